From an optimization exercise on the open Yosys and OpenROAD flow, aimed at small area and a short achievable clock period; shortcuts taken in it are not production practice. At most, simulation tests tie the RTL to the original design; equivalence was not proved. The runs stand in the order in which they began. Some may have run side by side, so a run need not build on the results above it, and the first need not be the original design. Not every run is shown, and edits may drop behaviour that the tests do not exercise. The RTL of runs 2 to 6, 9 to 11, 15, 16, 18, 20 and 27 to 29 was laid out without a check of its function.

`flow/config.mk`:
```
export PLATFORM = sky130hd
export DESIGN_NAME = ycbcr_rgb_color_convert
export DESIGN_NICKNAME = ycbcr_rgb_color_convert
export VERILOG_FILES = /design/flow/design.v
export SDC_FILE = /design/flow/constraint.sdc
export NUM_CORES = 4
export LEC_CHECK = 0
export CAP_MARGIN = 20
export CORE_MARGIN = 2
export CORE_UTILIZATION = 40
export SLEW_MARGIN = 20
```
`flow/constraint.sdc`:
```
create_clock -name core_clock -period 6.5 [get_ports {clk}]
set_input_delay 1.3000 -clock core_clock [delete_from_list [all_inputs] [get_ports {clk}]]
set_output_delay 1.3000 -clock core_clock [all_outputs]
set_load 0.01 [all_outputs]
```
`flow/design.v`:
```
package ycc_pkg;
	localparam int COMP_W  = 8;
	localparam int X_W     = 9;
	localparam int COEF_W  = 18;
	localparam int PROD_W  = X_W + COEF_W;
	localparam int ACC_W   = PROD_W + 1;
	localparam int FRAC_W  = 16;
	localparam int CFG_IDX_W  = 2;
	localparam int CFG_DATA_W = 9;
	localparam logic [CFG_IDX_W-1:0] REG_DIRECTION = 2'd0;
	localparam logic [CFG_IDX_W-1:0] REG_LUMA_OFS  = 2'd1;
	localparam logic [CFG_IDX_W-1:0] REG_SWAP_GB   = 2'd2;
	localparam logic DIR_YCC_TO_RGB = 1'b0;
	localparam logic DIR_RGB_TO_YCC = 1'b1;
	typedef logic signed [X_W-1:0]    x_t;
	typedef logic signed [COEF_W-1:0] coef_t;
	typedef logic signed [PROD_W-1:0] prod_t;
	typedef logic signed [ACC_W-1:0]  acc_t;
	typedef struct packed {
		logic valid;
		logic last;
		logic swap;
	} ctl_t;
	function automatic coef_t coef_of(input logic dir, input int k, input int j);
		coef_t c;
		c = '0;
		if (dir == DIR_YCC_TO_RGB) begin
			case (k * 3 + j)
				0: c = 18'sd65536;
				1: c = 18'sd0;
				2: c = 18'sd91881;
				3: c = 18'sd65536;
				4: c = -18'sd22554;
				5: c = -18'sd46820;
				6: c = 18'sd65536;
				7: c = 18'sd116130;
				default: c = 18'sd0;
			endcase
		end else begin
			case (k * 3 + j)
				0: c = 18'sd19595;
				1: c = 18'sd38470;
				2: c = 18'sd7471;
				3: c = -18'sd11056;
				4: c = -18'sd21712;
				5: c = 18'sd32768;
				6: c = 18'sd32768;
				7: c = -18'sd27440;
				default: c = -18'sd5328;
			endcase
		end
		coef_of = c;
	endfunction
	function automatic acc_t base_of(input logic dir, input int k);
		if (dir == DIR_RGB_TO_YCC && k != 0)
			base_of = 28'sd8388608;
		else
			base_of = 28'sd0;
	endfunction
endpackage
import ycc_pkg::*;
module ycc_sat
(
	input  logic              clk,
	input  logic              arst_n,
	input  ycc_pkg::ctl_t              ctl_s3,
	input  logic [2:0][ACC_W-1:0] acc_s3,
	output logic              done,
	output logic              last_pixel,
	output logic [COMP_W-1:0] out0,
	output logic [COMP_W-1:0] out1,
	output logic [COMP_W-1:0] out2
);
	logic [2:0][COMP_W-1:0] sat;
	always_comb begin
		for (int k = 0; k < 3; k++) begin
			if (acc_s3[k][ACC_W-1]) begin
				sat[k] = '0;
			end else if (|acc_s3[k][ACC_W-2:FRAC_W+COMP_W]) begin
				sat[k] = '1;
			end else begin
				sat[k] = acc_s3[k][FRAC_W+COMP_W-1:FRAC_W];
			end
		end
	end
	always_ff @(posedge clk or negedge arst_n) begin
		if (!arst_n) begin
			done <= 1'b0;
		end else begin
			done <= ctl_s3.valid;
		end
	end
	always_ff @(posedge clk) begin
		last_pixel <= ctl_s3.last;
		out0       <= sat[0];
		out1       <= ctl_s3.swap ? sat[2] : sat[1];
		out2       <= ctl_s3.swap ? sat[1] : sat[2];
	end
endmodule
import ycc_pkg::*;
module ycc_mac
(
	input  logic                  clk,
	input  logic                  arst_n,
	input  ycc_pkg::ctl_t                  ctl_s1,
	input  logic                  dir_s1,
	input  logic [2:0][X_W-1:0]   x_s1,
	output ycc_pkg::ctl_t                  ctl_s3,
	output logic [2:0][ACC_W-1:0] acc_s3
);
	ycc_pkg::ctl_t  ctl_s2;
	logic  dir_s2;
	logic [8:0][PROD_W-1:0] prod_s2;
	always_ff @(posedge clk or negedge arst_n) begin
		if (!arst_n) begin
			ctl_s2 <= '0;
			ctl_s3 <= '0;
		end else begin
			ctl_s2 <= ctl_s1;
			ctl_s3 <= ctl_s2;
		end
	end
	always_ff @(posedge clk) begin
		dir_s2 <= dir_s1;
		for (int k = 0; k < 3; k++) begin
			for (int j = 0; j < 3; j++) begin
				prod_s2[k*3+j] <= PROD_W'(ycc_pkg::coef_of(dir_s1, k, j)) * PROD_W'($signed(x_s1[j]));
			end
		end
	end
	always_ff @(posedge clk) begin
		for (int k = 0; k < 3; k++) begin
			acc_s3[k] <= ycc_pkg::base_of(dir_s2, k) + ACC_W'($signed(prod_s2[k*3]))
				+ ACC_W'($signed(prod_s2[k*3+1])) + ACC_W'($signed(prod_s2[k*3+2]));
		end
	end
endmodule
import ycc_pkg::*;
module ycbcr_rgb_color_convert
(
	input  logic                  clk,
	input  logic                  arst_n,
	input  logic                  start,
	output logic                  busy,
	input  logic [COMP_W-1:0]     comp0,
	input  logic [COMP_W-1:0]     comp1,
	input  logic [COMP_W-1:0]     comp2,
	input  logic                  frame_end,
	output logic                  done,
	output logic [COMP_W-1:0]     out0,
	output logic [COMP_W-1:0]     out1,
	output logic [COMP_W-1:0]     out2,
	output logic                  last_pixel,
	input  logic                  cfg_wr_en,
	input  logic [CFG_IDX_W-1:0]  cfg_index,
	input  logic [CFG_DATA_W-1:0] cfg_data
);
	logic                   direction_q;
	logic signed [X_W-1:0]  luma_offset_q;
	logic                   swap_q;
	logic signed [X_W:0]    y_sum;
	logic [COMP_W-1:0]      y_clamp;
	logic [2:0][X_W-1:0]    x_in;
	ycc_pkg::ctl_t ctl_s1;
	logic dir_s1;
	logic [2:0][X_W-1:0] x_s1;
	ycc_pkg::ctl_t ctl_s3;
	logic [2:0][ACC_W-1:0] acc_s3;
	assign busy = 1'b0;
	always_ff @(posedge clk or negedge arst_n) begin
		if (!arst_n) begin
			direction_q   <= DIR_YCC_TO_RGB;
			luma_offset_q <= '0;
			swap_q        <= 1'b0;
		end else if (cfg_wr_en) begin
			case (cfg_index)
				REG_DIRECTION: direction_q   <= cfg_data[0];
				REG_LUMA_OFS:  luma_offset_q <= cfg_data;
				REG_SWAP_GB:   swap_q        <= cfg_data[0];
				default: ;
			endcase
		end
	end
	always_comb begin
		y_sum = $signed({2'b00, comp0}) + {luma_offset_q[X_W-1], luma_offset_q};
		if (y_sum[X_W]) begin
			y_clamp = '0;
		end else if (y_sum[X_W-1]) begin
			y_clamp = '1;
		end else begin
			y_clamp = y_sum[COMP_W-1:0];
		end
		if (direction_q == DIR_RGB_TO_YCC) begin
			x_in[0] = {1'b0, comp0};
			x_in[1] = {1'b0, comp1};
			x_in[2] = {1'b0, comp2};
		end else begin
			x_in[0] = {1'b0, y_clamp};
			x_in[1] = {~comp1[COMP_W-1], ~comp1[COMP_W-1], comp1[COMP_W-2:0]};
			x_in[2] = {~comp2[COMP_W-1], ~comp2[COMP_W-1], comp2[COMP_W-2:0]};
		end
	end
	always_ff @(posedge clk or negedge arst_n) begin
		if (!arst_n) begin
			ctl_s1 <= '0;
		end else begin
			ctl_s1.valid <= start;
			ctl_s1.last  <= frame_end;
			ctl_s1.swap  <= swap_q & (direction_q == DIR_YCC_TO_RGB);
		end
	end
	always_ff @(posedge clk) begin
		dir_s1 <= direction_q;
		for (int j = 0; j < 3; j++) begin
			x_s1[j] <= x_in[j];
		end
	end
	ycc_mac u_mac (
		.clk    (clk),
		.arst_n (arst_n),
		.ctl_s1 (ctl_s1),
		.dir_s1 (dir_s1),
		.x_s1   (x_s1),
		.ctl_s3 (ctl_s3),
		.acc_s3 (acc_s3)
	);
	ycc_sat u_sat (
		.clk        (clk),
		.arst_n     (arst_n),
		.ctl_s3     (ctl_s3),
		.acc_s3     (acc_s3),
		.done       (done),
		.last_pixel (last_pixel),
		.out0       (out0),
		.out1       (out1),
		.out2       (out2)
	);
endmodule
```
`flow/run.sh`:
```
#!/bin/bash
# synth_recipe.tcl (not shown) runs the flow's synth.tcl, then flattens the netlist and writes it again
# the make line also repeats each setting of config.mk as NAME=value (left out here)
make -C /OpenROAD-flow-scripts/flow DESIGN_CONFIG=/design/flow/config.mk WORK_HOME=/design/flow/orfs CLKGATE_MAP_FILE= SYNTH_SCRIPT=/design/flow/synth_recipe.tcl finish
```
==> results.py, run 1 <==
metrics = {
    "sta": {
        "tns_ns": 0,
        "setup_viol": 0,
        "drv_slew": 0,
        "max_freq_mhz": 166,
        "relSlewSlack_pct": 34.8,
        "rsz0062_at_grt": "false",
        "final.period_utilization_pct": 92.5,
        "worst_pin_slew_ns": 0.954,
        "finalHoldViolations": 0,
        "finClkSkew_ns": 0.0373,
        "layout_min_cycle_time_ns": 6.02,
        "setup_ws_ns": 0.485,
    },
    "clock_tree": {
        "clk_pin_slew_worst_paths_ns": 0.06,
        "cts_root_buf": "clkbuf_16",
        "cts_sinks": 314,
        "ctsHoldBuffers": 0,
        "cts_setup_buffers": 0,
        "ctsLongestPathBuffers": 3,
        "cts_tree": "built",
        "clock_latency_ns": 0.60,
        "ctsHtreeMaxLevel": 2,
        "cts_made_buffers": 41,
    },
    "setup_path": {
        "crit_path_top_delay_cell": "nor2b_1",
        "end_kind": "register",
        "arrival_ns": 6.51,
        "crit_type": "register to register",
        "cp_max_fo": 5,
        "crit_top_cell": "fa_1",
        "cp-start-kind": "register",
        "slowest_delay_ns": 0.62,
        "path_cells": "nor2b_1 > fa_1 > fa_1 > fa_1 > fa_1 > fa_1 > ha_1 > o21ai_0 > o21ai_1 > a311oi_1 > o21ai_1 > a31oi_1 > nor2b_1 > o21a_1 > o41ai_1 > xnor2_1",
        "cp.required_ns": 7.00,
    },
    "logic_synthesis": {
        "synth.avg_cell_area_sq_um": 10.2,
        "synth-main-ff-cell": "dfxtp_1",
        "synth_area_sq_um": 34600,
        "synth-edff-count": 0,
        "synth_cell_types": 75,
        "synth-seq-cells": 314,
        "synthArstFlopShare_pct": 6.69,
        "ys_seq_area_share_pct": 18.5,
        "ys_warn_count": 3,
        "syn_inst": 3385,
    },
    "die": {
        "dieArea_sq_um": 88900,
        "io_pins": 67,
        "die-height_um": 298,
        "rows": 107,
        "initial_core_util_pct": 40.5,
        "core_region_area_sq_um": 85400,
        "die_x_um": 298,
    },
    "status": {
        "status": "no timing/DRC/antenna violations",
    },
    "global_route": {
        "first_global_vias": 24540,
        "gr-total-overflow": 0,
        "grt_max_degree": 22,
        "gr-usage-all-layers_pct": 19.3,
        "antenna_found_initial": 4,
        "grt_pass1_wl_mm": 133,
    },
    "finish": {
        "n_antenna_cell": 0,
        "syn_to_final_growth_pct": 10.7,
        "fin_nets": 4739,
        "most-common-layout-cells": "707 x ha_1, 668 x inv_1, 470 x fa_1",
        "final_area_sq_um": 38300,
        "drive_gt1_share_pct": 4.59,
        "fillers": 8257,
        "mostFrequentLayoutCell": "ha_1",
        "fin_cells": 4697,
    },
    "route": {
        "drtIter0Drc": 1003,
        "via_per_inst": 4.88,
        "drtPass1Iterations": 5,
        "vias": 22921,
        "drc": 0,
        "routed_wl_mm": 83.0,
        "post_drt_wl_per_cell_um": 17.7,
        "ant_nets": 0,
    },
    "placed_design": {
        "dp_hpwl_mm": 72.6,
        "dp_cells": 4623,
        "dpl_worst_slack_ns": 0.466,
        "place.gp.congestion": 0.947,
        "dpl_cell_area_sq_um": 37000,
        "io_buffer_count": 65,
    },
    "run": {
        "max_cap_violations": 0,
    },
    "worst_hold_path": {
        "worst_hold_path_type": "register to register",
    },
}
[metrics by stage]
stage,hold slack (ns),util (%)
floorplan,0.324,-
global placement,0.329,43.3
detailed placement,0.335,43.3
CTS,0.344,44.8
global route,0.348,44.9
finish,0.341,44.9
[path summary, 6_finish.rpt]
check,from,endpoint,slack [ns],depth (start not counted)
min in group asynchronous,arst_n,luma_offset_q[4],1.22,1
worst min-delay path,u_mac.ctl_s3[1],u_sat.last_pixel,0.34,0
worst max-delay path,x_s1[20],u_mac.prod_s2[79],0.48,16
worst max register to register,x_s1[20],u_mac.prod_s2[79],0.48,16
max in group asynchronous,arst_n,luma_offset_q[0],4.72,1
worst min register to register,u_mac.ctl_s3[1],u_sat.last_pixel,0.34,0
[critical path, delay by kind of cell, from the launching register on]
family	cells	cell delay, ns
fa+ha+maj	6	2.92
compound gates	7	1.64
simple gates	2	0.70
flops	1	0.52
xor+xnor	1	0.16
[cell type report]
| cell class | count | area, sq um | area share, % |
|---|---|---|---|
| clock buffers | 52 | 1110 | 2.89 |
| clock inverters | 22 | 243 | 0.634 |
| inverters | 670 | 2510 | 6.56 |
| multi-input cells | 2389 | 25600 | 66.9 |
| flip-flops and latches | 314 | 6390 | 16.7 |
| well taps | 1144 | 1430 | 3.74 |
| repair buffers | 106 | 971 | 2.53 |
[synthesized netlist by cell type (4+ instances only)]
| cell | n | area share [%] |
|---|---|---|
| a211oi_1 | 16 | 0.35 |
| a21o_1 | 40 | 0.87 |
| a21oi_1 | 119 | 1.7 |
| a31o_2 | 6 | 0.15 |
| a31oi_1 | 18 | 0.33 |
| and2_1 | 14 | 0.25 |
| and3_1 | 16 | 0.29 |
| buf_1 | 4 | 0.043 |
| clkbuf_1 | 38 | 0.41 |
| dfrtp_1 | 21 | 1.5 |
| dfxtp_1 | 293 | 17 |
| fa_1 | 470 | 27 |
| ha_1 | 707 | 26 |
| inv_1 | 668 | 7.2 |
| mux2_2 | 27 | 0.88 |
| nand2_1 | 129 | 1.4 |
| nand2b_1 | 24 | 0.43 |
| nand3_1 | 32 | 0.46 |
| nand4_1 | 8 | 0.14 |
| nor2_1 | 187 | 2.0 |
| nor2b_1 | 26 | 0.47 |
| nor3_1 | 40 | 0.58 |
| nor4_1 | 5 | 0.090 |
| o2111ai_1 | 7 | 0.18 |
| o211ai_1 | 8 | 0.17 |
| o21a_1 | 28 | 0.61 |
| o21ai_0 | 81 | 1.2 |
| o21ai_1 | 10 | 0.14 |
| o21bai_1 | 18 | 0.39 |
| o41ai_1 | 4 | 0.10 |
| or2_2 | 15 | 0.27 |
| or3_1 | 14 | 0.25 |
| or4_1 | 6 | 0.13 |
| xnor2_1 | 178 | 4.5 |
| xor2_1 | 41 | 1.0 |
[per-layer routing]
layer  track usage (%)  vias to the layer above  part of all wire [%]
li1                  -                    11207                     -
met1              25.5                    11142                    46
met2              30.9                      422                    45
met3              3.68                      148                   5.2
met4              7.81                        2                   4.4
met5                 0                        -                 0.016
[sequential cells by signal, indices dropped and copies added, names as in the netlist, 3 cells and up]
name           count
x_s1              26
u_mac.ctl_s3       3
u_mac.prod_s2    204
ctl_s1             3
luma_offset_q      9
u_sat.out1         8
u_mac.acc_s3      36
u_sat.out0         8
u_mac.ctl_s2       3
u_sat.out2         8
[repair_timing]
action	in CTS	in global routing
setup endpoints to repair	0	2
hold endpoints to repair	0	0
resized for setup	0	3
[kinds of logic after synthesis]
kind of cell / share of synthesized area (%)
adder cells (fa/ha/maj): 52.8
AO/OA/AOI/OAI: 7.47
flip-flops: 18.5
buffers and inverters: 7.75
XOR/XNOR: 5.54
other: 0.0217
AND/OR/NAND/NOR: 7.08
multiplexers: 0.908
Power of run 1 is left out: the tool's default activity adds up to more than one toggle a clock period on the data nets, which glitch-free logic cannot reach.
==> run 2: too many edits to list; what changed since run 1 <==
flow/design.v: 238 -> 2316 lines; modules unchanged: 0
  ycc_sat: edited, 38 -> 6 lines
  ycc_mac: edited, 37 -> 2236 lines, shown in part
  ycbcr_rgb_color_convert: edited, 100 -> 68 lines
  code outside the modules changed too, not shown
==> module ycc_sat as of run 2 <==
module ycc_sat (
	input  logic [9:0] t,
	output logic [7:0] y
);
	assign y = t[9] ? 8'hff : (t[8] ? t[7:0] : 8'h00);
endmodule
==> module ycc_mac, changes in run 2, first 80 of 2272 lines <==
@@ -1,37 +1,2236 @@
-module ycc_mac
-(
-	input  logic                  clk,
-	input  logic                  arst_n,
-	input  ycc_pkg::ctl_t                  ctl_s1,
-	input  logic                  dir_s1,
-	input  logic [2:0][X_W-1:0]   x_s1,
-	output ycc_pkg::ctl_t                  ctl_s3,
-	output logic [2:0][ACC_W-1:0] acc_s3
+module ycc_mac (
+	input  logic       clk,
+	input  logic       dir,
+	input  logic [7:0] x0,
+	input  logic [7:0] x1,
+	input  logic [7:0] x2,
+	output logic [7:0] o0,
+	output logic [7:0] o1,
+	output logic [7:0] o2
 );
-	ycc_pkg::ctl_t  ctl_s2;
-	logic  dir_s2;
-	logic [8:0][PROD_W-1:0] prod_s2;
-	always_ff @(posedge clk or negedge arst_n) begin
-		if (!arst_n) begin
-			ctl_s2 <= '0;
-			ctl_s3 <= '0;
-		end else begin
-			ctl_s2 <= ctl_s1;
-			ctl_s3 <= ctl_s2;
-		end
-	end
-	always_ff @(posedge clk) begin
-		dir_s2 <= dir_s1;
-		for (int k = 0; k < 3; k++) begin
-			for (int j = 0; j < 3; j++) begin
-				prod_s2[k*3+j] <= PROD_W'(ycc_pkg::coef_of(dir_s1, k, j)) * PROD_W'($signed(x_s1[j]));
-			end
-		end
-	end
-	always_ff @(posedge clk) begin
-		for (int k = 0; k < 3; k++) begin
-			acc_s3[k] <= ycc_pkg::base_of(dir_s2, k) + ACC_W'($signed(prod_s2[k*3]))
-				+ ACC_W'($signed(prod_s2[k*3+1])) + ACC_W'($signed(prod_s2[k*3+2]));
-		end
-	end
+	logic p0_1;
+	logic p0_2;
+	logic p0_3;
+	logic p0_4;
+	logic p0_5;
+	logic p0_6;
+	logic p0_7;
+	logic p0_8;
+	logic p0_9;
+	logic p0_10;
+	logic p0_11;
+	logic p0_12;
+	logic p0_13;
+	logic p0_14;
+	logic p0_15;
+	logic p0_16;
+	logic p0_17;
+	logic p0_18;
+	logic p0_19;
+	logic p0_20;
+	logic p0_21;
+	logic p0_22;
+	logic p0_23;
+	logic p0_24;
+	logic p0_25;
+	logic p0_26;
+	logic p0_27;
+	logic p0_28;
+	logic p0_29;
+	logic p0_30;
+	logic p0_31;
+	logic p0_32;
+	logic p0_33;
+	logic p0_34;
==> module ycbcr_rgb_color_convert as of run 2 <==
module ycbcr_rgb_color_convert
(
	input  logic                  clk,
	input  logic                  arst_n,
	input  logic                  start,
	output logic                  busy,
	input  logic [COMP_W-1:0]     comp0,
	input  logic [COMP_W-1:0]     comp1,
	input  logic [COMP_W-1:0]     comp2,
	input  logic                  frame_end,
	output logic                  done,
	output logic [COMP_W-1:0]     out0,
	output logic [COMP_W-1:0]     out1,
	output logic [COMP_W-1:0]     out2,
	output logic                  last_pixel,
	input  logic                  cfg_wr_en,
	input  logic [CFG_IDX_W-1:0]  cfg_index,
	input  logic [CFG_DATA_W-1:0] cfg_data
);
	logic       dir_q, swap_q;
	logic [8:0] ofs_q;
	logic [9:0] ysum;
	logic [7:0] y;
	logic       v1, l1, s1, d1;
	logic [7:0] x0_1, x1_1, x2_1;
	logic [7:0] o0, o1, o2;
	assign busy = 1'b0;
	always_ff @(posedge clk or negedge arst_n) begin
		if (!arst_n) begin
			dir_q  <= 1'b0;
			ofs_q  <= '0;
			swap_q <= 1'b0;
		end else if (cfg_wr_en) begin
			case (cfg_index)
				2'd0: dir_q  <= cfg_data[0];
				2'd1: ofs_q  <= cfg_data;
				2'd2: swap_q <= cfg_data[0];
				default: ;
			endcase
		end
	end
	assign ysum = {2'b00, comp0} + {ofs_q[8], ofs_q};
	assign y = ysum[9] ? 8'h00 : (ysum[8] ? 8'hff : ysum[7:0]);
	always_ff @(posedge clk or negedge arst_n) begin
		if (!arst_n) begin
			v1 <= 1'b0;
			done <= 1'b0;
		end else begin
			v1 <= start;
			done <= v1;
		end
	end
	always_ff @(posedge clk) begin
		l1   <= frame_end;
		s1   <= swap_q & ~dir_q;
		d1   <= dir_q;
		x0_1 <= dir_q ? comp0 : y;
		x1_1 <= comp1;
		x2_1 <= comp2;
	end
	ycc_mac u_mac (.clk(clk), .dir(d1), .x0(x0_1), .x1(x1_1), .x2(x2_1), .o0(o0), .o1(o1), .o2(o2));
	always_ff @(posedge clk) begin
		last_pixel <= l1;
		out0 <= o0;
		out1 <= s1 ? o2 : o1;
		out2 <= s1 ? o1 : o2;
	end
endmodule
==> run 2 against run 1 <==
Compared with the run above: register-to-register slack got worse by 0.26 ns; non-clock buffer count rose by 32; routed wire length fell by 43%; die area fell by 59%; cell count fell by 56%; sequential share of layout area fell by 8.1 points; via count fell by 53%; synthesized area fell by 60%; critical path depth rose by 7; first-iteration DRC count fell by 26%; clock skew fell by 0.0096 ns; clock-buffer cell count fell by 42.
==> results.py, run 2 <==
metrics = {
    "clock_tree": {
        "cts_setup_buffers": 0,
        "clk_pin_slew_worst_paths_ns": 0.09,
        "ctsLongestPathBuffers": 2,
        "cts_sinks": 65,
        "cts_tree": "built",
        "cts_made_buffers": 9,
        "clock_latency_ns": 0.38,
        "ctsResizeCount": 0,
        "cts_root_buf": "clkbuf_16",
        "ctsHoldBuffers": 0,
        "ctsHtreeMaxLevel": 3,
    },
    "worst_hold_path": {
        "whs_path_depth": 0,
        "worst_hold_path_type": "register to register",
        "min_from": "l1",
        "min_to": "last_pixel",
    },
    "placed_design": {
        "place.gp.congestion": 1.03,
        "io_buffer_count": 65,
        "dp_hpwl_mm": 41.0,
    },
    "setup_path": {
        "cp.required_ns": 6.76,
        "crit_type": "register to register",
        "arrival_ns": 6.53,
        "worstRegToRegCells": 23,
        "end_kind": "register",
        "r2r_start": "d1",
        "r2r_slack_ns": 0.23,
        "cp-start-kind": "register",
        "r2r_end": "out0[3]",
        "cp_max_fo": 28,
    },
    "logic_synthesis": {
        "synth.avg_cell_area_sq_um": 9.25,
        "ys_seq_area_share_pct": 9.85,
        "yosysTopAreaCell": "fa_1",
        "synthArstFlopShare_pct": 20.0,
        "synth-seq-cells": 65,
        "synth_commonest_cells": "348 x inv_1, 267 x fa_1, 168 x ha_1",
        "ys_warn_count": 1,
        "syn_inst": 1500,
        "yosysTopAreaCellShare_pct": 38.5,
        "synth-edff-count": 0,
        "synth_cell_types": 61,
        "synth-main-ff-cell": "dfxtp_1",
        "synth_area_sq_um": 13900,
        "synth_area_leaders": "fa_1 39%, ha_1 15%, inv_1 9.4%",
        "yosysMostFrequentCell": "inv_1",
    },
    "die": {
        "die-height_um": 190,
        "initial_core_util_pct": 40.4,
        "io_pins": 67,
        "dieArea_sq_um": 36200,
        "die_x_um": 190,
        "core_region_area_sq_um": 34400,
        "rows": 68,
    },
    "finish": {
        "drive_gt1_share_pct": 8.36,
        "fin_nets": 2097,
        "regMostFlops": "ofs_q",
        "mostFrequentLayoutCell": "inv_1",
        "largest_reg_flops": 9,
        "syn_to_final_growth_pct": 14.7,
        "fillers": 3379,
        "most-common-layout-cells": "347 x inv_1, 267 x fa_1, 168 x ha_1",
    },
    "sta": {
        "rsz0062_at_grt": "false",
        "worst_pin_slew_ns": 0.934,
        "tns_ns": 0,
        "finalHoldViolations": 0,
        "final.period_utilization_pct": 96.5,
        "relSlewSlack_pct": 37.1,
        "finClkSkew_ns": 0.0277,
        "layout_min_cycle_time_ns": 6.27,
        "drv_slew": 0,
        "max_freq_mhz": 159,
        "setup_viol": 0,
    },
    "global_route": {
        "first_global_vias": 11760,
        "gr-total-overflow": 0,
        "grt_max_degree": 29,
        "gr-usage-all-layers_pct": 27.5,
        "antenna_found_initial": 1,
        "grt_pass1_wl_mm": 71.6,
    },
    "status": {
        "status": "no timing/DRC/antenna violations",
    },
    "route": {
        "ant_nets": 0,
        "vias": 10884,
        "drc": 0,
        "post_drt_wl_per_cell_um": 22.6,
        "drtPass1Iterations": 5,
        "drtIter0Drc": 745,
        "routed_wl_mm": 47.0,
        "via_per_inst": 5.23,
    },
    "run": {
        "max_cap_violations": 0,
    },
}
[run 2: cell types whose count changed after synthesis, moves of 48 or more]
cell / change
a21oi_1: -48
dfxtp_1: -241
fa_1: -203
ha_1: -539
inv_1: -320
nor2_1: -66
xnor2_1: -128
[run 2: critical path, stage by stage, from the launching register on]
cell       delay [ns]
dfxtp_4          0.53
inv_2            0.16
buf_12           0.20
ha_1             0.31
inv_1            0.05
ha_1             0.29
xor2_1           0.19
fa_1             0.52
inv_1            0.05
fa_1             0.53
inv_1            0.07
fa_1             0.50
fa_1             0.51
inv_1            0.04
ha_1             0.28
or2_2            0.28
a21oi_1          0.14
a21oi_1          0.09
o2bb2ai_1        0.21
o31ai_4          0.34
o2111ai_4        0.21
o31ai_4          0.29
xor2_4           0.16
a21o_1           0.20
[run 2: cell families after synthesis]
group	share of synthesized area [%]
compound gates	9.61
xor+xnor	4.73
fa+ha+maj	53.9
buf+inv	10.3
flops	9.85
mux	1.04
other cells	0.0541
simple gates	10.6
[run 2: how the worst max path moves through the flow]
stage / startpoint / to / slack (ns) / cells past startpoint
after floorplan: d1 / out0[0] / 0.04 / 23
after global placement: x2_1[5] / out0[7] / 0.31 / 20
after detailed placement: x2_1[5] / out0[3] / 0.15 / 20
after CTS: x2_1[5] / out0[3] / 0.13 / 20
after global routing: d1 / out1[5] / 0.02 / 19
final: d1 / out0[3] / 0.23 / 23
[run 2: layer usage]
layer	vias up	global-route usage, %	wire length (um)
met5	-	0	0
met4	0	15.9	3140
met3	145	4.29	3040
met2	449	43.9	21300
met1	5415	35.6	19500
li1	4875	-	-
[run 2: cell type report]
type	count	area (sq um)	area share (%)
multi-input combinational	1059	11100	69.9
sequential	65	1370	8.61
inverter	349	1310	8.23
timing repair buffer	138	1230	7.71
tap	455	569	3.58
clock buffer	10	250	1.57
clock inverter	6	53.8	0.338
antenna	1	2.50	0.0157
[run 2: through the flow]
stage | utilization (%) | hold WS [ns] | instance area (sq um) | setup slack, ns | std cells
6_report | 46.3 | 0.327 | 15900 | 0.226 | 2083
5_1_grt | 46.3 | 0.332 | 15900 | 0.0239 | 2082
4_1_cts | 46.2 | 0.330 | 15900 | 0.128 | 2082
3_5_place_dp | 45.3 | 0.314 | 15600 | 0.145 | 2066
3_3_place_gp | 45.3 | 0.312 | 15600 | 0.309 | 2066
2_1_floorplan | - | 0.310 | 13900 | 0.0426 | 1501
Power of run 2 is left out for the same reason.
==> run 3: too many edits to list; what changed since run 2 <==
flow/design.v: 2316 -> 2150 lines; modules unchanged: 1
  ycc_mac: edited, 2236 -> 2055 lines, shown in part
  ycc_fa: new, 4 lines
  ycc_ha: new, 4 lines
  ycbcr_rgb_color_convert: edited, 68 -> 75 lines
==> module ycc_mac, changes in run 3, first 54 of 2017 lines <==
@@ -8,6 +8,19 @@
 	output logic [7:0] o1,
 	output logic [7:0] o2
 );
+	logic [7:0] nx0, nx1, nx2;
+	logic [25:0] a0, b0;
+	logic [25:0] a0_q, b0_q;
+	logic [25:0] t0;
+	logic [24:0] a1, b1;
+	logic [24:0] a1_q, b1_q;
+	logic [24:0] t1;
+	logic [21:0] a2, b2;
+	logic [21:0] a2_q, b2_q;
+	logic [21:0] t2;
+	assign nx0 = ~x0;
+	assign nx1 = ~x1;
+	assign nx2 = ~x2;
 	logic p0_1;
 	logic p0_2;
 	logic p0_3;
@@ -1121,466 +1134,320 @@
 	assign p0_6 = (dir ? x1[5] : x2[5]);
 	assign p0_7 = (dir ? x1[6] : x2[6]);
 	assign p0_8 = (dir ? x1[7] : x2[7]);
-	assign p0_9 = (dir ? x2[0] : ~x2[0]);
-	assign p0_10 = (dir ? x2[1] : ~x2[1]);
-	assign p0_11 = (dir ? x2[2] : ~x2[2]);
-	assign p0_12 = (dir ? x2[3] : ~x2[3]);
-	assign p0_13 = (dir ? x2[4] : ~x2[4]);
-	assign p0_14 = (dir ? x2[5] : ~x2[5]);
-	assign p0_15 = (dir ? x2[6] : ~x2[6]);
-	assign p0_16 = (dir ? x2[7] : ~x2[7]);
-	assign p0_17 = (dir ? ~x1[0] : x2[0]);
-	assign p0_18 = (dir ? ~x1[1] : x2[1]);
-	assign p0_19 = (dir ? ~x1[2] : x2[2]);
-	assign p0_20 = (dir ? ~x1[3] : x2[3]);
-	assign p0_21 = (dir ? ~x1[4] : x2[4]);
-	assign p0_22 = (dir ? ~x1[5] : x2[5]);
-	assign p0_23 = (dir ? ~x1[6] : x2[6]);
-	assign p0_24 = (dir ? ~x1[7] : x2[7]);
-	assign p0_25 = (dir ? x1[0] : ~x2[0]);
-	assign p0_26 = (dir ? x1[1] : ~x2[1]);
-	assign p0_27 = (dir ? x1[2] : ~x2[2]);
-	assign p0_28 = (dir ? x1[3] : ~x2[3]);
-	assign p0_29 = (dir ? x1[4] : ~x2[4]);
-	assign p0_30 = (dir ? x1[5] : ~x2[5]);
-	assign p0_31 = (dir ? x1[6] : ~x2[6]);
-	assign p0_32 = (dir ? x1[7] : ~x2[7]);
-	assign p0_33 = (dir ? x1[0] : ~x2[0]);
-	assign p0_34 = (dir ? x1[1] : ~x2[1]);
-	assign p0_35 = (dir ? x1[2] : ~x2[2]);
-	assign p0_36 = (dir ? x1[3] : ~x2[3]);
-	assign p0_37 = (dir ? x1[4] : ~x2[4]);
-	assign p0_38 = (dir ? x1[5] : ~x2[5]);
==> module ycc_fa as of run 3 <==
module ycc_fa (input logic a, b, c, output logic s, co);
	assign s  = a ^ b ^ c;
	assign co = (a & b) | (a & c) | (b & c);
endmodule
==> module ycc_ha as of run 3 <==
module ycc_ha (input logic a, b, output logic s, co);
	assign s  = a ^ b;
	assign co = a & b;
endmodule
==> module ycbcr_rgb_color_convert, changes in run 3 <==
@@ -24,6 +24,7 @@
 	logic       v1, l1, s1, d1;
 	logic [7:0] x0_1, x1_1, x2_1;
 	logic [7:0] o0, o1, o2;
+	logic       v2, l2, s2;
 	assign busy = 1'b0;
 	always_ff @(posedge clk or negedge arst_n) begin
 		if (!arst_n) begin
@@ -44,10 +45,12 @@
 	always_ff @(posedge clk or negedge arst_n) begin
 		if (!arst_n) begin
 			v1 <= 1'b0;
+			v2 <= 1'b0;
 			done <= 1'b0;
 		end else begin
 			v1 <= start;
-			done <= v1;
+			v2 <= v1;
+			done <= v2;
 		end
 	end
 	always_ff @(posedge clk) begin
@@ -60,9 +63,13 @@
 	end
 	ycc_mac u_mac (.clk(clk), .dir(d1), .x0(x0_1), .x1(x1_1), .x2(x2_1), .o0(o0), .o1(o1), .o2(o2));
 	always_ff @(posedge clk) begin
-		last_pixel <= l1;
+		l2 <= l1;
+		s2 <= s1;
+	end
+	always_ff @(posedge clk) begin
+		last_pixel <= l2;
 		out0 <= o0;
-		out1 <= s1 ? o2 : o1;
-		out2 <= s1 ? o1 : o2;
+		out1 <= s2 ? o2 : o1;
+		out2 <= s2 ? o1 : o2;
 	end
 endmodule
--- a/flow/config.mk
+++ b/flow/config.mk
@@ -9,3 +9,4 @@
 export CORE_MARGIN = 2
 export CORE_UTILIZATION = 40
 export SLEW_MARGIN = 20
+export SYNTH_HIERARCHICAL = 1
==> run 3 against run 2 <==
Compared with the run above: first-iteration DRC count fell by 9.1%; critical path depth fell by 14; sequential share of layout area rose by 15 points; cell area rose by 12%; synthesized area rose by 13%; global-route usage fell by 5.9 points; die area rose by 13%; worst hold slack barely moved; highest routed layer unchanged; critical path type unchanged; clock skew rose by 0.00055 ns; non-clock buffer count fell by 65.
==> results.py, run 3 <==
metrics = {
    "status": {
        "status": "no timing/DRC/antenna violations",
    },
    "sta": {
        "layout_min_cycle_time_ns": 4.93,
        "rsz0062_at_grt": "false",
        "tns_ns": 0,
        "final.period_utilization_pct": 75.9,
        "relSlewSlack_pct": 27.5,
        "finalHoldViolations": 0,
        "setup_ws_ns": 1.57,
        "worst_pin_slew_ns": 1.08,
        "finClkSkew_ns": 0.0282,
        "max_freq_mhz": 203,
        "setup_viol": 0,
        "drv_slew": 0,
    },
    "setup_path": {
        "endpoint": "u_mac.a0_q[12]",
        "r2r_end": "u_mac.a0_q[12]",
        "r2r_start": "d1",
        "crit_path_start": "d1",
        "crit_type": "register to register",
        "end_kind": "register",
        "cp-start-kind": "register",
        "cp_max_fo": 58,
        "cp.required_ns": 6.91,
        "r2r_slack_ns": 1.57,
        "arrival_ns": 5.34,
        "worstRegToRegCells": 9,
    },
    "finish": {
        "syn_to_final_growth_pct": 13.4,
        "fillers": 3524,
        "top_regs": "u_mac.b0_q: 26 flops, u_mac.a0_q: 25 flops, u_mac.b1_q: 24 flops",
        "most-common-layout-cells": "301 x fa_1, 194 x dfxtp_1, 153 x ha_1",
        "multi_input_area_sq_um": 11000,
        "n_antenna_cell": 0,
        "mostFrequentLayoutCell": "fa_1",
        "seq_area_sq_um": 4260,
        "largest_reg_flops": 26,
        "fin_nets": 1851,
        "regMostFlops": "u_mac.b0_q",
        "drive_gt1_share_pct": 8.80,
    },
    "logic_synthesis": {
        "synth_area_sq_um": 15700,
        "synth_commonest_cells": "301 x fa_1, 195 x dfxtp_1, 153 x ha_1",
        "synth.avg_cell_area_sq_um": 12.3,
        "synth_cell_types": 56,
        "ys_seq_area_share_pct": 27.1,
        "synth-seq-cells": 209,
        "yosysTopAreaCellShare_pct": 38.5,
        "synth_area_leaders": "fa_1 38%, dfxtp_1 25%, ha_1 12%",
        "yosysMostFrequentCell": "fa_1",
        "yosysTopAreaCell": "fa_1",
        "synth-main-ff-cell": "dfxtp_1",
        "ys_warn_count": 10,
        "synth-edff-count": 0,
        "synthArstFlopShare_pct": 6.70,
        "syn_inst": 1277,
    },
    "worst_hold_path": {
        "worst_hold_path_type": "register to register",
    },
    "clock_tree": {
        "cts_made_buffers": 25,
        "cts_sinks": 209,
        "cts_root_buf": "clkbuf_16",
        "clk_pin_slew_worst_paths_ns": 0.06,
        "ctsHtreeMaxLevel": 1,
        "ctsResizeCount": 0,
        "clock_latency_ns": 0.55,
        "ctsHoldBuffers": 0,
        "ctsLongestPathBuffers": 3,
        "cts_tree": "built",
        "cts_setup_buffers": 0,
    },
    "global_route": {
        "gr-usage-all-layers_pct": 21.6,
        "gr-total-overflow": 0,
        "grt_pass1_wl_mm": 65.4,
        "antenna_found_initial": 0,
        "first_global_vias": 11213,
        "grt_max_degree": 59,
    },
    "placed_design": {
        "dpl_worst_slack_ns": 1.62,
        "dp_hpwl_mm": 33.9,
        "io_buffer_count": 65,
        "place.gp.congestion": 0.992,
    },
    "route": {
        "via_per_inst": 5.19,
        "vias": 9824,
        "routed_wl_mm": 41.9,
        "ant_nets": 0,
        "drc": 0,
        "drtIter0Drc": 677,
        "post_drt_wl_per_cell_um": 22.1,
        "drtPass1Iterations": 5,
    },
    "die": {
        "dieArea_sq_um": 40800,
        "die_x_um": 202,
        "initial_core_util_pct": 40.5,
        "rows": 72,
        "die-height_um": 202,
        "io_pins": 67,
        "core_region_area_sq_um": 38600,
    },
    "run": {
        "max_cap_violations": 0,
    },
}
run 3: cell count changes in the layout (fill, tap and decap cells not counted), moves of 15 or more:
| cell | before | now |
|---|---|---|
| buf_4 | 70 | 8 |
| xnor2_1 | 48 | 18 |
| clkbuf_16 | 10 | 26 |
| nor2_1 | 117 | 94 |
| fa_1 | 267 | 301 |
| or2_2 | 14 | 34 |
| inv_1 | 347 | 87 |
| o21ai_0 | 62 | 22 |
| dfxtp_1 | 51 | 194 |
| a21o_1 | 18 | 39 |
| ha_1 | 168 | 153 |
| a21oi_1 | 70 | 34 |
run 3: stage by stage:
stage,std cells,cell area [sq um],hold slack (ns),utilization [%]
CTS,1893,17800,0.330,46.0
floorplan,1277,15700,0.310,-
detailed placement,1848,16900,0.316,43.7
global route,1893,17800,0.331,46.0
global placement,1848,16900,0.316,43.7
finish,1893,17800,0.328,46.0
run 3: how the worst min path moves through the flow:
stage / slack, ns / depth (start not counted) / start / endpoint
5_1_grt: 0.33 / 0 / l2 / last_pixel
3_5_place_dp: 0.32 / 0 / l2 / last_pixel
2_1_floorplan: 0.31 / 0 / l1 / l2
6_report: 0.33 / 0 / l2 / last_pixel
3_3_place_gp: 0.32 / 0 / s1 / s2
4_1_cts: 0.33 / 0 / l2 / last_pixel
run 3: modules after synthesis (local to each module, per instance):
module	copies in the design	cells inside
ycc_ha	39	1
ycc_mac	1	746
ycbcr_rgb_color_convert	1	162
ycc_fa	300	1
ycc_sat	3	10
run 3: critical path, stage by stage (launching register included):
cell	delay [ns]
dfxtp_4	0.62
buf_4	0.69
nand2_1	0.20
inv_1	0.55
nor2_1	0.15
fa_1	0.55
fa_1	0.43
fa_1	0.53
fa_1	0.59
fa_1	0.42
run 3: kinds of logic (layout without fill, tap and decap cells):
| logic type | count (synthesis) | count (layout) | synth area share, % |
|---|---|---|---|
| AO/OA/AOI/OAI | 146 | 146 | 6.45 |
| AND/OR/NAND/NOR | 298 | 298 | 8.91 |
| XOR/XNOR | 34 | 34 | 1.95 |
| flip-flops | 209 | 209 | 27.1 |
| buffers and inverters | 108 | 206 | 2.91 |
| other | 1 | 1 | 0.0239 |
| adder cells (fa/ha/maj) | 454 | 454 | 50.7 |
| multiplexers | 27 | 27 | 1.94 |
run 3: routing by layer:
metal / wire [um] / global-route usage, % / vias up
met2: 19600 / 34.9 / 364
met1: 18000 / 29.7 / 5039
met3: 2910 / 3.76 / 86
li1: - / - / 4335
met5: 0 / 0 / -
met4: 1420 / 6.75 / 0
run 3: area by class of cell:
class / count / area share (%)
clock buffer: 34 / 4.17
clock inverter: 11 / 0.662
inverter: 88 / 1.86
multi-input combinational: 960 / 61.7
sequential: 209 / 24.0
tap: 518 / 3.65
timing repair buffer: 73 / 4.00
Power of run 3 is not shown: the default activity estimate is doubtful for this run.
==> run 4: changes to the inputs <==
--- a/flow/design.v
+++ b/flow/design.v
@@ -10,7 +10,6 @@
 	assign y = t[9] ? 8'hff : (t[8] ? t[7:0] : 8'h00);
 endmodule
 module ycc_mac (
-	input  logic       clk,
 	input  logic       dir,
 	input  logic [7:0] x0,
 	input  logic [7:0] x1,
@@ -21,13 +20,10 @@
 );
 	logic [7:0] nx0, nx1, nx2;
 	logic [25:0] a0, b0;
-	logic [25:0] a0_q, b0_q;
 	logic [25:0] t0;
 	logic [24:0] a1, b1;
-	logic [24:0] a1_q, b1_q;
 	logic [24:0] t1;
 	logic [21:0] a2, b2;
-	logic [21:0] a2_q, b2_q;
 	logic [21:0] t2;
 	assign nx0 = ~x0;
 	assign nx1 = ~x1;
@@ -1909,159 +1905,11 @@
 	ycc_fa u_s2_1104 (.a(p2_873), .b(c2_1063), .c(~dir), .s(s2_1104), .co(c2_1105));
 	assign a2 = {~dir, s2_1104, s2_1102, s2_1100, s2_1098, s2_1096, s2_1094, s2_1092, s2_1090, s2_1088, s2_1086, s2_1084, s2_1082, s2_1080, s2_1078, s2_1076, s2_1074, s2_1072, s2_1070, s2_1068, s2_1066, dir};
 	assign b2 = {c2_1105, c2_1103, c2_1101, c2_1099, c2_1097, c2_1095, c2_1093, c2_1091, c2_1089, c2_1087, c2_1085, c2_1083, c2_1081, c2_1079, c2_1077, c2_1075, c2_1073, c2_1071, c2_1069, c2_1067, c2_1065, s2_1064};
-	always_ff @(posedge clk) begin
-		a0_q[0] <= a0[0];
-		a0_q[1] <= a0[1];
-		a0_q[2] <= a0[2];
-		a0_q[3] <= a0[3];
-		a0_q[4] <= a0[4];
-		a0_q[5] <= a0[5];
-		a0_q[6] <= a0[6];
-		a0_q[7] <= a0[7];
-		a0_q[8] <= a0[8];
-		a0_q[9] <= a0[9];
-		a0_q[10] <= a0[10];
-		a0_q[11] <= a0[11];
-		a0_q[12] <= a0[12];
-		a0_q[13] <= a0[13];
-		a0_q[14] <= a0[14];
-		a0_q[15] <= a0[15];
-		a0_q[16] <= a0[16];
-		a0_q[17] <= a0[17];
-		a0_q[18] <= a0[18];
-		a0_q[19] <= a0[19];
-		a0_q[20] <= a0[20];
-		a0_q[21] <= a0[21];
-		a0_q[22] <= a0[22];
-		a0_q[23] <= a0[23];
-		a0_q[24] <= a0[24];
-		a0_q[25] <= a0[25];
-		b0_q[0] <= b0[0];
-		b0_q[1] <= b0[1];
-		b0_q[2] <= b0[2];
-		b0_q[3] <= b0[3];
-		b0_q[4] <= b0[4];
-		b0_q[5] <= b0[5];
-		b0_q[6] <= b0[6];
-		b0_q[7] <= b0[7];
-		b0_q[8] <= b0[8];
-		b0_q[9] <= b0[9];
-		b0_q[10] <= b0[10];
-		b0_q[11] <= b0[11];
-		b0_q[12] <= b0[12];
-		b0_q[13] <= b0[13];
-		b0_q[14] <= b0[14];
-		b0_q[15] <= b0[15];
-		b0_q[16] <= b0[16];
-		b0_q[17] <= b0[17];
-		b0_q[18] <= b0[18];
-		b0_q[19] <= b0[19];
-		b0_q[20] <= b0[20];
-		b0_q[21] <= b0[21];
-		b0_q[22] <= b0[22];
-		b0_q[23] <= b0[23];
-		b0_q[24] <= b0[24];
-		b0_q[25] <= b0[25];
-		a1_q[0] <= a1[0];
-		a1_q[1] <= a1[1];
-		a1_q[2] <= a1[2];
-		a1_q[3] <= a1[3];
-		a1_q[4] <= a1[4];
-		a1_q[5] <= a1[5];
-		a1_q[6] <= a1[6];
-		a1_q[7] <= a1[7];
-		a1_q[8] <= a1[8];
-		a1_q[9] <= a1[9];
-		a1_q[10] <= a1[10];
-		a1_q[11] <= a1[11];
-		a1_q[12] <= a1[12];
-		a1_q[13] <= a1[13];
-		a1_q[14] <= a1[14];
-		a1_q[15] <= a1[15];
-		a1_q[16] <= a1[16];
-		a1_q[17] <= a1[17];
-		a1_q[18] <= a1[18];
-		a1_q[19] <= a1[19];
-		a1_q[20] <= a1[20];
-		a1_q[21] <= a1[21];
-		a1_q[22] <= a1[22];
-		a1_q[23] <= a1[23];
-		b1_q[0] <= b1[0];
-		b1_q[1] <= b1[1];
-		b1_q[2] <= b1[2];
-		b1_q[3] <= b1[3];
-		b1_q[4] <= b1[4];
-		b1_q[5] <= b1[5];
-		b1_q[6] <= b1[6];
-		b1_q[7] <= b1[7];
-		b1_q[8] <= b1[8];
-		b1_q[9] <= b1[9];
-		b1_q[10] <= b1[10];
-		b1_q[11] <= b1[11];
-		b1_q[12] <= b1[12];
-		b1_q[13] <= b1[13];
-		b1_q[14] <= b1[14];
-		b1_q[15] <= b1[15];
-		b1_q[16] <= b1[16];
-		b1_q[17] <= b1[17];
-		b1_q[18] <= b1[18];
-		b1_q[19] <= b1[19];
-		b1_q[20] <= b1[20];
-		b1_q[21] <= b1[21];
-		b1_q[22] <= b1[22];
-		b1_q[23] <= b1[23];
-		a2_q[0] <= a2[0];
-		a2_q[1] <= a2[1];
-		a2_q[2] <= a2[2];
-		a2_q[3] <= a2[3];
-		a2_q[4] <= a2[4];
-		a2_q[5] <= a2[5];
-		a2_q[6] <= a2[6];
-		a2_q[7] <= a2[7];
-		a2_q[8] <= a2[8];
-		a2_q[9] <= a2[9];
-		a2_q[10] <= a2[10];
-		a2_q[11] <= a2[11];
-		a2_q[12] <= a2[12];
-		a2_q[13] <= a2[13];
-		a2_q[14] <= a2[14];
-		a2_q[15] <= a2[15];
-		a2_q[16] <= a2[16];
-		a2_q[17] <= a2[17];
-		a2_q[18] <= a2[18];
-		a2_q[19] <= a2[19];
-		a2_q[20] <= a2[20];
-		a2_q[21] <= a2[21];
-		b2_q[0] <= b2[0];
-		b2_q[1] <= b2[1];
-		b2_q[2] <= b2[2];
-		b2_q[3] <= b2[3];
-		b2_q[4] <= b2[4];
-		b2_q[5] <= b2[5];
-		b2_q[6] <= b2[6];
-		b2_q[7] <= b2[7];
-		b2_q[8] <= b2[8];
-		b2_q[9] <= b2[9];
-		b2_q[10] <= b2[10];
-		b2_q[11] <= b2[11];
-		b2_q[12] <= b2[12];
-		b2_q[13] <= b2[13];
-		b2_q[14] <= b2[14];
-		b2_q[15] <= b2[15];
-		b2_q[16] <= b2[16];
-		b2_q[17] <= b2[17];
-		b2_q[18] <= b2[18];
-		b2_q[19] <= b2[19];
-		b2_q[20] <= b2[20];
-		b2_q[21] <= b2[21];
-	end
-	assign a1_q[24] = 1'b0;
-	assign b1_q[24] = 1'b0;
-	assign t0 = a0_q + b0_q;
+	assign t0 = a0 + b0;
 	ycc_sat u_sat0 (.t(t0[25:16]), .y(o0));
-	assign t1 = a1_q + b1_q;
+	assign t1 = a1 + b1;
 	ycc_sat u_sat1 (.t(t1[24:15]), .y(o1));
-	assign t2 = a2_q + b2_q;
+	assign t2 = a2 + b2;
 	ycc_sat u_sat2 (.t(t2[21:12]), .y(o2));
 endmodule
 module ycc_fa (input logic a, b, c, output logic s, co);
@@ -2099,7 +1947,6 @@
 	logic       v1, l1, s1, d1;
 	logic [7:0] x0_1, x1_1, x2_1;
 	logic [7:0] o0, o1, o2;
-	logic       v2, l2, s2;
 	assign busy = 1'b0;
 	always_ff @(posedge clk or negedge arst_n) begin
 		if (!arst_n) begin
@@ -2120,12 +1967,10 @@
 	always_ff @(posedge clk or negedge arst_n) begin
 		if (!arst_n) begin
 			v1 <= 1'b0;
-			v2 <= 1'b0;
 			done <= 1'b0;
 		end else begin
 			v1 <= start;
-			v2 <= v1;
-			done <= v2;
+			done <= v1;
 		end
 	end
 	always_ff @(posedge clk) begin
@@ -2136,15 +1981,11 @@
 		x1_1 <= comp1;
 		x2_1 <= comp2;
 	end
-	ycc_mac u_mac (.clk(clk), .dir(d1), .x0(x0_1), .x1(x1_1), .x2(x2_1), .o0(o0), .o1(o1), .o2(o2));
-	always_ff @(posedge clk) begin
-		l2 <= l1;
-		s2 <= s1;
-	end
+	ycc_mac u_mac (.dir(d1), .x0(x0_1), .x1(x1_1), .x2(x2_1), .o0(o0), .o1(o1), .o2(o2));
 	always_ff @(posedge clk) begin
-		last_pixel <= l2;
+		last_pixel <= l1;
 		out0 <= o0;
-		out1 <= s2 ? o2 : o1;
-		out2 <= s2 ? o1 : o2;
+		out1 <= s1 ? o2 : o1;
+		out2 <= s1 ? o1 : o2;
 	end
 endmodule
==> run 4 against run 3 <==
Compared with the run above: worst hold slack about the same; sequential cell count decreased by 144; synthesized cell count decreased by 6.7%; register-to-register slack got worse by 1.2 ns; clock-buffer cell count decreased by 24; setup slack got worse by 1.2 ns; sequential share of layout area decreased by 15 points; via count decreased by 4.1%; global-route usage increased by 2.8 points; first-iteration DRC count increased by 0.74%; clock skew decreased by 0.0067 ns; synthesized area decreased by 16%.
==> results.py, run 4 <==
metrics = {
    "logic_synthesis": {
        "ys_seq_area_share_pct": 10.4,
        "synth_cell_types": 63,
        "ys_warn_count": 7,
        "synth_area_sq_um": 13100,
        "synth_area_leaders": "fa_1 46%, ha_1 15%, dfxtp_1 7.9%",
        "synthArstFlopShare_pct": 20.0,
        "yosysTopAreaCell": "fa_1",
        "syn_inst": 1191,
        "synth-edff-count": 0,
        "synth-seq-cells": 65,
        "synth.avg_cell_area_sq_um": 11.0,
        "synth-main-ff-cell": "dfxtp_1",
        "yosysTopAreaCellShare_pct": 45.9,
        "yosysMostFrequentCell": "fa_1",
        "synth_commonest_cells": "301 x fa_1, 153 x ha_1, 103 x nor2_1",
    },
    "finish": {
        "most-common-layout-cells": "301 x fa_1, 153 x ha_1, 102 x nor2_1",
        "seq_area_sq_um": 1370,
        "multi_input_area_sq_um": 11300,
        "fin_nets": 1784,
        "drive_gt1_share_pct": 10.6,
        "syn_to_final_growth_pct": 13.5,
        "largest_reg_flops": 9,
        "fillers": 3032,
        "regMostFlops": "ofs_q",
        "mostFrequentLayoutCell": "fa_1",
    },
    "route": {
        "drc": 0,
        "routed_wl_mm": 38.8,
        "via_per_inst": 5.42,
        "post_drt_wl_per_cell_um": 22.4,
        "drtIter0Drc": 682,
        "vias": 9419,
        "ant_nets": 0,
        "drtPass1Iterations": 6,
    },
    "setup_path": {
        "cp-start-kind": "register",
        "cp.required_ns": 6.73,
        "r2r_slack_ns": 0.36,
        "arrival_ns": 6.37,
        "cp_max_fo": 77,
        "crit_type": "register to register",
        "end_kind": "register",
    },
    "sta": {
        "max_freq_mhz": 163,
        "finalHoldViolations": 0,
        "drv_slew": 0,
        "setup_viol": 0,
        "relSlewSlack_pct": 37.9,
        "finClkSkew_ns": 0.0215,
        "layout_min_cycle_time_ns": 6.14,
        "rsz0062_at_grt": "false",
        "tns_ns": 0,
        "worst_pin_slew_ns": 0.929,
        "final.period_utilization_pct": 94.4,
    },
    "status": {
        "status": "no timing/DRC/antenna violations",
    },
    "global_route": {
        "gr-total-overflow": 0,
        "grt_max_degree": 78,
        "grt_pass1_wl_mm": 60.6,
        "first_global_vias": 10546,
        "gr-usage-all-layers_pct": 24.4,
        "antenna_found_initial": 0,
    },
    "die": {
        "initial_core_util_pct": 40.4,
        "die_x_um": 185,
        "core_region_area_sq_um": 32500,
        "die-height_um": 185,
        "io_pins": 67,
        "rows": 66,
        "dieArea_sq_um": 34300,
    },
    "clock_tree": {
        "clk_pin_slew_worst_paths_ns": 0.08,
        "clock_latency_ns": 0.36,
        "cts_made_buffers": 9,
        "ctsHoldBuffers": 0,
        "ctsHtreeMaxLevel": 3,
        "cts_setup_buffers": 0,
        "cts_root_buf": "clkbuf_16",
        "cts_tree": "built",
        "cts_sinks": 65,
        "ctsLongestPathBuffers": 2,
        "ctsResizeCount": 0,
    },
    "run": {
        "max_cap_violations": 0,
    },
    "placed_design": {
        "dp_hpwl_mm": 33.3,
        "io_buffer_count": 65,
        "place.gp.congestion": 0.974,
    },
    "worst_hold_path": {
        "worst_hold_path_type": "register to register",
    },
}
[run 4: cell type report]
cell class,instances,area share [%]
Sequential cell,65,9.19
Tap cell,442,3.71
Multi-Input combinational cell,1008,76.0
Clock inverter,6,0.269
Antenna cell,1,0.0168
Clock buffer,10,1.60
Timing Repair Buffer,109,6.75
Inverter,97,2.44
[run 4: metrics by stage]
| step | std cells | util, % | cell area [sq um] | setup WS (ns) | hold WS, ns |
|---|---|---|---|---|---|
| detailed placement | 1721 | 44.9 | 14600 | 0.200 | 0.322 |
| floorplan | 1191 | - | 13100 | 0.0653 | 0.310 |
| finish | 1738 | 45.9 | 14900 | 0.362 | 0.328 |
| CTS | 1737 | 45.7 | 14800 | 0.160 | 0.333 |
| global route | 1737 | 45.9 | 14900 | 0.0280 | 0.334 |
| global placement | 1721 | 44.9 | 14600 | 0.196 | 0.313 |
[run 4: per-module statistics from Yosys, one instance, submodules excluded]
module                   area (sq um)  copies in the design  flip-flops and latches
ycbcr_rgb_color_convert          2190                     1                      65
ycc_fa                           20.0                   300                       0
ycc_ha                           12.5                    39                       0
ycc_mac                          4190                     1                       0
ycc_sat                          82.6                     3                       0
[run 4: worst paths after layout]
check,cells after the start,start,end
worst max register to register,17,d1,out2[7]
worst min-delay path,0,l1,last_pixel
max in group asynchronous,1,arst_n,swap_q
min in group asynchronous,1,arst_n,dir_q
worst min register to register,0,l1,last_pixel
worst max-delay path,17,d1,out2[7]
[run 4: cells by family after synthesis]
| logic type | count (synthesis) | synth area share [%] |
|---|---|---|
| flops | 65 | 10.4 |
| simple gates | 316 | 11.3 |
| fa+ha+maj | 454 | 60.5 |
| xor+xnor | 27 | 1.86 |
| other cells | 1 | 0.0286 |
| compound gates | 181 | 9.72 |
| buf+inv | 118 | 3.76 |
| mux | 29 | 2.47 |
[run 4: layer usage]
layer,global-route usage (%),routed length (um),vias to the layer above,part of all wire [%]
met5,0,0,-,0
met1,31.7,15700,4775,41
li1,-,-,4149,-
met3,6.76,3640,83,9.4
met4,9.43,1590,0,4.1
met2,38.9,17900,412,46
[run 4: critical path, cell delays in order, from the launching register on]
cell and delay [ns]:
dfxtp_4 0.37, buf_12 0.35, nand2_1 0.16, inv_1 0.43
nor2_1 0.22, fa_1 0.50, fa_1 0.55, fa_1 0.58
fa_1 0.42, ha_1 0.29, and3_1 0.20, nand4_1 0.16
o31ai_1 0.53, o21ai_1 0.14, a21oi_1 0.33, xor2_2 0.21
a21o_1 0.21, mux2_1 0.30
Power of run 4 is not shown: default switching activity piles up to over one toggle a cycle in this logic, so the estimate is an artifact.
## Run 5: large edit since run 4, in outline
flow/design.v: 1991 -> 1586 lines; modules unchanged: 3
  ycc_ch0: new, 624 lines, shown in part
  ycc_ch1: new, 530 lines, not shown
  ycc_ch2: new, 332 lines, not shown
  ycbcr_rgb_color_convert: edited, 68 -> 80 lines
  removed: ycc_mac
==> module ycc_ch0 as of run 5, first 122 of 624 lines <==
module ycc_ch0 (
	input  logic       clk,
	input  logic       dir_in,
	input  logic [7:0] x0,
	input  logic [8:0] x1,
	input  logic [8:0] x2,
	output logic [7:0] o
);
	logic dir, ndir;
	logic [25:0] a0, b0;
	logic [25:0] a0_q, b0_q;
	logic [25:0] t0;
	logic p0_1;
	logic p0_2;
	logic p0_3;
	logic p0_4;
	logic p0_5;
	logic p0_6;
	logic p0_7;
	logic p0_8;
	logic p0_9;
	logic p0_10;
	logic p0_11;
	logic p0_12;
	logic p0_13;
	logic p0_14;
	logic p0_15;
	logic p0_16;
	logic p0_17;
	logic p0_18;
	logic p0_19;
	logic p0_20;
	logic p0_21;
	logic p0_22;
	logic p0_23;
	logic p0_24;
	logic p0_25;
	logic p0_26;
	logic p0_27;
	logic p0_28;
	logic p0_29;
	logic p0_30;
	logic p0_31;
	logic p0_32;
	logic p0_33;
	logic p0_34;
	logic p0_35;
	logic p0_36;
	logic p0_37;
	logic p0_38;
	logic p0_39;
	logic p0_40;
	logic p0_41;
	logic p0_42;
	logic p0_43;
	logic p0_44;
	logic p0_45;
	logic p0_46;
	logic p0_47;
	logic p0_48;
	logic p0_49;
	logic p0_50;
	logic p0_51;
	logic p0_52;
	logic p0_53;
	logic p0_54;
	logic p0_55;
	logic p0_56;
	logic p0_57;
	logic p0_58;
	logic p0_59;
	logic p0_60;
	logic p0_61;
	logic p0_62;
	logic p0_63;
	logic p0_64;
	logic p0_65;
	logic p0_66;
	logic p0_67;
	logic p0_68;
	logic p0_69;
	logic p0_70;
	logic p0_71;
	logic p0_72;
	logic p0_73;
	logic p0_74;
	logic p0_75;
	logic p0_76;
	logic p0_77;
	logic p0_78;
	logic p0_79;
	logic p0_80;
	logic p0_81;
	logic p0_82;
	logic p0_83;
	logic p0_84;
	logic p0_85;
	logic p0_86;
	logic p0_87;
	logic p0_88;
	logic p0_89;
	logic p0_90;
	logic p0_91;
	logic p0_92;
	logic p0_93;
	logic p0_94;
	logic p0_95;
	logic p0_96;
	logic p0_97;
	logic p0_98;
	logic p0_99;
	logic p0_100;
	logic p0_101;
	logic p0_102;
	logic p0_103;
	logic p0_104;
	logic p0_105;
	logic p0_106;
	logic p0_107;
	logic p0_108;
	logic p0_109;
	logic p0_110;
==> module ycbcr_rgb_color_convert as of run 5 <==
module ycbcr_rgb_color_convert
(
	input  logic                  clk,
	input  logic                  arst_n,
	input  logic                  start,
	output logic                  busy,
	input  logic [COMP_W-1:0]     comp0,
	input  logic [COMP_W-1:0]     comp1,
	input  logic [COMP_W-1:0]     comp2,
	input  logic                  frame_end,
	output logic                  done,
	output logic [COMP_W-1:0]     out0,
	output logic [COMP_W-1:0]     out1,
	output logic [COMP_W-1:0]     out2,
	output logic                  last_pixel,
	input  logic                  cfg_wr_en,
	input  logic [CFG_IDX_W-1:0]  cfg_index,
	input  logic [CFG_DATA_W-1:0] cfg_data
);
	logic       dir_q, swap_q;
	logic [8:0] ofs_q;
	logic [9:0] ysum;
	logic [7:0] y;
	logic [8:0] dr, db;
	logic       v1, l1, s1;
	logic [7:0] x0_1;
	logic [8:0] x1_1, x2_1;
	logic [7:0] o0, o1, o2;
	logic       v2, l2, s2;
	assign busy = 1'b0;
	always_ff @(posedge clk or negedge arst_n) begin
		if (!arst_n) begin
			dir_q  <= 1'b0;
			ofs_q  <= '0;
			swap_q <= 1'b0;
		end else if (cfg_wr_en) begin
			case (cfg_index)
				2'd0: dir_q  <= cfg_data[0];
				2'd1: ofs_q  <= cfg_data;
				2'd2: swap_q <= cfg_data[0];
				default: ;
			endcase
		end
	end
	assign ysum = {2'b00, comp0} + {ofs_q[8], ofs_q};
	assign y = ysum[9] ? 8'h00 : (ysum[8] ? 8'hff : ysum[7:0]);
	assign dr = {1'b0, comp0} - {1'b0, comp1};
	assign db = {1'b0, comp2} - {1'b0, comp1};
	always_ff @(posedge clk or negedge arst_n) begin
		if (!arst_n) begin
			v1 <= 1'b0;
			v2 <= 1'b0;
			done <= 1'b0;
		end else begin
			v1 <= start;
			v2 <= v1;
			done <= v2;
		end
	end
	always_ff @(posedge clk) begin
		l1   <= frame_end;
		s1   <= swap_q & ~dir_q;
		x0_1 <= dir_q ? comp1 : y;
		x1_1 <= dir_q ? {~dr[8], dr[7:0]} : {1'b0, comp2};
		x2_1 <= dir_q ? {~db[8], db[7:0]} : {1'b0, comp1};
	end
	ycc_ch0 u_ch0 (.clk(clk), .dir_in(dir_q), .x0(x0_1), .x1(x1_1), .x2(x2_1), .o(o0));
	ycc_ch1 u_ch1 (.clk(clk), .dir_in(dir_q), .x0(x0_1), .x1(x1_1), .x2(x2_1), .o(o1));
	ycc_ch2 u_ch2 (.clk(clk), .dir_in(dir_q), .x0(x0_1), .x1(x1_1), .x2(x2_1), .o(o2));
	always_ff @(posedge clk) begin
		l2 <= l1;
		s2 <= s1;
	end
	always_ff @(posedge clk) begin
		last_pixel <= l2;
		out0 <= o0;
		out1 <= s2 ? o2 : o1;
		out2 <= s2 ? o1 : o2;
	end
endmodule
--- a/flow/config.mk
+++ b/flow/config.mk
@@ -8,5 +8,6 @@
 export CAP_MARGIN = 20
 export CORE_MARGIN = 2
 export CORE_UTILIZATION = 40
+export SETUP_SLACK_MARGIN = 3.5
 export SLEW_MARGIN = 20
 export SYNTH_HIERARCHICAL = 1
==> run 5 against run 4 <==
Compared with the run above: critical path type unchanged; utilization increased by 2.3 points; fmax increased by 97%; still clean on timing, DRC and antenna; synthesized area up 14%; sequential share of layout area rose by 16 points; register-to-register slack gained 3.0 ns.
==> results.py, run 5 <==
metrics = {
    "logic_synthesis": {
        "yosysTopAreaCell": "dfxtp_1",
        "syn_inst": 1356,
        "synth-edff-count": 0,
        "synth-seq-cells": 213,
        "ys_warn_count": 13,
        "ys_seq_area_share_pct": 29.0,
        "yosysMostFrequentCell": "dfxtp_1",
        "synth_area_leaders": "dfxtp_1 27%, fa_1 26%, ha_1 14%",
        "synth.avg_cell_area_sq_um": 11.0,
        "synth-main-ff-cell": "dfxtp_1",
        "synthArstFlopShare_pct": 6.57,
        "yosysTopAreaCellShare_pct": 26.6,
        "synth_commonest_cells": "199 x dfxtp_1, 196 x fa_1, 164 x ha_1",
        "synth_cell_types": 79,
        "synth_area_sq_um": 15000,
    },
    "setup_path": {
        "crit_type": "register to register",
        "cp_max_fo": 7,
        "slowest_delay_ns": 0.59,
        "path_delay_family": "adder cells",
        "cp-start-kind": "register",
        "crit_path_top_delay_cell": "fa_2",
        "arrival_ns": 3.62,
        "end_kind": "register",
        "path_cells": "buf_12 > buf_6 > and2_4 > or2_4 > inv_4 > fa_1 > fa_2 > fa_1 > fa_2",
        "cp.required_ns": 7.00,
        "path_buf_inv": 3,
    },
    "sta": {
        "rsz0062_at_grt": "true",
        "setup_viol": 0,
        "tns_ns": 0,
        "max_freq_mhz": 321,
        "drv_slew": 0,
        "layout_min_cycle_time_ns": 3.12,
        "finClkSkew_ns": 0.0229,
        "worst_pin_slew_ns": 0.928,
        "final.period_utilization_pct": 47.9,
        "finalHoldViolations": 0,
        "relSlewSlack_pct": 37.7,
    },
    "clock_tree": {
        "cts_root_buf": "clkbuf_16",
        "clock_latency_ns": 0.55,
        "clk_pin_slew_worst_paths_ns": 0.06,
        "ctsHtreeMaxLevel": 1,
        "ctsLongestPathBuffers": 3,
        "cts_tree": "built",
        "cts_sinks": 213,
        "cts_made_buffers": 25,
    },
    "run": {
        "max_cap_violations": 0,
    },
    "worst_hold_path": {
        "worst_hold_path_type": "register to register",
    },
    "placed_design": {
        "place.gp.congestion": 0.923,
        "dpl_cell_area_sq_um": 16100,
        "dp_cells": 1861,
        "dp_hpwl_mm": 29.8,
        "io_buffer_count": 65,
    },
    "status": {
        "status": "no timing/DRC/antenna violations",
    },
    "global_route": {
        "gr-total-overflow": 0,
        "first_global_vias": 10927,
        "gr-usage-all-layers_pct": 19.9,
        "antenna_found_initial": 0,
        "grt_pass1_wl_mm": 59.7,
        "grt_max_degree": 47,
    },
    "finish": {
        "fillers": 3296,
        "final_area_sq_um": 17700,
        "mostFrequentLayoutCell": "dfxtp_1",
        "most-common-layout-cells": "179 x dfxtp_1, 176 x fa_1, 159 x ha_1",
        "drive_gt1_share_pct": 16.6,
        "fin_nets": 1861,
        "seq_area_sq_um": 4400,
        "multi_input_area_sq_um": 10400,
        "top_regs": "u_ch0.a0_q: 26 flops, u_ch0.b0_q: 26 flops, u_ch1.b1_q: 24 flops",
        "n_antenna_cell": 0,
        "syn_to_final_growth_pct": 18.2,
        "fin_cells": 1948,
    },
    "route": {
        "drc": 0,
        "drtIter0Drc": 725,
        "routed_wl_mm": 37.4,
        "ant_nets": 0,
        "drtPass1Iterations": 7,
        "vias": 10244,
        "post_drt_wl_per_cell_um": 19.2,
        "via_per_inst": 5.26,
    },
    "die": {
        "rows": 70,
        "initial_core_util_pct": 40.8,
        "die_x_um": 197,
        "die-height_um": 197,
        "dieArea_sq_um": 38900,
        "core_region_area_sq_um": 36700,
        "io_pins": 67,
    },
}
run 5: cell types whose count changed after synthesis, sizes merged, moves of 11 or more:
cell / delta
dfxtp: +147
fa: -105
o21ai: +45
a21oi: +30
nand2b: -20
nor2: -20
nor2b: +19
and2: +17
nand2: -13
ha: +11
or2: -11
run 5: logic make-up (layout without fill, tap and decap cells):
family / count (synthesis) / after routing / share of synthesized area (%)
other cells: 1 / 1 / 0.0251
compound gates: 277 / 277 / 12.3
buf+inv: 123 / 247 / 3.54
xor+xnor: 35 / 35 / 2.05
mux: 33 / 33 / 2.43
flops: 213 / 213 / 29.0
fa+ha+maj: 360 / 360 / 40.0
simple gates: 314 / 314 / 10.7
run 5: area by class of cell:
class	instances	area share, %
clock inverter	13	1.13
inverter	94	2.15
sequential	213	24.9
multi-input combinational	1020	58.5
timing repair inverter	1	0.0425
timing repair buffer	106	5.89
tap	468	3.31
clock buffer	33	4.05
run 5: path summary, 6_finish.rpt:
path	start	endpoint	slack, ns	cells past startpoint
max in group asynchronous	arst_n	dir_q	4.94	1
max	u_ch0.dir	u_ch0.a0_q[14]	3.38	9
min in group asynchronous	arst_n	ofs_q[6]	1.14	1
min	l2	last_pixel	0.34	0
min reg2reg	l2	last_pixel	0.34	0
max reg2reg	u_ch0.dir	u_ch0.a0_q[14]	3.38	9
run 5: per-layer routing:
metal	track usage, %	routed length (um)
met1	28.2	17300
met2	31.6	17100
met3	3.18	1930
met4	5.46	971
met5	0	0
run 5: Yosys stat by module (local to each module, per instance):
| module | flops+latches | cells inside | copies in the design | area (sq um) |
|---|---|---|---|---|
| ycc_ha | 0 | 1 | 38 | 12.5 |
| ycc_ch1 | 48 | 300 | 1 | 2740 |
| ycc_ch0 | 53 | 247 | 1 | 2310 |
| ycc_ch2 | 43 | 259 | 1 | 2210 |
| ycc_fa | 0 | 1 | 193 | 20.0 |
| ycbcr_rgb_color_convert | 69 | 289 | 1 | 3100 |
| ycc_sat | 0 | 10 | 3 | 82.6 |
run 5: through the flow:
stage | utilization [%] | hold WS, ns | setup WS [ns]
3_3_place_gp | 44.0 | 0.311 | 2.61
5_1_grt | 48.2 | 0.345 | 3.33
3_5_place_dp | 44.0 | 0.314 | 2.47
2_1_floorplan | - | 0.310 | 2.94
4_1_cts | 47.6 | 0.338 | 3.38
6_report | 48.2 | 0.337 | 3.38
run 5: timing repair:
action	CTS	global route
setup buffers	29	11
resized for setup	75	36
hold endpoints to repair	0	0
hold buffers	0	0
pin swaps	40	42
setup endpoints to repair	72	68
gates cloned	1	0
Power of run 5 is not shown: the default activity estimate is doubtful for this run.
==> run 6: changes to the inputs <==
--- a/flow/config.mk
+++ b/flow/config.mk
@@ -8,6 +8,6 @@
 export CAP_MARGIN = 20
 export CORE_MARGIN = 2
 export CORE_UTILIZATION = 40
-export SETUP_SLACK_MARGIN = 3.5
+export SETUP_SLACK_MARGIN = 3.0
 export SLEW_MARGIN = 20
 export SYNTH_HIERARCHICAL = 1
==> run 6 against run 5 <==
Compared with the run above: non-clock buffer count down 30; clock-buffer cell count shrank 3; register-to-register slack lost 0.26 ns; critical endpoint is now u_ch0.a0_q[15]; still clean on timing, DRC and antenna; fmax down 7.8%; highest routed layer unchanged.
==> results.py, run 6 <==
metrics = {
    "status": {
        "status": "no timing/DRC/antenna violations",
    },
    "run": {
        "max_cap_violations": 0,
    },
    "sta": {
        "tns_ns": 0,
        "relSlewSlack_pct": 38.7,
        "max_freq_mhz": 296,
        "finClkSkew_ns": 0.00840,
        "layout_min_cycle_time_ns": 3.38,
        "finalHoldViolations": 0,
        "final.period_utilization_pct": 52.0,
        "worst_pin_slew_ns": 0.913,
        "setup_viol": 0,
        "drv_slew": 0,
        "rsz0062_at_grt": "false",
    },
    "logic_synthesis": {
        "yosysMostFrequentCell": "dfxtp_1",
        "synthArstFlopShare_pct": 6.57,
        "syn_inst": 1356,
        "synth_area_leaders": "dfxtp_1 27%, fa_1 26%, ha_1 14%",
        "ys_seq_area_share_pct": 29.0,
        "synth_area_sq_um": 15000,
        "synth_cell_types": 79,
        "synth-edff-count": 0,
        "synth.avg_cell_area_sq_um": 11.0,
        "synth-seq-cells": 213,
        "synth_commonest_cells": "199 x dfxtp_1, 196 x fa_1, 164 x ha_1",
        "yosysTopAreaCellShare_pct": 26.6,
        "synth-main-ff-cell": "dfxtp_1",
        "yosysTopAreaCell": "dfxtp_1",
        "ys_warn_count": 13,
    },
    "finish": {
        "most-common-layout-cells": "196 x fa_1, 193 x dfxtp_1, 162 x ha_1",
        "seq_area_sq_um": 4340,
        "n_antenna_cell": 0,
        "multi_input_area_sq_um": 10100,
        "top_regs": "u_ch0.a0_q: 26 flops, u_ch0.b0_q: 26 flops, u_ch1.b1_q: 24 flops",
        "drive_gt1_share_pct": 10.5,
        "fin_nets": 1833,
        "mostFrequentLayoutCell": "fa_1",
        "syn_to_final_growth_pct": 14.3,
        "fillers": 3417,
    },
    "route": {
        "via_per_inst": 5.24,
        "drtPass1Iterations": 5,
        "drc": 0,
        "routed_wl_mm": 37.1,
        "post_drt_wl_per_cell_um": 19.3,
        "drtIter0Drc": 512,
        "vias": 10063,
        "ant_nets": 0,
    },
    "global_route": {
        "gr-total-overflow": 0,
        "top_usage_layer": "met2",
        "first_global_vias": 10650,
        "antenna_found_initial": 0,
        "grtUsageMet2_pct": 31.5,
        "grt_max_degree": 48,
        "grt_use_met3_pct": 2.53,
        "use_met1_pct": 27.2,
        "grt_pass1_wl_mm": 58.5,
        "gr-usage-all-layers_pct": 19.5,
    },
    "setup_path": {
        "cp_max_fo": 9,
        "crit_type": "register to register",
        "crit_path_top_delay_cell": "dfxtp_1",
        "cp.required_ns": 6.93,
        "slowest_delay_ns": 0.70,
        "arrival_ns": 3.81,
        "crit_top_cell": "fa_1",
        "end_kind": "register",
        "cp-start-kind": "register",
        "path_cells": "nor2b_1 > nor2_1 > fa_1 > fa_1 > fa_1 > fa_1",
    },
    "worst_hold_path": {
        "worst_hold_path_type": "register to register",
    },
    "clock_tree": {
        "cts_tree": "built",
        "cts_root_buf": "clkbuf_16",
        "ctsLongestPathBuffers": 3,
        "clk_pin_slew_worst_paths_ns": 0.06,
        "cts_made_buffers": 26,
        "ctsHtreeMaxLevel": 1,
        "clock_latency_ns": 0.55,
        "cts_sinks": 213,
    },
    "die": {
        "io_pins": 67,
        "die_x_um": 197,
        "initial_core_util_pct": 40.8,
        "die-height_um": 197,
        "core_region_area_sq_um": 36700,
        "rows": 70,
        "dieArea_sq_um": 38900,
    },
    "placed_design": {
        "dp_hpwl_mm": 30.1,
        "io_buffer_count": 65,
        "place.gp.congestion": 0.983,
    },
}
==> run 6: repair_timing <==
item	CTS	global route
endpoints found under the hold margin	0	0
hold buffers	0	0
endpoints found under the setup margin	59	23
resized for setup	8	5
cloned	2	1
setup buffers	7	1
==> run 6: cell families (layout without fill, tap and decap cells) <==
group,Yosys count,count (layout),synth area share [%]
flip-flops,213,213,29.0
buffers and inverters,123,220,3.54
adder cells (fa/ha/maj),360,360,40.0
other,1,1,0.0251
multiplexers,33,33,2.43
XOR/XNOR,35,35,2.05
AND/OR/NAND/NOR,314,314,10.7
AO/OA/AOI/OAI,277,277,12.3
==> run 6: path summary, 6_finish.rpt <==
check	to	from	slack (ns)	depth (start not counted)
min reg2reg	l2	l1	0.33	0
max	u_ch0.a0_q[15]	x1_1[7]	3.12	6
min in group asynchronous	ofs_q[1]	arst_n	1.13	1
max reg2reg	u_ch0.a0_q[15]	x1_1[7]	3.12	6
min	l2	l1	0.33	0
max in group asynchronous	swap_q	arst_n	4.96	1
==> run 6: cell type report <==
cell class | instances | share of cell area [%]
Sequential cell | 213 | 25.4
Clock inverter | 18 | 1.20
Timing Repair Buffer | 76 | 4.51
Tap cell | 468 | 3.43
Clock buffer | 30 | 4.01
Multi-Input combinational cell | 1020 | 59.2
Timing Repair inverter | 2 | 0.0732
Inverter | 94 | 2.11
==> run 6: critical path, delay by kind of cell, from the launching register on <==
kind / cells / cell delay [ns]
DFF: 1 / 0.70
adders and majority gates: 4 / 2.01
and+or+nand+nor: 2 / 0.56
==> run 6: metal layers <==
layer	share of wire, %	up-vias
met2	46	255
met3	4.2	70
met5	0	-
met1	47	4945
met4	2.8	0
li1	-	4793
==> run 6: modules after synthesis (local to each module, per instance) <==
module | area, sq um | times used | flops+latches | cells inside
ycbcr_rgb_color_convert | 3100 | 1 | 69 | 289
ycc_ch1 | 2740 | 1 | 48 | 300
ycc_ch0 | 2310 | 1 | 53 | 247
ycc_ch2 | 2210 | 1 | 43 | 259
ycc_sat | 82.6 | 3 | 0 | 10
ycc_fa | 20.0 | 193 | 0 | 1
ycc_ha | 12.5 | 38 | 0 | 1
==> run 6: through the flow <==
| stage | cells | cell area (sq um) | util, % | hold slack [ns] | worst slack (ns) |
|---|---|---|---|---|---|
| floorplan | 1356 | 15000 | - | 0.310 | 2.94 |
| global placement | 1862 | 16100 | 43.8 | 0.313 | 2.54 |
| detailed placement | 1862 | 16100 | 43.8 | 0.318 | 2.50 |
| CTS | 1919 | 17000 | 46.4 | 0.337 | 3.00 |
| global route | 1921 | 17100 | 46.6 | 0.343 | 3.01 |
| finish | 1921 | 17100 | 46.6 | 0.332 | 3.12 |
Power of run 6 is not shown: the default activity estimate is doubtful for this run.
==> run 7: changes to the inputs <==
==> flow/design.v (replaced) <==
package ycc_pkg;
	localparam int COMP_W     = 8;
	localparam int CFG_IDX_W  = 2;
	localparam int CFG_DATA_W = 9;
endpackage
module ycc_sat (
	input  logic [9:0] t,
	output logic [7:0] y
);
	assign y = t[9] ? 8'hff : (t[8] ? t[7:0] : 8'h00);
endmodule
module ycc_ch0 (
	input  logic       clk,
	input  logic       dir_in,
	input  logic [7:0] x0,
	input  logic [8:0] x1,
	input  logic [8:0] x2,
	output logic [7:0] o
);
	logic dir, ndir;
	logic [19:0] a, b, a_q, b_q, t;
	logic c, c_q;
	logic p0_1;
	logic p0_2;
	logic p0_3;
	logic p0_4;
	logic p0_5;
	logic p0_6;
	logic p0_7;
	logic p0_8;
	logic p0_9;
	logic p0_10;
	logic p0_11;
	logic p0_12;
	logic p0_13;
	logic p0_14;
	logic p0_15;
	logic p0_16;
	logic p0_17;
	logic p0_18;
	logic p0_19;
	logic p0_20;
	logic p0_21;
	logic p0_22;
	logic p0_23;
	logic p0_24;
	logic p0_25;
	logic p0_26;
	logic p0_27;
	logic p0_28;
	logic p0_29;
	logic p0_30;
	logic p0_31;
	logic p0_32;
	logic p0_33;
	logic p0_34;
	logic p0_35;
	logic p0_36;
	logic p0_37;
	logic p0_38;
	logic p0_39;
	logic p0_40;
	logic p0_41;
	logic p0_42;
	logic p0_43;
	logic p0_44;
	logic p0_45;
	logic p0_46;
	logic p0_47;
	logic p0_48;
	logic p0_49;
	logic p0_50;
	logic p0_51;
	logic p0_52;
	logic p0_53;
	logic p0_54;
	logic p0_55;
	logic p0_56;
	logic p0_57;
	logic p0_58;
	logic p0_59;
	logic p0_60;
	logic p0_61;
	logic p0_62;
	logic p0_63;
	logic p0_64;
	logic p0_65;
	logic p0_66;
	logic p0_67;
	logic p0_68;
	logic p0_69;
	logic p0_70;
	logic p0_71;
	logic p0_72;
	logic p0_73;
	logic p0_74;
	logic p0_75;
	logic p0_76;
	logic p0_77;
	logic p0_78;
	logic p0_79;
	logic p0_80;
	logic p0_81;
	logic p0_82;
	logic p0_83;
	logic p0_84;
	logic p0_85;
	logic p0_86;
	logic p0_87;
	logic p0_88;
	logic p0_89;
	logic p0_90;
	logic p0_91;
	logic p0_92;
	logic p0_93;
	logic p0_94;
	logic p0_95;
	logic p0_96;
	logic p0_97;
	logic p0_98;
	logic p0_99;
	logic p0_100;
	logic p0_101;
	logic p0_102;
	logic p0_103;
	logic p0_104;
	logic p0_105;
	logic p0_106;
	logic p0_107;
	logic p0_108;
	logic p0_109;
	logic p0_110;
	logic p0_111;
	logic s0_112;
	logic c0_113;
	logic s0_114;
	logic c0_115;
	logic s0_116;
	logic c0_117;
	logic s0_118;
	logic c0_119;
	logic s0_120;
	logic c0_121;
	logic s0_122;
	logic c0_123;
	logic s0_124;
	logic c0_125;
	logic s0_126;
	logic c0_127;
	logic s0_128;
	logic c0_129;
	logic s0_130;
	logic c0_131;
	logic s0_132;
	logic c0_133;
	logic s0_134;
	logic c0_135;
	logic s0_136;
	logic c0_137;
	logic s0_138;
	logic c0_139;
	logic s0_140;
	logic c0_141;
	logic s0_142;
	logic c0_143;
	logic s0_144;
	logic c0_145;
	logic s0_146;
	logic c0_147;
	logic s0_148;
	logic c0_149;
	logic s0_150;
	logic c0_151;
	logic s0_152;
	logic c0_153;
	logic s0_154;
	logic c0_155;
	logic s0_156;
	logic c0_157;
	logic s0_158;
	logic c0_159;
	logic s0_160;
	logic c0_161;
	logic s0_162;
	logic c0_163;
	logic s0_164;
	logic c0_165;
	logic s0_166;
	logic c0_167;
	logic s0_168;
	logic c0_169;
	logic s0_170;
	logic c0_171;
	logic s0_172;
	logic c0_173;
	logic s0_174;
	logic c0_175;
	logic s0_176;
	logic c0_177;
	logic s0_178;
	logic c0_179;
	logic s0_180;
	logic c0_181;
	logic s0_182;
	logic c0_183;
	logic s0_184;
	logic c0_185;
	logic s0_186;
	logic c0_187;
	logic s0_188;
	logic c0_189;
	logic s0_190;
	logic c0_191;
	logic s0_192;
	logic c0_193;
	logic s0_194;
	logic c0_195;
	logic s0_196;
	logic c0_197;
	logic s0_198;
	logic c0_199;
	logic s0_200;
	logic c0_201;
	logic s0_202;
	logic c0_203;
	logic s0_204;
	logic c0_205;
	logic s0_206;
	logic c0_207;
	logic s0_208;
	logic c0_209;
	logic s0_210;
	logic c0_211;
	logic s0_212;
	logic c0_213;
	logic s0_214;
	logic c0_215;
	logic s0_216;
	logic c0_217;
	logic s0_218;
	logic c0_219;
	logic s0_220;
	logic c0_221;
	logic s0_222;
	logic c0_223;
	logic s0_224;
	logic c0_225;
	logic s0_226;
	logic c0_227;
	logic s0_228;
	logic c0_229;
	logic s0_230;
	logic c0_231;
	logic s0_232;
	logic c0_233;
	logic s0_234;
	logic c0_235;
	logic s0_236;
	logic c0_237;
	logic s0_238;
	logic c0_239;
	logic s0_240;
	logic c0_241;
	logic s0_242;
	logic c0_243;
	logic s0_244;
	logic c0_245;
	logic s0_246;
	logic c0_247;
	logic s0_248;
	logic c0_249;
	logic s0_250;
	logic c0_251;
	logic s0_252;
	logic c0_253;
	logic s0_254;
	logic c0_255;
	logic s0_256;
	logic c0_257;
	logic s0_258;
	logic c0_259;
	logic s0_260;
	logic c0_261;
	logic s0_262;
	logic c0_263;
	logic s0_264;
	logic c0_265;
	logic s0_266;
	logic c0_267;
	logic s0_268;
	logic c0_269;
	logic s0_270;
	logic c0_271;
	logic s0_272;
	logic c0_273;
	logic s0_274;
	logic c0_275;
	logic s0_276;
	logic c0_277;
	logic s0_278;
	logic c0_279;
	logic s0_280;
	logic c0_281;
	logic s0_282;
	logic c0_283;
	logic s0_284;
	logic c0_285;
	logic s0_286;
	logic c0_287;
	logic s0_288;
	logic c0_289;
	logic s0_290;
	logic c0_291;
	logic s0_292;
	logic c0_293;
	logic s0_294;
	logic c0_295;
	logic s0_296;
	logic c0_297;
	logic s0_298;
	logic c0_299;
	logic s0_300;
	logic c0_301;
	logic s0_302;
	logic c0_303;
	logic s0_304;
	logic c0_305;
	logic s0_306;
	logic c0_307;
	logic s0_308;
	logic c0_309;
	logic s0_310;
	logic c0_311;
	logic s0_312;
	logic c0_313;
	logic s0_314;
	logic c0_315;
	logic s0_316;
	logic c0_317;
	logic s0_318;
	logic c0_319;
	logic s0_320;
	logic c0_321;
	logic g0_322;
	logic q0_323;
	logic g0_324;
	logic q0_325;
	logic g0_326;
	logic q0_327;
	logic g0_328;
	logic q0_329;
	logic g0_330;
	logic q0_331;
	logic g0_332;
	logic q0_333;
	logic g0_334;
	logic q0_335;
	logic g0_336;
	logic q0_337;
	logic g0_338;
	logic q0_339;
	logic g0_340;
	logic q0_341;
	logic g0_342;
	logic q0_343;
	always_ff @(posedge clk) dir <= dir_in;
	assign ndir = ~dir;
	assign p0_1 = dir & ~x1[0];
	assign p0_2 = dir & ~x2[0];
	assign p0_3 = dir ? ~x1[1] : ~x2[0];
	assign p0_4 = dir ? ~x2[1] : 1'b1;
	assign p0_5 = ~x1[0];
	assign p0_6 = dir ? ~x1[2] : ~x2[1];
	assign p0_7 = dir ? ~x2[2] : 1'b1;
	assign p0_8 = ~x1[1];
	assign p0_9 = dir ? ~x1[3] : ~x2[2];
	assign p0_10 = ~dir & x2[0];
	assign p0_11 = dir & ~x2[3];
	assign p0_12 = ~x1[2];
	assign p0_13 = dir ? ~x1[4] : ~x2[3];
	assign p0_14 = dir ? ~x2[0] : x2[1];
	assign p0_15 = dir & x1[0];
	assign p0_16 = dir & ~x2[4];
	assign p0_17 = ~x1[3];
	assign p0_18 = dir ? ~x1[5] : ~x2[4];
	assign p0_19 = dir ? ~x2[1] : x2[2];
	assign p0_20 = dir ? x1[1] : ~x2[0];
	assign p0_21 = ~dir & x1[0];
	assign p0_22 = dir ? ~x2[5] : 1'b1;
	assign p0_23 = ~x1[4];
	assign p0_24 = dir ? ~x1[6] : ~x2[5];
	assign p0_25 = dir ? ~x2[2] : x2[3];
	assign p0_26 = dir ? x1[2] : ~x2[1];
	assign p0_27 = dir ? x2[0] : x1[1];
	assign p0_28 = dir & ~x2[6];
	assign p0_29 = ~x1[5];
	assign p0_30 = dir ? ~x1[7] : ~x2[6];
	assign p0_31 = dir ? ~x2[3] : x2[4];
	assign p0_32 = dir ? x1[3] : ~x2[2];
	assign p0_33 = dir ? x2[1] : x1[2];
	assign p0_34 = dir & x1[0];
	assign p0_35 = dir & ~x2[7];
	assign p0_36 = ~x1[6];
	assign p0_37 = dir ? x2[0] : x1[0];
	assign p0_38 = dir ? ~x1[8] : ~x2[7];
	assign p0_39 = dir ? ~x2[4] : x2[5];
	assign p0_40 = dir ? x1[4] : ~x2[3];
	assign p0_41 = dir ? x2[2] : x1[3];
	assign p0_42 = dir ? x1[1] : 1'b1;
	assign p0_43 = dir & ~x2[8];
	assign p0_44 = ~x1[7];
	assign p0_45 = dir ? x2[1] : x1[1];
	assign p0_46 = dir ? ~x2[5] : x2[6];
	assign p0_47 = dir ? x1[5] : ~x2[4];
	assign p0_48 = dir ? x2[3] : x1[4];
	assign p0_49 = dir & x1[2];
	assign p0_50 = ~x1[8];
	assign p0_51 = dir ? x2[2] : x1[2];
	assign p0_52 = dir ? ~x2[6] : x2[7];
	assign p0_53 = dir ? x1[6] : ~x2[5];
	assign p0_54 = dir ? x2[4] : x1[5];
	assign p0_55 = dir ? ~x1[0] : 1'b1;
	assign p0_56 = dir & ~x2[0];
	assign p0_57 = dir & x1[3];
	assign p0_58 = dir ? x2[3] : x1[3];
	assign p0_59 = dir & ~x2[7];
	assign p0_60 = dir ? x1[7] : ~x2[6];
	assign p0_61 = dir ? x2[5] : x1[6];
	assign p0_62 = dir ? ~x1[1] : x1[0];
	assign p0_63 = dir ? ~x2[1] : x2[0];
	assign p0_64 = dir & x1[4];
	assign p0_65 = dir ? x2[4] : x1[4];
	assign p0_66 = dir ? ~x2[8] : 1'b1;
	assign p0_67 = dir ? x1[8] : ~x2[7];
	assign p0_68 = dir ? x2[6] : x1[7];
	assign p0_69 = dir ? ~x1[2] : x1[1];
	assign p0_70 = dir ? ~x2[2] : x2[1];
	assign p0_71 = dir & x1[0];
	assign p0_72 = dir & x1[5];
	assign p0_73 = dir ? x2[5] : x1[5];
	assign p0_74 = dir & x2[7];
	assign p0_75 = dir ? ~x1[3] : x1[2];
	assign p0_76 = dir ? ~x2[3] : x2[2];
	assign p0_77 = dir & x1[1];
	assign p0_78 = dir & x1[6];
	assign p0_79 = dir ? x2[6] : x1[6];
	assign p0_80 = dir ? x2[8] : 1'b1;
	assign p0_81 = dir ? ~x1[4] : x1[3];
	assign p0_82 = dir ? ~x2[4] : x2[3];
	assign p0_83 = dir & x1[2];
	assign p0_84 = dir & x1[7];
	assign p0_85 = dir ? x2[7] : x1[7];
	assign p0_86 = dir ? ~x1[5] : x1[4];
	assign p0_87 = dir ? ~x2[5] : x2[4];
	assign p0_88 = dir ? x1[3] : ~x2[0];
	assign p0_89 = dir ? x1[8] : 1'b1;
	assign p0_90 = dir & x2[8];
	assign p0_91 = dir ? ~x1[6] : x1[5];
	assign p0_92 = dir ? ~x2[6] : x2[5];
	assign p0_93 = dir ? x1[4] : ~x2[1];
	assign p0_94 = ~dir & ~x1[0];
	assign p0_95 = dir ? ~x1[7] : x1[6];
	assign p0_96 = dir ? ~x2[7] : x2[6];
	assign p0_97 = dir ? x1[5] : ~x2[2];
	assign p0_98 = dir ? 1'b1 : ~x1[1];
	assign p0_99 = dir ? ~x1[8] : x1[7];
	assign p0_100 = dir ? ~x2[8] : x2[7];
	assign p0_101 = dir ? x1[6] : ~x2[3];
	assign p0_102 = dir ? 1'b1 : ~x1[2];
	assign p0_103 = dir ? x1[7] : ~x2[4];
	assign p0_104 = ~dir & ~x1[3];
	assign p0_105 = dir ? x1[8] : ~x2[5];
	assign p0_106 = ~dir & ~x1[4];
	assign p0_107 = ~dir & ~x2[6];
	assign p0_108 = ~dir & ~x1[5];
	assign p0_109 = ~dir & ~x2[7];
	assign p0_110 = ~dir & ~x1[6];
	assign p0_111 = dir ? 1'b1 : ~x1[7];
	ycc_ha u_s0_112 (.a(p0_29), .b(p0_30), .s(s0_112), .co(c0_113));
	ycc_fa u_s0_114 (.a(p0_36), .b(p0_37), .c(p0_38), .s(s0_114), .co(c0_115));
	ycc_ha u_s0_116 (.a(p0_39), .b(p0_40), .s(s0_116), .co(c0_117));
	ycc_fa u_s0_118 (.a(p0_44), .b(dir), .c(p0_45), .s(s0_118), .co(c0_119));
	ycc_ha u_s0_120 (.a(p0_46), .b(p0_47), .s(s0_120), .co(c0_121));
	ycc_fa u_s0_122 (.a(p0_50), .b(p0_51), .c(p0_52), .s(s0_122), .co(c0_123));
	ycc_fa u_s0_124 (.a(p0_53), .b(p0_54), .c(p0_55), .s(s0_124), .co(c0_125));
	ycc_fa u_s0_126 (.a(p0_58), .b(p0_59), .c(p0_60), .s(s0_126), .co(c0_127));
	ycc_ha u_s0_128 (.a(p0_61), .b(p0_62), .s(s0_128), .co(c0_129));
	ycc_fa u_s0_130 (.a(p0_65), .b(p0_66), .c(p0_67), .s(s0_130), .co(c0_131));
	ycc_fa u_s0_132 (.a(p0_68), .b(p0_69), .c(p0_70), .s(s0_132), .co(c0_133));
	ycc_fa u_s0_134 (.a(x2[0]), .b(dir), .c(p0_73), .s(s0_134), .co(c0_135));
	ycc_fa u_s0_136 (.a(p0_74), .b(p0_75), .c(p0_76), .s(s0_136), .co(c0_137));
	ycc_fa u_s0_138 (.a(x2[1]), .b(x1[0]), .c(p0_79), .s(s0_138), .co(c0_139));
	ycc_fa u_s0_140 (.a(p0_80), .b(p0_81), .c(p0_82), .s(s0_140), .co(c0_141));
	ycc_fa u_s0_142 (.a(x2[2]), .b(x1[1]), .c(p0_85), .s(s0_142), .co(c0_143));
	ycc_ha u_s0_144 (.a(p0_86), .b(p0_87), .s(s0_144), .co(c0_145));
	ycc_fa u_s0_146 (.a(x2[3]), .b(x1[2]), .c(x0[0]), .s(s0_146), .co(c0_147));
	ycc_fa u_s0_148 (.a(p0_90), .b(p0_91), .c(p0_92), .s(s0_148), .co(c0_149));
	ycc_fa u_s0_150 (.a(x2[4]), .b(x1[3]), .c(x0[1]), .s(s0_150), .co(c0_151));
	ycc_ha u_s0_152 (.a(p0_95), .b(p0_96), .s(s0_152), .co(c0_153));
	ycc_fa u_s0_154 (.a(x2[5]), .b(x1[4]), .c(x0[2]), .s(s0_154), .co(c0_155));
	ycc_ha u_s0_156 (.a(p0_99), .b(p0_100), .s(s0_156), .co(c0_157));
	ycc_fa u_s0_158 (.a(x2[6]), .b(x1[5]), .c(x0[3]), .s(s0_158), .co(c0_159));
	ycc_fa u_s0_160 (.a(p0_12), .b(dir), .c(p0_13), .s(s0_160), .co(c0_161));
	ycc_fa u_s0_162 (.a(p0_17), .b(p0_18), .c(p0_19), .s(s0_162), .co(c0_163));
	ycc_ha u_s0_164 (.a(p0_20), .b(p0_21), .s(s0_164), .co(c0_165));
	ycc_fa u_s0_166 (.a(p0_23), .b(p0_24), .c(p0_25), .s(s0_166), .co(c0_167));
	ycc_fa u_s0_168 (.a(p0_26), .b(p0_27), .c(p0_28), .s(s0_168), .co(c0_169));
	ycc_fa u_s0_170 (.a(p0_31), .b(p0_32), .c(p0_33), .s(s0_170), .co(c0_171));
	ycc_fa u_s0_172 (.a(p0_34), .b(p0_35), .c(s0_112), .s(s0_172), .co(c0_173));
	ycc_fa u_s0_174 (.a(p0_41), .b(p0_42), .c(p0_43), .s(s0_174), .co(c0_175));
	ycc_fa u_s0_176 (.a(c0_113), .b(s0_116), .c(s0_114), .s(s0_176), .co(c0_177));
	ycc_fa u_s0_178 (.a(p0_48), .b(p0_49), .c(c0_117), .s(s0_178), .co(c0_179));
	ycc_fa u_s0_180 (.a(s0_120), .b(c0_115), .c(s0_118), .s(s0_180), .co(c0_181));
	ycc_fa u_s0_182 (.a(p0_56), .b(p0_57), .c(c0_121), .s(s0_182), .co(c0_183));
	ycc_fa u_s0_184 (.a(c0_119), .b(s0_122), .c(s0_124), .s(s0_184), .co(c0_185));
	ycc_fa u_s0_186 (.a(p0_63), .b(p0_64), .c(s0_128), .s(s0_186), .co(c0_187));
	ycc_fa u_s0_188 (.a(c0_123), .b(c0_125), .c(s0_126), .s(s0_188), .co(c0_189));
	ycc_fa u_s0_190 (.a(p0_71), .b(p0_72), .c(c0_129), .s(s0_190), .co(c0_191));
	ycc_fa u_s0_192 (.a(c0_127), .b(s0_130), .c(s0_132), .s(s0_192), .co(c0_193));
	ycc_fa u_s0_194 (.a(p0_77), .b(p0_78), .c(c0_131), .s(s0_194), .co(c0_195));
	ycc_fa u_s0_196 (.a(c0_133), .b(s0_134), .c(s0_136), .s(s0_196), .co(c0_197));
	ycc_fa u_s0_198 (.a(p0_83), .b(p0_84), .c(c0_135), .s(s0_198), .co(c0_199));
	ycc_fa u_s0_200 (.a(c0_137), .b(s0_138), .c(s0_140), .s(s0_200), .co(c0_201));
	ycc_fa u_s0_202 (.a(p0_88), .b(p0_89), .c(s0_144), .s(s0_202), .co(c0_203));
	ycc_fa u_s0_204 (.a(c0_139), .b(c0_141), .c(s0_142), .s(s0_204), .co(c0_205));
	ycc_fa u_s0_206 (.a(p0_93), .b(p0_94), .c(s0_146), .s(s0_206), .co(c0_207));
	ycc_fa u_s0_208 (.a(c0_145), .b(c0_143), .c(s0_148), .s(s0_208), .co(c0_209));
	ycc_fa u_s0_210 (.a(c0_147), .b(p0_97), .c(p0_98), .s(s0_210), .co(c0_211));
	ycc_fa u_s0_212 (.a(s0_150), .b(s0_152), .c(c0_149), .s(s0_212), .co(c0_213));
	ycc_fa u_s0_214 (.a(c0_151), .b(p0_101), .c(p0_102), .s(s0_214), .co(c0_215));
	ycc_fa u_s0_216 (.a(s0_154), .b(c0_153), .c(s0_156), .s(s0_216), .co(c0_217));
	ycc_fa u_s0_218 (.a(ndir), .b(c0_155), .c(p0_103), .s(s0_218), .co(c0_219));
	ycc_fa u_s0_220 (.a(p0_104), .b(s0_158), .c(c0_157), .s(s0_220), .co(c0_221));
	ycc_fa u_s0_222 (.a(x2[7]), .b(x1[6]), .c(x0[4]), .s(s0_222), .co(c0_223));
	ycc_fa u_s0_224 (.a(c0_159), .b(p0_105), .c(p0_106), .s(s0_224), .co(c0_225));
	ycc_fa u_s0_226 (.a(x2[8]), .b(x1[7]), .c(x0[5]), .s(s0_226), .co(c0_227));
	ycc_ha u_s0_228 (.a(p0_107), .b(p0_108), .s(s0_228), .co(c0_229));
	ycc_fa u_s0_230 (.a(x1[8]), .b(x0[6]), .c(p0_109), .s(s0_230), .co(c0_231));
	ycc_ha u_s0_232 (.a(p0_5), .b(dir), .s(s0_232), .co(c0_233));
	ycc_fa u_s0_234 (.a(p0_8), .b(p0_9), .c(p0_10), .s(s0_234), .co(c0_235));
	ycc_fa u_s0_236 (.a(p0_14), .b(p0_15), .c(p0_16), .s(s0_236), .co(c0_237));
	ycc_fa u_s0_238 (.a(p0_22), .b(s0_164), .c(c0_161), .s(s0_238), .co(c0_239));
	ycc_fa u_s0_240 (.a(c0_165), .b(c0_163), .c(s0_166), .s(s0_240), .co(c0_241));
	ycc_fa u_s0_242 (.a(c0_167), .b(c0_169), .c(s0_170), .s(s0_242), .co(c0_243));
	ycc_fa u_s0_244 (.a(c0_171), .b(s0_174), .c(c0_173), .s(s0_244), .co(c0_245));
	ycc_fa u_s0_246 (.a(c0_175), .b(s0_178), .c(c0_177), .s(s0_246), .co(c0_247));
	ycc_fa u_s0_248 (.a(c0_179), .b(s0_182), .c(c0_181), .s(s0_248), .co(c0_249));
	ycc_fa u_s0_250 (.a(c0_183), .b(s0_186), .c(c0_185), .s(s0_250), .co(c0_251));
	ycc_fa u_s0_252 (.a(s0_190), .b(c0_187), .c(c0_189), .s(s0_252), .co(c0_253));
	ycc_fa u_s0_254 (.a(c0_191), .b(s0_194), .c(c0_193), .s(s0_254), .co(c0_255));
	ycc_fa u_s0_256 (.a(c0_195), .b(s0_198), .c(c0_197), .s(s0_256), .co(c0_257));
	ycc_fa u_s0_258 (.a(s0_202), .b(c0_199), .c(c0_201), .s(s0_258), .co(c0_259));
	ycc_fa u_s0_260 (.a(s0_206), .b(c0_203), .c(c0_205), .s(s0_260), .co(c0_261));
	ycc_fa u_s0_262 (.a(c0_207), .b(s0_210), .c(s0_212), .s(s0_262), .co(c0_263));
	ycc_fa u_s0_264 (.a(c0_211), .b(s0_214), .c(s0_216), .s(s0_264), .co(c0_265));
	ycc_fa u_s0_266 (.a(c0_215), .b(s0_218), .c(s0_220), .s(s0_266), .co(c0_267));
	ycc_fa u_s0_268 (.a(s0_222), .b(c0_219), .c(s0_224), .s(s0_268), .co(c0_269));
	ycc_fa u_s0_270 (.a(c0_223), .b(s0_226), .c(s0_228), .s(s0_270), .co(c0_271));
	ycc_fa u_s0_272 (.a(c0_227), .b(p0_110), .c(c0_229), .s(s0_272), .co(c0_273));
	ycc_ha u_s0_274 (.a(x0[7]), .b(p0_111), .s(s0_274), .co(c0_275));
	ycc_ha u_s0_276 (.a(dir), .b(p0_3), .s(s0_276), .co(c0_277));
	ycc_fa u_s0_278 (.a(s0_232), .b(p0_6), .c(p0_7), .s(s0_278), .co(c0_279));
	ycc_fa u_s0_280 (.a(c0_233), .b(p0_11), .c(s0_234), .s(s0_280), .co(c0_281));
	ycc_fa u_s0_282 (.a(c0_235), .b(s0_160), .c(s0_236), .s(s0_282), .co(c0_283));
	ycc_fa u_s0_284 (.a(c0_237), .b(s0_162), .c(s0_238), .s(s0_284), .co(c0_285));
	ycc_fa u_s0_286 (.a(s0_168), .b(c0_239), .c(s0_240), .s(s0_286), .co(c0_287));
	ycc_fa u_s0_288 (.a(s0_172), .b(c0_241), .c(s0_242), .s(s0_288), .co(c0_289));
	ycc_fa u_s0_290 (.a(c0_243), .b(s0_176), .c(s0_244), .s(s0_290), .co(c0_291));
	ycc_fa u_s0_292 (.a(s0_180), .b(c0_245), .c(s0_246), .s(s0_292), .co(c0_293));
	ycc_fa u_s0_294 (.a(s0_184), .b(c0_247), .c(s0_248), .s(s0_294), .co(c0_295));
	ycc_fa u_s0_296 (.a(s0_188), .b(c0_249), .c(s0_250), .s(s0_296), .co(c0_297));
	ycc_fa u_s0_298 (.a(s0_192), .b(c0_251), .c(s0_252), .s(s0_298), .co(c0_299));
	ycc_fa u_s0_300 (.a(s0_196), .b(c0_253), .c(s0_254), .s(s0_300), .co(c0_301));
	ycc_fa u_s0_302 (.a(s0_200), .b(c0_255), .c(s0_256), .s(s0_302), .co(c0_303));
	ycc_fa u_s0_304 (.a(s0_204), .b(c0_257), .c(s0_258), .s(s0_304), .co(c0_305));
	ycc_fa u_s0_306 (.a(s0_208), .b(c0_259), .c(s0_260), .s(s0_306), .co(c0_307));
	ycc_fa u_s0_308 (.a(c0_209), .b(c0_261), .c(s0_262), .s(s0_308), .co(c0_309));
	ycc_fa u_s0_310 (.a(c0_213), .b(s0_264), .c(c0_263), .s(s0_310), .co(c0_311));
	ycc_fa u_s0_312 (.a(c0_217), .b(s0_266), .c(c0_265), .s(s0_312), .co(c0_313));
	ycc_fa u_s0_314 (.a(c0_221), .b(s0_268), .c(c0_267), .s(s0_314), .co(c0_315));
	ycc_fa u_s0_316 (.a(c0_225), .b(s0_270), .c(c0_269), .s(s0_316), .co(c0_317));
	ycc_fa u_s0_318 (.a(s0_230), .b(s0_272), .c(c0_271), .s(s0_318), .co(c0_319));
	ycc_fa u_s0_320 (.a(s0_274), .b(c0_231), .c(c0_273), .s(s0_320), .co(c0_321));
	assign g0_322 = p0_1 & p0_2;
	assign q0_323 = p0_1 | p0_2;
	assign g0_324 = p0_4 & s0_276;
	assign q0_325 = p0_4 | s0_276;
	assign g0_326 = s0_278 & c0_277;
	assign q0_327 = s0_278 | c0_277;
	assign g0_328 = s0_280 & c0_279;
	assign q0_329 = s0_280 | c0_279;
	assign g0_330 = s0_282 & c0_281;
	assign q0_331 = s0_282 | c0_281;
	assign g0_332 = s0_284 & c0_283;
	assign q0_333 = s0_284 | c0_283;
	assign g0_334 = g0_324 | (q0_325 & g0_322);
	assign q0_335 = q0_325 & q0_323;
	assign g0_336 = g0_326 | (q0_327 & g0_334);
	assign q0_337 = q0_327 & q0_335;
	assign g0_338 = g0_328 | (q0_329 & g0_336);
	assign q0_339 = q0_329 & q0_337;
	assign g0_340 = g0_330 | (q0_331 & g0_338);
	assign q0_341 = q0_331 & q0_339;
	assign g0_342 = g0_332 | (q0_333 & g0_340);
	assign q0_343 = q0_333 & q0_341;
	assign a = {1'b0, c0_275, s0_320, s0_318, s0_316, s0_314, s0_312, s0_310, s0_308, s0_306, s0_304, s0_302, s0_300, s0_298, s0_296, s0_294, s0_292, s0_290, s0_288, s0_286};
	assign b = {1'b0, c0_321, c0_319, c0_317, c0_315, c0_313, c0_311, c0_309, c0_307, c0_305, c0_303, c0_301, c0_299, c0_297, c0_295, c0_293, c0_291, c0_289, c0_287, c0_285};
	assign c = g0_342;
	always_ff @(posedge clk) begin
		a_q[0] <= a[0];
		a_q[1] <= a[1];
		a_q[2] <= a[2];
		a_q[3] <= a[3];
		a_q[4] <= a[4];
		a_q[5] <= a[5];
		a_q[6] <= a[6];
		a_q[7] <= a[7];
		a_q[8] <= a[8];
		a_q[9] <= a[9];
		a_q[10] <= a[10];
		a_q[11] <= a[11];
		a_q[12] <= a[12];
		a_q[13] <= a[13];
		a_q[14] <= a[14];
		a_q[15] <= a[15];
		a_q[16] <= a[16];
		a_q[17] <= a[17];
		a_q[18] <= a[18];
		b_q[0] <= b[0];
		b_q[1] <= b[1];
		b_q[2] <= b[2];
		b_q[3] <= b[3];
		b_q[4] <= b[4];
		b_q[5] <= b[5];
		b_q[6] <= b[6];
		b_q[7] <= b[7];
		b_q[8] <= b[8];
		b_q[9] <= b[9];
		b_q[10] <= b[10];
		b_q[11] <= b[11];
		b_q[12] <= b[12];
		b_q[13] <= b[13];
		b_q[14] <= b[14];
		b_q[15] <= b[15];
		b_q[16] <= b[16];
		b_q[17] <= b[17];
		b_q[18] <= b[18];
		c_q <= c;
	end
	assign a_q[19] = 1'b0;
	assign b_q[19] = 1'b0;
	assign t = a_q + b_q + c_q;
	ycc_sat u_sat (.t(t[19:10]), .y(o));
endmodule
module ycc_ch1 (
	input  logic       clk,
	input  logic       dir_in,
	input  logic [7:0] x0,
	input  logic [8:0] x1,
	input  logic [8:0] x2,
	output logic [7:0] o
);
	logic dir, ndir;
	logic [12:0] a, b, a_q, b_q, t;
	logic c, c_q;
	logic p1_344;
	logic p1_345;
	logic p1_346;
	logic p1_347;
	logic p1_348;
	logic p1_349;
	logic p1_350;
	logic p1_351;
	logic p1_352;
	logic p1_353;
	logic p1_354;
	logic p1_355;
	logic p1_356;
	logic p1_357;
	logic p1_358;
	logic p1_359;
	logic p1_360;
	logic p1_361;
	logic p1_362;
	logic p1_363;
	logic p1_364;
	logic p1_365;
	logic p1_366;
	logic p1_367;
	logic p1_368;
	logic p1_369;
	logic p1_370;
	logic p1_371;
	logic p1_372;
	logic p1_373;
	logic p1_374;
	logic p1_375;
	logic p1_376;
	logic p1_377;
	logic p1_378;
	logic p1_379;
	logic p1_380;
	logic p1_381;
	logic p1_382;
	logic p1_383;
	logic p1_384;
	logic p1_385;
	logic p1_386;
	logic p1_387;
	logic p1_388;
	logic p1_389;
	logic p1_390;
	logic p1_391;
	logic p1_392;
	logic p1_393;
	logic p1_394;
	logic p1_395;
	logic p1_396;
	logic p1_397;
	logic p1_398;
	logic p1_399;
	logic p1_400;
	logic p1_401;
	logic p1_402;
	logic p1_403;
	logic p1_404;
	logic p1_405;
	logic p1_406;
	logic p1_407;
	logic p1_408;
	logic p1_409;
	logic p1_410;
	logic p1_411;
	logic p1_412;
	logic p1_413;
	logic p1_414;
	logic p1_415;
	logic p1_416;
	logic p1_417;
	logic s1_418;
	logic c1_419;
	logic s1_420;
	logic c1_421;
	logic s1_422;
	logic c1_423;
	logic s1_424;
	logic c1_425;
	logic s1_426;
	logic c1_427;
	logic s1_428;
	logic c1_429;
	logic s1_430;
	logic c1_431;
	logic s1_432;
	logic c1_433;
	logic s1_434;
	logic c1_435;
	logic s1_436;
	logic c1_437;
	logic s1_438;
	logic c1_439;
	logic s1_440;
	logic c1_441;
	logic s1_442;
	logic c1_443;
	logic s1_444;
	logic c1_445;
	logic s1_446;
	logic c1_447;
	logic s1_448;
	logic c1_449;
	logic s1_450;
	logic c1_451;
	logic s1_452;
	logic c1_453;
	logic s1_454;
	logic c1_455;
	logic s1_456;
	logic c1_457;
	logic s1_458;
	logic c1_459;
	logic s1_460;
	logic c1_461;
	logic s1_462;
	logic c1_463;
	logic s1_464;
	logic c1_465;
	logic s1_466;
	logic c1_467;
	logic s1_468;
	logic c1_469;
	logic s1_470;
	logic c1_471;
	logic s1_472;
	logic c1_473;
	logic s1_474;
	logic c1_475;
	logic s1_476;
	logic c1_477;
	logic s1_478;
	logic c1_479;
	logic s1_480;
	logic c1_481;
	logic s1_482;
	logic c1_483;
	logic s1_484;
	logic c1_485;
	logic s1_486;
	logic c1_487;
	logic s1_488;
	logic c1_489;
	logic s1_490;
	logic c1_491;
	logic s1_492;
	logic c1_493;
	logic s1_494;
	logic c1_495;
	logic s1_496;
	logic c1_497;
	logic s1_498;
	logic c1_499;
	logic s1_500;
	logic c1_501;
	logic s1_502;
	logic c1_503;
	logic s1_504;
	logic c1_505;
	logic s1_506;
	logic c1_507;
	logic s1_508;
	logic c1_509;
	logic s1_510;
	logic c1_511;
	logic s1_512;
	logic c1_513;
	logic s1_514;
	logic c1_515;
	logic s1_516;
	logic c1_517;
	logic s1_518;
	logic c1_519;
	logic s1_520;
	logic c1_521;
	logic g1_522;
	logic q1_523;
	logic g1_524;
	logic q1_525;
	logic g1_526;
	logic q1_527;
	logic g1_528;
	logic q1_529;
	logic g1_530;
	logic q1_531;
	logic g1_532;
	logic q1_533;
	logic g1_534;
	logic q1_535;
	logic g1_536;
	logic q1_537;
	logic g1_538;
	logic q1_539;
	logic g1_540;
	logic q1_541;
	logic g1_542;
	logic q1_543;
	logic g1_544;
	logic q1_545;
	logic g1_546;
	logic q1_547;
	logic g1_548;
	logic q1_549;
	logic g1_550;
	logic q1_551;
	logic g1_552;
	logic q1_553;
	logic g1_554;
	logic q1_555;
	always_ff @(posedge clk) dir <= dir_in;
	assign ndir = ~dir;
	assign p1_344 = ~dir & x1[0];
	assign p1_345 = dir ? x1[0] : x1[1];
	assign p1_346 = dir ? x1[1] : x1[2];
	assign p1_347 = ~dir & ~x1[0];
	assign p1_348 = dir ? x1[2] : x1[3];
	assign p1_349 = dir ? ~x1[0] : ~x1[1];
	assign p1_350 = dir ? x1[3] : x1[4];
	assign p1_351 = dir ? ~x1[1] : ~x1[2];
	assign p1_352 = dir ? x1[0] : ~x1[0];
	assign p1_353 = dir ? x1[4] : x1[5];
	assign p1_354 = dir ? ~x1[2] : ~x1[3];
	assign p1_355 = dir ? x1[1] : ~x1[1];
	assign p1_356 = dir ? x1[5] : x1[6];
	assign p1_357 = dir ? ~x1[3] : ~x1[4];
	assign p1_358 = dir ? x1[2] : ~x1[2];
	assign p1_359 = dir ? x1[6] : x1[7];
	assign p1_360 = dir ? ~x1[4] : ~x1[5];
	assign p1_361 = dir ? x1[0] : 1'b1;
	assign p1_362 = dir ? x1[3] : ~x1[3];
	assign p1_363 = dir ? x1[7] : 1'b1;
	assign p1_364 = dir ? ~x1[5] : ~x1[6];
	assign p1_365 = dir ? x1[1] : x1[0];
	assign p1_366 = dir ? x1[4] : ~x1[4];
	assign p1_367 = dir & x1[8];
	assign p1_368 = dir ? ~x1[6] : ~x1[7];
	assign p1_369 = dir ? x1[2] : x1[1];
	assign p1_370 = dir & x1[0];
	assign p1_371 = dir ? x1[5] : ~x1[5];
	assign p1_372 = dir & ~x1[7];
	assign p1_373 = dir ? x1[3] : x1[2];
	assign p1_374 = dir ? x1[1] : ~x1[0];
	assign p1_375 = dir ? x1[6] : ~x1[6];
	assign p1_376 = dir & ~x1[8];
	assign p1_377 = dir ? x1[4] : x1[3];
	assign p1_378 = dir ? x1[2] : ~x1[1];
	assign p1_379 = dir & ~x1[0];
	assign p1_380 = dir ? x1[7] : ~x1[7];
	assign p1_381 = dir ? x2[0] : ~x1[0];
	assign p1_382 = dir ? x1[5] : x1[4];
	assign p1_383 = dir ? x1[3] : ~x1[2];
	assign p1_384 = dir & ~x1[1];
	assign p1_385 = dir & x1[8];
	assign p1_386 = dir ? x2[1] : ~x1[1];
	assign p1_387 = dir ? x1[6] : x1[5];
	assign p1_388 = dir ? x1[4] : ~x1[3];
	assign p1_389 = dir ? ~x1[2] : x0[0];
	assign p1_390 = dir ? x2[2] : ~x1[2];
	assign p1_391 = dir ? x1[7] : x1[6];
	assign p1_392 = dir ? x1[5] : ~x1[4];
	assign p1_393 = dir ? ~x1[3] : x0[1];
	assign p1_394 = dir ? 1'b1 : x1[0];
	assign p1_395 = dir ? x2[3] : ~x1[3];
	assign p1_396 = dir ? x1[8] : x1[7];
	assign p1_397 = dir ? x1[6] : ~x1[5];
	assign p1_398 = dir ? ~x1[4] : x0[2];
	assign p1_399 = ~dir & x1[1];
	assign p1_400 = dir ? x2[4] : ~x1[4];
	assign p1_401 = dir ? x1[7] : ~x1[6];
	assign p1_402 = dir ? ~x1[5] : x0[3];
	assign p1_403 = dir ? 1'b1 : x1[2];
	assign p1_404 = dir ? x2[5] : ~x1[5];
	assign p1_405 = dir ? x1[8] : ~x1[7];
	assign p1_406 = dir ? ~x1[6] : x0[4];
	assign p1_407 = ~dir & x1[3];
	assign p1_408 = dir ? x2[6] : ~x1[6];
	assign p1_409 = dir ? ~x1[7] : x0[5];
	assign p1_410 = dir ? 1'b1 : x1[4];
	assign p1_411 = dir ? x2[7] : ~x1[7];
	assign p1_412 = dir ? ~x1[8] : x0[6];
	assign p1_413 = ~dir & x1[5];
	assign p1_414 = dir ? x2[8] : 1'b1;
	assign p1_415 = dir ? 1'b1 : x0[7];
	assign p1_416 = ~dir & x1[6];
	assign p1_417 = ~dir & x1[7];
	ycc_fa u_s1_418 (.a(dir), .b(p1_366), .c(p1_367), .s(s1_418), .co(c1_419));
	ycc_fa u_s1_420 (.a(dir), .b(p1_371), .c(p1_372), .s(s1_420), .co(c1_421));
	ycc_fa u_s1_422 (.a(dir), .b(p1_375), .c(p1_376), .s(s1_422), .co(c1_423));
	ycc_ha u_s1_424 (.a(p1_377), .b(p1_378), .s(s1_424), .co(c1_425));
	ycc_fa u_s1_426 (.a(dir), .b(p1_380), .c(p1_381), .s(s1_426), .co(c1_427));
	ycc_fa u_s1_428 (.a(p1_382), .b(p1_383), .c(p1_384), .s(s1_428), .co(c1_429));
	ycc_fa u_s1_430 (.a(p1_385), .b(p1_386), .c(p1_387), .s(s1_430), .co(c1_431));
	ycc_ha u_s1_432 (.a(p1_388), .b(p1_389), .s(s1_432), .co(c1_433));
	ycc_fa u_s1_434 (.a(p1_390), .b(p1_391), .c(p1_392), .s(s1_434), .co(c1_435));
	ycc_ha u_s1_436 (.a(p1_393), .b(p1_394), .s(s1_436), .co(c1_437));
	ycc_fa u_s1_438 (.a(ndir), .b(p1_395), .c(p1_396), .s(s1_438), .co(c1_439));
	ycc_fa u_s1_440 (.a(p1_397), .b(p1_398), .c(p1_399), .s(s1_440), .co(c1_441));
	ycc_fa u_s1_442 (.a(ndir), .b(p1_400), .c(p1_401), .s(s1_442), .co(c1_443));
	ycc_ha u_s1_444 (.a(p1_402), .b(p1_403), .s(s1_444), .co(c1_445));
	ycc_fa u_s1_446 (.a(p1_404), .b(p1_405), .c(p1_406), .s(s1_446), .co(c1_447));
	ycc_ha u_s1_448 (.a(ndir), .b(p1_408), .s(s1_448), .co(c1_449));
	ycc_ha u_s1_450 (.a(ndir), .b(p1_352), .s(s1_450), .co(c1_451));
	ycc_ha u_s1_452 (.a(p1_355), .b(p1_356), .s(s1_452), .co(c1_453));
	ycc_fa u_s1_454 (.a(p1_358), .b(p1_359), .c(p1_360), .s(s1_454), .co(c1_455));
	ycc_fa u_s1_456 (.a(p1_362), .b(p1_363), .c(p1_364), .s(s1_456), .co(c1_457));
	ycc_fa u_s1_458 (.a(p1_368), .b(p1_369), .c(p1_370), .s(s1_458), .co(c1_459));
	ycc_fa u_s1_460 (.a(p1_373), .b(p1_374), .c(c1_419), .s(s1_460), .co(c1_461));
	ycc_fa u_s1_462 (.a(p1_379), .b(s1_424), .c(c1_421), .s(s1_462), .co(c1_463));
	ycc_fa u_s1_464 (.a(c1_425), .b(c1_423), .c(s1_426), .s(s1_464), .co(c1_465));
	ycc_fa u_s1_466 (.a(s1_432), .b(c1_427), .c(c1_429), .s(s1_466), .co(c1_467));
	ycc_fa u_s1_468 (.a(c1_433), .b(s1_436), .c(c1_431), .s(s1_468), .co(c1_469));
	ycc_fa u_s1_470 (.a(c1_437), .b(c1_435), .c(s1_438), .s(s1_470), .co(c1_471));
	ycc_fa u_s1_472 (.a(s1_444), .b(c1_439), .c(c1_441), .s(s1_472), .co(c1_473));
	ycc_fa u_s1_474 (.a(p1_407), .b(c1_445), .c(c1_443), .s(s1_474), .co(c1_475));
	ycc_fa u_s1_476 (.a(p1_409), .b(p1_410), .c(s1_448), .s(s1_476), .co(c1_477));
	ycc_fa u_s1_478 (.a(p1_411), .b(p1_412), .c(p1_413), .s(s1_478), .co(c1_479));
	ycc_ha u_s1_480 (.a(p1_414), .b(p1_415), .s(s1_480), .co(c1_481));
	ycc_ha u_s1_482 (.a(ndir), .b(p1_346), .s(s1_482), .co(c1_483));
	ycc_fa u_s1_484 (.a(dir), .b(p1_348), .c(p1_349), .s(s1_484), .co(c1_485));
	ycc_ha u_s1_486 (.a(p1_350), .b(p1_351), .s(s1_486), .co(c1_487));
	ycc_fa u_s1_488 (.a(p1_353), .b(p1_354), .c(s1_450), .s(s1_488), .co(c1_489));
	ycc_fa u_s1_490 (.a(p1_357), .b(c1_451), .c(s1_452), .s(s1_490), .co(c1_491));
	ycc_fa u_s1_492 (.a(p1_361), .b(c1_453), .c(s1_454), .s(s1_492), .co(c1_493));
	ycc_fa u_s1_494 (.a(p1_365), .b(c1_455), .c(s1_456), .s(s1_494), .co(c1_495));
	ycc_fa u_s1_496 (.a(c1_457), .b(s1_418), .c(s1_458), .s(s1_496), .co(c1_497));
	ycc_fa u_s1_498 (.a(c1_459), .b(s1_420), .c(s1_460), .s(s1_498), .co(c1_499));
	ycc_fa u_s1_500 (.a(s1_422), .b(c1_461), .c(s1_462), .s(s1_500), .co(c1_501));
	ycc_fa u_s1_502 (.a(s1_428), .b(c1_463), .c(s1_464), .s(s1_502), .co(c1_503));
	ycc_fa u_s1_504 (.a(s1_430), .b(s1_466), .c(c1_465), .s(s1_504), .co(c1_505));
	ycc_fa u_s1_506 (.a(s1_434), .b(c1_467), .c(s1_468), .s(s1_506), .co(c1_507));
	ycc_fa u_s1_508 (.a(s1_440), .b(c1_469), .c(s1_470), .s(s1_508), .co(c1_509));
	ycc_fa u_s1_510 (.a(s1_442), .b(s1_472), .c(c1_471), .s(s1_510), .co(c1_511));
	ycc_fa u_s1_512 (.a(s1_446), .b(c1_473), .c(s1_474), .s(s1_512), .co(c1_513));
	ycc_fa u_s1_514 (.a(c1_447), .b(s1_476), .c(c1_475), .s(s1_514), .co(c1_515));
	ycc_fa u_s1_516 (.a(c1_449), .b(s1_478), .c(c1_477), .s(s1_516), .co(c1_517));
	ycc_fa u_s1_518 (.a(p1_416), .b(s1_480), .c(c1_479), .s(s1_518), .co(c1_519));
	ycc_fa u_s1_520 (.a(ndir), .b(p1_417), .c(c1_481), .s(s1_520), .co(c1_521));
	assign g1_522 = p1_347 & s1_482;
	assign q1_523 = p1_347 | s1_482;
	assign g1_524 = s1_484 & c1_483;
	assign q1_525 = s1_484 | c1_483;
	assign g1_526 = s1_486 & c1_485;
	assign q1_527 = s1_486 | c1_485;
	assign g1_528 = s1_488 & c1_487;
	assign q1_529 = s1_488 | c1_487;
	assign g1_530 = s1_490 & c1_489;
	assign q1_531 = s1_490 | c1_489;
	assign g1_532 = s1_492 & c1_491;
	assign q1_533 = s1_492 | c1_491;
	assign g1_534 = s1_494 & c1_493;
	assign q1_535 = s1_494 | c1_493;
	assign g1_536 = s1_496 & c1_495;
	assign q1_537 = s1_496 | c1_495;
	assign g1_538 = 1'b0 | (p1_345 & 1'b0);
	assign q1_539 = p1_345 & p1_344;
	assign g1_540 = g1_522 | (q1_523 & g1_538);
	assign q1_541 = q1_523 & q1_539;
	assign g1_542 = g1_526 | (q1_527 & g1_524);
	assign q1_543 = q1_527 & q1_525;
	assign g1_544 = g1_542 | (q1_543 & g1_540);
	assign q1_545 = q1_543 & q1_541;
	assign g1_546 = g1_530 | (q1_531 & g1_528);
	assign q1_547 = q1_531 & q1_529;
	assign g1_548 = g1_534 | (q1_535 & g1_532);
	assign q1_549 = q1_535 & q1_533;
	assign g1_550 = g1_546 | (q1_547 & g1_544);
	assign q1_551 = q1_547 & q1_545;
	assign g1_552 = g1_536 | (q1_537 & g1_548);
	assign q1_553 = q1_537 & q1_549;
	assign g1_554 = g1_552 | (q1_553 & g1_550);
	assign q1_555 = q1_553 & q1_551;
	assign a = {ndir, s1_520, s1_518, s1_516, s1_514, s1_512, s1_510, s1_508, s1_506, s1_504, s1_502, s1_500, s1_498};
	assign b = {c1_521, c1_519, c1_517, c1_515, c1_513, c1_511, c1_509, c1_507, c1_505, c1_503, c1_501, c1_499, c1_497};
	assign c = g1_554;
	always_ff @(posedge clk) begin
		a_q[0] <= a[0];
		a_q[1] <= a[1];
		a_q[2] <= a[2];
		a_q[3] <= a[3];
		a_q[4] <= a[4];
		a_q[5] <= a[5];
		a_q[6] <= a[6];
		a_q[7] <= a[7];
		a_q[8] <= a[8];
		a_q[9] <= a[9];
		a_q[10] <= a[10];
		a_q[11] <= a[11];
		a_q[12] <= a[12];
		b_q[0] <= b[0];
		b_q[1] <= b[1];
		b_q[2] <= b[2];
		b_q[3] <= b[3];
		b_q[4] <= b[4];
		b_q[5] <= b[5];
		b_q[6] <= b[6];
		b_q[7] <= b[7];
		b_q[8] <= b[8];
		b_q[9] <= b[9];
		b_q[10] <= b[10];
		b_q[11] <= b[11];
		b_q[12] <= b[12];
		c_q <= c;
	end
	assign t = a_q + b_q + c_q;
	ycc_sat u_sat (.t(t[12:3]), .y(o));
endmodule
module ycc_ch2 (
	input  logic       clk,
	input  logic       dir_in,
	input  logic [7:0] x0,
	input  logic [8:0] x1,
	input  logic [8:0] x2,
	output logic [7:0] o
);
	logic dir, ndir;
	logic [12:0] a, b, a_q, b_q, t;
	logic c, c_q;
	logic p2_556;
	logic p2_557;
	logic p2_558;
	logic p2_559;
	logic p2_560;
	logic p2_561;
	logic p2_562;
	logic p2_563;
	logic p2_564;
	logic p2_565;
	logic p2_566;
	logic p2_567;
	logic p2_568;
	logic p2_569;
	logic p2_570;
	logic p2_571;
	logic p2_572;
	logic p2_573;
	logic p2_574;
	logic p2_575;
	logic p2_576;
	logic p2_577;
	logic p2_578;
	logic p2_579;
	logic p2_580;
	logic p2_581;
	logic p2_582;
	logic p2_583;
	logic p2_584;
	logic p2_585;
	logic p2_586;
	logic p2_587;
	logic p2_588;
	logic p2_589;
	logic p2_590;
	logic p2_591;
	logic p2_592;
	logic p2_593;
	logic p2_594;
	logic p2_595;
	logic p2_596;
	logic p2_597;
	logic p2_598;
	logic p2_599;
	logic p2_600;
	logic p2_601;
	logic p2_602;
	logic p2_603;
	logic p2_604;
	logic p2_605;
	logic p2_606;
	logic p2_607;
	logic p2_608;
	logic p2_609;
	logic p2_610;
	logic p2_611;
	logic p2_612;
	logic p2_613;
	logic p2_614;
	logic p2_615;
	logic p2_616;
	logic p2_617;
	logic p2_618;
	logic p2_619;
	logic p2_620;
	logic p2_621;
	logic s2_622;
	logic c2_623;
	logic s2_624;
	logic c2_625;
	logic s2_626;
	logic c2_627;
	logic s2_628;
	logic c2_629;
	logic s2_630;
	logic c2_631;
	logic s2_632;
	logic c2_633;
	logic s2_634;
	logic c2_635;
	logic s2_636;
	logic c2_637;
	logic s2_638;
	logic c2_639;
	logic s2_640;
	logic c2_641;
	logic s2_642;
	logic c2_643;
	logic s2_644;
	logic c2_645;
	logic s2_646;
	logic c2_647;
	logic s2_648;
	logic c2_649;
	logic s2_650;
	logic c2_651;
	logic s2_652;
	logic c2_653;
	logic s2_654;
	logic c2_655;
	logic s2_656;
	logic c2_657;
	logic s2_658;
	logic c2_659;
	logic s2_660;
	logic c2_661;
	logic s2_662;
	logic c2_663;
	logic s2_664;
	logic c2_665;
	logic s2_666;
	logic c2_667;
	logic s2_668;
	logic c2_669;
	logic s2_670;
	logic c2_671;
	logic s2_672;
	logic c2_673;
	logic s2_674;
	logic c2_675;
	logic s2_676;
	logic c2_677;
	logic s2_678;
	logic c2_679;
	logic s2_680;
	logic c2_681;
	logic s2_682;
	logic c2_683;
	logic s2_684;
	logic c2_685;
	logic s2_686;
	logic c2_687;
	logic s2_688;
	logic c2_689;
	logic s2_690;
	logic c2_691;
	logic s2_692;
	logic c2_693;
	logic s2_694;
	logic c2_695;
	logic s2_696;
	logic c2_697;
	logic s2_698;
	logic c2_699;
	logic s2_700;
	logic c2_701;
	logic s2_702;
	logic c2_703;
	logic s2_704;
	logic c2_705;
	logic s2_706;
	logic c2_707;
	logic s2_708;
	logic c2_709;
	logic s2_710;
	logic c2_711;
	logic g2_712;
	logic q2_713;
	logic g2_714;
	logic q2_715;
	logic g2_716;
	logic q2_717;
	logic g2_718;
	logic q2_719;
	logic g2_720;
	logic q2_721;
	logic g2_722;
	logic q2_723;
	logic g2_724;
	logic q2_725;
	logic g2_726;
	logic q2_727;
	logic g2_728;
	logic q2_729;
	logic g2_730;
	logic q2_731;
	logic g2_732;
	logic q2_733;
	logic g2_734;
	logic q2_735;
	logic g2_736;
	logic q2_737;
	logic g2_738;
	logic q2_739;
	logic g2_740;
	logic q2_741;
	logic g2_742;
	logic q2_743;
	always_ff @(posedge clk) dir <= dir_in;
	assign ndir = ~dir;
	assign p2_556 = dir & ~x2[0];
	assign p2_557 = dir ? ~x2[1] : x2[0];
	assign p2_558 = dir ? ~x2[2] : x2[1];
	assign p2_559 = dir & x2[0];
	assign p2_560 = dir ? ~x2[3] : x2[2];
	assign p2_561 = dir ? x2[1] : ~x2[0];
	assign p2_562 = dir ? ~x2[4] : x2[3];
	assign p2_563 = dir ? x2[2] : ~x2[1];
	assign p2_564 = dir & ~x2[0];
	assign p2_565 = dir ? ~x2[5] : x2[4];
	assign p2_566 = dir ? x2[3] : ~x2[2];
	assign p2_567 = dir ? ~x2[1] : ~x2[0];
	assign p2_568 = dir ? ~x2[6] : x2[5];
	assign p2_569 = dir ? x2[4] : ~x2[3];
	assign p2_570 = dir ? ~x2[2] : ~x2[1];
	assign p2_571 = dir & ~x2[0];
	assign p2_572 = dir ? ~x2[7] : x2[6];
	assign p2_573 = dir ? x2[5] : ~x2[4];
	assign p2_574 = dir ? ~x2[3] : ~x2[2];
	assign p2_575 = dir ? ~x2[1] : x2[0];
	assign p2_576 = dir ? ~x2[8] : x2[7];
	assign p2_577 = dir ? x2[6] : ~x2[5];
	assign p2_578 = dir ? ~x2[4] : ~x2[3];
	assign p2_579 = dir ? ~x2[2] : x2[1];
	assign p2_580 = dir ? ~x2[0] : 1'b1;
	assign p2_581 = dir ? x2[7] : ~x2[6];
	assign p2_582 = dir ? ~x2[5] : ~x2[4];
	assign p2_583 = dir ? ~x2[3] : x2[2];
	assign p2_584 = dir ? ~x2[1] : 1'b1;
	assign p2_585 = dir ? x2[8] : ~x2[7];
	assign p2_586 = dir ? ~x2[6] : ~x2[5];
	assign p2_587 = dir ? ~x2[4] : x2[3];
	assign p2_588 = dir ? 1'b1 : ~x2[0];
	assign p2_589 = dir ? ~x2[2] : 1'b1;
	assign p2_590 = dir ? ~x2[7] : ~x2[6];
	assign p2_591 = dir ? ~x2[5] : x2[4];
	assign p2_592 = dir ? x1[0] : ~x2[1];
	assign p2_593 = dir ? ~x2[3] : 1'b1;
	assign p2_594 = dir ? ~x2[8] : ~x2[7];
	assign p2_595 = dir ? ~x2[6] : x2[5];
	assign p2_596 = dir ? x1[1] : ~x2[2];
	assign p2_597 = dir ? ~x2[4] : x0[0];
	assign p2_598 = dir ? ~x2[7] : x2[6];
	assign p2_599 = dir ? x1[2] : ~x2[3];
	assign p2_600 = dir ? ~x2[5] : x0[1];
	assign p2_601 = dir ? 1'b1 : x2[0];
	assign p2_602 = dir ? ~x2[8] : x2[7];
	assign p2_603 = dir ? x1[3] : ~x2[4];
	assign p2_604 = dir ? ~x2[6] : x0[2];
	assign p2_605 = ~dir & x2[1];
	assign p2_606 = dir ? x1[4] : ~x2[5];
	assign p2_607 = dir ? ~x2[7] : x0[3];
	assign p2_608 = dir ? 1'b1 : x2[2];
	assign p2_609 = dir ? x1[5] : ~x2[6];
	assign p2_610 = dir ? ~x2[8] : x0[4];
	assign p2_611 = ~dir & x2[3];
	assign p2_612 = dir ? x1[6] : ~x2[7];
	assign p2_613 = dir ? 1'b1 : x0[5];
	assign p2_614 = ~dir & x2[4];
	assign p2_615 = dir ? x1[7] : 1'b1;
	assign p2_616 = dir ? 1'b1 : x0[6];
	assign p2_617 = ~dir & x2[5];
	assign p2_618 = dir ? x1[8] : 1'b1;
	assign p2_619 = dir ? 1'b1 : x0[7];
	assign p2_620 = ~dir & x2[6];
	assign p2_621 = ~dir & x2[7];
	ycc_ha u_s2_622 (.a(dir), .b(p2_568), .s(s2_622), .co(c2_623));
	ycc_ha u_s2_624 (.a(p2_572), .b(p2_573), .s(s2_624), .co(c2_625));
	ycc_fa u_s2_626 (.a(p2_576), .b(p2_577), .c(p2_578), .s(s2_626), .co(c2_627));
	ycc_ha u_s2_628 (.a(p2_581), .b(p2_582), .s(s2_628), .co(c2_629));
	ycc_fa u_s2_630 (.a(p2_585), .b(p2_586), .c(p2_587), .s(s2_630), .co(c2_631));
	ycc_fa u_s2_632 (.a(dir), .b(p2_590), .c(p2_591), .s(s2_632), .co(c2_633));
	ycc_ha u_s2_634 (.a(p2_594), .b(p2_595), .s(s2_634), .co(c2_635));
	ycc_fa u_s2_636 (.a(ndir), .b(p2_598), .c(p2_599), .s(s2_636), .co(c2_637));
	ycc_ha u_s2_638 (.a(p2_602), .b(p2_603), .s(s2_638), .co(c2_639));
	ycc_ha u_s2_640 (.a(ndir), .b(p2_606), .s(s2_640), .co(c2_641));
	ycc_ha u_s2_642 (.a(ndir), .b(p2_609), .s(s2_642), .co(c2_643));
	ycc_ha u_s2_644 (.a(dir), .b(p2_562), .s(s2_644), .co(c2_645));
	ycc_fa u_s2_646 (.a(ndir), .b(p2_565), .c(p2_566), .s(s2_646), .co(c2_647));
	ycc_fa u_s2_648 (.a(p2_569), .b(p2_570), .c(p2_571), .s(s2_648), .co(c2_649));
	ycc_fa u_s2_650 (.a(p2_574), .b(p2_575), .c(c2_623), .s(s2_650), .co(c2_651));
	ycc_fa u_s2_652 (.a(p2_579), .b(p2_580), .c(c2_625), .s(s2_652), .co(c2_653));
	ycc_fa u_s2_654 (.a(p2_583), .b(p2_584), .c(s2_628), .s(s2_654), .co(c2_655));
	ycc_fa u_s2_656 (.a(p2_588), .b(p2_589), .c(c2_629), .s(s2_656), .co(c2_657));
	ycc_fa u_s2_658 (.a(p2_592), .b(p2_593), .c(c2_631), .s(s2_658), .co(c2_659));
	ycc_fa u_s2_660 (.a(p2_596), .b(p2_597), .c(s2_634), .s(s2_660), .co(c2_661));
	ycc_fa u_s2_662 (.a(p2_600), .b(p2_601), .c(c2_635), .s(s2_662), .co(c2_663));
	ycc_fa u_s2_664 (.a(p2_604), .b(p2_605), .c(s2_638), .s(s2_664), .co(c2_665));
	ycc_fa u_s2_666 (.a(p2_607), .b(p2_608), .c(c2_639), .s(s2_666), .co(c2_667));
	ycc_fa u_s2_668 (.a(p2_610), .b(p2_611), .c(c2_641), .s(s2_668), .co(c2_669));
	ycc_fa u_s2_670 (.a(p2_612), .b(p2_613), .c(p2_614), .s(s2_670), .co(c2_671));
	ycc_ha u_s2_672 (.a(p2_615), .b(p2_616), .s(s2_672), .co(c2_673));
	ycc_ha u_s2_674 (.a(p2_618), .b(p2_619), .s(s2_674), .co(c2_675));
	ycc_ha u_s2_676 (.a(ndir), .b(p2_560), .s(s2_676), .co(c2_677));
	ycc_fa u_s2_678 (.a(p2_563), .b(p2_564), .c(s2_644), .s(s2_678), .co(c2_679));
	ycc_fa u_s2_680 (.a(p2_567), .b(c2_645), .c(s2_646), .s(s2_680), .co(c2_681));
	ycc_fa u_s2_682 (.a(s2_622), .b(c2_647), .c(s2_648), .s(s2_682), .co(c2_683));
	ycc_fa u_s2_684 (.a(s2_624), .b(c2_649), .c(s2_650), .s(s2_684), .co(c2_685));
	ycc_fa u_s2_686 (.a(s2_626), .b(c2_651), .c(s2_652), .s(s2_686), .co(c2_687));
	ycc_fa u_s2_688 (.a(c2_627), .b(c2_653), .c(s2_654), .s(s2_688), .co(c2_689));
	ycc_fa u_s2_690 (.a(s2_630), .b(s2_656), .c(c2_655), .s(s2_690), .co(c2_691));
	ycc_fa u_s2_692 (.a(s2_632), .b(c2_657), .c(s2_658), .s(s2_692), .co(c2_693));
	ycc_fa u_s2_694 (.a(c2_633), .b(s2_660), .c(c2_659), .s(s2_694), .co(c2_695));
	ycc_fa u_s2_696 (.a(s2_636), .b(s2_662), .c(c2_661), .s(s2_696), .co(c2_697));
	ycc_fa u_s2_698 (.a(c2_637), .b(c2_663), .c(s2_664), .s(s2_698), .co(c2_699));
	ycc_fa u_s2_700 (.a(s2_640), .b(s2_666), .c(c2_665), .s(s2_700), .co(c2_701));
	ycc_fa u_s2_702 (.a(s2_642), .b(c2_667), .c(s2_668), .s(s2_702), .co(c2_703));
	ycc_fa u_s2_704 (.a(c2_643), .b(s2_670), .c(c2_669), .s(s2_704), .co(c2_705));
	ycc_fa u_s2_706 (.a(p2_617), .b(s2_672), .c(c2_671), .s(s2_706), .co(c2_707));
	ycc_fa u_s2_708 (.a(p2_620), .b(c2_673), .c(s2_674), .s(s2_708), .co(c2_709));
	ycc_fa u_s2_710 (.a(ndir), .b(p2_621), .c(c2_675), .s(s2_710), .co(c2_711));
	assign g2_712 = dir & p2_556;
	assign q2_713 = dir | p2_556;
	assign g2_714 = p2_558 & p2_559;
	assign q2_715 = p2_558 | p2_559;
	assign g2_716 = p2_561 & s2_676;
	assign q2_717 = p2_561 | s2_676;
	assign g2_718 = s2_678 & c2_677;
	assign q2_719 = s2_678 | c2_677;
	assign g2_720 = s2_680 & c2_679;
	assign q2_721 = s2_680 | c2_679;
	assign g2_722 = s2_682 & c2_681;
	assign q2_723 = s2_682 | c2_681;
	assign g2_724 = s2_684 & c2_683;
	assign q2_725 = s2_684 | c2_683;
	assign g2_726 = s2_686 & c2_685;
	assign q2_727 = s2_686 | c2_685;
	assign g2_728 = 1'b0 | (p2_557 & g2_712);
	assign q2_729 = p2_557 & q2_713;
	assign g2_730 = g2_714 | (q2_715 & g2_728);
	assign q2_731 = q2_715 & q2_729;
	assign g2_732 = g2_716 | (q2_717 & g2_730);
	assign q2_733 = q2_717 & q2_731;
	assign g2_734 = g2_718 | (q2_719 & g2_732);
	assign q2_735 = q2_719 & q2_733;
	assign g2_736 = g2_722 | (q2_723 & g2_720);
	assign q2_737 = q2_723 & q2_721;
	assign g2_738 = g2_736 | (q2_737 & g2_734);
	assign q2_739 = q2_737 & q2_735;
	assign g2_740 = g2_726 | (q2_727 & g2_724);
	assign q2_741 = q2_727 & q2_725;
	assign g2_742 = g2_740 | (q2_741 & g2_738);
	assign q2_743 = q2_741 & q2_739;
	assign a = {ndir, s2_710, s2_708, s2_706, s2_704, s2_702, s2_700, s2_698, s2_696, s2_694, s2_692, s2_690, s2_688};
	assign b = {c2_711, c2_709, c2_707, c2_705, c2_703, c2_701, c2_699, c2_697, c2_695, c2_693, c2_691, c2_689, c2_687};
	assign c = g2_742;
	always_ff @(posedge clk) begin
		a_q[0] <= a[0];
		a_q[1] <= a[1];
		a_q[2] <= a[2];
		a_q[3] <= a[3];
		a_q[4] <= a[4];
		a_q[5] <= a[5];
		a_q[6] <= a[6];
		a_q[7] <= a[7];
		a_q[8] <= a[8];
		a_q[9] <= a[9];
		a_q[10] <= a[10];
		a_q[11] <= a[11];
		a_q[12] <= a[12];
		b_q[0] <= b[0];
		b_q[1] <= b[1];
		b_q[2] <= b[2];
		b_q[3] <= b[3];
		b_q[4] <= b[4];
		b_q[5] <= b[5];
		b_q[6] <= b[6];
		b_q[7] <= b[7];
		b_q[8] <= b[8];
		b_q[9] <= b[9];
		b_q[10] <= b[10];
		b_q[11] <= b[11];
		b_q[12] <= b[12];
		c_q <= c;
	end
	assign t = a_q + b_q + c_q;
	ycc_sat u_sat (.t(t[12:3]), .y(o));
endmodule
module ycc_ha (input logic a, b, output logic s, co);
	assign s  = a ^ b;
	assign co = a & b;
endmodule
module ycc_fa (input logic a, b, c, output logic s, co);
	assign s  = a ^ b ^ c;
	assign co = (a & b) | (a & c) | (b & c);
endmodule
import ycc_pkg::*;
module ycbcr_rgb_color_convert
(
	input  logic                  clk,
	input  logic                  arst_n,
	input  logic                  start,
	output logic                  busy,
	input  logic [COMP_W-1:0]     comp0,
	input  logic [COMP_W-1:0]     comp1,
	input  logic [COMP_W-1:0]     comp2,
	input  logic                  frame_end,
	output logic                  done,
	output logic [COMP_W-1:0]     out0,
	output logic [COMP_W-1:0]     out1,
	output logic [COMP_W-1:0]     out2,
	output logic                  last_pixel,
	input  logic                  cfg_wr_en,
	input  logic [CFG_IDX_W-1:0]  cfg_index,
	input  logic [CFG_DATA_W-1:0] cfg_data
);
	logic       dir_q, swap_q;
	logic [8:0] ofs_q;
	logic [9:0] ysum;
	logic [7:0] y;
	logic [8:0] dr, db;
	logic       v1, l1, s1, d1;
	logic       v2, l2, s2, d2;
	logic [7:0] x0_1;
	logic [8:0] x1_1, x2_1;
	logic [7:0] o0, o1, o2;
	assign busy = 1'b0;
	always_ff @(posedge clk or negedge arst_n) begin
		if (!arst_n) begin
			dir_q  <= 1'b0;
			ofs_q  <= '0;
			swap_q <= 1'b0;
		end else if (cfg_wr_en) begin
			case (cfg_index)
				2'd0: dir_q  <= cfg_data[0];
				2'd1: ofs_q  <= cfg_data;
				2'd2: swap_q <= cfg_data[0];
				default: ;
			endcase
		end
	end
	assign ysum = {2'b00, comp0} + {ofs_q[8], ofs_q};
	assign y = ysum[9] ? 8'h00 : (ysum[8] ? 8'hff : ysum[7:0]);
	assign dr = {1'b0, comp0} - {1'b0, comp1};
	assign db = {1'b0, comp2} - {1'b0, comp1};
	always_ff @(posedge clk or negedge arst_n) begin
		if (!arst_n) begin
			v1   <= 1'b0;
			v2   <= 1'b0;
			done <= 1'b0;
		end else begin
			v1   <= start;
			v2   <= v1;
			done <= v2;
		end
	end
	always_ff @(posedge clk) begin
		l1   <= frame_end;
		s1   <= swap_q;
		d1   <= dir_q;
		x0_1 <= dir_q ? comp1 : y;
		x1_1 <= dir_q ? {~dr[8], dr[7:0]} : {1'b0, comp2};
		x2_1 <= dir_q ? {~db[8], db[7:0]} : {1'b0, comp1};
	end
	ycc_ch0 u_ch0 (.clk(clk), .dir_in(dir_q), .x0(x0_1), .x1(x1_1), .x2(x2_1), .o(o0));
	ycc_ch1 u_ch1 (.clk(clk), .dir_in(dir_q), .x0(x0_1), .x1(x1_1), .x2(x2_1), .o(o1));
	ycc_ch2 u_ch2 (.clk(clk), .dir_in(dir_q), .x0(x0_1), .x1(x1_1), .x2(x2_1), .o(o2));
	always_ff @(posedge clk) begin
		l2 <= l1;
		s2 <= s1;
		d2 <= d1;
	end
	always_ff @(posedge clk) begin
		last_pixel <= l2;
		out0 <= d2 ? o0 : o1;
		out1 <= d2 ? o1 : (s2 ? o2 : o0);
		out2 <= d2 ? o2 : (s2 ? o0 : o2);
	end
endmodule
--- a/flow/config.mk
+++ b/flow/config.mk
@@ -8,6 +8,6 @@
 export CAP_MARGIN = 20
 export CORE_MARGIN = 2
 export CORE_UTILIZATION = 40
-export SETUP_SLACK_MARGIN = 3.0
+export SETUP_SLACK_MARGIN = 3.8
 export SLEW_MARGIN = 20
 export SYNTH_HIERARCHICAL = 1
==> run 7 against run 6 <==
Compared with the run above: still clean on timing, DRC and antenna; first-iteration DRC count grew 57%; register-to-register slack gained 0.57 ns; fmax grew 20%; setup slack gained 0.57 ns; non-clock buffer count grew 47; worst hold slack is essentially flat; cell area shrank 7.6%; clock skew grew 0.0054 ns; sequential share of layout area shrank 3.4 points; die area shrank 15%; routed wire length shrank 12%; utilization grew 3.8 points; largest cell class unchanged.
==> results.py, run 7 <==
metrics = {
    "setup_path": {
        "slowest_delay_ns": 0.55,
        "end_kind": "register",
        "crit_top_cell": "fa_2",
        "crit_path_start": "u_ch0.dir",
        "arrival_ns": 3.20,
        "crit_path_top_delay_cell": "fa_2",
        "cp.required_ns": 6.89,
        "worstRegToRegCells": 7,
        "r2r_end": "u_ch0.a_q[7]",
        "r2r_start": "u_ch0.dir",
        "path_cells": "buf_6 > buf_12 > a21o_1 > fa_2 > fa_2 > fa_1 > fa_2",
        "cp_max_fo": 14,
        "crit_type": "register to register",
        "cp-start-kind": "register",
        "r2r_slack_ns": 3.69,
        "endpoint": "u_ch0.a_q[7]",
    },
    "route": {
        "drtPass1Iterations": 5,
        "dr.max_layer_used": "met4",
        "wl_met2_mm": 15.0,
        "ant_nets": 0,
        "met3WireLength_mm": 1.55,
        "routed_wl_mm": 32.5,
        "via_per_inst": 5.29,
        "vias": 9089,
        "met1Wirelength_mm": 15.0,
        "post_drt_wl_per_cell_um": 18.9,
        "drc": 0,
        "drtIter0Drc": 805,
    },
    "die": {
        "die-height_um": 182,
        "dieArea_sq_um": 33100,
        "die_x_um": 182,
        "rows": 65,
        "core_region_area_sq_um": 31400,
        "io_pins": 67,
        "initial_core_util_pct": 40.3,
    },
    "finish": {
        "fillers": 2802,
        "n_antenna_cell": 0,
        "seq_area_sq_um": 3480,
        "mostFrequentLayoutCell": "fa_1",
        "fin_nets": 1629,
        "multi_input_area_sq_um": 9590,
        "drive_gt1_share_pct": 25.9,
        "most-common-layout-cells": "149 x fa_1, 130 x dfxtp_1, 96 x nand2_1",
        "syn_to_final_growth_pct": 24.7,
        "top_regs": "u_ch0.a_q: 19 flops, u_ch0.b_q: 19 flops",
    },
    "clock_tree": {
        "clk_pin_slew_worst_paths_ns": 0.08,
        "cts_root_buf": "clkbuf_16",
        "clock_latency_ns": 0.45,
        "cts_tree": "built",
        "cts_made_buffers": 17,
        "ctsLongestPathBuffers": 2,
        "cts_sinks": 167,
        "ctsHtreeMaxLevel": 4,
    },
    "logic_synthesis": {
        "synth-edff-count": 0,
        "synth.avg_cell_area_sq_um": 10.6,
        "ys_seq_area_share_pct": 26.9,
        "synth_cell_types": 78,
        "syn_inst": 1195,
        "yosysMostFrequentCell": "fa_1",
        "synth_commonest_cells": "172 x fa_1, 153 x dfxtp_1, 114 x ha_1",
        "synth_area_leaders": "fa_1 27%, dfxtp_1 24%, ha_1 11%",
        "yosysTopAreaCell": "fa_1",
        "yosysTopAreaCellShare_pct": 27.2,
        "synth_area_sq_um": 12700,
        "synth-seq-cells": 167,
        "ys_warn_count": 12,
        "synthArstFlopShare_pct": 8.38,
        "synth-main-ff-cell": "dfxtp_1",
    },
    "global_route": {
        "antenna_found_initial": 0,
        "grt_max_degree": 28,
        "grt_pass1_wl_mm": 52.0,
        "first_global_vias": 9410,
        "gr-total-overflow": 0,
        "gr-usage-all-layers_pct": 20.4,
    },
    "sta": {
        "max_freq_mhz": 355,
        "finalHoldViolations": 0,
        "setup_viol": 0,
        "rsz0062_at_grt": "true",
        "layout_min_cycle_time_ns": 2.81,
        "tns_ns": 0,
        "worst_pin_slew_ns": 0.890,
        "finClkSkew_ns": 0.0138,
        "final.period_utilization_pct": 43.3,
        "relSlewSlack_pct": 40.6,
        "drv_slew": 0,
    },
    "worst_hold_path": {
        "worst_hold_path_type": "register to register",
    },
    "status": {
        "status": "no timing/DRC/antenna violations",
    },
    "placed_design": {
        "io_buffer_count": 65,
        "place.gp.congestion": 0.897,
        "dp_hpwl_mm": 24.2,
    },
    "run": {
        "max_cap_violations": 0,
    },
}
run 7: cell count changes after synthesis, moves of 5 or more:
| cell | before | now |
|---|---|---|
| a21oi_2 | 3 | 8 |
| a21oi_1 | 73 | 61 |
| or2_1 | 1 | 6 |
| or2_2 | 21 | 10 |
| dfxtp_1 | 199 | 153 |
| nand2_1 | 81 | 103 |
| nor3_1 | 17 | 11 |
| mux2i_1 | 6 | 13 |
| fa_1 | 196 | 172 |
| ha_1 | 164 | 114 |
| and2_1 | 19 | 8 |
| a211oi_1 | 7 | 1 |
| inv_1 | 94 | 66 |
| nor2b_1 | 29 | 21 |
run 7: cell families (layout without fill, tap and decap cells):
logic type | Yosys count | count (layout) | share of synthesized area [%]
muxes | 43 | 43 | 3.69
adders and majority gates | 290 | 290 | 38.8
buffers and inverters | 106 | 227 | 3.56
DFF | 167 | 167 | 26.9
AOI/OAI and AO/OA | 265 | 265 | 13.9
other | 1 | 1 | 0.0296
xor gates and xnor gates | 38 | 38 | 2.63
and+or+nand+nor | 285 | 285 | 10.4
run 7: how the worst min path moves through the flow:
stage | startpoint | endpoint | depth (start not counted)
detailed placement | l2 | last_pixel | 0
global placement | l1 | l2 | 0
floorplan | d1 | d2 | 0
finish | l1 | l2 | 0
CTS | l1 | l2 | 0
global route | l1 | l2 | 0
run 7: per-module statistics from Yosys, one instance, submodules excluded:
| module | cell area [sq um] | flops+latches | cells inside |
|---|---|---|---|
| ycbcr_rgb_color_convert | 3310 | 71 | 317 |
| ycc_ch0 | 2130 | 40 | 268 |
| ycc_ch1 | 1750 | 28 | 213 |
| ycc_ch2 | 1440 | 28 | 165 |
| ycc_sat | 82.6 | 0 | 10 |
| ycc_fa | 20.0 | 0 | 1 |
| ycc_ha | 12.5 | 0 | 1 |
run 7: layout make-up:
cell class | instances | share of cell area (%)
Inverter | 69 | 2.03
Clock buffer | 17 | 2.69
Tap cell | 402 | 3.18
Sequential cell | 167 | 22.0
Clock inverter | 15 | 1.37
Timing Repair Buffer | 123 | 7.79
Timing Repair inverter | 3 | 0.182
Multi-Input combinational cell | 922 | 60.7
run 7: metal layers:
| metal | track usage (%) | vias up |
|---|---|---|
| met5 | 0 | - |
| met4 | 7.03 | 0 |
| met3 | 3.03 | 65 |
| met2 | 33.1 | 283 |
| met1 | 28.0 | 4445 |
| li1 | - | 4296 |
run 7: worst max-delay path: cells and delay by family (launching register included):
kind | cells | cell delay (ns)
AO/OA/AOI/OAI | 1 | 0.19
buffers and inverters | 2 | 0.30
flip-flops | 1 | 0.39
adder cells (fa/ha/maj) | 4 | 1.88
run 7: timing repair:
action                                  4_1_cts  5_1_grt
gates resized for setup                     145       78
hold buffers                                  0        0
cloned                                        4        1
setup buffers                                35       19
endpoints found under the setup margin      101       67
pin swaps                                    39       36
run 7: through the flow:
step / hold slack, ns / cell area (sq um) / std cells / util [%] / setup WS, ns
finish: 0.332 / 15800 / 1718 / 50.3 / 3.69
floorplan: 0.310 / 13100 / 1195 / - / 3.54
CTS: 0.336 / 15300 / 1698 / 48.9 / 3.69
detailed placement: 0.316 / 13900 / 1627 / 44.3 / 2.85
global placement: 0.313 / 13900 / 1627 / 44.3 / 2.91
global route: 0.337 / 15800 / 1718 / 50.3 / 3.62
Power of run 7 is not shown: the default activity estimate is doubtful for this run.
==> run 8: changes to the inputs <==
--- a/flow/config.mk
+++ b/flow/config.mk
@@ -8,6 +8,6 @@
 export CAP_MARGIN = 20
 export CORE_MARGIN = 2
 export CORE_UTILIZATION = 40
-export SETUP_SLACK_MARGIN = 3.8
+export SETUP_SLACK_MARGIN = 3.5
 export SLEW_MARGIN = 20
 export SYNTH_HIERARCHICAL = 1
==> run 8 against run 7 <==
Compared with the run above: via count shrank 3.4%; sequential cell count is the same; utilization shrank 3.2 points; clock skew shrank 0.0019 ns; worst hold slack gained 0.0028 ns; cell count shrank 2.3%; register-to-register slack lost 0.14 ns; sequential share of layout area grew 1.4 points; synthesized cell count is the same; setup slack lost 0.16 ns.
==> results.py, run 8 <==
metrics = {
    "sta": {
        "tns_ns": 0,
        "final.period_utilization_pct": 45.7,
        "timing.hold.ws_ns": 0.335,
        "drv_slew": 0,
        "layout_min_cycle_time_ns": 2.97,
        "finalHoldViolations": 0,
        "max_freq_mhz": 336,
        "rsz0062_at_grt": "true",
        "worst_pin_slew_ns": 0.840,
        "finClkSkew_ns": 0.0119,
        "setup_viol": 0,
        "setup_ws_ns": 3.53,
        "relSlewSlack_pct": 43.9,
    },
    "logic_synthesis": {
        "synth_commonest_cells": "172 x fa_1, 153 x dfxtp_1, 114 x ha_1",
        "syn_inst": 1195,
        "synth_area_leaders": "fa_1 27%, dfxtp_1 24%, ha_1 11%",
        "yosysTopAreaCellShare_pct": 27.2,
        "synth_area_sq_um": 12700,
        "ys_warn_count": 12,
        "synth-edff-count": 0,
        "yosysMostFrequentCell": "fa_1",
        "synthArstFlopShare_pct": 8.38,
        "ys_seq_area_share_pct": 26.9,
        "synth-main-ff-cell": "dfxtp_1",
        "synth_cell_types": 78,
        "yosysTopAreaCell": "fa_1",
        "synth-seq-cells": 167,
        "synth.avg_cell_area_sq_um": 10.6,
    },
    "global_route": {
        "first_global_vias": 9287,
        "gr-usage-all-layers_pct": 20.1,
        "grt_max_degree": 36,
        "antenna_found_initial": 0,
        "gr-total-overflow": 0,
        "grt_pass1_wl_mm": 51.0,
    },
    "die": {
        "core_region_area_sq_um": 31400,
        "io_pins": 67,
        "initial_core_util_pct": 40.3,
        "die_x_um": 182,
        "dieArea_sq_um": 33100,
        "rows": 65,
        "die-height_um": 182,
    },
    "setup_path": {
        "end_kind": "register",
        "path_cells": "clkdlybuf4s50_1 > inv_1 > ha_1 > nor2b_1 > o21ai_2 > a21boi_2 > o21a_1 > or3_1 > a31o_2",
        "r2r_start": "u_ch2.dir",
        "arrival_ns": 3.31,
        "cp.required_ns": 6.84,
        "slowest_delay_ns": 0.45,
        "crit_path_top_delay_cell": "clkdlybuf4s50_1",
        "crit_path_start": "comp1[2]",
        "cp-start-kind": "input pin",
        "path_buf_inv": 2,
        "crit_type": "input pin to register",
        "path_delay_family": "compound AO/OA/AOI/OAI gates",
        "cp_max_fo": 4,
    },
    "run": {
        "max_cap_violations": 0,
    },
    "route": {
        "post_drt_wl_per_cell_um": 18.8,
        "routed_wl_mm": 31.6,
        "drc": 0,
        "ant_nets": 0,
        "via_per_inst": 5.23,
        "vias": 8779,
        "drtPass1Iterations": 4,
        "drtIter0Drc": 556,
    },
    "clock_tree": {
        "ctsHoldBuffers": 0,
        "cts_made_buffers": 17,
        "clk_pin_slew_worst_paths_ns": 0.08,
        "cts_root_buf": "clkbuf_16",
        "cts_tree": "built",
        "clock_latency_ns": 0.44,
        "ctsLongestPathBuffers": 2,
        "cts_sinks": 167,
        "ctsHtreeMaxLevel": 4,
    },
    "finish": {
        "drive_gt1_share_pct": 15.0,
        "mostFrequentLayoutCell": "fa_1",
        "syn_to_final_growth_pct": 16.8,
        "top_regs": "u_ch0.a_q: 19 flops, u_ch0.b_q: 19 flops",
        "fin_nets": 1589,
        "n_antenna_cell": 0,
        "most-common-layout-cells": "169 x fa_1, 134 x dfxtp_1, 106 x ha_1",
    },
    "placed_design": {
        "dpl_worst_slack_ns": 1.84,
        "place.gp.congestion": 0.907,
        "dp_hpwl_mm": 24.6,
        "io_buffer_count": 65,
    },
    "worst_hold_path": {
        "worst_hold_path_type": "register to register",
        "min_from": "l1",
    },
    "status": {
        "status": "no timing/DRC/antenna violations",
    },
}
-- run 8: cell counts after synthesis --
Identical to the previous run, type by type.
-- run 8: final cells by class --
| cell class | instances | area, sq um |
|---|---|---|
| clock buffer | 17 | 425 |
| clock inverter | 15 | 186 |
| multi-input combinational | 922 | 9000 |
| inverter | 69 | 284 |
| fill | 2899 | 16600 |
| timing repair buffer | 86 | 927 |
| tap | 402 | 503 |
| sequential | 167 | 3460 |
-- run 8: worst register-to-register path: stages (launching register included) --
cell       delay [ns]
dfxtp_4          0.38
buf_12           0.15
inv_12           0.07
nand2_2          0.10
and2_4           0.18
inv_1            0.05
fa_1             0.49
fa_1             0.44
and2_1           0.20
a221oi_2         0.18
nor3_1           0.09
maj3_1           0.37
o2bb2ai_1        0.13
-- run 8: final timing paths --
| check | end | slack, ns | depth (start not counted) |
|---|---|---|---|
| worst max-delay path | x1_1[6] | 3.53 | 9 |
| worst min-delay path | l2 | 0.33 | 0 |
| worst max register to register | u_ch2.c_q | 3.55 | 12 |
| worst min register to register | l2 | 0.33 | 0 |
| max in group asynchronous | ofs_q[1] | 4.84 | 1 |
| min in group asynchronous | ofs_q[7] | 1.25 | 1 |
-- run 8: layer usage --
metal,up-vias,wire length (um),share of wire (%),global-route usage (%)
met3,42,1410,4.5,2.59
met2,242,14400,46,32.1
met5,-,0,0,0
li1,4206,-,-,-
met4,0,621,2.0,6.71
met1,4289,15200,48,28.3
-- run 8: cell families after synthesis --
family          share of synthesized area, %
xor+xnor                                2.63
other cells                           0.0296
flops                                   26.9
buf+inv                                 3.56
fa+ha+maj                               38.8
mux                                     3.69
simple gates                            10.4
compound gates                          13.9
-- run 8: repair_timing --
action	4_1_cts	5_1_grt
setup buffers	10	5
resized for setup	58	39
gates cloned	2	0
endpoints found under the setup margin	52	30
pin swaps	5	8
hold endpoints to repair	0	0
-- run 8: Yosys stat by module, one instance, submodules excluded --
module / cells / copies in the design / flip-flops and latches
ycc_ch1: 213 / 1 / 28
ycc_sat: 10 / 3 / 0
ycc_ch0: 268 / 1 / 40
ycbcr_rgb_color_convert: 317 / 1 / 71
ycc_ch2: 165 / 1 / 28
ycc_ha: 1 / 33 / 0
ycc_fa: 1 / 169 / 0
-- run 8: metrics by stage --
step	instances	cell area [sq um]	utilization (%)
finish	1678	14800	47.1
CTS	1673	14600	46.5
floorplan	1195	12700	-
global route	1678	14800	47.1
detailed placement	1629	13700	43.6
global placement	1629	13700	43.6
Power of run 8 is not shown: the default activity estimate is doubtful for this run.
==> run 9: changes to the inputs <==
==> flow/design.v (replaced) <==
package ycc_pkg;
	localparam int COMP_W     = 8;
	localparam int CFG_IDX_W  = 2;
	localparam int CFG_DATA_W = 9;
endpackage
module ycc_sat (
	input  logic [9:0] t,
	output logic [7:0] y
);
	assign y = t[9] ? 8'hff : (t[8] ? t[7:0] : 8'h00);
endmodule
module ycc_ch0 (
	input  logic       clk,
	input  logic       dir_in,
	input  logic [7:0] x0,
	input  logic [8:0] x1,
	input  logic [8:0] x2,
	output logic [7:0] o
);
	logic dir, ndir;
	logic [21:0] r0, r0_q, r1, r1_q, r2, r2_q, r3, r3_q, t;
	logic c, c_q;
	logic p0_1;
	logic p0_2;
	logic p0_3;
	logic p0_4;
	logic p0_5;
	logic p0_6;
	logic p0_7;
	logic p0_8;
	logic p0_9;
	logic p0_10;
	logic p0_11;
	logic p0_12;
	logic p0_13;
	logic p0_14;
	logic p0_15;
	logic p0_16;
	logic p0_17;
	logic p0_18;
	logic p0_19;
	logic p0_20;
	logic p0_21;
	logic p0_22;
	logic p0_23;
	logic p0_24;
	logic p0_25;
	logic p0_26;
	logic p0_27;
	logic p0_28;
	logic p0_29;
	logic p0_30;
	logic p0_31;
	logic p0_32;
	logic p0_33;
	logic p0_34;
	logic p0_35;
	logic p0_36;
	logic p0_37;
	logic p0_38;
	logic p0_39;
	logic p0_40;
	logic p0_41;
	logic p0_42;
	logic p0_43;
	logic p0_44;
	logic p0_45;
	logic p0_46;
	logic p0_47;
	logic p0_48;
	logic p0_49;
	logic p0_50;
	logic p0_51;
	logic p0_52;
	logic p0_53;
	logic p0_54;
	logic p0_55;
	logic p0_56;
	logic p0_57;
	logic p0_58;
	logic p0_59;
	logic p0_60;
	logic p0_61;
	logic p0_62;
	logic p0_63;
	logic p0_64;
	logic p0_65;
	logic p0_66;
	logic p0_67;
	logic p0_68;
	logic p0_69;
	logic p0_70;
	logic p0_71;
	logic p0_72;
	logic p0_73;
	logic p0_74;
	logic p0_75;
	logic p0_76;
	logic p0_77;
	logic p0_78;
	logic p0_79;
	logic p0_80;
	logic p0_81;
	logic p0_82;
	logic p0_83;
	logic p0_84;
	logic p0_85;
	logic p0_86;
	logic p0_87;
	logic p0_88;
	logic p0_89;
	logic p0_90;
	logic p0_91;
	logic p0_92;
	logic p0_93;
	logic p0_94;
	logic p0_95;
	logic p0_96;
	logic p0_97;
	logic p0_98;
	logic p0_99;
	logic p0_100;
	logic p0_101;
	logic p0_102;
	logic p0_103;
	logic p0_104;
	logic p0_105;
	logic p0_106;
	logic p0_107;
	logic p0_108;
	logic p0_109;
	logic p0_110;
	logic p0_111;
	logic s0_112;
	logic c0_113;
	logic s0_114;
	logic c0_115;
	logic s0_116;
	logic c0_117;
	logic s0_118;
	logic c0_119;
	logic s0_120;
	logic c0_121;
	logic s0_122;
	logic c0_123;
	logic s0_124;
	logic c0_125;
	logic s0_126;
	logic c0_127;
	logic s0_128;
	logic c0_129;
	logic s0_130;
	logic c0_131;
	logic s0_132;
	logic c0_133;
	logic s0_134;
	logic c0_135;
	logic s0_136;
	logic c0_137;
	logic s0_138;
	logic c0_139;
	logic s0_140;
	logic c0_141;
	logic s0_142;
	logic c0_143;
	logic s0_144;
	logic c0_145;
	logic s0_146;
	logic c0_147;
	logic s0_148;
	logic c0_149;
	logic s0_150;
	logic c0_151;
	logic s0_152;
	logic c0_153;
	logic s0_154;
	logic c0_155;
	logic s0_156;
	logic c0_157;
	logic s0_158;
	logic c0_159;
	logic s0_160;
	logic c0_161;
	logic s0_162;
	logic c0_163;
	logic s0_164;
	logic c0_165;
	logic s0_166;
	logic c0_167;
	logic s0_168;
	logic c0_169;
	logic s0_170;
	logic c0_171;
	logic s0_172;
	logic c0_173;
	logic s0_174;
	logic c0_175;
	logic s0_176;
	logic c0_177;
	logic s0_178;
	logic c0_179;
	logic s0_180;
	logic c0_181;
	logic s0_182;
	logic c0_183;
	logic s0_184;
	logic c0_185;
	logic s0_186;
	logic c0_187;
	logic s0_188;
	logic c0_189;
	logic s0_190;
	logic c0_191;
	logic s0_192;
	logic c0_193;
	logic s0_194;
	logic c0_195;
	logic s0_196;
	logic c0_197;
	logic s0_198;
	logic c0_199;
	logic s0_200;
	logic c0_201;
	logic s0_202;
	logic c0_203;
	logic s0_204;
	logic c0_205;
	logic s0_206;
	logic c0_207;
	logic s0_208;
	logic c0_209;
	logic s0_210;
	logic c0_211;
	logic s0_212;
	logic c0_213;
	logic s0_214;
	logic c0_215;
	logic s0_216;
	logic c0_217;
	logic s0_218;
	logic c0_219;
	logic s0_220;
	logic c0_221;
	logic s0_222;
	logic c0_223;
	logic s0_224;
	logic c0_225;
	logic s0_226;
	logic c0_227;
	logic s0_228;
	logic c0_229;
	logic s0_230;
	logic c0_231;
	logic s0_232;
	logic c0_233;
	logic s0_234;
	logic c0_235;
	logic s0_236;
	logic c0_237;
	logic s0_238;
	logic c0_239;
	logic s0_240;
	logic c0_241;
	logic s0_242;
	logic c0_243;
	logic s0_244;
	logic c0_245;
	logic s0_246;
	logic c0_247;
	logic s0_248;
	logic c0_249;
	logic s0_250;
	logic c0_251;
	logic s0_252;
	logic c0_253;
	logic s0_254;
	logic c0_255;
	logic s0_256;
	logic c0_257;
	logic s0_258;
	logic c0_259;
	logic s0_260;
	logic c0_261;
	logic s0_262;
	logic c0_263;
	logic s0_264;
	logic c0_265;
	logic s0_266;
	logic c0_267;
	logic s0_268;
	logic c0_269;
	logic s0_270;
	logic c0_271;
	logic s0_272;
	logic c0_273;
	logic s0_274;
	logic c0_275;
	logic s0_276;
	logic c0_277;
	logic s0_278;
	logic c0_279;
	logic s0_280;
	logic c0_281;
	logic g0_282;
	logic q0_283;
	logic g0_284;
	logic q0_285;
	logic g0_286;
	logic q0_287;
	logic g0_288;
	logic q0_289;
	logic g0_290;
	logic q0_291;
	logic g0_292;
	logic q0_293;
	logic g0_294;
	logic q0_295;
	always_ff @(posedge clk) dir <= dir_in;
	assign ndir = ~dir;
	assign p0_1 = dir & ~x1[0];
	assign p0_2 = dir & ~x2[0];
	assign p0_3 = dir ? ~x1[1] : ~x2[0];
	assign p0_4 = dir ? ~x2[1] : 1'b1;
	assign p0_5 = ~x1[0];
	assign p0_6 = dir ? ~x1[2] : ~x2[1];
	assign p0_7 = dir ? ~x2[2] : 1'b1;
	assign p0_8 = ~x1[1];
	assign p0_9 = dir ? ~x1[3] : ~x2[2];
	assign p0_10 = ~dir & x2[0];
	assign p0_11 = dir & ~x2[3];
	assign p0_12 = ~x1[2];
	assign p0_13 = dir ? ~x1[4] : ~x2[3];
	assign p0_14 = dir ? ~x2[0] : x2[1];
	assign p0_15 = dir & x1[0];
	assign p0_16 = dir & ~x2[4];
	assign p0_17 = ~x1[3];
	assign p0_18 = dir ? ~x1[5] : ~x2[4];
	assign p0_19 = dir ? ~x2[1] : x2[2];
	assign p0_20 = dir ? x1[1] : ~x2[0];
	assign p0_21 = ~dir & x1[0];
	assign p0_22 = dir ? ~x2[5] : 1'b1;
	assign p0_23 = ~x1[4];
	assign p0_24 = dir ? ~x1[6] : ~x2[5];
	assign p0_25 = dir ? ~x2[2] : x2[3];
	assign p0_26 = dir ? x1[2] : ~x2[1];
	assign p0_27 = dir ? x2[0] : x1[1];
	assign p0_28 = dir & ~x2[6];
	assign p0_29 = ~x1[5];
	assign p0_30 = dir ? ~x1[7] : ~x2[6];
	assign p0_31 = dir ? ~x2[3] : x2[4];
	assign p0_32 = dir ? x1[3] : ~x2[2];
	assign p0_33 = dir ? x2[1] : x1[2];
	assign p0_34 = dir & x1[0];
	assign p0_35 = dir & ~x2[7];
	assign p0_36 = ~x1[6];
	assign p0_37 = dir ? x2[0] : x1[0];
	assign p0_38 = dir ? ~x1[8] : ~x2[7];
	assign p0_39 = dir ? ~x2[4] : x2[5];
	assign p0_40 = dir ? x1[4] : ~x2[3];
	assign p0_41 = dir ? x2[2] : x1[3];
	assign p0_42 = dir ? x1[1] : 1'b1;
	assign p0_43 = dir & ~x2[8];
	assign p0_44 = ~x1[7];
	assign p0_45 = dir ? x2[1] : x1[1];
	assign p0_46 = dir ? ~x2[5] : x2[6];
	assign p0_47 = dir ? x1[5] : ~x2[4];
	assign p0_48 = dir ? x2[3] : x1[4];
	assign p0_49 = dir & x1[2];
	assign p0_50 = ~x1[8];
	assign p0_51 = dir ? x2[2] : x1[2];
	assign p0_52 = dir ? ~x2[6] : x2[7];
	assign p0_53 = dir ? x1[6] : ~x2[5];
	assign p0_54 = dir ? x2[4] : x1[5];
	assign p0_55 = dir ? ~x1[0] : 1'b1;
	assign p0_56 = dir & ~x2[0];
	assign p0_57 = dir & x1[3];
	assign p0_58 = dir ? x2[3] : x1[3];
	assign p0_59 = dir & ~x2[7];
	assign p0_60 = dir ? x1[7] : ~x2[6];
	assign p0_61 = dir ? x2[5] : x1[6];
	assign p0_62 = dir ? ~x1[1] : x1[0];
	assign p0_63 = dir ? ~x2[1] : x2[0];
	assign p0_64 = dir & x1[4];
	assign p0_65 = dir ? x2[4] : x1[4];
	assign p0_66 = dir ? ~x2[8] : 1'b1;
	assign p0_67 = dir ? x1[8] : ~x2[7];
	assign p0_68 = dir ? x2[6] : x1[7];
	assign p0_69 = dir ? ~x1[2] : x1[1];
	assign p0_70 = dir ? ~x2[2] : x2[1];
	assign p0_71 = dir & x1[0];
	assign p0_72 = dir & x1[5];
	assign p0_73 = dir ? x2[5] : x1[5];
	assign p0_74 = dir & x2[7];
	assign p0_75 = dir ? ~x1[3] : x1[2];
	assign p0_76 = dir ? ~x2[3] : x2[2];
	assign p0_77 = dir & x1[1];
	assign p0_78 = dir & x1[6];
	assign p0_79 = dir ? x2[6] : x1[6];
	assign p0_80 = dir ? x2[8] : 1'b1;
	assign p0_81 = dir ? ~x1[4] : x1[3];
	assign p0_82 = dir ? ~x2[4] : x2[3];
	assign p0_83 = dir & x1[2];
	assign p0_84 = dir & x1[7];
	assign p0_85 = dir ? x2[7] : x1[7];
	assign p0_86 = dir ? ~x1[5] : x1[4];
	assign p0_87 = dir ? ~x2[5] : x2[4];
	assign p0_88 = dir ? x1[3] : ~x2[0];
	assign p0_89 = dir ? x1[8] : 1'b1;
	assign p0_90 = dir & x2[8];
	assign p0_91 = dir ? ~x1[6] : x1[5];
	assign p0_92 = dir ? ~x2[6] : x2[5];
	assign p0_93 = dir ? x1[4] : ~x2[1];
	assign p0_94 = ~dir & ~x1[0];
	assign p0_95 = dir ? ~x1[7] : x1[6];
	assign p0_96 = dir ? ~x2[7] : x2[6];
	assign p0_97 = dir ? x1[5] : ~x2[2];
	assign p0_98 = dir ? 1'b1 : ~x1[1];
	assign p0_99 = dir ? ~x1[8] : x1[7];
	assign p0_100 = dir ? ~x2[8] : x2[7];
	assign p0_101 = dir ? x1[6] : ~x2[3];
	assign p0_102 = dir ? 1'b1 : ~x1[2];
	assign p0_103 = dir ? x1[7] : ~x2[4];
	assign p0_104 = ~dir & ~x1[3];
	assign p0_105 = dir ? x1[8] : ~x2[5];
	assign p0_106 = ~dir & ~x1[4];
	assign p0_107 = ~dir & ~x2[6];
	assign p0_108 = ~dir & ~x1[5];
	assign p0_109 = ~dir & ~x2[7];
	assign p0_110 = ~dir & ~x1[6];
	assign p0_111 = dir ? 1'b1 : ~x1[7];
	ycc_ha u_s0_112 (.a(p0_29), .b(p0_30), .s(s0_112), .co(c0_113));
	ycc_fa u_s0_114 (.a(p0_36), .b(p0_37), .c(p0_38), .s(s0_114), .co(c0_115));
	ycc_ha u_s0_116 (.a(p0_39), .b(p0_40), .s(s0_116), .co(c0_117));
	ycc_fa u_s0_118 (.a(p0_44), .b(dir), .c(p0_45), .s(s0_118), .co(c0_119));
	ycc_ha u_s0_120 (.a(p0_46), .b(p0_47), .s(s0_120), .co(c0_121));
	ycc_fa u_s0_122 (.a(p0_50), .b(p0_51), .c(p0_52), .s(s0_122), .co(c0_123));
	ycc_fa u_s0_124 (.a(p0_53), .b(p0_54), .c(p0_55), .s(s0_124), .co(c0_125));
	ycc_fa u_s0_126 (.a(p0_58), .b(p0_59), .c(p0_60), .s(s0_126), .co(c0_127));
	ycc_ha u_s0_128 (.a(p0_61), .b(p0_62), .s(s0_128), .co(c0_129));
	ycc_fa u_s0_130 (.a(p0_65), .b(p0_66), .c(p0_67), .s(s0_130), .co(c0_131));
	ycc_fa u_s0_132 (.a(p0_68), .b(p0_69), .c(p0_70), .s(s0_132), .co(c0_133));
	ycc_fa u_s0_134 (.a(x2[0]), .b(dir), .c(p0_73), .s(s0_134), .co(c0_135));
	ycc_fa u_s0_136 (.a(p0_74), .b(p0_75), .c(p0_76), .s(s0_136), .co(c0_137));
	ycc_fa u_s0_138 (.a(x2[1]), .b(x1[0]), .c(p0_79), .s(s0_138), .co(c0_139));
	ycc_fa u_s0_140 (.a(p0_80), .b(p0_81), .c(p0_82), .s(s0_140), .co(c0_141));
	ycc_fa u_s0_142 (.a(x2[2]), .b(x1[1]), .c(p0_85), .s(s0_142), .co(c0_143));
	ycc_ha u_s0_144 (.a(p0_86), .b(p0_87), .s(s0_144), .co(c0_145));
	ycc_fa u_s0_146 (.a(x2[3]), .b(x1[2]), .c(x0[0]), .s(s0_146), .co(c0_147));
	ycc_fa u_s0_148 (.a(p0_90), .b(p0_91), .c(p0_92), .s(s0_148), .co(c0_149));
	ycc_fa u_s0_150 (.a(x2[4]), .b(x1[3]), .c(x0[1]), .s(s0_150), .co(c0_151));
	ycc_ha u_s0_152 (.a(p0_95), .b(p0_96), .s(s0_152), .co(c0_153));
	ycc_fa u_s0_154 (.a(x2[5]), .b(x1[4]), .c(x0[2]), .s(s0_154), .co(c0_155));
	ycc_ha u_s0_156 (.a(p0_99), .b(p0_100), .s(s0_156), .co(c0_157));
	ycc_fa u_s0_158 (.a(x2[6]), .b(x1[5]), .c(x0[3]), .s(s0_158), .co(c0_159));
	ycc_fa u_s0_160 (.a(p0_12), .b(dir), .c(p0_13), .s(s0_160), .co(c0_161));
	ycc_fa u_s0_162 (.a(p0_17), .b(p0_18), .c(p0_19), .s(s0_162), .co(c0_163));
	ycc_ha u_s0_164 (.a(p0_20), .b(p0_21), .s(s0_164), .co(c0_165));
	ycc_fa u_s0_166 (.a(p0_23), .b(p0_24), .c(p0_25), .s(s0_166), .co(c0_167));
	ycc_fa u_s0_168 (.a(p0_26), .b(p0_27), .c(p0_28), .s(s0_168), .co(c0_169));
	ycc_fa u_s0_170 (.a(p0_31), .b(p0_32), .c(p0_33), .s(s0_170), .co(c0_171));
	ycc_fa u_s0_172 (.a(p0_34), .b(p0_35), .c(s0_112), .s(s0_172), .co(c0_173));
	ycc_fa u_s0_174 (.a(p0_41), .b(p0_42), .c(p0_43), .s(s0_174), .co(c0_175));
	ycc_fa u_s0_176 (.a(c0_113), .b(s0_116), .c(s0_114), .s(s0_176), .co(c0_177));
	ycc_fa u_s0_178 (.a(p0_48), .b(p0_49), .c(c0_117), .s(s0_178), .co(c0_179));
	ycc_fa u_s0_180 (.a(s0_120), .b(c0_115), .c(s0_118), .s(s0_180), .co(c0_181));
	ycc_fa u_s0_182 (.a(p0_56), .b(p0_57), .c(c0_121), .s(s0_182), .co(c0_183));
	ycc_fa u_s0_184 (.a(c0_119), .b(s0_122), .c(s0_124), .s(s0_184), .co(c0_185));
	ycc_fa u_s0_186 (.a(p0_63), .b(p0_64), .c(s0_128), .s(s0_186), .co(c0_187));
	ycc_fa u_s0_188 (.a(c0_123), .b(c0_125), .c(s0_126), .s(s0_188), .co(c0_189));
	ycc_fa u_s0_190 (.a(p0_71), .b(p0_72), .c(c0_129), .s(s0_190), .co(c0_191));
	ycc_fa u_s0_192 (.a(c0_127), .b(s0_130), .c(s0_132), .s(s0_192), .co(c0_193));
	ycc_fa u_s0_194 (.a(p0_77), .b(p0_78), .c(c0_131), .s(s0_194), .co(c0_195));
	ycc_fa u_s0_196 (.a(c0_133), .b(s0_134), .c(s0_136), .s(s0_196), .co(c0_197));
	ycc_fa u_s0_198 (.a(p0_83), .b(p0_84), .c(c0_135), .s(s0_198), .co(c0_199));
	ycc_fa u_s0_200 (.a(c0_137), .b(s0_138), .c(s0_140), .s(s0_200), .co(c0_201));
	ycc_fa u_s0_202 (.a(p0_88), .b(p0_89), .c(s0_144), .s(s0_202), .co(c0_203));
	ycc_fa u_s0_204 (.a(c0_139), .b(c0_141), .c(s0_142), .s(s0_204), .co(c0_205));
	ycc_fa u_s0_206 (.a(p0_93), .b(p0_94), .c(s0_146), .s(s0_206), .co(c0_207));
	ycc_fa u_s0_208 (.a(c0_145), .b(c0_143), .c(s0_148), .s(s0_208), .co(c0_209));
	ycc_fa u_s0_210 (.a(c0_147), .b(p0_97), .c(p0_98), .s(s0_210), .co(c0_211));
	ycc_fa u_s0_212 (.a(s0_150), .b(s0_152), .c(c0_149), .s(s0_212), .co(c0_213));
	ycc_fa u_s0_214 (.a(c0_151), .b(p0_101), .c(p0_102), .s(s0_214), .co(c0_215));
	ycc_fa u_s0_216 (.a(s0_154), .b(c0_153), .c(s0_156), .s(s0_216), .co(c0_217));
	ycc_fa u_s0_218 (.a(ndir), .b(c0_155), .c(p0_103), .s(s0_218), .co(c0_219));
	ycc_fa u_s0_220 (.a(p0_104), .b(s0_158), .c(c0_157), .s(s0_220), .co(c0_221));
	ycc_fa u_s0_222 (.a(x2[7]), .b(x1[6]), .c(x0[4]), .s(s0_222), .co(c0_223));
	ycc_fa u_s0_224 (.a(c0_159), .b(p0_105), .c(p0_106), .s(s0_224), .co(c0_225));
	ycc_fa u_s0_226 (.a(x2[8]), .b(x1[7]), .c(x0[5]), .s(s0_226), .co(c0_227));
	ycc_ha u_s0_228 (.a(p0_107), .b(p0_108), .s(s0_228), .co(c0_229));
	ycc_fa u_s0_230 (.a(x1[8]), .b(x0[6]), .c(p0_109), .s(s0_230), .co(c0_231));
	ycc_ha u_s0_232 (.a(p0_5), .b(dir), .s(s0_232), .co(c0_233));
	ycc_fa u_s0_234 (.a(p0_8), .b(p0_9), .c(p0_10), .s(s0_234), .co(c0_235));
	ycc_fa u_s0_236 (.a(p0_14), .b(p0_15), .c(p0_16), .s(s0_236), .co(c0_237));
	ycc_fa u_s0_238 (.a(p0_22), .b(s0_164), .c(c0_161), .s(s0_238), .co(c0_239));
	ycc_fa u_s0_240 (.a(c0_165), .b(c0_163), .c(s0_166), .s(s0_240), .co(c0_241));
	ycc_fa u_s0_242 (.a(c0_167), .b(c0_169), .c(s0_170), .s(s0_242), .co(c0_243));
	ycc_fa u_s0_244 (.a(c0_171), .b(s0_174), .c(c0_173), .s(s0_244), .co(c0_245));
	ycc_fa u_s0_246 (.a(c0_175), .b(s0_178), .c(c0_177), .s(s0_246), .co(c0_247));
	ycc_fa u_s0_248 (.a(c0_179), .b(s0_182), .c(c0_181), .s(s0_248), .co(c0_249));
	ycc_fa u_s0_250 (.a(c0_183), .b(s0_186), .c(c0_185), .s(s0_250), .co(c0_251));
	ycc_fa u_s0_252 (.a(s0_190), .b(c0_187), .c(c0_189), .s(s0_252), .co(c0_253));
	ycc_fa u_s0_254 (.a(c0_191), .b(s0_194), .c(c0_193), .s(s0_254), .co(c0_255));
	ycc_fa u_s0_256 (.a(c0_195), .b(s0_198), .c(c0_197), .s(s0_256), .co(c0_257));
	ycc_fa u_s0_258 (.a(s0_202), .b(c0_199), .c(c0_201), .s(s0_258), .co(c0_259));
	ycc_fa u_s0_260 (.a(s0_206), .b(c0_203), .c(c0_205), .s(s0_260), .co(c0_261));
	ycc_fa u_s0_262 (.a(c0_207), .b(s0_210), .c(s0_212), .s(s0_262), .co(c0_263));
	ycc_fa u_s0_264 (.a(c0_211), .b(s0_214), .c(s0_216), .s(s0_264), .co(c0_265));
	ycc_fa u_s0_266 (.a(c0_215), .b(s0_218), .c(s0_220), .s(s0_266), .co(c0_267));
	ycc_fa u_s0_268 (.a(s0_222), .b(c0_219), .c(s0_224), .s(s0_268), .co(c0_269));
	ycc_fa u_s0_270 (.a(c0_223), .b(s0_226), .c(s0_228), .s(s0_270), .co(c0_271));
	ycc_fa u_s0_272 (.a(c0_227), .b(p0_110), .c(c0_229), .s(s0_272), .co(c0_273));
	ycc_ha u_s0_274 (.a(x0[7]), .b(p0_111), .s(s0_274), .co(c0_275));
	ycc_ha u_s0_276 (.a(dir), .b(p0_3), .s(s0_276), .co(c0_277));
	ycc_fa u_s0_278 (.a(s0_232), .b(p0_6), .c(p0_7), .s(s0_278), .co(c0_279));
	ycc_fa u_s0_280 (.a(c0_233), .b(p0_11), .c(s0_234), .s(s0_280), .co(c0_281));
	assign g0_282 = p0_1 & p0_2;
	assign q0_283 = p0_1 | p0_2;
	assign g0_284 = p0_4 & s0_276;
	assign q0_285 = p0_4 | s0_276;
	assign g0_286 = s0_278 & c0_277;
	assign q0_287 = s0_278 | c0_277;
	assign g0_288 = s0_280 & c0_279;
	assign q0_289 = s0_280 | c0_279;
	assign g0_290 = g0_284 | (q0_285 & g0_282);
	assign q0_291 = q0_285 & q0_283;
	assign g0_292 = g0_286 | (q0_287 & g0_290);
	assign q0_293 = q0_287 & q0_291;
	assign g0_294 = g0_288 | (q0_289 & g0_292);
	assign q0_295 = q0_289 & q0_293;
	assign r0 = {1'b0, c0_275, s0_274, s0_230, c0_225, c0_221, c0_217, c0_213, c0_209, s0_208, s0_204, s0_200, s0_196, s0_192, s0_188, s0_184, s0_180, c0_243, s0_172, s0_168, c0_237, c0_235};
	assign r1 = {1'b0, 1'b0, c0_231, s0_272, s0_270, s0_268, s0_266, s0_264, c0_261, c0_259, c0_257, c0_255, c0_253, c0_251, c0_249, c0_247, c0_245, s0_176, c0_241, c0_239, s0_162, s0_160};
	assign r2 = {1'b0, 1'b0, c0_273, c0_271, c0_269, c0_267, c0_265, c0_263, s0_262, s0_260, s0_258, s0_256, s0_254, s0_252, s0_250, s0_248, s0_246, s0_244, s0_242, s0_240, s0_238, s0_236};
	assign r3 = {1'b0, 1'b0, 1'b0, 1'b0, 1'b0, 1'b0, 1'b0, 1'b0, 1'b0, 1'b0, 1'b0, 1'b0, 1'b0, 1'b0, 1'b0, 1'b0, 1'b0, 1'b0, 1'b0, 1'b0, 1'b0, c0_281};
	assign c = g0_294;
	always_ff @(posedge clk) begin
		r0_q[0] <= r0[0];
		r0_q[1] <= r0[1];
		r0_q[2] <= r0[2];
		r0_q[3] <= r0[3];
		r0_q[4] <= r0[4];
		r0_q[5] <= r0[5];
		r0_q[6] <= r0[6];
		r0_q[7] <= r0[7];
		r0_q[8] <= r0[8];
		r0_q[9] <= r0[9];
		r0_q[10] <= r0[10];
		r0_q[11] <= r0[11];
		r0_q[12] <= r0[12];
		r0_q[13] <= r0[13];
		r0_q[14] <= r0[14];
		r0_q[15] <= r0[15];
		r0_q[16] <= r0[16];
		r0_q[17] <= r0[17];
		r0_q[18] <= r0[18];
		r0_q[19] <= r0[19];
		r0_q[20] <= r0[20];
		r1_q[0] <= r1[0];
		r1_q[1] <= r1[1];
		r1_q[2] <= r1[2];
		r1_q[3] <= r1[3];
		r1_q[4] <= r1[4];
		r1_q[5] <= r1[5];
		r1_q[6] <= r1[6];
		r1_q[7] <= r1[7];
		r1_q[8] <= r1[8];
		r1_q[9] <= r1[9];
		r1_q[10] <= r1[10];
		r1_q[11] <= r1[11];
		r1_q[12] <= r1[12];
		r1_q[13] <= r1[13];
		r1_q[14] <= r1[14];
		r1_q[15] <= r1[15];
		r1_q[16] <= r1[16];
		r1_q[17] <= r1[17];
		r1_q[18] <= r1[18];
		r1_q[19] <= r1[19];
		r2_q[0] <= r2[0];
		r2_q[1] <= r2[1];
		r2_q[2] <= r2[2];
		r2_q[3] <= r2[3];
		r2_q[4] <= r2[4];
		r2_q[5] <= r2[5];
		r2_q[6] <= r2[6];
		r2_q[7] <= r2[7];
		r2_q[8] <= r2[8];
		r2_q[9] <= r2[9];
		r2_q[10] <= r2[10];
		r2_q[11] <= r2[11];
		r2_q[12] <= r2[12];
		r2_q[13] <= r2[13];
		r2_q[14] <= r2[14];
		r2_q[15] <= r2[15];
		r2_q[16] <= r2[16];
		r2_q[17] <= r2[17];
		r2_q[18] <= r2[18];
		r2_q[19] <= r2[19];
		r3_q[0] <= r3[0];
		c_q <= c;
	end
	assign r0_q[21] = 1'b0;
	assign r1_q[20] = 1'b0;
	assign r1_q[21] = 1'b0;
	assign r2_q[20] = 1'b0;
	assign r2_q[21] = 1'b0;
	assign r3_q[1] = 1'b0;
	assign r3_q[2] = 1'b0;
	assign r3_q[3] = 1'b0;
	assign r3_q[4] = 1'b0;
	assign r3_q[5] = 1'b0;
	assign r3_q[6] = 1'b0;
	assign r3_q[7] = 1'b0;
	assign r3_q[8] = 1'b0;
	assign r3_q[9] = 1'b0;
	assign r3_q[10] = 1'b0;
	assign r3_q[11] = 1'b0;
	assign r3_q[12] = 1'b0;
	assign r3_q[13] = 1'b0;
	assign r3_q[14] = 1'b0;
	assign r3_q[15] = 1'b0;
	assign r3_q[16] = 1'b0;
	assign r3_q[17] = 1'b0;
	assign r3_q[18] = 1'b0;
	assign r3_q[19] = 1'b0;
	assign r3_q[20] = 1'b0;
	assign r3_q[21] = 1'b0;
	assign t = r0_q + r1_q + r2_q + r3_q + c_q;
	ycc_sat u_sat (.t(t[21:12]), .y(o));
endmodule
module ycc_ch1 (
	input  logic       clk,
	input  logic       dir_in,
	input  logic [7:0] x0,
	input  logic [8:0] x1,
	input  logic [8:0] x2,
	output logic [7:0] o
);
	logic dir, ndir;
	logic [15:0] r0, r0_q, r1, r1_q, t;
	logic c, c_q;
	logic p1_1;
	logic p1_2;
	logic p1_3;
	logic p1_4;
	logic p1_5;
	logic p1_6;
	logic p1_7;
	logic p1_8;
	logic p1_9;
	logic p1_10;
	logic p1_11;
	logic p1_12;
	logic p1_13;
	logic p1_14;
	logic p1_15;
	logic p1_16;
	logic p1_17;
	logic p1_18;
	logic p1_19;
	logic p1_20;
	logic p1_21;
	logic p1_22;
	logic p1_23;
	logic p1_24;
	logic p1_25;
	logic p1_26;
	logic p1_27;
	logic p1_28;
	logic p1_29;
	logic p1_30;
	logic p1_31;
	logic p1_32;
	logic p1_33;
	logic p1_34;
	logic p1_35;
	logic p1_36;
	logic p1_37;
	logic p1_38;
	logic p1_39;
	logic p1_40;
	logic p1_41;
	logic p1_42;
	logic p1_43;
	logic p1_44;
	logic p1_45;
	logic p1_46;
	logic p1_47;
	logic p1_48;
	logic p1_49;
	logic p1_50;
	logic p1_51;
	logic p1_52;
	logic p1_53;
	logic p1_54;
	logic p1_55;
	logic p1_56;
	logic p1_57;
	logic p1_58;
	logic p1_59;
	logic p1_60;
	logic p1_61;
	logic p1_62;
	logic p1_63;
	logic p1_64;
	logic p1_65;
	logic p1_66;
	logic p1_67;
	logic p1_68;
	logic p1_69;
	logic p1_70;
	logic p1_71;
	logic p1_72;
	logic p1_73;
	logic p1_74;
	logic s1_75;
	logic c1_76;
	logic s1_77;
	logic c1_78;
	logic s1_79;
	logic c1_80;
	logic s1_81;
	logic c1_82;
	logic s1_83;
	logic c1_84;
	logic s1_85;
	logic c1_86;
	logic s1_87;
	logic c1_88;
	logic s1_89;
	logic c1_90;
	logic s1_91;
	logic c1_92;
	logic s1_93;
	logic c1_94;
	logic s1_95;
	logic c1_96;
	logic s1_97;
	logic c1_98;
	logic s1_99;
	logic c1_100;
	logic s1_101;
	logic c1_102;
	logic s1_103;
	logic c1_104;
	logic s1_105;
	logic c1_106;
	logic s1_107;
	logic c1_108;
	logic s1_109;
	logic c1_110;
	logic s1_111;
	logic c1_112;
	logic s1_113;
	logic c1_114;
	logic s1_115;
	logic c1_116;
	logic s1_117;
	logic c1_118;
	logic s1_119;
	logic c1_120;
	logic s1_121;
	logic c1_122;
	logic s1_123;
	logic c1_124;
	logic s1_125;
	logic c1_126;
	logic s1_127;
	logic c1_128;
	logic s1_129;
	logic c1_130;
	logic s1_131;
	logic c1_132;
	logic s1_133;
	logic c1_134;
	logic s1_135;
	logic c1_136;
	logic s1_137;
	logic c1_138;
	logic s1_139;
	logic c1_140;
	logic s1_141;
	logic c1_142;
	logic s1_143;
	logic c1_144;
	logic s1_145;
	logic c1_146;
	logic s1_147;
	logic c1_148;
	logic s1_149;
	logic c1_150;
	logic s1_151;
	logic c1_152;
	logic s1_153;
	logic c1_154;
	logic s1_155;
	logic c1_156;
	logic s1_157;
	logic c1_158;
	logic s1_159;
	logic c1_160;
	logic s1_161;
	logic c1_162;
	logic s1_163;
	logic c1_164;
	logic s1_165;
	logic c1_166;
	logic s1_167;
	logic c1_168;
	logic s1_169;
	logic c1_170;
	logic s1_171;
	logic c1_172;
	logic s1_173;
	logic c1_174;
	logic s1_175;
	logic c1_176;
	logic s1_177;
	logic c1_178;
	logic g1_179;
	logic q1_180;
	logic g1_181;
	logic q1_182;
	logic g1_183;
	logic q1_184;
	logic g1_185;
	logic q1_186;
	logic g1_187;
	logic q1_188;
	logic g1_189;
	logic q1_190;
	logic g1_191;
	logic q1_192;
	logic g1_193;
	logic q1_194;
	logic g1_195;
	logic q1_196;
	logic g1_197;
	logic q1_198;
	logic g1_199;
	logic q1_200;
	always_ff @(posedge clk) dir <= dir_in;
	assign ndir = ~dir;
	assign p1_1 = ~dir & x1[0];
	assign p1_2 = dir ? x1[0] : x1[1];
	assign p1_3 = dir ? x1[1] : x1[2];
	assign p1_4 = ~dir & ~x1[0];
	assign p1_5 = dir ? x1[2] : x1[3];
	assign p1_6 = dir ? ~x1[0] : ~x1[1];
	assign p1_7 = dir ? x1[3] : x1[4];
	assign p1_8 = dir ? ~x1[1] : ~x1[2];
	assign p1_9 = dir ? x1[0] : ~x1[0];
	assign p1_10 = dir ? x1[4] : x1[5];
	assign p1_11 = dir ? ~x1[2] : ~x1[3];
	assign p1_12 = dir ? x1[1] : ~x1[1];
	assign p1_13 = dir ? x1[5] : x1[6];
	assign p1_14 = dir ? ~x1[3] : ~x1[4];
	assign p1_15 = dir ? x1[2] : ~x1[2];
	assign p1_16 = dir ? x1[6] : x1[7];
	assign p1_17 = dir ? ~x1[4] : ~x1[5];
	assign p1_18 = dir ? x1[0] : 1'b1;
	assign p1_19 = dir ? x1[3] : ~x1[3];
	assign p1_20 = dir ? x1[7] : 1'b1;
	assign p1_21 = dir ? ~x1[5] : ~x1[6];
	assign p1_22 = dir ? x1[1] : x1[0];
	assign p1_23 = dir ? x1[4] : ~x1[4];
	assign p1_24 = dir & x1[8];
	assign p1_25 = dir ? ~x1[6] : ~x1[7];
	assign p1_26 = dir ? x1[2] : x1[1];
	assign p1_27 = dir & x1[0];
	assign p1_28 = dir ? x1[5] : ~x1[5];
	assign p1_29 = dir & ~x1[7];
	assign p1_30 = dir ? x1[3] : x1[2];
	assign p1_31 = dir ? x1[1] : ~x1[0];
	assign p1_32 = dir ? x1[6] : ~x1[6];
	assign p1_33 = dir & ~x1[8];
	assign p1_34 = dir ? x1[4] : x1[3];
	assign p1_35 = dir ? x1[2] : ~x1[1];
	assign p1_36 = dir & ~x1[0];
	assign p1_37 = dir ? x1[7] : ~x1[7];
	assign p1_38 = dir ? x2[0] : ~x1[0];
	assign p1_39 = dir ? x1[5] : x1[4];
	assign p1_40 = dir ? x1[3] : ~x1[2];
	assign p1_41 = dir & ~x1[1];
	assign p1_42 = dir & x1[8];
	assign p1_43 = dir ? x2[1] : ~x1[1];
	assign p1_44 = dir ? x1[6] : x1[5];
	assign p1_45 = dir ? x1[4] : ~x1[3];
	assign p1_46 = dir ? ~x1[2] : x0[0];
	assign p1_47 = dir ? x2[2] : ~x1[2];
	assign p1_48 = dir ? x1[7] : x1[6];
	assign p1_49 = dir ? x1[5] : ~x1[4];
	assign p1_50 = dir ? ~x1[3] : x0[1];
	assign p1_51 = dir ? 1'b1 : x1[0];
	assign p1_52 = dir ? x2[3] : ~x1[3];
	assign p1_53 = dir ? x1[8] : x1[7];
	assign p1_54 = dir ? x1[6] : ~x1[5];
	assign p1_55 = dir ? ~x1[4] : x0[2];
	assign p1_56 = ~dir & x1[1];
	assign p1_57 = dir ? x2[4] : ~x1[4];
	assign p1_58 = dir ? x1[7] : ~x1[6];
	assign p1_59 = dir ? ~x1[5] : x0[3];
	assign p1_60 = dir ? 1'b1 : x1[2];
	assign p1_61 = dir ? x2[5] : ~x1[5];
	assign p1_62 = dir ? x1[8] : ~x1[7];
	assign p1_63 = dir ? ~x1[6] : x0[4];
	assign p1_64 = ~dir & x1[3];
	assign p1_65 = dir ? x2[6] : ~x1[6];
	assign p1_66 = dir ? ~x1[7] : x0[5];
	assign p1_67 = dir ? 1'b1 : x1[4];
	assign p1_68 = dir ? x2[7] : ~x1[7];
	assign p1_69 = dir ? ~x1[8] : x0[6];
	assign p1_70 = ~dir & x1[5];
	assign p1_71 = dir ? x2[8] : 1'b1;
	assign p1_72 = dir ? 1'b1 : x0[7];
	assign p1_73 = ~dir & x1[6];
	assign p1_74 = ~dir & x1[7];
	ycc_fa u_s1_75 (.a(dir), .b(p1_23), .c(p1_24), .s(s1_75), .co(c1_76));
	ycc_fa u_s1_77 (.a(dir), .b(p1_28), .c(p1_29), .s(s1_77), .co(c1_78));
	ycc_fa u_s1_79 (.a(dir), .b(p1_32), .c(p1_33), .s(s1_79), .co(c1_80));
	ycc_ha u_s1_81 (.a(p1_34), .b(p1_35), .s(s1_81), .co(c1_82));
	ycc_fa u_s1_83 (.a(dir), .b(p1_37), .c(p1_38), .s(s1_83), .co(c1_84));
	ycc_fa u_s1_85 (.a(p1_39), .b(p1_40), .c(p1_41), .s(s1_85), .co(c1_86));
	ycc_fa u_s1_87 (.a(p1_42), .b(p1_43), .c(p1_44), .s(s1_87), .co(c1_88));
	ycc_ha u_s1_89 (.a(p1_45), .b(p1_46), .s(s1_89), .co(c1_90));
	ycc_fa u_s1_91 (.a(p1_47), .b(p1_48), .c(p1_49), .s(s1_91), .co(c1_92));
	ycc_ha u_s1_93 (.a(p1_50), .b(p1_51), .s(s1_93), .co(c1_94));
	ycc_fa u_s1_95 (.a(ndir), .b(p1_52), .c(p1_53), .s(s1_95), .co(c1_96));
	ycc_fa u_s1_97 (.a(p1_54), .b(p1_55), .c(p1_56), .s(s1_97), .co(c1_98));
	ycc_fa u_s1_99 (.a(ndir), .b(p1_57), .c(p1_58), .s(s1_99), .co(c1_100));
	ycc_ha u_s1_101 (.a(p1_59), .b(p1_60), .s(s1_101), .co(c1_102));
	ycc_fa u_s1_103 (.a(p1_61), .b(p1_62), .c(p1_63), .s(s1_103), .co(c1_104));
	ycc_ha u_s1_105 (.a(ndir), .b(p1_65), .s(s1_105), .co(c1_106));
	ycc_ha u_s1_107 (.a(ndir), .b(p1_9), .s(s1_107), .co(c1_108));
	ycc_ha u_s1_109 (.a(p1_12), .b(p1_13), .s(s1_109), .co(c1_110));
	ycc_fa u_s1_111 (.a(p1_15), .b(p1_16), .c(p1_17), .s(s1_111), .co(c1_112));
	ycc_fa u_s1_113 (.a(p1_19), .b(p1_20), .c(p1_21), .s(s1_113), .co(c1_114));
	ycc_fa u_s1_115 (.a(p1_25), .b(p1_26), .c(p1_27), .s(s1_115), .co(c1_116));
	ycc_fa u_s1_117 (.a(p1_30), .b(p1_31), .c(c1_76), .s(s1_117), .co(c1_118));
	ycc_fa u_s1_119 (.a(p1_36), .b(s1_81), .c(c1_78), .s(s1_119), .co(c1_120));
	ycc_fa u_s1_121 (.a(c1_82), .b(c1_80), .c(s1_83), .s(s1_121), .co(c1_122));
	ycc_fa u_s1_123 (.a(s1_89), .b(c1_84), .c(c1_86), .s(s1_123), .co(c1_124));
	ycc_fa u_s1_125 (.a(c1_90), .b(s1_93), .c(c1_88), .s(s1_125), .co(c1_126));
	ycc_fa u_s1_127 (.a(c1_94), .b(c1_92), .c(s1_95), .s(s1_127), .co(c1_128));
	ycc_fa u_s1_129 (.a(s1_101), .b(c1_96), .c(c1_98), .s(s1_129), .co(c1_130));
	ycc_fa u_s1_131 (.a(p1_64), .b(c1_102), .c(c1_100), .s(s1_131), .co(c1_132));
	ycc_fa u_s1_133 (.a(p1_66), .b(p1_67), .c(s1_105), .s(s1_133), .co(c1_134));
	ycc_fa u_s1_135 (.a(p1_68), .b(p1_69), .c(p1_70), .s(s1_135), .co(c1_136));
	ycc_ha u_s1_137 (.a(p1_71), .b(p1_72), .s(s1_137), .co(c1_138));
	ycc_ha u_s1_139 (.a(ndir), .b(p1_3), .s(s1_139), .co(c1_140));
	ycc_fa u_s1_141 (.a(dir), .b(p1_5), .c(p1_6), .s(s1_141), .co(c1_142));
	ycc_ha u_s1_143 (.a(p1_7), .b(p1_8), .s(s1_143), .co(c1_144));
	ycc_fa u_s1_145 (.a(p1_10), .b(p1_11), .c(s1_107), .s(s1_145), .co(c1_146));
	ycc_fa u_s1_147 (.a(p1_14), .b(c1_108), .c(s1_109), .s(s1_147), .co(c1_148));
	ycc_fa u_s1_149 (.a(p1_18), .b(c1_110), .c(s1_111), .s(s1_149), .co(c1_150));
	ycc_fa u_s1_151 (.a(p1_22), .b(c1_112), .c(s1_113), .s(s1_151), .co(c1_152));
	ycc_fa u_s1_153 (.a(c1_114), .b(s1_75), .c(s1_115), .s(s1_153), .co(c1_154));
	ycc_fa u_s1_155 (.a(c1_116), .b(s1_77), .c(s1_117), .s(s1_155), .co(c1_156));
	ycc_fa u_s1_157 (.a(s1_79), .b(c1_118), .c(s1_119), .s(s1_157), .co(c1_158));
	ycc_fa u_s1_159 (.a(s1_85), .b(c1_120), .c(s1_121), .s(s1_159), .co(c1_160));
	ycc_fa u_s1_161 (.a(s1_87), .b(s1_123), .c(c1_122), .s(s1_161), .co(c1_162));
	ycc_fa u_s1_163 (.a(s1_91), .b(c1_124), .c(s1_125), .s(s1_163), .co(c1_164));
	ycc_fa u_s1_165 (.a(s1_97), .b(c1_126), .c(s1_127), .s(s1_165), .co(c1_166));
	ycc_fa u_s1_167 (.a(s1_99), .b(s1_129), .c(c1_128), .s(s1_167), .co(c1_168));
	ycc_fa u_s1_169 (.a(s1_103), .b(c1_130), .c(s1_131), .s(s1_169), .co(c1_170));
	ycc_fa u_s1_171 (.a(c1_104), .b(s1_133), .c(c1_132), .s(s1_171), .co(c1_172));
	ycc_fa u_s1_173 (.a(c1_106), .b(s1_135), .c(c1_134), .s(s1_173), .co(c1_174));
	ycc_fa u_s1_175 (.a(p1_73), .b(s1_137), .c(c1_136), .s(s1_175), .co(c1_176));
	ycc_fa u_s1_177 (.a(ndir), .b(p1_74), .c(c1_138), .s(s1_177), .co(c1_178));
	assign g1_179 = p1_4 & s1_139;
	assign q1_180 = p1_4 | s1_139;
	assign g1_181 = s1_141 & c1_140;
	assign q1_182 = s1_141 | c1_140;
	assign g1_183 = s1_143 & c1_142;
	assign q1_184 = s1_143 | c1_142;
	assign g1_185 = s1_145 & c1_144;
	assign q1_186 = s1_145 | c1_144;
	assign g1_187 = s1_147 & c1_146;
	assign q1_188 = s1_147 | c1_146;
	assign g1_189 = 1'b0 | (p1_2 & 1'b0);
	assign q1_190 = p1_2 & p1_1;
	assign g1_191 = g1_179 | (q1_180 & g1_189);
	assign q1_192 = q1_180 & q1_190;
	assign g1_193 = g1_183 | (q1_184 & g1_181);
	assign q1_194 = q1_184 & q1_182;
	assign g1_195 = g1_193 | (q1_194 & g1_191);
	assign q1_196 = q1_194 & q1_192;
	assign g1_197 = g1_187 | (q1_188 & g1_185);
	assign q1_198 = q1_188 & q1_186;
	assign g1_199 = g1_197 | (q1_198 & g1_195);
	assign q1_200 = q1_198 & q1_196;
	assign r0 = {ndir, s1_177, s1_175, s1_173, s1_171, s1_169, s1_167, s1_165, s1_163, s1_161, s1_159, s1_157, s1_155, s1_153, s1_151, s1_149};
	assign r1 = {c1_178, c1_176, c1_174, c1_172, c1_170, c1_168, c1_166, c1_164, c1_162, c1_160, c1_158, c1_156, c1_154, c1_152, c1_150, c1_148};
	assign c = g1_199;
	always_ff @(posedge clk) begin
		r0_q[0] <= r0[0];
		r0_q[1] <= r0[1];
		r0_q[2] <= r0[2];
		r0_q[3] <= r0[3];
		r0_q[4] <= r0[4];
		r0_q[5] <= r0[5];
		r0_q[6] <= r0[6];
		r0_q[7] <= r0[7];
		r0_q[8] <= r0[8];
		r0_q[9] <= r0[9];
		r0_q[10] <= r0[10];
		r0_q[11] <= r0[11];
		r0_q[12] <= r0[12];
		r0_q[13] <= r0[13];
		r0_q[14] <= r0[14];
		r0_q[15] <= r0[15];
		r1_q[0] <= r1[0];
		r1_q[1] <= r1[1];
		r1_q[2] <= r1[2];
		r1_q[3] <= r1[3];
		r1_q[4] <= r1[4];
		r1_q[5] <= r1[5];
		r1_q[6] <= r1[6];
		r1_q[7] <= r1[7];
		r1_q[8] <= r1[8];
		r1_q[9] <= r1[9];
		r1_q[10] <= r1[10];
		r1_q[11] <= r1[11];
		r1_q[12] <= r1[12];
		r1_q[13] <= r1[13];
		r1_q[14] <= r1[14];
		r1_q[15] <= r1[15];
		c_q <= c;
	end
	assign t = r0_q + r1_q + c_q;
	ycc_sat u_sat (.t(t[15:6]), .y(o));
endmodule
module ycc_ch2 (
	input  logic       clk,
	input  logic       dir_in,
	input  logic [7:0] x0,
	input  logic [8:0] x1,
	input  logic [8:0] x2,
	output logic [7:0] o
);
	logic dir, ndir;
	logic [15:0] r0, r0_q, r1, r1_q, t;
	logic c, c_q;
	logic p2_1;
	logic p2_2;
	logic p2_3;
	logic p2_4;
	logic p2_5;
	logic p2_6;
	logic p2_7;
	logic p2_8;
	logic p2_9;
	logic p2_10;
	logic p2_11;
	logic p2_12;
	logic p2_13;
	logic p2_14;
	logic p2_15;
	logic p2_16;
	logic p2_17;
	logic p2_18;
	logic p2_19;
	logic p2_20;
	logic p2_21;
	logic p2_22;
	logic p2_23;
	logic p2_24;
	logic p2_25;
	logic p2_26;
	logic p2_27;
	logic p2_28;
	logic p2_29;
	logic p2_30;
	logic p2_31;
	logic p2_32;
	logic p2_33;
	logic p2_34;
	logic p2_35;
	logic p2_36;
	logic p2_37;
	logic p2_38;
	logic p2_39;
	logic p2_40;
	logic p2_41;
	logic p2_42;
	logic p2_43;
	logic p2_44;
	logic p2_45;
	logic p2_46;
	logic p2_47;
	logic p2_48;
	logic p2_49;
	logic p2_50;
	logic p2_51;
	logic p2_52;
	logic p2_53;
	logic p2_54;
	logic p2_55;
	logic p2_56;
	logic p2_57;
	logic p2_58;
	logic p2_59;
	logic p2_60;
	logic p2_61;
	logic p2_62;
	logic p2_63;
	logic p2_64;
	logic p2_65;
	logic p2_66;
	logic s2_67;
	logic c2_68;
	logic s2_69;
	logic c2_70;
	logic s2_71;
	logic c2_72;
	logic s2_73;
	logic c2_74;
	logic s2_75;
	logic c2_76;
	logic s2_77;
	logic c2_78;
	logic s2_79;
	logic c2_80;
	logic s2_81;
	logic c2_82;
	logic s2_83;
	logic c2_84;
	logic s2_85;
	logic c2_86;
	logic s2_87;
	logic c2_88;
	logic s2_89;
	logic c2_90;
	logic s2_91;
	logic c2_92;
	logic s2_93;
	logic c2_94;
	logic s2_95;
	logic c2_96;
	logic s2_97;
	logic c2_98;
	logic s2_99;
	logic c2_100;
	logic s2_101;
	logic c2_102;
	logic s2_103;
	logic c2_104;
	logic s2_105;
	logic c2_106;
	logic s2_107;
	logic c2_108;
	logic s2_109;
	logic c2_110;
	logic s2_111;
	logic c2_112;
	logic s2_113;
	logic c2_114;
	logic s2_115;
	logic c2_116;
	logic s2_117;
	logic c2_118;
	logic s2_119;
	logic c2_120;
	logic s2_121;
	logic c2_122;
	logic s2_123;
	logic c2_124;
	logic s2_125;
	logic c2_126;
	logic s2_127;
	logic c2_128;
	logic s2_129;
	logic c2_130;
	logic s2_131;
	logic c2_132;
	logic s2_133;
	logic c2_134;
	logic s2_135;
	logic c2_136;
	logic s2_137;
	logic c2_138;
	logic s2_139;
	logic c2_140;
	logic s2_141;
	logic c2_142;
	logic s2_143;
	logic c2_144;
	logic s2_145;
	logic c2_146;
	logic s2_147;
	logic c2_148;
	logic s2_149;
	logic c2_150;
	logic s2_151;
	logic c2_152;
	logic s2_153;
	logic c2_154;
	logic s2_155;
	logic c2_156;
	logic g2_157;
	logic q2_158;
	logic g2_159;
	logic q2_160;
	logic g2_161;
	logic q2_162;
	logic g2_163;
	logic q2_164;
	logic g2_165;
	logic q2_166;
	logic g2_167;
	logic q2_168;
	logic g2_169;
	logic q2_170;
	logic g2_171;
	logic q2_172;
	logic g2_173;
	logic q2_174;
	logic g2_175;
	logic q2_176;
	always_ff @(posedge clk) dir <= dir_in;
	assign ndir = ~dir;
	assign p2_1 = dir & ~x2[0];
	assign p2_2 = dir ? ~x2[1] : x2[0];
	assign p2_3 = dir ? ~x2[2] : x2[1];
	assign p2_4 = dir & x2[0];
	assign p2_5 = dir ? ~x2[3] : x2[2];
	assign p2_6 = dir ? x2[1] : ~x2[0];
	assign p2_7 = dir ? ~x2[4] : x2[3];
	assign p2_8 = dir ? x2[2] : ~x2[1];
	assign p2_9 = dir & ~x2[0];
	assign p2_10 = dir ? ~x2[5] : x2[4];
	assign p2_11 = dir ? x2[3] : ~x2[2];
	assign p2_12 = dir ? ~x2[1] : ~x2[0];
	assign p2_13 = dir ? ~x2[6] : x2[5];
	assign p2_14 = dir ? x2[4] : ~x2[3];
	assign p2_15 = dir ? ~x2[2] : ~x2[1];
	assign p2_16 = dir & ~x2[0];
	assign p2_17 = dir ? ~x2[7] : x2[6];
	assign p2_18 = dir ? x2[5] : ~x2[4];
	assign p2_19 = dir ? ~x2[3] : ~x2[2];
	assign p2_20 = dir ? ~x2[1] : x2[0];
	assign p2_21 = dir ? ~x2[8] : x2[7];
	assign p2_22 = dir ? x2[6] : ~x2[5];
	assign p2_23 = dir ? ~x2[4] : ~x2[3];
	assign p2_24 = dir ? ~x2[2] : x2[1];
	assign p2_25 = dir ? ~x2[0] : 1'b1;
	assign p2_26 = dir ? x2[7] : ~x2[6];
	assign p2_27 = dir ? ~x2[5] : ~x2[4];
	assign p2_28 = dir ? ~x2[3] : x2[2];
	assign p2_29 = dir ? ~x2[1] : 1'b1;
	assign p2_30 = dir ? x2[8] : ~x2[7];
	assign p2_31 = dir ? ~x2[6] : ~x2[5];
	assign p2_32 = dir ? ~x2[4] : x2[3];
	assign p2_33 = dir ? 1'b1 : ~x2[0];
	assign p2_34 = dir ? ~x2[2] : 1'b1;
	assign p2_35 = dir ? ~x2[7] : ~x2[6];
	assign p2_36 = dir ? ~x2[5] : x2[4];
	assign p2_37 = dir ? x1[0] : ~x2[1];
	assign p2_38 = dir ? ~x2[3] : 1'b1;
	assign p2_39 = dir ? ~x2[8] : ~x2[7];
	assign p2_40 = dir ? ~x2[6] : x2[5];
	assign p2_41 = dir ? x1[1] : ~x2[2];
	assign p2_42 = dir ? ~x2[4] : x0[0];
	assign p2_43 = dir ? ~x2[7] : x2[6];
	assign p2_44 = dir ? x1[2] : ~x2[3];
	assign p2_45 = dir ? ~x2[5] : x0[1];
	assign p2_46 = dir ? 1'b1 : x2[0];
	assign p2_47 = dir ? ~x2[8] : x2[7];
	assign p2_48 = dir ? x1[3] : ~x2[4];
	assign p2_49 = dir ? ~x2[6] : x0[2];
	assign p2_50 = ~dir & x2[1];
	assign p2_51 = dir ? x1[4] : ~x2[5];
	assign p2_52 = dir ? ~x2[7] : x0[3];
	assign p2_53 = dir ? 1'b1 : x2[2];
	assign p2_54 = dir ? x1[5] : ~x2[6];
	assign p2_55 = dir ? ~x2[8] : x0[4];
	assign p2_56 = ~dir & x2[3];
	assign p2_57 = dir ? x1[6] : ~x2[7];
	assign p2_58 = dir ? 1'b1 : x0[5];
	assign p2_59 = ~dir & x2[4];
	assign p2_60 = dir ? x1[7] : 1'b1;
	assign p2_61 = dir ? 1'b1 : x0[6];
	assign p2_62 = ~dir & x2[5];
	assign p2_63 = dir ? x1[8] : 1'b1;
	assign p2_64 = dir ? 1'b1 : x0[7];
	assign p2_65 = ~dir & x2[6];
	assign p2_66 = ~dir & x2[7];
	ycc_ha u_s2_67 (.a(dir), .b(p2_13), .s(s2_67), .co(c2_68));
	ycc_ha u_s2_69 (.a(p2_17), .b(p2_18), .s(s2_69), .co(c2_70));
	ycc_fa u_s2_71 (.a(p2_21), .b(p2_22), .c(p2_23), .s(s2_71), .co(c2_72));
	ycc_ha u_s2_73 (.a(p2_26), .b(p2_27), .s(s2_73), .co(c2_74));
	ycc_fa u_s2_75 (.a(p2_30), .b(p2_31), .c(p2_32), .s(s2_75), .co(c2_76));
	ycc_fa u_s2_77 (.a(dir), .b(p2_35), .c(p2_36), .s(s2_77), .co(c2_78));
	ycc_ha u_s2_79 (.a(p2_39), .b(p2_40), .s(s2_79), .co(c2_80));
	ycc_fa u_s2_81 (.a(ndir), .b(p2_43), .c(p2_44), .s(s2_81), .co(c2_82));
	ycc_ha u_s2_83 (.a(p2_47), .b(p2_48), .s(s2_83), .co(c2_84));
	ycc_ha u_s2_85 (.a(ndir), .b(p2_51), .s(s2_85), .co(c2_86));
	ycc_ha u_s2_87 (.a(ndir), .b(p2_54), .s(s2_87), .co(c2_88));
	ycc_ha u_s2_89 (.a(dir), .b(p2_7), .s(s2_89), .co(c2_90));
	ycc_fa u_s2_91 (.a(ndir), .b(p2_10), .c(p2_11), .s(s2_91), .co(c2_92));
	ycc_fa u_s2_93 (.a(p2_14), .b(p2_15), .c(p2_16), .s(s2_93), .co(c2_94));
	ycc_fa u_s2_95 (.a(p2_19), .b(p2_20), .c(c2_68), .s(s2_95), .co(c2_96));
	ycc_fa u_s2_97 (.a(p2_24), .b(p2_25), .c(c2_70), .s(s2_97), .co(c2_98));
	ycc_fa u_s2_99 (.a(p2_28), .b(p2_29), .c(s2_73), .s(s2_99), .co(c2_100));
	ycc_fa u_s2_101 (.a(p2_33), .b(p2_34), .c(c2_74), .s(s2_101), .co(c2_102));
	ycc_fa u_s2_103 (.a(p2_37), .b(p2_38), .c(c2_76), .s(s2_103), .co(c2_104));
	ycc_fa u_s2_105 (.a(p2_41), .b(p2_42), .c(s2_79), .s(s2_105), .co(c2_106));
	ycc_fa u_s2_107 (.a(p2_45), .b(p2_46), .c(c2_80), .s(s2_107), .co(c2_108));
	ycc_fa u_s2_109 (.a(p2_49), .b(p2_50), .c(s2_83), .s(s2_109), .co(c2_110));
	ycc_fa u_s2_111 (.a(p2_52), .b(p2_53), .c(c2_84), .s(s2_111), .co(c2_112));
	ycc_fa u_s2_113 (.a(p2_55), .b(p2_56), .c(c2_86), .s(s2_113), .co(c2_114));
	ycc_fa u_s2_115 (.a(p2_57), .b(p2_58), .c(p2_59), .s(s2_115), .co(c2_116));
	ycc_ha u_s2_117 (.a(p2_60), .b(p2_61), .s(s2_117), .co(c2_118));
	ycc_ha u_s2_119 (.a(p2_63), .b(p2_64), .s(s2_119), .co(c2_120));
	ycc_ha u_s2_121 (.a(ndir), .b(p2_5), .s(s2_121), .co(c2_122));
	ycc_fa u_s2_123 (.a(p2_8), .b(p2_9), .c(s2_89), .s(s2_123), .co(c2_124));
	ycc_fa u_s2_125 (.a(p2_12), .b(c2_90), .c(s2_91), .s(s2_125), .co(c2_126));
	ycc_fa u_s2_127 (.a(s2_67), .b(c2_92), .c(s2_93), .s(s2_127), .co(c2_128));
	ycc_fa u_s2_129 (.a(s2_69), .b(c2_94), .c(s2_95), .s(s2_129), .co(c2_130));
	ycc_fa u_s2_131 (.a(s2_71), .b(c2_96), .c(s2_97), .s(s2_131), .co(c2_132));
	ycc_fa u_s2_133 (.a(c2_72), .b(c2_98), .c(s2_99), .s(s2_133), .co(c2_134));
	ycc_fa u_s2_135 (.a(s2_75), .b(s2_101), .c(c2_100), .s(s2_135), .co(c2_136));
	ycc_fa u_s2_137 (.a(s2_77), .b(c2_102), .c(s2_103), .s(s2_137), .co(c2_138));
	ycc_fa u_s2_139 (.a(c2_78), .b(s2_105), .c(c2_104), .s(s2_139), .co(c2_140));
	ycc_fa u_s2_141 (.a(s2_81), .b(s2_107), .c(c2_106), .s(s2_141), .co(c2_142));
	ycc_fa u_s2_143 (.a(c2_82), .b(c2_108), .c(s2_109), .s(s2_143), .co(c2_144));
	ycc_fa u_s2_145 (.a(s2_85), .b(s2_111), .c(c2_110), .s(s2_145), .co(c2_146));
	ycc_fa u_s2_147 (.a(s2_87), .b(c2_112), .c(s2_113), .s(s2_147), .co(c2_148));
	ycc_fa u_s2_149 (.a(c2_88), .b(s2_115), .c(c2_114), .s(s2_149), .co(c2_150));
	ycc_fa u_s2_151 (.a(p2_62), .b(s2_117), .c(c2_116), .s(s2_151), .co(c2_152));
	ycc_fa u_s2_153 (.a(p2_65), .b(c2_118), .c(s2_119), .s(s2_153), .co(c2_154));
	ycc_fa u_s2_155 (.a(ndir), .b(p2_66), .c(c2_120), .s(s2_155), .co(c2_156));
	assign g2_157 = dir & p2_1;
	assign q2_158 = dir | p2_1;
	assign g2_159 = p2_3 & p2_4;
	assign q2_160 = p2_3 | p2_4;
	assign g2_161 = p2_6 & s2_121;
	assign q2_162 = p2_6 | s2_121;
	assign g2_163 = s2_123 & c2_122;
	assign q2_164 = s2_123 | c2_122;
	assign g2_165 = s2_125 & c2_124;
	assign q2_166 = s2_125 | c2_124;
	assign g2_167 = 1'b0 | (p2_2 & g2_157);
	assign q2_168 = p2_2 & q2_158;
	assign g2_169 = g2_159 | (q2_160 & g2_167);
	assign q2_170 = q2_160 & q2_168;
	assign g2_171 = g2_161 | (q2_162 & g2_169);
	assign q2_172 = q2_162 & q2_170;
	assign g2_173 = g2_163 | (q2_164 & g2_171);
	assign q2_174 = q2_164 & q2_172;
	assign g2_175 = g2_165 | (q2_166 & g2_173);
	assign q2_176 = q2_166 & q2_174;
	assign r0 = {ndir, s2_155, s2_153, s2_151, s2_149, s2_147, s2_145, s2_143, s2_141, s2_139, s2_137, s2_135, s2_133, s2_131, s2_129, s2_127};
	assign r1 = {c2_156, c2_154, c2_152, c2_150, c2_148, c2_146, c2_144, c2_142, c2_140, c2_138, c2_136, c2_134, c2_132, c2_130, c2_128, c2_126};
	assign c = g2_175;
	always_ff @(posedge clk) begin
		r0_q[0] <= r0[0];
		r0_q[1] <= r0[1];
		r0_q[2] <= r0[2];
		r0_q[3] <= r0[3];
		r0_q[4] <= r0[4];
		r0_q[5] <= r0[5];
		r0_q[6] <= r0[6];
		r0_q[7] <= r0[7];
		r0_q[8] <= r0[8];
		r0_q[9] <= r0[9];
		r0_q[10] <= r0[10];
		r0_q[11] <= r0[11];
		r0_q[12] <= r0[12];
		r0_q[13] <= r0[13];
		r0_q[14] <= r0[14];
		r0_q[15] <= r0[15];
		r1_q[0] <= r1[0];
		r1_q[1] <= r1[1];
		r1_q[2] <= r1[2];
		r1_q[3] <= r1[3];
		r1_q[4] <= r1[4];
		r1_q[5] <= r1[5];
		r1_q[6] <= r1[6];
		r1_q[7] <= r1[7];
		r1_q[8] <= r1[8];
		r1_q[9] <= r1[9];
		r1_q[10] <= r1[10];
		r1_q[11] <= r1[11];
		r1_q[12] <= r1[12];
		r1_q[13] <= r1[13];
		r1_q[14] <= r1[14];
		r1_q[15] <= r1[15];
		c_q <= c;
	end
	assign t = r0_q + r1_q + c_q;
	ycc_sat u_sat (.t(t[15:6]), .y(o));
endmodule
module ycc_ha (input logic a, b, output logic s, co);
	assign s  = a ^ b;
	assign co = a & b;
endmodule
module ycc_fa (input logic a, b, c, output logic s, co);
	assign s  = a ^ b ^ c;
	assign co = (a & b) | (a & c) | (b & c);
endmodule
import ycc_pkg::*;
module ycbcr_rgb_color_convert
(
	input  logic                  clk,
	input  logic                  arst_n,
	input  logic                  start,
	output logic                  busy,
	input  logic [COMP_W-1:0]     comp0,
	input  logic [COMP_W-1:0]     comp1,
	input  logic [COMP_W-1:0]     comp2,
	input  logic                  frame_end,
	output logic                  done,
	output logic [COMP_W-1:0]     out0,
	output logic [COMP_W-1:0]     out1,
	output logic [COMP_W-1:0]     out2,
	output logic                  last_pixel,
	input  logic                  cfg_wr_en,
	input  logic [CFG_IDX_W-1:0]  cfg_index,
	input  logic [CFG_DATA_W-1:0] cfg_data
);
	logic       dir_q, swap_q;
	logic [8:0] ofs_q;
	logic [9:0] ysum;
	logic [7:0] y;
	logic [8:0] dr, db;
	logic       v1, l1, s1, d1;
	logic       v2, l2, s2, d2;
	logic [7:0] x0_1;
	logic [8:0] x1_1, x2_1;
	logic [7:0] o0, o1, o2;
	assign busy = 1'b0;
	always_ff @(posedge clk or negedge arst_n) begin
		if (!arst_n) begin
			dir_q  <= 1'b0;
			ofs_q  <= '0;
			swap_q <= 1'b0;
		end else if (cfg_wr_en) begin
			case (cfg_index)
				2'd0: dir_q  <= cfg_data[0];
				2'd1: ofs_q  <= cfg_data;
				2'd2: swap_q <= cfg_data[0];
				default: ;
			endcase
		end
	end
	assign ysum = {2'b00, comp0} + {ofs_q[8], ofs_q};
	assign y = ysum[9] ? 8'h00 : (ysum[8] ? 8'hff : ysum[7:0]);
	assign dr = {1'b0, comp0} - {1'b0, comp1};
	assign db = {1'b0, comp2} - {1'b0, comp1};
	always_ff @(posedge clk or negedge arst_n) begin
		if (!arst_n) begin
			v1   <= 1'b0;
			v2   <= 1'b0;
			done <= 1'b0;
		end else begin
			v1   <= start;
			v2   <= v1;
			done <= v2;
		end
	end
	always_ff @(posedge clk) begin
		l1   <= frame_end;
		s1   <= swap_q;
		d1   <= dir_q;
		x0_1 <= dir_q ? comp1 : y;
		x1_1 <= dir_q ? {~dr[8], dr[7:0]} : {1'b0, comp2};
		x2_1 <= dir_q ? {~db[8], db[7:0]} : {1'b0, comp1};
	end
	ycc_ch0 u_ch0 (.clk(clk), .dir_in(dir_q), .x0(x0_1), .x1(x1_1), .x2(x2_1), .o(o0));
	ycc_ch1 u_ch1 (.clk(clk), .dir_in(dir_q), .x0(x0_1), .x1(x1_1), .x2(x2_1), .o(o1));
	ycc_ch2 u_ch2 (.clk(clk), .dir_in(dir_q), .x0(x0_1), .x1(x1_1), .x2(x2_1), .o(o2));
	always_ff @(posedge clk) begin
		l2 <= l1;
		s2 <= s1;
		d2 <= d1;
	end
	always_ff @(posedge clk) begin
		last_pixel <= l2;
		out0 <= d2 ? o0 : o1;
		out1 <= d2 ? o1 : (s2 ? o2 : o0);
		out2 <= d2 ? o2 : (s2 ? o0 : o2);
	end
endmodule
--- a/flow/config.mk
+++ b/flow/config.mk
@@ -8,6 +8,6 @@
 export CAP_MARGIN = 20
 export CORE_MARGIN = 2
 export CORE_UTILIZATION = 40
-export SETUP_SLACK_MARGIN = 3.5
+export SETUP_SLACK_MARGIN = 3.8
 export SLEW_MARGIN = 20
 export SYNTH_HIERARCHICAL = 1
==> run 9 against run 8 <==
Compared with the run above: still clean on timing, DRC and antenna; critical path depth stayed put; worst hold slack lost 0.0056 ns; sequential share of layout area up 1.3 points; synthesized area is 11% higher; routed wire length is 15% higher; register-to-register slack got worse by 0.08 ns; largest cell class unchanged.
==> results.py, run 9 <==
metrics = {
    "worst_hold_path": {
        "min_from": "l2",
        "worst_hold_path_type": "register to register",
    },
    "logic_synthesis": {
        "synth_area_leaders": "dfxtp_1 27%, fa_1 25%, ha_1 11%",
        "synth_area_sq_um": 14000,
        "synth-seq-cells": 203,
        "synth_commonest_cells": "189 x dfxtp_1, 172 x fa_1, 122 x ha_1",
        "synthArstFlopShare_pct": 6.90,
        "synth.avg_cell_area_sq_um": 10.4,
        "ys_seq_area_share_pct": 29.5,
        "synth-edff-count": 0,
        "ys_warn_count": 36,
        "yosysMostFrequentCell": "dfxtp_1",
        "yosysTopAreaCellShare_pct": 27.0,
        "synth-main-ff-cell": "dfxtp_1",
        "syn_inst": 1340,
        "yosysTopAreaCell": "dfxtp_1",
        "synth_cell_types": 83,
    },
    "sta": {
        "max_freq_mhz": 330,
        "worst_pin_slew_ns": 0.840,
        "finalHoldViolations": 0,
        "setup_viol": 0,
        "finClkSkew_ns": 0.0235,
        "relSlewSlack_pct": 43.9,
        "layout_min_cycle_time_ns": 3.03,
        "drv_slew": 0,
        "rsz0062_at_grt": "true",
        "tns_ns": 0,
        "final.period_utilization_pct": 46.6,
    },
    "setup_path": {
        "r2r_start": "u_ch0.r2_q[0]",
        "cp.required_ns": 6.94,
        "cp-start-kind": "register",
        "cp_max_fo": 3,
        "path_cells": "fa_2 > ha_4 > a21oi_4 > o22ai_4 > a2111o_1 > a2111oi_2 > a311oi_1 > a21o_1 > mux2_2",
        "crit_path_start": "u_ch0.r2_q[0]",
        "arrival_ns": 3.46,
        "path_delay_family": "compound AO/OA/AOI/OAI gates",
        "path_buf_inv": 0,
        "slowest_delay_ns": 0.60,
        "end_kind": "register",
        "crit_type": "register to register",
        "crit_path_top_delay_cell": "fa_2",
    },
    "placed_design": {
        "io_buffer_count": 65,
        "dp_hpwl_mm": 27.4,
        "place.gp.congestion": 0.934,
    },
    "global_route": {
        "gr-total-overflow": 0,
        "gr-usage-all-layers_pct": 20.5,
        "grt_pass1_wl_mm": 57.7,
        "first_global_vias": 10576,
        "grt_max_degree": 28,
        "antenna_found_initial": 0,
    },
    "finish": {
        "largest_reg_flops": 21,
        "regMostFlops": "u_ch0.r0_q",
        "syn_to_final_growth_pct": 20.8,
        "mostFrequentLayoutCell": "fa_1",
        "fin_nets": 1761,
        "most-common-layout-cells": "168 x fa_1, 163 x dfxtp_1, 111 x nand2_1",
        "drive_gt1_share_pct": 18.8,
        "fillers": 3172,
        "top_regs": "u_ch0.r0_q: 21 flops, u_ch0.r1_q: 20 flops, u_ch0.r2_q: 20 flops",
        "seq_area_sq_um": 4180,
        "multi_input_area_sq_um": 10000,
        "n_antenna_cell": 0,
    },
    "die": {
        "rows": 68,
        "core_region_area_sq_um": 34500,
        "die-height_um": 191,
        "die_x_um": 191,
        "initial_core_util_pct": 40.5,
        "dieArea_sq_um": 36500,
        "io_pins": 67,
    },
    "route": {
        "vias": 10070,
        "ant_nets": 0,
        "post_drt_wl_per_cell_um": 19.1,
        "via_per_inst": 5.31,
        "drtIter0Drc": 882,
        "routed_wl_mm": 36.2,
        "drtPass1Iterations": 5,
        "drc": 0,
    },
    "clock_tree": {
        "cts_root_buf": "clkbuf_16",
        "cts_made_buffers": 24,
        "ctsLongestPathBuffers": 3,
        "clk_pin_slew_worst_paths_ns": 0.06,
        "ctsHtreeMaxLevel": 1,
        "clock_latency_ns": 0.55,
        "cts_tree": "built",
        "cts_sinks": 203,
        "ctsHoldBuffers": 0,
    },
    "status": {
        "status": "no timing/DRC/antenna violations",
    },
    "run": {
        "max_cap_violations": 0,
    },
}
[run 9: changes by cell type in the layout (fill, tap and decap cells not counted), sizes merged, moves of 8 or more]
cell           before  now
clkbuf             17   36
buf                19   35
a21oi              69   82
clkinv             12    4
ha                114  122
dlygate4sd2         2   29
inv                72   86
clkdlybuf4s50      61   22
nand2             103  111
dfxtp             153  189
nor3               11   19
[run 9: per-module statistics from Yosys, one instance, submodules excluded]
module	copies in the design	flops+latches
ycc_ch2	1	34
ycc_ch0	1	64
ycc_sat	3	0
ycbcr_rgb_color_convert	1	71
ycc_ha	33	0
ycc_fa	149	0
ycc_ch1	1	34
[run 9: area by class of cell]
cell class	count	share of cell area, %
Timing Repair inverter	2	0.0740
Multi-Input combinational cell	1007	59.3
Sequential cell	203	24.7
Clock inverter	8	0.621
Inverter	88	2.08
Clock buffer	33	3.87
Tap cell	455	3.37
Timing Repair Buffer	101	6.01
[run 9: kinds of logic after synthesis]
logic type,Yosys count,synth area share (%)
compound gates,302,13.9
xor+xnor,31,1.94
fa+ha+maj,296,35.6
buf+inv,130,4.01
flops,203,29.5
mux,45,3.49
other cells,1,0.0268
simple gates,332,11.4
[run 9: final timing paths]
check / end / slack (ns) / depth (start not counted)
worst max-delay path: out2[5] / 3.47 / 9
worst min-delay path: last_pixel / 0.33 / 0
worst max register to register: out2[5] / 3.47 / 9
worst min register to register: last_pixel / 0.33 / 0
max in group asynchronous: ofs_q[2] / 4.93 / 1
min in group asynchronous: ofs_q[7] / 1.14 / 1
[run 9: worst reg2reg max path, cell delays in order (launching register included)]
cell and delay [ns]:
dfxtp_2 0.32, fa_2 0.60, ha_4 0.22, a21oi_4 0.26, o22ai_4 0.13, a2111o_1 0.45
a2111oi_2 0.33, a311oi_1 0.12, a21o_1 0.24, mux2_2 0.27
[run 9: per-stage QoR]
stage               cell area, sq um  utilization, %  setup slack (ns)  instances  hold WS [ns]
CTS                            16600            47.9              3.52       1884         0.334
global route                   16900            49.0              3.40       1897         0.338
finish                         16900            49.0              3.47       1897         0.329
detailed placement             15100            43.8              2.53       1820         0.317
floorplan                      14100               -              3.52       1340         0.310
global placement               15100            43.8              2.52       1820         0.316
[run 9: layer usage]
layer / routed length (um) / global-route usage [%] / vias to the layer above / part of all wire (%)
li1: - / - / 4787 / -
met1: 16200 / 27.4 / 4896 / 45
met2: 16800 / 33.8 / 309 / 46
met3: 1950 / 3.07 / 78 / 5.4
met4: 1200 / 7.34 / 0 / 3.3
met5: 0 / 0 / - / 0
[run 9: repair_timing]
| action | 4_1_cts | 5_1_grt |
|---|---|---|
| endpoints found under the setup margin | 153 | 75 |
| resized for setup | 159 | 60 |
| setup buffers | 19 | 13 |
| pin swaps | 49 | 40 |
| cloned | 4 | 0 |
Power of run 9 is left out: the tool's default activity adds up to more than one toggle a clock period on the data nets, which glitch-free logic cannot reach.
==> run 10: changes to the inputs <==
--- a/flow/config.mk
+++ b/flow/config.mk
@@ -8,6 +8,6 @@
 export CAP_MARGIN = 20
 export CORE_MARGIN = 2
 export CORE_UTILIZATION = 40
-export SETUP_SLACK_MARGIN = 3.8
+export SETUP_SLACK_MARGIN = 4.0
 export SLEW_MARGIN = 20
 export SYNTH_HIERARCHICAL = 1
==> run 10 against run 9 <==
Compared with the run above: utilization grew 0.67 points; sequential cell count is the same; clock skew shrank 0.0027 ns.
==> results.py, run 10 <==
metrics = {
    "status": {
        "status": "no timing/DRC/antenna violations",
    },
    "setup_path": {
        "end_kind": "register",
        "cp_max_fo": 3,
        "r2r_slack_ns": 3.53,
        "crit_type": "register to register",
        "arrival_ns": 3.39,
        "r2r_start": "u_ch0.r0_q[0]",
        "worstRegToRegCells": 9,
        "r2r_end": "out0[5]",
        "cp-start-kind": "register",
        "cp.required_ns": 6.93,
    },
    "clock_tree": {
        "clock_latency_ns": 0.54,
        "ctsLongestPathBuffers": 3,
        "clk_pin_slew_worst_paths_ns": 0.06,
        "cts_sinks": 203,
        "ctsHoldBuffers": 0,
        "ctsHtreeMaxLevel": 1,
        "cts_tree": "built",
        "cts_root_buf": "clkbuf_16",
        "cts_made_buffers": 24,
    },
    "logic_synthesis": {
        "synth_area_leaders": "dfxtp_1 27%, fa_1 25%, ha_1 11%",
        "synth-edff-count": 0,
        "yosysTopAreaCell": "dfxtp_1",
        "synthArstFlopShare_pct": 6.90,
        "ys_warn_count": 36,
        "synth-seq-cells": 203,
        "synth-main-ff-cell": "dfxtp_1",
        "yosysTopAreaCellShare_pct": 27.0,
        "synthMuxAreaShare_pct": 3.49,
        "ys_seq_area_share_pct": 29.5,
        "synth_fa_ha_area_share_pct": 35.6,
        "synth-compound-area-share_pct": 13.9,
        "synth_commonest_cells": "189 x dfxtp_1, 172 x fa_1, 122 x ha_1",
        "synth.avg_cell_area_sq_um": 10.4,
        "yosys.area_share.xor_xnor_pct": 1.94,
        "synth_cell_types": 83,
        "yosysMostFrequentCell": "dfxtp_1",
        "syn_inst": 1340,
        "synth-simple-area-share_pct": 11.4,
        "synth_area_sq_um": 14000,
        "synth_comb_area_leader": "adder cells",
    },
    "sta": {
        "max_freq_mhz": 337,
        "worst_pin_slew_ns": 0.872,
        "rsz0062_at_grt": "true",
        "relSlewSlack_pct": 41.8,
        "drv_slew": 0,
        "finalHoldViolations": 0,
        "finClkSkew_ns": 0.0209,
        "layout_min_cycle_time_ns": 2.97,
        "final.period_utilization_pct": 45.6,
        "tns_ns": 0,
        "setup_viol": 0,
    },
    "finish": {
        "final_util_pct": 49.6,
        "drive_gt1_share_pct": 22.2,
        "most-common-layout-cells": "168 x dfxtp_1, 165 x fa_1, 110 x nand2_1",
        "fin_cells": 1922,
        "mostFrequentLayoutCell": "dfxtp_1",
        "top_regs": "u_ch0.r0_q: 21 flops, u_ch0.r1_q: 20 flops, u_ch0.r2_q: 20 flops",
        "syn_to_final_growth_pct": 22.4,
        "fillers": 3176,
        "seq_area_sq_um": 4200,
        "fin_nets": 1784,
        "multi_input_area_sq_um": 10100,
        "n_antenna_cell": 0,
        "regMostFlops": "u_ch0.r0_q",
        "largest_reg_flops": 21,
    },
    "route": {
        "routed_wl_mm": 36.0,
        "drtIter0Drc": 641,
        "ant_nets": 0,
        "post_drt_wl_per_cell_um": 18.7,
        "vias": 10194,
        "via_per_inst": 5.30,
        "drtPass1Iterations": 5,
        "drc": 0,
    },
    "placed_design": {
        "dp_cells": 1820,
        "dp_hpwl_mm": 26.9,
        "place.gp.congestion": 0.907,
        "io_buffer_count": 65,
    },
    "die": {
        "dieArea_sq_um": 36500,
        "rows": 68,
        "io_pins": 67,
        "die-height_um": 191,
        "core_region_area_sq_um": 34500,
        "initial_core_util_pct": 40.5,
        "die_x_um": 191,
    },
    "worst_hold_path": {
        "worst_hold_path_type": "register to register",
        "min_to": "last_pixel",
        "min_from": "l2",
        "whs_path_depth": 0,
    },
    "global_route": {
        "first_global_vias": 10885,
        "gr-usage-all-layers_pct": 20.2,
        "grt_max_degree": 28,
        "grt_pass1_wl_mm": 57.9,
        "antenna_found_initial": 0,
        "gr-total-overflow": 0,
    },
    "run": {
        "max_cap_violations": 0,
    },
}
==> run 10: cell counts after synthesis <==
Identical to the previous run, type by type.
==> run 10: worst max path at each step <==
stage	to	start	slack, ns	depth (start not counted)
floorplan	x0_1[7]	comp0[0]	3.52	8
global placement	x0_1[7]	comp0[0]	2.72	9
detailed placement	x0_1[7]	comp0[0]	2.69	9
CTS	out0[5]	u_ch0.r0_q[2]	3.53	11
global route	out1[5]	u_ch0.r0_q[2]	3.41	12
finish	out0[5]	u_ch0.r0_q[0]	3.53	9
==> run 10: stage by stage <==
stage | setup WS, ns | cell area [sq um] | hold slack, ns
global route | 3.41 | 17100 | 0.334
finish | 3.53 | 17100 | 0.327
detailed placement | 2.69 | 15300 | 0.316
CTS | 3.53 | 16800 | 0.332
floorplan | 3.52 | 14300 | 0.310
global placement | 2.72 | 15300 | 0.315
==> run 10: logic make-up after synthesis <==
logic type | Yosys count
adder cells (fa/ha/maj) | 296
buffers and inverters | 130
AO/OA/AOI/OAI | 302
multiplexers | 45
XOR/XNOR | 31
AND/OR/NAND/NOR | 332
flip-flops | 203
other | 1
==> run 10: metal layers <==
metal	GRT usage, %	routed length, um	part of all wire, %
met1	26.7	16100	45
met2	34.4	17100	48
met4	5.80	984	2.7
met3	3.14	1820	5.1
met5	0	0	0
==> run 10: final cells by class <==
| class | instances | area share (%) |
|---|---|---|
| timing repair buffer | 125 | 6.58 |
| inverter | 88 | 2.28 |
| multi-input combinational | 1007 | 58.8 |
| tap | 455 | 3.32 |
| sequential | 203 | 24.5 |
| clock buffer | 30 | 3.93 |
| clock inverter | 13 | 0.533 |
| timing repair inverter | 1 | 0.0438 |
==> run 10: critical path: stages (launching register included) <==
cell	delay, ns
dfxtp_1	0.31
fa_1	0.48
ha_1	0.32
a21oi_4	0.24
o22ai_4	0.13
a2111o_1	0.45
a2111oi_4	0.33
a311oi_2	0.09
a21o_4	0.25
mux2_4	0.26
==> run 10: modules after synthesis, one instance, submodules excluded <==
module | flip-flops and latches | cell area (sq um) | cells | copies in the design
ycc_ch1 | 34 | 1930 | 229 | 1
ycc_ch2 | 34 | 1780 | 212 | 1
ycc_ha | 0 | 12.5 | 1 | 33
ycc_ch0 | 64 | 3340 | 369 | 1
ycc_fa | 0 | 20.0 | 1 | 149
ycc_sat | 0 | 82.6 | 10 | 3
ycbcr_rgb_color_convert | 71 | 3310 | 318 | 1
==> run 10: repair_timing <==
action / in CTS / in global routing
gates resized for setup: 181 / 79
setup buffers: 42 / 16
pin swaps: 36 / 29
cloned: 1 / 0
setup endpoints to repair: 179 / 68
Power of run 10 is not shown: the default activity estimate is doubtful for this run.
## Run 11: large edit since run 10, in outline
flow/design.v: 1482 -> 1691 lines; modules unchanged: 4
  ycc_ch0: edited, 617 -> 703 lines, shown in part
  ycc_ch1: edited, 402 -> 461 lines, not shown
  ycc_ch2: edited, 361 -> 419 lines, not shown
  ycc_dsel: new, 6 lines
==> module ycc_ch0, changes in run 11, first 97 of 556 lines <==
@@ -6,8 +6,8 @@
 	input  logic [8:0] x2,
 	output logic [7:0] o
 );
-	logic dir, ndir;
-	logic [21:0] r0, r0_q, r1, r1_q, r2, r2_q, r3, r3_q, t;
+	logic [4:0] sel, nsel;
+	logic [19:0] r0, r0_q, r1, r1_q, t;
 	logic c, c_q;
 	logic p0_1;
 	logic p0_2;
@@ -290,137 +290,188 @@
 	logic c0_279;
 	logic s0_280;
 	logic c0_281;
-	logic g0_282;
-	logic q0_283;
-	logic g0_284;
-	logic q0_285;
-	logic g0_286;
-	logic q0_287;
-	logic g0_288;
-	logic q0_289;
-	logic g0_290;
-	logic q0_291;
-	logic g0_292;
-	logic q0_293;
-	logic g0_294;
-	logic q0_295;
-	always_ff @(posedge clk) dir <= dir_in;
-	assign ndir = ~dir;
-	assign p0_1 = dir & ~x1[0];
-	assign p0_2 = dir & ~x2[0];
-	assign p0_3 = dir ? ~x1[1] : ~x2[0];
-	assign p0_4 = dir ? ~x2[1] : 1'b1;
+	logic s0_282;
+	logic c0_283;
+	logic s0_284;
+	logic c0_285;
+	logic s0_286;
+	logic c0_287;
+	logic s0_288;
+	logic c0_289;
+	logic s0_290;
+	logic c0_291;
+	logic s0_292;
+	logic c0_293;
+	logic s0_294;
+	logic c0_295;
+	logic s0_296;
+	logic c0_297;
+	logic s0_298;
+	logic c0_299;
+	logic s0_300;
+	logic c0_301;
+	logic s0_302;
+	logic c0_303;
+	logic s0_304;
+	logic c0_305;
+	logic s0_306;
+	logic c0_307;
+	logic s0_308;
+	logic c0_309;
+	logic s0_310;
+	logic c0_311;
+	logic s0_312;
+	logic c0_313;
+	logic s0_314;
+	logic c0_315;
+	logic s0_316;
+	logic c0_317;
+	logic s0_318;
+	logic c0_319;
+	logic s0_320;
+	logic c0_321;
+	logic g0_322;
+	logic q0_323;
+	logic g0_324;
+	logic q0_325;
+	logic g0_326;
+	logic q0_327;
+	logic g0_328;
+	logic q0_329;
+	logic g0_330;
+	logic q0_331;
+	logic g0_332;
+	logic q0_333;
+	logic g0_334;
+	logic q0_335;
+	logic g0_336;
+	logic q0_337;
+	logic g0_338;
+	logic q0_339;
+	logic g0_340;
+	logic q0_341;
+	logic g0_342;
+	logic q0_343;
==> module ycc_dsel as of run 11 <==
module ycc_dsel (input logic clk, d, output logic q, qn);
	always_ff @(posedge clk) begin
		q  <= d;
		qn <= ~d;
	end
endmodule
removed: flow/run.sh
==> flow/flow/run.sh (new file) <==
#!/bin/bash
# Layout flow: the standard ORFS flow (standard.sh, unchanged synthesis), with plain buffers
# (buf_2) instead of the default delay-cell buffers on the input and output ports. Each tool's
# full output is kept: ORFS's per-step logs under orfs/logs/, and make's own output in
# flow_make.log in this folder.
set -euo pipefail
bash standard.sh "BUFFER_PORTS_ARGS=-buffer_cell sky130_fd_sc_hd__buf_2" finish > flow_make.log 2>&1
test -s out/final.def
==> flow/standard.sh (new file) <==
#!/bin/bash
# synth_recipe.tcl (not shown) runs the flow's synth.tcl, then flattens the netlist and writes it again
# the make line also repeats each setting of config.mk as NAME=value (left out here)
make -C /OpenROAD-flow-scripts/flow DESIGN_CONFIG=/design/flow/config.mk WORK_HOME=/design/flow/orfs CLKGATE_MAP_FILE= SYNTH_SCRIPT=/design/flow/synth_recipe.tcl "${@:-finish}"
--- a/flow/config.mk
+++ b/flow/config.mk
@@ -8,6 +8,6 @@
 export CAP_MARGIN = 20
 export CORE_MARGIN = 2
 export CORE_UTILIZATION = 40
-export SETUP_SLACK_MARGIN = 4.0
+export SETUP_SLACK_MARGIN = 3.7
 export SLEW_MARGIN = 20
 export SYNTH_HIERARCHICAL = 1
==> run 11 against run 10 <==
Compared with the run above: sequential share of layout area down 1.7 points; global-route usage rose by 0.42 points; die area is 1.4% higher; setup slack gained 0.15 ns; first-iteration DRC count increased by 39%; synthesized cell count up 6.5%; clock skew decreased by 0.0021 ns; non-clock buffer count grew 49; cell area is essentially flat; critical path type unchanged; cell count is 6.3% higher.
==> results.py, run 11 <==
metrics = {
    "status": {
        "status": "no timing/DRC/antenna violations",
    },
    "sta": {
        "finClkSkew_ns": 0.0188,
        "relSlewSlack_pct": 46.7,
        "finalHoldViolations": 0,
        "final.period_utilization_pct": 43.3,
        "timing.hold.ws_ns": 0.328,
        "max_freq_mhz": 356,
        "worst_pin_slew_ns": 0.798,
        "setup_viol": 0,
        "drv_slew": 0,
        "rsz0062_at_grt": "true",
        "layout_min_cycle_time_ns": 2.81,
        "tns_ns": 0,
    },
    "run": {
        "max_cap_violations": 0,
    },
    "setup_path": {
        "end_kind": "register",
        "r2r_end": "u_ch2.c_q",
        "cp-start-kind": "register",
        "r2r_start": "x2_1[3]",
        "crit_type": "register to register",
        "cp_max_fo": 6,
        "worstRegToRegCells": 11,
        "arrival_ns": 3.14,
        "cp.required_ns": 6.83,
        "r2r_slack_ns": 3.69,
    },
    "clock_tree": {
        "ctsLongestPathBuffers": 2,
        "cts_made_buffers": 17,
        "ctsHtreeMaxLevel": 4,
        "clk_pin_slew_worst_paths_ns": 0.08,
        "cts_sinks": 187,
        "clock_latency_ns": 0.45,
        "ctsHoldBuffers": 0,
        "cts_root_buf": "clkbuf_16",
        "cts_tree": "built",
    },
    "global_route": {
        "grt_pass1_wl_mm": 59.1,
        "gr-total-overflow": 0,
        "antenna_found_initial": 0,
        "gr-usage-all-layers_pct": 20.7,
        "first_global_vias": 11042,
        "grt_max_degree": 39,
    },
    "finish": {
        "mostFrequentLayoutCell": "nand2_1",
        "fin_cells": 2044,
        "top_regs": "u_ch0.r0_q: 19 flops, u_ch0.r1_q: 19 flops",
        "syn_to_final_growth_pct": 20.6,
        "fin_nets": 1925,
        "drive_gt1_share_pct": 24.3,
        "fillers": 3159,
        "most-common-layout-cells": "216 x nand2_1, 162 x fa_1, 140 x dfxtp_1",
        "final_area_sq_um": 17100,
        "n_antenna_cell": 0,
    },
    "logic_synthesis": {
        "ys_warn_count": 13,
        "syn_inst": 1427,
        "synth_area_sq_um": 14200,
        "synth.avg_cell_area_sq_um": 9.95,
    },
    "placed_design": {
        "dp_hpwl_mm": 26.9,
        "place.gp.congestion": 0.885,
        "dpl_cell_area_sq_um": 14900,
        "io_buffer_count": 65,
        "dp_cells": 1912,
    },
    "route": {
        "drc": 0,
        "ant_nets": 0,
        "drtPass1Iterations": 5,
        "post_drt_wl_per_cell_um": 18.5,
        "via_per_inst": 5.40,
        "routed_wl_mm": 37.9,
        "drtIter0Drc": 891,
        "vias": 11047,
    },
    "die": {
        "io_pins": 67,
        "die-height_um": 192,
        "dieArea_sq_um": 37000,
        "core_region_area_sq_um": 35200,
        "die_x_um": 192,
        "rows": 69,
        "initial_core_util_pct": 40.3,
    },
    "worst_hold_path": {
        "whs_path_depth": 0,
        "min_from": "d1",
        "min_to": "d2",
        "worst_hold_path_type": "register to register",
    },
}
## run 11: layer usage
| metal | global-route usage (%) | wire length, um | vias up |
|---|---|---|---|
| met4 | 7.57 | 1030 | 0 |
| met5 | 0 | 0 | - |
| met1 | 28.2 | 17100 | 5362 |
| met3 | 3.20 | 2220 | 81 |
| li1 | - | - | 5179 |
| met2 | 33.2 | 17500 | 425 |
## run 11: worst max path at each step
stage                   from             to  depth (start not counted)
3_5_place_dp         x1_1[7]  u_ch0.r0_q[7]                          6
5_1_grt              x2_1[2]      u_ch2.c_q                         11
2_1_floorplan       comp0[0]        x0_1[7]                          8
4_1_cts        u_ch0.r0_q[4]        out1[3]                         11
3_3_place_gp         x1_1[7]  u_ch0.r0_q[7]                          6
6_report             x2_1[3]      u_ch2.c_q                         11
## run 11: timing repair
action	CTS	global route
resized for setup	105	140
cloned	2	2
pin swaps	19	51
setup buffers	55	41
hold endpoints to repair	0	0
setup endpoints to repair	60	60
## run 11: area by class of cell
type	instances	area, sq um	area share (%)
multi-input combinational	1118	10400	60.8
sequential	187	3910	22.8
timing repair buffer	174	1330	7.79
clock inverter	11	101	0.592
clock buffer	20	447	2.61
tap	461	577	3.37
timing repair inverter	2	15.0	0.0877
inverter	71	338	1.97
## run 11: stage by stage
| stage | utilization (%) | setup WS, ns |
|---|---|---|
| global placement | 42.4 | 3.14 |
| detailed placement | 42.4 | 3.00 |
| finish | 48.6 | 3.69 |
| floorplan | - | 3.40 |
| global route | 48.6 | 3.58 |
| CTS | 46.1 | 3.65 |
## run 11: critical path, cell delays in order, from the launching register on
cell and delay, ns:
dfxtp_4 0.36, buf_12 0.11, nand2b_4 0.12, nand2_2 0.05
fa_1 0.56, fa_1 0.44, buf_4 0.16, o2111ai_2 0.16
o211ai_1 0.12, or3_1 0.37, nor3_2 0.16, nor4_1 0.07
Power of run 11 is not shown: the default activity estimate is doubtful for this run.
==> run 12: changes to the inputs <==
==> flow/design.v: back to that of run 7 <==
==> flow/run.sh (new file) <==
#!/bin/bash
# synth_recipe.tcl (not shown) runs the flow's synth.tcl, then flattens the netlist and writes it again
# the make line also repeats each setting of config.mk as NAME=value (left out here)
make -C /OpenROAD-flow-scripts/flow DESIGN_CONFIG=/design/flow/config.mk WORK_HOME=/design/flow/orfs CLKGATE_MAP_FILE= SYNTH_SCRIPT=/design/flow/synth_recipe.tcl finish
--- a/flow/config.mk
+++ b/flow/config.mk
@@ -8,6 +8,7 @@
 export CAP_MARGIN = 20
 export CORE_MARGIN = 2
 export CORE_UTILIZATION = 40
-export SETUP_SLACK_MARGIN = 3.7
+export CTS_BUF_LIST = sky130_fd_sc_hd__clkbuf_4 sky130_fd_sc_hd__clkbuf_8
+export SETUP_SLACK_MARGIN = 3.5
 export SLEW_MARGIN = 20
 export SYNTH_HIERARCHICAL = 1
removed: flow/flow/run.sh
removed: flow/standard.sh
==> run 12 against run 11 <==
Compared with the run above: die area is 11% lower; synthesized cell count is 16% lower; sequential cell count is 20 lower; utilization is 2.0 points lower; fmax is 4.7% lower; still clean on timing, DRC and antenna; cell area is 15% lower; synthesized area is 11% lower; clock skew is 0.0028 ns lower; routed wire length is 16% lower.
==> results.py, run 12 <==
metrics = {
    "global_route": {
        "first_global_vias": 9240,
        "gr-total-overflow": 0,
        "grt_max_degree": 36,
        "antenna_found_initial": 1,
        "gr-usage-all-layers_pct": 20.0,
        "grt_pass1_wl_mm": 50.8,
    },
    "finish": {
        "drive_gt1_share_pct": 14.8,
        "mostFrequentLayoutCell": "fa_1",
        "most-common-layout-cells": "169 x fa_1, 134 x dfxtp_1, 111 x ha_1",
        "top_regs": "u_ch0.a_q: 19 flops, u_ch0.b_q: 19 flops",
        "fillers": 2929,
        "syn_to_final_growth_pct": 15.6,
        "final_area_sq_um": 14600,
        "n_antenna_cell": 0,
        "fin_nets": 1594,
    },
    "setup_path": {
        "arrival_ns": 3.32,
        "r2r_start": "u_ch0.dir",
        "cp.required_ns": 6.86,
        "crit_type": "register to register",
        "end_kind": "register",
        "cp-start-kind": "register",
        "crit_path_start": "u_ch0.dir",
        "cp_max_fo": 6,
    },
    "worst_hold_path": {
        "worst_hold_path_type": "register to register",
        "min_from": "l1",
    },
    "logic_synthesis": {
        "synth-seq-cells": 167,
        "ys_seq_area_share_pct": 26.9,
        "synth-main-ff-cell": "dfxtp_1",
        "ys_warn_count": 12,
        "synthArstFlopShare_pct": 8.38,
        "yosysMostFrequentCell": "fa_1",
        "synth-edff-count": 0,
        "synth_area_sq_um": 12700,
        "synth.avg_cell_area_sq_um": 10.6,
        "synth_area_leaders": "fa_1 27%, dfxtp_1 24%, ha_1 11%",
        "syn_inst": 1195,
        "yosysTopAreaCellShare_pct": 27.2,
        "yosysTopAreaCell": "fa_1",
        "synth_cell_types": 78,
        "synth_commonest_cells": "172 x fa_1, 153 x dfxtp_1, 114 x ha_1",
    },
    "sta": {
        "relSlewSlack_pct": 43.0,
        "setup_viol": 0,
        "finalHoldViolations": 0,
        "drv_slew": 0,
        "finClkSkew_ns": 0.0160,
        "final.period_utilization_pct": 45.4,
        "max_freq_mhz": 339,
        "tns_ns": 0,
        "setup_ws_ns": 3.55,
        "worst_pin_slew_ns": 0.853,
        "layout_min_cycle_time_ns": 2.95,
        "rsz0062_at_grt": "true",
    },
    "clock_tree": {
        "cts_sinks": 167,
        "cts_made_buffers": 17,
        "cts_tree": "built",
        "ctsHtreeMaxLevel": 4,
        "ctsLongestPathBuffers": 2,
        "clock_latency_ns": 0.48,
        "clk_pin_slew_worst_paths_ns": 0.11,
        "cts_root_buf": "clkbuf_8",
    },
    "die": {
        "initial_core_util_pct": 40.3,
        "rows": 65,
        "die-height_um": 182,
        "die_x_um": 182,
        "core_region_area_sq_um": 31400,
        "io_pins": 67,
        "dieArea_sq_um": 33100,
    },
    "route": {
        "via_per_inst": 5.24,
        "vias": 8825,
        "ant_nets": 0,
        "drtPass1Iterations": 5,
        "drc": 0,
        "drtIter0Drc": 576,
        "routed_wl_mm": 31.8,
        "post_drt_wl_per_cell_um": 18.9,
    },
    "placed_design": {
        "io_buffer_count": 65,
        "place.gp.congestion": 0.907,
        "dpl_cell_area_sq_um": 13700,
        "dp_hpwl_mm": 24.6,
        "dpl_worst_slack_ns": 1.84,
    },
    "status": {
        "status": "no timing/DRC/antenna violations",
    },
    "run": {
        "max_cap_violations": 0,
    },
}
-- run 12: logic make-up after synthesis --
group	count (synthesis)	share of synthesized area [%]
AO/OA/AOI/OAI	265	13.9
XOR/XNOR	38	2.63
adder cells (fa/ha/maj)	290	38.8
buffers and inverters	106	3.56
flip-flops	167	26.9
multiplexers	43	3.69
other	1	0.0296
AND/OR/NAND/NOR	285	10.4
-- run 12: final cells by class --
cell class / count / area, sq um / share of cell area, %
Timing Repair Buffer: 91 / 978 / 6.68
Inverter: 69 / 288 / 1.97
Clock buffer: 17 / 234 / 1.60
Tap cell: 402 / 503 / 3.44
Clock inverter: 15 / 186 / 1.27
Multi-Input combinational cell: 922 / 8980 / 61.4
Sequential cell: 167 / 3470 / 23.7
-- run 12: per-module statistics from Yosys (local to each module, per instance) --
module | flip-flops and latches | cell area, sq um | cells inside
ycc_ha | 0 | 12.5 | 1
ycc_sat | 0 | 82.6 | 10
ycbcr_rgb_color_convert | 71 | 3310 | 317
ycc_ch2 | 28 | 1440 | 165
ycc_ch1 | 28 | 1750 | 213
ycc_fa | 0 | 20.0 | 1
ycc_ch0 | 40 | 2130 | 268
-- run 12: worst paths after layout --
path / to / slack [ns] / cells after the start
max in group asynchronous: ofs_q[0] / 4.89 / 1
hold / removal: l2 / 0.34 / 0
hold reg to reg: l2 / 0.34 / 0
setup reg to reg: u_ch0.a_q[11] / 3.55 / 7
setup / recovery: u_ch0.a_q[11] / 3.55 / 7
min in group asynchronous: ofs_q[7] / 1.19 / 1
-- run 12: layer usage --
metal	global-route usage, %	part of all wire (%)	up-vias
met2	31.8	45	260
met5	0	0.041	-
met3	2.77	5.1	53
met4	6.81	2.3	2
met1	28.1	48	4295
li1	-	-	4215
-- run 12: repair_timing --
action                                  4_1_cts  5_1_grt
setup buffers                                11        9
gates resized for setup                      53       38
cloned                                        2        0
endpoints found under the setup margin       51       39
pin swaps                                     1        9
hold buffers                                  0        0
-- run 12: worst max-delay path, stage by stage, from the launching register on --
cell     delay, ns
dfxtp_4       0.43
buf_2         0.22
nor2b_2       0.11
or2_2         0.30
fa_1          0.38
fa_1          0.47
fa_1          0.53
fa_1          0.41
-- run 12: per-stage QoR --
step / instances / util [%] / hold WS (ns)
finish: 1683 / 46.6 / 0.343
global placement: 1629 / 43.6 / 0.318
global route: 1683 / 46.6 / 0.353
CTS: 1674 / 45.9 / 0.348
floorplan: 1195 / - / 0.310
detailed placement: 1629 / 43.6 / 0.316
Power of run 12 is not shown: the default activity estimate is doubtful for this run.
--- run 13: outline of the changes from run 12 ---
flow/design.v: 1544 -> 1547 lines; modules unchanged: 3
  ycc_ch0: edited, 643 -> 642 lines, shown in part
  ycc_ch1: edited, 420 -> 419 lines, not shown
  ycc_ch2: edited, 379 -> 378 lines, not shown
  ycc_dsel: new, 6 lines
  ycbcr_rgb_color_convert: edited, 82 -> 82 lines, not shown
==> module ycc_ch0, changes in run 13, first 56 of 413 lines <==
@@ -6,8 +6,8 @@
 	input  logic [8:0] x2,
 	output logic [7:0] o
 );
-	logic dir, ndir;
-	logic [19:0] a, b, a_q, b_q, t;
+	logic [0:0] sel, nsel;
+	logic [19:0] r0, r0_q, r1, r1_q, t;
 	logic c, c_q;
 	logic p0_1;
 	logic p0_2;
@@ -352,123 +352,122 @@
 	logic q0_341;
 	logic g0_342;
 	logic q0_343;
-	always_ff @(posedge clk) dir <= dir_in;
-	assign ndir = ~dir;
-	assign p0_1 = dir & ~x1[0];
-	assign p0_2 = dir & ~x2[0];
-	assign p0_3 = dir ? ~x1[1] : ~x2[0];
-	assign p0_4 = dir ? ~x2[1] : 1'b1;
+	ycc_dsel u_dsel0 (.clk(clk), .d(dir_in), .q(sel[0]), .qn(nsel[0]));
+	assign p0_1 = sel[0] & ~x1[0];
+	assign p0_2 = sel[0] & ~x2[0];
+	assign p0_3 = sel[0] ? ~x1[1] : ~x2[0];
+	assign p0_4 = sel[0] ? ~x2[1] : 1'b1;
 	assign p0_5 = ~x1[0];
-	assign p0_6 = dir ? ~x1[2] : ~x2[1];
-	assign p0_7 = dir ? ~x2[2] : 1'b1;
+	assign p0_6 = sel[0] ? ~x1[2] : ~x2[1];
+	assign p0_7 = sel[0] ? ~x2[2] : 1'b1;
 	assign p0_8 = ~x1[1];
-	assign p0_9 = dir ? ~x1[3] : ~x2[2];
-	assign p0_10 = ~dir & x2[0];
-	assign p0_11 = dir & ~x2[3];
+	assign p0_9 = sel[0] ? ~x1[3] : ~x2[2];
+	assign p0_10 = nsel[0] & x2[0];
+	assign p0_11 = sel[0] & ~x2[3];
 	assign p0_12 = ~x1[2];
-	assign p0_13 = dir ? ~x1[4] : ~x2[3];
-	assign p0_14 = dir ? ~x2[0] : x2[1];
-	assign p0_15 = dir & x1[0];
-	assign p0_16 = dir & ~x2[4];
+	assign p0_13 = sel[0] ? ~x1[4] : ~x2[3];
+	assign p0_14 = sel[0] ? ~x2[0] : x2[1];
+	assign p0_15 = sel[0] & x1[0];
+	assign p0_16 = sel[0] & ~x2[4];
 	assign p0_17 = ~x1[3];
-	assign p0_18 = dir ? ~x1[5] : ~x2[4];
-	assign p0_19 = dir ? ~x2[1] : x2[2];
-	assign p0_20 = dir ? x1[1] : ~x2[0];
-	assign p0_21 = ~dir & x1[0];
-	assign p0_22 = dir ? ~x2[5] : 1'b1;
+	assign p0_18 = sel[0] ? ~x1[5] : ~x2[4];
+	assign p0_19 = sel[0] ? ~x2[1] : x2[2];
+	assign p0_20 = sel[0] ? x1[1] : ~x2[0];
==> module ycc_dsel as of run 13 <==
module ycc_dsel (input logic clk, d, output logic q, qn);
	always_ff @(posedge clk) begin
		q  <= d;
		qn <= ~d;
	end
endmodule
removed: flow/run.sh
==> flow/flow/run.sh (new file) <==
#!/bin/bash
# Layout flow: the standard ORFS flow (standard.sh, unchanged synthesis), with plain buffers
# (buf_1) instead of the default delay-cell buffers on the input and output ports. Each tool's
# full output is kept: ORFS's per-step logs under orfs/logs/, and make's own output in
# flow_make.log in this folder.
set -euo pipefail
bash standard.sh "BUFFER_PORTS_ARGS=-buffer_cell sky130_fd_sc_hd__buf_1" finish > flow_make.log 2>&1
test -s out/final.def
==> flow/standard.sh (new file) <==
#!/bin/bash
# synth_recipe.tcl (not shown) runs the flow's synth.tcl, then flattens the netlist and writes it again
# the make line also repeats each setting of config.mk as NAME=value (left out here)
make -C /OpenROAD-flow-scripts/flow DESIGN_CONFIG=/design/flow/config.mk WORK_HOME=/design/flow/orfs CLKGATE_MAP_FILE= SYNTH_SCRIPT=/design/flow/synth_recipe.tcl "${@:-finish}"
--- a/flow/config.mk
+++ b/flow/config.mk
@@ -7,8 +7,7 @@
 export LEC_CHECK = 0
 export CAP_MARGIN = 20
 export CORE_MARGIN = 2
-export CORE_UTILIZATION = 40
-export CTS_BUF_LIST = sky130_fd_sc_hd__clkbuf_4 sky130_fd_sc_hd__clkbuf_8
-export SETUP_SLACK_MARGIN = 3.5
+export CORE_UTILIZATION = 55
+export SETUP_SLACK_MARGIN = 3.6
 export SLEW_MARGIN = 20
 export SYNTH_HIERARCHICAL = 1
==> run 13 against run 12 <==
Compared with the run above: still clean on timing, DRC and antenna; global-route usage up 7.3 points; critical path depth unchanged; setup slack better by 0.078 ns; non-clock buffer count up 7; cell count up 0.59%; sequential cell count up 5; clock-buffer cell count up 1; clock skew up 0.0056 ns; register-to-register slack better by 0.08 ns; first-iteration DRC count up 45%; routed wire length up 2.9%; fmax up 2.7%; critical endpoint is now u_ch0.r0_q[5].
==> results.py, run 13 <==
metrics = {
    "status": {
        "status": "no timing/DRC/antenna violations",
    },
    "placed_design": {
        "dp_hpwl_mm": 24.7,
        "io_buffer_count": 65,
        "dpl_worst_slack_ns": 2.84,
        "dp_cells": 1627,
        "place.gp.congestion": 0.944,
    },
    "clock_tree": {
        "clk_pin_slew_worst_paths_ns": 0.08,
        "cts_made_buffers": 17,
        "clock_latency_ns": 0.44,
        "ctsHtreeMaxLevel": 4,
        "cts_tree": "built",
        "cts_root_buf": "clkbuf_16",
        "cts_sinks": 172,
        "ctsLongestPathBuffers": 2,
    },
    "sta": {
        "relSlewSlack_pct": 47.3,
        "setup_ws_ns": 3.63,
        "final.period_utilization_pct": 44.2,
        "drv_slew": 0,
        "max_freq_mhz": 348,
        "layout_min_cycle_time_ns": 2.87,
        "tns_ns": 0,
        "finClkSkew_ns": 0.0216,
        "setup_viol": 0,
        "rsz0062_at_grt": "true",
        "finalHoldViolations": 0,
        "worst_pin_slew_ns": 0.790,
    },
    "logic_synthesis": {
        "synth_area_sq_um": 13100,
        "synth_area_leaders": "fa_1 26%, dfxtp_1 24%, ha_1 10%",
        "syn_inst": 1280,
        "synth-seq-cells": 172,
        "synth.avg_cell_area_sq_um": 10.3,
        "ys_warn_count": 13,
        "yosysTopAreaCellShare_pct": 26.2,
        "synth_commonest_cells": "172 x fa_1, 158 x dfxtp_1, 119 x nand2_1",
        "synthArstFlopShare_pct": 8.14,
        "synth-main-ff-cell": "dfxtp_1",
        "yosysMostFrequentCell": "fa_1",
        "synth-edff-count": 0,
        "ys_seq_area_share_pct": 26.7,
        "yosysTopAreaCell": "fa_1",
        "synth_cell_types": 77,
    },
    "route": {
        "drc": 0,
        "vias": 9527,
        "ant_nets": 0,
        "routed_wl_mm": 32.7,
        "drtIter0Drc": 838,
        "via_per_inst": 5.63,
        "drtPass1Iterations": 6,
        "post_drt_wl_per_cell_um": 19.3,
    },
    "setup_path": {
        "cp-start-kind": "register",
        "cp.required_ns": 6.81,
        "arrival_ns": 3.18,
        "crit_type": "register to register",
        "cp_max_fo": 11,
        "end_kind": "register",
    },
    "finish": {
        "top_regs": "u_ch0.r0_q: 19 flops, u_ch0.r1_q: 19 flops",
        "fin_nets": 1682,
        "n_antenna_cell": 0,
        "fillers": 2011,
        "syn_to_final_growth_pct": 12.5,
        "multi_input_area_sq_um": 9290,
        "drive_gt1_share_pct": 14.1,
        "seq_area_sq_um": 3590,
        "mostFrequentLayoutCell": "fa_1",
        "most-common-layout-cells": "168 x fa_1, 137 x dfxtp_1, 115 x nand2_1",
        "final_util_pct": 63.0,
        "fin_cells": 1693,
    },
    "die": {
        "core_region_area_sq_um": 23500,
        "io_pins": 67,
        "rows": 56,
        "initial_core_util_pct": 56.0,
        "die-height_um": 159,
        "dieArea_sq_um": 25100,
        "die_x_um": 159,
    },
    "run": {
        "max_cap_violations": 0,
    },
    "global_route": {
        "gr-usage-all-layers_pct": 27.3,
        "grt_pass1_wl_mm": 51.5,
        "gr-total-overflow": 0,
        "grt_max_degree": 41,
        "antenna_found_initial": 0,
        "first_global_vias": 9533,
    },
    "worst_hold_path": {
        "worst_hold_path_type": "register to register",
    },
}
==> run 13: per-layer routing <==
| layer | track usage, % | routed length, um | vias up |
|---|---|---|---|
| met5 | 0 | 0 | - |
| met3 | 5.50 | 2110 | 76 |
| met4 | 7.85 | 882 | 0 |
| met2 | 42.9 | 14500 | 316 |
| met1 | 38.5 | 15200 | 4590 |
| li1 | - | - | 4545 |
==> run 13: kinds of logic (layout without fill, tap and decap cells) <==
| group | count (synthesis) | count (layout) | share of synthesized area, % |
|---|---|---|---|
| and+or+nand+nor | 341 | 341 | 12.5 |
| AOI/OAI and AO/OA | 286 | 286 | 13.9 |
| adders and majority gates | 282 | 282 | 36.7 |
| DFF | 172 | 172 | 26.7 |
| buffers and inverters | 115 | 209 | 3.80 |
| muxes | 56 | 56 | 4.58 |
| xor gates and xnor gates | 27 | 27 | 1.80 |
| other | 1 | 1 | 0.0285 |
==> run 13: path summary, 6_finish.rpt <==
check	from	endpoint	slack (ns)	depth (start not counted)
max in group asynchronous	arst_n	swap_q	5.14	1
min	l2	last_pixel	0.32	0
min in group asynchronous	arst_n	done	0.90	1
min reg2reg	l2	last_pixel	0.32	0
max	u_ch0.u_dsel0.q	u_ch0.r0_q[5]	3.63	7
max reg2reg	u_ch0.u_dsel0.q	u_ch0.r0_q[5]	3.63	7
==> run 13: what timing repair did <==
action | CTS | global route
gates cloned | 0 | 3
setup buffers | 13 | 18
pin swaps | 0 | 5
hold buffers | 0 | 0
hold endpoints to repair | 0 | 0
endpoints found under the setup margin | 40 | 30
gates resized for setup | 41 | 37
==> run 13: per-stage QoR <==
step	hold slack, ns	instance area [sq um]
after CTS	0.327	14500
after detailed placement	0.314	13700
after floorplan	0.310	13200
after global routing	0.328	14800
final	0.321	14800
after global placement	0.311	13700
==> run 13: worst max-delay path: stages, from the launching register on <==
cell and delay, ns:
dfxtp_4 0.43, buf_12 0.16, nor2b_1 0.07, a21oi_1 0.31
fa_1 0.48, fa_1 0.39, fa_1 0.51, fa_1 0.40
==> run 13: Yosys stat by module, one instance, submodules excluded <==
module	cells	copies in the design
ycc_ch1	220	1
ycc_ch2	172	1
ycc_ha	1	33
ycc_dsel	3	3
ycc_ch0	311	1
ycc_fa	1	169
ycbcr_rgb_color_convert	336	1
ycc_sat	10	3
==> run 13: cell type report <==
class,instances,area share [%]
clock buffer,18,2.90
clock inverter,14,1.04
inverter,77,2.18
multi-input combinational,993,62.8
sequential,172,24.3
tap,319,2.70
timing repair buffer,98,3.96
timing repair inverter,2,0.119
Power of run 13 is not shown: the default activity estimate is doubtful for this run.
==> run 14: changes to the inputs <==
--- a/flow/config.mk
+++ b/flow/config.mk
@@ -7,7 +7,7 @@
 export LEC_CHECK = 0
 export CAP_MARGIN = 20
 export CORE_MARGIN = 2
-export CORE_UTILIZATION = 55
+export CORE_UTILIZATION = 40
 export SETUP_SLACK_MARGIN = 3.6
 export SLEW_MARGIN = 20
 export SYNTH_HIERARCHICAL = 1
==> run 14 against run 13 <==
Compared with the run above: still clean on timing, DRC and antenna; first-iteration DRC count decreased by 19%; utilization decreased by 17 points; synthesized cell count unchanged; largest cell class unchanged; critical endpoint is now x0_1[8]; sequential share of layout area decreased by 0.50 points; setup slack improved by 0.042 ns; highest routed layer unchanged.
==> results.py, run 14 <==
metrics = {
    "sta": {
        "layout_min_cycle_time_ns": 2.83,
        "setup_viol": 0,
        "drv_slew": 0,
        "relSlewSlack_pct": 51.1,
        "max_freq_mhz": 353,
        "worst_pin_slew_ns": 0.732,
        "rsz0062_at_grt": "true",
        "finClkSkew_ns": 0.0137,
        "final.period_utilization_pct": 43.5,
        "finalHoldViolations": 0,
        "tns_ns": 0,
    },
    "logic_synthesis": {
        "synth_area_leaders": "fa_1 26%, dfxtp_1 24%, ha_1 10%",
        "synth_commonest_cells": "172 x fa_1, 158 x dfxtp_1, 119 x nand2_1",
        "synth-seq-cells": 172,
        "yosysMostFrequentCell": "fa_1",
        "synth_area_sq_um": 13100,
        "synth-edff-count": 0,
        "ys_seq_area_share_pct": 26.7,
        "syn_inst": 1280,
        "ys_warn_count": 13,
        "synthArstFlopShare_pct": 8.14,
        "yosysTopAreaCellShare_pct": 26.2,
        "yosysTopAreaCell": "fa_1",
        "synth_cell_types": 77,
        "synth-main-ff-cell": "dfxtp_1",
        "synth.avg_cell_area_sq_um": 10.3,
    },
    "setup_path": {
        "path_cells": "buf_1 > ha_4 > inv_2 > fa_2 > nor2b_4 > o31a_1 > or4_1 > a31oi_1 > mux2_1",
        "cp-start-kind": "input pin",
        "r2r_start": "u_ch1.u_dsel0.q",
        "end_kind": "register",
        "cp.required_ns": 6.83,
        "crit_path_top_delay_cell": "or4_1",
        "crit_path_start": "comp0[0]",
        "slowest_delay_ns": 0.42,
        "cp_max_fo": 3,
        "crit_type": "input pin to register",
        "arrival_ns": 3.16,
    },
    "global_route": {
        "grt_pass1_wl_mm": 52.8,
        "gr-usage-all-layers_pct": 20.3,
        "grt_use_met3_pct": 3.64,
        "top_usage_layer": "met2",
        "gr-total-overflow": 0,
        "antenna_found_initial": 0,
        "use_met1_pct": 27.4,
        "grtUsageMet2_pct": 33.5,
        "first_global_vias": 9694,
        "grt_max_degree": 40,
    },
    "route": {
        "via_per_inst": 5.27,
        "drtPass1Iterations": 5,
        "post_drt_wl_per_cell_um": 18.4,
        "routed_wl_mm": 33.7,
        "drc": 0,
        "ant_nets": 0,
        "vias": 9641,
        "drtIter0Drc": 682,
    },
    "clock_tree": {
        "cts_made_buffers": 17,
        "clock_latency_ns": 0.45,
        "clk_pin_slew_worst_paths_ns": 0.08,
        "ctsLongestPathBuffers": 2,
        "cts_tree": "built",
        "cts_sinks": 172,
        "ctsHoldBuffers": 0,
        "cts_root_buf": "clkbuf_16",
        "ctsHtreeMaxLevel": 4,
    },
    "placed_design": {
        "place.gp.congestion": 0.892,
        "dp_cells": 1753,
        "io_buffer_count": 65,
        "dp_hpwl_mm": 25.1,
    },
    "die": {
        "core_region_area_sq_um": 32500,
        "dieArea_sq_um": 34300,
        "rows": 66,
        "die-height_um": 185,
        "die_x_um": 185,
        "initial_core_util_pct": 40.5,
        "io_pins": 67,
    },
    "status": {
        "status": "no timing/DRC/antenna violations",
    },
    "finish": {
        "syn_to_final_growth_pct": 14.6,
        "fin_nets": 1694,
        "most-common-layout-cells": "169 x fa_1, 139 x dfxtp_1, 114 x nand2_1",
        "top_regs": "u_ch0.r0_q: 19 flops, u_ch0.r1_q: 19 flops",
        "fin_cells": 1828,
        "n_antenna_cell": 0,
        "mostFrequentLayoutCell": "fa_1",
        "drive_gt1_share_pct": 15.2,
    },
    "worst_hold_path": {
        "worst_hold_path_type": "register to register",
        "min_from": "l2",
    },
    "run": {
        "max_cap_violations": 0,
    },
}
-- run 14: cell count changes in the layout (fill, tap and decap cells not counted), sizes merged --
cell    previous run  this run
buf               97       110
clkbuf            19        17
inv               81        83
bufinv             1         0
-- run 14: worst max-delay path: cells and delay by family --
kind | cells | cell delay, ns
AND/OR/NAND/NOR | 2 | 0.47
AO/OA/AOI/OAI | 2 | 0.46
multiplexers | 1 | 0.34
adder cells (fa/ha/maj) | 2 | 0.41
buffers and inverters | 2 | 0.17
-- run 14: Yosys stat by module, one instance, submodules excluded, excerpt --
| module | copies in the design | cells | cell area (sq um) |
|---|---|---|---|
| ycc_ha | 33 | 1 | 12.5 |
| ycc_ch2 | 1 | 172 | 1530 |
| ycc_fa | 169 | 1 | 20.0 |
| ycc_ch0 | 1 | 311 | 2320 |
| ycc_ch1 | 1 | 220 | 1740 |
| ycc_dsel | 3 | 3 | 43.8 |
-- run 14: cell type report --
type                    instances  area [sq um]
fillers                      3062         17400
multi-input cells             993          9340
flip-flops and latches        172          3580
repair buffers                110           673
well taps                     442           553
clock buffers                  17           425
inverters                      77           322
clock inverters                15           146
repair inverters                2          17.5
-- run 14: what timing repair did --
| item | in CTS | in global routing |
|---|---|---|
| hold endpoints to repair | 0 | 0 |
| setup buffers | 14 | 27 |
| cloned | 0 | 2 |
| gates resized for setup | 41 | 45 |
| pin swaps | 4 | 8 |
| setup endpoints to repair | 44 | 39 |
-- run 14: path summary, 6_finish.rpt --
| path | endpoint | slack (ns) | depth (start not counted) |
|---|---|---|---|
| min in group asynchronous | v2 | 0.89 | 1 |
| worst max register to register | u_ch1.c_q | 3.68 | 10 |
| worst max-delay path | x0_1[8] | 3.67 | 9 |
| max in group asynchronous | ofs_q[0] | 5.15 | 1 |
| worst min-delay path | last_pixel | 0.32 | 0 |
| worst min register to register | last_pixel | 0.32 | 0 |
-- run 14: per-stage QoR --
| stage | hold slack [ns] | setup WS [ns] | area [sq um] | util (%) |
|---|---|---|---|---|
| 2_1_floorplan | 0.310 | 3.50 | 13200 | - |
| 3_3_place_gp | 0.317 | 2.80 | 13800 | 42.6 |
| 3_5_place_dp | 0.314 | 2.84 | 13800 | 42.6 |
| 4_1_cts | 0.329 | 3.61 | 14700 | 45.2 |
| 5_1_grt | 0.340 | 3.58 | 15100 | 46.4 |
| 6_report | 0.320 | 3.67 | 15100 | 46.4 |
-- run 14: kinds of logic (layout without fill, tap and decap cells) --
logic type / count (synthesis) / after routing / share of synthesized area (%)
buffers and inverters: 115 / 221 / 3.80
flip-flops: 172 / 172 / 26.7
adder cells (fa/ha/maj): 282 / 282 / 36.7
other: 1 / 1 / 0.0285
AND/OR/NAND/NOR: 341 / 341 / 12.5
XOR/XNOR: 27 / 27 / 1.80
multiplexers: 56 / 56 / 4.58
AO/OA/AOI/OAI: 286 / 286 / 13.9
-- run 14: metal layers --
layer  up-vias  wire (um)
met5         -          0
met4         0        641
met3        47       1930
met2       300      15800
met1      4708      15400
li1       4586          -
Power of run 14 is not shown: the default activity estimate is doubtful for this run.
==> run 15: too many edits to list; what changed since run 14 <==
flow/design.v: 1547 -> 1591 lines; modules unchanged: 5
  ycc_ch0: edited, 642 -> 625 lines, shown in part
  ycc_ch1: edited, 419 -> 453 lines, not shown
  ycc_ch2: edited, 378 -> 405 lines, not shown
==> module ycc_ch0, changes in run 15, first 90 of 534 lines <==
@@ -98,28 +98,28 @@
 	logic p0_87;
 	logic p0_88;
 	logic p0_89;
-	logic p0_90;
-	logic p0_91;
-	logic p0_92;
-	logic p0_93;
-	logic p0_94;
-	logic p0_95;
-	logic p0_96;
-	logic p0_97;
-	logic p0_98;
-	logic p0_99;
-	logic p0_100;
-	logic p0_101;
-	logic p0_102;
-	logic p0_103;
-	logic p0_104;
-	logic p0_105;
-	logic p0_106;
-	logic p0_107;
-	logic p0_108;
-	logic p0_109;
-	logic p0_110;
-	logic p0_111;
+	logic s0_90;
+	logic c0_91;
+	logic s0_92;
+	logic c0_93;
+	logic s0_94;
+	logic c0_95;
+	logic s0_96;
+	logic c0_97;
+	logic s0_98;
+	logic c0_99;
+	logic s0_100;
+	logic c0_101;
+	logic s0_102;
+	logic c0_103;
+	logic s0_104;
+	logic c0_105;
+	logic s0_106;
+	logic c0_107;
+	logic s0_108;
+	logic c0_109;
+	logic s0_110;
+	logic c0_111;
 	logic s0_112;
 	logic c0_113;
 	logic s0_114;
@@ -326,10 +326,10 @@
 	logic c0_315;
 	logic s0_316;
 	logic c0_317;
-	logic s0_318;
-	logic c0_319;
-	logic s0_320;
-	logic c0_321;
+	logic g0_318;
+	logic q0_319;
+	logic g0_320;
+	logic q0_321;
 	logic g0_322;
 	logic q0_323;
 	logic g0_324;
@@ -348,252 +348,235 @@
 	logic q0_337;
 	logic g0_338;
 	logic q0_339;
-	logic g0_340;
-	logic q0_341;
-	logic g0_342;
-	logic q0_343;
 	ycc_dsel u_dsel0 (.clk(clk), .d(dir_in), .q(sel[0]), .qn(nsel[0]));
 	assign p0_1 = sel[0] & ~x1[0];
 	assign p0_2 = sel[0] & ~x2[0];
 	assign p0_3 = sel[0] ? ~x1[1] : ~x2[0];
 	assign p0_4 = sel[0] ? ~x2[1] : 1'b1;
-	assign p0_5 = ~x1[0];
-	assign p0_6 = sel[0] ? ~x1[2] : ~x2[1];
-	assign p0_7 = sel[0] ? ~x2[2] : 1'b1;
-	assign p0_8 = ~x1[1];
-	assign p0_9 = sel[0] ? ~x1[3] : ~x2[2];
-	assign p0_10 = nsel[0] & x2[0];
-	assign p0_11 = sel[0] & ~x2[3];
-	assign p0_12 = ~x1[2];
-	assign p0_13 = sel[0] ? ~x1[4] : ~x2[3];
-	assign p0_14 = sel[0] ? ~x2[0] : x2[1];
-	assign p0_15 = sel[0] & x1[0];
==> run 15 against run 14 <==
Compared with the run above: worst hold slack improved by 0.010 ns; non-clock buffer count up 26; global-route usage barely moved; via count is 6.1% lower; setup slack lost 0.092 ns; synthesized cell count shrank 7.7%; critical path depth fell by 1.
==> results.py, run 15 <==
metrics = {
    "status": {
        "status": "no timing/DRC/antenna violations",
    },
    "sta": {
        "finClkSkew_ns": 0.0101,
        "drv_slew": 0,
        "finalHoldViolations": 0,
        "worst_pin_slew_ns": 0.770,
        "final.period_utilization_pct": 45.0,
        "timing.hold.ws_ns": 0.330,
        "max_freq_mhz": 342,
        "tns_ns": 0,
        "rsz0062_at_grt": "true",
        "relSlewSlack_pct": 48.6,
        "layout_min_cycle_time_ns": 2.92,
        "setup_viol": 0,
    },
    "die": {
        "rows": 65,
        "die_x_um": 184,
        "die-height_um": 184,
        "core_region_area_sq_um": 31700,
        "io_pins": 67,
        "initial_core_util_pct": 40.7,
        "dieArea_sq_um": 33800,
    },
    "placed_design": {
        "io_buffer_count": 65,
        "dpl_cell_area_sq_um": 13600,
        "place.gp.congestion": 0.879,
        "dp_cells": 1618,
        "dp_hpwl_mm": 23.9,
    },
    "route": {
        "ant_nets": 0,
        "vias": 9056,
        "routed_wl_mm": 32.9,
        "post_drt_wl_per_cell_um": 19.2,
        "drtPass1Iterations": 7,
        "via_per_inst": 5.28,
        "drc": 0,
        "drtIter0Drc": 677,
    },
    "finish": {
        "fin_nets": 1636,
        "multi_input_area_sq_um": 9260,
        "fillers": 2917,
        "most-common-layout-cells": "179 x fa_1, 135 x dfxtp_1, 99 x ha_1",
        "fin_cells": 1716,
        "drive_gt1_share_pct": 18.8,
        "syn_to_final_growth_pct": 16.2,
        "top_regs": "u_ch0.r0_q: 19 flops, u_ch0.r1_q: 19 flops",
        "mostFrequentLayoutCell": "fa_1",
        "seq_area_sq_um": 3500,
        "final_area_sq_um": 15000,
        "n_antenna_cell": 0,
    },
    "clock_tree": {
        "ctsHtreeMaxLevel": 4,
        "cts_made_buffers": 17,
        "cts_tree": "built",
        "cts_root_buf": "clkbuf_16",
        "clock_latency_ns": 0.43,
        "clk_pin_slew_worst_paths_ns": 0.06,
        "ctsLongestPathBuffers": 2,
        "cts_sinks": 168,
    },
    "global_route": {
        "gr-usage-all-layers_pct": 20.4,
        "first_global_vias": 9645,
        "grt_pass1_wl_mm": 51.8,
        "antenna_found_initial": 0,
        "gr-total-overflow": 0,
        "grt_max_degree": 47,
    },
    "logic_synthesis": {
        "syn_inst": 1181,
        "synth-seq-cells": 168,
        "synth.avg_cell_area_sq_um": 10.9,
        "synth_commonest_cells": "192 x fa_1, 154 x dfxtp_1, 102 x ha_1",
        "synth_cell_types": 76,
        "yosysTopAreaCell": "fa_1",
        "ys_seq_area_share_pct": 26.6,
        "synth_area_leaders": "fa_1 30%, dfxtp_1 24%, ha_1 9.9%",
        "ys_warn_count": 13,
        "yosysMostFrequentCell": "fa_1",
        "synthArstFlopShare_pct": 8.33,
        "synth_area_sq_um": 12900,
        "yosysTopAreaCellShare_pct": 29.7,
        "synth-edff-count": 0,
        "synth-main-ff-cell": "dfxtp_1",
    },
    "worst_hold_path": {
        "min_from": "l2",
        "worst_hold_path_type": "register to register",
    },
    "setup_path": {
        "crit_path_start": "u_ch0.u_dsel0.q",
        "cp_max_fo": 6,
        "crit_type": "register to register",
        "end_kind": "register",
        "cp-start-kind": "register",
        "cp.required_ns": 6.81,
        "arrival_ns": 3.23,
        "r2r_start": "u_ch0.u_dsel0.q",
    },
    "run": {
        "max_cap_violations": 0,
    },
}
## run 15: changes by cell type in the layout (fill, tap and decap cells not counted), sizes merged, moves of 9 or more
cell and delta:
mux2 +9, and3 -10, o21ai -11, a21oi -28, nor2 +17, buf +25
nand2 -49, nor2b +10, fa +20, mux2i -9, inv -21
## run 15: through the flow
step | util [%] | setup WS (ns)
2_1_floorplan | - | 3.50
3_3_place_gp | 42.8 | 3.20
6_report | 47.3 | 3.58
5_1_grt | 47.3 | 3.50
3_5_place_dp | 42.8 | 3.13
4_1_cts | 46.1 | 3.57
## run 15: area by class of cell
| cell class | count | share of cell area, % |
|---|---|---|
| Timing Repair Buffer | 136 | 5.81 |
| Tap cell | 402 | 3.35 |
| Multi-Input combinational cell | 916 | 61.6 |
| Sequential cell | 168 | 23.3 |
| Timing Repair inverter | 2 | 0.100 |
| Clock buffer | 20 | 3.11 |
| Clock inverter | 11 | 1.07 |
| Inverter | 61 | 1.63 |
## run 15: modules after synthesis, one instance, submodules excluded
module,copies in the design,cells,flops+latches,cell area [sq um]
ycc_ch2,1,173,25,1420
ycc_dsel,3,3,2,43.8
ycc_ha,37,1,0,12.5
ycc_fa,189,1,0,20.0
ycc_ch0,1,244,39,2070
ycbcr_rgb_color_convert,1,336,73,3360
ycc_sat,3,10,0,82.6
ycc_ch1,1,163,25,1450
## run 15: cell families (layout without fill, tap and decap cells)
group	count (synthesis)	after routing	share of synthesized area [%]
other cells	1	1	0.0290
mux	56	56	4.74
compound gates	248	248	13.0
flops	168	168	26.6
fa+ha+maj	297	297	39.9
buf+inv	97	230	3.29
simple gates	284	284	10.5
xor+xnor	30	30	2.03
## run 15: critical path, stage by stage (launching register included)
cell,delay [ns]
dfxtp_4,0.42
buf_6,0.14
clkinvlp_4,0.17
nor2_2,0.20
a21o_1,0.13
fa_1,0.44
fa_1,0.39
fa_1,0.50
fa_1,0.41
## run 15: final timing paths
kind / endpoint / slack [ns] / depth (start not counted)
min: last_pixel / 0.33 / 0
max: u_ch0.r0_q[4] / 3.58 / 8
min in group asynchronous: ofs_q[3] / 0.89 / 1
max reg2reg: u_ch0.r0_q[4] / 3.58 / 8
max in group asynchronous: ofs_q[4] / 5.16 / 1
min reg2reg: last_pixel / 0.33 / 0
## run 15: per-layer routing
metal | GRT usage, % | vias up | wire length [um]
met1 | 26.9 | 4491 | 14600
met5 | 0 | - | 0
met2 | 33.4 | 254 | 15600
met3 | 3.98 | 44 | 1860
li1 | - | 4267 | -
met4 | 7.17 | 0 | 864
## run 15: repair_timing
| action | 4_1_cts | 5_1_grt |
|---|---|---|
| cloned | 2 | 1 |
| pin swaps | 10 | 15 |
| gates resized for setup | 58 | 34 |
| hold endpoints to repair | 0 | 0 |
| setup buffers | 31 | 33 |
| hold buffers | 0 | 0 |
| endpoints found under the setup margin | 39 | 42 |
Power of run 15 is not shown: the default activity estimate is doubtful for this run.
--- run 16: outline of the changes from run 15 ---
flow/design.v: 1591 -> 1630 lines; modules unchanged: 5
  ycc_ch0: edited, 625 -> 743 lines, shown in part
  ycc_ch1: edited, 453 -> 413 lines, not shown
  ycc_ch2: edited, 405 -> 366 lines, not shown
==> module ycc_ch0, changes in run 16, first 109 of 770 lines <==
@@ -7,7 +7,7 @@
 	output logic [7:0] o
 );
 	logic [0:0] sel, nsel;
-	logic [19:0] r0, r0_q, r1, r1_q, t;
+	logic [20:0] r0, r0_q, r1, r1_q, r2, r2_q, r3, r3_q, t;
 	logic c, c_q;
 	logic p0_1;
 	logic p0_2;
@@ -98,28 +98,28 @@
 	logic p0_87;
 	logic p0_88;
 	logic p0_89;
-	logic s0_90;
-	logic c0_91;
-	logic s0_92;
-	logic c0_93;
-	logic s0_94;
-	logic c0_95;
-	logic s0_96;
-	logic c0_97;
-	logic s0_98;
-	logic c0_99;
-	logic s0_100;
-	logic c0_101;
-	logic s0_102;
-	logic c0_103;
-	logic s0_104;
-	logic c0_105;
-	logic s0_106;
-	logic c0_107;
-	logic s0_108;
-	logic c0_109;
-	logic s0_110;
-	logic c0_111;
+	logic p0_90;
+	logic p0_91;
+	logic p0_92;
+	logic p0_93;
+	logic p0_94;
+	logic p0_95;
+	logic p0_96;
+	logic p0_97;
+	logic p0_98;
+	logic p0_99;
+	logic p0_100;
+	logic p0_101;
+	logic p0_102;
+	logic p0_103;
+	logic p0_104;
+	logic p0_105;
+	logic p0_106;
+	logic p0_107;
+	logic p0_108;
+	logic p0_109;
+	logic p0_110;
+	logic p0_111;
 	logic s0_112;
 	logic c0_113;
 	logic s0_114;
@@ -292,291 +292,245 @@
 	logic c0_281;
 	logic s0_282;
 	logic c0_283;
-	logic s0_284;
-	logic c0_285;
-	logic s0_286;
-	logic c0_287;
-	logic s0_288;
-	logic c0_289;
-	logic s0_290;
-	logic c0_291;
-	logic s0_292;
-	logic c0_293;
-	logic s0_294;
-	logic c0_295;
-	logic s0_296;
-	logic c0_297;
-	logic s0_298;
-	logic c0_299;
-	logic s0_300;
-	logic c0_301;
-	logic s0_302;
-	logic c0_303;
-	logic s0_304;
-	logic c0_305;
-	logic s0_306;
-	logic c0_307;
-	logic s0_308;
-	logic c0_309;
-	logic s0_310;
-	logic c0_311;
-	logic s0_312;
-	logic c0_313;
-	logic s0_314;
-	logic c0_315;
-	logic s0_316;
-	logic c0_317;
-	logic g0_318;
-	logic q0_319;
-	logic g0_320;
-	logic q0_321;
-	logic g0_322;
-	logic q0_323;
-	logic g0_324;
-	logic q0_325;
-	logic g0_326;
-	logic q0_327;
-	logic g0_328;
--- a/flow/config.mk
+++ b/flow/config.mk
@@ -8,6 +8,6 @@
 export CAP_MARGIN = 20
 export CORE_MARGIN = 2
 export CORE_UTILIZATION = 40
-export SETUP_SLACK_MARGIN = 3.6
+export SETUP_SLACK_MARGIN = 3.9
 export SLEW_MARGIN = 20
 export SYNTH_HIERARCHICAL = 1
==> run 16 against run 15 <==
Compared with the run above: utilization grew 0.22 points; clock skew is 0.0053 ns higher; worst hold slack better by 0.0021 ns; critical path depth grew 5; non-clock buffer count decreased by 17; synthesized area grew 9.4%; die area is 9.2% higher; clock-buffer cell count shrank 1; sequential share of layout area grew 1.6 points; global-route usage shrank 0.18 points; first-iteration DRC count decreased by 5.8%; highest routed layer unchanged.
==> results.py, run 16 <==
metrics = {
    "sta": {
        "relSlewSlack_pct": 34.4,
        "final.period_utilization_pct": 51.1,
        "setup_viol": 0,
        "finalHoldViolations": 0,
        "setup_ws_ns": 3.18,
        "max_freq_mhz": 301,
        "layout_min_cycle_time_ns": 3.32,
        "tns_ns": 0,
        "worst_pin_slew_ns": 0.982,
        "rsz0062_at_grt": "true",
        "drv_slew": 0,
        "finClkSkew_ns": 0.0154,
    },
    "setup_path": {
        "cp-start-kind": "register",
        "r2r_start": "u_ch0.r0_q[1]",
        "crit_path_start": "u_ch0.r0_q[1]",
        "end_kind": "register",
        "r2r_end": "out1[4]",
        "cp_max_fo": 8,
        "cp.required_ns": 6.87,
        "endpoint": "out1[4]",
        "worstRegToRegCells": 13,
        "crit_type": "register to register",
        "arrival_ns": 3.70,
        "r2r_slack_ns": 3.18,
    },
    "die": {
        "die-height_um": 192,
        "rows": 68,
        "io_pins": 67,
        "initial_core_util_pct": 40.7,
        "core_region_area_sq_um": 34700,
        "dieArea_sq_um": 36900,
        "die_x_um": 192,
    },
    "placed_design": {
        "place.gp.congestion": 0.956,
        "dpl_worst_slack_ns": 2.74,
        "io_buffer_count": 65,
        "dp_hpwl_mm": 26.8,
    },
    "clock_tree": {
        "clock_latency_ns": 0.45,
        "ctsHoldBuffers": 0,
        "cts_tree": "built",
        "cts_made_buffers": 17,
        "ctsHtreeMaxLevel": 4,
        "cts_root_buf": "clkbuf_16",
        "cts_sinks": 199,
        "ctsLongestPathBuffers": 2,
        "clk_pin_slew_worst_paths_ns": 0.07,
    },
    "route": {
        "post_drt_wl_per_cell_um": 18.5,
        "routed_wl_mm": 35.6,
        "via_per_inst": 5.24,
        "drtIter0Drc": 638,
        "drc": 0,
        "vias": 10089,
        "drtPass1Iterations": 5,
        "ant_nets": 0,
    },
    "logic_synthesis": {
        "synth_area_leaders": "dfxtp_1 26%, fa_1 24%, ha_1 12%",
        "ys_warn_count": 36,
        "synth_cell_types": 73,
        "yosysMostFrequentCell": "dfxtp_1",
        "synth-edff-count": 0,
        "synth_area_sq_um": 14100,
        "yosysTopAreaCellShare_pct": 26.2,
        "ys_seq_area_share_pct": 28.7,
        "synth_commonest_cells": "185 x dfxtp_1, 172 x fa_1, 133 x ha_1",
        "yosysTopAreaCell": "dfxtp_1",
        "syn_inst": 1365,
        "synth.avg_cell_area_sq_um": 10.4,
        "synthArstFlopShare_pct": 7.04,
        "synth-main-ff-cell": "dfxtp_1",
        "synth-seq-cells": 199,
    },
    "global_route": {
        "gr-usage-all-layers_pct": 20.2,
        "gr-total-overflow": 0,
        "grt_pass1_wl_mm": 56.7,
        "antenna_found_initial": 0,
        "first_global_vias": 10635,
        "grt_max_degree": 41,
    },
    "finish": {
        "seq_area_sq_um": 4100,
        "top_regs": "u_ch0.r0_q: 20 flops, u_ch0.r1_q: 19 flops, u_ch0.r2_q: 19 flops",
        "n_antenna_cell": 0,
        "multi_input_area_sq_um": 10000,
        "most-common-layout-cells": "167 x dfxtp_1, 165 x fa_1, 122 x nand2_1, 122 x ha_1",
        "drive_gt1_share_pct": 17.6,
        "mostFrequentLayoutCell": "dfxtp_1",
        "fillers": 3206,
        "syn_to_final_growth_pct": 16.7,
        "regMostFlops": "u_ch0.r0_q",
        "fin_nets": 1804,
        "largest_reg_flops": 20,
    },
    "run": {
        "max_cap_violations": 0,
    },
    "status": {
        "status": "no timing/DRC/antenna violations",
    },
    "worst_hold_path": {
        "worst_hold_path_type": "register to register",
    },
}
run 16: cell types whose count changed in the layout (fill, tap and decap cells not counted), sizes merged, moves of 10 or more:
| cell | change |
|---|---|
| nor2 | -14 |
| nor2b | -10 |
| o21ai | +14 |
| ha | +31 |
| nand2 | +54 |
| inv | +23 |
| buf | -23 |
| a21oi | +32 |
| fa | -20 |
| dfxtp | +31 |
run 16: worst min-delay path by stage:
stage                     from         end  slack (ns)  cells past startpoint
after floorplan             d1          d2        0.31                      0
after global placement      l2  last_pixel        0.32                      0
after detailed placement    l2  last_pixel        0.31                      0
after CTS                   l2  last_pixel        0.34                      0
after global routing        l1          l2        0.35                      0
final                       l1          l2        0.33                      0
run 16: critical path: stages, from the launching register on:
cell      delay [ns]
dfxtp_1         0.32
fa_1            0.55
fa_1            0.42
ha_1            0.28
nand4_1         0.14
a211oi_2        0.31
o31ai_4         0.14
a21oi_4         0.23
nor2_2          0.08
a311oi_4        0.24
buf_12          0.16
a21o_1          0.13
mux2i_1         0.09
o21ai_1         0.14
run 16: routing by layer:
layer | up-vias | part of all wire [%] | track usage [%]
li1 | 4862 | - | -
met1 | 4912 | 46 | 26.5
met2 | 275 | 47 | 33.9
met3 | 40 | 4.7 | 3.80
met4 | 0 | 1.8 | 5.90
met5 | - | 0 | 0
run 16: kinds of logic after synthesis:
group / share of synthesized area, %
and+or+nand+nor: 11.4
adders and majority gates: 36.4
AOI/OAI and AO/OA: 13.4
DFF: 28.7
buffers and inverters: 3.80
muxes: 4.26
xor gates and xnor gates: 1.98
other: 0.0265
run 16: cell type report:
class                   instances  area share [%]
inverters                      82            2.03
well taps                     455            3.45
clock buffers                  19            2.81
repair inverters                1          0.0530
flip-flops and latches        199            24.9
multi-input cells            1039            60.8
clock inverters                13           0.796
repair buffers                119            5.21
run 16: timing repair:
| item | in CTS | in global routing |
|---|---|---|
| gates cloned | 3 | 2 |
| pin swaps | 20 | 32 |
| setup buffers | 25 | 15 |
| resized for setup | 77 | 54 |
| setup endpoints to repair | 111 | 47 |
run 16: through the flow:
step           std cells  cell area [sq um]  hold slack, ns  utilization [%]
2_1_floorplan       1365              14300           0.310                -
3_3_place_gp        1850              15000           0.315             43.1
3_5_place_dp        1850              15000           0.314             43.1
4_1_cts             1910              16100           0.337             46.5
5_1_grt             1927              16500           0.347             47.6
6_report            1927              16500           0.332             47.6
run 16: modules after synthesis, one instance, submodules excluded:
module,flip-flops and latches,area [sq um]
ycc_ch1,29,1850
ycc_ha,0,12.5
ycbcr_rgb_color_convert,73,3360
ycc_fa,0,20.0
ycc_sat,0,82.6
ycc_ch0,60,2650
ycc_ch2,31,1850
ycc_dsel,2,43.8
Power of run 16 is left out: the tool's default activity adds up to more than one toggle a clock period on the data nets, which glitch-free logic cannot reach.
==> run 17: changes to the inputs <==
==> flow/design.v: back to that of run 13 <==
--- a/flow/config.mk
+++ b/flow/config.mk
@@ -7,7 +7,8 @@
 export LEC_CHECK = 0
 export CAP_MARGIN = 20
 export CORE_MARGIN = 2
-export CORE_UTILIZATION = 40
-export SETUP_SLACK_MARGIN = 3.9
+export CORE_UTILIZATION = 55
+export PLACE_DENSITY = 0.8
+export SETUP_SLACK_MARGIN = 3.6
 export SLEW_MARGIN = 20
 export SYNTH_HIERARCHICAL = 1
==> run 17 against run 16 <==
Compared with the run above: non-clock buffer count decreased by 17; utilization increased by 16 points; register-to-register slack improved by 0.40 ns; critical path depth decreased by 6; cell area decreased by 10%; clock skew decreased by 0.0013 ns; critical endpoint is now u_ch0.r0_q[6].
==> results.py, run 17 <==
metrics = {
    "route": {
        "vias": 9992,
        "post_drt_wl_per_cell_um": 19.7,
        "drc": 0,
        "drtPass1Iterations": 5,
        "routed_wl_mm": 33.4,
        "via_per_inst": 5.89,
        "ant_nets": 0,
        "drtIter0Drc": 772,
    },
    "logic_synthesis": {
        "yosysTopAreaCell": "fa_1",
        "synth-seq-cells": 172,
        "synth_commonest_cells": "172 x fa_1, 158 x dfxtp_1, 119 x nand2_1",
        "synth-main-ff-cell": "dfxtp_1",
        "synth_area_sq_um": 13100,
        "synth_cell_types": 77,
        "synth.avg_cell_area_sq_um": 10.3,
        "yosysMostFrequentCell": "fa_1",
        "synth-edff-count": 0,
        "synthArstFlopShare_pct": 8.14,
        "synth_area_leaders": "fa_1 26%, dfxtp_1 24%, ha_1 10%",
        "yosysTopAreaCellShare_pct": 26.2,
        "syn_inst": 1280,
        "ys_warn_count": 13,
        "ys_seq_area_share_pct": 26.7,
    },
    "setup_path": {
        "cp.required_ns": 6.83,
        "crit_type": "register to register",
        "path_delay_family": "adder cells",
        "path_buf_inv": 1,
        "path_cells": "buf_4 > nand2_1 > o21ai_1 > fa_2 > fa_1 > fa_2 > fa_1",
        "slowest_delay_ns": 0.55,
        "cp_max_fo": 7,
        "crit_path_top_delay_cell": "fa_2",
        "arrival_ns": 3.26,
        "end_kind": "register",
        "cp-start-kind": "register",
    },
    "finish": {
        "mostFrequentLayoutCell": "fa_1",
        "most-common-layout-cells": "166 x fa_1, 141 x dfxtp_1, 114 x nand2_1",
        "top_regs": "u_ch0.r0_q: 19 flops, u_ch0.r1_q: 19 flops",
        "syn_to_final_growth_pct": 12.9,
        "n_antenna_cell": 0,
        "fillers": 1839,
        "fin_nets": 1685,
        "drive_gt1_share_pct": 14.7,
    },
    "sta": {
        "worst_pin_slew_ns": 0.699,
        "relSlewSlack_pct": 53.4,
        "finClkSkew_ns": 0.0141,
        "layout_min_cycle_time_ns": 2.93,
        "tns_ns": 0,
        "max_freq_mhz": 342,
        "rsz0062_at_grt": "true",
        "drv_slew": 0,
        "final.period_utilization_pct": 45.0,
        "finalHoldViolations": 0,
        "setup_viol": 0,
    },
    "die": {
        "io_pins": 67,
        "initial_core_util_pct": 56.0,
        "die-height_um": 159,
        "core_region_area_sq_um": 23500,
        "rows": 56,
        "die_x_um": 159,
        "dieArea_sq_um": 25100,
    },
    "global_route": {
        "first_global_vias": 10192,
        "grt_pass1_wl_mm": 52.6,
        "gr-total-overflow": 0,
        "grt_max_degree": 40,
        "antenna_found_initial": 0,
        "gr-usage-all-layers_pct": 27.6,
    },
    "placed_design": {
        "place.gp.congestion": 0.959,
        "dp_hpwl_mm": 24.2,
        "io_buffer_count": 65,
    },
    "worst_hold_path": {
        "worst_hold_path_type": "register to register",
    },
    "status": {
        "status": "no timing/DRC/antenna violations",
    },
    "clock_tree": {
        "ctsHoldBuffers": 0,
        "cts_tree": "built",
        "cts_sinks": 172,
        "cts_made_buffers": 17,
        "ctsLongestPathBuffers": 2,
        "clock_latency_ns": 0.44,
        "ctsHtreeMaxLevel": 4,
        "clk_pin_slew_worst_paths_ns": 0.08,
        "cts_root_buf": "clkbuf_16",
    },
    "run": {
        "max_cap_violations": 0,
    },
}
-- run 17: cell types whose count changed after synthesis, moves of 4 or more --
| cell | delta |
|---|---|
| dfxtp_1 | -27 |
| ha_1 | -24 |
| nand2_1 | -8 |
| buf_2 | -6 |
| inv_1 | -6 |
| o21ai_0 | -6 |
| a31oi_1 | -5 |
| and3_1 | +5 |
| o211ai_1 | -4 |
-- run 17: final cells by class --
class | count | area, sq um | share of cell area (%)
well taps | 319 | 399 | 2.69
multi-input cells | 993 | 9310 | 62.8
repair buffers | 102 | 622 | 4.19
inverters | 77 | 310 | 2.09
clock inverters | 15 | 186 | 1.26
clock buffers | 17 | 425 | 2.87
repair inverters | 1 | 8.76 | 0.0591
flip-flops and latches | 172 | 3570 | 24.1
-- run 17: final timing paths --
kind	start	endpoint	slack, ns	depth (start not counted)
max	u_ch0.u_dsel0.q	u_ch0.r0_q[6]	3.57	7
max in group asynchronous	arst_n	ofs_q[4]	5.18	1
max reg2reg	u_ch0.u_dsel0.q	u_ch0.r0_q[6]	3.57	7
min in group asynchronous	arst_n	ofs_q[5]	0.87	1
min	s1	s2	0.33	0
min reg2reg	s1	s2	0.33	0
-- run 17: metal layers --
metal | track usage [%] | vias to the layer above | wire length [um]
met2 | 45.3 | 453 | 16000
met1 | 36.2 | 4897 | 13800
li1 | - | 4564 | -
met4 | 10.1 | 0 | 1090
met5 | 0 | - | 0
met3 | 5.96 | 78 | 2560
-- run 17: logic make-up (layout without fill, tap and decap cells) --
| logic type | count (synthesis) | count (layout) | synth area share (%) |
|---|---|---|---|
| AND/OR/NAND/NOR | 341 | 341 | 12.5 |
| buffers and inverters | 115 | 212 | 3.80 |
| adder cells (fa/ha/maj) | 282 | 282 | 36.7 |
| other | 1 | 1 | 0.0285 |
| multiplexers | 56 | 56 | 4.58 |
| XOR/XNOR | 27 | 27 | 1.80 |
| AO/OA/AOI/OAI | 286 | 286 | 13.9 |
| flip-flops | 172 | 172 | 26.7 |
-- run 17: per-stage QoR --
stage | utilization (%) | hold WS (ns) | cells | worst slack (ns) | instance area [sq um]
final | 63.2 | 0.331 | 1696 | 3.57 | 14800
after CTS | 61.9 | 0.333 | 1675 | 3.58 | 14500
after floorplan | - | 0.310 | 1280 | 3.50 | 13200
after detailed placement | 58.3 | 0.312 | 1631 | 2.90 | 13700
after global placement | 58.3 | 0.316 | 1631 | 2.87 | 13700
after global routing | 63.2 | 0.334 | 1696 | 3.50 | 14800
-- run 17: timing repair --
action                                  in CTS  in global routing
endpoints found under the setup margin      43                 44
gates resized for setup                     35                 40
setup buffers                               12                 19
pin swaps                                    5                 10
cloned                                       0                  2
-- run 17: worst register-to-register path: cells and delay by family (launching register included) --
kind,cells,cell delay [ns]
AO/OA/AOI/OAI,1,0.20
buffers and inverters,1,0.20
flip-flops,1,0.44
adder cells (fa/ha/maj),4,1.86
AND/OR/NAND/NOR,1,0.11
-- run 17: per-module statistics from Yosys, one instance, submodules excluded, a selection --
module | copies in the design | cells inside | flip-flops and latches | area, sq um
ycc_ch1 | 1 | 220 | 27 | 1740
ycc_ch2 | 1 | 172 | 27 | 1530
ycc_ha | 33 | 1 | 0 | 12.5
ycc_sat | 3 | 10 | 0 | 82.6
ycc_ch0 | 1 | 311 | 39 | 2320
ycbcr_rgb_color_convert | 1 | 336 | 73 | 3360
Power of run 17 is not shown: the default activity estimate is doubtful for this run.
==> run 18: changes to the inputs <==
--- a/flow/design.v
+++ b/flow/design.v
@@ -17,7 +17,7 @@
 	input  logic [8:0] x2,
 	output logic [7:0] o
 );
-	logic [0:0] sel, nsel;
+	logic [2:0] sel, nsel;
 	logic [19:0] r0, r0_q, r1, r1_q, t;
 	logic c, c_q;
 	logic p0_1;
@@ -364,6 +364,8 @@
 	logic g0_342;
 	logic q0_343;
 	ycc_dsel u_dsel0 (.clk(clk), .d(dir_in), .q(sel[0]), .qn(nsel[0]));
+	ycc_dsel u_dsel1 (.clk(clk), .d(dir_in), .q(sel[1]), .qn(nsel[1]));
+	ycc_dsel u_dsel2 (.clk(clk), .d(dir_in), .q(sel[2]), .qn(nsel[2]));
 	assign p0_1 = sel[0] & ~x1[0];
 	assign p0_2 = sel[0] & ~x2[0];
 	assign p0_3 = sel[0] ? ~x1[1] : ~x2[0];
@@ -412,69 +414,69 @@
 	assign p0_46 = sel[0] ? ~x2[5] : x2[6];
 	assign p0_47 = sel[0] ? x1[5] : ~x2[4];
 	assign p0_48 = sel[0] ? x2[3] : x1[4];
-	assign p0_49 = sel[0] & x1[2];
+	assign p0_49 = sel[1] & x1[2];
 	assign p0_50 = ~x1[8];
-	assign p0_51 = sel[0] ? x2[2] : x1[2];
-	assign p0_52 = sel[0] ? ~x2[6] : x2[7];
-	assign p0_53 = sel[0] ? x1[6] : ~x2[5];
-	assign p0_54 = sel[0] ? x2[4] : x1[5];
-	assign p0_55 = sel[0] ? ~x1[0] : 1'b1;
-	assign p0_56 = sel[0] & ~x2[0];
-	assign p0_57 = sel[0] & x1[3];
-	assign p0_58 = sel[0] ? x2[3] : x1[3];
-	assign p0_59 = sel[0] & ~x2[7];
-	assign p0_60 = sel[0] ? x1[7] : ~x2[6];
-	assign p0_61 = sel[0] ? x2[5] : x1[6];
-	assign p0_62 = sel[0] ? ~x1[1] : x1[0];
-	assign p0_63 = sel[0] ? ~x2[1] : x2[0];
-	assign p0_64 = sel[0] & x1[4];
-	assign p0_65 = sel[0] ? x2[4] : x1[4];
-	assign p0_66 = sel[0] ? ~x2[8] : 1'b1;
-	assign p0_67 = sel[0] ? x1[8] : ~x2[7];
-	assign p0_68 = sel[0] ? x2[6] : x1[7];
-	assign p0_69 = sel[0] ? ~x1[2] : x1[1];
-	assign p0_70 = sel[0] ? ~x2[2] : x2[1];
-	assign p0_71 = sel[0] & x1[0];
-	assign p0_72 = sel[0] & x1[5];
-	assign p0_73 = sel[0] ? x2[5] : x1[5];
-	assign p0_74 = sel[0] & x2[7];
-	assign p0_75 = sel[0] ? ~x1[3] : x1[2];
-	assign p0_76 = sel[0] ? ~x2[3] : x2[2];
-	assign p0_77 = sel[0] & x1[1];
-	assign p0_78 = sel[0] & x1[6];
-	assign p0_79 = sel[0] ? x2[6] : x1[6];
-	assign p0_80 = sel[0] ? x2[8] : 1'b1;
-	assign p0_81 = sel[0] ? ~x1[4] : x1[3];
-	assign p0_82 = sel[0] ? ~x2[4] : x2[3];
-	assign p0_83 = sel[0] & x1[2];
-	assign p0_84 = sel[0] & x1[7];
-	assign p0_85 = sel[0] ? x2[7] : x1[7];
-	assign p0_86 = sel[0] ? ~x1[5] : x1[4];
-	assign p0_87 = sel[0] ? ~x2[5] : x2[4];
-	assign p0_88 = sel[0] ? x1[3] : ~x2[0];
-	assign p0_89 = sel[0] ? x1[8] : 1'b1;
-	assign p0_90 = sel[0] & x2[8];
-	assign p0_91 = sel[0] ? ~x1[6] : x1[5];
-	assign p0_92 = sel[0] ? ~x2[6] : x2[5];
-	assign p0_93 = sel[0] ? x1[4] : ~x2[1];
-	assign p0_94 = nsel[0] & ~x1[0];
-	assign p0_95 = sel[0] ? ~x1[7] : x1[6];
-	assign p0_96 = sel[0] ? ~x2[7] : x2[6];
-	assign p0_97 = sel[0] ? x1[5] : ~x2[2];
-	assign p0_98 = sel[0] ? 1'b1 : ~x1[1];
-	assign p0_99 = sel[0] ? ~x1[8] : x1[7];
-	assign p0_100 = sel[0] ? ~x2[8] : x2[7];
-	assign p0_101 = sel[0] ? x1[6] : ~x2[3];
-	assign p0_102 = sel[0] ? 1'b1 : ~x1[2];
-	assign p0_103 = sel[0] ? x1[7] : ~x2[4];
-	assign p0_104 = nsel[0] & ~x1[3];
-	assign p0_105 = sel[0] ? x1[8] : ~x2[5];
-	assign p0_106 = nsel[0] & ~x1[4];
-	assign p0_107 = nsel[0] & ~x2[6];
-	assign p0_108 = nsel[0] & ~x1[5];
-	assign p0_109 = nsel[0] & ~x2[7];
-	assign p0_110 = nsel[0] & ~x1[6];
-	assign p0_111 = sel[0] ? 1'b1 : ~x1[7];
+	assign p0_51 = sel[1] ? x2[2] : x1[2];
+	assign p0_52 = sel[1] ? ~x2[6] : x2[7];
+	assign p0_53 = sel[1] ? x1[6] : ~x2[5];
+	assign p0_54 = sel[1] ? x2[4] : x1[5];
+	assign p0_55 = sel[1] ? ~x1[0] : 1'b1;
+	assign p0_56 = sel[1] & ~x2[0];
+	assign p0_57 = sel[1] & x1[3];
+	assign p0_58 = sel[1] ? x2[3] : x1[3];
+	assign p0_59 = sel[1] & ~x2[7];
+	assign p0_60 = sel[1] ? x1[7] : ~x2[6];
+	assign p0_61 = sel[1] ? x2[5] : x1[6];
+	assign p0_62 = sel[1] ? ~x1[1] : x1[0];
+	assign p0_63 = sel[1] ? ~x2[1] : x2[0];
+	assign p0_64 = sel[1] & x1[4];
+	assign p0_65 = sel[1] ? x2[4] : x1[4];
+	assign p0_66 = sel[1] ? ~x2[8] : 1'b1;
+	assign p0_67 = sel[1] ? x1[8] : ~x2[7];
+	assign p0_68 = sel[1] ? x2[6] : x1[7];
+	assign p0_69 = sel[1] ? ~x1[2] : x1[1];
+	assign p0_70 = sel[1] ? ~x2[2] : x2[1];
+	assign p0_71 = sel[1] & x1[0];
+	assign p0_72 = sel[1] & x1[5];
+	assign p0_73 = sel[1] ? x2[5] : x1[5];
+	assign p0_74 = sel[1] & x2[7];
+	assign p0_75 = sel[1] ? ~x1[3] : x1[2];
+	assign p0_76 = sel[1] ? ~x2[3] : x2[2];
+	assign p0_77 = sel[1] & x1[1];
+	assign p0_78 = sel[1] & x1[6];
+	assign p0_79 = sel[1] ? x2[6] : x1[6];
+	assign p0_80 = sel[1] ? x2[8] : 1'b1;
+	assign p0_81 = sel[1] ? ~x1[4] : x1[3];
+	assign p0_82 = sel[1] ? ~x2[4] : x2[3];
+	assign p0_83 = sel[1] & x1[2];
+	assign p0_84 = sel[1] & x1[7];
+	assign p0_85 = sel[1] ? x2[7] : x1[7];
+	assign p0_86 = sel[1] ? ~x1[5] : x1[4];
+	assign p0_87 = sel[1] ? ~x2[5] : x2[4];
+	assign p0_88 = sel[1] ? x1[3] : ~x2[0];
+	assign p0_89 = sel[1] ? x1[8] : 1'b1;
+	assign p0_90 = sel[2] & x2[8];
+	assign p0_91 = sel[2] ? ~x1[6] : x1[5];
+	assign p0_92 = sel[2] ? ~x2[6] : x2[5];
+	assign p0_93 = sel[2] ? x1[4] : ~x2[1];
+	assign p0_94 = nsel[2] & ~x1[0];
+	assign p0_95 = sel[2] ? ~x1[7] : x1[6];
+	assign p0_96 = sel[2] ? ~x2[7] : x2[6];
+	assign p0_97 = sel[2] ? x1[5] : ~x2[2];
+	assign p0_98 = sel[2] ? 1'b1 : ~x1[1];
+	assign p0_99 = sel[2] ? ~x1[8] : x1[7];
+	assign p0_100 = sel[2] ? ~x2[8] : x2[7];
+	assign p0_101 = sel[2] ? x1[6] : ~x2[3];
+	assign p0_102 = sel[2] ? 1'b1 : ~x1[2];
+	assign p0_103 = sel[2] ? x1[7] : ~x2[4];
+	assign p0_104 = nsel[2] & ~x1[3];
+	assign p0_105 = sel[2] ? x1[8] : ~x2[5];
+	assign p0_106 = nsel[2] & ~x1[4];
+	assign p0_107 = nsel[2] & ~x2[6];
+	assign p0_108 = nsel[2] & ~x1[5];
+	assign p0_109 = nsel[2] & ~x2[7];
+	assign p0_110 = nsel[2] & ~x1[6];
+	assign p0_111 = sel[2] ? 1'b1 : ~x1[7];
 	ycc_ha u_s0_112 (.a(p0_29), .b(p0_30), .s(s0_112), .co(c0_113));
 	ycc_fa u_s0_114 (.a(p0_36), .b(p0_37), .c(p0_38), .s(s0_114), .co(c0_115));
 	ycc_ha u_s0_116 (.a(p0_39), .b(p0_40), .s(s0_116), .co(c0_117));
@@ -659,7 +661,7 @@
 	input  logic [8:0] x2,
 	output logic [7:0] o
 );
-	logic [0:0] sel, nsel;
+	logic [1:0] sel, nsel;
 	logic [12:0] r0, r0_q, r1, r1_q, t;
 	logic c, c_q;
 	logic p1_1;
@@ -875,6 +877,7 @@
 	logic g1_211;
 	logic q1_212;
 	ycc_dsel u_dsel0 (.clk(clk), .d(dir_in), .q(sel[0]), .qn(nsel[0]));
+	ycc_dsel u_dsel1 (.clk(clk), .d(dir_in), .q(sel[1]), .qn(nsel[1]));
 	assign p1_1 = nsel[0] & x1[0];
 	assign p1_2 = sel[0] ? x1[0] : x1[1];
 	assign p1_3 = sel[0] ? x1[1] : x1[2];
@@ -915,40 +918,40 @@
 	assign p1_38 = sel[0] ? x2[0] : ~x1[0];
 	assign p1_39 = sel[0] ? x1[5] : x1[4];
 	assign p1_40 = sel[0] ? x1[3] : ~x1[2];
-	assign p1_41 = sel[0] & ~x1[1];
-	assign p1_42 = sel[0] & x1[8];
-	assign p1_43 = sel[0] ? x2[1] : ~x1[1];
-	assign p1_44 = sel[0] ? x1[6] : x1[5];
-	assign p1_45 = sel[0] ? x1[4] : ~x1[3];
-	assign p1_46 = sel[0] ? ~x1[2] : x0[0];
-	assign p1_47 = sel[0] ? x2[2] : ~x1[2];
-	assign p1_48 = sel[0] ? x1[7] : x1[6];
-	assign p1_49 = sel[0] ? x1[5] : ~x1[4];
-	assign p1_50 = sel[0] ? ~x1[3] : x0[1];
-	assign p1_51 = sel[0] ? 1'b1 : x1[0];
-	assign p1_52 = sel[0] ? x2[3] : ~x1[3];
-	assign p1_53 = sel[0] ? x1[8] : x1[7];
-	assign p1_54 = sel[0] ? x1[6] : ~x1[5];
-	assign p1_55 = sel[0] ? ~x1[4] : x0[2];
-	assign p1_56 = nsel[0] & x1[1];
-	assign p1_57 = sel[0] ? x2[4] : ~x1[4];
-	assign p1_58 = sel[0] ? x1[7] : ~x1[6];
-	assign p1_59 = sel[0] ? ~x1[5] : x0[3];
-	assign p1_60 = sel[0] ? 1'b1 : x1[2];
-	assign p1_61 = sel[0] ? x2[5] : ~x1[5];
-	assign p1_62 = sel[0] ? x1[8] : ~x1[7];
-	assign p1_63 = sel[0] ? ~x1[6] : x0[4];
-	assign p1_64 = nsel[0] & x1[3];
-	assign p1_65 = sel[0] ? x2[6] : ~x1[6];
-	assign p1_66 = sel[0] ? ~x1[7] : x0[5];
-	assign p1_67 = sel[0] ? 1'b1 : x1[4];
-	assign p1_68 = sel[0] ? x2[7] : ~x1[7];
-	assign p1_69 = sel[0] ? ~x1[8] : x0[6];
-	assign p1_70 = nsel[0] & x1[5];
-	assign p1_71 = sel[0] ? x2[8] : 1'b1;
-	assign p1_72 = sel[0] ? 1'b1 : x0[7];
-	assign p1_73 = nsel[0] & x1[6];
-	assign p1_74 = nsel[0] & x1[7];
+	assign p1_41 = sel[1] & ~x1[1];
+	assign p1_42 = sel[1] & x1[8];
+	assign p1_43 = sel[1] ? x2[1] : ~x1[1];
+	assign p1_44 = sel[1] ? x1[6] : x1[5];
+	assign p1_45 = sel[1] ? x1[4] : ~x1[3];
+	assign p1_46 = sel[1] ? ~x1[2] : x0[0];
+	assign p1_47 = sel[1] ? x2[2] : ~x1[2];
+	assign p1_48 = sel[1] ? x1[7] : x1[6];
+	assign p1_49 = sel[1] ? x1[5] : ~x1[4];
+	assign p1_50 = sel[1] ? ~x1[3] : x0[1];
+	assign p1_51 = sel[1] ? 1'b1 : x1[0];
+	assign p1_52 = sel[1] ? x2[3] : ~x1[3];
+	assign p1_53 = sel[1] ? x1[8] : x1[7];
+	assign p1_54 = sel[1] ? x1[6] : ~x1[5];
+	assign p1_55 = sel[1] ? ~x1[4] : x0[2];
+	assign p1_56 = nsel[1] & x1[1];
+	assign p1_57 = sel[1] ? x2[4] : ~x1[4];
+	assign p1_58 = sel[1] ? x1[7] : ~x1[6];
+	assign p1_59 = sel[1] ? ~x1[5] : x0[3];
+	assign p1_60 = sel[1] ? 1'b1 : x1[2];
+	assign p1_61 = sel[1] ? x2[5] : ~x1[5];
+	assign p1_62 = sel[1] ? x1[8] : ~x1[7];
+	assign p1_63 = sel[1] ? ~x1[6] : x0[4];
+	assign p1_64 = nsel[1] & x1[3];
+	assign p1_65 = sel[1] ? x2[6] : ~x1[6];
+	assign p1_66 = sel[1] ? ~x1[7] : x0[5];
+	assign p1_67 = sel[1] ? 1'b1 : x1[4];
+	assign p1_68 = sel[1] ? x2[7] : ~x1[7];
+	assign p1_69 = sel[1] ? ~x1[8] : x0[6];
+	assign p1_70 = nsel[1] & x1[5];
+	assign p1_71 = sel[1] ? x2[8] : 1'b1;
+	assign p1_72 = sel[1] ? 1'b1 : x0[7];
+	assign p1_73 = nsel[1] & x1[6];
+	assign p1_74 = nsel[1] & x1[7];
 	ycc_fa u_s1_75 (.a(sel[0]), .b(p1_23), .c(p1_24), .s(s1_75), .co(c1_76));
 	ycc_fa u_s1_77 (.a(sel[0]), .b(p1_28), .c(p1_29), .s(s1_77), .co(c1_78));
 	ycc_fa u_s1_79 (.a(sel[0]), .b(p1_32), .c(p1_33), .s(s1_79), .co(c1_80));
@@ -1078,7 +1081,7 @@
 	input  logic [8:0] x2,
 	output logic [7:0] o
 );
-	logic [0:0] sel, nsel;
+	logic [1:0] sel, nsel;
 	logic [12:0] r0, r0_q, r1, r1_q, t;
 	logic c, c_q;
 	logic p2_1;
@@ -1270,6 +1273,7 @@
 	logic g2_187;
 	logic q2_188;
 	ycc_dsel u_dsel0 (.clk(clk), .d(dir_in), .q(sel[0]), .qn(nsel[0]));
+	ycc_dsel u_dsel1 (.clk(clk), .d(dir_in), .q(sel[1]), .qn(nsel[1]));
 	assign p2_1 = sel[0] & ~x2[0];
 	assign p2_2 = sel[0] ? ~x2[1] : x2[0];
 	assign p2_3 = sel[0] ? ~x2[2] : x2[1];
@@ -1310,32 +1314,32 @@
 	assign p2_38 = sel[0] ? ~x2[3] : 1'b1;
 	assign p2_39 = sel[0] ? ~x2[8] : ~x2[7];
 	assign p2_40 = sel[0] ? ~x2[6] : x2[5];
-	assign p2_41 = sel[0] ? x1[1] : ~x2[2];
-	assign p2_42 = sel[0] ? ~x2[4] : x0[0];
-	assign p2_43 = sel[0] ? ~x2[7] : x2[6];
-	assign p2_44 = sel[0] ? x1[2] : ~x2[3];
-	assign p2_45 = sel[0] ? ~x2[5] : x0[1];
-	assign p2_46 = sel[0] ? 1'b1 : x2[0];
-	assign p2_47 = sel[0] ? ~x2[8] : x2[7];
-	assign p2_48 = sel[0] ? x1[3] : ~x2[4];
-	assign p2_49 = sel[0] ? ~x2[6] : x0[2];
-	assign p2_50 = nsel[0] & x2[1];
-	assign p2_51 = sel[0] ? x1[4] : ~x2[5];
-	assign p2_52 = sel[0] ? ~x2[7] : x0[3];
-	assign p2_53 = sel[0] ? 1'b1 : x2[2];
-	assign p2_54 = sel[0] ? x1[5] : ~x2[6];
-	assign p2_55 = sel[0] ? ~x2[8] : x0[4];
-	assign p2_56 = nsel[0] & x2[3];
-	assign p2_57 = sel[0] ? x1[6] : ~x2[7];
-	assign p2_58 = sel[0] ? 1'b1 : x0[5];
-	assign p2_59 = nsel[0] & x2[4];
-	assign p2_60 = sel[0] ? x1[7] : 1'b1;
-	assign p2_61 = sel[0] ? 1'b1 : x0[6];
-	assign p2_62 = nsel[0] & x2[5];
-	assign p2_63 = sel[0] ? x1[8] : 1'b1;
-	assign p2_64 = sel[0] ? 1'b1 : x0[7];
-	assign p2_65 = nsel[0] & x2[6];
-	assign p2_66 = nsel[0] & x2[7];
+	assign p2_41 = sel[1] ? x1[1] : ~x2[2];
+	assign p2_42 = sel[1] ? ~x2[4] : x0[0];
+	assign p2_43 = sel[1] ? ~x2[7] : x2[6];
+	assign p2_44 = sel[1] ? x1[2] : ~x2[3];
+	assign p2_45 = sel[1] ? ~x2[5] : x0[1];
+	assign p2_46 = sel[1] ? 1'b1 : x2[0];
+	assign p2_47 = sel[1] ? ~x2[8] : x2[7];
+	assign p2_48 = sel[1] ? x1[3] : ~x2[4];
+	assign p2_49 = sel[1] ? ~x2[6] : x0[2];
+	assign p2_50 = nsel[1] & x2[1];
+	assign p2_51 = sel[1] ? x1[4] : ~x2[5];
+	assign p2_52 = sel[1] ? ~x2[7] : x0[3];
+	assign p2_53 = sel[1] ? 1'b1 : x2[2];
+	assign p2_54 = sel[1] ? x1[5] : ~x2[6];
+	assign p2_55 = sel[1] ? ~x2[8] : x0[4];
+	assign p2_56 = nsel[1] & x2[3];
+	assign p2_57 = sel[1] ? x1[6] : ~x2[7];
+	assign p2_58 = sel[1] ? 1'b1 : x0[5];
+	assign p2_59 = nsel[1] & x2[4];
+	assign p2_60 = sel[1] ? x1[7] : 1'b1;
+	assign p2_61 = sel[1] ? 1'b1 : x0[6];
+	assign p2_62 = nsel[1] & x2[5];
+	assign p2_63 = sel[1] ? x1[8] : 1'b1;
+	assign p2_64 = sel[1] ? 1'b1 : x0[7];
+	assign p2_65 = nsel[1] & x2[6];
+	assign p2_66 = nsel[1] & x2[7];
 	ycc_ha u_s2_67 (.a(sel[0]), .b(p2_13), .s(s2_67), .co(c2_68));
 	ycc_ha u_s2_69 (.a(p2_17), .b(p2_18), .s(s2_69), .co(c2_70));
 	ycc_fa u_s2_71 (.a(p2_21), .b(p2_22), .c(p2_23), .s(s2_71), .co(c2_72));
--- a/flow/config.mk
+++ b/flow/config.mk
@@ -7,8 +7,8 @@
 export LEC_CHECK = 0
 export CAP_MARGIN = 20
 export CORE_MARGIN = 2
-export CORE_UTILIZATION = 55
-export PLACE_DENSITY = 0.8
+export CORE_UTILIZATION = 40
+export CTS_BUF_LIST = sky130_fd_sc_hd__clkbuf_8
 export SETUP_SLACK_MARGIN = 3.6
 export SLEW_MARGIN = 20
 export SYNTH_HIERARCHICAL = 1
==> run 18 against run 17 <==
Compared with the run above: still clean on timing, DRC and antenna; routed wire length is 5.7% lower; cell count rose by 6.9%; synthesized area rose by 2.3%; register-to-register slack gained 0.09 ns; setup slack improved by 0.087 ns; utilization decreased by 19 points; sequential share of layout area is 1.1 points higher; critical endpoint is now u_ch0.r0_q[7].
==> results.py, run 18 <==
metrics = {
    "status": {
        "status": "no timing/DRC/antenna violations",
    },
    "worst_hold_path": {
        "worst_hold_path_type": "register to register",
    },
    "setup_path": {
        "cp_max_fo": 12,
        "end_kind": "register",
        "crit_top_cell": "fa_1",
        "crit_type": "register to register",
        "cp.required_ns": 6.88,
        "crit_path_top_delay_cell": "fa_1",
        "path_cells": "buf_4 > nand2_1 > a21boi_0 > fa_1 > fa_1 > fa_1 > fa_1",
        "slowest_delay_ns": 0.51,
        "path_buf_inv": 1,
        "path_delay_family": "adder cells",
        "cp-start-kind": "register",
        "arrival_ns": 3.22,
    },
    "global_route": {
        "grt_use_met3_pct": 2.51,
        "grt_pass1_wl_mm": 50.7,
        "antenna_found_initial": 0,
        "gr-total-overflow": 0,
        "grtUsageMet2_pct": 30.1,
        "gr-usage-all-layers_pct": 18.4,
        "grt_max_degree": 47,
        "first_global_vias": 9624,
        "top_usage_layer": "met2",
        "use_met1_pct": 25.3,
    },
    "placed_design": {
        "dpl_cell_area_sq_um": 14100,
        "place.gp.congestion": 0.879,
        "dp_hpwl_mm": 24.1,
        "io_buffer_count": 65,
        "dp_cells": 1766,
    },
    "die": {
        "io_pins": 67,
        "die_x_um": 187,
        "initial_core_util_pct": 40.4,
        "dieArea_sq_um": 35100,
        "core_region_area_sq_um": 33300,
        "die-height_um": 187,
        "rows": 67,
    },
    "route": {
        "vias": 9369,
        "drtIter0Drc": 567,
        "routed_wl_mm": 31.5,
        "drtPass1Iterations": 5,
        "via_per_inst": 5.17,
        "ant_nets": 0,
        "post_drt_wl_per_cell_um": 17.4,
        "drc": 0,
    },
    "clock_tree": {
        "ctsHtreeMaxLevel": 4,
        "cts_sinks": 179,
        "clk_pin_slew_worst_paths_ns": 0.11,
        "ctsLongestPathBuffers": 2,
        "cts_made_buffers": 17,
        "clock_latency_ns": 0.49,
        "cts_root_buf": "clkbuf_8",
        "cts_tree": "built",
    },
    "logic_synthesis": {
        "synth.avg_cell_area_sq_um": 10.4,
        "ys_warn_count": 13,
        "syn_inst": 1291,
        "synth_area_sq_um": 13400,
    },
    "finish": {
        "fin_cells": 1813,
        "n_antenna_cell": 0,
        "final_area_sq_um": 14800,
        "top_regs": "u_ch0.r0_q: 19 flops, u_ch0.r1_q: 19 flops",
        "drive_gt1_share_pct": 11.6,
        "most-common-layout-cells": "170 x fa_1, 144 x dfxtp_1, 114 x nand2_1",
        "fin_nets": 1669,
        "mostFrequentLayoutCell": "fa_1",
        "syn_to_final_growth_pct": 10.2,
    },
    "sta": {
        "setup_viol": 0,
        "tns_ns": 0,
        "finClkSkew_ns": 0.0156,
        "rsz0062_at_grt": "false",
        "final.period_utilization_pct": 43.7,
        "max_freq_mhz": 352,
        "drv_slew": 0,
        "finalHoldViolations": 0,
        "layout_min_cycle_time_ns": 2.84,
        "relSlewSlack_pct": 41.2,
        "worst_pin_slew_ns": 0.881,
        "timing.hold.ws_ns": 0.336,
    },
    "run": {
        "max_cap_violations": 0,
    },
}
## run 18: path summary, 6_finish.rpt
check / to / cells past startpoint / startpoint / slack [ns]
worst min register to register: d2 / 0 / d1 / 0.34
worst min-delay path: d2 / 0 / d1 / 0.34
min in group asynchronous: v1 / 1 / arst_n / 0.84
worst max-delay path: u_ch0.r0_q[7] / 7 / u_ch0.u_dsel1.q / 3.66
max in group asynchronous: dir_q / 1 / arst_n / 5.19
worst max register to register: u_ch0.r0_q[7] / 7 / u_ch0.u_dsel1.q / 3.66
## run 18: metal layers
layer / vias up / wire length, um
met5: - / 0
met4: 0 / 578
met3: 46 / 1310
met2: 244 / 14800
met1: 4565 / 14900
li1: 4514 / -
## run 18: repair_timing
action | CTS | global route
resized for setup | 38 | 27
gates cloned | 0 | 0
setup buffers | 1 | 14
hold buffers | 0 | 0
setup endpoints to repair | 62 | 41
pin swaps | 0 | 5
## run 18: area by class of cell
cell class	count	area, sq um
fill	3170	18500
multi-input combinational	991	9370
sequential	179	3720
tap	448	561
timing repair buffer	85	425
inverter	78	313
clock buffer	17	234
clock inverter	15	185
## run 18: through the flow
stage	worst slack [ns]	utilization, %
5_1_grt	3.60	44.5
4_1_cts	3.60	43.9
6_report	3.66	44.5
3_5_place_dp	2.95	42.4
3_3_place_gp	3.00	42.4
2_1_floorplan	3.50	-
Power of run 18 is not shown: the default activity estimate is doubtful for this run.
==> run 19: changes to the inputs <==
==> flow/design.v: back to that of run 13 <==
--- a/flow/config.mk
+++ b/flow/config.mk
@@ -12,3 +12,4 @@
 export SETUP_SLACK_MARGIN = 3.6
 export SLEW_MARGIN = 20
 export SYNTH_HIERARCHICAL = 1
+export TNS_END_PERCENT = 5
==> run 19 against run 18 <==
Compared with the run above: clock skew is 0.00087 ns lower; clock-buffer cell count stayed put; first-iteration DRC count is 3.2% higher; register-to-register slack worse by 0.12 ns; cell area is 2.2% lower; sequential cell count is 7 lower; via count is 0.27% lower; worst hold slack better by 0.0088 ns; sequential share of layout area is 0.57 points lower.
==> results.py, run 19 <==
metrics = {
    "sta": {
        "drv_slew": 0,
        "setup_ws_ns": 3.54,
        "finalHoldViolations": 0,
        "tns_ns": 0,
        "final.period_utilization_pct": 45.5,
        "worst_pin_slew_ns": 0.717,
        "layout_min_cycle_time_ns": 2.96,
        "setup_viol": 0,
        "rsz0062_at_grt": "true",
        "relSlewSlack_pct": 52.1,
        "finClkSkew_ns": 0.0147,
        "max_freq_mhz": 338,
    },
    "logic_synthesis": {
        "syn_inst": 1280,
        "synth-seq-cells": 172,
        "synth-edff-count": 0,
        "synth_area_sq_um": 13100,
        "synthArstFlopShare_pct": 8.14,
        "ys_warn_count": 13,
        "synth_commonest_cells": "172 x fa_1, 158 x dfxtp_1, 119 x nand2_1",
        "yosysTopAreaCell": "fa_1",
        "synth_area_leaders": "fa_1 26%, dfxtp_1 24%, ha_1 10%",
        "ys_seq_area_share_pct": 26.7,
        "synth_cell_types": 77,
        "synth.avg_cell_area_sq_um": 10.3,
        "yosysTopAreaCellShare_pct": 26.2,
        "yosysMostFrequentCell": "fa_1",
        "synth-main-ff-cell": "dfxtp_1",
    },
    "die": {
        "rows": 66,
        "initial_core_util_pct": 40.5,
        "io_pins": 67,
        "dieArea_sq_um": 34300,
        "die_x_um": 185,
        "core_region_area_sq_um": 32500,
        "die-height_um": 185,
    },
    "setup_path": {
        "r2r_start": "x2_1[5]",
        "cp-start-kind": "register",
        "arrival_ns": 3.33,
        "crit_type": "register to register",
        "cp_max_fo": 12,
        "end_kind": "register",
        "cp.required_ns": 6.87,
        "r2r_slack_ns": 3.54,
        "crit_path_start": "x2_1[5]",
    },
    "global_route": {
        "first_global_vias": 9720,
        "grt_max_degree": 40,
        "use_met1_pct": 27.7,
        "gr-total-overflow": 0,
        "top_usage_layer": "met2",
        "grt_pass1_wl_mm": 53.4,
        "gr-usage-all-layers_pct": 20.6,
        "grt_use_met3_pct": 4.01,
        "grtUsageMet2_pct": 33.4,
        "antenna_found_initial": 1,
    },
    "clock_tree": {
        "ctsLongestPathBuffers": 2,
        "cts_root_buf": "clkbuf_8",
        "cts_made_buffers": 17,
        "cts_sinks": 172,
        "clock_latency_ns": 0.49,
        "ctsHtreeMaxLevel": 4,
        "cts_tree": "built",
        "clk_pin_slew_worst_paths_ns": 0.11,
    },
    "worst_hold_path": {
        "worst_hold_path_type": "register to register",
        "min_from": "l2",
    },
    "route": {
        "drtIter0Drc": 585,
        "drc": 0,
        "post_drt_wl_per_cell_um": 18.4,
        "routed_wl_mm": 33.1,
        "ant_nets": 0,
        "via_per_inst": 5.20,
        "drtPass1Iterations": 6,
        "vias": 9344,
    },
    "finish": {
        "n_antenna_cell": 0,
        "drive_gt1_share_pct": 10.9,
        "fillers": 3092,
        "fin_cells": 1796,
        "multi_input_area_sq_um": 9190,
        "top_regs": "u_ch0.r0_q: 19 flops, u_ch0.r1_q: 19 flops",
        "fin_nets": 1662,
        "seq_area_sq_um": 3560,
        "mostFrequentLayoutCell": "fa_1",
        "syn_to_final_growth_pct": 10.3,
        "most-common-layout-cells": "170 x fa_1, 142 x dfxtp_1, 117 x nand2_1",
    },
    "placed_design": {
        "dp_hpwl_mm": 25.4,
        "io_buffer_count": 65,
        "dpl_worst_slack_ns": 2.84,
        "dp_cells": 1756,
        "place.gp.congestion": 0.902,
    },
    "status": {
        "status": "no timing/DRC/antenna violations",
    },
    "run": {
        "max_cap_violations": 0,
    },
}
==> run 19: critical path, cell delays in order (launching register included) <==
cell     delay, ns
dfxtp_2       0.56
nor2b_1       0.30
a21oi_1       0.13
fa_1          0.54
fa_1          0.40
fa_1          0.51
fa_1          0.40
==> run 19: layer usage <==
| metal | wire, um | share of wire (%) | vias up |
|---|---|---|---|
| met3 | 1580 | 4.8 | 51 |
| met2 | 15300 | 46 | 233 |
| met5 | 14 | 0.042 | - |
| met1 | 15400 | 47 | 4542 |
| li1 | - | - | 4516 |
| met4 | 727 | 2.2 | 2 |
==> run 19: through the flow <==
| step | util (%) | cell area [sq um] | hold WS [ns] |
|---|---|---|---|
| 2_1_floorplan | - | 13200 | 0.310 |
| 4_1_cts | 44.5 | 14400 | 0.350 |
| 5_1_grt | 44.6 | 14500 | 0.352 |
| 3_3_place_gp | 42.5 | 13800 | 0.316 |
| 6_report | 44.6 | 14500 | 0.344 |
| 3_5_place_dp | 42.5 | 13800 | 0.315 |
==> run 19: cell type report <==
class / instances / area share [%]
Tap cell: 442 / 3.82
Multi-Input combinational cell: 993 / 63.4
Sequential cell: 172 / 24.6
Timing Repair Buffer: 80 / 3.14
Inverter: 77 / 2.03
Clock buffer: 17 / 1.62
Clock inverter: 15 / 1.41
==> run 19: final timing paths <==
kind                                 end  cells after the start
setup / recovery           u_ch0.r0_q[5]                      6
hold / removal                last_pixel                      0
setup reg to reg           u_ch0.r0_q[5]                      6
hold reg to reg               last_pixel                      0
max in group asynchronous       ofs_q[0]                      1
min in group asynchronous       ofs_q[6]                      1
==> run 19: kinds of logic after synthesis <==
group	synth area share, %
flops	26.7
simple gates	12.5
fa+ha+maj	36.7
mux	4.58
other cells	0.0285
xor+xnor	1.80
compound gates	13.9
buf+inv	3.80
==> run 19: Yosys stat by module, one instance, submodules excluded <==
| module | copies in the design | flops+latches | cells |
|---|---|---|---|
| ycc_sat | 3 | 0 | 10 |
| ycc_ch1 | 1 | 27 | 220 |
| ycc_ch0 | 1 | 39 | 311 |
| ycc_fa | 169 | 0 | 1 |
| ycc_ch2 | 1 | 27 | 172 |
| ycc_ha | 33 | 0 | 1 |
| ycbcr_rgb_color_convert | 1 | 73 | 336 |
| ycc_dsel | 3 | 2 | 3 |
==> run 19: repair_timing <==
item,4_1_cts,5_1_grt
pin swaps,3,1
endpoints found under the setup margin,45,50
hold endpoints to repair,0,0
setup buffers,6,0
gates resized for setup,42,6
hold buffers,0,0
cloned,1,1
Power of run 19 is not shown: the default activity estimate is doubtful for this run.
==> run 20: changes to the inputs <==
==> flow/design.v: back to that of run 15 <==
--- a/flow/config.mk
+++ b/flow/config.mk
@@ -12,4 +12,3 @@
 export SETUP_SLACK_MARGIN = 3.6
 export SLEW_MARGIN = 20
 export SYNTH_HIERARCHICAL = 1
-export TNS_END_PERCENT = 5
==> run 20 against run 19 <==
Compared with the run above: clock skew is 0.0062 ns lower; die area is 1.6% lower; sequential share of layout area is 0.96 points lower; setup slack better by 0.017 ns; first-iteration DRC count is 17% higher.
==> results.py, run 20 <==
metrics = {
    "finish": {
        "n_antenna_cell": 0,
        "most-common-layout-cells": "178 x fa_1, 135 x dfxtp_1, 97 x ha_1",
        "top_regs": "u_ch0.r0_q: 19 flops, u_ch0.r1_q: 19 flops",
        "fin_nets": 1633,
        "syn_to_final_growth_pct": 14.7,
        "mostFrequentLayoutCell": "fa_1",
        "drive_gt1_share_pct": 19.0,
    },
    "logic_synthesis": {
        "ys_seq_area_share_pct": 26.6,
        "synth_area_sq_um": 12900,
        "synth_cell_types": 76,
        "yosysMostFrequentCell": "fa_1",
        "synth-edff-count": 0,
        "synthMuxAreaShare_pct": 4.74,
        "synth-compound-area-share_pct": 13.0,
        "synth-seq-cells": 168,
        "synth_fa_ha_area_share_pct": 39.9,
        "yosysTopAreaCell": "fa_1",
        "synth.avg_cell_area_sq_um": 10.9,
        "synth-simple-area-share_pct": 10.5,
        "synthArstFlopShare_pct": 8.33,
        "synth-main-ff-cell": "dfxtp_1",
        "syn_inst": 1181,
        "synth_comb_area_leader": "adder cells",
        "yosys.area_share.xor_xnor_pct": 2.03,
        "yosysTopAreaCellShare_pct": 29.7,
        "synth_commonest_cells": "192 x fa_1, 154 x dfxtp_1, 102 x ha_1",
        "ys_warn_count": 13,
        "synth_area_leaders": "fa_1 30%, dfxtp_1 24%, ha_1 9.9%",
    },
    "die": {
        "die_x_um": 184,
        "io_pins": 67,
        "dieArea_sq_um": 33800,
        "rows": 65,
        "initial_core_util_pct": 40.7,
        "core_region_area_sq_um": 31700,
        "die-height_um": 184,
    },
    "route": {
        "via_per_inst": 5.34,
        "met1Wirelength_mm": 14.4,
        "wl_met2_mm": 15.4,
        "drc": 0,
        "routed_wl_mm": 32.6,
        "drtPass1Iterations": 7,
        "drtIter0Drc": 682,
        "dr.max_layer_used": "met4",
        "met3WireLength_mm": 1.88,
        "post_drt_wl_per_cell_um": 19.0,
        "vias": 9150,
        "ant_nets": 0,
    },
    "global_route": {
        "gr-usage-all-layers_pct": 20.1,
        "grt_max_degree": 47,
        "first_global_vias": 9580,
        "gr-total-overflow": 0,
        "antenna_found_initial": 0,
        "grt_pass1_wl_mm": 51.2,
    },
    "sta": {
        "finClkSkew_ns": 0.00850,
        "final.period_utilization_pct": 45.3,
        "drv_slew": 0,
        "max_freq_mhz": 340,
        "tns_ns": 0,
        "worst_pin_slew_ns": 0.795,
        "rsz0062_at_grt": "true",
        "finalHoldViolations": 0,
        "relSlewSlack_pct": 46.9,
        "layout_min_cycle_time_ns": 2.94,
        "setup_viol": 0,
    },
    "status": {
        "status": "no timing/DRC/antenna violations",
    },
    "setup_path": {
        "path_delay_family": "adder cells",
        "slowest_delay_ns": 0.59,
        "cp-start-kind": "register",
        "cp_max_fo": 16,
        "path_buf_inv": 1,
        "path_cells": "inv_6 > nor2_1 > ha_4 > fa_1 > fa_1 > nor2_1 > or3_4 > o32a_1 > o41ai_2",
        "end_kind": "register",
        "r2r_slack_ns": 3.56,
        "arrival_ns": 3.32,
        "crit_type": "register to register",
        "cp.required_ns": 6.87,
        "crit_path_top_delay_cell": "fa_1",
    },
    "clock_tree": {
        "cts_root_buf": "clkbuf_8",
        "ctsLongestPathBuffers": 2,
        "cts_tree": "built",
        "clock_latency_ns": 0.47,
        "cts_made_buffers": 17,
        "cts_sinks": 168,
        "ctsHtreeMaxLevel": 4,
        "clk_pin_slew_worst_paths_ns": 0.09,
    },
    "placed_design": {
        "io_buffer_count": 65,
        "dp_hpwl_mm": 23.9,
        "place.gp.congestion": 0.879,
    },
    "worst_hold_path": {
        "worst_hold_path_type": "register to register",
    },
    "run": {
        "max_cap_violations": 0,
    },
}
==> run 20: area by class of cell <==
type | count | area [sq um]
clock buffer | 20 | 275
clock inverter | 11 | 160
fill | 2939 | 16900
inverter | 61 | 253
multi-input combinational | 916 | 9270
sequential | 168 | 3500
tap | 402 | 503
timing repair buffer | 133 | 850
timing repair inverter | 2 | 15.0
==> run 20: routing by layer <==
metal  vias to the layer above  global-route usage (%)
met4                         0                    6.56
met2                       321                    33.1
li1                       4256                       -
met1                      4516                    27.1
met5                         -                       0
met3                        57                    3.21
==> run 20: stage by stage <==
stage | setup slack, ns | std cells | cell area, sq um | hold slack [ns] | util [%]
4_1_cts | 3.58 | 1681 | 14400 | 0.338 | 45.4
3_3_place_gp | 3.20 | 1618 | 13600 | 0.312 | 42.8
5_1_grt | 3.49 | 1713 | 14800 | 0.347 | 46.7
2_1_floorplan | 3.50 | 1181 | 13000 | 0.310 | -
6_report | 3.56 | 1713 | 14800 | 0.335 | 46.7
3_5_place_dp | 3.13 | 1618 | 13600 | 0.315 | 42.8
==> run 20: worst reg2reg max path: cells and delay by family (launching register included) <==
kind | cells | cell delay, ns
buffers and inverters | 1 | 0.07
adders and majority gates | 3 | 1.33
AOI/OAI and AO/OA | 2 | 0.37
and+or+nand+nor | 3 | 0.68
DFF | 1 | 0.39
==> run 20: final timing paths <==
path	cells after the start	to	start
min reg2reg	0	last_pixel	l2
min	0	last_pixel	l2
max	9	u_ch2.c_q	u_ch2.u_dsel0.q
max reg2reg	9	u_ch2.c_q	u_ch2.u_dsel0.q
min in group asynchronous	1	ofs_q[3]	arst_n
max in group asynchronous	1	ofs_q[4]	arst_n
==> run 20: logic make-up (layout without fill, tap and decap cells) <==
kind of cell / after synthesis / in the layout
AOI/OAI and AO/OA: 248 / 248
xor gates and xnor gates: 30 / 30
adders and majority gates: 297 / 297
buffers and inverters: 97 / 227
DFF: 168 / 168
muxes: 56 / 56
other: 1 / 1
and+or+nand+nor: 284 / 284
==> run 20: modules after synthesis, one instance, submodules excluded <==
module,flops+latches,area [sq um],copies in the design,cells
ycc_fa,0,20.0,189,1
ycc_ch1,25,1450,1,163
ycc_dsel,2,43.8,3,3
ycbcr_rgb_color_convert,73,3360,1,336
ycc_ch0,39,2070,1,244
ycc_ha,0,12.5,37,1
ycc_ch2,25,1420,1,173
ycc_sat,0,82.6,3,10
==> run 20: what timing repair did <==
| action | 4_1_cts | 5_1_grt |
|---|---|---|
| resized for setup | 51 | 46 |
| pin swaps | 7 | 16 |
| cloned | 2 | 1 |
| hold buffers | 0 | 0 |
| setup buffers | 30 | 31 |
| setup endpoints to repair | 39 | 43 |
Power of run 20 is not shown: the default activity estimate is doubtful for this run.
==> run 21: changes to the inputs <==
==> flow/design.v: back to that of run 13 <==
==> run 21 against run 20 <==
Compared with the run above: synthesized cell count is 8.4% higher; still clean; clock-buffer cell count fell by 3; largest cell class unchanged; synthesized area is 1.6% higher; worst hold slack worse by 0.011 ns; sequential share of layout area increased by 0.72 points.
==> results.py, run 21 <==
metrics = {
    "setup_path": {
        "arrival_ns": 3.21,
        "cp-start-kind": "register",
        "end_kind": "register",
        "crit_type": "register to register",
        "worstRegToRegCells": 7,
        "cp_max_fo": 6,
        "cp.required_ns": 6.86,
    },
    "sta": {
        "worst_pin_slew_ns": 0.737,
        "relSlewSlack_pct": 50.5,
        "setup_viol": 0,
        "tns_ns": 0,
        "max_freq_mhz": 352,
        "finClkSkew_ns": 0.0230,
        "finalHoldViolations": 0,
        "timing.hold.ws_ns": 0.325,
        "layout_min_cycle_time_ns": 2.84,
        "rsz0062_at_grt": "true",
        "final.period_utilization_pct": 43.8,
        "drv_slew": 0,
    },
    "finish": {
        "drive_gt1_share_pct": 13.9,
        "most-common-layout-cells": "169 x fa_1, 139 x dfxtp_1, 116 x nand2_1",
        "mostFrequentLayoutCell": "fa_1",
        "syn_to_final_growth_pct": 12.0,
        "fillers": 3107,
        "n_antenna_cell": 0,
        "fin_nets": 1680,
        "top_regs": "u_ch0.r0_q: 19 flops, u_ch0.r1_q: 19 flops",
    },
    "route": {
        "drc": 0,
        "routed_wl_mm": 33.2,
        "drtPass1Iterations": 5,
        "post_drt_wl_per_cell_um": 18.3,
        "drtIter0Drc": 673,
        "via_per_inst": 5.26,
        "ant_nets": 0,
        "vias": 9544,
    },
    "clock_tree": {
        "ctsHoldBuffers": 0,
        "clk_pin_slew_worst_paths_ns": 0.11,
        "clock_latency_ns": 0.49,
        "cts_root_buf": "clkbuf_8",
        "ctsLongestPathBuffers": 2,
        "ctsHtreeMaxLevel": 4,
        "cts_sinks": 172,
        "cts_tree": "built",
        "cts_made_buffers": 17,
    },
    "logic_synthesis": {
        "synth-simple-area-share_pct": 12.5,
        "synth-seq-cells": 172,
        "synth-main-ff-cell": "dfxtp_1",
        "synth_commonest_cells": "172 x fa_1, 158 x dfxtp_1, 119 x nand2_1",
        "yosysTopAreaCell": "fa_1",
        "synth_area_leaders": "fa_1 26%, dfxtp_1 24%, ha_1 10%",
        "synth_comb_area_leader": "adder cells",
        "synth.avg_cell_area_sq_um": 10.3,
        "ys_seq_area_share_pct": 26.7,
        "synth_area_sq_um": 13100,
        "yosys.area_share.xor_xnor_pct": 1.80,
        "yosysTopAreaCellShare_pct": 26.2,
        "synthArstFlopShare_pct": 8.14,
        "synth-edff-count": 0,
        "yosysMostFrequentCell": "fa_1",
        "synthMuxAreaShare_pct": 4.58,
        "synth_cell_types": 77,
        "syn_inst": 1280,
        "synth-compound-area-share_pct": 13.9,
        "synth_fa_ha_area_share_pct": 36.7,
        "ys_warn_count": 13,
    },
    "die": {
        "initial_core_util_pct": 40.5,
        "dieArea_sq_um": 34300,
        "core_region_area_sq_um": 32500,
        "io_pins": 67,
        "rows": 66,
        "die_x_um": 185,
        "die-height_um": 185,
    },
    "global_route": {
        "use_met1_pct": 27.2,
        "first_global_vias": 9701,
        "antenna_found_initial": 0,
        "gr-usage-all-layers_pct": 20.2,
        "top_usage_layer": "met2",
        "grt_use_met3_pct": 3.78,
        "grt_pass1_wl_mm": 52.6,
        "grt_max_degree": 40,
        "gr-total-overflow": 0,
        "grtUsageMet2_pct": 33.0,
    },
    "placed_design": {
        "io_buffer_count": 65,
        "dp_hpwl_mm": 25.1,
        "place.gp.congestion": 0.892,
    },
    "worst_hold_path": {
        "worst_hold_path_type": "register to register",
        "whs_path_depth": 0,
    },
    "status": {
        "status": "no timing/DRC/antenna violations",
    },
    "run": {
        "max_cap_violations": 0,
    },
}
==> run 21: cell types whose count changed in the layout (fill, tap and decap cells not counted), moves of 10 or more <==
cell | previous run | this run
o21ai_0 | 50 | 67
nand2_1 | 71 | 116
buf_4 | 55 | 26
fa_2 | 14 | 3
a21oi_1 | 45 | 78
inv_1 | 50 | 69
ha_1 | 97 | 107
nor2_1 | 86 | 66
==> run 21: cell families after synthesis <==
family	after synthesis
multiplexers	56
buffers and inverters	115
AND/OR/NAND/NOR	341
flip-flops	172
AO/OA/AOI/OAI	286
XOR/XNOR	27
adder cells (fa/ha/maj)	282
other	1
==> run 21: stage by stage <==
step	instance area, sq um	setup slack (ns)	utilization, %	cells
2_1_floorplan	13200	3.50	-	1280
4_1_cts	14400	3.60	44.5	1793
6_report	14700	3.66	45.4	1814
3_3_place_gp	13800	2.80	42.6	1753
3_5_place_dp	13800	2.84	42.6	1753
5_1_grt	14700	3.56	45.4	1814
==> run 21: what timing repair did <==
action / CTS / global route
setup buffers: 8 / 20
endpoints found under the setup margin: 45 / 42
pin swaps: 5 / 5
gates resized for setup: 42 / 36
cloned: 0 / 1
hold endpoints to repair: 0 / 0
==> run 21: path summary, 6_finish.rpt <==
kind | start | endpoint | slack, ns
min in group asynchronous | arst_n | v2 | 0.84
max in group asynchronous | arst_n | ofs_q[3] | 5.20
worst min-delay path | l2 | last_pixel | 0.32
worst max register to register | u_ch0.u_dsel0.q | u_ch0.r0_q[5] | 3.66
worst min register to register | l2 | last_pixel | 0.32
worst max-delay path | u_ch0.u_dsel0.q | u_ch0.r0_q[5] | 3.66
==> run 21: Yosys stat by module (local to each module, per instance) <==
module,cells,flops+latches
ycc_ch0,311,39
ycc_ch1,220,27
ycc_ch2,172,27
ycc_ha,1,0
ycc_sat,10,0
ycbcr_rgb_color_convert,336,73
ycc_fa,1,0
ycc_dsel,3,2
==> run 21: worst max-delay path, stage by stage, from the launching register on <==
cell and delay, ns:
dfxtp_4 0.40, buf_4 0.17, nand2_1 0.21, nand2_1 0.13, fa_1 0.50, fa_1 0.42
fa_1 0.51, fa_1 0.40
==> run 21: cell type report <==
class | instances | area [sq um] | share of cell area, %
clock inverters | 15 | 146 | 0.995
flip-flops and latches | 172 | 3580 | 24.3
repair inverters | 1 | 8.76 | 0.0595
repair buffers | 97 | 564 | 3.83
inverters | 77 | 314 | 2.13
multi-input cells | 993 | 9320 | 63.3
well taps | 442 | 553 | 3.76
clock buffers | 17 | 234 | 1.59
==> run 21: metal layers <==
metal  share of wire, %  vias up  wire (um)
met5                  0        -          0
met4                2.0        0        669
met3                5.7       47       1880
met2                 47      299      15500
met1                 46     4649      15200
li1                   -     4549          -
Power of run 21 is not shown: the default activity estimate is doubtful for this run.
==> run 22: changes to the inputs <==
--- a/flow/flow/run.sh
+++ b/flow/flow/run.sh
@@ -4,5 +4,5 @@
 # full output is kept: ORFS's per-step logs under orfs/logs/, and make's own output in
 # flow_make.log in this folder.
 set -euo pipefail
-bash standard.sh "BUFFER_PORTS_ARGS=-buffer_cell sky130_fd_sc_hd__buf_1" finish > flow_make.log 2>&1
+bash standard.sh "BUFFER_PORTS_ARGS=-buffer_cell sky130_fd_sc_hd__buf_1" RECOVER_POWER=100 finish > flow_make.log 2>&1
 test -s out/final.def
==> run 22 against run 21 <==
Compared with the run above: the layout now fails its checks (max-capacitance violations, max-slew violations); synthesized cell count stayed put; clock skew up 0.0023 ns; routed wire length increased by 0.14%; sequential cell count did not move.
==> results.py, run 22 <==
metrics = {
    "status": {
        "status": "complete, but fails checks",
        "so_faults": "max-capacitance violations, max-slew violations",
    },
    "sta": {
        "tns_ns": 0,
        "drv_slew": 40,
        "finalHoldViolations": 0,
        "final.period_utilization_pct": 61.6,
        "max_freq_mhz": 250,
        "relSlewSlack_pct": -11.7,
        "layout_min_cycle_time_ns": 4.00,
        "setup_ws_ns": 2.50,
        "rsz0062_at_grt": "true",
        "setup_viol": 0,
        "worst_pin_slew_ns": 1.68,
        "finClkSkew_ns": 0.0253,
    },
    "clock_tree": {
        "cts_sinks": 172,
        "cts_tree": "built",
        "cts_made_buffers": 17,
        "ctsHoldBuffers": 0,
        "cts_root_buf": "clkbuf_8",
        "clock_latency_ns": 0.49,
        "clk_pin_slew_worst_paths_ns": 0.12,
        "ctsLongestPathBuffers": 2,
        "ctsHtreeMaxLevel": 4,
    },
    "global_route": {
        "gr-total-overflow": 0,
        "grt_max_degree": 40,
        "gr-usage-all-layers_pct": 20.2,
        "first_global_vias": 9701,
        "antenna_found_initial": 0,
        "grt_pass1_wl_mm": 52.6,
    },
    "route": {
        "routed_wl_mm": 33.3,
        "vias": 9568,
        "drtPass1Iterations": 6,
        "drtIter0Drc": 602,
        "post_drt_wl_per_cell_um": 18.4,
        "via_per_inst": 5.27,
        "drc": 0,
        "ant_nets": 0,
    },
    "die": {
        "io_pins": 67,
        "initial_core_util_pct": 40.5,
        "core_region_area_sq_um": 32500,
        "rows": 66,
        "dieArea_sq_um": 34300,
        "die_x_um": 185,
        "die-height_um": 185,
    },
    "logic_synthesis": {
        "synth_area_sq_um": 13100,
        "yosysTopAreaCell": "fa_1",
        "synth.avg_cell_area_sq_um": 10.3,
        "ys_seq_area_share_pct": 26.7,
        "yosysTopAreaCellShare_pct": 26.2,
        "synth_cell_types": 77,
        "synth-edff-count": 0,
        "ys_warn_count": 13,
        "synth_commonest_cells": "172 x fa_1, 158 x dfxtp_1, 119 x nand2_1",
        "synth_area_leaders": "fa_1 26%, dfxtp_1 24%, ha_1 10%",
        "syn_inst": 1280,
        "yosysMostFrequentCell": "fa_1",
        "synthArstFlopShare_pct": 8.14,
        "synth-main-ff-cell": "dfxtp_1",
        "synth-seq-cells": 172,
    },
    "setup_path": {
        "path_cells": "clkbuf_1 > clkbuf_1 > ha_1 > fa_1 > fa_1 > o22a_1 > o2bb2ai_1",
        "cp_max_fo": 24,
        "arrival_ns": 4.38,
        "cp-start-kind": "register",
        "crit_path_top_delay_cell": "clkbuf_1",
        "end_kind": "register",
        "crit_type": "register to register",
        "cp.required_ns": 6.88,
        "slowest_delay_ns": 0.99,
    },
    "worst_hold_path": {
        "worst_hold_path_type": "register to register",
    },
    "finish": {
        "top_regs": "u_ch0.r0_q: 19 flops, u_ch0.r1_q: 19 flops",
        "syn_to_final_growth_pct": 11.1,
        "drive_gt1_share_pct": 12.6,
        "fin_nets": 1680,
        "n_antenna_cell": 0,
        "final_util_pct": 45.0,
        "mostFrequentLayoutCell": "fa_1",
        "final_area_sq_um": 14600,
        "most-common-layout-cells": "170 x fa_1, 144 x dfxtp_1, 116 x nand2_1",
    },
    "placed_design": {
        "place.gp.congestion": 0.892,
        "io_buffer_count": 65,
        "dpl_cell_area_sq_um": 13800,
        "dp_hpwl_mm": 25.1,
        "dpl_worst_slack_ns": 2.84,
    },
    "run": {
        "max_cap_violations": 1,
    },
}
[run 22: cell count changes in the layout (fill, tap and decap cells not counted), sizes merged]
cell    before  now
clkbuf      17   26
buf         97   88
[run 22: path summary, 6_finish.rpt]
| path | cells past startpoint | slack [ns] | startpoint | end |
|---|---|---|---|---|
| min in group asynchronous | 1 | 0.85 | arst_n | v2 |
| setup reg to reg | 7 | 2.50 | u_ch2.u_dsel0.q | u_ch2.c_q |
| hold reg to reg | 0 | 0.32 | l2 | last_pixel |
| hold / removal | 0 | 0.32 | l2 | last_pixel |
| setup / recovery | 7 | 2.50 | u_ch2.u_dsel0.q | u_ch2.c_q |
| max in group asynchronous | 1 | 5.20 | arst_n | ofs_q[3] |
[run 22: cells by family (layout without fill, tap and decap cells)]
kind of cell,after synthesis,count (layout),synth area share [%]
buffers and inverters,115,207,3.80
XOR/XNOR,27,27,1.80
flip-flops,172,172,26.7
multiplexers,56,56,4.58
AO/OA/AOI/OAI,286,286,13.9
AND/OR/NAND/NOR,341,341,12.5
adder cells (fa/ha/maj),282,282,36.7
other,1,1,0.0285
[run 22: per-module statistics from Yosys, one instance, submodules excluded]
module	flip-flops and latches	cells	cell area, sq um
ycbcr_rgb_color_convert	73	336	3360
ycc_sat	0	10	82.6
ycc_dsel	2	3	43.8
ycc_ch1	27	220	1740
ycc_fa	0	1	20.0
ycc_ch2	27	172	1530
ycc_ch0	39	311	2320
ycc_ha	0	1	12.5
[run 22: critical path: cells and delay by family (launching register included)]
kind	cells	cell delay, ns
DFF	1	0.70
adders and majority gates	3	1.25
AOI/OAI and AO/OA	2	0.29
buffers and inverters	2	1.65
[run 22: timing repair]
| action | CTS | global route |
|---|---|---|
| cloned | 0 | 1 |
| setup buffers | 8 | 20 |
| pin swaps | 5 | 5 |
| gates resized for setup | 42 | 36 |
| endpoints found under the setup margin | 45 | 42 |
| endpoints found under the hold margin | 0 | 0 |
[run 22: cell type report]
cell class	count	area, sq um
fill	3128	17900
multi-input combinational	993	9290
sequential	172	3560
tap	442	553
timing repair buffer	97	494
inverter	77	312
clock buffer	17	234
clock inverter	15	146
timing repair inverter	1	8.76
[run 22: per-layer routing]
metal,track usage [%],routed length [um]
met1,27.2,15200
met2,33.0,15400
met3,3.78,1960
met4,5.90,715
met5,0,0
[run 22: per-stage QoR]
stage	instances	hold WS, ns
2_1_floorplan	1280	0.310
3_3_place_gp	1753	0.317
3_5_place_dp	1753	0.314
4_1_cts	1793	0.330
5_1_grt	1814	0.339
6_report	1814	0.324
Power of run 22 is not shown: the default activity estimate is doubtful for this run.
==> run 23: changes to the inputs <==
--- a/flow/flow/run.sh
+++ b/flow/flow/run.sh
@@ -4,5 +4,5 @@
 # full output is kept: ORFS's per-step logs under orfs/logs/, and make's own output in
 # flow_make.log in this folder.
 set -euo pipefail
-bash standard.sh "BUFFER_PORTS_ARGS=-buffer_cell sky130_fd_sc_hd__buf_1" RECOVER_POWER=100 finish > flow_make.log 2>&1
+bash standard.sh "BUFFER_PORTS_ARGS=-buffer_cell sky130_fd_sc_hd__buf_1" finish > flow_make.log 2>&1
 test -s out/final.def
--- a/flow/config.mk
+++ b/flow/config.mk
@@ -9,6 +9,6 @@
 export CORE_MARGIN = 2
 export CORE_UTILIZATION = 40
 export CTS_BUF_LIST = sky130_fd_sc_hd__clkbuf_8
-export SETUP_SLACK_MARGIN = 3.6
+export SETUP_SLACK_MARGIN = 3.5
 export SLEW_MARGIN = 20
 export SYNTH_HIERARCHICAL = 1
==> run 23 against run 22 <==
Compared with the run above: now clean on timing, DRC and antenna; clock skew fell by 0.0083 ns; cell count rose by 0.66%; fmax rose by 37%; utilization rose by 0.48 points; cell area rose by 1.1%; worst hold slack improved by 0.015 ns; non-clock buffer count rose by 11; setup slack improved by 1.1 ns; die area did not move; sequential cell count did not move; register-to-register slack improved by 1.1 ns; critical path type unchanged; critical endpoint is now u_ch0.r0_q[5].
==> results.py, run 23 <==
metrics = {
    "status": {
        "status": "no timing/DRC/antenna violations",
    },
    "clock_tree": {
        "cts_made_buffers": 17,
        "ctsHoldBuffers": 0,
        "ctsLongestPathBuffers": 2,
        "cts_tree": "built",
        "ctsHtreeMaxLevel": 4,
        "clock_latency_ns": 0.49,
        "clk_pin_slew_worst_paths_ns": 0.11,
        "cts_root_buf": "clkbuf_8",
        "cts_sinks": 172,
    },
    "finish": {
        "fin_nets": 1692,
        "top_regs": "u_ch0.r0_q: 19 flops, u_ch0.r1_q: 19 flops",
        "most-common-layout-cells": "171 x fa_1, 141 x dfxtp_1, 117 x nand2_1",
        "fillers": 3084,
        "mostFrequentLayoutCell": "fa_1",
        "syn_to_final_growth_pct": 12.3,
        "n_antenna_cell": 0,
        "drive_gt1_share_pct": 13.8,
    },
    "sta": {
        "tns_ns": 0,
        "relSlewSlack_pct": 50.4,
        "finalHoldViolations": 0,
        "layout_min_cycle_time_ns": 2.92,
        "timing.hold.ws_ns": 0.339,
        "drv_slew": 0,
        "max_freq_mhz": 343,
        "final.period_utilization_pct": 44.9,
        "rsz0062_at_grt": "true",
        "finClkSkew_ns": 0.0170,
        "worst_pin_slew_ns": 0.744,
        "setup_viol": 0,
    },
    "global_route": {
        "antenna_found_initial": 0,
        "gr-total-overflow": 0,
        "first_global_vias": 9835,
        "grt_pass1_wl_mm": 53.9,
        "grt_max_degree": 41,
        "gr-usage-all-layers_pct": 20.7,
    },
    "route": {
        "via_per_inst": 5.28,
        "ant_nets": 0,
        "vias": 9645,
        "drtIter0Drc": 790,
        "drtPass1Iterations": 6,
        "routed_wl_mm": 33.9,
        "drc": 0,
        "post_drt_wl_per_cell_um": 18.6,
    },
    "setup_path": {
        "end_kind": "register",
        "slowest_delay_ns": 0.51,
        "path_cells": "buf_4 > nand2b_1 > nand2_1 > fa_1 > fa_1 > fa_1 > fa_1",
        "cp_max_fo": 12,
        "r2r_start": "u_ch0.u_dsel0.q",
        "crit_type": "register to register",
        "arrival_ns": 3.29,
        "path_buf_inv": 1,
        "cp-start-kind": "register",
        "path_delay_family": "adder cells",
        "cp.required_ns": 6.87,
        "crit_top_cell": "fa_1",
        "crit_path_top_delay_cell": "fa_1",
        "crit_path_start": "u_ch0.u_dsel0.q",
    },
    "placed_design": {
        "dp_hpwl_mm": 25.6,
        "io_buffer_count": 65,
        "place.gp.congestion": 0.874,
    },
    "logic_synthesis": {
        "synth-edff-count": 0,
        "synthMuxAreaShare_pct": 4.58,
        "yosysTopAreaCell": "fa_1",
        "synth-seq-cells": 172,
        "synth-simple-area-share_pct": 12.5,
        "ys_warn_count": 13,
        "synth-compound-area-share_pct": 13.9,
        "synth_fa_ha_area_share_pct": 36.7,
        "yosys.area_share.xor_xnor_pct": 1.80,
        "ys_seq_area_share_pct": 26.7,
        "synthArstFlopShare_pct": 8.14,
        "synth_area_sq_um": 13100,
        "synth.avg_cell_area_sq_um": 10.3,
        "synth_commonest_cells": "172 x fa_1, 158 x dfxtp_1, 119 x nand2_1",
        "synth_comb_area_leader": "adder cells",
        "syn_inst": 1280,
        "synth_area_leaders": "fa_1 26%, dfxtp_1 24%, ha_1 10%",
        "yosysMostFrequentCell": "fa_1",
        "synth_cell_types": 77,
        "synth-main-ff-cell": "dfxtp_1",
        "yosysTopAreaCellShare_pct": 26.2,
    },
    "worst_hold_path": {
        "min_from": "l2",
        "worst_hold_path_type": "register to register",
    },
    "die": {
        "die-height_um": 185,
        "initial_core_util_pct": 40.5,
        "core_region_area_sq_um": 32500,
        "rows": 66,
        "dieArea_sq_um": 34300,
        "io_pins": 67,
        "die_x_um": 185,
    },
    "run": {
        "max_cap_violations": 0,
    },
}
run 23: repair_timing:
action / in CTS / in global routing
setup buffers: 14 / 25
pin swaps: 0 / 8
gates resized for setup: 33 / 31
gates cloned: 0 / 2
endpoints found under the setup margin: 38 / 28
run 23: worst paths after layout:
check	depth (start not counted)	end	slack, ns
worst min-delay path	0	last_pixel	0.34
worst min register to register	0	last_pixel	0.34
worst max register to register	7	u_ch0.r0_q[5]	3.58
max in group asynchronous	1	ofs_q[0]	5.19
worst max-delay path	7	u_ch0.r0_q[5]	3.58
min in group asynchronous	1	ofs_q[6]	0.84
run 23: per-layer routing:
| metal | GRT usage (%) | vias up | wire length (um) |
|---|---|---|---|
| met5 | 0 | - | 0 |
| met4 | 5.90 | 0 | 712 |
| met3 | 3.48 | 40 | 1780 |
| met2 | 33.8 | 293 | 15700 |
| met1 | 28.2 | 4739 | 15700 |
| li1 | - | 4573 | - |
run 23: area by class of cell:
class / count / area [sq um] / share of cell area (%)
clock inverters: 15 / 175 / 1.19
repair inverters: 2 / 17.5 / 0.119
multi-input cells: 993 / 9250 / 62.7
flip-flops and latches: 172 / 3570 / 24.2
repair buffers: 108 / 634 / 4.30
well taps: 442 / 553 / 3.75
clock buffers: 17 / 234 / 1.59
inverters: 77 / 314 / 2.13
run 23: modules after synthesis, one instance, submodules excluded:
module,cell area (sq um),copies in the design,cells inside
ycc_ch2,1530,1,172
ycc_ch1,1740,1,220
ycc_dsel,43.8,3,3
ycc_ch0,2320,1,311
ycc_sat,82.6,3,10
ycbcr_rgb_color_convert,3360,1,336
ycc_fa,20.0,169,1
ycc_ha,12.5,33,1
run 23: metrics by stage:
| step | instances | worst slack, ns | utilization [%] | cell area [sq um] |
|---|---|---|---|---|
| final | 1826 | 3.58 | 45.5 | 14800 |
| after CTS | 1799 | 3.47 | 44.5 | 14500 |
| after floorplan | 1280 | 3.50 | - | 13200 |
| after detailed placement | 1753 | 2.44 | 42.5 | 13800 |
| after global routing | 1826 | 3.48 | 45.5 | 14800 |
| after global placement | 1753 | 2.46 | 42.5 | 13800 |
run 23: logic make-up (layout without fill, tap and decap cells):
family          count (synthesis)  in the layout
simple gates                  341            341
fa+ha+maj                     282            282
flops                         172            172
other cells                     1              1
mux                            56             56
xor+xnor                       27             27
buf+inv                       115            219
compound gates                286            286
Power of run 23 is not shown: the default activity estimate is doubtful for this run.
==> run 24: changes to the inputs <==
--- a/flow/config.mk
+++ b/flow/config.mk
@@ -9,6 +9,6 @@
 export CORE_MARGIN = 2
 export CORE_UTILIZATION = 40
 export CTS_BUF_LIST = sky130_fd_sc_hd__clkbuf_8
-export SETUP_SLACK_MARGIN = 3.5
+export SETUP_SLACK_MARGIN = 3.7
 export SLEW_MARGIN = 20
 export SYNTH_HIERARCHICAL = 1
==> run 24 against run 23 <==
Compared with the run above: cell count decreased by 0.11%; utilization up 0.44 points; clock skew increased by 0.0051 ns; largest cell class unchanged; critical endpoint unchanged; fmax up 3.0%; setup slack gained 0.086 ns; still clean; non-clock buffer count is 2 lower.
==> results.py, run 24 <==
metrics = {
    "logic_synthesis": {
        "synth_area_leaders": "fa_1 26%, dfxtp_1 24%, ha_1 10%",
        "synthArstFlopShare_pct": 8.14,
        "yosysTopAreaCell": "fa_1",
        "synth-main-ff-cell": "dfxtp_1",
        "synth.avg_cell_area_sq_um": 10.3,
        "yosysMostFrequentCell": "fa_1",
        "ys_warn_count": 13,
        "synth-seq-cells": 172,
        "synth-edff-count": 0,
        "synth_cell_types": 77,
        "syn_inst": 1280,
        "synth_commonest_cells": "172 x fa_1, 158 x dfxtp_1, 119 x nand2_1",
        "ys_seq_area_share_pct": 26.7,
        "yosysTopAreaCellShare_pct": 26.2,
        "synth_area_sq_um": 13100,
    },
    "route": {
        "post_drt_wl_per_cell_um": 18.4,
        "drtPass1Iterations": 7,
        "ant_nets": 0,
        "vias": 9534,
        "drtIter0Drc": 709,
        "via_per_inst": 5.23,
        "routed_wl_mm": 33.5,
        "drc": 0,
    },
    "sta": {
        "worst_pin_slew_ns": 0.746,
        "finClkSkew_ns": 0.0221,
        "tns_ns": 0,
        "relSlewSlack_pct": 50.3,
        "setup_viol": 0,
        "max_freq_mhz": 353,
        "final.period_utilization_pct": 43.6,
        "timing.hold.ws_ns": 0.341,
        "finalHoldViolations": 0,
        "layout_min_cycle_time_ns": 2.83,
        "rsz0062_at_grt": "true",
        "drv_slew": 0,
    },
    "clock_tree": {
        "ctsHtreeMaxLevel": 4,
        "ctsLongestPathBuffers": 2,
        "cts_tree": "built",
        "cts_made_buffers": 17,
        "clock_latency_ns": 0.51,
        "ctsHoldBuffers": 0,
        "cts_sinks": 172,
        "cts_root_buf": "clkbuf_8",
        "clk_pin_slew_worst_paths_ns": 0.12,
    },
    "global_route": {
        "grt_max_degree": 41,
        "grt_pass1_wl_mm": 53.9,
        "first_global_vias": 10051,
        "gr-total-overflow": 0,
        "gr-usage-all-layers_pct": 20.7,
        "antenna_found_initial": 0,
    },
    "die": {
        "initial_core_util_pct": 40.5,
        "die_x_um": 185,
        "die-height_um": 185,
        "rows": 66,
        "io_pins": 67,
        "dieArea_sq_um": 34300,
        "core_region_area_sq_um": 32500,
    },
    "setup_path": {
        "r2r_slack_ns": 3.67,
        "cp.required_ns": 6.88,
        "cp-start-kind": "register",
        "cp_max_fo": 9,
        "r2r_end": "u_ch0.r0_q[5]",
        "path_depth": 7,
        "r2r_start": "u_ch0.u_dsel0.q",
        "path_buf_inv": 1,
        "endpoint": "u_ch0.r0_q[5]",
        "path_delay_family": "adder cells",
        "path_cells": "buf_12 > nand2b_1 > nand2_1 > fa_1 > fa_1 > fa_1 > fa_1",
        "crit_path_top_delay_cell": "fa_1",
        "arrival_ns": 3.21,
        "slowest_delay_ns": 0.51,
        "crit_top_cell": "fa_1",
        "crit_path_start": "u_ch0.u_dsel0.q",
        "worstRegToRegCells": 7,
        "crit_type": "register to register",
        "end_kind": "register",
    },
    "placed_design": {
        "dpl_cell_area_sq_um": 13900,
        "dp_hpwl_mm": 25.2,
        "io_buffer_count": 65,
        "place.gp.congestion": 0.895,
    },
    "finish": {
        "mostFrequentLayoutCell": "fa_1",
        "fin_nets": 1690,
        "drive_gt1_share_pct": 15.5,
        "final_area_sq_um": 14900,
        "syn_to_final_growth_pct": 13.4,
        "most-common-layout-cells": "162 x fa_1, 137 x dfxtp_1, 114 x nand2_1",
        "top_regs": "u_ch0.r0_q: 19 flops, u_ch0.r1_q: 19 flops",
        "n_antenna_cell": 0,
    },
    "status": {
        "status": "no timing/DRC/antenna violations",
    },
    "run": {
        "max_cap_violations": 0,
    },
    "worst_hold_path": {
        "worst_hold_path_type": "register to register",
    },
}
==> run 24: changes by cell type in the layout (fill, tap and decap cells not counted), sizes merged <==
cell,change
bufinv,+1
clkbuf,+2
buf,-4
clkinv,-1
==> run 24: how the worst min path moves through the flow <==
stage / start / end / slack, ns / cells past startpoint
finish: l1 / l2 / 0.34 / 0
CTS: l1 / l2 / 0.35 / 0
global route: l1 / l2 / 0.35 / 0
detailed placement: l1 / l2 / 0.31 / 0
floorplan: d1 / d2 / 0.31 / 0
global placement: l2 / last_pixel / 0.32 / 0
==> run 24: cells by family after synthesis <==
group	synth area share, %
flip-flops	26.7
multiplexers	4.58
AND/OR/NAND/NOR	12.5
other	0.0285
AO/OA/AOI/OAI	13.9
XOR/XNOR	1.80
buffers and inverters	3.80
adder cells (fa/ha/maj)	36.7
==> run 24: cell type report <==
type,instances,area [sq um]
clock buffers,17,234
clock inverters,15,196
multi-input cells,993,9330
well taps,442,553
repair inverters,2,20.0
flip-flops and latches,172,3580
inverters,77,307
repair buffers,106,672
fillers,3028,17600
==> run 24: stage by stage <==
stage	instances	setup WS [ns]	utilization, %
global route	1824	3.58	45.9
floorplan	1280	3.50	-
CTS	1808	3.69	45.1
finish	1824	3.67	45.9
detailed placement	1752	3.11	42.7
global placement	1752	3.10	42.7
==> run 24: routing by layer <==
layer  track usage, %  vias up  part of all wire [%]
li1                 -     4565                     -
met3             3.60       60                   5.3
met4             7.02        0                   2.4
met5                0        -                     0
met1             27.4     4639                    46
met2             34.4      270                    47
==> run 24: modules after synthesis, one instance, submodules excluded <==
module                   flops+latches  cells inside  times used
ycbcr_rgb_color_convert             73           336           1
ycc_ch0                             39           311           1
ycc_ch1                             27           220           1
ycc_ch2                             27           172           1
ycc_sat                              0            10           3
ycc_dsel                             2             3           3
ycc_fa                               0             1         169
ycc_ha                               0             1          33
==> run 24: worst register-to-register path, stage by stage (launching register included) <==
cell	delay (ns)
dfxtp_4	0.41
buf_12	0.16
nand2b_1	0.15
nand2_1	0.13
fa_1	0.50
fa_1	0.44
fa_1	0.51
fa_1	0.40
==> run 24: timing repair <==
item | 4_1_cts | 5_1_grt
pin swaps | 2 | 7
gates resized for setup | 51 | 34
gates cloned | 1 | 2
setup buffers | 23 | 14
setup endpoints to repair | 55 | 30
Power of run 24 is not shown: the default activity estimate is doubtful for this run.
==> run 25: changes to the inputs <==
--- a/flow/config.mk
+++ b/flow/config.mk
@@ -7,8 +7,8 @@
 export LEC_CHECK = 0
 export CAP_MARGIN = 20
 export CORE_MARGIN = 2
-export CORE_UTILIZATION = 40
+export CORE_UTILIZATION = 30
 export CTS_BUF_LIST = sky130_fd_sc_hd__clkbuf_8
-export SETUP_SLACK_MARGIN = 3.7
+export SETUP_SLACK_MARGIN = 3.6
 export SLEW_MARGIN = 20
 export SYNTH_HIERARCHICAL = 1
==> run 25 against run 24 <==
Compared with the run above: synthesized cell count did not move; fmax down 1.6%; still clean on timing, DRC and antenna; sequential cell count did not move.
==> results.py, run 25 <==
metrics = {
    "finish": {
        "seq_area_sq_um": 3570,
        "mostFrequentLayoutCell": "fa_1",
        "syn_to_final_growth_pct": 14.5,
        "drive_gt1_share_pct": 15.0,
        "fin_nets": 1690,
        "multi_input_area_sq_um": 9330,
        "most-common-layout-cells": "167 x fa_1, 142 x dfxtp_1, 114 x nand2_1",
        "fillers": 4388,
        "top_regs": "u_ch0.r0_q: 19 flops, u_ch0.r1_q: 19 flops",
    },
    "run": {
        "max_cap_violations": 0,
    },
    "die": {
        "die-height_um": 213,
        "io_pins": 67,
        "rows": 76,
        "dieArea_sq_um": 45500,
        "initial_core_util_pct": 30.4,
        "core_region_area_sq_um": 43200,
        "die_x_um": 213,
    },
    "clock_tree": {
        "ctsHtreeMaxLevel": 4,
        "cts_made_buffers": 17,
        "cts_tree": "built",
        "ctsHoldBuffers": 0,
        "clk_pin_slew_worst_paths_ns": 0.12,
        "clock_latency_ns": 0.51,
        "ctsLongestPathBuffers": 2,
        "cts_root_buf": "clkbuf_8",
        "cts_sinks": 172,
    },
    "setup_path": {
        "cp.required_ns": 6.89,
        "slowest_delay_ns": 0.51,
        "path_depth": 7,
        "r2r_start": "u_ch0.u_dsel0.q",
        "cp-start-kind": "register",
        "end_kind": "register",
        "r2r_slack_ns": 3.62,
        "worstRegToRegCells": 7,
        "path_delay_family": "adder cells",
        "r2r_end": "u_ch0.r0_q[3]",
        "crit_type": "register to register",
        "crit_path_top_delay_cell": "fa_1",
        "path_buf_inv": 1,
        "arrival_ns": 3.27,
        "crit_top_cell": "fa_1",
        "cp_max_fo": 7,
        "path_cells": "buf_4 > nand2_1 > and2_1 > fa_1 > fa_1 > fa_1 > fa_1",
    },
    "sta": {
        "setup_viol": 0,
        "final.period_utilization_pct": 44.3,
        "drv_slew": 0,
        "tns_ns": 0,
        "max_freq_mhz": 347,
        "finClkSkew_ns": 0.0269,
        "finalHoldViolations": 0,
        "relSlewSlack_pct": 51.0,
        "rsz0062_at_grt": "true",
        "worst_pin_slew_ns": 0.735,
        "layout_min_cycle_time_ns": 2.88,
    },
    "global_route": {
        "grtUsageMet2_pct": 26.9,
        "grt_max_degree": 41,
        "top_usage_layer": "met2",
        "gr-usage-all-layers_pct": 15.6,
        "grt_use_met3_pct": 2.25,
        "use_met1_pct": 20.4,
        "grt_pass1_wl_mm": 54.0,
        "antenna_found_initial": 1,
        "gr-total-overflow": 0,
        "first_global_vias": 9838,
    },
    "logic_synthesis": {
        "yosysTopAreaCellShare_pct": 26.2,
        "synth.avg_cell_area_sq_um": 10.3,
        "synth-edff-count": 0,
        "yosysTopAreaCell": "fa_1",
        "syn_inst": 1280,
        "ys_seq_area_share_pct": 26.7,
        "synth_cell_types": 77,
        "synth_area_sq_um": 13100,
        "yosysMostFrequentCell": "fa_1",
        "synthArstFlopShare_pct": 8.14,
        "ys_warn_count": 13,
        "synth-main-ff-cell": "dfxtp_1",
        "synth_area_leaders": "fa_1 26%, dfxtp_1 24%, ha_1 10%",
        "synth-seq-cells": 172,
        "synth_commonest_cells": "172 x fa_1, 158 x dfxtp_1, 119 x nand2_1",
    },
    "placed_design": {
        "dp_hpwl_mm": 26.3,
        "place.gp.congestion": 0.887,
        "io_buffer_count": 65,
    },
    "route": {
        "drtPass1Iterations": 5,
        "routed_wl_mm": 34.4,
        "vias": 9562,
        "post_drt_wl_per_cell_um": 17.5,
        "ant_nets": 0,
        "drc": 0,
        "drtIter0Drc": 589,
        "via_per_inst": 4.86,
    },
    "status": {
        "status": "no timing/DRC/antenna violations",
    },
    "worst_hold_path": {
        "min_to": "last_pixel",
        "min_from": "l2",
        "worst_hold_path_type": "register to register",
        "whs_path_depth": 0,
    },
}
[run 25: cell counts after synthesis]
No cell type changed its count.
[run 25: worst max path at each step]
stage                          from       endpoint  slack [ns]
global route        u_ch0.u_dsel0.q      u_ch0.c_q        3.53
finish              u_ch0.u_dsel0.q  u_ch0.r0_q[3]        3.62
detailed placement  u_ch0.u_dsel0.q  u_ch0.r0_q[8]        2.85
global placement    u_ch0.u_dsel0.q  u_ch0.r0_q[9]        2.79
floorplan                  comp0[0]        x0_1[8]        3.50
CTS                         x2_1[5]  u_ch0.r0_q[9]        3.55
[run 25: Yosys stat by module, one instance, submodules excluded]
module	copies in the design	cells inside
ycbcr_rgb_color_convert	1	336
ycc_ch0	1	311
ycc_ch1	1	220
ycc_ch2	1	172
ycc_dsel	3	3
ycc_fa	169	1
ycc_ha	33	1
ycc_sat	3	10
[run 25: worst reg2reg max path: stages, from the launching register on]
cell	delay (ns)
dfxtp_4	0.45
buf_4	0.20
nand2_1	0.09
and2_1	0.19
fa_1	0.51
fa_1	0.41
fa_1	0.51
fa_1	0.40
[run 25: metrics by stage]
| stage | util (%) | cells | hold slack (ns) | setup slack [ns] | instance area [sq um] |
|---|---|---|---|---|---|
| finish | 34.8 | 1968 | 0.339 | 3.62 | 15000 |
| global route | 34.8 | 1968 | 0.350 | 3.53 | 15000 |
| CTS | 34.1 | 1944 | 0.343 | 3.55 | 14700 |
| detailed placement | 32.5 | 1899 | 0.318 | 2.85 | 14000 |
| global placement | 32.5 | 1899 | 0.314 | 2.79 | 14000 |
| floorplan | - | 1280 | 0.310 | 3.50 | 13200 |
[run 25: per-layer routing]
layer  up-vias  part of all wire (%)  wire [um]
met5         -                     0          0
met4         0                   1.9        667
met3        37                   3.9       1360
met2       245                    49      16900
met1      4717                    45      15500
li1       4563                     -          -
[run 25: logic make-up after synthesis]
logic type               synth area share, %
AO/OA/AOI/OAI                           13.9
multiplexers                            4.58
other                                 0.0285
adder cells (fa/ha/maj)                 36.7
buffers and inverters                   3.80
XOR/XNOR                                1.80
AND/OR/NAND/NOR                         12.5
flip-flops                              26.7
[run 25: layout make-up]
class                      count  share of cell area, %
antenna                        1                 0.0166
clock buffer                  17                   1.56
clock inverter                15                   1.29
inverter                      77                   2.06
multi-input combinational    993                   62.0
sequential                   172                   23.7
tap                          585                   4.87
timing repair buffer         107                   4.41
timing repair inverter         1                 0.0582
[run 25: what timing repair did]
item	CTS	global route
gates cloned	0	1
gates resized for setup	34	51
pin swaps	4	4
setup buffers	13	22
hold endpoints to repair	0	0
endpoints found under the setup margin	46	22
Power of run 25 is not shown: the default activity estimate is doubtful for this run.
==> run 26: changes to the inputs <==
--- a/flow/config.mk
+++ b/flow/config.mk
@@ -7,7 +7,7 @@
 export LEC_CHECK = 0
 export CAP_MARGIN = 20
 export CORE_MARGIN = 2
-export CORE_UTILIZATION = 30
+export CORE_UTILIZATION = 50
 export CTS_BUF_LIST = sky130_fd_sc_hd__clkbuf_8
 export SETUP_SLACK_MARGIN = 3.6
 export SLEW_MARGIN = 20
==> run 26 against run 25 <==
Compared with the run above: cell count decreased by 13%; non-clock buffer count decreased by 13; cell area decreased by 3.2%; utilization increased by 21 points; fmax decreased by 0.18%; largest cell class unchanged; critical path depth decreased by 1; first-iteration DRC count increased by 11%; clock skew decreased by 0.0038 ns; sequential share of layout area increased by 0.86 points; synthesized area unchanged; via count decreased by 1.1%.
==> results.py, run 26 <==
metrics = {
    "sta": {
        "finalHoldViolations": 0,
        "rsz0062_at_grt": "true",
        "final.period_utilization_pct": 44.4,
        "relSlewSlack_pct": 47.4,
        "tns_ns": 0,
        "worst_pin_slew_ns": 0.787,
        "setup_viol": 0,
        "finClkSkew_ns": 0.0231,
        "drv_slew": 0,
        "timing.hold.ws_ns": 0.339,
        "layout_min_cycle_time_ns": 2.88,
        "max_freq_mhz": 347,
    },
    "finish": {
        "most-common-layout-cells": "169 x fa_1, 138 x dfxtp_1, 116 x nand2_1",
        "fin_nets": 1677,
        "syn_to_final_growth_pct": 10.9,
        "mostFrequentLayoutCell": "fa_1",
        "drive_gt1_share_pct": 13.6,
        "top_regs": "u_ch0.r0_q: 19 flops, u_ch0.r1_q: 19 flops",
        "n_antenna_cell": 0,
        "final_area_sq_um": 14600,
        "final_util_pct": 56.2,
    },
    "logic_synthesis": {
        "ys_seq_area_share_pct": 26.7,
        "yosysMostFrequentCell": "fa_1",
        "syn_inst": 1280,
        "yosysTopAreaCell": "fa_1",
        "synth-edff-count": 0,
        "synth_cell_types": 77,
        "synthArstFlopShare_pct": 8.14,
        "ys_warn_count": 13,
        "synth-seq-cells": 172,
        "synth-main-ff-cell": "dfxtp_1",
        "synth_commonest_cells": "172 x fa_1, 158 x dfxtp_1, 119 x nand2_1",
        "synth.avg_cell_area_sq_um": 10.3,
        "synth_area_leaders": "fa_1 26%, dfxtp_1 24%, ha_1 10%",
        "yosysTopAreaCellShare_pct": 26.2,
        "synth_area_sq_um": 13100,
    },
    "clock_tree": {
        "clk_pin_slew_worst_paths_ns": 0.11,
        "cts_tree": "built",
        "ctsHoldBuffers": 0,
        "ctsHtreeMaxLevel": 4,
        "cts_root_buf": "clkbuf_8",
        "clock_latency_ns": 0.47,
        "cts_sinks": 172,
        "ctsLongestPathBuffers": 2,
        "cts_made_buffers": 17,
    },
    "setup_path": {
        "crit_type": "register to register",
        "cp_max_fo": 8,
        "end_kind": "register",
        "arrival_ns": 3.23,
        "cp.required_ns": 6.85,
        "cp-start-kind": "register",
    },
    "global_route": {
        "grt_pass1_wl_mm": 53.0,
        "first_global_vias": 9681,
        "grt_max_degree": 41,
        "gr-usage-all-layers_pct": 24.6,
        "antenna_found_initial": 0,
        "gr-total-overflow": 0,
    },
    "die": {
        "initial_core_util_pct": 50.7,
        "core_region_area_sq_um": 25900,
        "die-height_um": 166,
        "io_pins": 67,
        "rows": 59,
        "dieArea_sq_um": 27600,
        "die_x_um": 166,
    },
    "route": {
        "post_drt_wl_per_cell_um": 19.4,
        "drtIter0Drc": 654,
        "dr.max_layer_used": "met4",
        "drtPass1Iterations": 5,
        "ant_nets": 0,
        "via_per_inst": 5.55,
        "drc": 0,
        "wl_met2_mm": 14.8,
        "routed_wl_mm": 33.0,
        "vias": 9453,
        "met1Wirelength_mm": 15.4,
        "met3WireLength_mm": 2.01,
    },
    "status": {
        "status": "no timing/DRC/antenna violations",
    },
    "run": {
        "max_cap_violations": 0,
    },
    "placed_design": {
        "place.gp.congestion": 0.935,
        "dp_hpwl_mm": 25.0,
        "dpl_cell_area_sq_um": 13700,
        "io_buffer_count": 65,
    },
    "worst_hold_path": {
        "worst_hold_path_type": "register to register",
    },
}
[run 26: Yosys stat by module, one instance, submodules excluded]
module                   cells inside  copies in the design  cell area (sq um)
ycbcr_rgb_color_convert           336                     1               3360
ycc_ch0                           311                     1               2320
ycc_ch1                           220                     1               1740
ycc_ch2                           172                     1               1530
ycc_dsel                            3                     3               43.8
ycc_fa                              1                   169               20.0
ycc_ha                              1                    33               12.5
ycc_sat                            10                     3               82.6
[run 26: kinds of logic after synthesis]
group | count (synthesis) | synth area share [%]
AO/OA/AOI/OAI | 286 | 13.9
other | 1 | 0.0285
adder cells (fa/ha/maj) | 282 | 36.7
multiplexers | 56 | 4.58
XOR/XNOR | 27 | 1.80
buffers and inverters | 115 | 3.80
flip-flops | 172 | 26.7
AND/OR/NAND/NOR | 341 | 12.5
[run 26: path summary, 6_finish.rpt]
check	start	to	slack (ns)	depth (start not counted)
max reg2reg	x1_1[1]	u_ch0.r0_q[7]	3.62	6
max	x1_1[1]	u_ch0.r0_q[7]	3.62	6
min	l2	last_pixel	0.34	0
max in group asynchronous	arst_n	swap_q	5.21	1
min reg2reg	l2	last_pixel	0.34	0
min in group asynchronous	arst_n	ofs_q[3]	0.84	1
[run 26: cell type report]
type | instances | area [sq um]
timing repair inverter | 1 | 8.76
fill | 2323 | 11300
sequential | 172 | 3580
timing repair buffer | 94 | 551
clock inverter | 15 | 190
multi-input combinational | 993 | 9270
clock buffer | 17 | 234
inverter | 77 | 312
tap | 335 | 419
[run 26: timing repair]
| action | 4_1_cts | 5_1_grt |
|---|---|---|
| endpoints found under the setup margin | 42 | 27 |
| setup buffers | 10 | 16 |
| cloned | 0 | 1 |
| resized for setup | 40 | 28 |
| pin swaps | 3 | 0 |
[run 26: through the flow]
step           setup WS (ns)  std cells
3_5_place_dp            2.78       1645
3_3_place_gp            2.83       1645
4_1_cts                 3.61       1687
6_report                3.62       1704
2_1_floorplan           3.50       1280
5_1_grt                 3.52       1704
[run 26: routing by layer]
layer,GRT usage [%],vias up
li1,-,4543
met5,0,-
met3,5.15,47
met1,34.0,4553
met2,39.1,310
met4,8.09,0
[run 26: critical path, stage by stage (launching register included)]
cell,delay [ns]
dfxtp_4,0.51
clkinvlp_4,0.24
a21oi_1,0.25
fa_1,0.47
fa_2,0.36
fa_1,0.50
fa_1,0.40
Power of run 26 is not shown: the default activity estimate is doubtful for this run.
==> run 27: changes to the inputs <==
--- a/flow/design.v
+++ b/flow/design.v
@@ -18,7 +18,7 @@
 	output logic [7:0] o
 );
 	logic [0:0] sel, nsel;
-	logic [19:0] r0, r0_q, r1, r1_q, t;
+	logic [17:0] r0, r0_q, r1, r1_q, t;
 	logic c, c_q;
 	logic p0_1;
 	logic p0_2;
@@ -363,6 +363,14 @@
 	logic q0_341;
 	logic g0_342;
 	logic q0_343;
+	logic g0_344;
+	logic q0_345;
+	logic g0_346;
+	logic q0_347;
+	logic g0_348;
+	logic q0_349;
+	logic g0_350;
+	logic q0_351;
 	ycc_dsel u_dsel0 (.clk(clk), .d(dir_in), .q(sel[0]), .qn(nsel[0]));
 	assign p0_1 = sel[0] & ~x1[0];
 	assign p0_2 = sel[0] & ~x2[0];
@@ -592,19 +600,27 @@
 	assign q0_331 = s0_282 | c0_281;
 	assign g0_332 = s0_284 & c0_283;
 	assign q0_333 = s0_284 | c0_283;
-	assign g0_334 = g0_324 | (q0_325 & g0_322);
-	assign q0_335 = q0_325 & q0_323;
-	assign g0_336 = g0_326 | (q0_327 & g0_334);
-	assign q0_337 = q0_327 & q0_335;
-	assign g0_338 = g0_328 | (q0_329 & g0_336);
-	assign q0_339 = q0_329 & q0_337;
-	assign g0_340 = g0_330 | (q0_331 & g0_338);
-	assign q0_341 = q0_331 & q0_339;
-	assign g0_342 = g0_332 | (q0_333 & g0_340);
-	assign q0_343 = q0_333 & q0_341;
-	assign r0 = {1'b0, c0_275, s0_320, s0_318, s0_316, s0_314, s0_312, s0_310, s0_308, s0_306, s0_304, s0_302, s0_300, s0_298, s0_296, s0_294, s0_292, s0_290, s0_288, s0_286};
-	assign r1 = {1'b0, c0_321, c0_319, c0_317, c0_315, c0_313, c0_311, c0_309, c0_307, c0_305, c0_303, c0_301, c0_299, c0_297, c0_295, c0_293, c0_291, c0_289, c0_287, c0_285};
-	assign c = g0_342;
+	assign g0_334 = s0_286 & c0_285;
+	assign q0_335 = s0_286 | c0_285;
+	assign g0_336 = s0_288 & c0_287;
+	assign q0_337 = s0_288 | c0_287;
+	assign g0_338 = g0_324 | (q0_325 & g0_322);
+	assign q0_339 = q0_325 & q0_323;
+	assign g0_340 = g0_326 | (q0_327 & g0_338);
+	assign q0_341 = q0_327 & q0_339;
+	assign g0_342 = g0_328 | (q0_329 & g0_340);
+	assign q0_343 = q0_329 & q0_341;
+	assign g0_344 = g0_330 | (q0_331 & g0_342);
+	assign q0_345 = q0_331 & q0_343;
+	assign g0_346 = g0_332 | (q0_333 & g0_344);
+	assign q0_347 = q0_333 & q0_345;
+	assign g0_348 = g0_336 | (q0_337 & g0_334);
+	assign q0_349 = q0_337 & q0_335;
+	assign g0_350 = g0_348 | (q0_349 & g0_346);
+	assign q0_351 = q0_349 & q0_347;
+	assign r0 = {1'b0, c0_275, s0_320, s0_318, s0_316, s0_314, s0_312, s0_310, s0_308, s0_306, s0_304, s0_302, s0_300, s0_298, s0_296, s0_294, s0_292, s0_290};
+	assign r1 = {1'b0, c0_321, c0_319, c0_317, c0_315, c0_313, c0_311, c0_309, c0_307, c0_305, c0_303, c0_301, c0_299, c0_297, c0_295, c0_293, c0_291, c0_289};
+	assign c = g0_350;
 	always_ff @(posedge clk) begin
 		r0_q[0] <= r0[0];
 		r0_q[1] <= r0[1];
@@ -623,8 +639,6 @@
 		r0_q[14] <= r0[14];
 		r0_q[15] <= r0[15];
 		r0_q[16] <= r0[16];
-		r0_q[17] <= r0[17];
-		r0_q[18] <= r0[18];
 		r1_q[0] <= r1[0];
 		r1_q[1] <= r1[1];
 		r1_q[2] <= r1[2];
@@ -642,14 +656,12 @@
 		r1_q[14] <= r1[14];
 		r1_q[15] <= r1[15];
 		r1_q[16] <= r1[16];
-		r1_q[17] <= r1[17];
-		r1_q[18] <= r1[18];
 		c_q <= c;
 	end
-	assign r0_q[19] = 1'b0;
-	assign r1_q[19] = 1'b0;
-	assign t = {1'b0, r0_q[18], r0_q[17], r0_q[16], r0_q[15], r0_q[14], r0_q[13], r0_q[12], r0_q[11], r0_q[10], r0_q[9], r0_q[8], r0_q[7], r0_q[6], r0_q[5], r0_q[4], r0_q[3], r0_q[2], r0_q[1], r0_q[0]} + {1'b0, r1_q[18], r1_q[17], r1_q[16], r1_q[15], r1_q[14], r1_q[13], r1_q[12], r1_q[11], r1_q[10], r1_q[9], r1_q[8], r1_q[7], r1_q[6], r1_q[5], r1_q[4], r1_q[3], r1_q[2], r1_q[1], r1_q[0]} + c_q;
-	ycc_sat u_sat (.t(t[19:10]), .y(o));
+	assign r0_q[17] = 1'b0;
+	assign r1_q[17] = 1'b0;
+	assign t = {1'b0, r0_q[16], r0_q[15], r0_q[14], r0_q[13], r0_q[12], r0_q[11], r0_q[10], r0_q[9], r0_q[8], r0_q[7], r0_q[6], r0_q[5], r0_q[4], r0_q[3], r0_q[2], r0_q[1], r0_q[0]} + {1'b0, r1_q[16], r1_q[15], r1_q[14], r1_q[13], r1_q[12], r1_q[11], r1_q[10], r1_q[9], r1_q[8], r1_q[7], r1_q[6], r1_q[5], r1_q[4], r1_q[3], r1_q[2], r1_q[1], r1_q[0]} + c_q;
+	ycc_sat u_sat (.t(t[17:8]), .y(o));
 endmodule
 module ycc_ch1 (
 	input  logic       clk,
@@ -660,7 +672,7 @@
 	output logic [7:0] o
 );
 	logic [0:0] sel, nsel;
-	logic [12:0] r0, r0_q, r1, r1_q, t;
+	logic [10:0] r0, r0_q, r1, r1_q, t;
 	logic c, c_q;
 	logic p1_1;
 	logic p1_2;
@@ -874,6 +886,14 @@
 	logic q1_210;
 	logic g1_211;
 	logic q1_212;
+	logic g1_213;
+	logic q1_214;
+	logic g1_215;
+	logic q1_216;
+	logic g1_217;
+	logic q1_218;
+	logic g1_219;
+	logic q1_220;
 	ycc_dsel u_dsel0 (.clk(clk), .d(dir_in), .q(sel[0]), .qn(nsel[0]));
 	assign p1_1 = nsel[0] & x1[0];
 	assign p1_2 = sel[0] ? x1[0] : x1[1];
@@ -1017,27 +1037,35 @@
 	assign q1_192 = s1_151 | c1_150;
 	assign g1_193 = s1_153 & c1_152;
 	assign q1_194 = s1_153 | c1_152;
-	assign g1_195 = 1'b0 | (p1_2 & 1'b0);
-	assign q1_196 = p1_2 & p1_1;
-	assign g1_197 = g1_179 | (q1_180 & g1_195);
-	assign q1_198 = q1_180 & q1_196;
-	assign g1_199 = g1_183 | (q1_184 & g1_181);
-	assign q1_200 = q1_184 & q1_182;
-	assign g1_201 = g1_199 | (q1_200 & g1_197);
-	assign q1_202 = q1_200 & q1_198;
-	assign g1_203 = g1_187 | (q1_188 & g1_185);
-	assign q1_204 = q1_188 & q1_186;
-	assign g1_205 = g1_191 | (q1_192 & g1_189);
-	assign q1_206 = q1_192 & q1_190;
-	assign g1_207 = g1_203 | (q1_204 & g1_201);
-	assign q1_208 = q1_204 & q1_202;
-	assign g1_209 = g1_193 | (q1_194 & g1_205);
-	assign q1_210 = q1_194 & q1_206;
-	assign g1_211 = g1_209 | (q1_210 & g1_207);
-	assign q1_212 = q1_210 & q1_208;
-	assign r0 = {nsel[0], s1_177, s1_175, s1_173, s1_171, s1_169, s1_167, s1_165, s1_163, s1_161, s1_159, s1_157, s1_155};
-	assign r1 = {c1_178, c1_176, c1_174, c1_172, c1_170, c1_168, c1_166, c1_164, c1_162, c1_160, c1_158, c1_156, c1_154};
-	assign c = g1_211;
+	assign g1_195 = s1_155 & c1_154;
+	assign q1_196 = s1_155 | c1_154;
+	assign g1_197 = s1_157 & c1_156;
+	assign q1_198 = s1_157 | c1_156;
+	assign g1_199 = 1'b0 | (p1_2 & 1'b0);
+	assign q1_200 = p1_2 & p1_1;
+	assign g1_201 = g1_179 | (q1_180 & g1_199);
+	assign q1_202 = q1_180 & q1_200;
+	assign g1_203 = g1_183 | (q1_184 & g1_181);
+	assign q1_204 = q1_184 & q1_182;
+	assign g1_205 = g1_203 | (q1_204 & g1_201);
+	assign q1_206 = q1_204 & q1_202;
+	assign g1_207 = g1_187 | (q1_188 & g1_185);
+	assign q1_208 = q1_188 & q1_186;
+	assign g1_209 = g1_191 | (q1_192 & g1_189);
+	assign q1_210 = q1_192 & q1_190;
+	assign g1_211 = g1_207 | (q1_208 & g1_205);
+	assign q1_212 = q1_208 & q1_206;
+	assign g1_213 = g1_193 | (q1_194 & g1_209);
+	assign q1_214 = q1_194 & q1_210;
+	assign g1_215 = g1_213 | (q1_214 & g1_211);
+	assign q1_216 = q1_214 & q1_212;
+	assign g1_217 = g1_197 | (q1_198 & g1_195);
+	assign q1_218 = q1_198 & q1_196;
+	assign g1_219 = g1_217 | (q1_218 & g1_215);
+	assign q1_220 = q1_218 & q1_216;
+	assign r0 = {nsel[0], s1_177, s1_175, s1_173, s1_171, s1_169, s1_167, s1_165, s1_163, s1_161, s1_159};
+	assign r1 = {c1_178, c1_176, c1_174, c1_172, c1_170, c1_168, c1_166, c1_164, c1_162, c1_160, c1_158};
+	assign c = g1_219;
 	always_ff @(posedge clk) begin
 		r0_q[0] <= r0[0];
 		r0_q[1] <= r0[1];
@@ -1050,8 +1078,6 @@
 		r0_q[8] <= r0[8];
 		r0_q[9] <= r0[9];
 		r0_q[10] <= r0[10];
-		r0_q[11] <= r0[11];
-		r0_q[12] <= r0[12];
 		r1_q[0] <= r1[0];
 		r1_q[1] <= r1[1];
 		r1_q[2] <= r1[2];
@@ -1063,12 +1089,10 @@
 		r1_q[8] <= r1[8];
 		r1_q[9] <= r1[9];
 		r1_q[10] <= r1[10];
-		r1_q[11] <= r1[11];
-		r1_q[12] <= r1[12];
 		c_q <= c;
 	end
-	assign t = {r0_q[12], r0_q[11], r0_q[10], r0_q[9], r0_q[8], r0_q[7], r0_q[6], r0_q[5], r0_q[4], r0_q[3], r0_q[2], r0_q[1], r0_q[0]} + {r1_q[12], r1_q[11], r1_q[10], r1_q[9], r1_q[8], r1_q[7], r1_q[6], r1_q[5], r1_q[4], r1_q[3], r1_q[2], r1_q[1], r1_q[0]} + c_q;
-	ycc_sat u_sat (.t(t[12:3]), .y(o));
+	assign t = {r0_q[10], r0_q[9], r0_q[8], r0_q[7], r0_q[6], r0_q[5], r0_q[4], r0_q[3], r0_q[2], r0_q[1], r0_q[0]} + {r1_q[10], r1_q[9], r1_q[8], r1_q[7], r1_q[6], r1_q[5], r1_q[4], r1_q[3], r1_q[2], r1_q[1], r1_q[0]} + c_q;
+	ycc_sat u_sat (.t(t[10:1]), .y(o));
 endmodule
 module ycc_ch2 (
 	input  logic       clk,
@@ -1079,7 +1103,7 @@
 	output logic [7:0] o
 );
 	logic [0:0] sel, nsel;
-	logic [12:0] r0, r0_q, r1, r1_q, t;
+	logic [9:0] r0, r0_q, r1, r1_q, t;
 	logic c, c_q;
 	logic p2_1;
 	logic p2_2;
@@ -1269,6 +1293,18 @@
 	logic q2_186;
 	logic g2_187;
 	logic q2_188;
+	logic g2_189;
+	logic q2_190;
+	logic g2_191;
+	logic q2_192;
+	logic g2_193;
+	logic q2_194;
+	logic g2_195;
+	logic q2_196;
+	logic g2_197;
+	logic q2_198;
+	logic g2_199;
+	logic q2_200;
 	ycc_dsel u_dsel0 (.clk(clk), .d(dir_in), .q(sel[0]), .qn(nsel[0]));
 	assign p2_1 = sel[0] & ~x2[0];
 	assign p2_2 = sel[0] ? ~x2[1] : x2[0];
@@ -1397,25 +1433,37 @@
 	assign q2_170 = s2_129 | c2_128;
 	assign g2_171 = s2_131 & c2_130;
 	assign q2_172 = s2_131 | c2_130;
-	assign g2_173 = 1'b0 | (p2_2 & g2_157);
-	assign q2_174 = p2_2 & q2_158;
-	assign g2_175 = g2_159 | (q2_160 & g2_173);
-	assign q2_176 = q2_160 & q2_174;
-	assign g2_177 = g2_161 | (q2_162 & g2_175);
-	assign q2_178 = q2_162 & q2_176;
-	assign g2_179 = g2_163 | (q2_164 & g2_177);
-	assign q2_180 = q2_164 & q2_178;
-	assign g2_181 = g2_167 | (q2_168 & g2_165);
-	assign q2_182 = q2_168 & q2_166;
-	assign g2_183 = g2_181 | (q2_182 & g2_179);
-	assign q2_184 = q2_182 & q2_180;
-	assign g2_185 = g2_171 | (q2_172 & g2_169);
-	assign q2_186 = q2_172 & q2_170;
-	assign g2_187 = g2_185 | (q2_186 & g2_183);
-	assign q2_188 = q2_186 & q2_184;
-	assign r0 = {nsel[0], s2_155, s2_153, s2_151, s2_149, s2_147, s2_145, s2_143, s2_141, s2_139, s2_137, s2_135, s2_133};
-	assign r1 = {c2_156, c2_154, c2_152, c2_150, c2_148, c2_146, c2_144, c2_142, c2_140, c2_138, c2_136, c2_134, c2_132};
-	assign c = g2_187;
+	assign g2_173 = s2_133 & c2_132;
+	assign q2_174 = s2_133 | c2_132;
+	assign g2_175 = s2_135 & c2_134;
+	assign q2_176 = s2_135 | c2_134;
+	assign g2_177 = s2_137 & c2_136;
+	assign q2_178 = s2_137 | c2_136;
+	assign g2_179 = 1'b0 | (p2_2 & g2_157);
+	assign q2_180 = p2_2 & q2_158;
+	assign g2_181 = g2_159 | (q2_160 & g2_179);
+	assign q2_182 = q2_160 & q2_180;
+	assign g2_183 = g2_161 | (q2_162 & g2_181);
+	assign q2_184 = q2_162 & q2_182;
+	assign g2_185 = g2_163 | (q2_164 & g2_183);
+	assign q2_186 = q2_164 & q2_184;
+	assign g2_187 = g2_167 | (q2_168 & g2_165);
+	assign q2_188 = q2_168 & q2_166;
+	assign g2_189 = g2_187 | (q2_188 & g2_185);
+	assign q2_190 = q2_188 & q2_186;
+	assign g2_191 = g2_171 | (q2_172 & g2_169);
+	assign q2_192 = q2_172 & q2_170;
+	assign g2_193 = g2_175 | (q2_176 & g2_173);
+	assign q2_194 = q2_176 & q2_174;
+	assign g2_195 = g2_191 | (q2_192 & g2_189);
+	assign q2_196 = q2_192 & q2_190;
+	assign g2_197 = g2_177 | (q2_178 & g2_193);
+	assign q2_198 = q2_178 & q2_194;
+	assign g2_199 = g2_197 | (q2_198 & g2_195);
+	assign q2_200 = q2_198 & q2_196;
+	assign r0 = {nsel[0], s2_155, s2_153, s2_151, s2_149, s2_147, s2_145, s2_143, s2_141, s2_139};
+	assign r1 = {c2_156, c2_154, c2_152, c2_150, c2_148, c2_146, c2_144, c2_142, c2_140, c2_138};
+	assign c = g2_199;
 	always_ff @(posedge clk) begin
 		r0_q[0] <= r0[0];
 		r0_q[1] <= r0[1];
@@ -1427,9 +1475,6 @@
 		r0_q[7] <= r0[7];
 		r0_q[8] <= r0[8];
 		r0_q[9] <= r0[9];
-		r0_q[10] <= r0[10];
-		r0_q[11] <= r0[11];
-		r0_q[12] <= r0[12];
 		r1_q[0] <= r1[0];
 		r1_q[1] <= r1[1];
 		r1_q[2] <= r1[2];
@@ -1440,13 +1485,10 @@
 		r1_q[7] <= r1[7];
 		r1_q[8] <= r1[8];
 		r1_q[9] <= r1[9];
-		r1_q[10] <= r1[10];
-		r1_q[11] <= r1[11];
-		r1_q[12] <= r1[12];
 		c_q <= c;
 	end
-	assign t = {r0_q[12], r0_q[11], r0_q[10], r0_q[9], r0_q[8], r0_q[7], r0_q[6], r0_q[5], r0_q[4], r0_q[3], r0_q[2], r0_q[1], r0_q[0]} + {r1_q[12], r1_q[11], r1_q[10], r1_q[9], r1_q[8], r1_q[7], r1_q[6], r1_q[5], r1_q[4], r1_q[3], r1_q[2], r1_q[1], r1_q[0]} + c_q;
-	ycc_sat u_sat (.t(t[12:3]), .y(o));
+	assign t = {r0_q[9], r0_q[8], r0_q[7], r0_q[6], r0_q[5], r0_q[4], r0_q[3], r0_q[2], r0_q[1], r0_q[0]} + {r1_q[9], r1_q[8], r1_q[7], r1_q[6], r1_q[5], r1_q[4], r1_q[3], r1_q[2], r1_q[1], r1_q[0]} + c_q;
+	ycc_sat u_sat (.t(t[9:0]), .y(o));
 endmodule
 module ycc_dsel (input logic clk, d, output logic q, qn);
 	always_ff @(posedge clk) begin
--- a/flow/config.mk
+++ b/flow/config.mk
@@ -7,7 +7,7 @@
 export LEC_CHECK = 0
 export CAP_MARGIN = 20
 export CORE_MARGIN = 2
-export CORE_UTILIZATION = 50
+export CORE_UTILIZATION = 40
 export CTS_BUF_LIST = sky130_fd_sc_hd__clkbuf_8
 export SETUP_SLACK_MARGIN = 3.6
 export SLEW_MARGIN = 20
==> run 27 against run 26 <==
Compared with the run above: still clean on timing, DRC and antenna; synthesized cell count shrank 5.2%; clock skew shrank 0.0097 ns; sequential cell count shrank 14; sequential share of layout area shrank 1.9 points.
==> results.py, run 27 <==
metrics = {
    "status": {
        "status": "no timing/DRC/antenna violations",
    },
    "finish": {
        "n_antenna_cell": 0,
        "fillers": 2937,
        "most-common-layout-cells": "169 x fa_1, 125 x dfxtp_1, 106 x nand2_1",
        "mostFrequentLayoutCell": "fa_1",
        "seq_area_sq_um": 3300,
        "fin_nets": 1642,
        "top_regs": "u_ch0.r0_q: 17 flops, u_ch0.r1_q: 17 flops",
        "drive_gt1_share_pct": 18.2,
        "syn_to_final_growth_pct": 15.7,
        "multi_input_area_sq_um": 9160,
    },
    "global_route": {
        "gr-usage-all-layers_pct": 20.4,
        "gr-total-overflow": 0,
        "grt_pass1_wl_mm": 52.0,
        "antenna_found_initial": 0,
        "grt_max_degree": 41,
        "first_global_vias": 9620,
    },
    "logic_synthesis": {
        "synth_area_sq_um": 12600,
        "synth_commonest_cells": "175 x fa_1, 144 x dfxtp_1, 109 x nand2_1",
        "synth-seq-cells": 158,
        "syn_inst": 1213,
        "synth-main-ff-cell": "dfxtp_1",
        "yosysTopAreaCellShare_pct": 27.9,
        "synth_area_leaders": "fa_1 28%, dfxtp_1 23%, ha_1 10%",
        "yosysTopAreaCell": "fa_1",
        "ys_warn_count": 13,
        "synth.avg_cell_area_sq_um": 10.4,
        "synth_cell_types": 68,
        "ys_seq_area_share_pct": 25.7,
        "synth-edff-count": 0,
        "synthArstFlopShare_pct": 8.86,
        "yosysMostFrequentCell": "fa_1",
    },
    "die": {
        "rows": 64,
        "initial_core_util_pct": 40.9,
        "die-height_um": 181,
        "die_x_um": 181,
        "io_pins": 67,
        "dieArea_sq_um": 32900,
        "core_region_area_sq_um": 30700,
    },
    "route": {
        "routed_wl_mm": 32.6,
        "vias": 9279,
        "ant_nets": 0,
        "drc": 0,
        "via_per_inst": 5.35,
        "drtPass1Iterations": 5,
        "drtIter0Drc": 704,
        "post_drt_wl_per_cell_um": 18.8,
    },
    "setup_path": {
        "cp_max_fo": 5,
        "end_kind": "register",
        "cp.required_ns": 6.86,
        "cp-start-kind": "register",
        "crit_type": "register to register",
        "arrival_ns": 3.61,
        "r2r_slack_ns": 3.25,
    },
    "clock_tree": {
        "ctsLongestPathBuffers": 2,
        "clk_pin_slew_worst_paths_ns": 0.10,
        "ctsHoldBuffers": 0,
        "cts_tree": "built",
        "ctsHtreeMaxLevel": 4,
        "clock_latency_ns": 0.46,
        "cts_made_buffers": 17,
        "cts_root_buf": "clkbuf_8",
        "cts_sinks": 158,
    },
    "sta": {
        "tns_ns": 0,
        "drv_slew": 0,
        "finClkSkew_ns": 0.0133,
        "setup_viol": 0,
        "final.period_utilization_pct": 49.9,
        "rsz0062_at_grt": "true",
        "finalHoldViolations": 0,
        "relSlewSlack_pct": 51.7,
        "max_freq_mhz": 308,
        "worst_pin_slew_ns": 0.724,
        "layout_min_cycle_time_ns": 3.25,
    },
    "placed_design": {
        "place.gp.congestion": 0.945,
        "io_buffer_count": 65,
        "dp_hpwl_mm": 24.3,
    },
    "run": {
        "max_cap_violations": 0,
    },
    "worst_hold_path": {
        "worst_hold_path_type": "register to register",
    },
}
-- run 27: changes by cell type after synthesis, sizes merged, moves of 8 or more --
cell   change
a21oi     -14
dfxtp     -14
ha         -8
nand2     -12
o21ai     -12
-- run 27: path summary, 6_finish.rpt --
check                      depth (start not counted)       startpoint          to
max                                               11  u_ch1.u_dsel0.q   u_ch1.c_q
min                                                0               l2  last_pixel
max reg2reg                                       11  u_ch1.u_dsel0.q   u_ch1.c_q
min reg2reg                                        0               l2  last_pixel
max in group asynchronous                          1           arst_n    ofs_q[0]
min in group asynchronous                          1           arst_n    ofs_q[7]
-- run 27: modules after synthesis, one instance, submodules excluded, excerpt --
| module | area, sq um | flops+latches | times used | cells |
|---|---|---|---|---|
| ycbcr_rgb_color_convert | 3360 | 73 | 1 | 336 |
| ycc_ch0 | 1990 | 35 | 1 | 262 |
| ycc_ch2 | 1420 | 21 | 1 | 170 |
| ycc_dsel | 43.8 | 2 | 3 | 3 |
| ycc_fa | 20.0 | 0 | 169 | 1 |
| ycc_ha | 12.5 | 0 | 33 | 1 |
-- run 27: critical path, cell delays in order, from the launching register on --
cell,delay (ns)
dfxtp_4,0.42
buf_4,0.13
nand2_1,0.08
and2_4,0.18
fa_1,0.49
fa_1,0.47
a31oi_1,0.20
nor2_1,0.06
maj3_2,0.29
maj3_2,0.29
a221o_1,0.26
maj3_2,0.29
-- run 27: logic make-up (layout without fill, tap and decap cells) --
family	after synthesis	after routing	share of synthesized area (%)
muxes	59	59	5.04
AOI/OAI and AO/OA	266	266	13.6
adders and majority gates	281	281	38.3
and+or+nand+nor	296	296	11.1
xor gates and xnor gates	31	31	2.16
DFF	158	158	25.7
buffers and inverters	121	247	4.05
other	1	1	0.0298
-- run 27: timing repair --
item / in CTS / in global routing
pin swaps: 17 / 21
endpoints found under the setup margin: 34 / 35
gates cloned: 1 / 1
endpoints found under the hold margin: 0 / 0
resized for setup: 78 / 44
setup buffers: 38 / 24
-- run 27: per-stage QoR --
step	cells	util, %	hold slack, ns	area, sq um	worst slack (ns)
after floorplan	1213	-	0.310	12700	3.04
after global placement	1639	43.0	0.316	13200	2.68
after detailed placement	1639	43.0	0.314	13200	2.66
after CTS	1710	46.1	0.338	14200	3.24
after global routing	1735	47.3	0.341	14600	3.13
final	1735	47.3	0.337	14600	3.25
-- run 27: cell type report --
cell class / instances / area share (%)
Clock inverter: 15 / 1.10
Timing Repair inverter: 1 / 0.0430
Sequential cell: 158 / 22.7
Tap cell: 396 / 3.40
Clock buffer: 17 / 1.61
Inverter: 83 / 2.40
Multi-Input combinational cell: 934 / 62.9
Timing Repair Buffer: 131 / 5.83
-- run 27: per-layer routing --
layer,vias to the layer above,share of wire [%],wire [um],GRT usage (%)
li1,4335,-,-,-
met1,4562,44,14500,27.0
met2,314,48,15500,33.8
met3,68,5.3,1720,3.37
met4,0,2.8,923,7.02
met5,-,0,0,0
Power of run 27 is not shown: the default activity estimate is doubtful for this run.
==> run 28: changes to the inputs <==
--- a/flow/design.v
+++ b/flow/design.v
@@ -18,7 +18,7 @@
 	output logic [7:0] o
 );
 	logic [0:0] sel, nsel;
-	logic [17:0] r0, r0_q, r1, r1_q, t;
+	logic [16:0] r0, r0_q, r1, r1_q, t;
 	logic c, c_q;
 	logic p0_1;
 	logic p0_2;
@@ -371,6 +371,10 @@
 	logic q0_349;
 	logic g0_350;
 	logic q0_351;
+	logic g0_352;
+	logic q0_353;
+	logic g0_354;
+	logic q0_355;
 	ycc_dsel u_dsel0 (.clk(clk), .d(dir_in), .q(sel[0]), .qn(nsel[0]));
 	assign p0_1 = sel[0] & ~x1[0];
 	assign p0_2 = sel[0] & ~x2[0];
@@ -604,23 +608,27 @@
 	assign q0_335 = s0_286 | c0_285;
 	assign g0_336 = s0_288 & c0_287;
 	assign q0_337 = s0_288 | c0_287;
-	assign g0_338 = g0_324 | (q0_325 & g0_322);
-	assign q0_339 = q0_325 & q0_323;
-	assign g0_340 = g0_326 | (q0_327 & g0_338);
-	assign q0_341 = q0_327 & q0_339;
-	assign g0_342 = g0_328 | (q0_329 & g0_340);
-	assign q0_343 = q0_329 & q0_341;
-	assign g0_344 = g0_330 | (q0_331 & g0_342);
-	assign q0_345 = q0_331 & q0_343;
-	assign g0_346 = g0_332 | (q0_333 & g0_344);
-	assign q0_347 = q0_333 & q0_345;
-	assign g0_348 = g0_336 | (q0_337 & g0_334);
-	assign q0_349 = q0_337 & q0_335;
-	assign g0_350 = g0_348 | (q0_349 & g0_346);
-	assign q0_351 = q0_349 & q0_347;
-	assign r0 = {1'b0, c0_275, s0_320, s0_318, s0_316, s0_314, s0_312, s0_310, s0_308, s0_306, s0_304, s0_302, s0_300, s0_298, s0_296, s0_294, s0_292, s0_290};
-	assign r1 = {1'b0, c0_321, c0_319, c0_317, c0_315, c0_313, c0_311, c0_309, c0_307, c0_305, c0_303, c0_301, c0_299, c0_297, c0_295, c0_293, c0_291, c0_289};
-	assign c = g0_350;
+	assign g0_338 = s0_290 & c0_289;
+	assign q0_339 = s0_290 | c0_289;
+	assign g0_340 = g0_324 | (q0_325 & g0_322);
+	assign q0_341 = q0_325 & q0_323;
+	assign g0_342 = g0_326 | (q0_327 & g0_340);
+	assign q0_343 = q0_327 & q0_341;
+	assign g0_344 = g0_328 | (q0_329 & g0_342);
+	assign q0_345 = q0_329 & q0_343;
+	assign g0_346 = g0_330 | (q0_331 & g0_344);
+	assign q0_347 = q0_331 & q0_345;
+	assign g0_348 = g0_332 | (q0_333 & g0_346);
+	assign q0_349 = q0_333 & q0_347;
+	assign g0_350 = g0_336 | (q0_337 & g0_334);
+	assign q0_351 = q0_337 & q0_335;
+	assign g0_352 = g0_350 | (q0_351 & g0_348);
+	assign q0_353 = q0_351 & q0_349;
+	assign g0_354 = g0_338 | (q0_339 & g0_352);
+	assign q0_355 = q0_339 & q0_353;
+	assign r0 = {1'b0, c0_275, s0_320, s0_318, s0_316, s0_314, s0_312, s0_310, s0_308, s0_306, s0_304, s0_302, s0_300, s0_298, s0_296, s0_294, s0_292};
+	assign r1 = {1'b0, c0_321, c0_319, c0_317, c0_315, c0_313, c0_311, c0_309, c0_307, c0_305, c0_303, c0_301, c0_299, c0_297, c0_295, c0_293, c0_291};
+	assign c = g0_354;
 	always_ff @(posedge clk) begin
 		r0_q[0] <= r0[0];
 		r0_q[1] <= r0[1];
@@ -638,7 +646,6 @@
 		r0_q[13] <= r0[13];
 		r0_q[14] <= r0[14];
 		r0_q[15] <= r0[15];
-		r0_q[16] <= r0[16];
 		r1_q[0] <= r1[0];
 		r1_q[1] <= r1[1];
 		r1_q[2] <= r1[2];
@@ -655,13 +662,12 @@
 		r1_q[13] <= r1[13];
 		r1_q[14] <= r1[14];
 		r1_q[15] <= r1[15];
-		r1_q[16] <= r1[16];
 		c_q <= c;
 	end
-	assign r0_q[17] = 1'b0;
-	assign r1_q[17] = 1'b0;
-	assign t = {1'b0, r0_q[16], r0_q[15], r0_q[14], r0_q[13], r0_q[12], r0_q[11], r0_q[10], r0_q[9], r0_q[8], r0_q[7], r0_q[6], r0_q[5], r0_q[4], r0_q[3], r0_q[2], r0_q[1], r0_q[0]} + {1'b0, r1_q[16], r1_q[15], r1_q[14], r1_q[13], r1_q[12], r1_q[11], r1_q[10], r1_q[9], r1_q[8], r1_q[7], r1_q[6], r1_q[5], r1_q[4], r1_q[3], r1_q[2], r1_q[1], r1_q[0]} + c_q;
-	ycc_sat u_sat (.t(t[17:8]), .y(o));
+	assign r0_q[16] = 1'b0;
+	assign r1_q[16] = 1'b0;
+	assign t = {1'b0, r0_q[15], r0_q[14], r0_q[13], r0_q[12], r0_q[11], r0_q[10], r0_q[9], r0_q[8], r0_q[7], r0_q[6], r0_q[5], r0_q[4], r0_q[3], r0_q[2], r0_q[1], r0_q[0]} + {1'b0, r1_q[15], r1_q[14], r1_q[13], r1_q[12], r1_q[11], r1_q[10], r1_q[9], r1_q[8], r1_q[7], r1_q[6], r1_q[5], r1_q[4], r1_q[3], r1_q[2], r1_q[1], r1_q[0]} + c_q;
+	ycc_sat u_sat (.t(t[16:7]), .y(o));
 endmodule
 module ycc_ch1 (
 	input  logic       clk,
@@ -672,7 +678,7 @@
 	output logic [7:0] o
 );
 	logic [0:0] sel, nsel;
-	logic [10:0] r0, r0_q, r1, r1_q, t;
+	logic [9:0] r0, r0_q, r1, r1_q, t;
 	logic c, c_q;
 	logic p1_1;
 	logic p1_2;
@@ -894,6 +900,10 @@
 	logic q1_218;
 	logic g1_219;
 	logic q1_220;
+	logic g1_221;
+	logic q1_222;
+	logic g1_223;
+	logic q1_224;
 	ycc_dsel u_dsel0 (.clk(clk), .d(dir_in), .q(sel[0]), .qn(nsel[0]));
 	assign p1_1 = nsel[0] & x1[0];
 	assign p1_2 = sel[0] ? x1[0] : x1[1];
@@ -1041,31 +1051,35 @@
 	assign q1_196 = s1_155 | c1_154;
 	assign g1_197 = s1_157 & c1_156;
 	assign q1_198 = s1_157 | c1_156;
-	assign g1_199 = 1'b0 | (p1_2 & 1'b0);
-	assign q1_200 = p1_2 & p1_1;
-	assign g1_201 = g1_179 | (q1_180 & g1_199);
-	assign q1_202 = q1_180 & q1_200;
-	assign g1_203 = g1_183 | (q1_184 & g1_181);
-	assign q1_204 = q1_184 & q1_182;
-	assign g1_205 = g1_203 | (q1_204 & g1_201);
-	assign q1_206 = q1_204 & q1_202;
-	assign g1_207 = g1_187 | (q1_188 & g1_185);
-	assign q1_208 = q1_188 & q1_186;
-	assign g1_209 = g1_191 | (q1_192 & g1_189);
-	assign q1_210 = q1_192 & q1_190;
-	assign g1_211 = g1_207 | (q1_208 & g1_205);
-	assign q1_212 = q1_208 & q1_206;
-	assign g1_213 = g1_193 | (q1_194 & g1_209);
-	assign q1_214 = q1_194 & q1_210;
-	assign g1_215 = g1_213 | (q1_214 & g1_211);
-	assign q1_216 = q1_214 & q1_212;
-	assign g1_217 = g1_197 | (q1_198 & g1_195);
-	assign q1_218 = q1_198 & q1_196;
-	assign g1_219 = g1_217 | (q1_218 & g1_215);
-	assign q1_220 = q1_218 & q1_216;
-	assign r0 = {nsel[0], s1_177, s1_175, s1_173, s1_171, s1_169, s1_167, s1_165, s1_163, s1_161, s1_159};
-	assign r1 = {c1_178, c1_176, c1_174, c1_172, c1_170, c1_168, c1_166, c1_164, c1_162, c1_160, c1_158};
-	assign c = g1_219;
+	assign g1_199 = s1_159 & c1_158;
+	assign q1_200 = s1_159 | c1_158;
+	assign g1_201 = 1'b0 | (p1_2 & 1'b0);
+	assign q1_202 = p1_2 & p1_1;
+	assign g1_203 = g1_179 | (q1_180 & g1_201);
+	assign q1_204 = q1_180 & q1_202;
+	assign g1_205 = g1_183 | (q1_184 & g1_181);
+	assign q1_206 = q1_184 & q1_182;
+	assign g1_207 = g1_205 | (q1_206 & g1_203);
+	assign q1_208 = q1_206 & q1_204;
+	assign g1_209 = g1_187 | (q1_188 & g1_185);
+	assign q1_210 = q1_188 & q1_186;
+	assign g1_211 = g1_191 | (q1_192 & g1_189);
+	assign q1_212 = q1_192 & q1_190;
+	assign g1_213 = g1_209 | (q1_210 & g1_207);
+	assign q1_214 = q1_210 & q1_208;
+	assign g1_215 = g1_193 | (q1_194 & g1_211);
+	assign q1_216 = q1_194 & q1_212;
+	assign g1_217 = g1_215 | (q1_216 & g1_213);
+	assign q1_218 = q1_216 & q1_214;
+	assign g1_219 = g1_197 | (q1_198 & g1_195);
+	assign q1_220 = q1_198 & q1_196;
+	assign g1_221 = g1_219 | (q1_220 & g1_217);
+	assign q1_222 = q1_220 & q1_218;
+	assign g1_223 = g1_199 | (q1_200 & g1_221);
+	assign q1_224 = q1_200 & q1_222;
+	assign r0 = {nsel[0], s1_177, s1_175, s1_173, s1_171, s1_169, s1_167, s1_165, s1_163, s1_161};
+	assign r1 = {c1_178, c1_176, c1_174, c1_172, c1_170, c1_168, c1_166, c1_164, c1_162, c1_160};
+	assign c = g1_223;
 	always_ff @(posedge clk) begin
 		r0_q[0] <= r0[0];
 		r0_q[1] <= r0[1];
@@ -1077,7 +1091,6 @@
 		r0_q[7] <= r0[7];
 		r0_q[8] <= r0[8];
 		r0_q[9] <= r0[9];
-		r0_q[10] <= r0[10];
 		r1_q[0] <= r1[0];
 		r1_q[1] <= r1[1];
 		r1_q[2] <= r1[2];
@@ -1088,11 +1101,10 @@
 		r1_q[7] <= r1[7];
 		r1_q[8] <= r1[8];
 		r1_q[9] <= r1[9];
-		r1_q[10] <= r1[10];
 		c_q <= c;
 	end
-	assign t = {r0_q[10], r0_q[9], r0_q[8], r0_q[7], r0_q[6], r0_q[5], r0_q[4], r0_q[3], r0_q[2], r0_q[1], r0_q[0]} + {r1_q[10], r1_q[9], r1_q[8], r1_q[7], r1_q[6], r1_q[5], r1_q[4], r1_q[3], r1_q[2], r1_q[1], r1_q[0]} + c_q;
-	ycc_sat u_sat (.t(t[10:1]), .y(o));
+	assign t = {r0_q[9], r0_q[8], r0_q[7], r0_q[6], r0_q[5], r0_q[4], r0_q[3], r0_q[2], r0_q[1], r0_q[0]} + {r1_q[9], r1_q[8], r1_q[7], r1_q[6], r1_q[5], r1_q[4], r1_q[3], r1_q[2], r1_q[1], r1_q[0]} + c_q;
+	ycc_sat u_sat (.t(t[9:0]), .y(o));
 endmodule
 module ycc_ch2 (
 	input  logic       clk,
==> run 28 against run 27 <==
Compared with the run above: still clean on timing, DRC and antenna; sequential cell count fell by 4; clock skew rose by 0.0028 ns; setup slack improved by 0.20 ns; routed wire length fell by 0.37%; global-route usage rose by 0.064 points; register-to-register slack improved by 0.20 ns.
==> results.py, run 28 <==
metrics = {
    "route": {
        "drtPass1Iterations": 5,
        "drc": 0,
        "routed_wl_mm": 32.5,
        "drtIter0Drc": 686,
        "ant_nets": 0,
        "vias": 9220,
        "via_per_inst": 5.34,
        "post_drt_wl_per_cell_um": 18.8,
    },
    "setup_path": {
        "crit_type": "register to register",
        "path_cells": "buf_8 > buf_12 > o21ai_0 > fa_1 > fa_1 > fa_2 > fa_2",
        "r2r_start": "u_ch0.u_dsel0.q",
        "cp_max_fo": 12,
        "r2r_slack_ns": 3.46,
        "worstRegToRegCells": 7,
        "crit_path_top_delay_cell": "fa_2",
        "r2r_end": "u_ch0.r0_q[4]",
        "cp-start-kind": "register",
        "slowest_delay_ns": 0.54,
        "cp.required_ns": 6.87,
        "end_kind": "register",
        "arrival_ns": 3.41,
    },
    "logic_synthesis": {
        "synth-edff-count": 0,
        "synth-seq-cells": 154,
        "synth_area_sq_um": 12500,
        "ys_seq_area_share_pct": 25.3,
        "ys_warn_count": 13,
        "synthArstFlopShare_pct": 9.09,
        "yosysTopAreaCell": "fa_1",
        "synth.avg_cell_area_sq_um": 10.3,
        "syn_inst": 1210,
        "synth_commonest_cells": "176 x fa_1, 140 x dfxtp_1, 103 x nand2_1",
        "synth_cell_types": 69,
        "synth_area_leaders": "fa_1 28%, dfxtp_1 22%, ha_1 9.8%",
        "synth-main-ff-cell": "dfxtp_1",
        "yosysTopAreaCellShare_pct": 28.2,
        "yosysMostFrequentCell": "fa_1",
    },
    "worst_hold_path": {
        "worst_hold_path_type": "register to register",
        "whs_path_depth": 0,
        "min_from": "l1",
        "min_to": "l2",
    },
    "clock_tree": {
        "ctsHtreeMaxLevel": 4,
        "clock_latency_ns": 0.49,
        "ctsLongestPathBuffers": 2,
        "cts_tree": "built",
        "cts_sinks": 154,
        "cts_made_buffers": 17,
        "clk_pin_slew_worst_paths_ns": 0.10,
        "cts_root_buf": "clkbuf_8",
    },
    "sta": {
        "final.period_utilization_pct": 46.8,
        "layout_min_cycle_time_ns": 3.04,
        "tns_ns": 0,
        "rsz0062_at_grt": "true",
        "finalHoldViolations": 0,
        "drv_slew": 0,
        "finClkSkew_ns": 0.0161,
        "relSlewSlack_pct": 49.8,
        "max_freq_mhz": 329,
        "setup_viol": 0,
        "worst_pin_slew_ns": 0.752,
    },
    "placed_design": {
        "place.gp.congestion": 0.930,
        "io_buffer_count": 65,
        "dpl_cell_area_sq_um": 13200,
        "dp_hpwl_mm": 23.9,
    },
    "finish": {
        "drive_gt1_share_pct": 19.2,
        "fillers": 2843,
        "final_area_sq_um": 14500,
        "syn_to_final_growth_pct": 16.3,
        "most-common-layout-cells": "158 x fa_1, 121 x dfxtp_1, 98 x nand2_1",
        "n_antenna_cell": 0,
        "fin_nets": 1632,
        "top_regs": "u_ch0.r0_q: 16 flops, u_ch0.r1_q: 16 flops",
        "mostFrequentLayoutCell": "fa_1",
    },
    "die": {
        "io_pins": 67,
        "die-height_um": 181,
        "dieArea_sq_um": 32600,
        "rows": 64,
        "initial_core_util_pct": 40.7,
        "core_region_area_sq_um": 30700,
        "die_x_um": 181,
    },
    "status": {
        "status": "no timing/DRC/antenna violations",
    },
    "global_route": {
        "antenna_found_initial": 0,
        "gr-total-overflow": 0,
        "gr-usage-all-layers_pct": 20.4,
        "grt_pass1_wl_mm": 51.8,
        "first_global_vias": 9593,
        "grt_max_degree": 40,
    },
    "run": {
        "max_cap_violations": 0,
    },
}
[run 28: cell count changes in the layout (fill, tap and decap cells not counted), sizes merged, moves of 4 or more]
cell	previous run	this run
a211oi	10	14
o21ai	62	73
nand2	110	104
inv	87	92
dfxtp	144	140
buf	129	122
a21boi	5	1
clkinvlp	7	3
and3	4	0
[run 28: worst max path at each step]
stage                          startpoint             to  slack [ns]  depth (start not counted)
after floorplan           u_ch1.u_dsel0.q      u_ch1.c_q        3.42                         12
after global placement    u_ch2.u_dsel0.q      u_ch2.c_q        2.99                          9
after detailed placement  u_ch2.u_dsel0.q      u_ch2.c_q        2.83                          9
after CTS                         x2_1[7]      u_ch2.c_q        3.53                         10
after global routing      u_ch2.u_dsel0.q      u_ch2.c_q        3.43                         10
final                     u_ch0.u_dsel0.q  u_ch0.r0_q[4]        3.46                          7
[run 28: kinds of logic after synthesis]
| logic type | share of synthesized area [%] |
|---|---|
| buf+inv | 4.11 |
| other cells | 0.0300 |
| mux | 4.82 |
| fa+ha+maj | 38.3 |
| simple gates | 11.2 |
| flops | 25.3 |
| compound gates | 14.2 |
| xor+xnor | 2.11 |
[run 28: worst max-delay path, delay by kind of cell (launching register included)]
| kind | cells | cell delay (ns) |
|---|---|---|
| AOI/OAI and AO/OA | 1 | 0.28 |
| buffers and inverters | 2 | 0.30 |
| adders and majority gates | 4 | 1.92 |
| DFF | 1 | 0.41 |
[run 28: final cells by class]
type	instances	area [sq um]	share of cell area, %
multi-input cells	934	9170	63.2
flip-flops and latches	154	3220	22.2
repair buffers	124	857	5.90
well taps	396	495	3.41
inverters	86	354	2.44
clock buffers	17	234	1.61
clock inverters	15	178	1.22
repair inverters	1	8.76	0.0603
[run 28: per-module statistics from Yosys, one instance, submodules excluded]
module                   flip-flops and latches  cells inside  area, sq um  copies in the design
ycbcr_rgb_color_convert                      73           336         3360                     1
ycc_ch1                                      21           208         1600                     1
ycc_sat                                       0            10         82.6                     3
ycc_ha                                        0             1         12.5                    33
ycc_fa                                        0             1         20.0                   169
ycc_dsel                                      2             3         43.8                     3
ycc_ch2                                      21           170         1420                     1
ycc_ch0                                      33           255         1920                     1
[run 28: what timing repair did]
action,CTS,global route
setup buffers,44,10
setup endpoints to repair,26,37
cloned,1,2
pin swaps,18,11
hold buffers,0,0
resized for setup,88,39
[run 28: stage by stage]
stage / util (%) / instances / hold slack [ns] / worst slack [ns]
after floorplan: - / 1210 / 0.310 / 3.42
after global placement: 43.0 / 1638 / 0.314 / 2.99
after detailed placement: 43.0 / 1638 / 0.312 / 2.83
after CTS: 46.4 / 1715 / 0.333 / 3.53
after global routing: 47.3 / 1727 / 0.338 / 3.43
final: 47.3 / 1727 / 0.333 / 3.46
[run 28: per-layer routing]
layer | part of all wire [%] | wire (um) | up-vias | GRT usage (%)
met2 | 46 | 15100 | 345 | 32.9
li1 | - | - | 4333 | -
met1 | 45 | 14500 | 4475 | 27.7
met4 | 2.5 | 813 | 0 | 6.61
met3 | 6.3 | 2050 | 67 | 3.98
met5 | 0 | 0 | - | 0
Power of run 28 is not shown: the default activity estimate is doubtful for this run.
==> run 29: changes to the inputs <==
--- a/flow/design.v
+++ b/flow/design.v
@@ -18,7 +18,7 @@
 	output logic [7:0] o
 );
 	logic [0:0] sel, nsel;
-	logic [16:0] r0, r0_q, r1, r1_q, t;
+	logic [20:0] r0, r0_q, r1, r1_q, t;
 	logic c, c_q;
 	logic p0_1;
 	logic p0_2;
@@ -359,22 +359,6 @@
 	logic q0_337;
 	logic g0_338;
 	logic q0_339;
-	logic g0_340;
-	logic q0_341;
-	logic g0_342;
-	logic q0_343;
-	logic g0_344;
-	logic q0_345;
-	logic g0_346;
-	logic q0_347;
-	logic g0_348;
-	logic q0_349;
-	logic g0_350;
-	logic q0_351;
-	logic g0_352;
-	logic q0_353;
-	logic g0_354;
-	logic q0_355;
 	ycc_dsel u_dsel0 (.clk(clk), .d(dir_in), .q(sel[0]), .qn(nsel[0]));
 	assign p0_1 = sel[0] & ~x1[0];
 	assign p0_2 = sel[0] & ~x2[0];
@@ -602,33 +586,17 @@
 	assign q0_329 = s0_280 | c0_279;
 	assign g0_330 = s0_282 & c0_281;
 	assign q0_331 = s0_282 | c0_281;
-	assign g0_332 = s0_284 & c0_283;
-	assign q0_333 = s0_284 | c0_283;
-	assign g0_334 = s0_286 & c0_285;
-	assign q0_335 = s0_286 | c0_285;
-	assign g0_336 = s0_288 & c0_287;
-	assign q0_337 = s0_288 | c0_287;
-	assign g0_338 = s0_290 & c0_289;
-	assign q0_339 = s0_290 | c0_289;
-	assign g0_340 = g0_324 | (q0_325 & g0_322);
-	assign q0_341 = q0_325 & q0_323;
-	assign g0_342 = g0_326 | (q0_327 & g0_340);
-	assign q0_343 = q0_327 & q0_341;
-	assign g0_344 = g0_328 | (q0_329 & g0_342);
-	assign q0_345 = q0_329 & q0_343;
-	assign g0_346 = g0_330 | (q0_331 & g0_344);
-	assign q0_347 = q0_331 & q0_345;
-	assign g0_348 = g0_332 | (q0_333 & g0_346);
-	assign q0_349 = q0_333 & q0_347;
-	assign g0_350 = g0_336 | (q0_337 & g0_334);
-	assign q0_351 = q0_337 & q0_335;
-	assign g0_352 = g0_350 | (q0_351 & g0_348);
-	assign q0_353 = q0_351 & q0_349;
-	assign g0_354 = g0_338 | (q0_339 & g0_352);
-	assign q0_355 = q0_339 & q0_353;
-	assign r0 = {1'b0, c0_275, s0_320, s0_318, s0_316, s0_314, s0_312, s0_310, s0_308, s0_306, s0_304, s0_302, s0_300, s0_298, s0_296, s0_294, s0_292};
-	assign r1 = {1'b0, c0_321, c0_319, c0_317, c0_315, c0_313, c0_311, c0_309, c0_307, c0_305, c0_303, c0_301, c0_299, c0_297, c0_295, c0_293, c0_291};
-	assign c = g0_354;
+	assign g0_332 = g0_324 | (q0_325 & g0_322);
+	assign q0_333 = q0_325 & q0_323;
+	assign g0_334 = g0_326 | (q0_327 & g0_332);
+	assign q0_335 = q0_327 & q0_333;
+	assign g0_336 = g0_328 | (q0_329 & g0_334);
+	assign q0_337 = q0_329 & q0_335;
+	assign g0_338 = g0_330 | (q0_331 & g0_336);
+	assign q0_339 = q0_331 & q0_337;
+	assign r0 = {1'b0, c0_275, s0_320, s0_318, s0_316, s0_314, s0_312, s0_310, s0_308, s0_306, s0_304, s0_302, s0_300, s0_298, s0_296, s0_294, s0_292, s0_290, s0_288, s0_286, s0_284};
+	assign r1 = {1'b0, c0_321, c0_319, c0_317, c0_315, c0_313, c0_311, c0_309, c0_307, c0_305, c0_303, c0_301, c0_299, c0_297, c0_295, c0_293, c0_291, c0_289, c0_287, c0_285, c0_283};
+	assign c = g0_338;
 	always_ff @(posedge clk) begin
 		r0_q[0] <= r0[0];
 		r0_q[1] <= r0[1];
@@ -646,6 +614,10 @@
 		r0_q[13] <= r0[13];
 		r0_q[14] <= r0[14];
 		r0_q[15] <= r0[15];
+		r0_q[16] <= r0[16];
+		r0_q[17] <= r0[17];
+		r0_q[18] <= r0[18];
+		r0_q[19] <= r0[19];
 		r1_q[0] <= r1[0];
 		r1_q[1] <= r1[1];
 		r1_q[2] <= r1[2];
@@ -662,12 +634,16 @@
 		r1_q[13] <= r1[13];
 		r1_q[14] <= r1[14];
 		r1_q[15] <= r1[15];
+		r1_q[16] <= r1[16];
+		r1_q[17] <= r1[17];
+		r1_q[18] <= r1[18];
+		r1_q[19] <= r1[19];
 		c_q <= c;
 	end
-	assign r0_q[16] = 1'b0;
-	assign r1_q[16] = 1'b0;
-	assign t = {1'b0, r0_q[15], r0_q[14], r0_q[13], r0_q[12], r0_q[11], r0_q[10], r0_q[9], r0_q[8], r0_q[7], r0_q[6], r0_q[5], r0_q[4], r0_q[3], r0_q[2], r0_q[1], r0_q[0]} + {1'b0, r1_q[15], r1_q[14], r1_q[13], r1_q[12], r1_q[11], r1_q[10], r1_q[9], r1_q[8], r1_q[7], r1_q[6], r1_q[5], r1_q[4], r1_q[3], r1_q[2], r1_q[1], r1_q[0]} + c_q;
-	ycc_sat u_sat (.t(t[16:7]), .y(o));
+	assign r0_q[20] = 1'b0;
+	assign r1_q[20] = 1'b0;
+	assign t = {1'b0, r0_q[19], r0_q[18], r0_q[17], r0_q[16], r0_q[15], r0_q[14], r0_q[13], r0_q[12], r0_q[11], r0_q[10], r0_q[9], r0_q[8], r0_q[7], r0_q[6], r0_q[5], r0_q[4], r0_q[3], r0_q[2], r0_q[1], r0_q[0]} + {1'b0, r1_q[19], r1_q[18], r1_q[17], r1_q[16], r1_q[15], r1_q[14], r1_q[13], r1_q[12], r1_q[11], r1_q[10], r1_q[9], r1_q[8], r1_q[7], r1_q[6], r1_q[5], r1_q[4], r1_q[3], r1_q[2], r1_q[1], r1_q[0]} + c_q;
+	ycc_sat u_sat (.t(t[20:11]), .y(o));
 endmodule
 module ycc_ch1 (
 	input  logic       clk,
@@ -678,7 +654,7 @@
 	output logic [7:0] o
 );
 	logic [0:0] sel, nsel;
-	logic [9:0] r0, r0_q, r1, r1_q, t;
+	logic [13:0] r0, r0_q, r1, r1_q, t;
 	logic c, c_q;
 	logic p1_1;
 	logic p1_2;
@@ -888,22 +864,6 @@
 	logic q1_206;
 	logic g1_207;
 	logic q1_208;
-	logic g1_209;
-	logic q1_210;
-	logic g1_211;
-	logic q1_212;
-	logic g1_213;
-	logic q1_214;
-	logic g1_215;
-	logic q1_216;
-	logic g1_217;
-	logic q1_218;
-	logic g1_219;
-	logic q1_220;
-	logic g1_221;
-	logic q1_222;
-	logic g1_223;
-	logic q1_224;
 	ycc_dsel u_dsel0 (.clk(clk), .d(dir_in), .q(sel[0]), .qn(nsel[0]));
 	assign p1_1 = nsel[0] & x1[0];
 	assign p1_2 = sel[0] ? x1[0] : x1[1];
@@ -1045,41 +1005,25 @@
 	assign q1_190 = s1_149 | c1_148;
 	assign g1_191 = s1_151 & c1_150;
 	assign q1_192 = s1_151 | c1_150;
-	assign g1_193 = s1_153 & c1_152;
-	assign q1_194 = s1_153 | c1_152;
-	assign g1_195 = s1_155 & c1_154;
-	assign q1_196 = s1_155 | c1_154;
-	assign g1_197 = s1_157 & c1_156;
-	assign q1_198 = s1_157 | c1_156;
-	assign g1_199 = s1_159 & c1_158;
-	assign q1_200 = s1_159 | c1_158;
-	assign g1_201 = 1'b0 | (p1_2 & 1'b0);
-	assign q1_202 = p1_2 & p1_1;
-	assign g1_203 = g1_179 | (q1_180 & g1_201);
-	assign q1_204 = q1_180 & q1_202;
-	assign g1_205 = g1_183 | (q1_184 & g1_181);
-	assign q1_206 = q1_184 & q1_182;
-	assign g1_207 = g1_205 | (q1_206 & g1_203);
-	assign q1_208 = q1_206 & q1_204;
-	assign g1_209 = g1_187 | (q1_188 & g1_185);
-	assign q1_210 = q1_188 & q1_186;
-	assign g1_211 = g1_191 | (q1_192 & g1_189);
-	assign q1_212 = q1_192 & q1_190;
-	assign g1_213 = g1_209 | (q1_210 & g1_207);
-	assign q1_214 = q1_210 & q1_208;
-	assign g1_215 = g1_193 | (q1_194 & g1_211);
-	assign q1_216 = q1_194 & q1_212;
-	assign g1_217 = g1_215 | (q1_216 & g1_213);
-	assign q1_218 = q1_216 & q1_214;
-	assign g1_219 = g1_197 | (q1_198 & g1_195);
-	assign q1_220 = q1_198 & q1_196;
-	assign g1_221 = g1_219 | (q1_220 & g1_217);
-	assign q1_222 = q1_220 & q1_218;
-	assign g1_223 = g1_199 | (q1_200 & g1_221);
-	assign q1_224 = q1_200 & q1_222;
-	assign r0 = {nsel[0], s1_177, s1_175, s1_173, s1_171, s1_169, s1_167, s1_165, s1_163, s1_161};
-	assign r1 = {c1_178, c1_176, c1_174, c1_172, c1_170, c1_168, c1_166, c1_164, c1_162, c1_160};
-	assign c = g1_223;
+	assign g1_193 = 1'b0 | (p1_2 & 1'b0);
+	assign q1_194 = p1_2 & p1_1;
+	assign g1_195 = g1_179 | (q1_180 & g1_193);
+	assign q1_196 = q1_180 & q1_194;
+	assign g1_197 = g1_183 | (q1_184 & g1_181);
+	assign q1_198 = q1_184 & q1_182;
+	assign g1_199 = g1_197 | (q1_198 & g1_195);
+	assign q1_200 = q1_198 & q1_196;
+	assign g1_201 = g1_187 | (q1_188 & g1_185);
+	assign q1_202 = q1_188 & q1_186;
+	assign g1_203 = g1_191 | (q1_192 & g1_189);
+	assign q1_204 = q1_192 & q1_190;
+	assign g1_205 = g1_201 | (q1_202 & g1_199);
+	assign q1_206 = q1_202 & q1_200;
+	assign g1_207 = g1_203 | (q1_204 & g1_205);
+	assign q1_208 = q1_204 & q1_206;
+	assign r0 = {nsel[0], s1_177, s1_175, s1_173, s1_171, s1_169, s1_167, s1_165, s1_163, s1_161, s1_159, s1_157, s1_155, s1_153};
+	assign r1 = {c1_178, c1_176, c1_174, c1_172, c1_170, c1_168, c1_166, c1_164, c1_162, c1_160, c1_158, c1_156, c1_154, c1_152};
+	assign c = g1_207;
 	always_ff @(posedge clk) begin
 		r0_q[0] <= r0[0];
 		r0_q[1] <= r0[1];
@@ -1091,6 +1035,10 @@
 		r0_q[7] <= r0[7];
 		r0_q[8] <= r0[8];
 		r0_q[9] <= r0[9];
+		r0_q[10] <= r0[10];
+		r0_q[11] <= r0[11];
+		r0_q[12] <= r0[12];
+		r0_q[13] <= r0[13];
 		r1_q[0] <= r1[0];
 		r1_q[1] <= r1[1];
 		r1_q[2] <= r1[2];
@@ -1101,10 +1049,14 @@
 		r1_q[7] <= r1[7];
 		r1_q[8] <= r1[8];
 		r1_q[9] <= r1[9];
+		r1_q[10] <= r1[10];
+		r1_q[11] <= r1[11];
+		r1_q[12] <= r1[12];
+		r1_q[13] <= r1[13];
 		c_q <= c;
 	end
-	assign t = {r0_q[9], r0_q[8], r0_q[7], r0_q[6], r0_q[5], r0_q[4], r0_q[3], r0_q[2], r0_q[1], r0_q[0]} + {r1_q[9], r1_q[8], r1_q[7], r1_q[6], r1_q[5], r1_q[4], r1_q[3], r1_q[2], r1_q[1], r1_q[0]} + c_q;
-	ycc_sat u_sat (.t(t[9:0]), .y(o));
+	assign t = {r0_q[13], r0_q[12], r0_q[11], r0_q[10], r0_q[9], r0_q[8], r0_q[7], r0_q[6], r0_q[5], r0_q[4], r0_q[3], r0_q[2], r0_q[1], r0_q[0]} + {r1_q[13], r1_q[12], r1_q[11], r1_q[10], r1_q[9], r1_q[8], r1_q[7], r1_q[6], r1_q[5], r1_q[4], r1_q[3], r1_q[2], r1_q[1], r1_q[0]} + c_q;
+	ycc_sat u_sat (.t(t[13:4]), .y(o));
 endmodule
 module ycc_ch2 (
 	input  logic       clk,
@@ -1115,7 +1067,7 @@
 	output logic [7:0] o
 );
 	logic [0:0] sel, nsel;
-	logic [9:0] r0, r0_q, r1, r1_q, t;
+	logic [14:0] r0, r0_q, r1, r1_q, t;
 	logic c, c_q;
 	logic p2_1;
 	logic p2_2;
@@ -1297,26 +1249,6 @@
 	logic q2_178;
 	logic g2_179;
 	logic q2_180;
-	logic g2_181;
-	logic q2_182;
-	logic g2_183;
-	logic q2_184;
-	logic g2_185;
-	logic q2_186;
-	logic g2_187;
-	logic q2_188;
-	logic g2_189;
-	logic q2_190;
-	logic g2_191;
-	logic q2_192;
-	logic g2_193;
-	logic q2_194;
-	logic g2_195;
-	logic q2_196;
-	logic g2_197;
-	logic q2_198;
-	logic g2_199;
-	logic q2_200;
 	ycc_dsel u_dsel0 (.clk(clk), .d(dir_in), .q(sel[0]), .qn(nsel[0]));
 	assign p2_1 = sel[0] & ~x2[0];
 	assign p2_2 = sel[0] ? ~x2[1] : x2[0];
@@ -1441,41 +1373,21 @@
 	assign q2_166 = s2_125 | c2_124;
 	assign g2_167 = s2_127 & c2_126;
 	assign q2_168 = s2_127 | c2_126;
-	assign g2_169 = s2_129 & c2_128;
-	assign q2_170 = s2_129 | c2_128;
-	assign g2_171 = s2_131 & c2_130;
-	assign q2_172 = s2_131 | c2_130;
-	assign g2_173 = s2_133 & c2_132;
-	assign q2_174 = s2_133 | c2_132;
-	assign g2_175 = s2_135 & c2_134;
-	assign q2_176 = s2_135 | c2_134;
-	assign g2_177 = s2_137 & c2_136;
-	assign q2_178 = s2_137 | c2_136;
-	assign g2_179 = 1'b0 | (p2_2 & g2_157);
-	assign q2_180 = p2_2 & q2_158;
-	assign g2_181 = g2_159 | (q2_160 & g2_179);
-	assign q2_182 = q2_160 & q2_180;
-	assign g2_183 = g2_161 | (q2_162 & g2_181);
-	assign q2_184 = q2_162 & q2_182;
-	assign g2_185 = g2_163 | (q2_164 & g2_183);
-	assign q2_186 = q2_164 & q2_184;
-	assign g2_187 = g2_167 | (q2_168 & g2_165);
-	assign q2_188 = q2_168 & q2_166;
-	assign g2_189 = g2_187 | (q2_188 & g2_185);
-	assign q2_190 = q2_188 & q2_186;
-	assign g2_191 = g2_171 | (q2_172 & g2_169);
-	assign q2_192 = q2_172 & q2_170;
-	assign g2_193 = g2_175 | (q2_176 & g2_173);
-	assign q2_194 = q2_176 & q2_174;
-	assign g2_195 = g2_191 | (q2_192 & g2_189);
-	assign q2_196 = q2_192 & q2_190;
-	assign g2_197 = g2_177 | (q2_178 & g2_193);
-	assign q2_198 = q2_178 & q2_194;
-	assign g2_199 = g2_197 | (q2_198 & g2_195);
-	assign q2_200 = q2_198 & q2_196;
-	assign r0 = {nsel[0], s2_155, s2_153, s2_151, s2_149, s2_147, s2_145, s2_143, s2_141, s2_139};
-	assign r1 = {c2_156, c2_154, c2_152, c2_150, c2_148, c2_146, c2_144, c2_142, c2_140, c2_138};
-	assign c = g2_199;
+	assign g2_169 = 1'b0 | (p2_2 & g2_157);
+	assign q2_170 = p2_2 & q2_158;
+	assign g2_171 = g2_159 | (q2_160 & g2_169);
+	assign q2_172 = q2_160 & q2_170;
+	assign g2_173 = g2_161 | (q2_162 & g2_171);
+	assign q2_174 = q2_162 & q2_172;
+	assign g2_175 = g2_163 | (q2_164 & g2_173);
+	assign q2_176 = q2_164 & q2_174;
+	assign g2_177 = g2_167 | (q2_168 & g2_165);
+	assign q2_178 = q2_168 & q2_166;
+	assign g2_179 = g2_177 | (q2_178 & g2_175);
+	assign q2_180 = q2_178 & q2_176;
+	assign r0 = {nsel[0], s2_155, s2_153, s2_151, s2_149, s2_147, s2_145, s2_143, s2_141, s2_139, s2_137, s2_135, s2_133, s2_131, s2_129};
+	assign r1 = {c2_156, c2_154, c2_152, c2_150, c2_148, c2_146, c2_144, c2_142, c2_140, c2_138, c2_136, c2_134, c2_132, c2_130, c2_128};
+	assign c = g2_179;
 	always_ff @(posedge clk) begin
 		r0_q[0] <= r0[0];
 		r0_q[1] <= r0[1];
@@ -1487,6 +1399,11 @@
 		r0_q[7] <= r0[7];
 		r0_q[8] <= r0[8];
 		r0_q[9] <= r0[9];
+		r0_q[10] <= r0[10];
+		r0_q[11] <= r0[11];
+		r0_q[12] <= r0[12];
+		r0_q[13] <= r0[13];
+		r0_q[14] <= r0[14];
 		r1_q[0] <= r1[0];
 		r1_q[1] <= r1[1];
 		r1_q[2] <= r1[2];
@@ -1497,10 +1414,15 @@
 		r1_q[7] <= r1[7];
 		r1_q[8] <= r1[8];
 		r1_q[9] <= r1[9];
+		r1_q[10] <= r1[10];
+		r1_q[11] <= r1[11];
+		r1_q[12] <= r1[12];
+		r1_q[13] <= r1[13];
+		r1_q[14] <= r1[14];
 		c_q <= c;
 	end
-	assign t = {r0_q[9], r0_q[8], r0_q[7], r0_q[6], r0_q[5], r0_q[4], r0_q[3], r0_q[2], r0_q[1], r0_q[0]} + {r1_q[9], r1_q[8], r1_q[7], r1_q[6], r1_q[5], r1_q[4], r1_q[3], r1_q[2], r1_q[1], r1_q[0]} + c_q;
-	ycc_sat u_sat (.t(t[9:0]), .y(o));
+	assign t = {r0_q[14], r0_q[13], r0_q[12], r0_q[11], r0_q[10], r0_q[9], r0_q[8], r0_q[7], r0_q[6], r0_q[5], r0_q[4], r0_q[3], r0_q[2], r0_q[1], r0_q[0]} + {r1_q[14], r1_q[13], r1_q[12], r1_q[11], r1_q[10], r1_q[9], r1_q[8], r1_q[7], r1_q[6], r1_q[5], r1_q[4], r1_q[3], r1_q[2], r1_q[1], r1_q[0]} + c_q;
+	ycc_sat u_sat (.t(t[14:5]), .y(o));
 endmodule
 module ycc_dsel (input logic clk, d, output logic q, qn);
 	always_ff @(posedge clk) begin
==> run 29 against run 28 <==
Compared with the run above: first-iteration DRC count is 15% higher; register-to-register slack better by 0.20 ns; largest cell class unchanged; still clean on timing, DRC and antenna; fmax up 7.0%.
==> results.py, run 29 <==
metrics = {
    "worst_hold_path": {
        "worst_hold_path_type": "register to register",
        "min_to": "l2",
        "min_from": "l1",
        "whs_path_depth": 0,
    },
    "finish": {
        "fillers": 3229,
        "most-common-layout-cells": "169 x fa_1, 146 x dfxtp_1, 117 x nand2_1",
        "fin_nets": 1699,
        "final_area_sq_um": 14900,
        "drive_gt1_share_pct": 12.2,
        "top_regs": "u_ch0.r0_q: 20 flops, u_ch0.r1_q: 20 flops",
        "mostFrequentLayoutCell": "fa_1",
        "multi_input_area_sq_um": 9400,
        "syn_to_final_growth_pct": 10.6,
        "final_util_pct": 44.7,
        "n_antenna_cell": 0,
        "seq_area_sq_um": 3740,
    },
    "global_route": {
        "grt_pass1_wl_mm": 54.2,
        "gr-usage-all-layers_pct": 19.8,
        "grt_max_degree": 41,
        "antenna_found_initial": 0,
        "gr-total-overflow": 0,
        "first_global_vias": 10072,
    },
    "status": {
        "status": "no timing/DRC/antenna violations",
    },
    "setup_path": {
        "cp-start-kind": "register",
        "cp.required_ns": 6.87,
        "arrival_ns": 3.21,
        "crit_type": "register to register",
        "cp_max_fo": 8,
        "r2r_end": "u_ch0.r0_q[4]",
        "r2r_start": "u_ch0.u_dsel0.q",
        "crit_path_top_delay_cell": "fa_1",
        "path_cells": "buf_4 > nand2_1 > and2_1 > fa_1 > fa_1 > fa_1 > fa_1",
        "crit_top_cell": "fa_1",
        "end_kind": "register",
        "r2r_slack_ns": 3.66,
        "worstRegToRegCells": 7,
        "slowest_delay_ns": 0.51,
    },
    "logic_synthesis": {
        "synth_commonest_cells": "172 x fa_1, 166 x dfxtp_1, 121 x nand2_1",
        "syn_inst": 1309,
        "synth_area_sq_um": 13500,
        "ys_warn_count": 13,
        "synthArstFlopShare_pct": 7.78,
        "synth_cell_types": 77,
        "ys_seq_area_share_pct": 27.3,
        "synth_area_leaders": "fa_1 26%, dfxtp_1 25%, ha_1 10%",
        "synth-seq-cells": 180,
        "yosysTopAreaCellShare_pct": 25.6,
        "yosysMostFrequentCell": "fa_1",
        "synth.avg_cell_area_sq_um": 10.3,
        "synth-edff-count": 0,
        "synth-main-ff-cell": "dfxtp_1",
        "yosysTopAreaCell": "fa_1",
    },
    "clock_tree": {
        "cts_sinks": 180,
        "ctsHtreeMaxLevel": 4,
        "clk_pin_slew_worst_paths_ns": 0.12,
        "cts_made_buffers": 17,
        "ctsLongestPathBuffers": 2,
        "cts_tree": "built",
        "ctsHoldBuffers": 0,
        "cts_root_buf": "clkbuf_8",
        "clock_latency_ns": 0.49,
    },
    "sta": {
        "relSlewSlack_pct": 53.6,
        "setup_ws_ns": 3.66,
        "worst_pin_slew_ns": 0.696,
        "final.period_utilization_pct": 43.7,
        "finClkSkew_ns": 0.0251,
        "setup_viol": 0,
        "tns_ns": 0,
        "drv_slew": 0,
        "max_freq_mhz": 352,
        "finalHoldViolations": 0,
        "layout_min_cycle_time_ns": 2.84,
        "rsz0062_at_grt": "true",
    },
    "route": {
        "drtPass1Iterations": 7,
        "via_per_inst": 5.28,
        "drc": 0,
        "routed_wl_mm": 33.7,
        "drtIter0Drc": 791,
        "ant_nets": 0,
        "vias": 9697,
        "post_drt_wl_per_cell_um": 18.4,
    },
    "placed_design": {
        "dp_hpwl_mm": 25.7,
        "io_buffer_count": 65,
        "place.gp.congestion": 0.878,
        "dpl_worst_slack_ns": 2.80,
        "dpl_cell_area_sq_um": 14100,
    },
    "die": {
        "rows": 67,
        "die_x_um": 188,
        "dieArea_sq_um": 35200,
        "core_region_area_sq_um": 33400,
        "die-height_um": 188,
        "initial_core_util_pct": 40.4,
        "io_pins": 67,
    },
    "run": {
        "max_cap_violations": 0,
    },
}
-- run 29: changes by cell type in the layout (fill, tap and decap cells not counted), moves of 5 or more --
cell,change
dfxtp_1,+25
xnor2_1,+5
fa_2,-15
ha_1,+20
and3_1,+5
nor2b_1,+5
buf_4,-25
a21oi_1,+22
o211ai_1,+6
nand2_1,+19
nand3_1,+7
fa_1,+11
-- run 29: how the worst max path moves through the flow --
stage / cells past startpoint / endpoint / slack (ns) / start
after global routing: 7 / u_ch0.r0_q[10] / 3.60 / x1_1[5]
final: 7 / u_ch0.r0_q[4] / 3.66 / u_ch0.u_dsel0.q
after floorplan: 8 / x0_1[8] / 3.50 / comp0[0]
after global placement: 7 / u_ch0.r0_q[10] / 2.81 / u_ch0.u_dsel0.q
after detailed placement: 7 / u_ch0.r0_q[10] / 2.80 / u_ch0.u_dsel0.q
after CTS: 6 / u_ch0.r0_q[6] / 3.61 / x2_1[6]
-- run 29: cells by family after synthesis --
| group | after synthesis | share of synthesized area, % |
|---|---|---|
| compound gates | 301 | 14.3 |
| buf+inv | 124 | 3.89 |
| other cells | 1 | 0.0278 |
| flops | 180 | 27.3 |
| fa+ha+maj | 289 | 36.4 |
| xor+xnor | 32 | 2.08 |
| simple gates | 326 | 11.6 |
| mux | 56 | 4.46 |
-- run 29: cell type report --
| class | count | share of cell area, % |
|---|---|---|
| inverter | 82 | 2.17 |
| sequential | 180 | 25.1 |
| tap | 448 | 3.76 |
| clock inverter | 15 | 1.09 |
| timing repair buffer | 87 | 3.17 |
| clock buffer | 17 | 1.57 |
| multi-input combinational | 1005 | 63.1 |
| timing repair inverter | 1 | 0.0588 |
-- run 29: timing repair --
| item | in CTS | in global routing |
|---|---|---|
| cloned | 0 | 1 |
| setup endpoints to repair | 68 | 45 |
| gates resized for setup | 36 | 34 |
| setup buffers | 7 | 12 |
| pin swaps | 0 | 1 |
-- run 29: through the flow --
stage | instances | hold WS (ns)
3_5_place_dp | 1783 | 0.315
4_1_cts | 1822 | 0.345
5_1_grt | 1835 | 0.363
2_1_floorplan | 1309 | 0.310
6_report | 1835 | 0.337
3_3_place_gp | 1783 | 0.317
-- run 29: metal layers --
layer  part of all wire, %  global-route usage [%]
met3                   5.2                    3.26
met5                     0                       0
met2                    47                    33.4
met4                   2.0                    5.09
met1                    46                    26.4
-- run 29: worst max-delay path: cells and delay by family, from the launching register on --
family | cells | cell delay (ns)
buf+inv | 1 | 0.18
flops | 1 | 0.43
fa+ha+maj | 4 | 1.85
simple gates | 2 | 0.26
-- run 29: per-module statistics from Yosys, one instance, submodules excluded --
| module | cells inside | cell area, sq um | flops+latches | copies in the design |
|---|---|---|---|---|
| ycc_ha | 1 | 12.5 | 0 | 33 |
| ycc_sat | 10 | 82.6 | 0 | 3 |
| ycc_ch0 | 284 | 2250 | 41 | 1 |
| ycc_ch2 | 219 | 1850 | 31 | 1 |
| ycbcr_rgb_color_convert | 336 | 3360 | 73 | 1 |
| ycc_ch1 | 229 | 1840 | 29 | 1 |
| ycc_fa | 1 | 20.0 | 0 | 169 |
| ycc_dsel | 3 | 43.8 | 2 | 3 |
Power of run 29 is not shown: the default activity estimate is doubtful for this run.

separate check: timing with driven ports:
How much do the figures lean on ideal ports? The routed layouts below were timed once more, with nothing changed but the port constraints.
Step 1 sets driving cells, clkbuf_16 on the clock port and buf_2 on the other inputs (assumed; they add their load-dependent delay and slew).
Step 2, shift: input delay + t, output delay - t, t = (earliest + latest rising clock arrival at the registers) / 2. This alone moves slack from input paths to output paths.
Three values: no drivers, after step 1, after step 2; two values: the first two.
run	t (ns)	setup slack, ns	latest minus earliest clock arrival (ns)	worst register clock-pin slew, ns	cell pins on the clock port's net
run 1	0.637	0.485 / 0.485 / 0.485	0.037 / 0.037	0.07 / 0.07	1
run 2	0.420	0.226 / 0.226 / 0.226	0.028 / 0.027	0.09 / 0.09	1
run 3	0.594	1.567 / 1.567 / 1.567	0.030 / 0.030	0.07 / 0.07	1
run 4	0.404	0.362 / 0.362 / 0.362	0.022 / 0.022	0.08 / 0.08	1
run 5	0.592	3.384 / 3.384 / 3.039	0.026 / 0.026	0.06 / 0.06	1
run 6	0.597	3.120 / 3.120 / 2.733	0.010 / 0.010	0.06 / 0.06	1
run 7	0.491	3.687 / 3.687 / 3.309	0.014 / 0.014	0.09 / 0.09	1
run 8	0.484	3.528 / 3.551 / 3.072	0.013 / 0.013	0.08 / 0.08	1
run 9	0.589	3.473 / 3.473 / 3.309	0.023 / 0.024	0.07 / 0.07	1
run 10	0.579	3.535 / 3.535 / 3.325	0.023 / 0.023	0.06 / 0.06	1
run 11	0.492	3.689 / 3.689 / 3.258	0.020 / 0.019	0.08 / 0.08	1
run 12	0.519	3.549 / 3.549 / 3.062	0.018 / 0.018	0.11 / 0.11	1
run 13	0.477	3.627 / 3.627 / 3.231	0.022 / 0.023	0.09 / 0.09	1
run 14	0.493	3.669 / 3.677 / 3.205	0.015 / 0.015	0.08 / 0.08	1
run 15	0.476	3.577 / 3.577 / 3.245	0.011 / 0.011	0.07 / 0.07	1
run 16	0.493	3.176 / 3.176 / 3.176	0.015 / 0.016	0.08 / 0.08	1
run 17	0.484	3.574 / 3.574 / 3.238	0.014 / 0.014	0.08 / 0.08	1
run 18	0.527	3.661 / 3.661 / 3.248	0.016 / 0.016	0.11 / 0.11	1
run 19	0.530	3.540 / 3.540 / 3.178	0.020 / 0.019	0.11 / 0.11	1
run 20	0.512	3.557 / 3.557 / 3.250	0.009 / 0.009	0.09 / 0.09	1
run 21	0.530	3.656 / 3.656 / 3.228	0.023 / 0.023	0.12 / 0.12	1
run 22	0.528	2.496 / 2.496 / 2.496	0.025 / 0.025	0.12 / 0.12	1
run 23	0.520	3.581 / 3.581 / 3.248	0.017 / 0.017	0.11 / 0.11	1
run 24	0.546	3.667 / 3.667 / 3.253	0.022 / 0.022	0.12 / 0.12	1
run 25	0.549	3.620 / 3.620 / 3.231	0.027 / 0.027	0.12 / 0.12	1
run 26	0.504	3.615 / 3.615 / 3.226	0.023 / 0.023	0.12 / 0.12	1
run 27	0.502	3.255 / 3.255 / 3.155	0.015 / 0.015	0.10 / 0.10	1
run 28	0.524	3.458 / 3.458 / 3.193	0.018 / 0.019	0.11 / 0.11	1
run 29	0.522	3.658 / 3.658 / 3.237	0.025 / 0.025	0.12 / 0.12	1
The setup slack of run 12, which loses most, moves by 0.000 ns with the drivers and by -0.487 ns with both steps.
